This design comes from an exercise in tuning for small area and a short achievable clock period on the open sky130 flow, not from production work.
RTL that was checked went through simulation tests only; none was proved equivalent to the original.
The runs stand in the order in which they began. Some may have run side by side, so a run need not build on the results above it, and the first need not be the original design.
The series may have gaps, and a smaller design here may also do less where the tests do not look.
The RTL of runs 1, 5 to 11, 14, 18 to 29, 33, 34 and 38 was laid out without a check of its function.
Power is estimated from default activity; no workload was simulated.

File: flow/run.sh
#!/bin/bash
# synth_recipe.tcl (not shown) runs the flow's synth.tcl, then flattens the netlist and writes it again
# the make line also repeats each setting of config.mk as NAME=value (left out here)
make -C /OpenROAD-flow-scripts/flow DESIGN_CONFIG=/design/flow/config.mk WORK_HOME=/design/flow/orfs CLKGATE_MAP_FILE= SYNTH_SCRIPT=/design/flow/synth_recipe.tcl finish
File: flow/config.mk
export PLATFORM = sky130hd
export DESIGN_NAME = logic_probe_trigger
export DESIGN_NICKNAME = logic_probe_trigger
export VERILOG_FILES = /design/flow/design.v
export SDC_FILE = /design/flow/constraint.sdc
export NUM_CORES = 4
export LEC_CHECK = 0
export CAP_MARGIN = 20
export CORE_MARGIN = 2
export CORE_UTILIZATION = 40
export SLEW_MARGIN = 20
File: flow/constraint.sdc
create_clock -name core_clock -period 3.5 [get_ports {clock}]
set_input_delay 0.7000 -clock core_clock [delete_from_list [all_inputs] [get_ports {clock}]]
set_output_delay 0.7000 -clock core_clock [all_outputs]
set_load 0.01 [all_outputs]
File: flow/design.v
module logic_probe_trigger #(
    parameter int WIDTH = 128,
    parameter int CNTW  = 16
) (
    input  logic                  clock,
    input  logic                  reset,
    input  logic                  arm,
    input  logic [WIDTH-1:0]      channels,
    input  logic [WIDTH-1:0]      match_mask,
    input  logic [WIDTH-1:0]      match_value,
    input  logic [WIDTH-1:0]      edge_mask,
    input  logic [CNTW-1:0]       occurrences,
    input  logic [CNTW-1:0]       delay,
    input  logic [CNTW-1:0]       sample_div,
    output logic [WIDTH-1:0]      channels_out,
    output logic                  trigger,
    output logic                  sample,
    output logic [1:0]            status
);
    typedef enum logic [1:0] {
        IDLE  = 2'd0,
        ARMED = 2'd1,
        DELAY = 2'd2,
        FIRED = 2'd3
    } state_t;
    state_t           state_q;
    logic [WIDTH-1:0] ch_q;
    logic [WIDTH-1:0] ch_qq;
    logic [WIDTH-1:0] chout_q;
    logic [WIDTH-1:0] mask_q;
    logic [WIDTH-1:0] value_q;
    logic [WIDTH-1:0] edge_q;
    logic [CNTW-1:0]  delay_q;
    logic [CNTW-1:0]  occ_cnt_q;
    logic [CNTW-1:0]  dly_cnt_q;
    logic [CNTW-1:0]  div_cnt_q;
    logic             trigger_q;
    logic             sample_q;
    logic [WIDTH-1:0] bit_ok_s;
    logic             match_s;
    logic             arm_ok_s;
    logic [CNTW-1:0]  occ_load_s;
    always_comb begin
        bit_ok_s   = ~mask_q | (~(ch_q ^ value_q) & (~edge_q | (ch_qq ^ value_q)));
        match_s    = &bit_ok_s;
        arm_ok_s   = arm && (state_q != FIRED);
        occ_load_s = (occurrences == {CNTW{1'b0}}) ? {{(CNTW-1){1'b0}}, 1'b1}
                                                       : occurrences;
    end
    always_ff @(posedge clock) begin
        if (reset) begin
            ch_q    <= {WIDTH{1'b0}};
            ch_qq   <= {WIDTH{1'b0}};
            chout_q <= {WIDTH{1'b0}};
        end else begin
            ch_q    <= channels;
            ch_qq   <= ch_q;
            chout_q <= ch_q;
        end
    end
    always_ff @(posedge clock) begin
        if (reset) begin
            mask_q  <= {WIDTH{1'b0}};
            value_q <= {WIDTH{1'b0}};
            edge_q  <= {WIDTH{1'b0}};
            delay_q <= {CNTW{1'b0}};
        end else if (arm_ok_s) begin
            mask_q  <= match_mask;
            value_q <= match_value;
            edge_q  <= edge_mask;
            delay_q <= delay;
        end else begin
            mask_q  <= mask_q;
            value_q <= value_q;
            edge_q  <= edge_q;
            delay_q <= delay_q;
        end
    end
    always_ff @(posedge clock) begin
        if (reset) begin
            state_q   <= IDLE;
            occ_cnt_q <= {CNTW{1'b0}};
            dly_cnt_q <= {CNTW{1'b0}};
            trigger_q <= 1'b0;
        end else begin
            case (state_q)
                IDLE, ARMED, DELAY: begin
                    if (arm_ok_s) begin
                        state_q   <= ARMED;
                        occ_cnt_q <= occ_load_s;
                    end else if (state_q == ARMED && match_s) begin
                        if (occ_cnt_q > {{(CNTW-1){1'b0}}, 1'b1}) begin
                            occ_cnt_q <= occ_cnt_q - {{(CNTW-1){1'b0}}, 1'b1};
                        end else if (delay_q == {CNTW{1'b0}}) begin
                            state_q   <= FIRED;
                            trigger_q <= 1'b1;
                        end else begin
                            state_q   <= DELAY;
                            dly_cnt_q <= delay_q;
                        end
                    end else if (state_q == DELAY) begin
                        if (dly_cnt_q <= {{(CNTW-1){1'b0}}, 1'b1}) begin
                            state_q   <= FIRED;
                            trigger_q <= 1'b1;
                        end else begin
                            dly_cnt_q <= dly_cnt_q - {{(CNTW-1){1'b0}}, 1'b1};
                        end
                    end else begin
                        state_q <= state_q;
                    end
                end
                FIRED: begin
                    trigger_q <= 1'b1;
                end
                default: begin
                    state_q   <= IDLE;
                    trigger_q <= 1'b0;
                end
            endcase
        end
    end
    always_ff @(posedge clock) begin
        if (reset) begin
            div_cnt_q <= {CNTW{1'b0}};
            sample_q  <= 1'b0;
        end else if (div_cnt_q == {CNTW{1'b0}}) begin
            div_cnt_q <= sample_div;
            sample_q  <= 1'b1;
        end else begin
            div_cnt_q <= div_cnt_q - {{(CNTW-1){1'b0}}, 1'b1};
            sample_q  <= 1'b0;
        end
    end
    assign channels_out = chout_q;
    assign trigger      = trigger_q;
    assign sample       = sample_q;
    assign status       = state_q;
endmodule
==> impl_metrics.toml, run 1 <==
[yosys]
yosysMostFrequentCell = "nand2_1"
synth_top_area_cell = "dfxtp_1"
synthTopCellsByArea = "dfxtp_1, nand2_1, a21oi_1, nor2b_1, xor2_1"
ys_seq_area_share_pct = 51.0
synthDistinctLibCells = 63
synth_ff_type = "dfxtp_1"
syn_inst = 3259
syn_area_mm2 = 0.0278
yosysWarningCount = 1
syn_area_per_cell_um2 = 8.52
ys_ff_latch = 708
async_flop_share_pct = 0
synth_commonest_cells = "nand2_1, dfxtp_1, a21oi_1"
synth_edf_count = 0
post-synth-top-area-fraction_pct = 51.0
syn_nets = 3828

[worst_setup_path]
cp-start-kind = "register"
crit_path_max_incr_delay_ns = 0.48
crit_path_end_kind = "register"
cp_cell_sequence = "xnor2_1, a32oi_2, nand4_1, a2111oi_1, buf_4, and4_1, nand4_1, buf_4, or4_1, a311oi_1"
cp.required_ns = 4.03
path_max_fanout = 16
worstPathArrival_ns = 3.77
worst-setup-path-type = "reg2reg"
crit_path_top_delay_cell = "or4_1"

[global_route]
grt_pass1_wl_um = 158000
overflow = 0
track_usage_pct = 30.3
grt_pass1_vias = 23871
antenna_found_initial = 47
grt_max_degree = 161

[finish]
design_area_mm2 = 0.0383
drive_above_1_share_pct = 4.53
register_area_mm2 = 0.0142
final_cells = 4900
fillers = 6427
nets = 4462
final_core_util_pct = 55.8
syn2layout_area_growth_pct = 38.0
multiInputGateArea_mm2 = 0.0127

[power]
ir_drop_mv = 0.374
cellInternalPower_mw = 14.8
clock_power_share_pct = 40.9
p_leak_nw = 15.2
p_seq_share_pct = 44.6
p_sw_mw = 5.34
power.density_mw_per_mm2 = 526
p_sw_share_pct = 26.5
combPwrFrac_pct = 14.5

[sta]
finClkSkew_ns = 0.0236
finalSetupTns_ns = 0
fin_crit_ns = 3.24
setup_viol = 0
maxSlewViolCount = 0
relSlewSlack_pct = 38.0
rsz0062_at_grt = "false"
max_freq_mhz = 309
hold_viol = 0
worst_pin_slew_ns = 0.930
fin_crit_sh_pct = 92.6

[routing]
wl_per_cell_um = 22.8
drt_iter0_drc = 1806
drc = 0
via_count = 24920
ant_nets = 0
via_per_inst = 5.09
drtPass1Iterations = 6
wl_um = 112000

[clocking]
h-tree-depth = 3
clk_latency_ns = 0.64
ctsRootBufferMaster = "clkbuf_16"
hold_buffers = 0
cts_max_path_buffers = 3
clock_sinks = 708
cts_tree = "done"
clkSlewWorstSetupHoldPaths_ns = 0.06
cts_buffers = 78

[die]
die-area_mm2 = 0.0716
die_x_um = 268
core_mm2 = 0.0687
io_pins = 695
die_h_um = 268
rows = 96
initial_core_util_pct = 40.4

[min_path]
worstHoldPathType = "reg2reg"

[placed_design]
hpwl_um = 86600
portBuffers = 694
dp_cells = 4744
place_area_mm2 = 0.0357
gp_congestion = 0.920

[job]
drv_cap = 0

[status]
status = "finished clean"
==> power by group through the flow <==
stage	Sequential [mW]	Combinational (mW)	Clock, mW
floorplan	9.08	1.49	0
CTS	9.00	2.92	8.37
global route	9.06	3.17	8.68
global placement	9.16	2.89	0
finish	9.00	2.92	8.25
detailed placement	9.17	2.91	0
==> path summary, 6_finish.rpt <==
check                           slack (ns)                startpoint  cells after the start                   endpoint
worst max-delay path                  0.26  value_q[81]$_SDFFE_PP0P_                     10  occ_cnt_q[9]$_SDFFE_PP0P_
worst min-delay path                  0.45   edge_q[96]$_SDFFE_PP0P_                      2    edge_q[96]$_SDFFE_PP0P_
worst max register to register        0.26  value_q[81]$_SDFFE_PP0P_                     10  occ_cnt_q[9]$_SDFFE_PP0P_
worst min register to register        0.45   edge_q[96]$_SDFFE_PP0P_                      2    edge_q[96]$_SDFFE_PP0P_
==> area by class of cell <==
type                    instances  area share [%]
clock buffers                 119            5.96
multi-input cells            2298            33.1
well taps                     931            3.04
clock inverters                17           0.666
diodes                         20           0.131
repair buffers                740            19.5
flip-flops and latches        708            37.0
inverters                      67           0.656
==> routing by layer <==
metal / global-route usage [%] / part of all wire (%) / vias to the layer above
met4: 8.95 / 2.7 / 62
met3: 10.1 / 8.9 / 202
met1: 37.0 / 41 / 11772
met5: 0 / 0.36 / -
met2: 50.5 / 48 / 768
li1: - / - / 12116
==> state kept, by name, summed over array words and instances (netlist names) <==
signal,count
state_q,2
ch_q,128
edge_q,128
sample_q,1
chout_q,128
delay_q,16
div_cnt_q,16
occ_cnt_q,16
value_q,128
trigger_q,1
dly_cnt_q,16
mask_q,128
==> worst max-delay path, delay by kind of cell (launching register included) <==
kind / cells / cell delay (ns)
simple gates: 4 / 1.04
buf+inv: 2 / 0.45
flops: 1 / 0.33
compound gates: 3 / 1.15
xor+xnor: 1 / 0.16
==> cells in the final DEF, fill, tap and decap left out, drive strengths merged, types with 7 or more instances in the layout <==
cell type and count:
a211oi 21, a21o 12, a21oi 438, a22o 8
a22oi 39, a2bb2oi 8, a311oi 7, a32oi 11
buf 47, clkbuf 119, clkdlybuf4s50 693, clkinv 9
dfxtp 708, diode 20, inv 70, mux2i 14
nand2 890, nand3 26, nand4 22, nor2 51
nor2b 258, nor3 20, nor4 32, o21ai 12
o22ai 43, o32ai 16, or3 12, or4 12
xnor2 93, xor2 176
==> cells by family (layout without fill, tap and decap cells) <==
family                   after synthesis  count (layout)  synth area share (%)
flip-flops                           708             708                  51.0
AND/OR/NAND/NOR                     1344            1344                  22.0
multiplexers                          14              14                 0.505
AO/OA/AOI/OAI                        665             665                  14.2
XOR/XNOR                             269             269                  8.48
buffers and inverters                253             943                  3.46
adder cells (fa/ha/maj)                6               6                 0.270
other                                  0              20                     0
==> metrics by stage <==
stage / setup slack, ns / hold slack (ns) / power [mW]
after floorplan: 0.711 / 0.430 / 10.6
after global placement: 0.128 / 0.443 / 12.1
after detailed placement: 0.00542 / 0.444 / 12.1
after CTS: 0.166 / 0.452 / 20.3
after global routing: 0.0454 / 0.470 / 20.9
final: 0.260 / 0.450 / 20.2
==> repair_timing <==
item | in CTS | in global routing
pin swaps | 0 | 0
resized for setup | 1 | 2
endpoints found under the setup margin | 1 | 1
setup buffers | 0 | 0
==> run 2, diff against run 1 <==
==> flow/design.v (replaced) <==
module logic_probe_trigger #(
    parameter int WIDTH = 128,
    parameter int CNTW  = 16
) (
    input  logic                  clock,
    input  logic                  reset,
    input  logic                  arm,
    input  logic [WIDTH-1:0]      channels,
    input  logic [WIDTH-1:0]      match_mask,
    input  logic [WIDTH-1:0]      match_value,
    input  logic [WIDTH-1:0]      edge_mask,
    input  logic [CNTW-1:0]       occurrences,
    input  logic [CNTW-1:0]       delay,
    input  logic [CNTW-1:0]       sample_div,
    output logic [WIDTH-1:0]      channels_out,
    output logic                  trigger,
    output logic                  sample,
    output logic [1:0]            status
);
    localparam logic [1:0] IDLE  = 2'd0;
    localparam logic [1:0] ARMED = 2'd1;
    localparam logic [1:0] DELAY = 2'd2;
    localparam logic [1:0] FIRED = 2'd3;
    logic [1:0]       state_q;
    logic [WIDTH-1:0] ch_q;
    logic [WIDTH-1:0] chout_q;
    logic             rst_q;
    logic [WIDTH-1:0] mask_q;
    logic [WIDTH-1:0] value_q;
    logic [WIDTH-1:0] edge_q;
    logic [CNTW-1:0]  occ_cnt_q;
    logic [CNTW-1:0]  dly_cnt_q;
    logic [CNTW-1:0]  div_cnt_q;
    logic             trigger_q;
    logic             sample_q;
    logic [WIDTH-1:0] bit_ok_s;
    logic             match_s;
    logic             arm_ok_s;
    logic             clr_s;
    logic             occ_gt1_s;
    logic             dly_zero_s;
    logic             dly_le1_s;
    always_comb begin
        bit_ok_s   = ~mask_q | (~(ch_q ^ value_q) & (~edge_q | (chout_q ^ value_q)));
        match_s    = &bit_ok_s;
        arm_ok_s   = arm && (state_q != FIRED);
        occ_gt1_s  = |occ_cnt_q[CNTW-1:1];
        dly_zero_s = (dly_cnt_q == {CNTW{1'b0}});
        dly_le1_s  = ~|dly_cnt_q[CNTW-1:1];
        clr_s      = reset | rst_q;
    end
    always_ff @(posedge clock) begin
        ch_q    <= channels;
        rst_q   <= reset;
        chout_q <= clr_s ? {WIDTH{1'b0}} : ch_q;
    end
    always_ff @(posedge clock) begin
        if (arm_ok_s) begin
            mask_q  <= match_mask;
            value_q <= match_value;
            edge_q  <= edge_mask;
        end
    end
    always_ff @(posedge clock) begin
        if (arm_ok_s) begin
            occ_cnt_q <= (occurrences == {CNTW{1'b0}}) ? {{(CNTW-1){1'b0}}, 1'b1} : occurrences;
        end else if (state_q == ARMED && match_s && occ_gt1_s) begin
            occ_cnt_q <= occ_cnt_q - {{(CNTW-1){1'b0}}, 1'b1};
        end
    end
    always_ff @(posedge clock) begin
        if (arm_ok_s) begin
            dly_cnt_q <= delay;
        end else if (state_q == DELAY) begin
            dly_cnt_q <= dly_cnt_q - {{(CNTW-1){1'b0}}, 1'b1};
        end
    end
    always_ff @(posedge clock) begin
        if (reset) begin
            state_q   <= IDLE;
            trigger_q <= 1'b0;
        end else if (arm_ok_s) begin
            state_q   <= ARMED;
        end else if (state_q == ARMED) begin
            if (match_s && !occ_gt1_s) begin
                state_q   <= dly_zero_s ? FIRED : DELAY;
                trigger_q <= dly_zero_s;
            end
        end else if (state_q == DELAY) begin
            if (dly_le1_s) begin
                state_q   <= FIRED;
                trigger_q <= 1'b1;
            end
        end
    end
    always_ff @(posedge clock) begin
        if (reset) begin
            div_cnt_q <= {CNTW{1'b0}};
            sample_q  <= 1'b0;
        end else if (div_cnt_q == {CNTW{1'b0}}) begin
            div_cnt_q <= sample_div;
            sample_q  <= 1'b1;
        end else begin
            div_cnt_q <= div_cnt_q - {{(CNTW-1){1'b0}}, 1'b1};
            sample_q  <= 1'b0;
        end
    end
    assign channels_out = chout_q;
    assign trigger      = trigger_q;
    assign sample       = sample_q;
    assign status       = state_q;
endmodule
==> impl_metrics.toml, run 2 <==
[status]
status = "finished clean"

[power]
p_leak_nw = 13.1
power_mw = 19.5
p_seq_share_pct = 49.5
p_sw_share_pct = 22.2
power.density_mw_per_mm2 = 555
ir_drop_mv = 0.310
clock_power_share_pct = 40.1
cellInternalPower_mw = 15.2
combPwrFrac_pct = 10.4
p_sw_mw = 4.33

[routing]
wl_per_cell_um = 21.8
via_per_inst = 4.95
drt_iter0_drc = 885
drc = 0
drtPass1Iterations = 5
wl_um = 73600
ant_nets = 0
via_count = 16747

[clocking]
ctsRootBufferMaster = "clkbuf_16"
cts_buffers = 76
h-tree-depth = 3
postCtsResizedCells = 1
clk_latency_ns = 0.59
cts_setup_buffers = 0
clock_sinks = 693
clkSlewWorstSetupHoldPaths_ns = 0.06
hold_buffers = 0
cts_max_path_buffers = 3
cts_tree = "done"

[global_route]
grt_max_degree = 70
grt_pass1_vias = 17479
overflow = 0
grt_pass1_wl_um = 107000
track_usage_pct = 22.8
antenna_found_initial = 33

[yosys]
synth_compound_area_share_pct = 11.4
syn_area_mm2 = 0.0246
synth_comb_area_leader = "simple AND/OR/NAND/NOR gates"
post-synth-top-area-fraction_pct = 50.9
yosysWarningCount = 1
synth_top_area_cell = "edfxtp_1"
synth_edf_count = 416
synthAdderAreaFrac_pct = 0.357
yosysMostFrequentCell = "edfxtp_1"
async_flop_share_pct = 0
synthDistinctLibCells = 48
synth_commonest_cells = "edfxtp_1, dfxtp_1, nor2_1"
synth-simple-area-share_pct = 11.5
synthTopCellsByArea = "edfxtp_1, dfxtp_1, a221oi_1, nand2b_1, and2_1"
synth_ff_type = "edfxtp_1"
syn_nets = 2319
ys_seq_area_share_pct = 73.4
synthMuxAreaShare_pct = 0
ys_ff_latch = 693
syn_inst = 1749
synth-xor-area-share_pct = 1.25
syn_area_per_cell_um2 = 14.0

[worst_setup_path]
crit_start = "edge_q[46]$_DFFE_PP_"
rrSetupSlack_ns = 0.34
crit_path_top_delay_cell = "a2111oi_1"
crit_path_max_incr_delay_ns = 0.66
worst-setup-path-type = "reg2reg"
crit_end = "occ_cnt_q[15]$_DFFE_PP_"
cp_cell_sequence = "a21boi_1, a22oi_1, a2111oi_1, buf_4, nand4_1, nor4_4, buf_4, nand2_1, o21ai_1, buf_4"
cp-start-kind = "register"
cpMostUsedCell = "buf_4"
cp.required_ns = 3.77
worstPathArrival_ns = 3.43
rr_worst_depth = 10
r2r_end = "occ_cnt_q[15]$_DFFE_PP_"
path_max_fanout = 16
r2r-start = "edge_q[46]$_DFFE_PP_"
crit_path_end_kind = "register"

[die]
core_mm2 = 0.0606
die_x_um = 252
rows = 90
io_pins = 695
die-area_mm2 = 0.0634
die_h_um = 252
initial_core_util_pct = 40.5

[sta]
timing.hold.ws_ns = 0.461
hold_viol = 0
fin_crit_ns = 3.16
rsz0062_at_grt = "false"
finClkSkew_ns = 0.0228
max_freq_mhz = 316
setup_viol = 0
maxSlewViolCount = 0
fin_crit_sh_pct = 90.3
worst_pin_slew_ns = 0.930
relSlewSlack_pct = 38.0

[finish]
drive_above_1_share_pct = 6.31
nets = 3095
final_cells = 3380
fillers = 4941
design_area_mm2 = 0.0352
final_cell_mix = "clkdlybuf4s50_1, edfxtp_1, dfxtp_1"
final_common_cell = "clkdlybuf4s50_1"
syn2layout_area_growth_pct = 43.3

[min_path]
worstHoldPathType = "reg2reg"

[placed_design]
hpwl_um = 57300
portBuffers = 694
dp_cells = 3229
place_area_mm2 = 0.0327
gp_congestion = 0.874

[job]
drv_cap = 0
## run 2: metrics by stage
| step | setup TNS [ns] | setup slack (ns) | util, % |
|---|---|---|---|
| CTS | 0 | 0.0993 | 58.0 |
| detailed placement | -0.262 | -0.0169 | 54.0 |
| finish | 0 | 0.340 | 58.1 |
| global route | 0 | 0.0453 | 58.1 |
| floorplan | 0 | 0.339 | - |
| global placement | 0 | 0.0330 | 54.0 |
## run 2: cell families (layout without fill, tap and decap cells)
logic type | count (synthesis) | count (layout)
compound gates | 350 | 350
xor+xnor | 35 | 35
fa+ha+maj | 7 | 7
buf+inv | 133 | 968
flops | 693 | 693
other cells | 0 | 14
simple gates | 531 | 531
## run 2: how the worst min path moves through the flow
stage / depth (start not counted) / from / to / slack, ns
5_1_grt: 1 / div_cnt_q[0]$_SDFF_PP0_ / div_cnt_q[0]$_SDFF_PP0_ / 0.49
3_5_place_dp: 1 / div_cnt_q[0]$_SDFF_PP0_ / div_cnt_q[0]$_SDFF_PP0_ / 0.46
6_report: 1 / div_cnt_q[0]$_SDFF_PP0_ / div_cnt_q[0]$_SDFF_PP0_ / 0.46
3_3_place_gp: 1 / ch_q[17]$_DFF_P_ / chout_q[17]$_SDFF_PP0_ / 0.46
4_1_cts: 1 / div_cnt_q[0]$_SDFF_PP0_ / div_cnt_q[0]$_SDFF_PP0_ / 0.47
2_1_floorplan: 1 / div_cnt_q[0]$_SDFF_PP0_ / div_cnt_q[0]$_SDFF_PP0_ / 0.43
## run 2: worst max-delay path: cells and delay by family, from the launching register on
family	cells	cell delay [ns]
AO/OA/AOI/OAI	4	1.06
AND/OR/NAND/NOR	3	0.73
buffers and inverters	3	0.68
flip-flops	1	0.39
## run 2: power groups by stage
stage | registers (mW) | clock network, mW | logic, mW
global route | 9.74 | 8.33 | 2.24
detailed placement | 9.83 | 0 | 2.05
CTS | 9.67 | 8.01 | 2.07
floorplan | 9.78 | 0 | 0.930
finish | 9.67 | 7.82 | 2.04
global placement | 9.80 | 0 | 2.02
## run 2: layout make-up
cell class	count	area, um^2	share of cell area, %
clock buffer	99	2040	5.79
clock inverter	38	390	1.11
tap	782	978	2.78
sequential	693	18000	51.2
antenna	14	35.0	0.0995
multi-input combinational	923	6040	17.2
timing repair buffer	724	7270	20.7
inverter	107	409	1.16
## run 2: routing by layer
layer	track usage, %	vias up	share of wire [%]
li1	-	7980	-
met1	25.3	8042	37
met2	40.3	555	51
met3	8.64	136	8.9
met4	7.71	34	2.6
met5	0	-	0.32
==> run 3, diff against run 2 <==
--- a/flow/config.mk
+++ b/flow/config.mk
@@ -5,7 +5,10 @@
 export SDC_FILE = /design/flow/constraint.sdc
 export NUM_CORES = 4
 export LEC_CHECK = 0
+export ABC_CLOCK_PERIOD_IN_PS = 1800
 export CAP_MARGIN = 20
 export CORE_MARGIN = 2
 export CORE_UTILIZATION = 40
+export SETUP_SLACK_MARGIN = 1.7
 export SLEW_MARGIN = 20
+export TNS_END_PERCENT = 5
==> impl_metrics.toml, run 3 <==
[routing]
wl_per_cell_um = 22.4
ant_nets = 0
drt_iter0_drc = 852
drc = 0
drtPass1Iterations = 5
via_per_inst = 4.96
via_count = 16804
wl_um = 76000

[die]
io_pins = 695
initial_core_util_pct = 40.5
core_mm2 = 0.0606
die_h_um = 252
rows = 90
die-area_mm2 = 0.0634
die_x_um = 252

[yosys]
synthDistinctLibCells = 48
yosysMostFrequentCell = "edfxtp_1"
synth_compound_area_share_pct = 11.4
synth_top_area_cell = "edfxtp_1"
syn_area_per_cell_um2 = 14.0
post-synth-top-area-fraction_pct = 50.9
synthMuxAreaShare_pct = 0
syn_inst = 1749
syn_nets = 2319
synth_comb_area_leader = "simple AND/OR/NAND/NOR gates"
ys_ff_latch = 693
ys_seq_area_share_pct = 73.4
synthTopCellsByArea = "edfxtp_1, dfxtp_1, a221oi_1, nand2b_1, and2_1"
synth-xor-area-share_pct = 1.25
synth-simple-area-share_pct = 11.5
synthAdderAreaFrac_pct = 0.357
synth_edf_count = 416
yosysWarningCount = 1
synth_commonest_cells = "edfxtp_1, dfxtp_1, nor2_1"
synth_ff_type = "edfxtp_1"
syn_area_mm2 = 0.0246
async_flop_share_pct = 0

[worst_setup_path]
critPathTopFamily = "compound AO/OA/AOI/OAI gates"
crit_start = "edge_q[79]$_DFFE_PP_"
cp.buffers_inverters = 3
cpMostUsedCell = "buf_4"
crit_path_max_incr_delay_ns = 0.42
crit_path_end_kind = "register"
crit_path_top_delay_cell = "nor4_2"
path_max_fanout = 8
cp-start-kind = "register"
r2r-start = "edge_q[79]$_DFFE_PP_"
worst-setup-path-type = "reg2reg"
worstPathArrival_ns = 3.22
cp_cell_sequence = "a21boi_1, a221oi_1, a2111oi_2, buf_4, nand4_1, nor4_2, buf_4, nand2_4, o21ai_4, clkbuf_16"
cp.required_ns = 3.82

[placed_design]
place_worst_setup_slack_ns = 0.182
dp_cells = 3222
hpwl_um = 58200
gp_congestion = 0.865
portBuffers = 694
place_area_mm2 = 0.0327

[power]
p_leak_nw = 13.2
p_sw_mw = 4.59
cellInternalPower_mw = 15.3
ir_drop_mv = 0.453
clock_power_share_pct = 39.2
power.density_mw_per_mm2 = 557
p_seq_share_pct = 48.9
p_sw_share_pct = 23.1
power_mw = 19.9
combPwrFrac_pct = 11.8

[global_route]
antenna_found_initial = 36
grt_max_degree = 131
overflow = 0
grt_pass1_wl_um = 108000
grt_pass1_vias = 17258
track_usage_pct = 23.2

[finish]
multiInputGateArea_mm2 = 0.00643
final_cells = 3391
fillers = 4789
register_area_mm2 = 0.0181
drive_above_1_share_pct = 9.14
final_common_cell = "clkdlybuf4s50_1"
final_cell_mix = "clkdlybuf4s50_1, edfxtp_1, dfxtp_1"
syn2layout_area_growth_pct = 45.2
nets = 3101
design_area_mm2 = 0.0357

[sta]
layout_setup_ws_ns = 0.604
setup_viol = 0
hold_viol = 0
rsz0062_at_grt = "true"
max_freq_mhz = 345
fin_crit_ns = 2.90
finalSetupTns_ns = 0
maxSlewViolCount = 0
relSlewSlack_pct = 45.6
finClkSkew_ns = 0.0251
worst_pin_slew_ns = 0.816
fin_crit_sh_pct = 82.7

[clocking]
h-tree-depth = 3
cts_tree = "done"
hold_buffers = 0
clock_sinks = 693
cts_max_path_buffers = 3
cts_buffers = 75
ctsRootBufferMaster = "clkbuf_16"
clk_latency_ns = 0.62
clkSlewWorstSetupHoldPaths_ns = 0.06

[min_path]
worstHoldPathType = "reg2reg"
hp-start = "ch_q[54]$_DFF_P_"

[status]
status = "finished clean"

[job]
drv_cap = 0
## run 3: cell types whose count changed in the layout (fill, tap and decap cells not counted), sizes merged
cell,before,now
clkinv,28,20
buf,30,40
clkinvlp,1,2
inv,108,109
clkdlybuf4s50,694,687
diode,14,17
or3,3,6
clkbuf,99,111
bufinv,8,4
## run 3: cells by family after synthesis
kind of cell,count (synthesis)
AO/OA/AOI/OAI,350
XOR/XNOR,35
adder cells (fa/ha/maj),7
buffers and inverters,133
flip-flops,693
AND/OR/NAND/NOR,531
## run 3: worst reg2reg max path, cell delays in order, from the launching register on
cell and delay [ns]:
edfxtp_1 0.39, a21boi_1 0.15, a221oi_1 0.11, a2111oi_2 0.41, buf_4 0.19, nand4_1 0.32
nor4_2 0.42, buf_4 0.19, nand2_4 0.05, o21ai_4 0.19, clkbuf_16 0.19
## run 3: layout make-up
| class | count | area share [%] |
|---|---|---|
| sequential | 693 | 50.6 |
| clock buffer | 110 | 6.06 |
| inverter | 107 | 1.20 |
| multi-input combinational | 926 | 18.0 |
| clock inverter | 28 | 0.761 |
| timing repair buffer | 728 | 20.5 |
| tap | 782 | 2.74 |
| antenna | 17 | 0.119 |
## run 3: metal layers
layer / global-route usage [%] / vias to the layer above / part of all wire, %
met3: 9.16 / 149 / 8.9
li1: - / 7980 / -
met1: 25.6 / 8093 / 37
met5: 0 / - / 0.33
met2: 41.0 / 546 / 52
met4: 7.20 / 36 / 2.6
## run 3: path summary, 6_finish.rpt
check	end	slack, ns	cells past startpoint
worst max-delay path	occ_cnt_q[15]$_DFFE_PP_	0.60	10
worst min-delay path	chout_q[54]$_SDFF_PP0_	0.48	1
worst min register to register	chout_q[54]$_SDFF_PP0_	0.48	1
worst max register to register	occ_cnt_q[15]$_DFFE_PP_	0.60	10
## run 3: repair_timing
| item | CTS | global route |
|---|---|---|
| endpoints found under the setup margin | 522 | 591 |
| setup buffers | 3 | 7 |
| gates resized for setup | 101 | 40 |
| pin swaps | 22 | 13 |
| cloned | 1 | 3 |
## run 3: power by group through the flow
| stage | logic [mW] | clock network (mW) | registers, mW |
|---|---|---|---|
| after detailed placement | 2.05 | 0 | 9.84 |
| after CTS | 2.11 | 7.97 | 9.68 |
| final | 2.35 | 7.79 | 9.71 |
| after global placement | 2.01 | 0 | 9.80 |
| after floorplan | 0.935 | 0 | 9.77 |
| after global routing | 2.55 | 8.32 | 9.78 |
## run 3: stage by stage
step	util [%]	hold WS [ns]
after floorplan	-	0.427
after global routing	58.8	0.497
after global placement	53.9	0.459
final	58.9	0.478
after CTS	58.4	0.480
after detailed placement	54.0	0.467
==> run 4, diff against run 3 <==
==> flow/config.mk (replaced) <==
export PLATFORM = sky130hd
export DESIGN_NAME = logic_probe_trigger
export DESIGN_NICKNAME = logic_probe_trigger
export VERILOG_FILES = /design/flow/design.v
export SDC_FILE = /design/flow/constraint.sdc
export NUM_CORES = 4
export LEC_CHECK = 0
export ABC_CLOCK_PERIOD_IN_PS = 1500
export CAP_MARGIN = 20
export CORE_MARGIN = 2
export CORE_UTILIZATION = 40
export SLEW_MARGIN = 20
==> impl_metrics.toml, run 4 <==
[worst_setup_path]
crit_end = "occ_cnt_q[15]$_DFFE_PP_"
crit_path_end_kind = "register"
r2r-start = "edge_q[46]$_DFFE_PP_"
crit_path_top_delay_cell = "a2111oi_1"
path_max_fanout = 16
rr_worst_depth = 10
worstPathArrival_ns = 3.43
cp-start-kind = "register"
crit_path_max_incr_delay_ns = 0.66
r2r_end = "occ_cnt_q[15]$_DFFE_PP_"
cpMostUsedCell = "buf_4"
crit_start = "edge_q[46]$_DFFE_PP_"
rrSetupSlack_ns = 0.34
cp.required_ns = 3.77
worst-setup-path-type = "reg2reg"
cp_cell_sequence = "a21boi_1, a22oi_1, a2111oi_1, buf_4, nand4_1, nor4_4, buf_4, nand2_1, o21ai_1, buf_4"

[routing]
drt_iter0_drc = 885
drc = 0
ant_nets = 0
via_per_inst = 4.95
via_count = 16747
wl_per_cell_um = 21.8
wl_um = 73600
drtPass1Iterations = 5

[yosys]
yosysMostFrequentCell = "edfxtp_1"
synthTopCellsByArea = "edfxtp_1, dfxtp_1, a221oi_1, nand2b_1, and2_1"
yosysWarningCount = 1
async_flop_share_pct = 0
ys_ff_latch = 693
synth_ff_type = "edfxtp_1"
synth_top_area_cell = "edfxtp_1"
syn_nets = 2319
syn_area_per_cell_um2 = 14.0
post-synth-top-area-fraction_pct = 50.9
synthDistinctLibCells = 48
synth_edf_count = 416
ys_seq_area_share_pct = 73.4
syn_area_mm2 = 0.0246
synth_commonest_cells = "edfxtp_1, dfxtp_1, nor2_1"
syn_inst = 1749

[finish]
nets = 3095
final_cell_mix = "clkdlybuf4s50_1, edfxtp_1, dfxtp_1"
final_common_cell = "clkdlybuf4s50_1"
syn2layout_area_growth_pct = 43.3
design_area_mm2 = 0.0352
drive_above_1_share_pct = 6.31

[sta]
finClkSkew_ns = 0.0228
setup_viol = 0
worst_pin_slew_ns = 0.930
hold_viol = 0
timing.hold.ws_ns = 0.461
layout_setup_ws_ns = 0.340
fin_crit_ns = 3.16
relSlewSlack_pct = 38.0
rsz0062_at_grt = "false"
finalSetupTns_ns = 0
maxSlewViolCount = 0
fin_crit_sh_pct = 90.3
max_freq_mhz = 316

[global_route]
track_usage_pct = 22.8
met1_usage_pct = 25.3
overflow = 0
grt_pass1_wl_um = 107000
grt_pass1_vias = 17479
grtUsageMet3_pct = 8.64
grt_use_met2_pct = 40.3
antenna_found_initial = 33
grt_max_degree = 70
grt_busiest_layer = "met2"

[placed_design]
place_worst_setup_slack_ns = -0.0169
place_area_mm2 = 0.0327
gp_congestion = 0.874
portBuffers = 694
hpwl_um = 57300

[clocking]
clk_latency_ns = 0.59
ctsRootBufferMaster = "clkbuf_16"
h-tree-depth = 3
hold_buffers = 0
cts_buffers = 76
cts_tree = "done"
clkSlewWorstSetupHoldPaths_ns = 0.06
cts_max_path_buffers = 3
clock_sinks = 693

[die]
initial_core_util_pct = 40.5
core_mm2 = 0.0606
die_x_um = 252
die-area_mm2 = 0.0634
die_h_um = 252
io_pins = 695
rows = 90

[job]
drv_cap = 0

[power]
power.density_mw_per_mm2 = 555
power_mw = 19.5
ir_drop_mv = 0.310
p_leak_nw = 13.1

[status]
status = "finished clean"

[min_path]
worstHoldPathType = "reg2reg"
-- run 4: cell counts after synthesis --
No cell type changed its count.
-- run 4: worst max-delay path: cells and delay by family, from the launching register on --
| family | cells | cell delay [ns] |
|---|---|---|
| AOI/OAI and AO/OA | 4 | 1.06 |
| buffers and inverters | 3 | 0.68 |
| DFF | 1 | 0.39 |
| and+or+nand+nor | 3 | 0.73 |
-- run 4: routing by layer --
layer | share of wire (%) | vias up
met1 | 37 | 8042
met2 | 51 | 555
met4 | 2.6 | 34
met3 | 8.9 | 136
li1 | - | 7980
met5 | 0.32 | -
-- run 4: metrics by stage --
step,instances,utilization (%)
finish,3380,58.1
global route,3377,58.1
CTS,3366,58.0
detailed placement,3229,54.0
global placement,3229,54.0
floorplan,1749,-
-- run 4: cell families (layout without fill, tap and decap cells) --
group                    after synthesis  in the layout  share of synthesized area [%]
flip-flops                           693            693                           73.4
AND/OR/NAND/NOR                      531            531                           11.5
AO/OA/AOI/OAI                        350            350                           11.4
buffers and inverters                133            968                           2.04
XOR/XNOR                              35             35                           1.25
adder cells (fa/ha/maj)                7              7                          0.357
other                                  0             14                              0
-- run 4: worst min-delay path by stage --
stage,startpoint,to,slack (ns),cells past startpoint
after detailed placement,div_cnt_q[0]$_SDFF_PP0_,div_cnt_q[0]$_SDFF_PP0_,0.46,1
after global placement,ch_q[17]$_DFF_P_,chout_q[17]$_SDFF_PP0_,0.46,1
after CTS,div_cnt_q[0]$_SDFF_PP0_,div_cnt_q[0]$_SDFF_PP0_,0.47,1
final,div_cnt_q[0]$_SDFF_PP0_,div_cnt_q[0]$_SDFF_PP0_,0.46,1
after global routing,div_cnt_q[0]$_SDFF_PP0_,div_cnt_q[0]$_SDFF_PP0_,0.49,1
after floorplan,div_cnt_q[0]$_SDFF_PP0_,div_cnt_q[0]$_SDFF_PP0_,0.43,1
-- run 4: what timing repair did --
action	in CTS	in global routing
endpoints found under the setup margin	16	16
gates resized for setup	1	2
setup buffers	0	0
-- run 4: cell type report --
cell class	instances	area [um^2]
clock buffer	99	2040
inverter	107	409
timing repair buffer	724	7270
multi-input combinational	923	6040
sequential	693	18000
clock inverter	38	390
tap	782	978
antenna	14	35.0
fill	4941	25400
-- run 4: where the power goes --
| part | switching [mW] | internal [mW] | total, mW |
|---|---|---|---|
| registers | 0.352 | 9.32 | 9.67 |
| clock network | 3.13 | 4.69 | 7.82 |
| logic | 0.847 | 1.19 | 2.04 |
==> run 5, diff against run 4 <==
--- a/flow/design.v
+++ b/flow/design.v
@@ -29,6 +29,7 @@
     logic [WIDTH-1:0] value_q;
     logic [WIDTH-1:0] edge_q;
     logic [CNTW-1:0]  occ_cnt_q;
+    logic             occ_dec_q;
     logic [CNTW-1:0]  dly_cnt_q;
     logic [CNTW-1:0]  div_cnt_q;
     logic             trigger_q;
@@ -37,17 +38,30 @@
     logic             match_s;
     logic             arm_ok_s;
     logic             clr_s;
-    logic             occ_gt1_s;
-    logic             dly_zero_s;
-    logic             dly_le1_s;
+    logic             more_s;
+    logic [1:0]       hit_state_s;
+    logic [1:0]       idle_state_s;
+    logic             count_s;
     always_comb begin
-        bit_ok_s   = ~mask_q | (~(ch_q ^ value_q) & (~edge_q | (chout_q ^ value_q)));
-        match_s    = &bit_ok_s;
-        arm_ok_s   = arm && (state_q != FIRED);
-        occ_gt1_s  = |occ_cnt_q[CNTW-1:1];
-        dly_zero_s = (dly_cnt_q == {CNTW{1'b0}});
-        dly_le1_s  = ~|dly_cnt_q[CNTW-1:1];
-        clr_s      = reset | rst_q;
+        bit_ok_s = ~mask_q | (~(ch_q ^ value_q) & (~edge_q | (chout_q ^ value_q)));
+        match_s  = &bit_ok_s;
+        arm_ok_s = arm && (state_q != FIRED);
+        clr_s    = reset | rst_q;
+        more_s   = occ_dec_q ? (|occ_cnt_q[CNTW-1:2] | &occ_cnt_q[1:0]) : |occ_cnt_q[CNTW-1:1];
+        count_s  = (state_q == ARMED) && !arm_ok_s;
+        if (arm_ok_s) begin
+            idle_state_s = ARMED;
+            hit_state_s  = ARMED;
+        end else if (state_q == ARMED) begin
+            idle_state_s = ARMED;
+            hit_state_s  = more_s ? ARMED : ((dly_cnt_q == {CNTW{1'b0}}) ? FIRED : DELAY);
+        end else if (state_q == DELAY && ~|dly_cnt_q[CNTW-1:1]) begin
+            idle_state_s = FIRED;
+            hit_state_s  = FIRED;
+        end else begin
+            idle_state_s = state_q;
+            hit_state_s  = state_q;
+        end
     end
     always_ff @(posedge clock) begin
         ch_q    <= channels;
@@ -62,9 +76,10 @@
         end
     end
     always_ff @(posedge clock) begin
+        occ_dec_q <= count_s && match_s && more_s;
         if (arm_ok_s) begin
             occ_cnt_q <= (occurrences == {CNTW{1'b0}}) ? {{(CNTW-1){1'b0}}, 1'b1} : occurrences;
-        end else if (state_q == ARMED && match_s && occ_gt1_s) begin
+        end else if (occ_dec_q) begin
             occ_cnt_q <= occ_cnt_q - {{(CNTW-1){1'b0}}, 1'b1};
         end
     end
@@ -79,18 +94,12 @@
         if (reset) begin
             state_q   <= IDLE;
             trigger_q <= 1'b0;
-        end else if (arm_ok_s) begin
-            state_q   <= ARMED;
-        end else if (state_q == ARMED) begin
-            if (match_s && !occ_gt1_s) begin
-                state_q   <= dly_zero_s ? FIRED : DELAY;
-                trigger_q <= dly_zero_s;
-            end
-        end else if (state_q == DELAY) begin
-            if (dly_le1_s) begin
-                state_q   <= FIRED;
-                trigger_q <= 1'b1;
-            end
+        end else if (match_s) begin
+            state_q   <= hit_state_s;
+            trigger_q <= (hit_state_s == FIRED);
+        end else begin
+            state_q   <= idle_state_s;
+            trigger_q <= (idle_state_s == FIRED);
         end
     end
     always_ff @(posedge clock) begin
==> flow/flow/run.sh (new file) <==
#!/bin/bash
# Standard layout, with plain buffers (buf_1) on the ports instead of the default delay buffers.
set -euo pipefail
bash standard.sh "BUFFER_PORTS_ARGS=-buffer_cell sky130_fd_sc_hd__buf_1" finish > standard_make.log 2>&1
==> flow/standard.sh (new file) <==
#!/bin/bash
# synth_recipe.tcl (not shown) runs the flow's synth.tcl, then flattens the netlist and writes it again
# the make line also repeats each setting of config.mk as NAME=value (left out here)
make -C /OpenROAD-flow-scripts/flow DESIGN_CONFIG=/design/flow/config.mk WORK_HOME=/design/flow/orfs CLKGATE_MAP_FILE= SYNTH_SCRIPT=/design/flow/synth_recipe.tcl "${@:-finish}"
--- a/flow/config.mk
+++ b/flow/config.mk
@@ -5,7 +5,6 @@
 export SDC_FILE = /design/flow/constraint.sdc
 export NUM_CORES = 4
 export LEC_CHECK = 0
-export ABC_CLOCK_PERIOD_IN_PS = 1500
 export CAP_MARGIN = 20
 export CORE_MARGIN = 2
 export CORE_UTILIZATION = 40
removed: flow/run.sh
==> impl_metrics.toml, run 5 <==
[min_path]
hp-start = "channels[61]"
holdPathEnd = "ch_q[61]$_DFF_P_"
holdPathStages = 1
worstHoldPathType = "in2reg"

[yosys]
synth-xor-area-share_pct = 1.45
post-synth-top-area-fraction_pct = 51.5
synth_commonest_cells = "edfxtp_1, dfxtp_1, nor2_1"
yosysWarningCount = 1
syn_area_per_cell_um2 = 13.9
synth_top_area_cell = "edfxtp_1"
synthTopCellsByArea = "edfxtp_1, dfxtp_1, and2_1, nand2b_1, nor2_1"
synthDistinctLibCells = 40
syn_nets = 2316
synthMuxAreaShare_pct = 0.0465
yosysMostFrequentCell = "edfxtp_1"
synthAdderAreaFrac_pct = 0.310
syn_inst = 1747
syn_area_mm2 = 0.0242
synth_comb_area_leader = "simple AND/OR/NAND/NOR gates"
synth_ff_type = "edfxtp_1"
ys_ff_latch = 694
synth_edf_count = 416
synth_compound_area_share_pct = 10.0
ys_seq_area_share_pct = 74.5
async_flop_share_pct = 0
synth-simple-area-share_pct = 11.9

[worst_setup_path]
rrSetupSlack_ns = 0.49
critPathTopFamily = "compound AO/OA/AOI/OAI gates"
crit_path_end_kind = "register"
crit_path_top_delay_cell = "a2111oi_0"
r2r_end = "trigger_q$_SDFF_PP0_"
cp.required_ns = 4.00
crit_path_max_incr_delay_ns = 0.78
path_max_fanout = 3
worstPathArrival_ns = 3.52
cpMostUsedCell = "nand4_1"
worst-setup-path-type = "reg2reg"
r2r-start = "edge_q[30]$_DFFE_PP_"
cp_num_cells = 8
cp.buffers_inverters = 1
cp_cell_sequence = "a21boi_0, a221oi_1, a2111oi_0, nand4_1, nor4_1, buf_4, nand4_1, a2111oi_2"
rr_worst_depth = 8
cp-start-kind = "register"

[sta]
finClkSkew_ns = 0.0167
fin_crit_ns = 3.01
finalSetupTns_ns = 0
setup_viol = 0
max_freq_mhz = 332
hold_viol = 0
worst_pin_slew_ns = 0.886
maxSlewViolCount = 0
timing.hold.ws_ns = 0.172
rsz0062_at_grt = "false"
layout_setup_ws_ns = 0.487
relSlewSlack_pct = 39.4
fin_crit_sh_pct = 86.1

[routing]
wl_per_cell_um = 19.4
ant_nets = 0
drt_iter0_drc = 876
wl_um = 65700
via_per_inst = 4.90
drtPass1Iterations = 7
via_count = 16559
drc = 0

[global_route]
track_usage_pct = 20.6
grt_pass1_vias = 17057
grt_pass1_wl_um = 97600
antenna_found_initial = 22
overflow = 0
grt_max_degree = 74

[finish]
design_area_mm2 = 0.0306
multiInputGateArea_mm2 = 0.00577
final_cell_mix = "buf_1, edfxtp_1, dfxtp_1"
fillers = 5361
register_area_mm2 = 0.0181
syn2layout_area_growth_pct = 26.2
nets = 3087
drive_above_1_share_pct = 5.54
final_cells = 3377
final_core_util_pct = 50.9
final_common_cell = "buf_1"

[clocking]
h-tree-depth = 3
clk_latency_ns = 0.62
cts_setup_buffers = 0
ctsRootBufferMaster = "clkbuf_16"
cts_buffers = 75
clock_sinks = 694
postCtsResizedCells = 0
hold_buffers = 0
cts_tree = "done"
clkSlewWorstSetupHoldPaths_ns = 0.06
cts_max_path_buffers = 3

[placed_design]
gp_congestion = 0.922
place_worst_setup_slack_ns = 0.482
place_area_mm2 = 0.0280
portBuffers = 694
hpwl_um = 50400
dp_cells = 3223

[power]
combPwrFrac_pct = 7.3
cellInternalPower_mw = 14.7
clock_power_share_pct = 42.6
ir_drop_mv = 0.410
p_sw_share_pct = 22.6
p_seq_share_pct = 50.1
power.density_mw_per_mm2 = 620
p_leak_nw = 11.0
p_sw_mw = 4.28
power_mw = 19.0

[die]
initial_core_util_pct = 40.3
rows = 90
core_mm2 = 0.0601
die-area_mm2 = 0.0626
die_x_um = 250
die_h_um = 250
io_pins = 695

[job]
drv_cap = 0

[status]
status = "finished clean"
[run 5: metal layers]
layer / part of all wire [%] / track usage [%]
met3: 8.6 / 7.51
met1: 37 / 22.4
met5: 0.18 / 0
met2: 51 / 36.4
met4: 3.5 / 8.33
[run 5: worst max path at each step]
stage,from,to
global placement,edge_q[30]$_DFFE_PP_,trigger_q$_SDFF_PP0_
CTS,edge_q[30]$_DFFE_PP_,trigger_q$_SDFF_PP0_
global route,edge_q[30]$_DFFE_PP_,trigger_q$_SDFF_PP0_
floorplan,arm,edge_q[0]$_DFFE_PP_
finish,edge_q[30]$_DFFE_PP_,trigger_q$_SDFF_PP0_
detailed placement,edge_q[30]$_DFFE_PP_,trigger_q$_SDFF_PP0_
[run 5: area by class of cell]
class	instances	area share [%]
flip-flops and latches	694	59.0
clock buffers	101	6.75
multi-input cells	939	18.9
clock inverters	39	1.66
well taps	782	3.20
diodes	14	0.115
inverters	89	1.12
repair buffers	719	9.25
[run 5: cell families (layout without fill, tap and decap cells)]
kind of cell,count (synthesis),after routing
flops,694,694
simple gates,567,567
compound gates,325,325
buf+inv,114,948
other cells,0,14
mux,1,1
xor+xnor,40,40
fa+ha+maj,6,6
[run 5: power by group through the flow]
stage / logic, mW / registers [mW] / clock network, mW
global placement: 1.35 / 9.65 / 0
CTS: 1.40 / 9.51 / 8.25
global route: 1.55 / 9.57 / 8.57
finish: 1.38 / 9.51 / 8.08
detailed placement: 1.39 / 9.67 / 0
floorplan: 0.806 / 9.64 / 0
==> run 6, diff against run 5 <==
--- a/flow/config.mk
+++ b/flow/config.mk
@@ -7,5 +7,6 @@
 export LEC_CHECK = 0
 export CAP_MARGIN = 20
 export CORE_MARGIN = 2
-export CORE_UTILIZATION = 40
+export CORE_UTILIZATION = 60
+export SETUP_SLACK_MARGIN = 1.9
 export SLEW_MARGIN = 20
==> impl_metrics.toml, run 6 <==
[die]
initial_core_util_pct = 60.9
die_h_um = 205
rows = 73
die-area_mm2 = 0.0420
core_mm2 = 0.0398
die_x_um = 205
io_pins = 695

[sta]
finClkSkew_ns = 0.0135
worst_pin_slew_ns = 0.782
maxSlewViolCount = 0
max_freq_mhz = 400
setup_viol = 0
rsz0062_at_grt = "true"
layout_setup_ws_ns = 1.00
fin_crit_sh_pct = 71.4
hold_viol = 0
timing.hold.ws_ns = 0.186
fin_crit_ns = 2.50
finalSetupTns_ns = 0
relSlewSlack_pct = 47.9

[worst_setup_path]
cpMostUsedCell = "nand4_1"
crit_path_top_delay_cell = "nor4_4"
worstPathArrival_ns = 3.00
cp.required_ns = 4.00
crit_path_end_kind = "register"
r2r-start = "edge_q[33]$_DFFE_PP_"
worst-setup-path-type = "reg2reg"
path_max_fanout = 3
cp-start-kind = "register"
cp_cell_sequence = "a21boi_0, a221oi_1, a2111oi_1, nand4_1, nor4_4, nand4_1, a211oi_2"
crit_start = "edge_q[33]$_DFFE_PP_"
crit_path_max_incr_delay_ns = 0.44

[yosys]
syn_inst = 1747
syn_area_per_cell_um2 = 13.9
ys_ff_latch = 694
syn_area_mm2 = 0.0242
syn_nets = 2316
synth_ff_type = "edfxtp_1"
yosysWarningCount = 1
yosysMostFrequentCell = "edfxtp_1"
synthTopCellsByArea = "edfxtp_1, dfxtp_1, and2_1, nand2b_1, nor2_1"
synth_commonest_cells = "edfxtp_1, dfxtp_1, nor2_1"
synth_edf_count = 416
synthDistinctLibCells = 40
ys_seq_area_share_pct = 74.5
synth_top_area_cell = "edfxtp_1"
post-synth-top-area-fraction_pct = 51.5
async_flop_share_pct = 0

[placed_design]
place_worst_setup_slack_ns = 0.636
gp_congestion = 0.933
dp_cells = 2956
portBuffers = 694
hpwl_um = 54100
place_area_mm2 = 0.0277

[power]
ir_drop_mv = 0.506
power.density_mw_per_mm2 = 593
p_leak_nw = 12.0

[routing]
drc = 0
via_count = 17447
wl_um = 74500
wl_per_cell_um = 23.6
drt_iter0_drc = 1314
ant_nets = 0
drtPass1Iterations = 5
via_per_inst = 5.52

[finish]
fillers = 2311
final_cell_mix = "buf_1, edfxtp_1, nor2_1"
nets = 3112
register_area_mm2 = 0.0182
syn2layout_area_growth_pct = 32.9
final_cells = 3160
final_common_cell = "buf_1"
multiInputGateArea_mm2 = 0.00636
drive_above_1_share_pct = 19.3
design_area_mm2 = 0.0322

[status]
status = "finished clean"

[clocking]
h-tree-depth = 3
clk_latency_ns = 0.59
clock_sinks = 694
cts_max_path_buffers = 3
clkSlewWorstSetupHoldPaths_ns = 0.06
hold_buffers = 0
cts_tree = "done"
ctsRootBufferMaster = "clkbuf_16"
cts_buffers = 69

[global_route]
overflow = 0
antenna_found_initial = 46
track_usage_pct = 34.0
grt_pass1_wl_um = 104000
grt_max_degree = 116
grt_pass1_vias = 17554

[min_path]
hp-start = "channels[48]"
worstHoldPathType = "in2reg"

[job]
drv_cap = 0
[run 6: changes by cell type in the layout (fill, tap and decap cells not counted), moves of 17 or more]
cell | before | now
dfxtp_1 | 278 | 144
diode_2 | 14 | 35
buf_6 | 0 | 132
nor2_4 | 1 | 18
dfxtp_2 | 0 | 127
buf_1 | 694 | 562
nor2_1 | 166 | 146
buf_4 | 22 | 41
[run 6: logic make-up after synthesis]
group | share of synthesized area (%)
xor+xnor | 1.45
flops | 74.5
simple gates | 11.9
mux | 0.0465
fa+ha+maj | 0.310
buf+inv | 1.77
compound gates | 10.0
[run 6: stage by stage]
stage / util (%) / power [mW]
after global placement: 69.5 / 11.0
after detailed placement: 69.5 / 11.1
after CTS: 79.6 / 18.9
final: 80.9 / 19.1
after floorplan: - / 10.5
after global routing: 80.8 / 19.7
[run 6: metal layers]
metal	GRT usage, %	vias to the layer above	wire length (um)
li1	-	8008	-
met1	36.3	8437	25800
met2	58.9	775	38000
met3	13.7	203	7430
met4	15.9	24	3080
met5	0	-	176
[run 6: repair_timing]
item,4_1_cts,5_1_grt
gates resized for setup,556,52
setup buffers,20,12
endpoints found under the setup margin,518,526
gates cloned,4,5
pin swaps,17,14
[run 6: power by group]
group / switching, mW / internal (mW) / total, mW
Clock: 3.09 / 4.36 / 7.45
Sequential: 0.367 / 9.22 / 9.59
Combinational: 1.05 / 1.00 / 2.05
[run 6: worst max-delay path, delay by kind of cell (launching register included)]
family           cells  cell delay, ns
AO/OA/AOI/OAI        4            1.11
AND/OR/NAND/NOR      3            0.87
flip-flops           1            0.41
[run 6: cell type report]
cell class / instances / share of cell area (%)
diodes: 35 / 0.272
clock buffers: 95 / 5.92
clock inverters: 33 / 1.11
inverters: 89 / 1.12
multi-input cells: 939 / 19.7
flip-flops and latches: 694 / 56.6
well taps: 525 / 2.04
repair buffers: 749 / 13.1
repair inverters: 1 / 0.0505
[run 6: final timing paths]
path         slack (ns)  cells after the start               endpoint
max reg2reg        1.00                      7  state_q[1]$_SDFF_PP0_
min reg2reg        0.47                      1  chout_q[6]$_SDFF_PP0_
max                1.00                      7  state_q[1]$_SDFF_PP0_
min                0.19                      1       ch_q[48]$_DFF_P_
==> run 7, diff against run 6 <==
--- a/flow/design.v
+++ b/flow/design.v
@@ -42,9 +42,28 @@
     logic [1:0]       hit_state_s;
     logic [1:0]       idle_state_s;
     logic             count_s;
+    logic [31:0] grp4_n_s;
+    logic [15:0] grp8_s;
+    logic [3:0]  grp32_n_s;
+    logic [1:0]  grp64_s;
+    for (genvar i = 0; i < WIDTH; i++) begin : g_bit
+        lpt_bit_ok u_ok (.q(ch_q[i]), .qq(chout_q[i]), .m(mask_q[i]), .v(value_q[i]),
+                         .e(edge_q[i]), .ok(bit_ok_s[i]));
+    end
+    for (genvar i = 0; i < 32; i++) begin : g_l1
+        lpt_nand4 u_n (.a(bit_ok_s[4*i +: 4]), .y(grp4_n_s[i]));
+    end
+    for (genvar i = 0; i < 16; i++) begin : g_l2
+        lpt_nor2 u_n (.a(grp4_n_s[2*i +: 2]), .y(grp8_s[i]));
+    end
+    for (genvar i = 0; i < 4; i++) begin : g_l3
+        lpt_nand4 u_n (.a(grp8_s[4*i +: 4]), .y(grp32_n_s[i]));
+    end
+    for (genvar i = 0; i < 2; i++) begin : g_l4
+        lpt_nor2 u_n (.a(grp32_n_s[2*i +: 2]), .y(grp64_s[i]));
+    end
+    assign match_s = &grp64_s;
     always_comb begin
-        bit_ok_s = ~mask_q | (~(ch_q ^ value_q) & (~edge_q | (chout_q ^ value_q)));
-        match_s  = &bit_ok_s;
         arm_ok_s = arm && (state_q != FIRED);
         clr_s    = reset | rst_q;
         more_s   = occ_dec_q ? (|occ_cnt_q[CNTW-1:2] | &occ_cnt_q[1:0]) : |occ_cnt_q[CNTW-1:1];
@@ -119,3 +138,25 @@
     assign sample       = sample_q;
     assign status       = state_q;
 endmodule
+module lpt_bit_ok (
+    input  logic q,
+    input  logic qq,
+    input  logic m,
+    input  logic v,
+    input  logic e,
+    output logic ok
+);
+    assign ok = ~m | (~(q ^ v) & (~e | (qq ^ v)));
+endmodule
+module lpt_nand4 (
+    input  logic [3:0] a,
+    output logic       y
+);
+    assign y = ~&a;
+endmodule
+module lpt_nor2 (
+    input  logic [1:0] a,
+    output logic       y
+);
+    assign y = ~|a;
+endmodule
--- a/flow/config.mk
+++ b/flow/config.mk
@@ -10,3 +10,4 @@
 export CORE_UTILIZATION = 60
 export SETUP_SLACK_MARGIN = 1.9
 export SLEW_MARGIN = 20
+export SYNTH_HIERARCHICAL = 1
==> impl_metrics.toml, run 7 <==
[sta]
layout_setup_ws_ns = 0.979
rsz0062_at_grt = "true"
maxSlewViolCount = 0
setup_viol = 0
finClkSkew_ns = 0.0300
hold_viol = 0
fin_crit_ns = 2.52
max_freq_mhz = 397
worst_pin_slew_ns = 0.666
relSlewSlack_pct = 55.6
finalSetupTns_ns = 0
fin_crit_sh_pct = 72.0

[yosys]
yosysMostFrequentCell = "edfxtp_1"
synthDistinctLibCells = 47
yosysWarningCount = 7
ys_ff_latch = 694
syn_area_per_cell_um2 = 13.8
synth_top_area_cell = "edfxtp_1"
syn_inst = 1800
async_flop_share_pct = 0
synth_edf_count = 416
ys_seq_area_share_pct = 72.6
syn_area_mm2 = 0.0249
syn_nets = 2369
synthTopCellsByArea = "edfxtp_1, dfxtp_1, a221o_1, a21boi_1, and2_1"
synth_commonest_cells = "edfxtp_1, dfxtp_1, nor2_1"
post-synth-top-area-fraction_pct = 50.2
synth_ff_type = "edfxtp_1"

[global_route]
grt_pass1_vias = 17911
antenna_found_initial = 39
grt_pass1_wl_um = 106000
overflow = 0
grt_max_degree = 79
track_usage_pct = 33.2

[finish]
nets = 3182
final_cell_mix = "buf_1, edfxtp_1, nor2_1"
fillers = 2487
multiInputGateArea_mm2 = 0.00665
syn2layout_area_growth_pct = 31.6
drive_above_1_share_pct = 19.4
register_area_mm2 = 0.0182
design_area_mm2 = 0.0327
final_cells = 3230
final_common_cell = "buf_1"

[worst_setup_path]
rrSetupSlack_ns = 0.98
worstPathArrival_ns = 2.99
cp.required_ns = 3.97
cp-start-kind = "register"
crit_path_end_kind = "register"
crit_path_top_delay_cell = "edfxtp_1"
cp_cell_sequence = "a21boi_1, a221o_1, nand4_1, nor2_4, nand4_1, nor2_2, nand3_2, or3_4, nor2_2, a211o_1, nor4_1"
crit_path_max_incr_delay_ns = 0.38
worst-setup-path-type = "reg2reg"
path_max_fanout = 2

[routing]
drtPass1Iterations = 8
ant_nets = 0
wl_per_cell_um = 23.1
wl_um = 74500
via_count = 17816
via_per_inst = 5.52
drc = 0
drt_iter0_drc = 1448

[placed_design]
place_worst_setup_slack_ns = 0.908
hpwl_um = 54100
place_area_mm2 = 0.0283
dp_cells = 3011
gp_congestion = 0.903
portBuffers = 694

[clocking]
clkSlewWorstSetupHoldPaths_ns = 0.06
cts_max_path_buffers = 3
cts_buffers = 68
clk_latency_ns = 0.61
ctsRootBufferMaster = "clkbuf_16"
clock_sinks = 694
h-tree-depth = 3
cts_tree = "done"

[die]
core_mm2 = 0.0408
die_x_um = 208
rows = 74
io_pins = 695
die-area_mm2 = 0.0431
initial_core_util_pct = 60.9
die_h_um = 208

[min_path]
worstHoldPathType = "in2reg"

[power]
p_leak_nw = 12.5
power_mw = 19.3
ir_drop_mv = 0.440
power.density_mw_per_mm2 = 589

[status]
status = "finished clean"

[job]
drv_cap = 0
==> run 7: cell types whose count changed after synthesis, sizes merged, moves of 31 or more <==
cell	previous run	this run
inv	88	138
a21boi	98	129
a221o	0	128
a22oi	44	0
a221oi	54	1
nand2	80	41
==> run 7: layer usage <==
| layer | vias to the layer above | wire length, um | GRT usage, % | part of all wire (%) |
|---|---|---|---|---|
| met1 | 8606 | 26000 | 36.5 | 35 |
| li1 | 8185 | - | - | - |
| met5 | - | 181 | 0 | 0.24 |
| met3 | 203 | 6450 | 11.1 | 8.6 |
| met4 | 26 | 3070 | 14.4 | 4.1 |
| met2 | 796 | 38800 | 58.5 | 52 |
==> run 7: final timing paths <==
check,start,to,depth (start not counted)
worst max-delay path,edge_q[59]$_DFFE_PP_,trigger_q$_SDFF_PP0_,11
worst max register to register,edge_q[59]$_DFFE_PP_,trigger_q$_SDFF_PP0_,11
worst min register to register,ch_q[71]$_DFF_P_,chout_q[71]$_SDFF_PP0_,1
worst min-delay path,channels[84],ch_q[84]$_DFF_P_,1
==> run 7: cell type report <==
type / count / share of cell area [%]
clock buffer: 103 / 6.13
clock inverter: 19 / 0.788
antenna: 33 / 0.252
multi-input combinational: 945 / 20.3
timing repair inverter: 3 / 0.161
sequential: 694 / 55.7
timing repair buffer: 763 / 12.9
inverter: 138 / 1.66
tap: 532 / 2.03
==> run 7: metrics by stage <==
stage                     hold slack, ns  util, %
after floorplan                    0.447        -
after global placement             0.451     69.3
after detailed placement           0.459     69.3
after CTS                          0.161     78.7
after global routing               0.179     80.1
final                              0.182     80.1
==> run 7: power breakdown <==
group	switching, mW	total, mW	internal (mW)	leakage (nW)
Clock	3.03	7.37	4.34	1.11
Combinational	1.18	2.32	1.14	5.00
Sequential	0.347	9.56	9.22	6.44
==> run 7: logic make-up after synthesis <==
| family | count (synthesis) | synth area share (%) |
|---|---|---|
| muxes | 2 | 0.0805 |
| adders and majority gates | 6 | 0.302 |
| and+or+nand+nor | 581 | 12.5 |
| AOI/OAI and AO/OA | 317 | 10.7 |
| xor gates and xnor gates | 35 | 1.23 |
| buffers and inverters | 165 | 2.56 |
| DFF | 694 | 72.6 |
==> run 7: modules after synthesis, one instance, submodules excluded <==
module | cells | flip-flops and latches | area, um^2 | copies in the design
lpt_bit_ok | 5 | 0 | 31.3 | 128
lpt_nor2 | 1 | 0 | 3.75 | 18
logic_probe_trigger | 1106 | 694 | 20600 | 1
lpt_nand4 | 1 | 0 | 6.26 | 36
==> run 7: critical path: cells and delay by family, from the launching register on <==
| family | cells | cell delay (ns) |
|---|---|---|
| AND/OR/NAND/NOR | 8 | 1.49 |
| flip-flops | 1 | 0.38 |
| AO/OA/AOI/OAI | 3 | 0.51 |
==> run 7: repair_timing <==
item                                    CTS  global route
gates resized for setup                 479            63
hold buffers                              0             0
endpoints found under the setup margin  560           543
setup buffers                            34            23
pin swaps                                19            35
cloned                                    4             3
==> run 8, diff against run 7 <==
--- a/flow/design.v
+++ b/flow/design.v
@@ -34,18 +34,20 @@
     logic [CNTW-1:0]  div_cnt_q;
     logic             trigger_q;
     logic             sample_q;
-    logic [WIDTH-1:0] bit_ok_s;
-    logic             match_s;
     logic             arm_ok_s;
     logic             clr_s;
     logic             more_s;
+    logic             count_s;
     logic [1:0]       hit_state_s;
     logic [1:0]       idle_state_s;
-    logic             count_s;
-    logic [31:0] grp4_n_s;
-    logic [15:0] grp8_s;
-    logic [3:0]  grp32_n_s;
-    logic [1:0]  grp64_s;
+    logic [3:0]       hit_d_s;
+    logic [3:0]       idle_d_s;
+    logic [3:0]       next_d_s;
+    logic [WIDTH-1:0] bit_ok_s;
+    logic [31:0]      grp4_n_s;
+    logic [15:0]      grp8_s;
+    logic [3:0]       grp32_n_s;
+    logic [1:0]       grp64_s;
     for (genvar i = 0; i < WIDTH; i++) begin : g_bit
         lpt_bit_ok u_ok (.q(ch_q[i]), .qq(chout_q[i]), .m(mask_q[i]), .v(value_q[i]),
                          .e(edge_q[i]), .ok(bit_ok_s[i]));
@@ -62,7 +64,10 @@
     for (genvar i = 0; i < 2; i++) begin : g_l4
         lpt_nor2 u_n (.a(grp32_n_s[2*i +: 2]), .y(grp64_s[i]));
     end
-    assign match_s = &grp64_s;
+    for (genvar i = 0; i < 4; i++) begin : g_sel
+        lpt_sel u_s (.a(grp64_s[0]), .b(grp64_s[1]), .h(hit_d_s[i]), .i(idle_d_s[i]),
+                     .y(next_d_s[i]));
+    end
     always_comb begin
         arm_ok_s = arm && (state_q != FIRED);
         clr_s    = reset | rst_q;
@@ -81,6 +86,12 @@
             idle_state_s = state_q;
             hit_state_s  = state_q;
         end
+        if (reset) begin
+            idle_state_s = IDLE;
+            hit_state_s  = IDLE;
+        end
+        hit_d_s  = {count_s && more_s, hit_state_s == FIRED, hit_state_s};
+        idle_d_s = {1'b0, idle_state_s == FIRED, idle_state_s};
     end
     always_ff @(posedge clock) begin
         ch_q    <= channels;
@@ -95,7 +106,11 @@
         end
     end
     always_ff @(posedge clock) begin
-        occ_dec_q <= count_s && match_s && more_s;
+        state_q   <= next_d_s[1:0];
+        trigger_q <= next_d_s[2];
+        occ_dec_q <= next_d_s[3];
+    end
+    always_ff @(posedge clock) begin
         if (arm_ok_s) begin
             occ_cnt_q <= (occurrences == {CNTW{1'b0}}) ? {{(CNTW-1){1'b0}}, 1'b1} : occurrences;
         end else if (occ_dec_q) begin
@@ -107,18 +122,6 @@
             dly_cnt_q <= delay;
         end else if (state_q == DELAY) begin
             dly_cnt_q <= dly_cnt_q - {{(CNTW-1){1'b0}}, 1'b1};
-        end
-    end
-    always_ff @(posedge clock) begin
-        if (reset) begin
-            state_q   <= IDLE;
-            trigger_q <= 1'b0;
-        end else if (match_s) begin
-            state_q   <= hit_state_s;
-            trigger_q <= (hit_state_s == FIRED);
-        end else begin
-            state_q   <= idle_state_s;
-            trigger_q <= (idle_state_s == FIRED);
         end
     end
     always_ff @(posedge clock) begin
@@ -160,3 +163,12 @@
 );
     assign y = ~|a;
 endmodule
+module lpt_sel (
+    input  logic a,
+    input  logic b,
+    input  logic h,
+    input  logic i,
+    output logic y
+);
+    assign y = (a & b) ? h : i;
+endmodule
--- a/flow/config.mk
+++ b/flow/config.mk
@@ -8,6 +8,8 @@
 export CAP_MARGIN = 20
 export CORE_MARGIN = 2
 export CORE_UTILIZATION = 60
+export CTS_CLUSTER_DIAMETER = 60
+export CTS_CLUSTER_SIZE = 24
 export SETUP_SLACK_MARGIN = 1.9
 export SLEW_MARGIN = 20
 export SYNTH_HIERARCHICAL = 1
==> impl_metrics.toml, run 8 <==
[power]
clock_power_share_pct = 31.3
p_seq_share_pct = 55.4
combPwrFrac_pct = 13.2
ir_drop_mv = 0.429
power.density_mw_per_mm2 = 535
p_sw_mw = 4.45
p_sw_share_pct = 25.6
p_leak_nw = 12.4
cellInternalPower_mw = 12.9

[yosys]
yosysMostFrequentCell = "edfxtp_1"
post-synth-top-area-fraction_pct = 50.0
synth_commonest_cells = "edfxtp_1, dfxtp_1, nor2_1"
syn_inst = 1821
synth_ff_type = "edfxtp_1"
synthTopCellsByArea = "edfxtp_1, dfxtp_1, a221o_1, a21boi_1, nand2b_1"
syn_area_per_cell_um2 = 13.7
synthDistinctLibCells = 50
yosysWarningCount = 7
synth_top_area_cell = "edfxtp_1"
ys_ff_latch = 694
async_flop_share_pct = 0
syn_nets = 2389
synth_edf_count = 416
syn_area_mm2 = 0.0250
ys_seq_area_share_pct = 72.3

[sta]
rsz0062_at_grt = "true"
setup_viol = 0
fin_crit_sh_pct = 67.3
fin_crit_ns = 2.36
finalSetupTns_ns = 0
maxSlewViolCount = 0
finClkSkew_ns = 0.0273
timing.hold.ws_ns = 0.185
hold_viol = 0
worst_pin_slew_ns = 0.613
relSlewSlack_pct = 59.1
max_freq_mhz = 425
layout_setup_ws_ns = 1.14

[global_route]
overflow = 0
grt_max_degree = 129
grt_pass1_wl_um = 105000
track_usage_pct = 32.7
antenna_found_initial = 48
grt_pass1_vias = 17891

[routing]
via_count = 17956
drtPass1Iterations = 5
drt_iter0_drc = 1426
wl_per_cell_um = 23.0
ant_nets = 0
drc = 0
wl_um = 74100
via_per_inst = 5.57

[placed_design]
place_worst_setup_slack_ns = 0.879
portBuffers = 694
gp_congestion = 0.890
hpwl_um = 53500
dp_cells = 3029

[min_path]
holdPathStages = 1
worstHoldPathType = "in2reg"
hp-start = "channels[71]"
holdPathEnd = "ch_q[71]$_DFF_P_"

[worst_setup_path]
cp.required_ns = 4.03
crit_path_end_kind = "register"
rr_worst_depth = 5
worst-setup-path-type = "reg2reg"
r2r-start = "occ_cnt_q[7]$_DFFE_PP_"
r2r_end = "trigger_q$_DFF_P_"
worstPathArrival_ns = 2.89
path_max_fanout = 4
rrSetupSlack_ns = 1.14
cp-start-kind = "register"

[job]
drv_cap = 0

[die]
core_mm2 = 0.0409
die_x_um = 208
io_pins = 695
rows = 74
initial_core_util_pct = 61.0
die_h_um = 208
die-area_mm2 = 0.0433

[clocking]
clock_sinks = 694
ctsRootBufferMaster = "clkbuf_16"
h-tree-depth = 2
cts_max_path_buffers = 3
clk_latency_ns = 0.60
clkSlewWorstSetupHoldPaths_ns = 0.09
cts_tree = "done"
cts_buffers = 42

[finish]
nets = 3189
final_core_util_pct = 79.5
final_cell_mix = "buf_1, edfxtp_1, nor2_1"
final_cells = 3223
drive_above_1_share_pct = 20.5
final_common_cell = "buf_1"
syn2layout_area_growth_pct = 30.2

[status]
status = "finished clean"
==> run 8: worst max path at each step <==
stage / startpoint / to / slack (ns)
after global routing: occ_cnt_q[7]$_DFFE_PP_ / trigger_q$_DFF_P_ / 1.09
after CTS: occ_cnt_q[11]$_DFFE_PP_ / trigger_q$_DFF_P_ / 1.18
final: occ_cnt_q[7]$_DFFE_PP_ / trigger_q$_DFF_P_ / 1.14
after floorplan: arm / edge_q[0]$_DFFE_PP_ / 1.21
after detailed placement: dly_cnt_q[1]$_DFFE_PP_ / trigger_q$_DFF_P_ / 0.88
after global placement: dly_cnt_q[0]$_DFFE_PP_ / trigger_q$_DFF_P_ / 0.99
==> run 8: stage by stage <==
stage,cell area [um^2],power [mW]
after floorplan,25300,10.8
after detailed placement,28500,11.4
after CTS,31900,17.1
after global routing,32500,18.0
after global placement,28500,11.4
final,32500,17.4
==> run 8: final cells by class <==
| type | count | area (um^2) |
|---|---|---|
| inverters | 139 | 559 |
| repair buffers | 783 | 4550 |
| flip-flops and latches | 694 | 18300 |
| multi-input cells | 958 | 6950 |
| well taps | 532 | 666 |
| clock inverters | 24 | 259 |
| fillers | 2440 | 8400 |
| clock buffers | 54 | 1170 |
| repair inverters | 3 | 28.8 |
| diodes | 36 | 90.1 |
==> run 8: power by group through the flow <==
stage	Sequential, mW	Clock [mW]	Combinational [mW]
6_report	9.64	5.45	2.30
5_1_grt	9.70	5.79	2.47
4_1_cts	9.59	5.48	2.07
3_5_place_dp	9.75	0	1.70
3_3_place_gp	9.72	0	1.66
2_1_floorplan	9.68	0	1.14
==> run 8: kinds of logic after synthesis <==
logic type	after synthesis	synth area share (%)
AO/OA/AOI/OAI	322	10.7
XOR/XNOR	33	1.16
adder cells (fa/ha/maj)	5	0.250
buffers and inverters	171	2.60
flip-flops	694	72.3
multiplexers	5	0.280
other	1	0.0150
AND/OR/NAND/NOR	590	12.8
==> run 8: routing by layer <==
metal	track usage (%)	vias to the layer above	part of all wire [%]	wire, um
li1	-	8269	-	-
met3	9.74	185	8.9	6590
met2	55.9	775	51	37500
met5	0	-	0.16	118
met1	37.2	8707	36	26600
met4	16.8	20	4.5	3320
==> run 8: worst max-delay path: stages, from the launching register on <==
cell and delay [ns]:
edfxtp_1 0.48, or3_4 0.46, or4b_4 0.57, a2111o_1 0.44, a211oi_2 0.20, mux2_4 0.17
==> run 8: Yosys stat by module (local to each module, per instance) <==
module / cells / cell area [um^2] / times used / flops+latches
lpt_sel: 2 / 18.8 / 4 / 0
lpt_nand4: 1 / 6.26 / 36 / 0
lpt_bit_ok: 5 / 31.3 / 128 / 0
logic_probe_trigger: 1119 / 20600 / 1 / 694
lpt_nor2: 1 / 3.75 / 18 / 0
==> run 8: what timing repair did <==
item | 4_1_cts | 5_1_grt
setup buffers | 44 | 23
hold buffers | 0 | 0
cloned | 9 | 4
gates resized for setup | 541 | 64
pin swaps | 28 | 22
endpoints found under the setup margin | 583 | 299
==> run 9, diff against run 8 <==
--- a/flow/config.mk
+++ b/flow/config.mk
@@ -8,8 +8,6 @@
 export CAP_MARGIN = 20
 export CORE_MARGIN = 2
 export CORE_UTILIZATION = 60
-export CTS_CLUSTER_DIAMETER = 60
-export CTS_CLUSTER_SIZE = 24
 export SETUP_SLACK_MARGIN = 1.9
 export SLEW_MARGIN = 20
 export SYNTH_HIERARCHICAL = 1
==> impl_metrics.toml, run 9 <==
[routing]
drc = 0
drtPass1Iterations = 6
drt_iter0_drc = 1459
via_count = 18188
wl_per_cell_um = 23.1
wl_um = 75700
via_per_inst = 5.56
ant_nets = 0

[yosys]
syn_inst = 1821
synthDistinctLibCells = 50
yosysMostFrequentCell = "edfxtp_1"
synth_edf_count = 416
ys_seq_area_share_pct = 72.3
async_flop_share_pct = 0
synth_ff_type = "edfxtp_1"
post-synth-top-area-fraction_pct = 50.0
synth_commonest_cells = "edfxtp_1, dfxtp_1, nor2_1"
syn_area_per_cell_um2 = 13.7
yosysWarningCount = 7
syn_nets = 2389
synthTopCellsByArea = "edfxtp_1, dfxtp_1, a221o_1, a21boi_1, nand2b_1"
syn_area_mm2 = 0.0250
ys_ff_latch = 694
synth_top_area_cell = "edfxtp_1"

[die]
die_x_um = 208
initial_core_util_pct = 61.0
rows = 74
die_h_um = 208
core_mm2 = 0.0409
die-area_mm2 = 0.0433
io_pins = 695

[worst_setup_path]
path_max_fanout = 2
crit_end = "trigger_q$_DFF_P_"
rrSetupSlack_ns = 1.11
cp.buffers_inverters = 0
worstPathArrival_ns = 2.92
rr_worst_depth = 5
cp_num_cells = 5
cp.required_ns = 4.04
cp_cell_sequence = "or4_4, or4b_4, a2111o_1, a211oi_2, mux2_4"
crit_start = "occ_cnt_q[13]$_DFFE_PP_"
worst-setup-path-type = "reg2reg"
r2r_end = "trigger_q$_DFF_P_"
crit_path_max_incr_delay_ns = 0.59
critPathTopFamily = "simple AND/OR/NAND/NOR gates"
r2r-start = "occ_cnt_q[13]$_DFFE_PP_"
cp-start-kind = "register"
crit_path_end_kind = "register"
crit_path_top_delay_cell = "or4_4"

[clocking]
cts_max_path_buffers = 3
clk_latency_ns = 0.60
clkSlewWorstSetupHoldPaths_ns = 0.06
clock_sinks = 694
ctsRootBufferMaster = "clkbuf_16"
cts_buffers = 69
h-tree-depth = 3
cts_tree = "done"

[finish]
drive_above_1_share_pct = 21.1
nets = 3208
final_common_cell = "buf_1"
syn2layout_area_growth_pct = 33.2
final_cell_mix = "buf_1, edfxtp_1, nor2_1"

[sta]
finClkSkew_ns = 0.0193
setup_viol = 0
max_freq_mhz = 419
fin_crit_sh_pct = 68.2
maxSlewViolCount = 0
hold_viol = 0
worst_pin_slew_ns = 0.622
layout_setup_ws_ns = 1.11
finalSetupTns_ns = 0
fin_crit_ns = 2.39
rsz0062_at_grt = "true"
relSlewSlack_pct = 58.5

[min_path]
worstHoldPathType = "in2reg"

[placed_design]
portBuffers = 694
gp_congestion = 0.890
place_worst_setup_slack_ns = 0.879
hpwl_um = 53500

[global_route]
antenna_found_initial = 49
grt_pass1_wl_um = 107000
track_usage_pct = 33.2
grt_pass1_vias = 18275
grt_max_degree = 129
overflow = 0

[power]
p_leak_nw = 12.7
power.density_mw_per_mm2 = 578
ir_drop_mv = 0.455
power_mw = 19.2

[status]
status = "finished clean"

[job]
drv_cap = 0
-- run 9: cell count changes in the layout (fill, tap and decap cells not counted), moves of 7 or more --
cell       change
clkbuf_16     +25
clkinv_2      +13
clkbuf_1       +9
buf_4          -7
diode_2        +8
buf_6          +9
-- run 9: stage by stage --
stage / cell area, um^2 / std cells / utilization, % / hold WS [ns]
floorplan: 25300 / 1821 / - / 0.447
global placement: 28500 / 3029 / 69.7 / 0.453
detailed placement: 28500 / 3029 / 69.7 / 0.461
CTS: 32700 / 3203 / 80.0 / 0.166
global route: 33300 / 3264 / 81.3 / 0.169
finish: 33300 / 3272 / 81.3 / 0.191
-- run 9: modules after synthesis, one instance, submodules excluded --
module	cells inside	cell area, um^2
lpt_nor2	1	3.75
lpt_nand4	1	6.26
logic_probe_trigger	1119	20600
lpt_sel	2	18.8
lpt_bit_ok	5	31.3
-- run 9: layout make-up --
class                      count  area, um^2
sequential                   694       18300
fill                        2331        7650
multi-input combinational    958        6970
timing repair buffer         777        4490
clock buffer                  94        1930
tap                          532         666
inverter                     139         552
clock inverter                33         290
antenna                       44         110
timing repair inverter         1        8.76
-- run 9: report_power, final --
group	total (mW)	internal [mW]	switching (mW)
Clock	7.27	4.20	3.08
Combinational	2.28	1.12	1.16
Sequential	9.66	9.24	0.422
-- run 9: metal layers --
layer	vias up	track usage [%]	part of all wire, %
met5	-	0	0.19
met4	20	17.6	5.1
met3	184	10.3	8.5
met2	788	56.2	51
met1	8884	37.9	35
li1	8312	-	-
-- run 9: cell families after synthesis --
group | synth area share [%]
compound gates | 10.7
xor+xnor | 1.16
fa+ha+maj | 0.250
buf+inv | 2.60
flops | 72.3
mux | 0.280
other cells | 0.0150
simple gates | 12.8
-- run 9: worst min path at each step --
| stage | depth (start not counted) | slack [ns] | end | from |
|---|---|---|---|---|
| floorplan | 1 | 0.45 | chout_q[0]$_SDFF_PP0_ | ch_q[0]$_DFF_P_ |
| global placement | 1 | 0.45 | chout_q[27]$_SDFF_PP0_ | ch_q[27]$_DFF_P_ |
| detailed placement | 1 | 0.46 | chout_q[118]$_SDFF_PP0_ | ch_q[118]$_DFF_P_ |
| CTS | 1 | 0.17 | ch_q[58]$_DFF_P_ | channels[58] |
| global route | 1 | 0.17 | ch_q[23]$_DFF_P_ | channels[23] |
| finish | 1 | 0.19 | ch_q[71]$_DFF_P_ | channels[71] |
-- run 9: what timing repair did --
item,in CTS,in global routing
hold buffers,0,0
gates cloned,7,1
gates resized for setup,541,62
setup endpoints to repair,582,251
pin swaps,29,24
setup buffers,40,24
-- run 9: worst reg2reg max path, cell delays in order, from the launching register on --
cell and delay (ns):
edfxtp_1 0.45, or4_4 0.59, or4b_4 0.51, a2111o_1 0.44
a211oi_2 0.18, mux2_4 0.17
==> run 10, diff against run 9 <==
==> flow/design.v (replaced) <==
module logic_probe_trigger #(
    parameter int WIDTH = 128,
    parameter int CNTW  = 16
) (
    input  logic                  clock,
    input  logic                  reset,
    input  logic                  arm,
    input  logic [WIDTH-1:0]      channels,
    input  logic [WIDTH-1:0]      match_mask,
    input  logic [WIDTH-1:0]      match_value,
    input  logic [WIDTH-1:0]      edge_mask,
    input  logic [CNTW-1:0]       occurrences,
    input  logic [CNTW-1:0]       delay,
    input  logic [CNTW-1:0]       sample_div,
    output logic [WIDTH-1:0]      channels_out,
    output logic                  trigger,
    output logic                  sample,
    output logic [1:0]            status
);
    localparam logic [1:0] IDLE  = 2'd0;
    localparam logic [1:0] ARMED = 2'd1;
    localparam logic [1:0] DELAY = 2'd2;
    localparam logic [1:0] FIRED = 2'd3;
    localparam int NGRP = WIDTH / 4;
    logic [1:0]       state_q;
    logic [1:0]       stat_q;
    logic             trigger_q;
    logic             sample_q;
    logic [WIDTH-1:0] ch_q;
    logic [WIDTH-1:0] chout_q;
    logic [WIDTH-1:0] mask_q;
    logic [WIDTH-1:0] value_q;
    logic [WIDTH-1:0] edge_q;
    logic [NGRP-1:0]  grp_q;
    logic [CNTW-1:0]  occ_cnt_q;
    logic             occ_dec_q;
    logic             occ_gt1_q;
    logic             occ_gt2_q;
    logic [CNTW-1:0]  dly_cnt_q;
    logic             dly_zero_q;
    logic             dly_le1_q;
    logic [CNTW-1:0]  div_cnt_q;
    logic             div_zero_q;
    logic             arm_ok_s;
    logic             more_s;
    logic             count_s;
    logic [1:0]       hit_state_s;
    logic [1:0]       idle_state_s;
    logic [WIDTH-1:0] mask_d_s;
    logic [WIDTH-1:0] value_d_s;
    logic [WIDTH-1:0] edge_d_s;
    logic [5:0]       hit_d_s;
    logic [5:0]       idle_d_s;
    logic [5:0]       next_d_s;
    assign arm_ok_s = arm && (state_q != FIRED);
    for (genvar i = 0; i < WIDTH; i++) begin : g_cfg
        lpt_mux u_m (.s(arm_ok_s), .a(match_mask[i]),  .b(mask_q[i]),  .y(mask_d_s[i]));
        lpt_mux u_v (.s(arm_ok_s), .a(match_value[i]), .b(value_q[i]), .y(value_d_s[i]));
        lpt_mux u_e (.s(arm_ok_s), .a(edge_mask[i]),   .b(edge_q[i]),  .y(edge_d_s[i]));
    end
    logic [WIDTH-1:0] bit_ok_s;
    logic [NGRP-1:0]  grp_d_s;
    for (genvar i = 0; i < WIDTH; i++) begin : g_bit
        lpt_bit_ok u_ok (.q(channels[i]), .qq(ch_q[i]), .m(mask_d_s[i]), .v(value_d_s[i]),
                         .e(edge_d_s[i]), .ok(bit_ok_s[i]));
    end
    for (genvar i = 0; i < NGRP; i++) begin : g_l1
        lpt_nand4 u_n (.a(bit_ok_s[4*i +: 4]), .y(grp_d_s[i]));
    end
    logic [15:0] grp8_s;
    logic [3:0]  grp32_n_s;
    logic [1:0]  grp64_s;
    for (genvar i = 0; i < 16; i++) begin : g_l2
        lpt_nor2 u_n (.a(grp_q[2*i +: 2]), .y(grp8_s[i]));
    end
    for (genvar i = 0; i < 4; i++) begin : g_l3
        lpt_nand4 u_n (.a(grp8_s[4*i +: 4]), .y(grp32_n_s[i]));
    end
    for (genvar i = 0; i < 2; i++) begin : g_l4
        lpt_nor2 u_n (.a(grp32_n_s[2*i +: 2]), .y(grp64_s[i]));
    end
    for (genvar i = 0; i < 6; i++) begin : g_sel
        lpt_sel u_s (.a(grp64_s[0]), .b(grp64_s[1]), .h(hit_d_s[i]), .i(idle_d_s[i]),
                     .y(next_d_s[i]));
    end
    always_comb begin
        more_s  = occ_dec_q ? occ_gt2_q : occ_gt1_q;
        count_s = (state_q == ARMED) && !arm_ok_s;
        if (arm_ok_s) begin
            idle_state_s = ARMED;
            hit_state_s  = ARMED;
        end else if (state_q == ARMED) begin
            idle_state_s = ARMED;
            hit_state_s  = more_s ? ARMED : (dly_zero_q ? FIRED : DELAY);
        end else if (state_q == DELAY && dly_le1_q) begin
            idle_state_s = FIRED;
            hit_state_s  = FIRED;
        end else begin
            idle_state_s = state_q;
            hit_state_s  = state_q;
        end
        if (reset) begin
            idle_state_s = IDLE;
            hit_state_s  = IDLE;
        end
        hit_d_s  = {count_s && more_s && !reset, hit_state_s == FIRED, hit_state_s, hit_state_s};
        idle_d_s = {1'b0, idle_state_s == FIRED, idle_state_s, idle_state_s};
    end
    always_ff @(posedge clock) begin
        if (reset) begin
            ch_q    <= {WIDTH{1'b0}};
            chout_q <= {WIDTH{1'b0}};
        end else begin
            ch_q    <= channels;
            chout_q <= ch_q;
        end
    end
    always_ff @(posedge clock) begin
        mask_q  <= mask_d_s;
        value_q <= value_d_s;
        edge_q  <= edge_d_s;
        grp_q   <= grp_d_s;
    end
    always_ff @(posedge clock) begin
        state_q   <= next_d_s[1:0];
        stat_q    <= next_d_s[3:2];
        trigger_q <= next_d_s[4];
        occ_dec_q <= next_d_s[5];
    end
    always_ff @(posedge clock) begin
        if (arm_ok_s) begin
            occ_cnt_q <= (occurrences == {CNTW{1'b0}}) ? {{(CNTW-1){1'b0}}, 1'b1} : occurrences;
            occ_gt1_q <= |occurrences[CNTW-1:1];
            occ_gt2_q <= |occurrences[CNTW-1:2] | &occurrences[1:0];
        end else if (occ_dec_q) begin
            occ_cnt_q <= occ_cnt_q - {{(CNTW-1){1'b0}}, 1'b1};
            occ_gt1_q <= occ_cnt_q > CNTW'(2);
            occ_gt2_q <= occ_cnt_q > CNTW'(3);
        end
    end
    always_ff @(posedge clock) begin
        if (arm_ok_s) begin
            dly_cnt_q  <= delay;
            dly_zero_q <= delay == {CNTW{1'b0}};
            dly_le1_q  <= ~|delay[CNTW-1:1];
        end else if (state_q == DELAY) begin
            dly_cnt_q  <= dly_cnt_q - {{(CNTW-1){1'b0}}, 1'b1};
            dly_le1_q  <= dly_cnt_q <= CNTW'(2);
        end
    end
    always_ff @(posedge clock) begin
        if (reset) begin
            div_cnt_q  <= {CNTW{1'b0}};
            div_zero_q <= 1'b1;
            sample_q   <= 1'b0;
        end else if (div_zero_q) begin
            div_cnt_q  <= sample_div;
            div_zero_q <= sample_div == {CNTW{1'b0}};
            sample_q   <= 1'b1;
        end else begin
            div_cnt_q  <= div_cnt_q - {{(CNTW-1){1'b0}}, 1'b1};
            div_zero_q <= div_cnt_q == {{(CNTW-1){1'b0}}, 1'b1};
            sample_q   <= 1'b0;
        end
    end
    assign channels_out = chout_q;
    assign trigger      = trigger_q;
    assign sample       = sample_q;
    assign status       = stat_q;
endmodule
module lpt_bit_ok (
    input  logic q,
    input  logic qq,
    input  logic m,
    input  logic v,
    input  logic e,
    output logic ok
);
    assign ok = ~m | (~(q ^ v) & (~e | (qq ^ v)));
endmodule
module lpt_mux (
    input  logic s,
    input  logic a,
    input  logic b,
    output logic y
);
    assign y = s ? a : b;
endmodule
module lpt_nand4 (
    input  logic [3:0] a,
    output logic       y
);
    assign y = ~&a;
endmodule
module lpt_nor2 (
    input  logic [1:0] a,
    output logic       y
);
    assign y = ~|a;
endmodule
module lpt_sel (
    input  logic a,
    input  logic b,
    input  logic h,
    input  logic i,
    output logic y
);
    assign y = (a & b) ? h : i;
endmodule
==> flow/flow/run.sh (replaced) <==
#!/bin/bash
# Standard layout, with plain buffers (buf_1) on the ports instead of the default delay buffers,
# and ABC told that gate outputs drive a light load (so that it does not pick x4 cells for the
# small single-gate modules of the design).
set -euo pipefail
bash standard.sh "BUFFER_PORTS_ARGS=-buffer_cell sky130_fd_sc_hd__buf_1" "ABC_LOAD_IN_FF=1" finish > standard_make.log 2>&1
--- a/flow/config.mk
+++ b/flow/config.mk
@@ -8,6 +8,8 @@
 export CAP_MARGIN = 20
 export CORE_MARGIN = 2
 export CORE_UTILIZATION = 60
-export SETUP_SLACK_MARGIN = 1.9
+export CTS_CLUSTER_DIAMETER = 60
+export CTS_CLUSTER_SIZE = 24
+export SETUP_SLACK_MARGIN = 2.2
 export SLEW_MARGIN = 20
 export SYNTH_HIERARCHICAL = 1
==> impl_metrics.toml, run 10 <==
[die]
die-area_mm2 = 0.0470
initial_core_util_pct = 60.3
core_mm2 = 0.0451
die_h_um = 217
rows = 78
die_x_um = 217
io_pins = 695

[yosys]
post-synth-top-area-fraction_pct = 51.2
synth_compound_area_share_pct = 9.94
syn_area_mm2 = 0.0272
synth_edf_count = 36
ys_ff_latch = 732
syn_nets = 2976
synthDistinctLibCells = 47
yosysWarningCount = 7
synth_top_area_cell = "dfxtp_1"
syn_area_per_cell_um2 = 11.3
syn_inst = 2407
synth_comb_area_leader = "multiplexers"
yosysMostFrequentCell = "dfxtp_1"
synthAdderAreaFrac_pct = 0.276
synthMuxAreaShare_pct = 16.3
async_flop_share_pct = 0
synth-simple-area-share_pct = 14.6
ys_seq_area_share_pct = 55.2
synthTopCellsByArea = "dfxtp_1, mux2_1, nor2b_1, a221o_1, edfxtp_1"
synth_commonest_cells = "dfxtp_1, mux2_1, nor2b_1"
synth_ff_type = "dfxtp_1"
synth-xor-area-share_pct = 1.03

[sta]
worst_pin_slew_ns = 0.705
finalSetupTns_ns = 0
max_freq_mhz = 421
maxSlewViolCount = 0
finClkSkew_ns = 0.0185
fin_crit_sh_pct = 67.9
setup_viol = 0
rsz0062_at_grt = "true"
fin_crit_ns = 2.38
timing.hold.ws_ns = 0.326
relSlewSlack_pct = 53.0
hold_viol = 0

[finish]
final_cell_mix = "dfxtp_1, buf_1, mux2_4"
syn2layout_area_growth_pct = 43.0
register_area_mm2 = 0.0152
nets = 3888
multiInputGateArea_mm2 = 0.0136
final_common_cell = "dfxtp_1"
design_area_mm2 = 0.0389
fillers = 2242
drive_above_1_share_pct = 33.3
final_cells = 4010

[routing]
ant_nets = 0
wl_per_cell_um = 26.2
drc = 0
wl_um = 105000
via_per_inst = 5.84
via_count = 23401
drt_iter0_drc = 1951
drtPass1Iterations = 8

[worst_setup_path]
crit_start = "state_q[0]$_DFF_P_"
cp_cell_sequence = "nand2_8, nand2_8, buf_12, clkinv_16, buf_8, buf_16, mux2_4, nor2_1, a221o_1, nand4_1"
cpMostUsedCell = "nand2_8"
crit_path_top_delay_cell = "a221o_1"
crit_path_max_incr_delay_ns = 0.44
r2r-start = "state_q[0]$_DFF_P_"
cp.required_ns = 3.96
worst-setup-path-type = "reg2reg"
worstPathArrival_ns = 2.84
path_max_fanout = 6
cp-start-kind = "register"
rrSetupSlack_ns = 1.12
crit_path_end_kind = "register"

[job]
drv_cap = 0

[power]
p_leak_nw = 16.6
power.density_mw_per_mm2 = 478
power_mw = 18.6
ir_drop_mv = 0.459

[min_path]
worstHoldPathType = "in2reg"
hp-start = "match_mask[126]"

[clocking]
h-tree-depth = 2
clk_latency_ns = 0.61
clock_sinks = 732
cts_max_path_buffers = 3
ctsRootBufferMaster = "clkbuf_16"
clkSlewWorstSetupHoldPaths_ns = 0.09
cts_tree = "done"
cts_buffers = 43

[placed_design]
place_area_mm2 = 0.0307
portBuffers = 694
hpwl_um = 59900
dp_cells = 3680
gp_congestion = 0.899

[global_route]
overflow = 0
antenna_found_initial = 74
grt_pass1_vias = 23299
track_usage_pct = 39.4
grt_max_degree = 79
grt_pass1_wl_um = 140000

[status]
status = "finished clean"
[run 10: changes by cell type after synthesis, sizes merged, moves of 13 or more]
cell	before	now
dfxtp	278	696
nor3	28	12
mux2	4	390
a21oi	7	20
nor2b	0	257
and2	128	0
edfxtp	416	36
a211oi	17	1
clkbuf	30	43
[run 10: report_power, final]
group	internal [mW]	switching (mW)
combinational	1.81	1.59
clock	2.62	3.07
sequential	9.14	0.351
[run 10: path summary, 6_finish.rpt]
check | to | cells after the start
max reg2reg | grp_q[3]$_DFF_P_ | 10
min reg2reg | chout_q[107]$_SDFF_PP0_ | 1
max | grp_q[3]$_DFF_P_ | 10
min | mask_q[126]$_DFF_P_ | 2
[run 10: worst max-delay path, delay by kind of cell, from the launching register on]
| kind | cells | cell delay [ns] |
|---|---|---|
| simple gates | 4 | 0.54 |
| buf+inv | 4 | 0.52 |
| compound gates | 1 | 0.44 |
| flops | 1 | 0.40 |
| mux | 1 | 0.32 |
[run 10: per-module statistics from Yosys (local to each module, per instance)]
module | cell area, um^2 | flops+latches
lpt_mux | 11.3 | 0
logic_probe_trigger | 18500 | 732
lpt_sel | 15.0 | 0
lpt_bit_ok | 31.3 | 0
lpt_nand4 | 6.26 | 0
lpt_nor2 | 3.75 | 0
[run 10: metrics by stage]
step	worst slack, ns	util, %
floorplan	0.744	-
global placement	0.754	68.2
detailed placement	0.683	68.2
CTS	1.42	83.1
global route	1.17	86.2
finish	1.12	86.2
[run 10: repair_timing]
item	4_1_cts	5_1_grt
pin swaps	84	116
setup buffers	91	39
cloned	59	5
resized for setup	1127	243
endpoints found under the setup margin	810	640
hold buffers	0	0
endpoints found under the hold margin	0	0
[run 10: cells by family after synthesis]
kind of cell	count (synthesis)
mux	394
compound gates	333
fa+ha+maj	6
flops	732
simple gates	718
buf+inv	191
other cells	1
xor+xnor	32
[run 10: final cells by class]
class / count / area share (%)
clock inverter: 23 / 0.637
antenna: 63 / 0.405
clock buffer: 50 / 2.99
inverter: 148 / 1.50
sequential: 732 / 39.1
timing repair inverter: 22 / 1.60
timing repair buffer: 884 / 16.8
multi-input combinational: 1488 / 35.1
tap: 600 / 1.93
[run 10: metal layers]
layer / global-route usage [%] / part of all wire (%) / up-vias
met2: 65.7 / 47 / 1288
li1: - / - / 10284
met1: 43.8 / 35 / 11283
met4: 24.5 / 7.8 / 34
met5: 0 / 0.20 / -
met3: 12.8 / 10 / 512
==> run 11, diff against run 10 <==
--- a/flow/config.mk
+++ b/flow/config.mk
@@ -10,6 +10,6 @@
 export CORE_UTILIZATION = 60
 export CTS_CLUSTER_DIAMETER = 60
 export CTS_CLUSTER_SIZE = 24
-export SETUP_SLACK_MARGIN = 2.2
+export SETUP_SLACK_MARGIN = 1.9
 export SLEW_MARGIN = 20
 export SYNTH_HIERARCHICAL = 1
==> impl_metrics.toml, run 11 <==
[status]
status = "finished clean"

[placed_design]
portBuffers = 694
place_worst_setup_slack_ns = 0.683
hpwl_um = 59900
dp_cells = 3680
place_area_mm2 = 0.0307
gp_congestion = 0.899

[worst_setup_path]
cp-start-kind = "register"
worst-setup-path-type = "reg2reg"
crit_path_end_kind = "register"
crit_start = "state_q[0]$_DFF_P_"
worstPathArrival_ns = 2.66
path_max_fanout = 9
cp.required_ns = 3.98
r2r-start = "state_q[0]$_DFF_P_"

[global_route]
grt_busiest_layer = "met2"
track_usage_pct = 36.4
grt_pass1_wl_um = 129000
grt_max_degree = 79
grt_pass1_vias = 21897
grt_use_met2_pct = 62.6
met1_usage_pct = 40.3
antenna_found_initial = 61
grtUsageMet3_pct = 11.9
overflow = 0

[yosys]
yosysMostFrequentCell = "dfxtp_1"
ys_seq_area_share_pct = 55.2
syn_area_mm2 = 0.0272
syn_area_per_cell_um2 = 11.3
synthDistinctLibCells = 47
synth-simple-area-share_pct = 14.6
ys_ff_latch = 732
synth_edf_count = 36
synthMuxAreaShare_pct = 16.3
synth_top_area_cell = "dfxtp_1"
yosysWarningCount = 7
post-synth-top-area-fraction_pct = 51.2
synth_compound_area_share_pct = 9.94
synth_comb_area_leader = "multiplexers"
synthTopCellsByArea = "dfxtp_1, mux2_1, nor2b_1, a221o_1, edfxtp_1"
synthAdderAreaFrac_pct = 0.276
synth-xor-area-share_pct = 1.03
synth_commonest_cells = "dfxtp_1, mux2_1, nor2b_1"
syn_nets = 2976
synth_ff_type = "dfxtp_1"
async_flop_share_pct = 0
syn_inst = 2407

[clocking]
cts_buffers = 43
hold_buffers = 0
cts_tree = "done"
cts_max_path_buffers = 3
ctsRootBufferMaster = "clkbuf_16"
clk_latency_ns = 0.60
clock_sinks = 732
clkSlewWorstSetupHoldPaths_ns = 0.10
h-tree-depth = 2

[finish]
drive_above_1_share_pct = 28.6
design_area_mm2 = 0.0374
syn2layout_area_growth_pct = 37.4
final_common_cell = "dfxtp_1"
final_cell_mix = "dfxtp_1, buf_1, nor2b_1"
final_cells = 3960
nets = 3844

[min_path]
worstHoldPathType = "in2reg"
hp-start = "match_mask[51]"

[die]
die_h_um = 217
die_x_um = 217
core_mm2 = 0.0451
io_pins = 695
initial_core_util_pct = 60.3
die-area_mm2 = 0.0470
rows = 78

[sta]
hold_viol = 0
layout_setup_ws_ns = 1.32
rsz0062_at_grt = "true"
finalSetupTns_ns = 0
setup_viol = 0
fin_crit_sh_pct = 62.2
finClkSkew_ns = 0.0124
relSlewSlack_pct = 45.3
max_freq_mhz = 459
fin_crit_ns = 2.18
maxSlewViolCount = 0
worst_pin_slew_ns = 0.821

[routing]
drc = 0
drt_iter0_drc = 1713
wl_um = 96100
via_count = 22518
via_per_inst = 5.69
ant_nets = 0
drtPass1Iterations = 6
wl_per_cell_um = 24.3

[power]
p_leak_nw = 15.6
power.density_mw_per_mm2 = 485
ir_drop_mv = 0.460
power_mw = 18.1

[job]
drv_cap = 0
==> run 11: cell counts after synthesis <==
No cell type changed its count.
==> run 11: worst max-delay path: stages, from the launching register on <==
cell	delay [ns]
dfxtp_4	0.39
nand2_8	0.07
nand2_8	0.11
buf_12	0.12
buf_12	0.12
clkinv_16	0.09
buf_12	0.17
buf_16	0.15
mux2_4	0.32
nor2_2	0.14
a221o_1	0.20
nand4_1	0.13
==> run 11: path summary, 6_finish.rpt <==
| path | slack (ns) | cells past startpoint | end |
|---|---|---|---|
| hold / removal | 0.33 | 2 | mask_q[51]$_DFF_P_ |
| setup / recovery | 1.32 | 11 | grp_q[14]$_DFF_P_ |
| setup reg to reg | 1.32 | 11 | grp_q[14]$_DFF_P_ |
| hold reg to reg | 0.46 | 1 | chout_q[107]$_SDFF_PP0_ |
==> run 11: what timing repair did <==
item | CTS | global route
setup buffers | 62 | 36
pin swaps | 76 | 116
gates resized for setup | 710 | 398
endpoints found under the setup margin | 618 | 398
gates cloned | 39 | 13
==> run 11: through the flow <==
stage	util (%)	hold slack (ns)
after floorplan	-	0.433
after global placement	68.2	0.441
after detailed placement	68.2	0.444
after CTS	78.8	0.297
after global routing	82.8	0.312
final	82.9	0.325
==> run 11: area by class of cell <==
type / instances / area [um^2]
Sequential cell: 732 / 15200
Timing Repair Buffer: 844 / 5910
Clock inverter: 23 / 248
Inverter: 148 / 584
Antenna cell: 57 / 143
Fill cell: 2600 / 7720
Clock buffer: 50 / 1160
Multi-Input combinational cell: 1488 / 12900
Tap cell: 600 / 751
Timing Repair inverter: 18 / 485
==> run 11: kinds of logic after synthesis <==
logic type / count (synthesis)
buffers and inverters: 191
and+or+nand+nor: 718
adders and majority gates: 6
other: 1
AOI/OAI and AO/OA: 333
xor gates and xnor gates: 32
muxes: 394
DFF: 732
==> run 11: per-layer routing <==
metal,vias to the layer above,routed length (um)
met1,10973,35300
met3,322,8380
met4,28,5510
met5,-,169
met2,997,46800
li1,10198,-
==> run 11: power by group <==
| group | leakage, nW | internal, mW | switching [mW] |
|---|---|---|---|
| Clock | 0.697 | 2.62 | 3.01 |
| Sequential | 6.23 | 9.14 | 0.331 |
| Combinational | 8.63 | 1.58 | 1.43 |
==> run 11: Yosys stat by module, one instance, submodules excluded <==
module               cells inside  times used  cell area [um^2]
lpt_sel                         2           6              15.0
lpt_mux                         1         384              11.3
logic_probe_trigger          1317           1             18500
lpt_nand4                       1          36              6.26
lpt_nor2                        1          18              3.75
lpt_bit_ok                      5         128              31.3
==> run 12, diff against run 11 <==
--- a/flow/design.v
+++ b/flow/design.v
@@ -54,9 +54,9 @@
     logic [5:0]       next_d_s;
     assign arm_ok_s = arm && (state_q != FIRED);
     for (genvar i = 0; i < WIDTH; i++) begin : g_cfg
-        lpt_mux u_m (.s(arm_ok_s), .a(match_mask[i]),  .b(mask_q[i]),  .y(mask_d_s[i]));
-        lpt_mux u_v (.s(arm_ok_s), .a(match_value[i]), .b(value_q[i]), .y(value_d_s[i]));
-        lpt_mux u_e (.s(arm_ok_s), .a(edge_mask[i]),   .b(edge_q[i]),  .y(edge_d_s[i]));
+        lpt_mux u_m (.s(arm), .a(match_mask[i]),  .b(mask_q[i]),  .y(mask_d_s[i]));
+        lpt_mux u_v (.s(arm), .a(match_value[i]), .b(value_q[i]), .y(value_d_s[i]));
+        lpt_mux u_e (.s(arm), .a(edge_mask[i]),   .b(edge_q[i]),  .y(edge_d_s[i]));
     end
     logic [WIDTH-1:0] bit_ok_s;
     logic [NGRP-1:0]  grp_d_s;
@@ -128,7 +128,7 @@
         occ_dec_q <= next_d_s[5];
     end
     always_ff @(posedge clock) begin
-        if (arm_ok_s) begin
+        if (arm) begin
             occ_cnt_q <= (occurrences == {CNTW{1'b0}}) ? {{(CNTW-1){1'b0}}, 1'b1} : occurrences;
             occ_gt1_q <= |occurrences[CNTW-1:1];
             occ_gt2_q <= |occurrences[CNTW-1:2] | &occurrences[1:0];
@@ -139,7 +139,7 @@
         end
     end
     always_ff @(posedge clock) begin
-        if (arm_ok_s) begin
+        if (arm) begin
             dly_cnt_q  <= delay;
             dly_zero_q <= delay == {CNTW{1'b0}};
             dly_le1_q  <= ~|delay[CNTW-1:1];
--- a/flow/config.mk
+++ b/flow/config.mk
@@ -10,6 +10,6 @@
 export CORE_UTILIZATION = 60
 export CTS_CLUSTER_DIAMETER = 60
 export CTS_CLUSTER_SIZE = 24
-export SETUP_SLACK_MARGIN = 1.9
+export SETUP_SLACK_MARGIN = 1.75
 export SLEW_MARGIN = 20
 export SYNTH_HIERARCHICAL = 1
==> impl_metrics.toml, run 12 <==
[die]
die_h_um = 217
rows = 78
initial_core_util_pct = 60.4
die-area_mm2 = 0.0472
die_x_um = 217
core_mm2 = 0.0452
io_pins = 695

[yosys]
synth_commonest_cells = "dfxtp_1, mux2_1, nor2b_1"
yosysWarningCount = 7
syn_nets = 2971
synth_compound_area_share_pct = 10.0
synthMuxAreaShare_pct = 16.3
ys_ff_latch = 732
synth_edf_count = 36
syn_area_per_cell_um2 = 11.4
synth_top_area_cell = "dfxtp_1"
syn_area_mm2 = 0.0273
synth-simple-area-share_pct = 14.6
synth_ff_type = "dfxtp_1"
yosysMostFrequentCell = "dfxtp_1"
post-synth-top-area-fraction_pct = 51.0
synth-xor-area-share_pct = 1.12
ys_seq_area_share_pct = 55.0
synth_comb_area_leader = "multiplexers"
syn_inst = 2402
synthTopCellsByArea = "dfxtp_1, mux2_1, nor2b_1, a221o_1, edfxtp_1"
synthDistinctLibCells = 57
async_flop_share_pct = 0
synthAdderAreaFrac_pct = 0.275

[clocking]
h-tree-depth = 2
cts_buffers = 44
clkSlewWorstSetupHoldPaths_ns = 0.09
hold_buffers = 0
cts_tree = "done"
clk_latency_ns = 0.61
ctsRootBufferMaster = "clkbuf_16"
cts_max_path_buffers = 3
clock_sinks = 732

[routing]
drt_iter0_drc = 1252
wl_per_cell_um = 21.0
drc = 0
via_per_inst = 5.45
drtPass1Iterations = 5
ant_nets = 0
wl_um = 80400
via_count = 20867

[global_route]
antenna_found_initial = 35
track_usage_pct = 32.2
overflow = 0
grt_max_degree = 78
grt_pass1_vias = 20687
grt_pass1_wl_um = 117000

[sta]
finalSetupTns_ns = 0
fin_crit_sh_pct = 52.0
hold_viol = 0
finClkSkew_ns = 0.0145
max_freq_mhz = 550
fin_crit_ns = 1.82
worst_pin_slew_ns = 0.610
rsz0062_at_grt = "true"
setup_viol = 0
relSlewSlack_pct = 59.4
maxSlewViolCount = 0

[finish]
fillers = 3256
drive_above_1_share_pct = 13.3
syn2layout_area_growth_pct = 25.1
design_area_mm2 = 0.0342
final_core_util_pct = 75.6
final_cell_mix = "dfxtp_1, buf_1, mux2_1"
nets = 3736
final_common_cell = "dfxtp_1"

[worst_setup_path]
cp.required_ns = 3.84
cp.buffers_inverters = 0
path_max_fanout = 5
cp-start-kind = "register"
cp_cell_sequence = "or4_4, nor3b_2, xnor2_1, o21ai_1"
worst-setup-path-type = "reg2reg"
critPathTopFamily = "simple AND/OR/NAND/NOR gates"
crit_path_end_kind = "register"
rrSetupSlack_ns = 1.68
crit_path_max_incr_delay_ns = 0.63
worstPathArrival_ns = 2.16
crit_path_top_delay_cell = "or4_4"

[placed_design]
place_area_mm2 = 0.0308
portBuffers = 694
hpwl_um = 60300
gp_congestion = 0.897

[status]
status = "finished clean"

[min_path]
worstHoldPathType = "in2reg"

[power]
p_leak_nw = 13.9
power.density_mw_per_mm2 = 513
ir_drop_mv = 0.542
power_mw = 17.5

[job]
drv_cap = 0
==> run 12: cell types whose count changed after synthesis, moves of 5 or more <==
cell / before / now
a31oi_1: 9 / 2
nor2_1: 182 / 177
nor3_1: 12 / 3
nor3b_2: 0 / 5
o21ai_0: 26 / 17
o21ai_1: 0 / 10
or3_1: 8 / 2
or4_1: 12 / 1
==> run 12: cell families after synthesis <==
kind of cell / count (synthesis)
multiplexers: 396
adder cells (fa/ha/maj): 6
flip-flops: 732
XOR/XNOR: 35
other: 1
AO/OA/AOI/OAI: 335
AND/OR/NAND/NOR: 704
buffers and inverters: 193
==> run 12: cell type report <==
type,count,area (um^2),share of cell area [%]
tap,600,751,2.20
multi-input combinational,1477,11700,34.4
clock buffer,50,1180,3.44
timing repair buffer,764,4360,12.8
clock inverter,27,352,1.03
inverter,148,559,1.64
sequential,732,15200,44.3
antenna,32,80.1,0.234
==> run 12: path summary, 6_finish.rpt <==
| path | start | endpoint | cells after the start |
|---|---|---|---|
| min | match_mask[45] | mask_q[45]$_DFF_P_ | 2 |
| max reg2reg | occ_cnt_q[3]$_DFFE_PP_ | occ_cnt_q[9]$_DFFE_PP_ | 4 |
| min reg2reg | mask_q[102]$_DFF_P_ | mask_q[102]$_DFF_P_ | 1 |
| max | occ_cnt_q[3]$_DFFE_PP_ | occ_cnt_q[9]$_DFFE_PP_ | 4 |
==> run 12: repair_timing <==
| item | 4_1_cts | 5_1_grt |
|---|---|---|
| pin swaps | 8 | 18 |
| setup buffers | 11 | 29 |
| setup endpoints to repair | 184 | 175 |
| cloned | 3 | 7 |
| gates resized for setup | 365 | 64 |
==> run 12: per-stage QoR <==
step	cells	setup slack, ns	hold slack, ns
finish	3830	1.68	0.313
global route	3819	1.60	0.310
CTS	3762	1.67	0.290
detailed placement	3671	0.837	0.445
global placement	3671	0.910	0.440
floorplan	2402	1.76	0.433
==> run 12: modules after synthesis, one instance, submodules excluded <==
module               cell area (um^2)  times used  cells
logic_probe_trigger             18600           1   1312
lpt_mux                          11.3         384      1
lpt_bit_ok                       31.3         128      5
lpt_nand4                        6.26          36      1
lpt_sel                          15.0           6      2
lpt_nor2                         3.75          18      1
==> run 12: layer usage <==
metal,share of wire (%),GRT usage (%)
met5,0.12,0
met4,4.7,15.8
met3,7.6,9.48
met2,50,56.8
met1,38,35.4
==> run 12: report_power, final <==
| part | leakage [nW] | switching, mW | total, mW | internal (mW) |
|---|---|---|---|---|
| Sequential | 6.22 | 0.274 | 9.40 | 9.13 |
| Combinational | 6.91 | 1.14 | 2.28 | 1.14 |
| Clock | 0.739 | 3.03 | 5.85 | 2.82 |
| Total | 13.9 | 4.45 | 17.5 | 13.1 |
==> run 13, diff against run 12 <==
--- a/flow/config.mk
+++ b/flow/config.mk
@@ -10,6 +10,6 @@
 export CORE_UTILIZATION = 60
 export CTS_CLUSTER_DIAMETER = 60
 export CTS_CLUSTER_SIZE = 24
-export SETUP_SLACK_MARGIN = 1.75
+export SETUP_SLACK_MARGIN = 1.55
 export SLEW_MARGIN = 20
 export SYNTH_HIERARCHICAL = 1
==> impl_metrics.toml, run 13 <==
[worst_setup_path]
cp.buffers_inverters = 1
path_max_fanout = 1
r2r-start = "occ_cnt_q[1]$_DFFE_PP_"
crit_path_max_incr_delay_ns = 0.32
crit_path_end_kind = "primary output"
worstPathArrival_ns = 1.22
cp.required_ns = 2.80
cp_num_cells = 1
crit_start = "chout_q[104]$_SDFF_PP0_"
worst-setup-path-type = "reg2out"
cp-start-kind = "register"
r2r_end = "occ_cnt_q[9]$_DFFE_PP_"
crit_path_top_delay_cell = "dfxtp_1"
cp_cell_sequence = "buf_1"
crit_end = "channels_out[104]"
rr_worst_depth = 4
critPathTopFamily = "flip-flops"
rrSetupSlack_ns = 1.63

[job]
drv_cap = 0

[die]
die_h_um = 217
core_mm2 = 0.0452
die-area_mm2 = 0.0472
die_x_um = 217
rows = 78
io_pins = 695
initial_core_util_pct = 60.4

[sta]
layout_setup_ws_ns = 1.58
relSlewSlack_pct = 60.0
fin_crit_ns = 1.92
max_freq_mhz = 522
fin_crit_sh_pct = 54.7
rsz0062_at_grt = "true"
finalSetupTns_ns = 0
timing.hold.ws_ns = 0.329
hold_viol = 0
maxSlewViolCount = 0
finClkSkew_ns = 0.0136
setup_viol = 0
worst_pin_slew_ns = 0.583

[clocking]
cts_tree = "done"
cts_buffers = 43
clk_latency_ns = 0.60
h-tree-depth = 2
ctsRootBufferMaster = "clkbuf_16"
clock_sinks = 732
cts_max_path_buffers = 3
hold_buffers = 0
clkSlewWorstSetupHoldPaths_ns = 0.09

[min_path]
worstHoldPathType = "in2reg"
hp-start = "match_mask[75]"

[yosys]
ys_seq_area_share_pct = 55.0
synth_ff_type = "dfxtp_1"
yosysMostFrequentCell = "dfxtp_1"
synthDistinctLibCells = 57
syn_area_per_cell_um2 = 11.4
synth_commonest_cells = "dfxtp_1, mux2_1, nor2b_1"
ys_ff_latch = 732
synth_edf_count = 36
yosysWarningCount = 7
synthTopCellsByArea = "dfxtp_1, mux2_1, nor2b_1, a221o_1, edfxtp_1"
async_flop_share_pct = 0
syn_inst = 2402
syn_area_mm2 = 0.0273
post-synth-top-area-fraction_pct = 51.0
synth_top_area_cell = "dfxtp_1"
syn_nets = 2971

[status]
status = "finished clean"

[routing]
wl_um = 76000
via_per_inst = 5.42
drc = 0
ant_nets = 0
wl_per_cell_um = 20.1
drt_iter0_drc = 1171
via_count = 20540
drtPass1Iterations = 5

[global_route]
grt_max_degree = 111
overflow = 0
track_usage_pct = 30.9
antenna_found_initial = 36
grt_pass1_vias = 20274
grt_pass1_wl_um = 112000

[finish]
final_common_cell = "dfxtp_1"
syn2layout_area_growth_pct = 18.9
fillers = 3469
register_area_mm2 = 0.0150
final_core_util_pct = 71.9
multiInputGateArea_mm2 = 0.0116
nets = 3698
final_cell_mix = "dfxtp_1, buf_1, mux2_1"
drive_above_1_share_pct = 4.40

[power]
power.density_mw_per_mm2 = 527
power_mw = 17.1
ir_drop_mv = 0.406
p_leak_nw = 12.9

[placed_design]
portBuffers = 694
hpwl_um = 59800
gp_congestion = 0.894
place_worst_setup_slack_ns = 0.789
[run 13: changes by cell type in the layout (fill, tap and decap cells not counted), sizes merged]
cell      before  now
buf          754  724
clkinv        11    6
inv          156  161
clkbuf        58   55
clkinvlp       4    1
bufbuf         2    0
bufinv         4    2
[run 13: per-layer routing]
metal  routed length, um  up-vias  GRT usage [%]
met5                 146        -              0
met4                3570       24           16.1
met1               29200     9847           33.7
met2               37300      650           54.1
li1                    -     9832              -
met3                5770      187           9.28
[run 13: Yosys stat by module, one instance, submodules excluded]
| module | cells | cell area [um^2] | flops+latches | copies in the design |
|---|---|---|---|---|
| logic_probe_trigger | 1312 | 18600 | 732 | 1 |
| lpt_bit_ok | 5 | 31.3 | 0 | 128 |
| lpt_mux | 1 | 11.3 | 0 | 384 |
| lpt_nand4 | 1 | 6.26 | 0 | 36 |
| lpt_nor2 | 1 | 3.75 | 0 | 18 |
| lpt_sel | 2 | 15.0 | 0 | 6 |
[run 13: stage by stage]
stage | instances | instance area [um^2]
detailed placement | 3673 | 30800
CTS | 3747 | 32300
global placement | 3673 | 30800
global route | 3778 | 32400
floorplan | 2402 | 27300
finish | 3790 | 32500
[run 13: worst min-delay path by stage]
| stage | cells past startpoint | slack (ns) | end |
|---|---|---|---|
| after floorplan | 1 | 0.43 | mask_q[0]$_DFF_P_ |
| after global placement | 1 | 0.44 | mask_q[90]$_DFF_P_ |
| after detailed placement | 1 | 0.44 | mask_q[77]$_DFF_P_ |
| after CTS | 2 | 0.30 | mask_q[75]$_DFF_P_ |
| after global routing | 2 | 0.33 | mask_q[121]$_DFF_P_ |
| final | 2 | 0.33 | mask_q[75]$_DFF_P_ |
[run 13: cells by family (layout without fill, tap and decap cells)]
kind of cell	count (synthesis)	after routing	synth area share, %
AOI/OAI and AO/OA	335	335	10.0
xor gates and xnor gates	35	35	1.12
adders and majority gates	6	6	0.275
buffers and inverters	193	949	2.65
DFF	732	732	55.0
muxes	396	396	16.3
other	1	33	0.0137
and+or+nand+nor	704	704	14.6
[run 13: cell type report]
cell class	instances	area share, %
repair buffers	727	9.26
clock inverters	22	0.809
well taps	600	2.31
inverters	148	1.71
multi-input cells	1477	35.8
clock buffers	52	3.67
diodes	32	0.247
flip-flops and latches	732	46.2
[run 13: what timing repair did]
action	CTS	global route
endpoints found under the setup margin	19	12
pin swaps	0	3
setup buffers	0	11
endpoints found under the hold margin	0	0
resized for setup	8	8
[run 13: power breakdown]
part / internal, mW / total (mW) / switching [mW]
clock: 2.69 / 5.69 / 3.00
combinational: 0.990 / 2.06 / 1.07
sequential: 9.12 / 9.38 / 0.261
==> run 14, diff against run 13 <==
--- a/flow/design.v
+++ b/flow/design.v
@@ -53,6 +53,12 @@
     logic [5:0]       idle_d_s;
     logic [5:0]       next_d_s;
     assign arm_ok_s = arm && (state_q != FIRED);
+    function automatic logic [CNTW-1:0] dec(input logic [CNTW-1:0] x);
+        logic [CNTW-1:0] flip;
+        flip[0] = 1'b1;
+        for (int i = 1; i < CNTW; i++) flip[i] = flip[i-1] & ~x[i-1];
+        dec = x ^ flip;
+    endfunction
     for (genvar i = 0; i < WIDTH; i++) begin : g_cfg
         lpt_mux u_m (.s(arm), .a(match_mask[i]),  .b(mask_q[i]),  .y(mask_d_s[i]));
         lpt_mux u_v (.s(arm), .a(match_value[i]), .b(value_q[i]), .y(value_d_s[i]));
@@ -69,19 +75,19 @@
     end
     logic [15:0] grp8_s;
     logic [3:0]  grp32_n_s;
-    logic [1:0]  grp64_s;
+    logic [5:0]  grp64_s;
     for (genvar i = 0; i < 16; i++) begin : g_l2
         lpt_nor2 u_n (.a(grp_q[2*i +: 2]), .y(grp8_s[i]));
     end
     for (genvar i = 0; i < 4; i++) begin : g_l3
         lpt_nand4 u_n (.a(grp8_s[4*i +: 4]), .y(grp32_n_s[i]));
     end
-    for (genvar i = 0; i < 2; i++) begin : g_l4
-        lpt_nor2 u_n (.a(grp32_n_s[2*i +: 2]), .y(grp64_s[i]));
+    for (genvar i = 0; i < 6; i++) begin : g_l4
+        lpt_nor2 u_n (.a(grp32_n_s[2*(i%2) +: 2]), .y(grp64_s[i]));
     end
     for (genvar i = 0; i < 6; i++) begin : g_sel
-        lpt_sel u_s (.a(grp64_s[0]), .b(grp64_s[1]), .h(hit_d_s[i]), .i(idle_d_s[i]),
-                     .y(next_d_s[i]));
+        lpt_sel u_s (.a(grp64_s[2*(i/2)]), .b(grp64_s[2*(i/2)+1]), .h(hit_d_s[i]),
+                     .i(idle_d_s[i]), .y(next_d_s[i]));
     end
     always_comb begin
         more_s  = occ_dec_q ? occ_gt2_q : occ_gt1_q;
@@ -133,9 +139,9 @@
             occ_gt1_q <= |occurrences[CNTW-1:1];
             occ_gt2_q <= |occurrences[CNTW-1:2] | &occurrences[1:0];
         end else if (occ_dec_q) begin
-            occ_cnt_q <= occ_cnt_q - {{(CNTW-1){1'b0}}, 1'b1};
-            occ_gt1_q <= occ_cnt_q > CNTW'(2);
-            occ_gt2_q <= occ_cnt_q > CNTW'(3);
+            occ_cnt_q <= dec(occ_cnt_q);
+            occ_gt1_q <= |occ_cnt_q[CNTW-1:2] | &occ_cnt_q[1:0];
+            occ_gt2_q <= |occ_cnt_q[CNTW-1:2];
         end
     end
     always_ff @(posedge clock) begin
@@ -144,8 +150,8 @@
             dly_zero_q <= delay == {CNTW{1'b0}};
             dly_le1_q  <= ~|delay[CNTW-1:1];
         end else if (state_q == DELAY) begin
-            dly_cnt_q  <= dly_cnt_q - {{(CNTW-1){1'b0}}, 1'b1};
-            dly_le1_q  <= dly_cnt_q <= CNTW'(2);
+            dly_cnt_q  <= dec(dly_cnt_q);
+            dly_le1_q  <= ~|dly_cnt_q[CNTW-1:2] & ~&dly_cnt_q[1:0];
         end
     end
     always_ff @(posedge clock) begin
@@ -158,8 +164,8 @@
             div_zero_q <= sample_div == {CNTW{1'b0}};
             sample_q   <= 1'b1;
         end else begin
-            div_cnt_q  <= div_cnt_q - {{(CNTW-1){1'b0}}, 1'b1};
-            div_zero_q <= div_cnt_q == {{(CNTW-1){1'b0}}, 1'b1};
+            div_cnt_q  <= dec(div_cnt_q);
+            div_zero_q <= ~|div_cnt_q[CNTW-1:1] & div_cnt_q[0];
             sample_q   <= 1'b0;
         end
     end
--- a/flow/config.mk
+++ b/flow/config.mk
@@ -7,9 +7,9 @@
 export LEC_CHECK = 0
 export CAP_MARGIN = 20
 export CORE_MARGIN = 2
-export CORE_UTILIZATION = 60
+export CORE_UTILIZATION = 65
 export CTS_CLUSTER_DIAMETER = 60
 export CTS_CLUSTER_SIZE = 24
-export SETUP_SLACK_MARGIN = 1.55
+export SETUP_SLACK_MARGIN = 1.7
 export SLEW_MARGIN = 20
 export SYNTH_HIERARCHICAL = 1
==> impl_metrics.toml, run 14 <==
[placed_design]
portBuffers = 694
hpwl_um = 60600
gp_congestion = 0.939

[sta]
maxSlewViolCount = 0
finClkSkew_ns = 0.0175
hold_viol = 0
finalSetupTns_ns = 0
rsz0062_at_grt = "true"
worst_pin_slew_ns = 0.889
relSlewSlack_pct = 40.7
max_freq_mhz = 327
fin_crit_sh_pct = 87.5
setup_viol = 0
timing.hold.ws_ns = 0.329
fin_crit_ns = 3.06

[yosys]
synthDistinctLibCells = 35
synth_top_area_cell = "dfxtp_1"
synth_edf_count = 36
synthTopCellsByArea = "dfxtp_1, mux2_1, nor2b_1, a221o_1, edfxtp_1"
yosysWarningCount = 7
post-synth-top-area-fraction_pct = 51.3
syn_area_mm2 = 0.0272
syn_nets = 2997
ys_seq_area_share_pct = 55.3
yosysMostFrequentCell = "dfxtp_1"
synth_ff_type = "dfxtp_1"
synth_commonest_cells = "dfxtp_1, mux2_1, nor2b_1"
ys_ff_latch = 732
async_flop_share_pct = 0
syn_area_per_cell_um2 = 11.4
syn_inst = 2390

[clocking]
ctsRootBufferMaster = "clkbuf_16"
h-tree-depth = 2
cts_max_path_buffers = 3
cts_tree = "done"
clkSlewWorstSetupHoldPaths_ns = 0.09
clock_sinks = 732
clk_latency_ns = 0.60
cts_buffers = 43

[power]
p_sw_share_pct = 25.4
p_sw_mw = 4.32
p_seq_share_pct = 54.9
p_leak_nw = 13.6
power.density_mw_per_mm2 = 511
combPwrFrac_pct = 13.1
cellInternalPower_mw = 12.7
clock_power_share_pct = 32.0
ir_drop_mv = 0.393

[global_route]
track_usage_pct = 34.8
antenna_found_initial = 56
grt_pass1_wl_um = 116000
grt_pass1_vias = 20859
overflow = 0
grt_max_degree = 75

[worst_setup_path]
r2r_end = "dly_cnt_q[15]$_DFFE_PP_"
rrSetupSlack_ns = 0.44
r2r-start = "dly_cnt_q[0]$_DFFE_PP_"
crit_path_top_delay_cell = "edfxtp_1"
crit_end = "dly_cnt_q[15]$_DFFE_PP_"
critPathTopFamily = "adder cells"
path_max_fanout = 2
crit_path_end_kind = "register"
cp_cell_sequence = "inv_2, ha_4, ha_4, ha_4, ha_4, ha_4, ha_4, ha_4, ha_4, ha_4, ha_4, ha_4, ha_4, ha_4, ha_4, xnor2_2, o21ai_1"
crit_start = "dly_cnt_q[0]$_DFFE_PP_"
worst-setup-path-type = "reg2reg"
worstPathArrival_ns = 3.42
cp.required_ns = 3.85
rr_worst_depth = 17
cpMostUsedCell = "ha_4"
cp.buffers_inverters = 1
cp_num_cells = 17
cp-start-kind = "register"
crit_path_max_incr_delay_ns = 0.37

[routing]
drt_iter0_drc = 1345
drc = 0
drtPass1Iterations = 8
via_per_inst = 5.52
via_count = 20576
wl_um = 77900
ant_nets = 0
wl_per_cell_um = 20.9

[finish]
fillers = 2623
final_common_cell = "dfxtp_1"
final_cell_mix = "dfxtp_1, buf_1, mux2_1"
drive_above_1_share_pct = 10.9
nets = 3732
syn2layout_area_growth_pct = 22.6

[die]
core_mm2 = 0.0410
io_pins = 695
die-area_mm2 = 0.0434
die_h_um = 208
die_x_um = 208
rows = 74
initial_core_util_pct = 66.2

[min_path]
worstHoldPathType = "in2reg"
hp-start = "match_mask[0]"

[job]
drv_cap = 0

[status]
status = "finished clean"
run 14: cell count changes in the layout (fill, tap and decap cells not counted), sizes merged, moves of 6 or more:
cell / before / now
a21oi: 22 / 28
clkbuf: 55 / 64
diode: 32 / 44
ha: 6 / 44
inv: 161 / 187
nand2: 37 / 29
nand3: 7 / 1
nor2: 178 / 196
o21a: 9 / 2
xnor2: 19 / 3
xor2: 16 / 0
run 14: kinds of logic (layout without fill, tap and decap cells):
group | count (synthesis) | in the layout | share of synthesized area, %
other cells | 1 | 45 | 0.0138
xor+xnor | 3 | 3 | 0.0968
mux | 393 | 393 | 16.3
simple gates | 682 | 682 | 13.7
flops | 732 | 732 | 55.3
buf+inv | 220 | 983 | 3.12
compound gates | 315 | 315 | 9.41
fa+ha+maj | 44 | 44 | 2.03
run 14: routing by layer:
metal  up-vias  track usage [%]  routed length [um]
met4        22             21.1                4600
li1       9740                -                   -
met1      9879             36.5               28500
met2       691             59.7               37900
met3       244             12.8                6810
met5         -                0                 149
run 14: worst min-delay path by stage:
| stage | end | slack (ns) | depth (start not counted) |
|---|---|---|---|
| after CTS | mask_q[69]$_DFF_P_ | 0.30 | 2 |
| final | mask_q[0]$_DFF_P_ | 0.33 | 2 |
| after detailed placement | mask_q[76]$_DFF_P_ | 0.44 | 1 |
| after global routing | mask_q[64]$_DFF_P_ | 0.31 | 2 |
| after global placement | mask_q[108]$_DFF_P_ | 0.44 | 1 |
| after floorplan | mask_q[0]$_DFF_P_ | 0.43 | 1 |
run 14: through the flow:
stage / total power, mW / cells / setup WS, ns / utilization (%) / area [um^2]
2_1_floorplan: 10.8 / 2390 / 0.539 / - / 27700
3_3_place_gp: 11.5 / 3594 / 0.494 / 75.7 / 31000
3_5_place_dp: 11.6 / 3594 / 0.413 / 75.7 / 31000
4_1_cts: 17.0 / 3672 / 0.450 / 80.0 / 32800
5_1_grt: 17.7 / 3725 / 0.354 / 81.2 / 33300
6_report: 17.0 / 3729 / 0.439 / 81.2 / 33300
run 14: what timing repair did:
action,4_1_cts,5_1_grt
resized for setup,162,94
cloned,1,0
endpoints found under the setup margin,183,89
pin swaps,9,6
setup buffers,4,13
hold buffers,0,0
run 14: modules after synthesis, one instance, submodules excluded:
module	cells inside	area (um^2)	times used	flops+latches
logic_probe_trigger	1296	18400	1	732
lpt_mux	1	11.3	384	0
lpt_nand4	1	6.26	36	0
lpt_sel	2	15.0	6	0
lpt_bit_ok	5	31.3	128	0
lpt_nor2	1	3.75	22	0
run 14: area by class of cell:
cell class | count | area [um^2] | share of cell area [%]
tap | 532 | 666 | 2.00
sequential | 732 | 15100 | 45.2
clock buffer | 51 | 1170 | 3.51
clock inverter | 22 | 230 | 0.691
antenna | 44 | 110 | 0.331
multi-input combinational | 1438 | 12000 | 35.9
inverter | 177 | 664 | 2.00
timing repair buffer | 733 | 3450 | 10.4
run 14: power groups by stage:
stage / Sequential [mW] / Combinational (mW) / Clock, mW
after floorplan: 9.47 / 1.30 / 0
final: 9.34 / 2.22 / 5.45
after CTS: 9.34 / 2.15 / 5.52
after detailed placement: 9.53 / 2.08 / 0
after global routing: 9.41 / 2.45 / 5.81
after global placement: 9.49 / 1.98 / 0
==> run 15, diff against run 14 <==
--- a/flow/design.v
+++ b/flow/design.v
@@ -55,8 +55,7 @@
     assign arm_ok_s = arm && (state_q != FIRED);
     function automatic logic [CNTW-1:0] dec(input logic [CNTW-1:0] x);
         logic [CNTW-1:0] flip;
-        flip[0] = 1'b1;
-        for (int i = 1; i < CNTW; i++) flip[i] = flip[i-1] & ~x[i-1];
+        for (int i = 0; i < CNTW; i++) flip[i] = ~|(x & ((CNTW'(1) << i) - CNTW'(1)));
         dec = x ^ flip;
     endfunction
     for (genvar i = 0; i < WIDTH; i++) begin : g_cfg
@@ -182,7 +181,35 @@
     input  logic e,
     output logic ok
 );
-    assign ok = ~m | (~(q ^ v) & (~e | (qq ^ v)));
+    logic diff_s;   
+    logic same_s;   
+    lpt_xor2 u_d (.a(q), .b(v), .y(diff_s));
+    lpt_xnor2 u_s (.a(qq), .b(v), .y(same_s));
+    lpt_aoi32 u_o (.a1(m), .a2(e), .a3(same_s), .b1(m), .b2(diff_s), .y(ok));
+endmodule
+module lpt_xor2 (
+    input  logic a,
+    input  logic b,
+    output logic y
+);
+    assign y = a ^ b;
+endmodule
+module lpt_xnor2 (
+    input  logic a,
+    input  logic b,
+    output logic y
+);
+    assign y = ~(a ^ b);
+endmodule
+module lpt_aoi32 (
+    input  logic a1,
+    input  logic a2,
+    input  logic a3,
+    input  logic b1,
+    input  logic b2,
+    output logic y
+);
+    assign y = ~((a1 & a2 & a3) | (b1 & b2));
 endmodule
 module lpt_mux (
     input  logic s,
==> impl_metrics.toml, run 15 <==
[status]
status = "finished clean"

[sta]
finClkSkew_ns = 0.0193
layout_setup_ws_ns = 1.61
max_freq_mhz = 530
hold_viol = 0
rsz0062_at_grt = "true"
worst_pin_slew_ns = 0.703
finalSetupTns_ns = 0
maxSlewViolCount = 0
relSlewSlack_pct = 53.1
fin_crit_sh_pct = 53.9
fin_crit_ns = 1.89
setup_viol = 0

[finish]
drive_above_1_share_pct = 8.99
final_cells = 3484
design_area_mm2 = 0.0323
nets = 3460
final_cell_mix = "dfxtp_1, buf_1, mux2_1"
final_common_cell = "dfxtp_1"
syn2layout_area_growth_pct = 21.9

[routing]
via_count = 19218
drt_iter0_drc = 1041
ant_nets = 0
drc = 0
wl_per_cell_um = 22.1
drtPass1Iterations = 5
wl_um = 76900
via_per_inst = 5.52

[yosys]
synthTopCellsByArea = "dfxtp_1, mux2_1, nor2b_1, xor2_1, xnor2_1"
async_flop_share_pct = 0
ys_seq_area_share_pct = 56.7
synthDistinctLibCells = 49
synth_edf_count = 36
yosysWarningCount = 7
syn_area_per_cell_um2 = 12.4
synth_commonest_cells = "dfxtp_1, mux2_1, nor2b_1"
syn_nets = 2715
ys_ff_latch = 732
syn_inst = 2138
synth_ff_type = "dfxtp_1"
syn_area_mm2 = 0.0265
yosysMostFrequentCell = "dfxtp_1"
synth_top_area_cell = "dfxtp_1"
post-synth-top-area-fraction_pct = 52.7

[die]
core_mm2 = 0.0399
rows = 73
initial_core_util_pct = 66.3
die-area_mm2 = 0.0423
io_pins = 695
die_h_um = 206
die_x_um = 206

[placed_design]
place_worst_setup_slack_ns = 0.704
hpwl_um = 58100
place_area_mm2 = 0.0299
portBuffers = 694
dp_cells = 3335
gp_congestion = 0.894

[worst_setup_path]
worstPathArrival_ns = 2.22
rrSetupSlack_ns = 1.61
crit_path_end_kind = "register"
r2r-start = "dly_cnt_q[0]$_DFFE_PP_"
critPathTopFamily = "flip-flops"
cp.buffers_inverters = 2
cp.required_ns = 3.83
cp-start-kind = "register"
crit_path_top_delay_cell = "edfxtp_1"
worst-setup-path-type = "reg2reg"
crit_start = "dly_cnt_q[0]$_DFFE_PP_"
path_max_fanout = 4
cp_cell_sequence = "inv_1, ha_2, nor3b_4, buf_4, nand4_1, xnor2_1, mux2_4"
crit_path_max_incr_delay_ns = 0.42

[clocking]
ctsRootBufferMaster = "clkbuf_16"
cts_buffers = 42
clk_latency_ns = 0.59
h-tree-depth = 2
clock_sinks = 732
cts_max_path_buffers = 3
hold_buffers = 0
cts_tree = "done"
clkSlewWorstSetupHoldPaths_ns = 0.09

[job]
drv_cap = 0

[power]
p_leak_nw = 12.3
ir_drop_mv = 0.508
power_mw = 17.3
power.density_mw_per_mm2 = 535

[min_path]
hp-start = "edge_mask[41]"
worstHoldPathType = "in2reg"

[global_route]
overflow = 0
antenna_found_initial = 57
grt_pass1_wl_um = 109000
grt_pass1_vias = 19124
grt_max_degree = 95
track_usage_pct = 34.3
-- run 15: area by class of cell --
cell class,count,area (um^2)
inverter,22,82.6
multi-input combinational,1342,11400
fill,2551,7650
antenna,46,115
timing repair buffer,743,3540
clock inverter,16,204
clock buffer,58,1240
tap,525,657
sequential,732,15000
-- run 15: power breakdown --
| part | total [mW] | switching [mW] | leakage (nW) | internal, mW |
|---|---|---|---|---|
| registers | 9.40 | 0.268 | 6.19 | 9.14 |
| clock network | 5.57 | 2.82 | 0.701 | 2.76 |
| logic | 2.27 | 1.17 | 5.42 | 1.10 |
-- run 15: metal layers --
layer	wire length, um	global-route usage, %	vias up
li1	-	-	9103
met1	27700	35.7	9138
met2	37900	59.0	700
met3	6820	12.4	253
met4	4310	21.1	24
met5	164	0	-
-- run 15: modules after synthesis (local to each module, per instance), a selection --
module / cell area (um^2) / flip-flops and latches
lpt_mux: 11.3 / 0
lpt_nor2: 3.75 / 0
lpt_nand4: 6.26 / 0
lpt_sel: 15.0 / 0
lpt_xor2: 8.76 / 0
lpt_xnor2: 8.76 / 0
lpt_aoi32: 8.76 / 0
logic_probe_trigger: 18400 / 732
-- run 15: cells by family after synthesis --
family                     after synthesis  share of synthesized area [%]
DFF                                    732                           56.7
other                                    1                         0.0142
muxes                                  394                           16.8
buffers and inverters                   64                          0.908
adders and majority gates               14                          0.662
and+or+nand+nor                        462                           10.0
xor gates and xnor gates               279                           9.23
AOI/OAI and AO/OA                      192                           5.67
-- run 15: path summary, 6_finish.rpt --
path	endpoint	cells after the start
max	dly_cnt_q[14]$_DFFE_PP_	7
min	edge_q[41]$_DFF_P_	2
max reg2reg	dly_cnt_q[14]$_DFFE_PP_	7
min reg2reg	edge_q[108]$_DFF_P_	1
-- run 15: what timing repair did --
| item | 4_1_cts | 5_1_grt |
|---|---|---|
| gates cloned | 3 | 4 |
| endpoints found under the setup margin | 157 | 98 |
| setup buffers | 10 | 12 |
| pin swaps | 8 | 10 |
| gates resized for setup | 122 | 79 |
-- run 15: per-stage QoR --
step,hold slack (ns),util (%)
after CTS,0.307,79.6
after global routing,0.318,80.7
after detailed placement,0.444,74.8
after global placement,0.439,74.8
final,0.330,80.8
after floorplan,0.433,-
==> run 16, diff against run 15 <==
--- a/flow/config.mk
+++ b/flow/config.mk
@@ -7,9 +7,9 @@
 export LEC_CHECK = 0
 export CAP_MARGIN = 20
 export CORE_MARGIN = 2
-export CORE_UTILIZATION = 65
-export CTS_CLUSTER_DIAMETER = 60
-export CTS_CLUSTER_SIZE = 24
+export CORE_UTILIZATION = 72
+export CTS_CLUSTER_DIAMETER = 80
+export CTS_CLUSTER_SIZE = 30
 export SETUP_SLACK_MARGIN = 1.7
 export SLEW_MARGIN = 20
 export SYNTH_HIERARCHICAL = 1
==> impl_metrics.toml, run 16 <==
[yosys]
syn_nets = 2715
synth_top_area_cell = "dfxtp_1"
synth_ff_type = "dfxtp_1"
syn_area_mm2 = 0.0265
synth_commonest_cells = "dfxtp_1, mux2_1, nor2b_1"
synthTopCellsByArea = "dfxtp_1, mux2_1, nor2b_1, xor2_1, xnor2_1"
yosysWarningCount = 7
post-synth-top-area-fraction_pct = 52.7
yosysMostFrequentCell = "dfxtp_1"
async_flop_share_pct = 0
ys_ff_latch = 732
syn_inst = 2138
synthDistinctLibCells = 49
ys_seq_area_share_pct = 56.7
synth_edf_count = 36
syn_area_per_cell_um2 = 12.4

[worst_setup_path]
crit_path_end_kind = "register"
r2r_end = "div_cnt_q[11]$_SDFF_PP0_"
worst-setup-path-type = "reg2reg"
worstPathArrival_ns = 2.38
rr_worst_depth = 5
cp-start-kind = "register"
cp.required_ns = 4.01
rrSetupSlack_ns = 1.62
r2r-start = "div_cnt_q[0]$_SDFF_PP0_"
path_max_fanout = 5

[die]
die_h_um = 196
rows = 70
die-area_mm2 = 0.0383
io_pins = 695
die_x_um = 196
core_mm2 = 0.0364
initial_core_util_pct = 72.6

[routing]
drc = 0
drtPass1Iterations = 5
wl_per_cell_um = 23.3
ant_nets = 0
via_count = 19672
drt_iter0_drc = 1152
via_per_inst = 5.76
wl_um = 79600

[power]
ir_drop_mv = 0.529
power.density_mw_per_mm2 = 508
p_leak_nw = 12.2

[sta]
finalSetupTns_ns = 0
fin_crit_sh_pct = 53.6
setup_viol = 0
rsz0062_at_grt = "true"
fin_crit_ns = 1.88
worst_pin_slew_ns = 0.764
relSlewSlack_pct = 49.0
max_freq_mhz = 533
hold_viol = 0
maxSlewViolCount = 0
finClkSkew_ns = 0.0176

[global_route]
track_usage_pct = 38.7
grt_pass1_wl_um = 113000
met1_usage_pct = 39.4
overflow = 0
grt_use_met2_pct = 66.2
grt_pass1_vias = 19653
antenna_found_initial = 68
grt_busiest_layer = "met2"
grtUsageMet3_pct = 12.2
grt_max_degree = 111

[clocking]
cts_buffers = 30
ctsRootBufferMaster = "clkbuf_16"
cts_max_path_buffers = 3
cts_tree = "done"
h-tree-depth = 1
clkSlewWorstSetupHoldPaths_ns = 0.12
clk_latency_ns = 0.62
clock_sinks = 732

[placed_design]
hpwl_um = 59000
dp_cells = 3279
gp_congestion = 0.963
portBuffers = 694

[status]
status = "finished clean"

[min_path]
holdPathEnd = "edge_q[126]$_DFF_P_"
worstHoldPathType = "in2reg"
holdPathStages = 2
hp-start = "edge_mask[126]"

[finish]
final_cells = 3416
syn2layout_area_growth_pct = 20.4
drive_above_1_share_pct = 10.2
nets = 3446
final_common_cell = "dfxtp_1"
final_cell_mix = "dfxtp_1, buf_1, mux2_1"

[job]
drv_cap = 0
## run 16: what timing repair did
item                       4_1_cts  5_1_grt
hold endpoints to repair         0        0
hold buffers                     0        0
setup buffers                   12        8
setup endpoints to repair      203      134
gates cloned                     2        4
resized for setup              169      119
pin swaps                        7       12
## run 16: report_power, final
group	switching [mW]	internal, mW	total (mW)
combinational	1.22	1.10	2.32
clock	2.59	1.86	4.44
sequential	0.277	9.14	9.42
total	4.08	12.1	16.2
## run 16: per-stage QoR
step | hold WS [ns] | instance area [um^2] | setup slack (ns) | power [mW] | utilization, %
global route | 0.315 | 31800 | 1.57 | 16.7 | 87.4
CTS | 0.301 | 31300 | 1.64 | 16.1 | 85.8
detailed placement | 0.444 | 29800 | 0.814 | 11.7 | 81.8
finish | 0.315 | 31900 | 1.62 | 16.2 | 87.5
floorplan | 0.433 | 26500 | 1.65 | 10.9 | -
global placement | 0.439 | 29800 | 0.859 | 11.6 | 81.8
## run 16: cells by family (layout without fill, tap and decap cells)
group                    after synthesis  in the layout  synth area share, %
flip-flops                           732            732                 56.7
AO/OA/AOI/OAI                        192            192                 5.67
adder cells (fa/ha/maj)               14             14                0.662
multiplexers                         394            394                 16.8
buffers and inverters                 64            810                0.908
AND/OR/NAND/NOR                      462            462                 10.0
XOR/XNOR                             279            279                 9.23
other                                  1             65               0.0142
## run 16: worst max path at each step
stage / startpoint / to / slack, ns / cells past startpoint
after floorplan: div_cnt_q[1]$_SDFF_PP0_ / div_cnt_q[14]$_SDFF_PP0_ / 1.65 / 7
after global placement: arm / grp_q[17]$_DFF_P_ / 0.86 / 7
after detailed placement: arm / grp_q[17]$_DFF_P_ / 0.81 / 7
after CTS: div_cnt_q[0]$_SDFF_PP0_ / div_cnt_q[13]$_SDFF_PP0_ / 1.64 / 6
after global routing: dly_cnt_q[4]$_DFFE_PP_ / dly_cnt_q[14]$_DFFE_PP_ / 1.57 / 4
final: div_cnt_q[0]$_SDFF_PP0_ / div_cnt_q[11]$_SDFF_PP0_ / 1.62 / 5
## run 16: Yosys stat by module, one instance, submodules excluded, a selection
module | cells inside | cell area, um^2
lpt_aoi32 | 1 | 8.76
lpt_sel | 2 | 15.0
logic_probe_trigger | 1300 | 18400
lpt_mux | 1 | 11.3
lpt_xor2 | 1 | 8.76
lpt_xnor2 | 1 | 8.76
lpt_nor2 | 1 | 3.75
lpt_nand4 | 1 | 6.26
## run 16: final cells by class
cell class,count,area (um^2)
inverter,22,86.3
fill,1855,4560
antenna,64,160
clock buffer,36,815
sequential,732,15100
tap,468,586
multi-input combinational,1342,11300
timing repair buffer,741,3650
clock inverter,11,143
## run 16: layer usage
| metal | vias to the layer above | part of all wire [%] |
|---|---|---|
| li1 | 9101 | - |
| met1 | 9339 | 33 |
| met2 | 897 | 50 |
| met3 | 313 | 8.8 |
| met4 | 22 | 8.0 |
| met5 | - | 0.16 |
## run 16: worst max-delay path, cell delays in order (launching register included)
cell,delay [ns]
dfxtp_2,0.34
inv_2,0.06
ha_4,0.12
or3b_4,0.41
or4_4,0.53
a311oi_1,0.31
==> run 17, diff against run 16 <==
--- a/flow/config.mk
+++ b/flow/config.mk
@@ -7,9 +7,10 @@
 export LEC_CHECK = 0
 export CAP_MARGIN = 20
 export CORE_MARGIN = 2
-export CORE_UTILIZATION = 72
+export CORE_UTILIZATION = 80
 export CTS_CLUSTER_DIAMETER = 80
 export CTS_CLUSTER_SIZE = 30
 export SETUP_SLACK_MARGIN = 1.7
 export SLEW_MARGIN = 20
 export SYNTH_HIERARCHICAL = 1
+export TNS_END_PERCENT = 20
==> impl_metrics.toml, run 17 <==
[yosys]
ys_seq_area_share_pct = 56.7
synth_edf_count = 36
syn_inst = 2138
synthDistinctLibCells = 49
yosysWarningCount = 7
syn_area_mm2 = 0.0265
synth_commonest_cells = "dfxtp_1, mux2_1, nor2b_1"
syn_area_per_cell_um2 = 12.4
async_flop_share_pct = 0
yosysMostFrequentCell = "dfxtp_1"
post-synth-top-area-fraction_pct = 52.7
ys_ff_latch = 732
syn_nets = 2715
synth_ff_type = "dfxtp_1"
synthTopCellsByArea = "dfxtp_1, mux2_1, nor2b_1, xor2_1, xnor2_1"
synth_top_area_cell = "dfxtp_1"

[die]
rows = 66
die_x_um = 186
die_h_um = 186
initial_core_util_pct = 81.3

[status]
error_line = "[ERROR PPL-0024] Number of IO pins (695) exceeds maximum number of available positions (666). Increase the die perimeter from 743.50um to 945.20um."
status = "did not finish"
haltStage = "3_2_place_iop"
==> run 17: cell counts after synthesis <==
No cell type changed its count.
==> run 17: cell families after synthesis <==
family	count (synthesis)	share of synthesized area, %
flip-flops	732	56.7
AND/OR/NAND/NOR	462	10.0
multiplexers	394	16.8
XOR/XNOR	279	9.23
AO/OA/AOI/OAI	192	5.67
buffers and inverters	64	0.908
adder cells (fa/ha/maj)	14	0.662
other	1	0.0142
==> run 17: per-module statistics from Yosys, one instance, submodules excluded, excerpt <==
module               cells inside  flip-flops and latches  copies in the design  cell area [um^2]
lpt_mux                         1                       0                   384              11.3
lpt_sel                         2                       0                     6              15.0
lpt_aoi32                       1                       0                   128              8.76
lpt_xnor2                       1                       0                   128              8.76
lpt_xor2                        1                       0                   128              8.76
lpt_nor2                        1                       0                    22              3.75
logic_probe_trigger          1300                     732                     1             18400
lpt_nand4                       1                       0                    36              6.26
==> run 18, diff against run 17 <==
--- a/flow/design.v
+++ b/flow/design.v
@@ -53,11 +53,10 @@
     logic [5:0]       idle_d_s;
     logic [5:0]       next_d_s;
     assign arm_ok_s = arm && (state_q != FIRED);
-    function automatic logic [CNTW-1:0] dec(input logic [CNTW-1:0] x);
-        logic [CNTW-1:0] flip;
-        for (int i = 0; i < CNTW; i++) flip[i] = ~|(x & ((CNTW'(1) << i) - CNTW'(1)));
-        dec = x ^ flip;
-    endfunction
+    logic [CNTW-1:0] occ_dec_s, dly_dec_s, div_dec_s;
+    lpt_dec u_dec_occ (.x(occ_cnt_q), .y(occ_dec_s));
+    lpt_dec u_dec_dly (.x(dly_cnt_q), .y(dly_dec_s));
+    lpt_dec u_dec_div (.x(div_cnt_q), .y(div_dec_s));
     for (genvar i = 0; i < WIDTH; i++) begin : g_cfg
         lpt_mux u_m (.s(arm), .a(match_mask[i]),  .b(mask_q[i]),  .y(mask_d_s[i]));
         lpt_mux u_v (.s(arm), .a(match_value[i]), .b(value_q[i]), .y(value_d_s[i]));
@@ -138,7 +137,7 @@
             occ_gt1_q <= |occurrences[CNTW-1:1];
             occ_gt2_q <= |occurrences[CNTW-1:2] | &occurrences[1:0];
         end else if (occ_dec_q) begin
-            occ_cnt_q <= dec(occ_cnt_q);
+            occ_cnt_q <= occ_dec_s;
             occ_gt1_q <= |occ_cnt_q[CNTW-1:2] | &occ_cnt_q[1:0];
             occ_gt2_q <= |occ_cnt_q[CNTW-1:2];
         end
@@ -149,7 +148,7 @@
             dly_zero_q <= delay == {CNTW{1'b0}};
             dly_le1_q  <= ~|delay[CNTW-1:1];
         end else if (state_q == DELAY) begin
-            dly_cnt_q  <= dec(dly_cnt_q);
+            dly_cnt_q  <= dly_dec_s;
             dly_le1_q  <= ~|dly_cnt_q[CNTW-1:2] & ~&dly_cnt_q[1:0];
         end
     end
@@ -163,7 +162,7 @@
             div_zero_q <= sample_div == {CNTW{1'b0}};
             sample_q   <= 1'b1;
         end else begin
-            div_cnt_q  <= dec(div_cnt_q);
+            div_cnt_q  <= div_dec_s;
             div_zero_q <= ~|div_cnt_q[CNTW-1:1] & div_cnt_q[0];
             sample_q   <= 1'b0;
         end
@@ -184,7 +183,7 @@
     logic diff_s;   
     logic same_s;   
     lpt_xor2 u_d (.a(q), .b(v), .y(diff_s));
-    lpt_xnor2 u_s (.a(qq), .b(v), .y(same_s));
+    lpt_xnor2 u_s (.a(q), .b(qq), .y(same_s));
     lpt_aoi32 u_o (.a1(m), .a2(e), .a3(same_s), .b1(m), .b2(diff_s), .y(ok));
 endmodule
 module lpt_xor2 (
@@ -240,3 +239,13 @@
 );
     assign y = (a & b) ? h : i;
 endmodule
+module lpt_dec (
+    input  logic [15:0] x,
+    output logic [15:0] y
+);
+    logic [15:0] flip;
+    always_comb begin
+        for (int i = 0; i < 16; i++) flip[i] = ~|(x & ((16'd1 << i) - 16'd1));
+        y = x ^ flip;
+    end
+endmodule
--- a/flow/config.mk
+++ b/flow/config.mk
@@ -7,10 +7,9 @@
 export LEC_CHECK = 0
 export CAP_MARGIN = 20
 export CORE_MARGIN = 2
-export CORE_UTILIZATION = 80
+export CORE_UTILIZATION = 72
 export CTS_CLUSTER_DIAMETER = 80
 export CTS_CLUSTER_SIZE = 30
 export SETUP_SLACK_MARGIN = 1.7
 export SLEW_MARGIN = 20
 export SYNTH_HIERARCHICAL = 1
-export TNS_END_PERCENT = 20
==> impl_metrics.toml, run 18 <==
[clocking]
cts_max_path_buffers = 3
ctsRootBufferMaster = "clkbuf_16"
clkSlewWorstSetupHoldPaths_ns = 0.11
cts_tree = "done"
hold_buffers = 0
h-tree-depth = 1
cts_buffers = 29
clock_sinks = 732
clk_latency_ns = 0.61

[yosys]
syn_inst = 2121
synth_top_area_cell = "dfxtp_1"
yosysMostFrequentCell = "dfxtp_1"
post-synth-top-area-fraction_pct = 52.1
yosysWarningCount = 8
synthTopCellsByArea = "dfxtp_1, mux2_1, nor2b_1, xnor2_1, xor2_1"
ys_ff_latch = 732
syn_nets = 2696
synth_ff_type = "dfxtp_1"
syn_area_per_cell_um2 = 12.6
ys_seq_area_share_pct = 56.2
synthDistinctLibCells = 38
async_flop_share_pct = 0
syn_area_mm2 = 0.0267
synth_commonest_cells = "dfxtp_1, mux2_1, nor2b_1"
synth_edf_count = 36

[routing]
drt_iter0_drc = 903
met1_length_um = 27400
drtPass1Iterations = 5
wl_met2_um = 38300
dr_wl_met3_um = 6570
wl_um = 78100
wl_per_cell_um = 23.1
ant_nets = 0
via_per_inst = 5.77
top_layer_used = "met5"
drc = 0
via_count = 19499

[finish]
register_area_mm2 = 0.0151
nets = 3425
fillers = 1831
syn2layout_area_growth_pct = 20.1
drive_above_1_share_pct = 11.5
multiInputGateArea_mm2 = 0.0116
final_common_cell = "dfxtp_1"
final_cell_mix = "dfxtp_1, buf_1, mux2_1"

[global_route]
grt_pass1_vias = 19406
grt_max_degree = 98
antenna_found_initial = 50
grt_pass1_wl_um = 110000
overflow = 0
track_usage_pct = 37.3

[sta]
fin_crit_sh_pct = 54.4
rsz0062_at_grt = "true"
setup_viol = 0
timing.hold.ws_ns = 0.316
maxSlewViolCount = 0
hold_viol = 0
max_freq_mhz = 525
worst_pin_slew_ns = 0.770
fin_crit_ns = 1.90
relSlewSlack_pct = 48.6
finalSetupTns_ns = 0
finClkSkew_ns = 0.0180

[die]
io_pins = 695
die_h_um = 197
rows = 70
initial_core_util_pct = 73.0
core_mm2 = 0.0366
die-area_mm2 = 0.0387
die_x_um = 197

[power]
power.density_mw_per_mm2 = 496
p_leak_nw = 12.3
ir_drop_mv = 0.493
power_mw = 15.9

[worst_setup_path]
cp-start-kind = "register"
worst-setup-path-type = "reg2reg"
crit_path_top_delay_cell = "edfxtp_1"
r2r_end = "occ_cnt_q[11]$_DFFE_PP_"
rrSetupSlack_ns = 1.60
cp_cell_sequence = "inv_2, ha_4, nor3b_4, buf_4, nand4b_1, xnor2_1, mux2_2"
path_max_fanout = 4
crit_path_end_kind = "register"
crit_path_max_incr_delay_ns = 0.42
worstPathArrival_ns = 2.26
cp.required_ns = 3.86
r2r-start = "occ_cnt_q[1]$_DFFE_PP_"
rr_worst_depth = 7

[placed_design]
portBuffers = 694
gp_congestion = 0.952
hpwl_um = 59000

[status]
status = "finished clean"

[job]
drv_cap = 0

[min_path]
worstHoldPathType = "in2reg"
holdPathEnd = "edge_q[61]$_DFF_P_"
hp-start = "edge_mask[61]"
holdPathStages = 2
==> run 18: layout make-up <==
cell class                 count  area share, %
clock inverter                 9          0.374
antenna                       50          0.390
clock buffer                  34           2.32
tap                          468           1.83
sequential                   732           47.0
inverter                      29          0.339
multi-input combinational   1322           36.1
timing repair buffer         736           11.6
==> run 18: stage by stage <==
| stage | worst slack (ns) | cells | utilization (%) | area (um^2) |
|---|---|---|---|---|
| after floorplan | 1.67 | 2121 | - | 26700 |
| after global placement | 0.890 | 3268 | 82.0 | 30000 |
| after detailed placement | 0.818 | 3268 | 82.0 | 30000 |
| after CTS | 1.67 | 3322 | 85.8 | 31400 |
| after global routing | 1.53 | 3368 | 87.6 | 32100 |
| final | 1.60 | 3380 | 87.6 | 32100 |
==> run 18: power by group <==
part	switching, mW	internal, mW
sequential	0.304	9.15
combinational	1.15	1.10
clock	2.51	1.70
==> run 18: repair_timing <==
item,CTS,global route
setup buffers,7,6
endpoints found under the setup margin,148,126
gates cloned,4,2
pin swaps,8,9
gates resized for setup,161,161
==> run 18: layer usage <==
layer  vias to the layer above  global-route usage (%)
li1                       9000                       -
met2                       834                    64.7
met4                        18                    25.5
met5                         -                       0
met1                      9363                    38.3
met3                       284                    12.1
==> run 18: kinds of logic (layout without fill, tap and decap cells) <==
family / after synthesis / in the layout / synth area share, %
xor+xnor: 289 / 289 / 9.47
compound gates: 142 / 142 / 4.50
mux: 438 / 438 / 18.4
simple gates: 440 / 440 / 9.89
flops: 732 / 732 / 56.2
fa+ha+maj: 12 / 12 / 0.562
other cells: 1 / 51 / 0.0140
buf+inv: 67 / 808 / 0.993
==> run 18: worst max-delay path by stage <==
stage | from | end | cells after the start
final | occ_cnt_q[1]$_DFFE_PP_ | occ_cnt_q[11]$_DFFE_PP_ | 7
after global placement | arm | grp_q[15]$_DFF_P_ | 7
after global routing | occ_cnt_q[1]$_DFFE_PP_ | occ_cnt_q[11]$_DFFE_PP_ | 7
after detailed placement | arm | grp_q[12]$_DFF_P_ | 7
after CTS | occ_cnt_q[0]$_DFFE_PP_ | occ_cnt_q[12]$_DFFE_PP_ | 7
after floorplan | occ_cnt_q[0]$_DFFE_PP_ | occ_cnt_q[9]$_DFFE_PP_ | 8
==> run 18: modules after synthesis, one instance, submodules excluded, excerpt <==
| module | area (um^2) | cells inside | copies in the design | flip-flops and latches |
|---|---|---|---|---|
| lpt_aoi32 | 8.76 | 1 | 128 | 0 |
| lpt_mux | 11.3 | 1 | 384 | 0 |
| lpt_nand4 | 6.26 | 1 | 36 | 0 |
| lpt_nor2 | 3.75 | 1 | 22 | 0 |
| lpt_xnor2 | 8.76 | 1 | 128 | 0 |
| lpt_xor2 | 8.76 | 1 | 128 | 0 |
==> run 18: worst max-delay path: cells and delay by family (launching register included) <==
kind	cells	cell delay, ns
adders and majority gates	1	0.13
DFF	1	0.42
muxes	1	0.27
and+or+nand+nor	2	0.39
xor gates and xnor gates	1	0.16
buffers and inverters	2	0.28
==> run 19, diff against run 18 <==
--- a/flow/config.mk
+++ b/flow/config.mk
@@ -10,6 +10,6 @@
 export CORE_UTILIZATION = 72
 export CTS_CLUSTER_DIAMETER = 80
 export CTS_CLUSTER_SIZE = 30
-export SETUP_SLACK_MARGIN = 1.7
+export SETUP_SLACK_MARGIN = 1.85
 export SLEW_MARGIN = 20
 export SYNTH_HIERARCHICAL = 1
==> impl_metrics.toml, run 19 <==
[clocking]
clock_sinks = 732
hold_buffers = 0
clk_latency_ns = 0.61
cts_max_path_buffers = 3
h-tree-depth = 1
cts_buffers = 30
clkSlewWorstSetupHoldPaths_ns = 0.11
cts_tree = "done"
ctsRootBufferMaster = "clkbuf_16"

[worst_setup_path]
path_max_fanout = 5
cp-start-kind = "register"
rrSetupSlack_ns = 1.53
worstPathArrival_ns = 2.34
r2r-start = "dly_cnt_q[5]$_DFFE_PP_"
cp.required_ns = 3.87
crit_path_end_kind = "register"
crit_start = "dly_cnt_q[5]$_DFFE_PP_"
worst-setup-path-type = "reg2reg"

[yosys]
synth_commonest_cells = "dfxtp_1, mux2_1, nor2b_1"
syn_inst = 2121
async_flop_share_pct = 0
synth_edf_count = 36
syn_area_per_cell_um2 = 12.6
synth_top_area_cell = "dfxtp_1"
post-synth-top-area-fraction_pct = 52.1
yosysMostFrequentCell = "dfxtp_1"
ys_ff_latch = 732
synthDistinctLibCells = 38
yosysWarningCount = 8
synthTopCellsByArea = "dfxtp_1, mux2_1, nor2b_1, xnor2_1, xor2_1"
ys_seq_area_share_pct = 56.2
syn_area_mm2 = 0.0267
synth_ff_type = "dfxtp_1"
syn_nets = 2696

[placed_design]
place_area_mm2 = 0.0301
hpwl_um = 58200
gp_congestion = 0.899
portBuffers = 694

[die]
die-area_mm2 = 0.0387
rows = 70
initial_core_util_pct = 73.0
io_pins = 695
core_mm2 = 0.0366
die_h_um = 197
die_x_um = 197

[finish]
drive_above_1_share_pct = 14.6
multiInputGateArea_mm2 = 0.0117
register_area_mm2 = 0.0151
syn2layout_area_growth_pct = 23.4
final_core_util_pct = 90.1
fillers = 1585
final_common_cell = "dfxtp_1"
design_area_mm2 = 0.0330
final_cell_mix = "dfxtp_1, buf_1, mux2_1"
nets = 3448

[global_route]
grt_pass1_vias = 20175
grt_max_degree = 123
track_usage_pct = 39.2
grt_pass1_wl_um = 115000
overflow = 0
antenna_found_initial = 58

[power]
p_leak_nw = 12.6
ir_drop_mv = 0.472
power_mw = 16.1
power.density_mw_per_mm2 = 490

[status]
status = "finished clean"

[routing]
drtPass1Iterations = 5
ant_nets = 0
via_per_inst = 5.84
wl_um = 83100
drc = 0
wl_per_cell_um = 24.3
drt_iter0_drc = 1063
via_count = 19991

[sta]
setup_viol = 0
worst_pin_slew_ns = 0.612
rsz0062_at_grt = "true"
timing.hold.ws_ns = 0.311
max_freq_mhz = 507
relSlewSlack_pct = 59.2
fin_crit_sh_pct = 56.3
maxSlewViolCount = 0
finClkSkew_ns = 0.0267
fin_crit_ns = 1.97
hold_viol = 0
finalSetupTns_ns = 0

[min_path]
worstHoldPathType = "in2reg"
hp-start = "edge_mask[13]"

[job]
drv_cap = 0
-- run 19: timing repair --
action	4_1_cts	5_1_grt
gates resized for setup	361	81
gates cloned	6	6
setup buffers	12	17
hold endpoints to repair	0	0
endpoints found under the setup margin	282	190
pin swaps	13	17
-- run 19: cell families after synthesis --
logic type	Yosys count	synth area share (%)
flip-flops	732	56.2
AND/OR/NAND/NOR	440	9.89
multiplexers	438	18.4
XOR/XNOR	289	9.47
AO/OA/AOI/OAI	142	4.50
buffers and inverters	67	0.993
adder cells (fa/ha/maj)	12	0.562
other	1	0.0140
-- run 19: metrics by stage --
stage	setup WS, ns	cells
floorplan	1.67	2121
global placement	0.745	3268
detailed placement	0.682	3268
CTS	1.65	3329
global route	1.47	3400
finish	1.53	3426
-- run 19: final timing paths --
path | end | cells past startpoint
max reg2reg | dly_cnt_q[12]$_DFFE_PP_ | 4
min reg2reg | chout_q[124]$_SDFF_PP0_ | 1
min | edge_q[13]$_DFF_P_ | 2
max | dly_cnt_q[12]$_DFFE_PP_ | 4
-- run 19: layout make-up --
type	instances	share of cell area (%)
diodes	74	0.562
clock buffers	36	2.47
clock inverters	7	0.292
inverters	29	0.330
multi-input cells	1322	35.5
flip-flops and latches	732	45.9
well taps	468	1.78
repair buffers	758	13.1
-- run 19: routing by layer --
metal / up-vias / global-route usage, % / wire (um) / part of all wire, %
met5: - / 0 / 87 / 0.10
met4: 12 / 28.9 / 6250 / 7.5
met3: 335 / 11.5 / 7210 / 8.7
met2: 932 / 67.4 / 41100 / 49
met1: 9642 / 41.0 / 28500 / 34
li1: 9070 / - / - / -
-- run 19: power by group --
| group | switching (mW) | internal [mW] |
|---|---|---|
| clock | 2.60 | 1.71 |
| combinational | 1.21 | 1.16 |
| sequential | 0.314 | 9.15 |
-- run 19: modules after synthesis, one instance, submodules excluded, a selection --
module,flip-flops and latches,cells inside
logic_probe_trigger,732,1157
lpt_dec,0,42
lpt_sel,0,2
lpt_mux,0,1
lpt_aoi32,0,1
lpt_xnor2,0,1
lpt_xor2,0,1
lpt_nand4,0,1
lpt_nor2,0,1
-- run 19: worst max-delay path, cell delays in order, from the launching register on --
cell	delay (ns)
edfxtp_1	0.51
nor4_2	0.55
nand4_1	0.24
xnor2_1	0.18
mux2_2	0.26
==> run 20, diff against run 19 <==
--- a/flow/config.mk
+++ b/flow/config.mk
@@ -10,6 +10,7 @@
 export CORE_UTILIZATION = 72
 export CTS_CLUSTER_DIAMETER = 80
 export CTS_CLUSTER_SIZE = 30
-export SETUP_SLACK_MARGIN = 1.85
+export GPL_TIMING_DRIVEN = 1
+export SETUP_SLACK_MARGIN = 1.7
 export SLEW_MARGIN = 20
 export SYNTH_HIERARCHICAL = 1
==> impl_metrics.toml, run 20 <==
[die]
core_mm2 = 0.0366
die_h_um = 197
io_pins = 695
initial_core_util_pct = 73.0
die_x_um = 197
die-area_mm2 = 0.0387
rows = 70

[global_route]
grt_pass1_vias = 19406
antenna_found_initial = 50
grt_pass1_wl_um = 110000
track_usage_pct = 37.3
grt_max_degree = 98
overflow = 0

[yosys]
syn_inst = 2121
ys_ff_latch = 732
syn_area_mm2 = 0.0267
yosysWarningCount = 8
yosysMostFrequentCell = "dfxtp_1"
synthDistinctLibCells = 38
ys_seq_area_share_pct = 56.2
syn_area_per_cell_um2 = 12.6
synthTopCellsByArea = "dfxtp_1, mux2_1, nor2b_1, xnor2_1, xor2_1"
post-synth-top-area-fraction_pct = 52.1
synth_top_area_cell = "dfxtp_1"
async_flop_share_pct = 0
syn_nets = 2696
synth_edf_count = 36
synth_ff_type = "dfxtp_1"
synth_commonest_cells = "dfxtp_1, mux2_1, nor2b_1"

[sta]
finClkSkew_ns = 0.0180
finalSetupTns_ns = 0
fin_crit_sh_pct = 54.4
relSlewSlack_pct = 48.6
max_freq_mhz = 525
layout_setup_ws_ns = 1.60
timing.hold.ws_ns = 0.316
hold_viol = 0
maxSlewViolCount = 0
rsz0062_at_grt = "true"
setup_viol = 0
worst_pin_slew_ns = 0.770
fin_crit_ns = 1.90

[clocking]
cts_max_path_buffers = 3
h-tree-depth = 1
clk_latency_ns = 0.61
ctsRootBufferMaster = "clkbuf_16"
clock_sinks = 732
clkSlewWorstSetupHoldPaths_ns = 0.11
cts_buffers = 29
hold_buffers = 0
cts_tree = "done"

[finish]
final_cells = 3380
nets = 3425
multiInputGateArea_mm2 = 0.0116
final_cell_mix = "dfxtp_1, buf_1, mux2_1"
fillers = 1831
design_area_mm2 = 0.0321
final_core_util_pct = 87.6
drive_above_1_share_pct = 11.5
register_area_mm2 = 0.0151
syn2layout_area_growth_pct = 20.1
final_common_cell = "dfxtp_1"

[placed_design]
dp_cells = 3268
portBuffers = 694
gp_congestion = 0.952
hpwl_um = 59000
place_worst_setup_slack_ns = 0.818
place_area_mm2 = 0.0300

[worst_setup_path]
worstPathArrival_ns = 2.26
crit_path_end_kind = "register"
cp_cell_sequence = "inv_2, ha_4, nor3b_4, buf_4, nand4b_1, xnor2_1, mux2_2"
cp_num_cells = 7
cp.required_ns = 3.86
r2r-start = "occ_cnt_q[1]$_DFFE_PP_"
cp-start-kind = "register"
worst-setup-path-type = "reg2reg"
crit_path_max_incr_delay_ns = 0.42
critPathTopFamily = "flip-flops"
crit_start = "occ_cnt_q[1]$_DFFE_PP_"
cp.buffers_inverters = 2
path_max_fanout = 4
r2r_end = "occ_cnt_q[11]$_DFFE_PP_"
rr_worst_depth = 7
rrSetupSlack_ns = 1.60
crit_end = "occ_cnt_q[11]$_DFFE_PP_"
crit_path_top_delay_cell = "edfxtp_1"

[power]
ir_drop_mv = 0.493
power.density_mw_per_mm2 = 496
clock_power_share_pct = 26.5
p_sw_mw = 3.96
combPwrFrac_pct = 14.1
p_sw_share_pct = 24.9
p_leak_nw = 12.3
cellInternalPower_mw = 11.9
power_mw = 15.9
p_seq_share_pct = 59.4

[min_path]
worstHoldPathType = "in2reg"

[routing]
wl_per_cell_um = 23.1
via_per_inst = 5.77
ant_nets = 0
via_count = 19499
drc = 0
drt_iter0_drc = 903
wl_um = 78100
drtPass1Iterations = 5

[job]
drv_cap = 0

[status]
status = "finished clean"
[run 20: cell counts after synthesis]
No cell type changed its count.
[run 20: modules after synthesis, one instance, submodules excluded, excerpt]
module               cells  copies in the design  cell area [um^2]  flops+latches
logic_probe_trigger   1157                     1             17700            732
lpt_aoi32                1                   128              8.76              0
lpt_dec                 42                     3               302              0
lpt_mux                  1                   384              11.3              0
lpt_nand4                1                    36              6.26              0
lpt_nor2                 1                    22              3.75              0
lpt_sel                  2                     6              15.0              0
lpt_xor2                 1                   128              8.76              0
[run 20: power by group through the flow]
stage	Clock, mW	Combinational (mW)	Sequential [mW]
global placement	0	1.95	9.57
CTS	4.22	2.15	9.43
detailed placement	0	2.06	9.61
global route	4.51	2.43	9.51
floorplan	0	1.29	9.54
finish	4.21	2.25	9.45
[run 20: worst min path at each step]
stage	from	to	slack, ns	depth (start not counted)
after CTS	edge_mask[31]	edge_q[31]$_DFF_P_	0.30	2
after global routing	edge_mask[68]	edge_q[68]$_DFF_P_	0.31	2
after detailed placement	edge_q[114]$_DFF_P_	edge_q[114]$_DFF_P_	0.45	1
after global placement	edge_q[85]$_DFF_P_	edge_q[85]$_DFF_P_	0.44	1
final	edge_mask[61]	edge_q[61]$_DFF_P_	0.32	2
after floorplan	edge_q[0]$_DFF_P_	edge_q[0]$_DFF_P_	0.43	1
[run 20: layer usage]
metal  vias to the layer above  routed length (um)  GRT usage (%)
met4                        18                5710           25.5
met1                      9363               27400           38.3
li1                       9000                   -              -
met2                       834               38300           64.7
met5                         -                 112              0
met3                       284                6570           12.1
[run 20: worst register-to-register path, stage by stage, from the launching register on]
cell and delay [ns]:
edfxtp_1 0.42, inv_2 0.09, ha_4 0.13, nor3b_4 0.28, buf_4 0.19, nand4b_1 0.11
xnor2_1 0.16, mux2_2 0.27
[run 20: kinds of logic (layout without fill, tap and decap cells)]
kind of cell	after synthesis	count (layout)	share of synthesized area, %
fa+ha+maj	12	12	0.562
xor+xnor	289	289	9.47
simple gates	440	440	9.89
mux	438	438	18.4
compound gates	142	142	4.50
flops	732	732	56.2
buf+inv	67	808	0.993
other cells	1	51	0.0140
[run 20: what timing repair did]
| action | 4_1_cts | 5_1_grt |
|---|---|---|
| setup buffers | 7 | 6 |
| endpoints found under the setup margin | 148 | 126 |
| hold endpoints to repair | 0 | 0 |
| gates cloned | 4 | 2 |
| gates resized for setup | 161 | 161 |
| pin swaps | 8 | 9 |
[run 20: area by class of cell]
| cell class | count | share of cell area, % |
|---|---|---|
| Clock inverter | 9 | 0.374 |
| Antenna cell | 50 | 0.390 |
| Tap cell | 468 | 1.83 |
| Timing Repair Buffer | 736 | 11.6 |
| Sequential cell | 732 | 47.0 |
| Multi-Input combinational cell | 1322 | 36.1 |
| Inverter | 29 | 0.339 |
| Clock buffer | 34 | 2.32 |
==> run 21, diff against run 20 <==
--- a/flow/design.v
+++ b/flow/design.v
@@ -243,9 +243,102 @@
     input  logic [15:0] x,
     output logic [15:0] y
 );
-    logic [15:0] flip;
-    always_comb begin
-        for (int i = 0; i < 16; i++) flip[i] = ~|(x & ((16'd1 << i) - 16'd1));
-        y = x ^ flip;
-    end
-endmodule
+    logic [6:0] pz;      
+    logic [7:3]  fl;     
+    logic [15:9] fh;     
+    logic       lo_nz;   
+    logic [15:12] hi_nz;
+    for (genvar k = 0; k < 7; k++) begin : g_pz
+        lpt_nor2 u_p (.a(x[2*k +: 2]), .y(pz[k]));
+    end
+    lpt_inv   u_y0  (.a(x[0]), .y(y[0]));
+    lpt_xnor2 u_y1  (.a(x[1]), .b(x[0]), .y(y[1]));
+    lpt_xor2  u_y2  (.a(x[2]), .b(pz[0]), .y(y[2]));
+    lpt_nor3  u_f3  (.a(x[0]), .b(x[1]), .c(x[2]), .y(fl[3]));
+    lpt_xor2  u_y3  (.a(x[3]), .b(fl[3]), .y(y[3]));
+    lpt_nand2 u_f4  (.a(pz[0]), .b(pz[1]), .y(fl[4]));
+    lpt_xnor2 u_y4  (.a(x[4]), .b(fl[4]), .y(y[4]));
+    lpt_nand3b u_f5 (.an(x[4]), .b(pz[0]), .c(pz[1]), .y(fl[5]));
+    lpt_xnor2 u_y5  (.a(x[5]), .b(fl[5]), .y(y[5]));
+    lpt_nand3 u_f6  (.a(pz[0]), .b(pz[1]), .c(pz[2]), .y(fl[6]));
+    lpt_xnor2 u_y6  (.a(x[6]), .b(fl[6]), .y(y[6]));
+    lpt_nand4b u_f7 (.an(x[6]), .b(pz[0]), .c(pz[1]), .d(pz[2]), .y(fl[7]));
+    lpt_xnor2 u_y7  (.a(x[7]), .b(fl[7]), .y(y[7]));
+    lpt_nand4 u_f8  (.a(pz[3:0]), .y(lo_nz));
+    lpt_xnor2 u_y8  (.a(x[8]), .b(lo_nz), .y(y[8]));
+    lpt_nor2  u_f9  (.a({x[8], lo_nz}), .y(fh[9]));
+    lpt_xor2  u_y9  (.a(x[9]), .b(fh[9]), .y(y[9]));
+    lpt_nor2b u_f10 (.a(lo_nz), .bn(pz[4]), .y(fh[10]));
+    lpt_xor2  u_y10 (.a(x[10]), .b(fh[10]), .y(y[10]));
+    lpt_nor3b u_f11 (.a(lo_nz), .b(x[10]), .cn(pz[4]), .y(fh[11]));
+    lpt_xor2  u_y11 (.a(x[11]), .b(fh[11]), .y(y[11]));
+    lpt_nand2 u_h12 (.a(pz[4]), .b(pz[5]), .y(hi_nz[12]));
+    lpt_nand3b u_h13 (.an(x[12]), .b(pz[4]), .c(pz[5]), .y(hi_nz[13]));
+    lpt_nand3 u_h14 (.a(pz[4]), .b(pz[5]), .c(pz[6]), .y(hi_nz[14]));
+    lpt_nand4b u_h15 (.an(x[14]), .b(pz[4]), .c(pz[5]), .d(pz[6]), .y(hi_nz[15]));
+    for (genvar i = 12; i < 16; i++) begin : g_hi
+        lpt_nor2 u_f (.a({hi_nz[i], lo_nz}), .y(fh[i]));
+        lpt_xor2 u_y (.a(x[i]), .b(fh[i]), .y(y[i]));
+    end
+endmodule
+module lpt_inv (
+    input  logic a,
+    output logic y
+);
+    assign y = ~a;
+endmodule
+module lpt_nand2 (
+    input  logic a,
+    input  logic b,
+    output logic y
+);
+    assign y = ~(a & b);
+endmodule
+module lpt_nand3 (
+    input  logic a,
+    input  logic b,
+    input  logic c,
+    output logic y
+);
+    assign y = ~(a & b & c);
+endmodule
+module lpt_nand3b (
+    input  logic an,
+    input  logic b,
+    input  logic c,
+    output logic y
+);
+    assign y = ~(~an & b & c);
+endmodule
+module lpt_nand4b (
+    input  logic an,
+    input  logic b,
+    input  logic c,
+    input  logic d,
+    output logic y
+);
+    assign y = ~(~an & b & c & d);
+endmodule
+module lpt_nor3 (
+    input  logic a,
+    input  logic b,
+    input  logic c,
+    output logic y
+);
+    assign y = ~(a | b | c);
+endmodule
+module lpt_nor2b (
+    input  logic a,
+    input  logic bn,
+    output logic y
+);
+    assign y = ~(a | ~bn);
+endmodule
+module lpt_nor3b (
+    input  logic a,
+    input  logic b,
+    input  logic cn,
+    output logic y
+);
+    assign y = ~(a | b | ~cn);
+endmodule
--- a/flow/config.mk
+++ b/flow/config.mk
@@ -10,7 +10,6 @@
 export CORE_UTILIZATION = 72
 export CTS_CLUSTER_DIAMETER = 80
 export CTS_CLUSTER_SIZE = 30
-export GPL_TIMING_DRIVEN = 1
 export SETUP_SLACK_MARGIN = 1.7
 export SLEW_MARGIN = 20
 export SYNTH_HIERARCHICAL = 1
==> impl_metrics.toml, run 21 <==
[status]
status = "finished clean"

[routing]
wl_um = 81600
via_count = 19714
wl_per_cell_um = 23.8
drt_iter0_drc = 1142
drtPass1Iterations = 5
via_per_inst = 5.76
ant_nets = 0
drc = 0

[sta]
relSlewSlack_pct = 57.5
maxSlewViolCount = 0
finalSetupTns_ns = 0
finClkSkew_ns = 0.0280
worst_pin_slew_ns = 0.638
hold_viol = 0
rsz0062_at_grt = "true"
fin_crit_sh_pct = 55.9
fin_crit_ns = 1.96
setup_viol = 0
max_freq_mhz = 511

[global_route]
grt_use_met2_pct = 67.1
grt_busiest_layer = "met2"
track_usage_pct = 38.7
grt_pass1_wl_um = 112000
overflow = 0
met1_usage_pct = 39.0
grt_max_degree = 70
grtUsageMet3_pct = 13.0
grt_pass1_vias = 19754
antenna_found_initial = 72

[finish]
final_common_cell = "dfxtp_1"
final_cells = 3421
final_cell_mix = "dfxtp_1, buf_1, mux2_1"
drive_above_1_share_pct = 13.3
syn2layout_area_growth_pct = 21.8
nets = 3430

[placed_design]
portBuffers = 694
gp_congestion = 0.976
dp_cells = 3266
hpwl_um = 59300

[die]
die_x_um = 196
die-area_mm2 = 0.0385
io_pins = 695
core_mm2 = 0.0365
rows = 70
initial_core_util_pct = 72.8
die_h_um = 196

[yosys]
synth_compound_area_share_pct = 4.52
syn_area_mm2 = 0.0266
yosysWarningCount = 7
syn_nets = 2678
ys_ff_latch = 732
synth_commonest_cells = "dfxtp_1, mux2_1, nor2b_1"
post-synth-top-area-fraction_pct = 52.4
synthAdderAreaFrac_pct = 0
ys_seq_area_share_pct = 56.5
async_flop_share_pct = 0
syn_inst = 2115
syn_area_per_cell_um2 = 12.6
synthTopCellsByArea = "dfxtp_1, mux2_1, nor2b_1, xor2_1, xnor2_1"
synthMuxAreaShare_pct = 18.5
synth-xor-area-share_pct = 9.92
synth_ff_type = "dfxtp_1"
synth_top_area_cell = "dfxtp_1"
synthDistinctLibCells = 36
synth_edf_count = 36
synth_comb_area_leader = "multiplexers"
synth-simple-area-share_pct = 9.93
yosysMostFrequentCell = "dfxtp_1"

[worst_setup_path]
critPathTopFamily = "simple AND/OR/NAND/NOR gates"
cp.required_ns = 3.88
crit_path_top_delay_cell = "edfxtp_1"
path_max_fanout = 4
r2r-start = "dly_cnt_q[4]$_DFFE_PP_"
worst-setup-path-type = "reg2reg"
worstPathArrival_ns = 2.34
cp.buffers_inverters = 0
cp-start-kind = "register"
crit_start = "dly_cnt_q[4]$_DFFE_PP_"
crit_path_max_incr_delay_ns = 0.48
crit_path_end_kind = "register"
cp_cell_sequence = "nor2_2, nand4_1, nor3b_1, xor2_1, mux2_2"
rrSetupSlack_ns = 1.54

[clocking]
cts_buffers = 30
ctsRootBufferMaster = "clkbuf_16"
clk_latency_ns = 0.62
cts_max_path_buffers = 3
clock_sinks = 732
hold_buffers = 0
clkSlewWorstSetupHoldPaths_ns = 0.12
h-tree-depth = 1
cts_tree = "done"

[min_path]
hp-start = "edge_mask[109]"
worstHoldPathType = "in2reg"

[power]
p_leak_nw = 12.3
ir_drop_mv = 0.626
power.density_mw_per_mm2 = 496

[job]
drv_cap = 0
## run 21: changes by cell type in the layout (fill, tap and decap cells not counted), sizes merged, moves of 4 or more
cell	before	now
buf	700	743
bufbuf	4	0
clkbuf	66	51
clkinv	3	7
diode	50	71
ha	12	0
inv	32	7
nand3b	0	6
nand4	53	44
nor2	60	84
nor4	27	18
xnor2	152	146
xor2	137	155
## run 21: worst reg2reg max path: cells and delay by family, from the launching register on
kind / cells / cell delay [ns]
XOR/XNOR: 1 / 0.14
multiplexers: 1 / 0.31
AND/OR/NAND/NOR: 3 / 0.79
flip-flops: 1 / 0.48
## run 21: cell families after synthesis
logic type             count (synthesis)
flip-flops                           732
AND/OR/NAND/NOR                      458
multiplexers                         438
XOR/XNOR                             301
AO/OA/AOI/OAI                        142
buffers and inverters                 43
other                                  1
## run 21: final timing paths
kind                                           endpoint  cells after the start
worst min-delay path                edge_q[109]$_DFF_P_                      2
worst min register to register   chout_q[64]$_SDFF_PP0_                      1
worst max-delay path            dly_cnt_q[11]$_DFFE_PP_                      5
worst max register to register  dly_cnt_q[11]$_DFFE_PP_                      5
## run 21: through the flow
stage | worst slack (ns) | cell area (um^2) | total power, mW | utilization, % | hold slack, ns
floorplan | 1.70 | 26600 | 10.8 | - | 0.433
global placement | 0.898 | 30000 | 11.5 | 82.1 | 0.439
detailed placement | 0.818 | 30000 | 11.7 | 82.1 | 0.444
CTS | 1.67 | 31600 | 15.9 | 86.4 | 0.286
global route | 1.25 | 32300 | 16.6 | 88.5 | 0.294
finish | 1.54 | 32400 | 16.1 | 88.6 | 0.299
## run 21: repair_timing
item                       4_1_cts  5_1_grt
setup buffers                   13       21
hold endpoints to repair         0        0
setup endpoints to repair      171      141
resized for setup              261      126
pin swaps                        4        7
cloned                           0        3
## run 21: layout make-up
class | instances | area (um^2)
tap | 468 | 586
multi-input combinational | 1340 | 11500
antenna | 71 | 178
timing repair buffer | 758 | 4100
fill | 1707 | 4150
clock buffer | 36 | 805
clock inverter | 11 | 98.8
sequential | 732 | 15100
inverter | 5 | 18.8
## run 21: report_power, final
part	switching (mW)	internal, mW
registers	0.292	9.15
clock network	2.63	1.69
logic	1.19	1.12
## run 21: per-module statistics from Yosys, one instance, submodules excluded, excerpt
module	cell area (um^2)	times used	cells inside
lpt_nand4	6.26	39	1
logic_probe_trigger	17700	1	1157
lpt_nand3b	7.51	6	1
lpt_xor2	8.76	155	1
lpt_nand2	3.75	6	1
lpt_nor3b	7.51	3	1
lpt_sel	15.0	6	2
## run 21: layer usage
layer | wire length, um | share of wire, % | vias to the layer above
li1 | - | - | 9051
met1 | 27600 | 34 | 9406
met2 | 40000 | 49 | 911
met3 | 6910 | 8.5 | 326
met4 | 6920 | 8.5 | 20
met5 | 125 | 0.15 | -
==> run 22, diff against run 21 <==
--- a/flow/config.mk
+++ b/flow/config.mk
@@ -10,6 +10,6 @@
 export CORE_UTILIZATION = 72
 export CTS_CLUSTER_DIAMETER = 80
 export CTS_CLUSTER_SIZE = 30
-export SETUP_SLACK_MARGIN = 1.7
+export SETUP_SLACK_MARGIN = 1.5
 export SLEW_MARGIN = 20
 export SYNTH_HIERARCHICAL = 1
==> impl_metrics.toml, run 22 <==
[finish]
nets = 3397
final_common_cell = "dfxtp_1"
final_core_util_pct = 85.1
drive_above_1_share_pct = 3.90
final_cell_mix = "dfxtp_1, buf_1, mux2_1"
syn2layout_area_growth_pct = 16.9

[worst_setup_path]
cp-start-kind = "input port"
crit_path_top_delay_cell = "mux2_1"
r2r-start = "dly_cnt_q[1]$_DFFE_PP_"
crit_start = "arm"
worst-setup-path-type = "in2reg"
crit_path_end_kind = "register"
path_max_fanout = 33
critPathTopFamily = "buffers and inverters"
cp.buffers_inverters = 3
rr_worst_depth = 6
cp_cell_sequence = "clkbuf_8, buf_12, buf_12, mux2_1, xor2_1, a32oi_1, nand4_1"
cp.required_ns = 3.98
r2r_end = "dly_cnt_q[15]$_DFFE_PP_"
crit_path_max_incr_delay_ns = 0.39
worstPathArrival_ns = 2.46
rrSetupSlack_ns = 1.57
cpMostUsedCell = "buf_12"

[clocking]
clkSlewWorstSetupHoldPaths_ns = 0.11
cts_tree = "done"
h-tree-depth = 1
hold_buffers = 0
clk_latency_ns = 0.60
cts_max_path_buffers = 3
cts_buffers = 29
ctsRootBufferMaster = "clkbuf_16"
clock_sinks = 732

[die]
die_h_um = 196
initial_core_util_pct = 72.8
die-area_mm2 = 0.0385
die_x_um = 196
rows = 70
io_pins = 695
core_mm2 = 0.0365

[power]
combPwrFrac_pct = 13.5
p_sw_mw = 3.91
cellInternalPower_mw = 11.8
ir_drop_mv = 0.461
p_leak_nw = 11.5
p_sw_share_pct = 24.9
clock_power_share_pct = 26.5
power.density_mw_per_mm2 = 505
p_seq_share_pct = 60.0

[routing]
drt_iter0_drc = 958
wl_um = 76200
via_per_inst = 5.68
drc = 0
via_count = 19249
drtPass1Iterations = 5
wl_per_cell_um = 22.5
ant_nets = 0

[sta]
setup_viol = 0
finClkSkew_ns = 0.0196
maxSlewViolCount = 0
relSlewSlack_pct = 39.9
fin_crit_sh_pct = 56.7
fin_crit_ns = 1.99
worst_pin_slew_ns = 0.902
hold_viol = 0
max_freq_mhz = 504
finalSetupTns_ns = 0
timing.hold.ws_ns = 0.317
rsz0062_at_grt = "false"

[yosys]
synthDistinctLibCells = 36
synth_top_area_cell = "dfxtp_1"
ys_ff_latch = 732
synthTopCellsByArea = "dfxtp_1, mux2_1, nor2b_1, xor2_1, xnor2_1"
async_flop_share_pct = 0
yosysWarningCount = 7
syn_area_mm2 = 0.0266
yosysMostFrequentCell = "dfxtp_1"
post-synth-top-area-fraction_pct = 52.4
synth_ff_type = "dfxtp_1"
syn_inst = 2115
synth_commonest_cells = "dfxtp_1, mux2_1, nor2b_1"
syn_area_per_cell_um2 = 12.6
ys_seq_area_share_pct = 56.5
syn_nets = 2678
synth_edf_count = 36

[placed_design]
portBuffers = 694
hpwl_um = 60100
gp_congestion = 0.939

[min_path]
holdPathEnd = "edge_q[83]$_DFF_P_"
holdPathStages = 2
hp-start = "edge_mask[83]"
worstHoldPathType = "in2reg"

[global_route]
antenna_found_initial = 67
overflow = 0
grt_pass1_vias = 19446
grt_pass1_wl_um = 109000
track_usage_pct = 37.5
grt_max_degree = 70

[job]
drv_cap = 0

[status]
status = "finished clean"
-- run 22: routing by layer --
layer | up-vias | global-route usage (%) | part of all wire, %
met2 | 804 | 62.5 | 48
met5 | - | 0 | 0.077
met1 | 9177 | 39.0 | 36
met3 | 280 | 11.2 | 7.9
li1 | 8980 | - | -
met4 | 8 | 31.9 | 8.6
-- run 22: cell type report --
type | count | area, um^2
Tap cell | 468 | 586
Inverter | 5 | 18.8
Clock inverter | 11 | 98.8
Sequential cell | 732 | 15000
Clock buffer | 34 | 754
Antenna cell | 75 | 188
Multi-Input combinational cell | 1340 | 11400
Timing Repair Buffer | 726 | 3010
Fill cell | 2084 | 5450
-- run 22: cells by family after synthesis --
logic type,synth area share [%]
DFF,56.5
and+or+nand+nor,9.93
muxes,18.5
xor gates and xnor gates,9.92
AOI/OAI and AO/OA,4.52
buffers and inverters,0.659
other,0.0141
-- run 22: worst reg2reg max path: cells and delay by family, from the launching register on --
kind | cells | cell delay (ns)
buffers and inverters | 1 | 0.23
DFF | 1 | 0.51
and+or+nand+nor | 3 | 0.61
xor gates and xnor gates | 1 | 0.09
muxes | 1 | 0.26
-- run 22: through the flow --
step | cell area [um^2] | worst slack (ns) | cells | total power [mW]
global route | 31000 | 1.49 | 3371 | 16.2
floorplan | 26600 | 1.61 | 2115 | 10.8
CTS | 30900 | 1.50 | 3314 | 15.7
detailed placement | 30000 | 0.778 | 3266 | 11.7
finish | 31100 | 1.51 | 3391 | 15.7
global placement | 30000 | 0.839 | 3266 | 11.5
-- run 22: worst max-delay path by stage --
stage	endpoint	slack, ns	cells after the start
after detailed placement	grp_q[22]$_DFF_P_	0.78	7
final	grp_q[22]$_DFF_P_	1.51	7
after global routing	grp_q[22]$_DFF_P_	1.49	7
after CTS	dly_cnt_q[15]$_DFFE_PP_	1.50	6
after global placement	grp_q[19]$_DFF_P_	0.84	6
after floorplan	dly_cnt_q[11]$_DFFE_PP_	1.61	5
-- run 22: Yosys stat by module (local to each module, per instance), a selection --
| module | cells | cell area, um^2 | flip-flops and latches |
|---|---|---|---|
| lpt_nand3 | 1 | 5.00 | 0 |
| lpt_xnor2 | 1 | 8.76 | 0 |
| lpt_aoi32 | 1 | 8.76 | 0 |
| lpt_inv | 1 | 3.75 | 0 |
| lpt_nor2 | 1 | 3.75 | 0 |
| lpt_xor2 | 1 | 8.76 | 0 |
| lpt_nor3b | 1 | 7.51 | 0 |
| lpt_nor3 | 1 | 5.00 | 0 |
| lpt_nand2 | 1 | 3.75 | 0 |
| logic_probe_trigger | 1157 | 17700 | 732 |
| lpt_nor2b | 1 | 6.26 | 0 |
| lpt_nand4 | 1 | 6.26 | 0 |
| lpt_mux | 1 | 11.3 | 0 |
| lpt_nand3b | 1 | 7.51 | 0 |
| lpt_nand4b | 1 | 8.76 | 0 |
| lpt_sel | 2 | 15.0 | 0 |
-- run 22: what timing repair did --
| item | 4_1_cts | 5_1_grt |
|---|---|---|
| setup buffers | 3 | 2 |
| setup endpoints to repair | 24 | 11 |
| hold endpoints to repair | 0 | 0 |
| resized for setup | 1 | 5 |
| pin swaps | 2 | 1 |
-- run 22: power by group through the flow --
stage	Combinational [mW]	Clock, mW	Sequential (mW)
detailed placement	2.07	0	9.60
global route	2.29	4.47	9.49
CTS	2.09	4.18	9.41
floorplan	1.28	0	9.53
finish	2.12	4.17	9.42
global placement	1.97	0	9.56
==> run 23, diff against run 22 <==
--- a/flow/config.mk
+++ b/flow/config.mk
@@ -8,8 +8,8 @@
 export CAP_MARGIN = 20
 export CORE_MARGIN = 2
 export CORE_UTILIZATION = 72
-export CTS_CLUSTER_DIAMETER = 80
-export CTS_CLUSTER_SIZE = 30
-export SETUP_SLACK_MARGIN = 1.5
+export CTS_CLUSTER_DIAMETER = 50
+export CTS_CLUSTER_SIZE = 20
+export SETUP_SLACK_MARGIN = 1.6
 export SLEW_MARGIN = 20
 export SYNTH_HIERARCHICAL = 1
==> impl_metrics.toml, run 23 <==
[sta]
relSlewSlack_pct = 40.2
worst_pin_slew_ns = 0.898
timing.hold.ws_ns = 0.332
maxSlewViolCount = 0
rsz0062_at_grt = "true"
finClkSkew_ns = 0.0133
layout_setup_ws_ns = 1.59
setup_viol = 0
hold_viol = 0
fin_crit_ns = 1.91
finalSetupTns_ns = 0
max_freq_mhz = 523
fin_crit_sh_pct = 54.6

[die]
io_pins = 695
die_h_um = 196
core_mm2 = 0.0365
die_x_um = 196
die-area_mm2 = 0.0385
rows = 70
initial_core_util_pct = 72.8

[finish]
drive_above_1_share_pct = 5.75
final_common_cell = "dfxtp_1"
fillers = 1889
multiInputGateArea_mm2 = 0.0114
final_cell_mix = "dfxtp_1, buf_1, mux2_1"
register_area_mm2 = 0.0150
nets = 3420
syn2layout_area_growth_pct = 19.9

[min_path]
worstHoldPathType = "in2reg"
holdPathStages = 2
holdPathEnd = "edge_q[74]$_DFF_P_"
hp-start = "edge_mask[74]"

[clocking]
clk_latency_ns = 0.60
h-tree-depth = 2
clock_sinks = 732
clkSlewWorstSetupHoldPaths_ns = 0.08
ctsRootBufferMaster = "clkbuf_16"
hold_buffers = 0
cts_max_path_buffers = 3
cts_tree = "done"
cts_buffers = 49

[yosys]
synth_top_area_cell = "dfxtp_1"
syn_area_mm2 = 0.0266
synth_edf_count = 36
synth_compound_area_share_pct = 4.52
syn_area_per_cell_um2 = 12.6
syn_inst = 2115
syn_nets = 2678
post-synth-top-area-fraction_pct = 52.4
synthDistinctLibCells = 36
synthTopCellsByArea = "dfxtp_1, mux2_1, nor2b_1, xor2_1, xnor2_1"
synth_comb_area_leader = "multiplexers"
yosysWarningCount = 7
async_flop_share_pct = 0
synth-simple-area-share_pct = 9.93
ys_ff_latch = 732
ys_seq_area_share_pct = 56.5
synth_commonest_cells = "dfxtp_1, mux2_1, nor2b_1"
synth-xor-area-share_pct = 9.92
synth_ff_type = "dfxtp_1"
synthAdderAreaFrac_pct = 0
yosysMostFrequentCell = "dfxtp_1"
synthMuxAreaShare_pct = 18.5

[global_route]
grt_busiest_layer = "met2"
met1_usage_pct = 40.0
track_usage_pct = 38.8
grt_pass1_vias = 19795
overflow = 0
grt_use_met2_pct = 65.5
antenna_found_initial = 60
grtUsageMet3_pct = 12.3
grt_pass1_wl_um = 112000
grt_max_degree = 70

[power]
ir_drop_mv = 0.493
p_sw_share_pct = 25.0
p_sw_mw = 4.37
combPwrFrac_pct = 12.3
p_seq_share_pct = 53.9
p_leak_nw = 11.9
cellInternalPower_mw = 13.1
power.density_mw_per_mm2 = 549
clock_power_share_pct = 33.8

[worst_setup_path]
rrSetupSlack_ns = 1.62
cp.required_ns = 3.97
crit_path_max_incr_delay_ns = 0.41
worst-setup-path-type = "in2reg"
path_max_fanout = 60
r2r-start = "dly_cnt_q[1]$_DFFE_PP_"
rr_worst_depth = 6
cp_cell_sequence = "clkbuf_16, buf_12, mux2_1, xor2_1, a32oi_1, nand4_1"
crit_path_top_delay_cell = "mux2_1"
cp-start-kind = "input port"
r2r_end = "dly_cnt_q[15]$_DFFE_PP_"
crit_path_end_kind = "register"
worstPathArrival_ns = 2.38

[placed_design]
portBuffers = 694
gp_congestion = 0.939
hpwl_um = 60100
place_worst_setup_slack_ns = 0.778

[job]
drv_cap = 0

[routing]
via_per_inst = 5.72
wl_um = 78900
ant_nets = 0
via_count = 19566
wl_per_cell_um = 23.1
drt_iter0_drc = 1181
drc = 0
drtPass1Iterations = 5

[status]
status = "finished clean"
run 23: cell counts after synthesis:
Identical to the previous run, type by type.
run 23: layer usage:
layer	wire length, um	vias up	part of all wire (%)
met3	6470	314	8.2
li1	-	9042	-
met2	37800	838	48
met1	27800	9356	35
met4	6710	16	8.5
met5	109	-	0.14
run 23: cell type report:
cell class              instances  area share [%]
multi-input cells            1340            35.8
clock inverters                25           0.836
diodes                         62           0.487
inverters                       5          0.0589
well taps                     468            1.84
flip-flops and latches        732            47.1
clock buffers                  57            4.16
repair buffers                729            9.66
run 23: worst max path at each step:
| stage | from | end | slack, ns | cells after the start |
|---|---|---|---|---|
| 6_report | arm | grp_q[19]$_DFF_P_ | 1.59 | 6 |
| 5_1_grt | dly_cnt_q[5]$_DFFE_PP_ | dly_cnt_q[11]$_DFFE_PP_ | 1.55 | 5 |
| 4_1_cts | stat_q[0]$_DFF_P_ | status[0] | 1.61 | 1 |
| 3_5_place_dp | arm | grp_q[22]$_DFF_P_ | 0.78 | 7 |
| 3_3_place_gp | arm | grp_q[19]$_DFF_P_ | 0.84 | 6 |
| 2_1_floorplan | dly_cnt_q[0]$_DFFE_PP_ | dly_cnt_q[11]$_DFFE_PP_ | 1.61 | 5 |
run 23: Yosys stat by module, one instance, submodules excluded, a selection:
module,times used,cells
lpt_nand2,6,1
lpt_mux,384,1
lpt_aoi32,128,1
lpt_sel,6,2
lpt_inv,3,1
lpt_nor2,58,1
lpt_nor2b,3,1
lpt_nor3,3,1
logic_probe_trigger,1,1157
lpt_nand4,39,1
lpt_nand4b,6,1
run 23: critical path: cells and delay by family:
family                 cells  cell delay [ns]
AND/OR/NAND/NOR            1             0.13
multiplexers               1             0.41
AO/OA/AOI/OAI              1             0.31
XOR/XNOR                   1             0.20
buffers and inverters      2             0.52
run 23: logic make-up after synthesis:
group	count (synthesis)
XOR/XNOR	301
AND/OR/NAND/NOR	458
buffers and inverters	43
AO/OA/AOI/OAI	142
flip-flops	732
other	1
multiplexers	438
run 23: power groups by stage:
stage                     Combinational, mW  Clock [mW]  Sequential (mW)
after floorplan                        1.28           0             9.53
after global placement                 1.97           0             9.56
after detailed placement               2.07           0             9.60
after CTS                              2.10        5.92             9.41
after global routing                   2.32        6.22             9.49
final                                  2.15        5.92             9.43
run 23: timing repair:
action / 4_1_cts / 5_1_grt
pin swaps: 2 / 1
setup endpoints to repair: 53 / 21
resized for setup: 14 / 7
endpoints found under the hold margin: 0 / 0
cloned: 0 / 1
setup buffers: 3 / 4
run 23: through the flow:
step	area [um^2]	cells	utilization (%)	power, mW
3_3_place_gp	30000	3266	82.1	11.5
2_1_floorplan	26600	2115	-	10.8
6_report	31900	3418	87.2	17.5
4_1_cts	31600	3351	86.6	17.4
5_1_grt	31800	3403	87.1	18.0
3_5_place_dp	30000	3266	82.1	11.7
==> run 24, diff against run 23 <==
--- a/flow/design.v
+++ b/flow/design.v
@@ -48,6 +48,7 @@
     logic [1:0]       idle_state_s;
     logic [WIDTH-1:0] mask_d_s;
     logic [WIDTH-1:0] value_d_s;
+    logic [WIDTH-1:0] value_dn_s;   
     logic [WIDTH-1:0] edge_d_s;
     logic [5:0]       hit_d_s;
     logic [5:0]       idle_d_s;
@@ -59,13 +60,14 @@
     lpt_dec u_dec_div (.x(div_cnt_q), .y(div_dec_s));
     for (genvar i = 0; i < WIDTH; i++) begin : g_cfg
         lpt_mux u_m (.s(arm), .a(match_mask[i]),  .b(mask_q[i]),  .y(mask_d_s[i]));
-        lpt_mux u_v (.s(arm), .a(match_value[i]), .b(value_q[i]), .y(value_d_s[i]));
+        lpt_muxi u_v (.s(arm), .a(match_value[i]), .b(value_q[i]), .y(value_dn_s[i]));
+        lpt_inv  u_vi (.a(value_dn_s[i]), .y(value_d_s[i]));
         lpt_mux u_e (.s(arm), .a(edge_mask[i]),   .b(edge_q[i]),  .y(edge_d_s[i]));
     end
     logic [WIDTH-1:0] bit_ok_s;
     logic [NGRP-1:0]  grp_d_s;
     for (genvar i = 0; i < WIDTH; i++) begin : g_bit
-        lpt_bit_ok u_ok (.q(channels[i]), .qq(ch_q[i]), .m(mask_d_s[i]), .v(value_d_s[i]),
+        lpt_bit_ok u_ok (.q(channels[i]), .qq(ch_q[i]), .m(mask_d_s[i]), .vn(value_dn_s[i]),
                          .e(edge_d_s[i]), .ok(bit_ok_s[i]));
     end
     for (genvar i = 0; i < NGRP; i++) begin : g_l1
@@ -176,13 +178,13 @@
     input  logic q,
     input  logic qq,
     input  logic m,
-    input  logic v,
+    input  logic vn,
     input  logic e,
     output logic ok
 );
     logic diff_s;   
     logic same_s;   
-    lpt_xor2 u_d (.a(q), .b(v), .y(diff_s));
+    lpt_xnor2 u_d (.a(q), .b(vn), .y(diff_s));
     lpt_xnor2 u_s (.a(q), .b(qq), .y(same_s));
     lpt_aoi32 u_o (.a1(m), .a2(e), .a3(same_s), .b1(m), .b2(diff_s), .y(ok));
 endmodule
@@ -218,6 +220,14 @@
 );
     assign y = s ? a : b;
 endmodule
+module lpt_muxi (
+    input  logic s,
+    input  logic a,
+    input  logic b,
+    output logic y
+);
+    assign y = ~(s ? a : b);
+endmodule
 module lpt_nand4 (
     input  logic [3:0] a,
     output logic       y
--- a/flow/config.mk
+++ b/flow/config.mk
@@ -8,8 +8,8 @@
 export CAP_MARGIN = 20
 export CORE_MARGIN = 2
 export CORE_UTILIZATION = 72
-export CTS_CLUSTER_DIAMETER = 50
-export CTS_CLUSTER_SIZE = 20
+export CTS_CLUSTER_DIAMETER = 80
+export CTS_CLUSTER_SIZE = 30
 export SETUP_SLACK_MARGIN = 1.6
 export SLEW_MARGIN = 20
 export SYNTH_HIERARCHICAL = 1
==> impl_metrics.toml, run 24 <==
[worst_setup_path]
cp-start-kind = "register"
cp.required_ns = 3.86
path_max_fanout = 5
worst-setup-path-type = "reg2reg"
crit_path_end_kind = "register"
worstPathArrival_ns = 2.26

[min_path]
worstHoldPathType = "in2reg"

[clocking]
cts_tree = "done"
h-tree-depth = 1
cts_max_path_buffers = 3
clkSlewWorstSetupHoldPaths_ns = 0.12
clock_sinks = 732
ctsRootBufferMaster = "clkbuf_16"
clk_latency_ns = 0.62
cts_buffers = 29

[yosys]
ys_ff_latch = 732
async_flop_share_pct = 0
synthTopCellsByArea = "dfxtp_1, mux2_1, xnor2_1, nor2b_1, mux2i_1"
syn_inst = 2243
syn_area_mm2 = 0.0269
syn_area_per_cell_um2 = 12.0
yosysWarningCount = 7
synthDistinctLibCells = 36
yosysMostFrequentCell = "dfxtp_1"
synth_commonest_cells = "dfxtp_1, xnor2_1, mux2_1"
ys_seq_area_share_pct = 55.8
post-synth-top-area-fraction_pct = 51.8
synth_edf_count = 36
synth_top_area_cell = "dfxtp_1"
syn_nets = 2806
synth_ff_type = "dfxtp_1"

[power]
p_leak_nw = 12.2
ir_drop_mv = 0.433
power.density_mw_per_mm2 = 503
power_mw = 15.8

[sta]
max_freq_mhz = 527
layout_setup_ws_ns = 1.60
fin_crit_sh_pct = 54.3
relSlewSlack_pct = 45.3
worst_pin_slew_ns = 0.821
finalSetupTns_ns = 0
setup_viol = 0
rsz0062_at_grt = "true"
fin_crit_ns = 1.90
maxSlewViolCount = 0
finClkSkew_ns = 0.0270
hold_viol = 0

[finish]
drive_above_1_share_pct = 4.38
final_cell_mix = "dfxtp_1, buf_1, xnor2_1"
final_common_cell = "dfxtp_1"
nets = 3525
syn2layout_area_growth_pct = 16.6

[placed_design]
gp_congestion = 0.930
place_worst_setup_slack_ns = 0.810
hpwl_um = 58900
portBuffers = 694

[routing]
via_count = 19404
drt_iter0_drc = 912
drc = 0
ant_nets = 0
via_per_inst = 5.57
drtPass1Iterations = 5
wl_per_cell_um = 21.5
wl_um = 75000

[global_route]
overflow = 0
antenna_found_initial = 51
grt_max_degree = 95
track_usage_pct = 36.7
grt_pass1_vias = 19584
grt_pass1_wl_um = 109000

[die]
rows = 70
core_mm2 = 0.0367
die_x_um = 197
initial_core_util_pct = 73.3
io_pins = 695
die-area_mm2 = 0.0389
die_h_um = 197

[job]
drv_cap = 0

[status]
status = "finished clean"
==> run 24: changes by cell type after synthesis <==
cell | before | now
xnor2_1 | 146 | 274
inv_1 | 5 | 133
xor2_1 | 155 | 27
mux2_1 | 390 | 262
mux2i_1 | 17 | 145
==> run 24: routing by layer <==
layer | global-route usage (%) | vias to the layer above | part of all wire, %
li1 | - | 9216 | -
met1 | 39.3 | 9269 | 36
met2 | 63.2 | 672 | 49
met3 | 11.1 | 229 | 8.0
met4 | 23.6 | 18 | 6.3
met5 | 0 | - | 0.15
==> run 24: critical path: stages, from the launching register on <==
cell	delay (ns)
edfxtp_1	0.49
nor2_2	0.25
nand4_1	0.19
buf_4	0.19
nor2_1	0.13
xor2_1	0.10
mux2_2	0.27
==> run 24: modules after synthesis, one instance, submodules excluded, a selection <==
| module | cell area (um^2) | flip-flops and latches | copies in the design | cells inside |
|---|---|---|---|---|
| lpt_nand4b | 8.76 | 0 | 6 | 1 |
| lpt_muxi | 10.0 | 0 | 128 | 1 |
| lpt_inv | 3.75 | 0 | 131 | 1 |
| lpt_sel | 15.0 | 0 | 6 | 2 |
| lpt_nor3b | 7.51 | 0 | 3 | 1 |
| lpt_xor2 | 8.76 | 0 | 27 | 1 |
| logic_probe_trigger | 17700 | 732 | 1 | 1157 |
| lpt_mux | 11.3 | 0 | 256 | 1 |
| lpt_nand3 | 5.00 | 0 | 6 | 1 |
| lpt_nor2 | 3.75 | 0 | 58 | 1 |
| lpt_aoi32 | 8.76 | 0 | 128 | 1 |
| lpt_nand4 | 6.26 | 0 | 39 | 1 |
| lpt_nor2b | 6.26 | 0 | 3 | 1 |
| lpt_nand2 | 3.75 | 0 | 6 | 1 |
| lpt_nand3b | 7.51 | 0 | 6 | 1 |
| lpt_nor3 | 5.00 | 0 | 3 | 1 |
==> run 24: final timing paths <==
path / startpoint / to / slack, ns / cells past startpoint
worst max-delay path: occ_cnt_q[3]$_DFFE_PP_ / occ_cnt_q[9]$_DFFE_PP_ / 1.60 / 6
worst max register to register: occ_cnt_q[3]$_DFFE_PP_ / occ_cnt_q[9]$_DFFE_PP_ / 1.60 / 6
worst min-delay path: edge_mask[79] / edge_q[79]$_DFF_P_ / 0.31 / 2
worst min register to register: edge_q[89]$_DFF_P_ / edge_q[89]$_DFF_P_ / 0.47 / 1
==> run 24: final cells by class <==
class / count / area [um^2]
sequential: 732 / 15000
clock buffer: 35 / 768
fill: 2050 / 5320
tap: 468 / 586
multi-input combinational: 1340 / 11300
antenna: 47 / 118
inverter: 133 / 499
timing repair buffer: 726 / 3070
clock inverter: 5 / 67.6
==> run 24: metrics by stage <==
stage / hold WS (ns) / instances / cell area (um^2) / util [%]
after floorplan: 0.433 / 2243 / 26900 / -
after global placement: 0.439 / 3391 / 30300 / 82.6
after detailed placement: 0.444 / 3391 / 30300 / 82.6
after CTS: 0.293 / 3437 / 31200 / 85.0
after global routing: 0.304 / 3476 / 31400 / 85.4
final: 0.310 / 3486 / 31400 / 85.5
==> run 24: what timing repair did <==
action | in CTS | in global routing
endpoints found under the setup margin | 60 | 31
resized for setup | 14 | 19
setup buffers | 6 | 2
hold buffers | 0 | 0
pin swaps | 3 | 0
hold endpoints to repair | 0 | 0
==> run 24: power breakdown <==
group          leakage, nW  internal, mW  switching, mW
clock network        0.413          1.63           2.51
registers             6.18          9.14          0.278
logic                 5.60          1.06           1.16
total                 12.2          11.8           3.94
==> run 24: logic make-up after synthesis <==
family          synth area share [%]
mux                             17.7
compound gates                  4.47
flops                           55.8
other cells                   0.0139
buf+inv                         2.44
simple gates                    9.81
xor+xnor                        9.80
==> run 25, diff against run 24 <==
==> flow/flow/run.sh (replaced) <==
#!/bin/bash
# Standard layout, with plain buffers (buf_1) on the ports instead of the default delay buffers,
# ABC told that gate outputs drive a light load (so that it does not pick x4 cells for the small
# single-gate modules of the design), and timing repair free to resize cells across footprints.
set -euo pipefail
bash standard.sh "BUFFER_PORTS_ARGS=-buffer_cell sky130_fd_sc_hd__buf_1" "ABC_LOAD_IN_FF=1" "MATCH_CELL_FOOTPRINT=0" finish > standard_make.log 2>&1
--- a/flow/config.mk
+++ b/flow/config.mk
@@ -10,6 +10,6 @@
 export CORE_UTILIZATION = 72
 export CTS_CLUSTER_DIAMETER = 80
 export CTS_CLUSTER_SIZE = 30
-export SETUP_SLACK_MARGIN = 1.6
+export SETUP_SLACK_MARGIN = 1.7
 export SLEW_MARGIN = 20
 export SYNTH_HIERARCHICAL = 1
==> impl_metrics.toml, run 25 <==
[yosys]
synthTopCellsByArea = "dfxtp_1, mux2_1, xnor2_1, nor2b_1, mux2i_1"
synthDistinctLibCells = 36
syn_inst = 2243
synth_edf_count = 36
synth_top_area_cell = "dfxtp_1"
syn_nets = 2806
syn_area_per_cell_um2 = 12.0
post-synth-top-area-fraction_pct = 51.8
synth_commonest_cells = "dfxtp_1, xnor2_1, mux2_1"
async_flop_share_pct = 0
synth_ff_type = "dfxtp_1"
yosysMostFrequentCell = "dfxtp_1"
syn_area_mm2 = 0.0269
ys_seq_area_share_pct = 55.8
yosysWarningCount = 7
ys_ff_latch = 732

[die]
core_mm2 = 0.0367
die-area_mm2 = 0.0389
die_x_um = 197
rows = 70
initial_core_util_pct = 73.3
io_pins = 695
die_h_um = 197

[routing]
wl_per_cell_um = 22.3
via_per_inst = 5.65
wl_um = 78200
ant_nets = 0
via_count = 19815
drc = 0
drt_iter0_drc = 1070
drtPass1Iterations = 5

[worst_setup_path]
r2r-start = "dly_cnt_q[5]$_DFFE_PP_"
r2r_end = "dly_cnt_q[10]$_DFFE_PP_"
crit_start = "arm"
cp-start-kind = "input port"
worst-setup-path-type = "in2reg"
path_max_fanout = 82
worstPathArrival_ns = 2.33
rr_worst_depth = 6
crit_end = "grp_q[3]$_DFF_P_"
cp.required_ns = 3.97
crit_path_end_kind = "register"
rrSetupSlack_ns = 1.68

[clocking]
cts_tree = "done"
h-tree-depth = 1
ctsRootBufferMaster = "clkbuf_16"
clk_latency_ns = 0.62
cts_buffers = 30
cts_max_path_buffers = 3
hold_buffers = 0
clkSlewWorstSetupHoldPaths_ns = 0.11
clock_sinks = 732

[job]
drv_cap = 0

[global_route]
grt_pass1_vias = 20007
overflow = 0
grt_pass1_wl_um = 112000
antenna_found_initial = 48
grt_max_degree = 89
track_usage_pct = 37.7

[status]
status = "finished clean"

[min_path]
worstHoldPathType = "in2reg"
hp-start = "edge_mask[85]"

[sta]
fin_crit_sh_pct = 53.3
rsz0062_at_grt = "true"
max_freq_mhz = 536
finClkSkew_ns = 0.0229
hold_viol = 0
relSlewSlack_pct = 54.6
setup_viol = 0
fin_crit_ns = 1.87
maxSlewViolCount = 0
finalSetupTns_ns = 0
worst_pin_slew_ns = 0.682

[finish]
fillers = 1820
register_area_mm2 = 0.0151
final_common_cell = "dfxtp_1"
nets = 3543
final_core_util_pct = 88.3
multiInputGateArea_mm2 = 0.0113
drive_above_1_share_pct = 12.1
final_cell_mix = "dfxtp_1, buf_1, xnor2_1"
syn2layout_area_growth_pct = 20.4

[power]
power.density_mw_per_mm2 = 502
ir_drop_mv = 0.490
p_leak_nw = 12.9

[placed_design]
gp_congestion = 0.959
portBuffers = 694
hpwl_um = 59400
run 25: cell counts after synthesis:
No cell type changed its count.
run 25: metrics by stage:
step | area (um^2) | total power [mW] | worst slack, ns | instances | hold slack, ns
global placement | 30300 | 11.6 | 0.961 | 3390 | 0.439
floorplan | 26900 | 10.9 | 1.70 | 2243 | 0.433
CTS | 31700 | 16.1 | 1.64 | 3446 | 0.284
global route | 32400 | 16.8 | 1.62 | 3498 | 0.293
finish | 32400 | 16.3 | 1.63 | 3505 | 0.303
detailed placement | 30300 | 11.8 | 0.922 | 3390 | 0.444
run 25: repair_timing:
| item | CTS | global route |
|---|---|---|
| resized for setup | 257 | 205 |
| setup buffers | 9 | 17 |
| setup endpoints to repair | 151 | 144 |
| cloned | 0 | 0 |
| pin swaps | 4 | 3 |
run 25: layer usage:
metal  track usage, %  routed length, um  up-vias
li1                 -                  -     9248
met1             39.7              27900     9444
met2             65.5              38800      844
met3             11.1               6220      263
met4             25.0               5210       16
met5                0                110        -
run 25: cells by family (layout without fill, tap and decap cells):
logic type | after synthesis | after routing | share of synthesized area (%)
AO/OA/AOI/OAI | 142 | 142 | 4.47
XOR/XNOR | 301 | 301 | 9.80
buffers and inverters | 171 | 923 | 2.44
flip-flops | 732 | 732 | 55.8
multiplexers | 438 | 438 | 17.7
other | 1 | 43 | 0.0139
AND/OR/NAND/NOR | 458 | 458 | 9.81
run 25: Yosys stat by module, one instance, submodules excluded, a selection:
module	copies in the design	area, um^2
lpt_nand4b	6	8.76
lpt_nand3	6	5.00
lpt_nor2	58	3.75
lpt_nand3b	6	7.51
lpt_nand2	6	3.75
lpt_aoi32	128	8.76
lpt_nor3	3	5.00
lpt_mux	256	11.3
lpt_nor3b	3	7.51
logic_probe_trigger	1	17700
lpt_muxi	128	10.0
lpt_nand4	39	6.26
lpt_xor2	27	8.76
run 25: worst min path at each step:
stage / cells past startpoint / slack (ns) / to
floorplan: 1 / 0.43 / edge_q[0]$_DFF_P_
global placement: 1 / 0.44 / edge_q[20]$_DFF_P_
detailed placement: 1 / 0.44 / edge_q[65]$_DFF_P_
CTS: 2 / 0.28 / edge_q[85]$_DFF_P_
global route: 2 / 0.29 / edge_q[85]$_DFF_P_
finish: 2 / 0.30 / edge_q[85]$_DFF_P_
run 25: final cells by class:
type	instances	area share, %
Timing Repair Buffer	743	11.7
Tap cell	468	1.81
Clock inverter	10	0.436
Multi-Input combinational cell	1340	35.0
Clock buffer	37	2.50
Inverter	133	1.54
Antenna cell	42	0.324
Sequential cell	732	46.7
run 25: power breakdown:
group          switching, mW  internal (mW)  total, mW
sequential             0.298           9.15       9.45
clock                   2.60           1.84       4.44
combinational           1.21           1.15       2.36
total                   4.11           12.1       16.3
run 25: critical path, stage by stage:
cell and delay (ns):
buf_6 0.22, buf_16 0.36, mux2i_1 0.34, xnor2_1 0.13, a32oi_1 0.29, nand4_1 0.16
==> run 26, diff against run 25 <==
--- a/flow/config.mk
+++ b/flow/config.mk
@@ -11,5 +11,5 @@
 export CTS_CLUSTER_DIAMETER = 80
 export CTS_CLUSTER_SIZE = 30
 export SETUP_SLACK_MARGIN = 1.7
-export SLEW_MARGIN = 20
+export SLEW_MARGIN = 60
 export SYNTH_HIERARCHICAL = 1
==> impl_metrics.toml, run 26 <==
[sta]
fin_crit_sh_pct = 53.3
max_freq_mhz = 536
hold_viol = 0
layout_setup_ws_ns = 1.63
setup_viol = 0
rsz0062_at_grt = "true"
maxSlewViolCount = 0
finClkSkew_ns = 0.0290
fin_crit_ns = 1.87
finalSetupTns_ns = 0

[worst_setup_path]
worstPathArrival_ns = 2.33
crit_path_end_kind = "register"
worst-setup-path-type = "in2reg"
cp.required_ns = 3.97
cp-start-kind = "input port"
path_max_fanout = 82

[yosys]
ys_ff_latch = 732
synth_commonest_cells = "dfxtp_1, xnor2_1, mux2_1"
syn_inst = 2243
yosysMostFrequentCell = "dfxtp_1"
ys_seq_area_share_pct = 55.8
synthTopCellsByArea = "dfxtp_1, mux2_1, xnor2_1, nor2b_1, mux2i_1"
synth_top_area_cell = "dfxtp_1"
async_flop_share_pct = 0
syn_area_per_cell_um2 = 12.0
syn_area_mm2 = 0.0269
synth_edf_count = 36
post-synth-top-area-fraction_pct = 51.8
synth_ff_type = "dfxtp_1"
syn_nets = 2806
synthDistinctLibCells = 36
yosysWarningCount = 7

[die]
rows = 70
die_h_um = 197
core_mm2 = 0.0367
io_pins = 695
die_x_um = 197
initial_core_util_pct = 73.3
die-area_mm2 = 0.0389

[power]
ir_drop_mv = 0.488
p_leak_nw = 12.8
power.density_mw_per_mm2 = 502

[finish]
nets = 3542
syn2layout_area_growth_pct = 20.5
drive_above_1_share_pct = 12.1
design_area_mm2 = 0.0324
final_cell_mix = "dfxtp_1, buf_1, xnor2_1"
final_common_cell = "dfxtp_1"

[clocking]
clk_latency_ns = 0.63
h-tree-depth = 1
clkSlewWorstSetupHoldPaths_ns = 0.11
cts_buffers = 30
ctsRootBufferMaster = "clkbuf_16"
clock_sinks = 732
cts_tree = "done"
hold_buffers = 0
cts_max_path_buffers = 3

[job]
drv_cap = 0

[status]
status = "finished clean"

[placed_design]
portBuffers = 694
place_area_mm2 = 0.0303
hpwl_um = 59400
gp_congestion = 0.959
place_worst_setup_slack_ns = 0.922

[global_route]
track_usage_pct = 37.7
overflow = 0
grt_pass1_vias = 19980
grt_pass1_wl_um = 112000
grt_max_degree = 89
antenna_found_initial = 49

[min_path]
worstHoldPathType = "in2reg"

[routing]
drt_iter0_drc = 1058
via_count = 19820
via_per_inst = 5.65
drtPass1Iterations = 5
drc = 0
wl_um = 78300
wl_per_cell_um = 22.3
ant_nets = 0
## run 26: cell types whose count changed in the layout (fill, tap and decap cells not counted)
cell      change
clkbuf_4      -1
diode_2       +3
nor2_2        +1
clkbuf_2      -1
buf_4         -1
nor2_1        -1
buf_6         +2
## run 26: what timing repair did
item	4_1_cts	5_1_grt
setup buffers	8	17
pin swaps	4	3
resized for setup	257	208
endpoints found under the setup margin	151	148
## run 26: modules after synthesis, one instance, submodules excluded, excerpt
module / area (um^2) / cells inside
lpt_mux: 11.3 / 1
lpt_nand2: 3.75 / 1
lpt_nand3: 5.00 / 1
lpt_nand4b: 8.76 / 1
lpt_nor2: 3.75 / 1
lpt_nor2b: 6.26 / 1
lpt_nor3: 5.00 / 1
lpt_nor3b: 7.51 / 1
lpt_xnor2: 8.76 / 1
lpt_xor2: 8.76 / 1
## run 26: cell type report
cell class,instances,area (um^2)
Timing Repair Buffer,742,3810
Clock inverter,10,141
Clock buffer,37,808
Tap cell,468,586
Fill cell,1813,4290
Antenna cell,45,113
Inverter,133,499
Sequential cell,732,15100
Multi-Input combinational cell,1340,11300
## run 26: final timing paths
check / startpoint / endpoint / slack, ns / cells past startpoint
worst min-delay path: edge_mask[85] / edge_q[85]$_DFF_P_ / 0.30 / 2
worst max-delay path: arm / grp_q[3]$_DFF_P_ / 1.63 / 6
worst min register to register: ch_q[7]$_SDFF_PP0_ / chout_q[7]$_SDFF_PP0_ / 0.46 / 1
worst max register to register: occ_cnt_q[5]$_DFFE_PP_ / occ_cnt_q[10]$_DFFE_PP_ / 1.71 / 6
## run 26: routing by layer
metal / track usage [%] / up-vias / part of all wire (%)
li1: - / 9248 / -
met1: 39.9 / 9427 / 35
met2: 65.4 / 856 / 49
met3: 11.0 / 271 / 8.1
met4: 25.1 / 18 / 6.8
met5: 0 / - / 0.15
## run 26: logic make-up (layout without fill, tap and decap cells)
family                    Yosys count  in the layout  synth area share, %
AOI/OAI and AO/OA                 142            142                 4.47
xor gates and xnor gates          301            301                 9.80
and+or+nand+nor                   458            458                 9.81
buffers and inverters             171            922                 2.44
muxes                             438            438                 17.7
other                               1             46               0.0139
DFF                               732            732                 55.8
## run 26: per-stage QoR
stage | power (mW) | util, % | instances | hold WS (ns)
after floorplan | 10.9 | - | 2243 | 0.433
after global placement | 11.6 | 82.5 | 3390 | 0.439
after detailed placement | 11.8 | 82.5 | 3390 | 0.444
after CTS | 16.1 | 86.3 | 3445 | 0.284
after global routing | 16.8 | 88.2 | 3497 | 0.293
final | 16.3 | 88.3 | 3507 | 0.300
## run 26: critical path: stages
cell and delay [ns]:
buf_6 0.22, buf_16 0.37, mux2i_1 0.34, xnor2_1 0.13, a32oi_1 0.29, nand4_1 0.17
## run 26: power breakdown
part | switching, mW | internal (mW) | leakage [nW] | total, mW
Sequential | 0.298 | 9.15 | 6.21 | 9.45
Clock | 2.61 | 1.84 | 0.463 | 4.45
Combinational | 1.21 | 1.15 | 6.17 | 2.36
Total | 4.11 | 12.1 | 12.8 | 16.3
==> run 27, diff against run 26 <==
--- a/flow/config.mk
+++ b/flow/config.mk
@@ -11,5 +11,5 @@
 export CTS_CLUSTER_DIAMETER = 80
 export CTS_CLUSTER_SIZE = 30
 export SETUP_SLACK_MARGIN = 1.7
-export SLEW_MARGIN = 60
+export SLEW_MARGIN = 80
 export SYNTH_HIERARCHICAL = 1
==> impl_metrics.toml, run 27 <==
[status]
status = "finished clean"

[yosys]
synth_top_area_cell = "dfxtp_1"
synthTopCellsByArea = "dfxtp_1, mux2_1, xnor2_1, nor2b_1, mux2i_1"
synth_commonest_cells = "dfxtp_1, xnor2_1, mux2_1"
synthDistinctLibCells = 36
ys_seq_area_share_pct = 55.8
syn_nets = 2806
async_flop_share_pct = 0
ys_ff_latch = 732
synth_edf_count = 36
synth_ff_type = "dfxtp_1"
post-synth-top-area-fraction_pct = 51.8
syn_area_per_cell_um2 = 12.0
yosysMostFrequentCell = "dfxtp_1"
yosysWarningCount = 7
syn_area_mm2 = 0.0269
syn_inst = 2243

[die]
io_pins = 695
die-area_mm2 = 0.0389
initial_core_util_pct = 73.3
rows = 70
core_mm2 = 0.0367
die_x_um = 197
die_h_um = 197

[power]
p_sw_share_pct = 25.4
p_sw_mw = 4.07
cellInternalPower_mw = 12.0
power.density_mw_per_mm2 = 491
p_leak_nw = 12.9
combPwrFrac_pct = 15.4
p_seq_share_pct = 59.0
clock_power_share_pct = 25.6
ir_drop_mv = 0.392
power_mw = 16.0

[job]
drv_cap = 0

[worst_setup_path]
cp.buffers_inverters = 1
cp-start-kind = "register"
r2r_end = "occ_cnt_q[11]$_DFFE_PP_"
worstPathArrival_ns = 2.25
crit_path_end_kind = "register"
path_max_fanout = 5
rr_worst_depth = 6
crit_path_max_incr_delay_ns = 0.51
cp.required_ns = 3.87
crit_path_top_delay_cell = "edfxtp_1"
critPathTopFamily = "simple AND/OR/NAND/NOR gates"
rrSetupSlack_ns = 1.63
cp_cell_sequence = "nor2_4, nand4_1, clkbuf_2, nor3b_2, xor2_1, mux2_2"
r2r-start = "occ_cnt_q[2]$_DFFE_PP_"
worst-setup-path-type = "reg2reg"

[global_route]
antenna_found_initial = 47
track_usage_pct = 37.9
grt_pass1_wl_um = 112000
overflow = 0
grt_max_degree = 63
grt_pass1_vias = 19969

[placed_design]
portBuffers = 694
place_area_mm2 = 0.0305
hpwl_um = 59700
gp_congestion = 0.959

[routing]
wl_per_cell_um = 23.1
drc = 0
drtPass1Iterations = 5
ant_nets = 0
wl_um = 81800
drt_iter0_drc = 1056
via_count = 20296
via_per_inst = 5.74

[clocking]
clock_sinks = 732
cts_buffers = 28
h-tree-depth = 1
clkSlewWorstSetupHoldPaths_ns = 0.12
clk_latency_ns = 0.61
cts_tree = "done"
cts_max_path_buffers = 3
ctsRootBufferMaster = "clkbuf_16"
hold_buffers = 0

[sta]
finalSetupTns_ns = 0
setup_viol = 0
fin_crit_sh_pct = 53.5
max_freq_mhz = 535
maxSlewViolCount = 0
hold_viol = 0
finClkSkew_ns = 0.0157
fin_crit_ns = 1.87
rsz0062_at_grt = "true"

[finish]
drive_above_1_share_pct = 13.1
register_area_mm2 = 0.0151
multiInputGateArea_mm2 = 0.0115
final_cell_mix = "dfxtp_1, buf_1, xnor2_1"
design_area_mm2 = 0.0327
nets = 3565
fillers = 1690
syn2layout_area_growth_pct = 21.4
final_common_cell = "dfxtp_1"

[min_path]
hp-start = "edge_mask[39]"
holdPathStages = 2
worstHoldPathType = "in2reg"
holdPathEnd = "edge_q[39]$_DFF_P_"
-- run 27: cell count changes in the layout (fill, tap and decap cells not counted), sizes merged --
cell,delta
dlymetal6s2s,+2
bufinv,-2
inv,-5
clkbuf,+41
diode,+10
clkinvlp,-1
buf,-17
-- run 27: cell families (layout without fill, tap and decap cells) --
group | Yosys count | after routing | synth area share, %
DFF | 732 | 732 | 55.8
muxes | 438 | 438 | 17.7
other | 1 | 56 | 0.0139
and+or+nand+nor | 458 | 458 | 9.81
AOI/OAI and AO/OA | 142 | 142 | 4.47
xor gates and xnor gates | 301 | 301 | 9.80
buffers and inverters | 171 | 940 | 2.44
-- run 27: cell type report --
type,count,share of cell area [%]
Clock buffer,38,2.45
Sequential cell,732,46.2
Inverter,133,1.53
Antenna cell,55,0.421
Tap cell,468,1.79
Multi-Input combinational cell,1340,35.4
Timing Repair Buffer,767,12.2
Clock inverter,2,0.0421
-- run 27: worst max path at each step --
stage                                    endpoint  slack (ns)  depth (start not counted)                    from
after global routing      occ_cnt_q[11]$_DFFE_PP_        1.58                          6  occ_cnt_q[2]$_DFFE_PP_
final                     occ_cnt_q[11]$_DFFE_PP_        1.63                          6  occ_cnt_q[2]$_DFFE_PP_
after CTS                 occ_cnt_q[11]$_DFFE_PP_        1.65                          6  occ_cnt_q[3]$_DFFE_PP_
after detailed placement         grp_q[3]$_DFF_P_        0.89                          8                     arm
after global placement          grp_q[17]$_DFF_P_        0.96                          6                     arm
after floorplan           dly_cnt_q[11]$_DFFE_PP_        1.70                          5  dly_cnt_q[1]$_DFFE_PP_
-- run 27: per-module statistics from Yosys, one instance, submodules excluded, excerpt --
module     cell area (um^2)  times used
lpt_inv                3.75         131
lpt_nor3               5.00           3
lpt_xnor2              8.76         274
lpt_sel                15.0           6
lpt_mux                11.3         256
lpt_nor2               3.75          58
lpt_aoi32              8.76         128
-- run 27: metrics by stage --
step                util, %  instances  hold slack, ns  setup slack (ns)
detailed placement     83.1       3401           0.444             0.891
CTS                    86.4       3452           0.301              1.65
finish                 89.0       3535           0.312              1.63
global placement       82.5       3390           0.439             0.961
global route           88.9       3516           0.310              1.58
floorplan                 -       2243           0.433              1.70
-- run 27: what timing repair did --
item | 4_1_cts | 5_1_grt
setup endpoints to repair | 114 | 120
cloned | 2 | 2
resized for setup | 190 | 173
pin swaps | 2 | 6
setup buffers | 9 | 23
-- run 27: power groups by stage --
stage / combinational (mW) / sequential, mW / clock, mW
floorplan: 1.37 / 9.54 / 0
global placement: 2.06 / 9.57 / 0
detailed placement: 2.19 / 9.61 / 0
CTS: 2.27 / 9.42 / 4.09
global route: 2.65 / 9.52 / 4.36
finish: 2.47 / 9.46 / 4.11
-- run 27: layer usage --
metal  track usage (%)  share of wire [%]  wire length (um)  vias to the layer above
li1                  -                  -                 -                     9307
met1              40.1                 35             28700                     9750
met2              65.9                 49             40400                      902
met3              10.9                8.3              6820                      325
met4              25.1                7.1              5850                       12
met5                 0               0.11                86                        -
==> run 28, diff against run 27 <==
--- a/flow/config.mk
+++ b/flow/config.mk
@@ -10,6 +10,6 @@
 export CORE_UTILIZATION = 72
 export CTS_CLUSTER_DIAMETER = 80
 export CTS_CLUSTER_SIZE = 30
-export SETUP_SLACK_MARGIN = 1.7
-export SLEW_MARGIN = 80
+export SETUP_SLACK_MARGIN = 1.6
+export SLEW_MARGIN = 60
 export SYNTH_HIERARCHICAL = 1
==> impl_metrics.toml, run 28 <==
[status]
status = "finished clean"

[worst_setup_path]
worst-setup-path-type = "reg2reg"
path_max_fanout = 5
crit_path_end_kind = "register"
cp-start-kind = "register"
cp.required_ns = 3.87
worstPathArrival_ns = 2.26

[yosys]
syn_nets = 2806
synth_top_area_cell = "dfxtp_1"
synthTopCellsByArea = "dfxtp_1, mux2_1, xnor2_1, nor2b_1, mux2i_1"
ys_ff_latch = 732
syn_area_per_cell_um2 = 12.0
yosysMostFrequentCell = "dfxtp_1"
post-synth-top-area-fraction_pct = 51.8
syn_inst = 2243
syn_area_mm2 = 0.0269
synth_commonest_cells = "dfxtp_1, xnor2_1, mux2_1"
async_flop_share_pct = 0
synthDistinctLibCells = 36
synth_edf_count = 36
synth_ff_type = "dfxtp_1"
yosysWarningCount = 7
ys_seq_area_share_pct = 55.8

[die]
die-area_mm2 = 0.0389
die_h_um = 197
core_mm2 = 0.0367
die_x_um = 197
rows = 70
io_pins = 695
initial_core_util_pct = 73.3

[routing]
drc = 0
drtPass1Iterations = 6
via_per_inst = 5.57
wl_um = 75000
drt_iter0_drc = 927
via_count = 19405
ant_nets = 0
wl_per_cell_um = 21.5

[sta]
rsz0062_at_grt = "false"
setup_viol = 0
finClkSkew_ns = 0.0200
finalSetupTns_ns = 0
maxSlewViolCount = 0
hold_viol = 0
worst_pin_slew_ns = 0.539
fin_crit_sh_pct = 54.1
fin_crit_ns = 1.89
max_freq_mhz = 528
layout_setup_ws_ns = 1.61
relSlewSlack_pct = 64.1

[power]
ir_drop_mv = 0.493
p_leak_nw = 12.2
power.density_mw_per_mm2 = 504

[clocking]
cts_buffers = 29
cts_tree = "done"
clkSlewWorstSetupHoldPaths_ns = 0.12
clock_sinks = 732
ctsRootBufferMaster = "clkbuf_16"
clk_latency_ns = 0.62
hold_buffers = 0
cts_max_path_buffers = 3
h-tree-depth = 1

[finish]
design_area_mm2 = 0.0314
nets = 3520
final_common_cell = "dfxtp_1"
syn2layout_area_growth_pct = 16.5
fillers = 2086
final_cell_mix = "dfxtp_1, buf_1, xnor2_1"
drive_above_1_share_pct = 4.25

[global_route]
antenna_found_initial = 46
grt_pass1_wl_um = 109000
grt_pass1_vias = 19560
track_usage_pct = 36.7
overflow = 0
grt_max_degree = 95

[job]
drv_cap = 0

[placed_design]
portBuffers = 694
place_worst_setup_slack_ns = 0.810
hpwl_um = 59000
place_area_mm2 = 0.0303
gp_congestion = 0.930

[min_path]
worstHoldPathType = "in2reg"
[run 28: cell counts after synthesis]
No cell type changed its count.
[run 28: timing repair]
action	4_1_cts	5_1_grt
endpoints found under the setup margin	57	35
hold endpoints to repair	0	0
resized for setup	15	20
setup buffers	3	0
pin swaps	3	0
[run 28: stage by stage]
stage	total power, mW	instances	util [%]	hold WS [ns]
after global placement	11.6	3391	82.6	0.439
after floorplan	10.9	2243	-	0.433
after global routing	16.3	3469	85.3	0.317
after detailed placement	11.8	3391	82.6	0.444
final	15.8	3484	85.4	0.306
after CTS	15.8	3434	85.0	0.294
[run 28: cells by family (layout without fill, tap and decap cells)]
| family | after synthesis | after routing | synth area share, % |
|---|---|---|---|
| other | 1 | 51 | 0.0139 |
| muxes | 438 | 438 | 17.7 |
| buffers and inverters | 171 | 894 | 2.44 |
| DFF | 732 | 732 | 55.8 |
| xor gates and xnor gates | 301 | 301 | 9.80 |
| AOI/OAI and AO/OA | 142 | 142 | 4.47 |
| and+or+nand+nor | 458 | 458 | 9.81 |
[run 28: per-layer routing]
metal	wire length [um]	up-vias	track usage [%]
li1	-	9212	-
met2	37300	659	63.9
met1	27100	9305	38.7
met4	4570	12	22.9
met3	6050	217	11.3
met5	85	-	0
[run 28: path summary, 6_finish.rpt]
kind,start,end,slack (ns),depth (start not counted)
hold reg to reg,edge_q[89]$_DFF_P_,edge_q[89]$_DFF_P_,0.47,1
setup reg to reg,occ_cnt_q[3]$_DFFE_PP_,occ_cnt_q[11]$_DFFE_PP_,1.61,5
setup / recovery,occ_cnt_q[3]$_DFFE_PP_,occ_cnt_q[11]$_DFFE_PP_,1.61,5
hold / removal,edge_mask[2],edge_q[2]$_DFF_P_,0.31,2
[run 28: cell type report]
cell class	instances	area [um^2]	area share, %
Sequential cell	732	15000	47.9
Multi-Input combinational cell	1340	11300	35.9
Timing Repair Buffer	721	3030	9.66
Clock buffer	34	754	2.41
Tap cell	468	586	1.87
Inverter	133	499	1.59
Antenna cell	50	125	0.399
Clock inverter	6	81.3	0.259
[run 28: power breakdown]
group | total, mW | switching [mW] | internal (mW) | leakage [nW]
clock network | 4.16 | 2.52 | 1.64 | 0.410
logic | 2.21 | 1.15 | 1.06 | 5.57
registers | 9.42 | 0.278 | 9.14 | 6.18
[run 28: per-module statistics from Yosys, one instance, submodules excluded, a selection]
module / area, um^2 / cells inside
logic_probe_trigger: 17700 / 1157
lpt_sel: 15.0 / 2
lpt_mux: 11.3 / 1
lpt_muxi: 10.0 / 1
lpt_xnor2: 8.76 / 1
lpt_xor2: 8.76 / 1
lpt_nand4b: 8.76 / 1
lpt_aoi32: 8.76 / 1
lpt_nand3b: 7.51 / 1
lpt_nor3b: 7.51 / 1
lpt_nand4: 6.26 / 1
lpt_nor3: 5.00 / 1
lpt_nand3: 5.00 / 1
lpt_nor2: 3.75 / 1
lpt_nand2: 3.75 / 1
[run 28: worst max-delay path: stages, from the launching register on]
cell and delay, ns:
edfxtp_1 0.48, nor2_2 0.24, nand4_1 0.19, nor3b_1 0.33, xor2_1 0.13, mux2_2 0.27
==> run 29, diff against run 28 <==
--- a/flow/config.mk
+++ b/flow/config.mk
@@ -7,9 +7,9 @@
 export LEC_CHECK = 0
 export CAP_MARGIN = 20
 export CORE_MARGIN = 2
-export CORE_UTILIZATION = 72
+export CORE_UTILIZATION = 76
 export CTS_CLUSTER_DIAMETER = 80
 export CTS_CLUSTER_SIZE = 30
-export SETUP_SLACK_MARGIN = 1.6
+export SETUP_SLACK_MARGIN = 1.7
 export SLEW_MARGIN = 60
 export SYNTH_HIERARCHICAL = 1
==> impl_metrics.toml, run 29 <==
[yosys]
syn_nets = 2806
synthTopCellsByArea = "dfxtp_1, mux2_1, xnor2_1, nor2b_1, mux2i_1"
async_flop_share_pct = 0
synth_comb_area_leader = "multiplexers"
synth-simple-area-share_pct = 9.81
post-synth-top-area-fraction_pct = 51.8
ys_ff_latch = 732
synthMuxAreaShare_pct = 17.7
ys_seq_area_share_pct = 55.8
yosysMostFrequentCell = "dfxtp_1"
synth_ff_type = "dfxtp_1"
synth_commonest_cells = "dfxtp_1, xnor2_1, mux2_1"
syn_inst = 2243
synth-xor-area-share_pct = 9.80
synth_edf_count = 36
syn_area_per_cell_um2 = 12.0
synthAdderAreaFrac_pct = 0
syn_area_mm2 = 0.0269
synth_compound_area_share_pct = 4.47
synthDistinctLibCells = 36
yosysWarningCount = 7
synth_top_area_cell = "dfxtp_1"

[die]
rows = 68
die_h_um = 192
die_x_um = 192
initial_core_util_pct = 77.5

[status]
error_line = "[ERROR PPL-0024] Number of IO pins (695) exceeds maximum number of available positions (688). Increase the die perimeter from 768.58um to 945.20um."
haltStage = "3_2_place_iop"
status = "did not finish"
## run 29: cell counts after synthesis
No cell type changed its count.
## run 29: cell families after synthesis
kind of cell / after synthesis
DFF: 732
and+or+nand+nor: 458
muxes: 438
xor gates and xnor gates: 301
buffers and inverters: 171
AOI/OAI and AO/OA: 142
other: 1
## run 29: per-module statistics from Yosys (local to each module, per instance), a selection
module	flip-flops and latches	cells inside	area, um^2
logic_probe_trigger	732	1157	17700
lpt_sel	0	2	15.0
lpt_muxi	0	1	10.0
lpt_nand4b	0	1	8.76
lpt_xnor2	0	1	8.76
lpt_xor2	0	1	8.76
lpt_aoi32	0	1	8.76
lpt_nor2b	0	1	6.26
lpt_nor3	0	1	5.00
lpt_nor2	0	1	3.75
lpt_nand2	0	1	3.75
lpt_inv	0	1	3.75
==> run 30, diff against run 29 <==
==> flow/design.v: back to that of run 15 <==
--- a/flow/config.mk
+++ b/flow/config.mk
@@ -7,7 +7,7 @@
 export LEC_CHECK = 0
 export CAP_MARGIN = 20
 export CORE_MARGIN = 2
-export CORE_UTILIZATION = 76
+export CORE_UTILIZATION = 72
 export CTS_CLUSTER_DIAMETER = 80
 export CTS_CLUSTER_SIZE = 30
 export SETUP_SLACK_MARGIN = 1.7
==> impl_metrics.toml, run 30 <==
[die]
rows = 70
die_h_um = 196
initial_core_util_pct = 72.6
core_mm2 = 0.0364
die-area_mm2 = 0.0383
io_pins = 695
die_x_um = 196

[global_route]
overflow = 0
track_usage_pct = 38.6
grt_max_degree = 78
grt_pass1_wl_um = 112000
antenna_found_initial = 57
grt_pass1_vias = 20072

[clocking]
clkSlewWorstSetupHoldPaths_ns = 0.11
cts_tree = "done"
cts_buffers = 30
hold_buffers = 0
ctsRootBufferMaster = "clkbuf_16"
clk_latency_ns = 0.61
cts_max_path_buffers = 3
clock_sinks = 732
h-tree-depth = 1

[power]
ir_drop_mv = 0.492
power.density_mw_per_mm2 = 503
power_mw = 16.0
p_leak_nw = 12.1

[yosys]
syn_inst = 2138
post-synth-top-area-fraction_pct = 52.7
synth_top_area_cell = "dfxtp_1"
async_flop_share_pct = 0
syn_area_mm2 = 0.0265
synthAdderAreaFrac_pct = 0.662
yosysMostFrequentCell = "dfxtp_1"
synthMuxAreaShare_pct = 16.8
synth_commonest_cells = "dfxtp_1, mux2_1, nor2b_1"
syn_area_per_cell_um2 = 12.4
ys_seq_area_share_pct = 56.7
synth-xor-area-share_pct = 9.23
synth_comb_area_leader = "multiplexers"
synthDistinctLibCells = 49
synth-simple-area-share_pct = 10.0
yosysWarningCount = 7
synth_ff_type = "dfxtp_1"
synth_compound_area_share_pct = 5.67
syn_nets = 2715
ys_ff_latch = 732
synthTopCellsByArea = "dfxtp_1, mux2_1, nor2b_1, xor2_1, xnor2_1"
synth_edf_count = 36

[finish]
drive_above_1_share_pct = 10.8
syn2layout_area_growth_pct = 20.1
final_cell_mix = "dfxtp_1, buf_1, mux2_1"
final_common_cell = "dfxtp_1"
design_area_mm2 = 0.0318
nets = 3453
fillers = 1890

[sta]
finalSetupTns_ns = 0
fin_crit_ns = 1.92
worst_pin_slew_ns = 0.579
fin_crit_sh_pct = 55.0
max_freq_mhz = 520
relSlewSlack_pct = 61.4
hold_viol = 0
maxSlewViolCount = 0
rsz0062_at_grt = "true"
finClkSkew_ns = 0.0285
setup_viol = 0

[worst_setup_path]
crit_path_end_kind = "register"
worst-setup-path-type = "reg2reg"
r2r_end = "div_cnt_q[12]$_SDFF_PP0_"
critPathTopFamily = "simple AND/OR/NAND/NOR gates"
rr_worst_depth = 5
cp.buffers_inverters = 1
rrSetupSlack_ns = 1.58
cp-start-kind = "register"
path_max_fanout = 5
worstPathArrival_ns = 2.43
crit_path_max_incr_delay_ns = 0.59
cp.required_ns = 4.00
r2r-start = "div_cnt_q[1]$_SDFF_PP0_"
cp_cell_sequence = "inv_2, ha_4, or3b_4, or4b_4, a311oi_2"
crit_path_top_delay_cell = "or4b_4"

[min_path]
hp-start = "edge_mask[65]"
worstHoldPathType = "in2reg"
holdPathStages = 2
holdPathEnd = "edge_q[65]$_DFF_P_"

[job]
drv_cap = 0

[status]
status = "finished clean"

[placed_design]
place_area_mm2 = 0.0299
hpwl_um = 59800
portBuffers = 694
gp_congestion = 0.981

[routing]
via_per_inst = 5.75
via_count = 19627
drtPass1Iterations = 6
wl_per_cell_um = 23.2
ant_nets = 0
drc = 0
wl_um = 79100
drt_iter0_drc = 1004
## run 30: worst max path at each step
stage	to	cells after the start	slack (ns)	from
after floorplan	div_cnt_q[14]$_SDFF_PP0_	7	1.67	div_cnt_q[1]$_SDFF_PP0_
after global placement	grp_q[21]$_DFF_P_	6	0.83	arm
after detailed placement	grp_q[21]$_DFF_P_	6	0.82	arm
after CTS	div_cnt_q[14]$_SDFF_PP0_	6	1.61	div_cnt_q[1]$_SDFF_PP0_
after global routing	div_cnt_q[13]$_SDFF_PP0_	6	1.53	div_cnt_q[1]$_SDFF_PP0_
final	div_cnt_q[12]$_SDFF_PP0_	5	1.58	div_cnt_q[1]$_SDFF_PP0_
## run 30: logic make-up after synthesis
kind of cell,Yosys count
mux,394
simple gates,462
xor+xnor,279
compound gates,192
fa+ha+maj,14
buf+inv,64
flops,732
other cells,1
## run 30: layer usage
metal  up-vias  share of wire (%)  global-route usage (%)
met5         -               0.15                       0
met4        18                8.3                    29.1
met3       303                8.0                    11.0
met2       837                 49                    67.6
met1      9397                 34                    39.4
li1       9072                  -                       -
## run 30: timing repair
action / in CTS / in global routing
endpoints found under the hold margin: 0 / 0
gates resized for setup: 176 / 182
setup buffers: 11 / 12
endpoints found under the setup margin: 149 / 151
cloned: 2 / 1
pin swaps: 6 / 10
## run 30: final cells by class
class                   count  area, um^2  share of cell area (%)
clock buffers              35         811                    2.55
multi-input cells        1342       11400                    35.7
inverters                  22        82.6                   0.260
well taps                 468         586                    1.84
diodes                     56         140                   0.441
flip-flops and latches    732       15100                    47.5
repair buffers            748        3640                    11.4
clock inverters             9        93.8                   0.295
## run 30: modules after synthesis (local to each module, per instance), a selection
| module | flops+latches | cell area (um^2) |
|---|---|---|
| lpt_nor2 | 0 | 3.75 |
| lpt_aoi32 | 0 | 8.76 |
| lpt_nand4 | 0 | 6.26 |
| logic_probe_trigger | 732 | 18400 |
| lpt_xor2 | 0 | 8.76 |
| lpt_xnor2 | 0 | 8.76 |
| lpt_sel | 0 | 15.0 |
## run 30: report_power, final
group	leakage, nW	internal (mW)	switching [mW]
logic	5.48	1.10	1.21
registers	6.20	9.14	0.278
clock network	0.446	1.70	2.56
## run 30: worst register-to-register path, stage by stage (launching register included)
cell and delay, ns:
dfxtp_2 0.34, inv_2 0.07, ha_4 0.13, or3b_4 0.41, or4b_4 0.59, a311oi_2 0.29
## run 30: stage by stage
step / hold WS, ns / worst slack [ns] / utilization, % / std cells
6_report: 0.315 / 1.58 / 87.2 / 3412
5_1_grt: 0.316 / 1.53 / 87.1 / 3396
4_1_cts: 0.300 / 1.61 / 85.7 / 3343
3_5_place_dp: 0.444 / 0.825 / 82.0 / 3286
3_3_place_gp: 0.440 / 0.834 / 81.9 / 3286
2_1_floorplan: 0.433 / 1.67 / - / 2138
==> run 31, diff against run 30 <==
==> flow/flow/run.sh (replaced) <==
#!/bin/bash
# Standard layout, with plain buffers (buf_1) on the ports instead of the default delay buffers,
# and ABC told that gate outputs drive a light load (so that it does not pick x4 cells for the
# small single-gate modules of the design).
set -euo pipefail
bash standard.sh "BUFFER_PORTS_ARGS=-buffer_cell sky130_fd_sc_hd__buf_1" "ABC_LOAD_IN_FF=1" finish > standard_make.log 2>&1
--- a/flow/config.mk
+++ b/flow/config.mk
@@ -10,6 +10,6 @@
 export CORE_UTILIZATION = 72
 export CTS_CLUSTER_DIAMETER = 80
 export CTS_CLUSTER_SIZE = 30
-export SETUP_SLACK_MARGIN = 1.7
-export SLEW_MARGIN = 60
+export SETUP_SLACK_MARGIN = 1.65
+export SLEW_MARGIN = 20
 export SYNTH_HIERARCHICAL = 1
==> impl_metrics.toml, run 31 <==
[yosys]
yosysMostFrequentCell = "dfxtp_1"
syn_inst = 2138
yosysWarningCount = 7
ys_ff_latch = 732
synth_ff_type = "dfxtp_1"
synth-simple-area-share_pct = 10.0
post-synth-top-area-fraction_pct = 52.7
synth-xor-area-share_pct = 9.23
synth_edf_count = 36
synthTopCellsByArea = "dfxtp_1, mux2_1, nor2b_1, xor2_1, xnor2_1"
async_flop_share_pct = 0
ys_seq_area_share_pct = 56.7
syn_nets = 2715
synthDistinctLibCells = 49
synth_comb_area_leader = "multiplexers"
synth_compound_area_share_pct = 5.67
syn_area_per_cell_um2 = 12.4
synth_commonest_cells = "dfxtp_1, mux2_1, nor2b_1"
syn_area_mm2 = 0.0265
synthAdderAreaFrac_pct = 0.662
synthMuxAreaShare_pct = 16.8
synth_top_area_cell = "dfxtp_1"

[sta]
setup_viol = 0
fin_crit_sh_pct = 54.7
finClkSkew_ns = 0.0189
maxSlewViolCount = 0
hold_viol = 0
finalSetupTns_ns = 0
relSlewSlack_pct = 49.6
rsz0062_at_grt = "true"
fin_crit_ns = 1.92
max_freq_mhz = 522
worst_pin_slew_ns = 0.755
layout_setup_ws_ns = 1.58

[worst_setup_path]
worstPathArrival_ns = 2.46
cp.required_ns = 4.04
crit_path_end_kind = "register"
rrSetupSlack_ns = 1.58
worst-setup-path-type = "reg2reg"
path_max_fanout = 7
cp-start-kind = "register"

[die]
die_x_um = 196
die_h_um = 196
io_pins = 695
core_mm2 = 0.0364
rows = 70
die-area_mm2 = 0.0383
initial_core_util_pct = 72.6

[clocking]
cts_max_path_buffers = 3
cts_buffers = 30
hold_buffers = 0
cts_tree = "done"
clk_latency_ns = 0.63
clkSlewWorstSetupHoldPaths_ns = 0.12
clock_sinks = 732
ctsRootBufferMaster = "clkbuf_16"
h-tree-depth = 1

[finish]
syn2layout_area_growth_pct = 18.7
drive_above_1_share_pct = 6.76
final_cell_mix = "dfxtp_1, buf_1, mux2_1"
final_cells = 3414
final_common_cell = "dfxtp_1"
final_core_util_pct = 86.2
fillers = 1902
nets = 3444

[routing]
wl_um = 79200
drtPass1Iterations = 5
via_count = 19416
drc = 0
ant_nets = 0
drt_iter0_drc = 1019
via_per_inst = 5.69
wl_per_cell_um = 23.2

[power]
p_leak_nw = 11.9
power.density_mw_per_mm2 = 509
ir_drop_mv = 0.493
power_mw = 16.0

[global_route]
antenna_found_initial = 66
overflow = 0
track_usage_pct = 38.8
grt_max_degree = 55
grt_pass1_wl_um = 113000
grt_pass1_vias = 19701

[placed_design]
gp_congestion = 1.00
place_worst_setup_slack_ns = 0.571
hpwl_um = 60500
portBuffers = 694
dp_cells = 3288

[status]
status = "finished clean"

[min_path]
worstHoldPathType = "in2reg"

[job]
drv_cap = 0
==> run 31: changes by cell type in the layout (fill, tap and decap cells not counted), sizes merged <==
| cell | previous run | this run |
|---|---|---|
| clkbuf | 105 | 60 |
| buf | 678 | 717 |
| diode | 56 | 61 |
| clkinvlp | 0 | 2 |
| clkinv | 6 | 7 |
==> run 31: through the flow <==
step                hold WS (ns)  cell area [um^2]
floorplan                  0.433             26500
global placement           0.439             29900
detailed placement         0.444             29900
CTS                        0.279             31000
global route               0.297             31400
finish                     0.304             31400
==> run 31: area by class of cell <==
cell class                 instances  area (um^2)  area share [%]
antenna                           61          153           0.486
inverter                          22         86.3           0.275
clock buffer                      38          812            2.59
multi-input combinational       1342        11300            36.1
timing repair buffer             739         3300            10.5
sequential                       732        15000            47.9
tap                              468          586            1.86
clock inverter                    12          106           0.339
==> run 31: cells by family after synthesis <==
kind of cell	Yosys count
DFF	732
and+or+nand+nor	462
muxes	394
xor gates and xnor gates	279
AOI/OAI and AO/OA	192
buffers and inverters	64
adders and majority gates	14
other	1
==> run 31: worst max-delay path, cell delays in order (launching register included) <==
cell      delay [ns]
dfxtp_2         0.35
inv_2           0.06
ha_4            0.13
or3b_4          0.43
or4b_4          0.58
a311oi_2        0.30
==> run 31: metal layers <==
layer | up-vias | GRT usage [%] | share of wire, % | routed length (um)
met5 | - | 0 | 0.20 | 161
met2 | 785 | 67.3 | 49 | 39100
li1 | 9063 | - | - | -
met1 | 9269 | 38.9 | 34 | 27100
met4 | 22 | 29.9 | 8.1 | 6380
met3 | 277 | 12.2 | 8.2 | 6500
==> run 31: modules after synthesis, one instance, submodules excluded, excerpt <==
module	cells inside	times used	cell area, um^2	flops+latches
lpt_xnor2	1	128	8.76	0
lpt_mux	1	384	11.3	0
lpt_xor2	1	128	8.76	0
lpt_aoi32	1	128	8.76	0
lpt_sel	2	6	15.0	0
lpt_nor2	1	22	3.75	0
logic_probe_trigger	1300	1	18400	732
lpt_nand4	1	36	6.26	0
==> run 31: what timing repair did <==
| action | 4_1_cts | 5_1_grt |
|---|---|---|
| setup buffers | 6 | 5 |
| setup endpoints to repair | 144 | 52 |
| cloned | 0 | 4 |
| pin swaps | 6 | 13 |
| resized for setup | 81 | 41 |
==> run 31: power breakdown <==
part	internal, mW	switching [mW]
Combinational	1.07	1.22
Sequential	9.14	0.267
Clock	1.70	2.59
Total	11.9	4.08
==> run 31: final timing paths <==
path,endpoint,cells after the start,from
worst min-delay path,edge_q[56]$_DFF_P_,2,edge_mask[56]
worst max register to register,div_cnt_q[12]$_SDFF_PP0_,5,div_cnt_q[0]$_SDFF_PP0_
worst max-delay path,div_cnt_q[12]$_SDFF_PP0_,5,div_cnt_q[0]$_SDFF_PP0_
worst min register to register,chout_q[0]$_SDFF_PP0_,1,ch_q[0]$_SDFF_PP0_
==> run 32, diff against run 31 <==
--- a/flow/config.mk
+++ b/flow/config.mk
@@ -7,9 +7,9 @@
 export LEC_CHECK = 0
 export CAP_MARGIN = 20
 export CORE_MARGIN = 2
-export CORE_UTILIZATION = 72
+export CORE_UTILIZATION = 70
 export CTS_CLUSTER_DIAMETER = 80
 export CTS_CLUSTER_SIZE = 30
-export SETUP_SLACK_MARGIN = 1.65
+export SETUP_SLACK_MARGIN = 1.75
 export SLEW_MARGIN = 20
 export SYNTH_HIERARCHICAL = 1
==> impl_metrics.toml, run 32 <==
[clocking]
clkSlewWorstSetupHoldPaths_ns = 0.12
cts_tree = "done"
clk_latency_ns = 0.62
h-tree-depth = 1
cts_buffers = 30
ctsRootBufferMaster = "clkbuf_16"
clock_sinks = 732
cts_max_path_buffers = 3

[global_route]
grt_pass1_wl_um = 111000
antenna_found_initial = 70
grt_pass1_vias = 19829
grt_max_degree = 112
track_usage_pct = 37.6
overflow = 0

[sta]
rsz0062_at_grt = "true"
setup_viol = 0
fin_crit_sh_pct = 55.8
hold_viol = 0
relSlewSlack_pct = 51.0
layout_setup_ws_ns = 1.55
finClkSkew_ns = 0.0231
worst_pin_slew_ns = 0.736
fin_crit_ns = 1.95
finalSetupTns_ns = 0
maxSlewViolCount = 0
max_freq_mhz = 512

[finish]
drive_above_1_share_pct = 13.9
syn2layout_area_growth_pct = 23.9
final_cell_mix = "dfxtp_1, buf_1, mux2_1"
final_common_cell = "dfxtp_1"
final_cells = 3481
nets = 3466

[yosys]
syn_nets = 2715
synth_ff_type = "dfxtp_1"
ys_seq_area_share_pct = 56.7
post-synth-top-area-fraction_pct = 52.7
yosysWarningCount = 7
synth_top_area_cell = "dfxtp_1"
synthDistinctLibCells = 49
syn_inst = 2138
async_flop_share_pct = 0
ys_ff_latch = 732
syn_area_per_cell_um2 = 12.4
synthTopCellsByArea = "dfxtp_1, mux2_1, nor2b_1, xor2_1, xnor2_1"
synth_commonest_cells = "dfxtp_1, mux2_1, nor2b_1"
yosysMostFrequentCell = "dfxtp_1"
syn_area_mm2 = 0.0265
synth_edf_count = 36

[placed_design]
hpwl_um = 58900
dp_cells = 3326
gp_congestion = 0.940
place_worst_setup_slack_ns = 0.769
portBuffers = 694

[worst_setup_path]
crit_path_top_delay_cell = "xor2_1"
path_max_fanout = 13
rr_worst_depth = 9
rrSetupSlack_ns = 1.57
cp_cell_sequence = "clkbuf_16, buf_16, buf_4, mux2_2, xor2_1, a32oi_1, nand4_1"
cp-start-kind = "input port"
crit_path_max_incr_delay_ns = 0.51
worst-setup-path-type = "in2reg"
crit_start = "arm"
worstPathArrival_ns = 2.50
r2r-start = "div_cnt_q[0]$_SDFF_PP0_"
r2r_end = "div_cnt_q[5]$_SDFF_PP0_"
cp.buffers_inverters = 3
critPathTopFamily = "buffers and inverters"
crit_path_end_kind = "register"
cp.required_ns = 4.05

[power]
p_leak_nw = 12.5
ir_drop_mv = 0.486
power.density_mw_per_mm2 = 498
power_mw = 16.3

[routing]
via_per_inst = 5.71
drt_iter0_drc = 933
drc = 0
via_count = 19888
drtPass1Iterations = 5
wl_per_cell_um = 23.5
wl_um = 81900
ant_nets = 0

[die]
initial_core_util_pct = 70.6
core_mm2 = 0.0375
die_x_um = 198
die-area_mm2 = 0.0394
rows = 71
die_h_um = 198
io_pins = 695

[min_path]
holdPathEnd = "edge_q[125]$_DFF_P_"
worstHoldPathType = "in2reg"
holdPathStages = 2
hp-start = "edge_mask[125]"

[status]
status = "finished clean"

[job]
drv_cap = 0
-- run 32: cell counts after synthesis --
No cell type changed its count.
-- run 32: timing repair --
item,in CTS,in global routing
hold buffers,0,0
setup endpoints to repair,215,180
setup buffers,24,10
pin swaps,14,27
gates resized for setup,333,127
cloned,6,2
-- run 32: cells by family (layout without fill, tap and decap cells) --
kind of cell / after synthesis / in the layout / synth area share, %
fa+ha+maj: 14 / 14 / 0.662
buf+inv: 64 / 829 / 0.908
mux: 394 / 394 / 16.8
simple gates: 462 / 462 / 10.0
compound gates: 192 / 192 / 5.67
other cells: 1 / 68 / 0.0142
xor+xnor: 279 / 279 / 9.23
flops: 732 / 732 / 56.7
-- run 32: how the worst max path moves through the flow --
stage	endpoint	slack, ns	depth (start not counted)
3_5_place_dp	grp_q[30]$_DFF_P_	0.77	7
4_1_cts	div_cnt_q[14]$_SDFF_PP0_	1.64	6
5_1_grt	grp_q[27]$_DFF_P_	1.46	7
3_3_place_gp	grp_q[30]$_DFF_P_	0.79	7
2_1_floorplan	div_cnt_q[14]$_SDFF_PP0_	1.65	7
6_report	grp_q[27]$_DFF_P_	1.55	7
-- run 32: cell type report --
cell class | instances | area [um^2]
Inverter | 22 | 86.3
Clock buffer | 34 | 787
Antenna cell | 67 | 168
Clock inverter | 12 | 151
Timing Repair Buffer | 761 | 4300
Sequential cell | 732 | 15200
Multi-Input combinational cell | 1342 | 11500
Fill cell | 1884 | 4710
Tap cell | 511 | 639
-- run 32: power by group --
group	internal, mW	leakage (nW)	total, mW	switching (mW)
clock network	1.81	0.462	4.41	2.60
logic	1.19	5.80	2.46	1.27
registers	9.15	6.22	9.44	0.291
-- run 32: per-module statistics from Yosys, one instance, submodules excluded, excerpt --
| module | copies in the design | cells |
|---|---|---|
| lpt_nor2 | 22 | 1 |
| lpt_nand4 | 36 | 1 |
| lpt_xor2 | 128 | 1 |
| lpt_aoi32 | 128 | 1 |
| logic_probe_trigger | 1 | 1300 |
| lpt_xnor2 | 128 | 1 |
| lpt_sel | 6 | 2 |
| lpt_mux | 384 | 1 |
-- run 32: metal layers --
layer	routed length (um)	share of wire [%]	vias up	track usage (%)
met2	39800	49	888	63.7
met5	165	0.20	-	0
met4	6880	8.4	24	30.0
met3	7040	8.6	358	11.9
met1	27900	34	9483	38.4
li1	-	-	9135	-
-- run 32: per-stage QoR --
step	hold slack, ns	util (%)	cell area (um^2)
2_1_floorplan	0.433	-	26500
3_3_place_gp	0.440	79.8	29900
3_5_place_dp	0.446	79.8	29900
4_1_cts	0.302	85.6	32100
5_1_grt	0.308	87.3	32700
6_report	0.306	87.4	32800
-- run 32: worst reg2reg max path, delay by kind of cell (launching register included) --
family / cells / cell delay (ns)
and+or+nand+nor: 2 / 0.51
buffers and inverters: 3 / 0.45
DFF: 1 / 0.34
adders and majority gates: 2 / 0.32
xor gates and xnor gates: 1 / 0.13
AOI/OAI and AO/OA: 1 / 0.12
==> run 33, diff against run 32 <==
--- a/flow/design.v
+++ b/flow/design.v
@@ -33,6 +33,9 @@
     logic [WIDTH-1:0] edge_q;
     logic [NGRP-1:0]  grp_q;
     logic [CNTW-1:0]  occ_cnt_q;
+    logic             occ_lz_q;
+    logic             dly_lz_q;
+    logic             div_lz_q;
     logic             occ_dec_q;
     logic             occ_gt1_q;
     logic             occ_gt2_q;
@@ -48,25 +51,31 @@
     logic [1:0]       idle_state_s;
     logic [WIDTH-1:0] mask_d_s;
     logic [WIDTH-1:0] value_d_s;
+    logic [WIDTH-1:0] value_dn_s;   
     logic [WIDTH-1:0] edge_d_s;
     logic [5:0]       hit_d_s;
     logic [5:0]       idle_d_s;
     logic [5:0]       next_d_s;
     assign arm_ok_s = arm && (state_q != FIRED);
-    function automatic logic [CNTW-1:0] dec(input logic [CNTW-1:0] x);
-        logic [CNTW-1:0] flip;
-        for (int i = 0; i < CNTW; i++) flip[i] = ~|(x & ((CNTW'(1) << i) - CNTW'(1)));
-        dec = x ^ flip;
-    endfunction
+    logic [CNTW-1:0] occ_dec_s, dly_dec_s, div_dec_s;
+    lpt_dec8 u_dec_occ_lo (.x(occ_cnt_q[7:0]),  .y(occ_dec_s[7:0]));
+    lpt_dec8 u_dec_occ_hi (.x(occ_cnt_q[15:8]), .y(occ_dec_s[15:8]));
+    lpt_dec8 u_dec_dly_lo (.x(dly_cnt_q[7:0]),  .y(dly_dec_s[7:0]));
+    lpt_dec8 u_dec_dly_hi (.x(dly_cnt_q[15:8]), .y(dly_dec_s[15:8]));
+    lpt_dec8 u_dec_div_lo (.x(div_cnt_q[7:0]),  .y(div_dec_s[7:0]));
+    lpt_dec8 u_dec_div_hi (.x(div_cnt_q[15:8]), .y(div_dec_s[15:8]));
+    logic [CNTW-1:0] occ_load_s;
+    assign occ_load_s = (occurrences == {CNTW{1'b0}}) ? {{(CNTW-1){1'b0}}, 1'b1} : occurrences;
     for (genvar i = 0; i < WIDTH; i++) begin : g_cfg
         lpt_mux u_m (.s(arm), .a(match_mask[i]),  .b(mask_q[i]),  .y(mask_d_s[i]));
-        lpt_mux u_v (.s(arm), .a(match_value[i]), .b(value_q[i]), .y(value_d_s[i]));
+        lpt_muxi u_v (.s(arm), .a(match_value[i]), .b(value_q[i]), .y(value_dn_s[i]));
+        lpt_inv  u_vi (.a(value_dn_s[i]), .y(value_d_s[i]));
         lpt_mux u_e (.s(arm), .a(edge_mask[i]),   .b(edge_q[i]),  .y(edge_d_s[i]));
     end
     logic [WIDTH-1:0] bit_ok_s;
     logic [NGRP-1:0]  grp_d_s;
     for (genvar i = 0; i < WIDTH; i++) begin : g_bit
-        lpt_bit_ok u_ok (.q(channels[i]), .qq(ch_q[i]), .m(mask_d_s[i]), .v(value_d_s[i]),
+        lpt_bit_ok u_ok (.q(channels[i]), .qq(ch_q[i]), .m(mask_d_s[i]), .vn(value_dn_s[i]),
                          .e(edge_d_s[i]), .ok(bit_ok_s[i]));
     end
     for (genvar i = 0; i < NGRP; i++) begin : g_l1
@@ -134,11 +143,14 @@
     end
     always_ff @(posedge clock) begin
         if (arm) begin
-            occ_cnt_q <= (occurrences == {CNTW{1'b0}}) ? {{(CNTW-1){1'b0}}, 1'b1} : occurrences;
+            occ_cnt_q <= occ_load_s;
+            occ_lz_q  <= occ_load_s[7:0] == 8'd0;
             occ_gt1_q <= |occurrences[CNTW-1:1];
             occ_gt2_q <= |occurrences[CNTW-1:2] | &occurrences[1:0];
         end else if (occ_dec_q) begin
-            occ_cnt_q <= dec(occ_cnt_q);
+            occ_cnt_q[7:0] <= occ_dec_s[7:0];
+            if (occ_lz_q) occ_cnt_q[15:8] <= occ_dec_s[15:8];
+            occ_lz_q  <= occ_cnt_q[7:0] == 8'd1;
             occ_gt1_q <= |occ_cnt_q[CNTW-1:2] | &occ_cnt_q[1:0];
             occ_gt2_q <= |occ_cnt_q[CNTW-1:2];
         end
@@ -146,24 +158,31 @@
     always_ff @(posedge clock) begin
         if (arm) begin
             dly_cnt_q  <= delay;
+            dly_lz_q   <= delay[7:0] == 8'd0;
             dly_zero_q <= delay == {CNTW{1'b0}};
             dly_le1_q  <= ~|delay[CNTW-1:1];
         end else if (state_q == DELAY) begin
-            dly_cnt_q  <= dec(dly_cnt_q);
+            dly_cnt_q[7:0] <= dly_dec_s[7:0];
+            if (dly_lz_q) dly_cnt_q[15:8] <= dly_dec_s[15:8];
+            dly_lz_q   <= dly_cnt_q[7:0] == 8'd1;
             dly_le1_q  <= ~|dly_cnt_q[CNTW-1:2] & ~&dly_cnt_q[1:0];
         end
     end
     always_ff @(posedge clock) begin
         if (reset) begin
             div_cnt_q  <= {CNTW{1'b0}};
+            div_lz_q   <= 1'b1;
             div_zero_q <= 1'b1;
             sample_q   <= 1'b0;
         end else if (div_zero_q) begin
             div_cnt_q  <= sample_div;
+            div_lz_q   <= sample_div[7:0] == 8'd0;
             div_zero_q <= sample_div == {CNTW{1'b0}};
             sample_q   <= 1'b1;
         end else begin
-            div_cnt_q  <= dec(div_cnt_q);
+            div_cnt_q[7:0] <= div_dec_s[7:0];
+            if (div_lz_q) div_cnt_q[15:8] <= div_dec_s[15:8];
+            div_lz_q   <= div_cnt_q[7:0] == 8'd1;
             div_zero_q <= ~|div_cnt_q[CNTW-1:1] & div_cnt_q[0];
             sample_q   <= 1'b0;
         end
@@ -177,14 +196,14 @@
     input  logic q,
     input  logic qq,
     input  logic m,
-    input  logic v,
+    input  logic vn,
     input  logic e,
     output logic ok
 );
     logic diff_s;   
     logic same_s;   
-    lpt_xor2 u_d (.a(q), .b(v), .y(diff_s));
-    lpt_xnor2 u_s (.a(qq), .b(v), .y(same_s));
+    lpt_xnor2 u_d (.a(q), .b(vn), .y(diff_s));
+    lpt_xnor2 u_s (.a(q), .b(qq), .y(same_s));
     lpt_aoi32 u_o (.a1(m), .a2(e), .a3(same_s), .b1(m), .b2(diff_s), .y(ok));
 endmodule
 module lpt_xor2 (
@@ -219,6 +238,14 @@
 );
     assign y = s ? a : b;
 endmodule
+module lpt_muxi (
+    input  logic s,
+    input  logic a,
+    input  logic b,
+    output logic y
+);
+    assign y = ~(s ? a : b);
+endmodule
 module lpt_nand4 (
     input  logic [3:0] a,
     output logic       y
@@ -240,3 +267,72 @@
 );
     assign y = (a & b) ? h : i;
 endmodule
+module lpt_dec8 (
+    input  logic [7:0] x,
+    output logic [7:0] y
+);
+    logic [2:0] pz;      
+    logic [7:3] fl;      
+    for (genvar k = 0; k < 3; k++) begin : g_pz
+        lpt_nor2 u_p (.a(x[2*k +: 2]), .y(pz[k]));
+    end
+    lpt_inv    u_y0 (.a(x[0]), .y(y[0]));
+    lpt_xnor2  u_y1 (.a(x[1]), .b(x[0]), .y(y[1]));
+    lpt_xor2   u_y2 (.a(x[2]), .b(pz[0]), .y(y[2]));
+    lpt_nor3   u_f3 (.a(x[0]), .b(x[1]), .c(x[2]), .y(fl[3]));
+    lpt_xor2   u_y3 (.a(x[3]), .b(fl[3]), .y(y[3]));
+    lpt_nand2  u_f4 (.a(pz[0]), .b(pz[1]), .y(fl[4]));
+    lpt_xnor2  u_y4 (.a(x[4]), .b(fl[4]), .y(y[4]));
+    lpt_nand3b u_f5 (.an(x[4]), .b(pz[0]), .c(pz[1]), .y(fl[5]));
+    lpt_xnor2  u_y5 (.a(x[5]), .b(fl[5]), .y(y[5]));
+    lpt_nand3  u_f6 (.a(pz[0]), .b(pz[1]), .c(pz[2]), .y(fl[6]));
+    lpt_xnor2  u_y6 (.a(x[6]), .b(fl[6]), .y(y[6]));
+    lpt_nand4b u_f7 (.an(x[6]), .b(pz[0]), .c(pz[1]), .d(pz[2]), .y(fl[7]));
+    lpt_xnor2  u_y7 (.a(x[7]), .b(fl[7]), .y(y[7]));
+endmodule
+module lpt_inv (
+    input  logic a,
+    output logic y
+);
+    assign y = ~a;
+endmodule
+module lpt_nand2 (
+    input  logic a,
+    input  logic b,
+    output logic y
+);
+    assign y = ~(a & b);
+endmodule
+module lpt_nand3 (
+    input  logic a,
+    input  logic b,
+    input  logic c,
+    output logic y
+);
+    assign y = ~(a & b & c);
+endmodule
+module lpt_nand3b (
+    input  logic an,
+    input  logic b,
+    input  logic c,
+    output logic y
+);
+    assign y = ~(~an & b & c);
+endmodule
+module lpt_nand4b (
+    input  logic an,
+    input  logic b,
+    input  logic c,
+    input  logic d,
+    output logic y
+);
+    assign y = ~(~an & b & c & d);
+endmodule
+module lpt_nor3 (
+    input  logic a,
+    input  logic b,
+    input  logic c,
+    output logic y
+);
+    assign y = ~(a | b | c);
+endmodule
==> flow/flow/run.sh (replaced) <==
#!/bin/bash
# Standard layout, with plain buffers (buf_1) on the ports instead of the default delay buffers,
# ABC told that gate outputs drive a light load (so that it does not pick x4 cells for the small
# single-gate modules of the design), and timing repair free to resize cells across footprints.
set -euo pipefail
bash standard.sh "BUFFER_PORTS_ARGS=-buffer_cell sky130_fd_sc_hd__buf_1" "ABC_LOAD_IN_FF=1" "MATCH_CELL_FOOTPRINT=0" finish > standard_make.log 2>&1
--- a/flow/config.mk
+++ b/flow/config.mk
@@ -7,9 +7,9 @@
 export LEC_CHECK = 0
 export CAP_MARGIN = 20
 export CORE_MARGIN = 2
-export CORE_UTILIZATION = 70
+export CORE_UTILIZATION = 72
 export CTS_CLUSTER_DIAMETER = 80
 export CTS_CLUSTER_SIZE = 30
-export SETUP_SLACK_MARGIN = 1.75
+export SETUP_SLACK_MARGIN = 1.7
 export SLEW_MARGIN = 20
 export SYNTH_HIERARCHICAL = 1
==> impl_metrics.toml, run 33 <==
[placed_design]
place_area_mm2 = 0.0303
hpwl_um = 58700
gp_congestion = 0.925
portBuffers = 694
dp_cells = 3398

[yosys]
synth_edf_count = 38
syn_inst = 2261
synthTopCellsByArea = "dfxtp_1, mux2_1, xnor2_1, nor2b_1, mux2i_1"
synth_ff_type = "dfxtp_1"
syn_nets = 2824
syn_area_per_cell_um2 = 12.0
post-synth-top-area-fraction_pct = 51.6
synth_top_area_cell = "dfxtp_1"
synthDistinctLibCells = 41
yosysWarningCount = 7
ys_seq_area_share_pct = 55.8
ys_ff_latch = 735
syn_area_mm2 = 0.0271
yosysMostFrequentCell = "dfxtp_1"
synth_commonest_cells = "dfxtp_1, xnor2_1, mux2_1"
async_flop_share_pct = 0

[finish]
syn2layout_area_growth_pct = 18.7
drive_above_1_share_pct = 10.1
fillers = 1919
final_cell_mix = "dfxtp_1, buf_1, xnor2_1"
final_core_util_pct = 87.3
nets = 3526
final_cells = 3507
design_area_mm2 = 0.0321
final_common_cell = "dfxtp_1"

[sta]
fin_crit_ns = 1.85
hold_viol = 0
relSlewSlack_pct = 29.0
setup_viol = 0
finClkSkew_ns = 0.0222
worst_pin_slew_ns = 1.06
finalSetupTns_ns = 0
maxSlewViolCount = 0
rsz0062_at_grt = "true"
max_freq_mhz = 541
fin_crit_sh_pct = 52.8

[power]
p_seq_share_pct = 57.5
cellInternalPower_mw = 12.4
ir_drop_mv = 0.643
p_sw_share_pct = 26.6
combPwrFrac_pct = 16.4
clock_power_share_pct = 26.2
p_sw_mw = 4.49
power.density_mw_per_mm2 = 526
p_leak_nw = 12.6

[routing]
via_per_inst = 5.60
wl_per_cell_um = 22.0
drt_iter0_drc = 921
wl_um = 77200
ant_nets = 0
via_count = 19651
drc = 0
drtPass1Iterations = 5

[die]
rows = 70
io_pins = 695
die_x_um = 198
die_h_um = 198
die-area_mm2 = 0.0391
core_mm2 = 0.0368
initial_core_util_pct = 73.5

[global_route]
track_usage_pct = 36.7
overflow = 0
grt_max_degree = 88
grt_pass1_wl_um = 108000
grt_pass1_vias = 19782
antenna_found_initial = 67

[min_path]
hp-start = "edge_mask[104]"
holdPathStages = 2
worstHoldPathType = "in2reg"

[status]
status = "finished clean"

[worst_setup_path]
rr_worst_depth = 4
cp_cell_sequence = "buf_6, buf_16, mux2i_1, xnor2_1, a32oi_1, nand4_1"
crit_start = "arm"
cp-start-kind = "input port"
path_max_fanout = 76
crit_path_end_kind = "register"
r2r-start = "occ_cnt_q[0]$_DFFE_PP_"
worstPathArrival_ns = 2.35
cp.required_ns = 4.00
worst-setup-path-type = "in2reg"
crit_path_top_delay_cell = "mux2i_1"
crit_path_max_incr_delay_ns = 0.39

[clocking]
clk_latency_ns = 0.62
clkSlewWorstSetupHoldPaths_ns = 0.11
hold_buffers = 0
cts_tree = "done"
cts_max_path_buffers = 3
ctsRootBufferMaster = "clkbuf_16"
clock_sinks = 735
cts_buffers = 31
h-tree-depth = 1
cts_setup_buffers = 0

[job]
drv_cap = 0
## run 33: cells by family (layout without fill, tap and decap cells)
logic type                count (synthesis)  in the layout  synth area share, %
AOI/OAI and AO/OA                       157            157                 4.76
and+or+nand+nor                         453            453                 9.67
other                                     1             62               0.0139
xor gates and xnor gates                298            298                 9.65
muxes                                   439            439                 17.6
buffers and inverters                   178            895                 2.51
DFF                                     735            735                 55.8
## run 33: metrics by stage
stage	hold slack [ns]	setup slack [ns]	power [mW]
3_5_place_dp	0.444	0.876	12.5
2_1_floorplan	0.433	1.71	11.6
5_1_grt	0.299	1.58	17.5
4_1_cts	0.285	1.67	16.8
6_report	0.305	1.65	16.9
3_3_place_gp	0.439	0.943	12.3
## run 33: worst paths after layout
| path | endpoint | slack, ns |
|---|---|---|
| max reg2reg | occ_cnt_q[6]$_DFFE_PP_ | 1.82 |
| min reg2reg | edge_q[13]$_DFF_P_ | 0.47 |
| max | grp_q[12]$_DFF_P_ | 1.65 |
| min | edge_q[104]$_DFF_P_ | 0.30 |
## run 33: area by class of cell
class                           count  area (um^2)  area share (%)
Sequential cell                   735        15200            47.3
Clock inverter                     12          158           0.491
Tap cell                          468          586            1.82
Multi-Input combinational cell   1348        11300            35.1
Clock buffer                       36          795            2.47
Antenna cell                       61          153           0.475
Timing Repair Buffer              710         3440            10.7
Inverter                          137          514            1.60
## run 33: metal layers
| metal | global-route usage [%] | vias up | wire length, um |
|---|---|---|---|
| met1 | 37.0 | 9344 | 26600 |
| met4 | 26.0 | 16 | 5830 |
| met5 | 0 | - | 103 |
| met3 | 10.9 | 278 | 6100 |
| met2 | 64.9 | 776 | 38600 |
| li1 | - | 9237 | - |
## run 33: critical path, delay by kind of cell
kind | cells | cell delay, ns
buffers and inverters | 2 | 0.67
multiplexers | 1 | 0.39
AO/OA/AOI/OAI | 1 | 0.20
XOR/XNOR | 1 | 0.15
AND/OR/NAND/NOR | 1 | 0.12
## run 33: Yosys stat by module, one instance, submodules excluded, excerpt
module	times used	cell area [um^2]	flops+latches
logic_probe_trigger	1	18000	735
lpt_sel	6	15.0	0
lpt_mux	256	11.3	0
lpt_muxi	128	10.0	0
lpt_xnor2	286	8.76	0
lpt_nand4b	6	8.76	0
lpt_aoi32	128	8.76	0
lpt_nand3b	6	7.51	0
lpt_nand4	36	6.26	0
lpt_nand3	6	5.00	0
lpt_nor3	6	5.00	0
lpt_nor2	40	3.75	0
lpt_nand2	6	3.75	0
lpt_inv	134	3.75	0
## run 33: power groups by stage
stage                     combinational [mW]  clock [mW]  sequential (mW)
final                                   2.76        4.42             9.71
after global routing                    3.01        4.69             9.79
after CTS                               2.69        4.42             9.69
after detailed placement                2.63           0             9.87
after global placement                  2.50           0             9.83
after floorplan                         1.85           0             9.72
## run 33: repair_timing
item,in CTS,in global routing
setup endpoints to repair,133,105
gates cloned,0,0
gates resized for setup,268,130
==> run 34, diff against run 33 <==
==> flow/flow/run.sh (replaced) <==
#!/bin/bash
# Standard layout, with plain buffers (buf_1) on the ports instead of the default delay buffers,
# and ABC told that gate outputs drive a light load (so that it does not pick x4 cells for the
# small single-gate modules of the design).
set -euo pipefail
bash standard.sh "BUFFER_PORTS_ARGS=-buffer_cell sky130_fd_sc_hd__buf_1" "ABC_LOAD_IN_FF=1" finish > standard_make.log 2>&1
==> impl_metrics.toml, run 34 <==
[status]
status = "finished clean"

[die]
rows = 70
initial_core_util_pct = 73.5
die_x_um = 198
die-area_mm2 = 0.0391
die_h_um = 198
io_pins = 695
core_mm2 = 0.0368

[power]
power.density_mw_per_mm2 = 526
p_seq_share_pct = 57.5
clock_power_share_pct = 26.1
combPwrFrac_pct = 16.3
p_sw_mw = 4.47
p_leak_nw = 12.7
cellInternalPower_mw = 12.4
p_sw_share_pct = 26.5
ir_drop_mv = 0.642

[finish]
drive_above_1_share_pct = 9.74
final_common_cell = "dfxtp_1"
nets = 3526
syn2layout_area_growth_pct = 18.6
final_cell_mix = "dfxtp_1, buf_1, xnor2_1"

[sta]
finClkSkew_ns = 0.0230
hold_viol = 0
layout_setup_ws_ns = 1.67
worst_pin_slew_ns = 1.06
setup_viol = 0
fin_crit_ns = 1.83
finalSetupTns_ns = 0
fin_crit_sh_pct = 52.3
relSlewSlack_pct = 29.3
maxSlewViolCount = 0
rsz0062_at_grt = "true"
max_freq_mhz = 546

[global_route]
track_usage_pct = 36.7
grt_pass1_vias = 19822
grt_pass1_wl_um = 108000
overflow = 0
grt_max_degree = 88
antenna_found_initial = 64

[yosys]
ys_seq_area_share_pct = 55.8
syn_inst = 2261
syn_nets = 2824
synthTopCellsByArea = "dfxtp_1, mux2_1, xnor2_1, nor2b_1, mux2i_1"
synth_edf_count = 38
syn_area_per_cell_um2 = 12.0
synth_top_area_cell = "dfxtp_1"
ys_ff_latch = 735
synth_commonest_cells = "dfxtp_1, xnor2_1, mux2_1"
post-synth-top-area-fraction_pct = 51.6
synthDistinctLibCells = 41
syn_area_mm2 = 0.0271
yosysMostFrequentCell = "dfxtp_1"
async_flop_share_pct = 0
synth_ff_type = "dfxtp_1"
yosysWarningCount = 7

[worst_setup_path]
crit_path_top_delay_cell = "buf_16"
rrSetupSlack_ns = 1.81
crit_start = "arm"
rr_worst_depth = 4
worst-setup-path-type = "in2reg"
cp.required_ns = 3.99
r2r-start = "occ_cnt_q[0]$_DFFE_PP_"
cp-start-kind = "input port"
r2r_end = "occ_cnt_q[6]$_DFFE_PP_"
crit_path_end_kind = "register"
path_max_fanout = 69
worstPathArrival_ns = 2.32
crit_path_max_incr_delay_ns = 0.37
cp_cell_sequence = "clkbuf_8, buf_16, mux2i_1, xnor2_1, a32oi_1, nand4_1"

[routing]
drtPass1Iterations = 5
ant_nets = 0
drc = 0
wl_um = 76800
drt_iter0_drc = 948
wl_per_cell_um = 21.9
via_count = 19592
via_per_inst = 5.59

[min_path]
holdPathEnd = "edge_q[104]$_DFF_P_"
holdPathStages = 2
worstHoldPathType = "in2reg"
hp-start = "edge_mask[104]"

[clocking]
clock_sinks = 735
cts_max_path_buffers = 3
cts_buffers = 31
h-tree-depth = 1
ctsRootBufferMaster = "clkbuf_16"
clk_latency_ns = 0.62
clkSlewWorstSetupHoldPaths_ns = 0.11
cts_tree = "done"

[placed_design]
hpwl_um = 58700
place_worst_setup_slack_ns = 0.876
gp_congestion = 0.925
portBuffers = 694

[job]
drv_cap = 0
[run 34: cell counts after synthesis]
No cell type changed its count.
[run 34: metal layers]
metal,part of all wire [%],vias to the layer above,GRT usage [%]
met5,0.14,-,0
met4,7.3,16,25.8
met3,7.9,262,11.0
met2,50,758,65.0
met1,34,9335,36.9
li1,-,9221,-
[run 34: area by class of cell]
cell class                 count  area, um^2
clock buffer                  36         795
multi-input combinational   1348       11300
fill                        1922        4690
sequential                   735       15200
timing repair buffer         710        3440
tap                          468         586
inverter                     137         514
antenna                       58         145
clock inverter                12         158
[run 34: per-module statistics from Yosys, one instance, submodules excluded, excerpt]
module / area (um^2) / cells inside / times used / flops+latches
lpt_nor3: 5.00 / 1 / 6 / 0
lpt_xor2: 8.76 / 1 / 12 / 0
lpt_mux: 11.3 / 1 / 256 / 0
lpt_muxi: 10.0 / 1 / 128 / 0
lpt_nor2: 3.75 / 1 / 40 / 0
lpt_nand3b: 7.51 / 1 / 6 / 0
logic_probe_trigger: 18000 / 1199 / 1 / 735
lpt_nand4: 6.26 / 1 / 36 / 0
lpt_aoi32: 8.76 / 1 / 128 / 0
lpt_nand2: 3.75 / 1 / 6 / 0
lpt_inv: 3.75 / 1 / 134 / 0
lpt_nand3: 5.00 / 1 / 6 / 0
[run 34: worst max-delay path by stage]
stage | endpoint | slack, ns | depth (start not counted)
final | grp_q[6]$_DFF_P_ | 1.67 | 6
after global routing | grp_q[6]$_DFF_P_ | 1.59 | 6
after CTS | channels_out[110] | 1.67 | 1
after detailed placement | grp_q[30]$_DFF_P_ | 0.88 | 5
after global placement | grp_q[30]$_DFF_P_ | 0.94 | 5
after floorplan | stat_q[1]$_DFF_P_ | 1.71 | 6
[run 34: power groups by stage]
stage / clock network [mW] / registers, mW / logic [mW]
floorplan: 0 / 9.72 / 1.85
global placement: 0 / 9.83 / 2.50
detailed placement: 0 / 9.87 / 2.63
CTS: 4.42 / 9.69 / 2.69
global route: 4.69 / 9.79 / 3.01
finish: 4.41 / 9.70 / 2.75
[run 34: per-stage QoR]
| step | power, mW | instance area, um^2 | std cells | utilization (%) | hold slack (ns) |
|---|---|---|---|---|---|
| after floorplan | 11.6 | 27100 | 2261 | - | 0.433 |
| after global placement | 12.3 | 30300 | 3398 | 82.4 | 0.439 |
| after detailed placement | 12.5 | 30300 | 3398 | 82.4 | 0.444 |
| after CTS | 16.8 | 31700 | 3446 | 86.1 | 0.285 |
| after global routing | 17.5 | 32100 | 3497 | 87.2 | 0.299 |
| final | 16.9 | 32100 | 3504 | 87.3 | 0.303 |
[run 34: worst max-delay path: cells and delay by family]
family / cells / cell delay (ns)
muxes: 1 / 0.34
xor gates and xnor gates: 1 / 0.12
and+or+nand+nor: 1 / 0.15
buffers and inverters: 2 / 0.67
AOI/OAI and AO/OA: 1 / 0.27
[run 34: kinds of logic after synthesis]
logic type | after synthesis | share of synthesized area [%]
flip-flops | 735 | 55.8
AND/OR/NAND/NOR | 453 | 9.67
multiplexers | 439 | 17.6
XOR/XNOR | 298 | 9.65
buffers and inverters | 178 | 2.51
AO/OA/AOI/OAI | 157 | 4.76
other | 1 | 0.0139
[run 34: repair_timing]
action | in CTS | in global routing
hold buffers | 0 | 0
cloned | 0 | 0
gates resized for setup | 201 | 99
endpoints found under the setup margin | 133 | 92
setup buffers | 0 | 0
pin swaps | 0 | 0
==> run 35, diff against run 34 <==
--- a/flow/design.v
+++ b/flow/design.v
@@ -66,11 +66,15 @@
     lpt_dec8 u_dec_div_hi (.x(div_cnt_q[15:8]), .y(div_dec_s[15:8]));
     logic [CNTW-1:0] occ_load_s;
     assign occ_load_s = (occurrences == {CNTW{1'b0}}) ? {{(CNTW-1){1'b0}}, 1'b1} : occurrences;
+    logic [8:0] load_s;
+    for (genvar k = 0; k < 9; k++) begin : g_load
+        lpt_and2b u_l (.a(arm), .bn(reset), .y(load_s[k]));
+    end
     for (genvar i = 0; i < WIDTH; i++) begin : g_cfg
-        lpt_mux u_m (.s(arm), .a(match_mask[i]),  .b(mask_q[i]),  .y(mask_d_s[i]));
-        lpt_muxi u_v (.s(arm), .a(match_value[i]), .b(value_q[i]), .y(value_dn_s[i]));
+        lpt_mux  u_m  (.s(load_s[i/16]), .a(match_mask[i]),  .b(mask_q[i]),  .y(mask_d_s[i]));
+        lpt_muxi u_v  (.s(load_s[i/16]), .a(match_value[i]), .b(value_q[i]), .y(value_dn_s[i]));
         lpt_inv  u_vi (.a(value_dn_s[i]), .y(value_d_s[i]));
-        lpt_mux u_e (.s(arm), .a(edge_mask[i]),   .b(edge_q[i]),  .y(edge_d_s[i]));
+        lpt_mux  u_e  (.s(load_s[i/16]), .a(edge_mask[i]),   .b(edge_q[i]),  .y(edge_d_s[i]));
     end
     logic [WIDTH-1:0] bit_ok_s;
     logic [NGRP-1:0]  grp_d_s;
@@ -142,9 +146,9 @@
         occ_dec_q <= next_d_s[5];
     end
     always_ff @(posedge clock) begin
-        if (arm) begin
+        if (load_s[8]) begin
             occ_cnt_q <= occ_load_s;
-            occ_lz_q  <= occ_load_s[7:0] == 8'd0;
+            occ_lz_q  <= ~|occurrences[7:0] & |occurrences[15:8];
             occ_gt1_q <= |occurrences[CNTW-1:1];
             occ_gt2_q <= |occurrences[CNTW-1:2] | &occurrences[1:0];
         end else if (occ_dec_q) begin
@@ -156,7 +160,7 @@
         end
     end
     always_ff @(posedge clock) begin
-        if (arm) begin
+        if (load_s[8]) begin
             dly_cnt_q  <= delay;
             dly_lz_q   <= delay[7:0] == 8'd0;
             dly_zero_q <= delay == {CNTW{1'b0}};
@@ -246,6 +250,13 @@
 );
     assign y = ~(s ? a : b);
 endmodule
+module lpt_and2b (
+    input  logic a,
+    input  logic bn,
+    output logic y
+);
+    assign y = a & ~bn;
+endmodule
 module lpt_nand4 (
     input  logic [3:0] a,
     output logic       y
==> impl_metrics.toml, run 35 <==
[status]
status = "finished clean"

[routing]
via_per_inst = 5.63
ant_nets = 0
wl_per_cell_um = 22.1
wl_um = 77800
drtPass1Iterations = 5
drc = 0
drt_iter0_drc = 971
via_count = 19868

[sta]
maxSlewViolCount = 0
rsz0062_at_grt = "true"
fin_crit_ns = 1.78
finClkSkew_ns = 0.0129
fin_crit_sh_pct = 50.8
worst_pin_slew_ns = 1.09
relSlewSlack_pct = 27.5
max_freq_mhz = 563
setup_viol = 0
finalSetupTns_ns = 0
timing.hold.ws_ns = 0.360
hold_viol = 0
layout_setup_ws_ns = 1.72

[clocking]
clk_latency_ns = 0.57
cts_buffers = 34
ctsRootBufferMaster = "clkbuf_16"
cts_tree = "done"
hold_buffers = 0
clock_sinks = 735
h-tree-depth = 2
cts_max_path_buffers = 3
clkSlewWorstSetupHoldPaths_ns = 0.11

[yosys]
syn_area_per_cell_um2 = 12.0
syn_nets = 2823
synth_commonest_cells = "dfxtp_1, xnor2_1, nor2b_1"
synth_ff_type = "dfxtp_1"
syn_area_mm2 = 0.0271
post-synth-top-area-fraction_pct = 51.5
async_flop_share_pct = 0
syn_inst = 2260
ys_ff_latch = 735
synthTopCellsByArea = "dfxtp_1, mux2_1, xnor2_1, nor2b_1, mux2i_1"
yosysMostFrequentCell = "dfxtp_1"
ys_seq_area_share_pct = 55.8
yosysWarningCount = 7
synth_edf_count = 38
synth_top_area_cell = "dfxtp_1"
synthDistinctLibCells = 40

[power]
p_seq_share_pct = 54.7
p_leak_nw = 12.3
p_sw_share_pct = 26.7
p_sw_mw = 4.87
cellInternalPower_mw = 13.4
power.density_mw_per_mm2 = 567
clock_power_share_pct = 28.0
combPwrFrac_pct = 17.3
ir_drop_mv = 0.472

[finish]
final_common_cell = "dfxtp_1"
final_cell_mix = "dfxtp_1, buf_1, xnor2_1"
drive_above_1_share_pct = 7.37
nets = 3540
syn2layout_area_growth_pct = 19.0

[worst_setup_path]
critPathTopFamily = "flip-flops"
path_max_fanout = 1
worst-setup-path-type = "reg2out"
crit_path_max_incr_delay_ns = 0.35
cp.buffers_inverters = 1
cp.required_ns = 2.80
crit_path_top_delay_cell = "dfxtp_1"
cp-start-kind = "register"
crit_path_end_kind = "primary output"
worstPathArrival_ns = 1.08
cp_cell_sequence = "buf_2"

[job]
drv_cap = 0

[die]
rows = 71
die_x_um = 198
core_mm2 = 0.0373
die_h_um = 198
initial_core_util_pct = 72.6
io_pins = 695
die-area_mm2 = 0.0392

[placed_design]
place_worst_setup_slack_ns = 0.424
hpwl_um = 58000
portBuffers = 694
gp_congestion = 0.952

[global_route]
grt_pass1_vias = 19756
track_usage_pct = 37.1
antenna_found_initial = 55
grt_pass1_wl_um = 110000
grt_max_degree = 73
overflow = 0

[min_path]
worstHoldPathType = "in2reg"
## run 35: metal layers
layer | track usage (%) | wire [um]
met1 | 39.1 | 27700
met2 | 63.6 | 37800
met3 | 12.9 | 7260
met4 | 23.6 | 4870
met5 | 0 | 135
## run 35: final timing paths
path	startpoint	endpoint	slack [ns]	cells after the start
worst max-delay path	chout_q[1]$_SDFF_PP0_	channels_out[1]	1.72	1
worst min-delay path	edge_mask[46]	edge_q[46]$_DFF_P_	0.36	2
worst max register to register	state_q[0]$_DFF_P_	trigger_q$_DFF_P_	1.76	5
worst min register to register	edge_q[56]$_DFF_P_	edge_q[56]$_DFF_P_	0.47	1
## run 35: area by class of cell
| cell class | instances | area (um^2) |
|---|---|---|
| sequential | 735 | 15100 |
| multi-input combinational | 1348 | 11400 |
| fill | 2029 | 5090 |
| timing repair buffer | 721 | 3230 |
| clock buffer | 38 | 940 |
| tap | 474 | 593 |
| inverter | 137 | 514 |
| clock inverter | 19 | 270 |
| antenna | 56 | 140 |
## run 35: repair_timing
item	4_1_cts	5_1_grt
setup buffers	1	2
gates cloned	2	7
pin swaps	0	1
setup endpoints to repair	594	80
gates resized for setup	61	59
## run 35: cell families (layout without fill, tap and decap cells)
family | count (synthesis) | in the layout | synth area share (%)
AOI/OAI and AO/OA | 157 | 157 | 4.79
xor gates and xnor gates | 298 | 298 | 9.64
buffers and inverters | 177 | 915 | 2.49
DFF | 735 | 735 | 55.8
muxes | 438 | 438 | 17.5
other | 1 | 57 | 0.0139
and+or+nand+nor | 454 | 454 | 9.76
## run 35: power groups by stage
stage	Clock, mW	Combinational, mW	Sequential (mW)
6_report	5.11	3.16	10.0
5_1_grt	5.42	3.46	10.1
4_1_cts	5.12	3.07	9.99
3_5_place_dp	0	3.01	10.2
3_3_place_gp	0	2.86	10.1
2_1_floorplan	0	2.26	10.0
## run 35: through the flow
stage / instances / cell area, um^2 / power (mW) / utilization [%]
finish: 3528 / 32200 / 18.3 / 86.4
global route: 3511 / 32200 / 19.0 / 86.2
CTS: 3463 / 31800 / 18.2 / 85.2
detailed placement: 3403 / 30400 / 13.2 / 81.5
global placement: 3403 / 30400 / 13.0 / 81.5
floorplan: 2260 / 27100 / 12.3 / -
## run 35: per-module statistics from Yosys (local to each module, per instance), excerpt
| module | flip-flops and latches | cell area (um^2) |
|---|---|---|
| lpt_aoi32 | 0 | 8.76 |
| lpt_xnor2 | 0 | 8.76 |
| lpt_sel | 0 | 15.0 |
| lpt_nor3 | 0 | 5.00 |
| lpt_nand4 | 0 | 6.26 |
| lpt_xor2 | 0 | 8.76 |
| lpt_nand2 | 0 | 3.75 |
| lpt_nand3 | 0 | 5.00 |
| logic_probe_trigger | 735 | 18000 |
| lpt_nor2 | 0 | 3.75 |
| lpt_nand3b | 0 | 7.51 |
| lpt_muxi | 0 | 10.0 |
==> run 36, diff against run 35 <==
--- a/flow/config.mk
+++ b/flow/config.mk
@@ -10,6 +10,6 @@
 export CORE_UTILIZATION = 72
 export CTS_CLUSTER_DIAMETER = 80
 export CTS_CLUSTER_SIZE = 30
-export SETUP_SLACK_MARGIN = 1.7
+export SETUP_SLACK_MARGIN = 1.8
 export SLEW_MARGIN = 20
 export SYNTH_HIERARCHICAL = 1
==> impl_metrics.toml, run 36 <==
[die]
rows = 71
die-area_mm2 = 0.0392
die_h_um = 198
io_pins = 695
core_mm2 = 0.0373
die_x_um = 198
initial_core_util_pct = 72.6

[finish]
syn2layout_area_growth_pct = 25.5
final_common_cell = "dfxtp_1"
nets = 3577
final_cell_mix = "dfxtp_1, buf_1, xnor2_1"
drive_above_1_share_pct = 15.6

[yosys]
async_flop_share_pct = 0
synth_top_area_cell = "dfxtp_1"
synth_edf_count = 38
ys_seq_area_share_pct = 55.8
syn_area_mm2 = 0.0271
synth_ff_type = "dfxtp_1"
syn_area_per_cell_um2 = 12.0
post-synth-top-area-fraction_pct = 51.5
yosysMostFrequentCell = "dfxtp_1"
ys_ff_latch = 735
syn_nets = 2823
yosysWarningCount = 7
syn_inst = 2260
synth_commonest_cells = "dfxtp_1, xnor2_1, nor2b_1"
synthTopCellsByArea = "dfxtp_1, mux2_1, xnor2_1, nor2b_1, mux2i_1"
synthDistinctLibCells = 40

[global_route]
track_usage_pct = 38.6
grtUsageMet3_pct = 13.8
grt_pass1_vias = 20253
grt_busiest_layer = "met2"
grt_pass1_wl_um = 113000
met1_usage_pct = 40.1
overflow = 0
grt_use_met2_pct = 65.9
antenna_found_initial = 66
grt_max_degree = 73

[sta]
finalSetupTns_ns = 0
finClkSkew_ns = 0.0223
rsz0062_at_grt = "true"
fin_crit_sh_pct = 51.6
fin_crit_ns = 1.81
max_freq_mhz = 553
maxSlewViolCount = 0
relSlewSlack_pct = 43.1
hold_viol = 0
setup_viol = 0
worst_pin_slew_ns = 0.854

[power]
ir_drop_mv = 0.487
p_leak_nw = 13.1
power.density_mw_per_mm2 = 553
power_mw = 18.8

[clocking]
cts_buffers = 34
clock_sinks = 735
clk_latency_ns = 0.58
cts_max_path_buffers = 3
ctsRootBufferMaster = "clkbuf_16"
h-tree-depth = 2
clkSlewWorstSetupHoldPaths_ns = 0.11
hold_buffers = 0
cts_tree = "done"

[placed_design]
gp_congestion = 0.952
portBuffers = 694
hpwl_um = 58000

[routing]
via_count = 21274
drc = 0
ant_nets = 0
wl_um = 90700
wl_per_cell_um = 25.3
drt_iter0_drc = 1530
drtPass1Iterations = 6
via_per_inst = 5.93

[status]
status = "finished clean"

[worst_setup_path]
cp-start-kind = "input port"
crit_path_end_kind = "register"
path_max_fanout = 14
r2r-start = "grp_q[24]$_DFF_P_"
worstPathArrival_ns = 2.24
rrSetupSlack_ns = 1.77
cp.required_ns = 3.93
crit_start = "reset"
worst-setup-path-type = "in2reg"

[min_path]
worstHoldPathType = "in2reg"
hp-start = "edge_mask[122]"

[job]
drv_cap = 0
[run 36: layout make-up]
class                           instances  area, um^2
Multi-Input combinational cell       1348       11700
Tap cell                              474         593
Antenna cell                           77         193
Inverter                              137         514
Timing Repair Buffer                  758        4520
Clock buffer                           38         940
Sequential cell                       735       15200
Clock inverter                         19         270
Fill cell                            1532        3320
[run 36: kinds of logic after synthesis]
group           count (synthesis)  synth area share, %
flops                         735                 55.8
simple gates                  454                 9.76
mux                           438                 17.5
xor+xnor                      298                 9.64
buf+inv                       177                 2.49
compound gates                157                 4.79
other cells                     1               0.0139
[run 36: per-module statistics from Yosys, one instance, submodules excluded, excerpt]
module               area [um^2]  cells inside
lpt_and2b                   6.26             1
lpt_nand4                   6.26             1
lpt_xnor2                   8.76             1
lpt_nor3                    5.00             1
lpt_nand3b                  7.51             1
lpt_nor2                    3.75             1
lpt_nand4b                  8.76             1
lpt_aoi32                   8.76             1
lpt_nand3                   5.00             1
lpt_nand2                   3.75             1
logic_probe_trigger        18000          1189
lpt_sel                     15.0             2
lpt_inv                     3.75             1
lpt_mux                     11.3             1
lpt_muxi                    10.0             1
[run 36: what timing repair did]
item,in CTS,in global routing
gates resized for setup,345,142
pin swaps,3,13
setup buffers,8,13
hold endpoints to repair,0,0
gates cloned,7,21
setup endpoints to repair,687,189
[run 36: path summary, 6_finish.rpt]
kind / to / depth (start not counted)
min: edge_q[122]$_DFF_P_ / 2
max reg2reg: state_q[0]$_DFF_P_ / 5
max: grp_q[21]$_DFF_P_ / 7
min reg2reg: edge_q[86]$_DFF_P_ / 1
[run 36: layer usage]
metal	wire (um)	vias up	part of all wire, %
met5	174	-	0.19
met4	7720	24	8.5
met3	9440	476	10
met2	43300	1268	48
met1	30000	10120	33
li1	-	9386	-
[run 36: report_power, final]
group	total [mW]	internal (mW)	switching (mW)
Sequential	10.1	9.52	0.548
Combinational	3.55	1.74	1.82
Clock	5.16	2.33	2.82
[run 36: worst max-delay path: stages]
cell and delay, ns:
clkbuf_16 0.18, nor2b_4 0.16, buf_12 0.15, clkbuf_16 0.16, mux2_1 0.36, a32oi_1 0.31, nand4_1 0.17
[run 36: metrics by stage]
step	utilization (%)	hold WS [ns]	setup WS (ns)	cell area (um^2)	std cells
floorplan	-	0.433	1.09	27100	2260
global placement	81.5	0.439	0.447	30400	3403
detailed placement	81.5	0.444	0.424	30400	3403
CTS	87.6	0.338	1.71	32700	3475
global route	90.9	0.355	1.65	33900	3559
finish	91.1	0.349	1.69	34000	3586
==> run 37, diff against run 36 <==
--- a/flow/config.mk
+++ b/flow/config.mk
@@ -10,6 +10,6 @@
 export CORE_UTILIZATION = 72
 export CTS_CLUSTER_DIAMETER = 80
 export CTS_CLUSTER_SIZE = 30
-export SETUP_SLACK_MARGIN = 1.8
+export SETUP_SLACK_MARGIN = 1.6
 export SLEW_MARGIN = 20
 export SYNTH_HIERARCHICAL = 1
==> impl_metrics.toml, run 37 <==
[yosys]
syn_nets = 2823
syn_inst = 2260
syn_area_per_cell_um2 = 12.0
synth_top_area_cell = "dfxtp_1"
synthTopCellsByArea = "dfxtp_1, mux2_1, xnor2_1, nor2b_1, mux2i_1"
post-synth-top-area-fraction_pct = 51.5
async_flop_share_pct = 0
yosysWarningCount = 7
synthDistinctLibCells = 40
yosysMostFrequentCell = "dfxtp_1"
ys_seq_area_share_pct = 55.8
ys_ff_latch = 735
synth_commonest_cells = "dfxtp_1, xnor2_1, nor2b_1"
synth_edf_count = 38
synth_ff_type = "dfxtp_1"
syn_area_mm2 = 0.0271

[die]
die_h_um = 198
core_mm2 = 0.0373
rows = 71
die-area_mm2 = 0.0392
initial_core_util_pct = 72.6
die_x_um = 198
io_pins = 695

[power]
p_leak_nw = 12.0
power.density_mw_per_mm2 = 571
p_sw_share_pct = 26.5
clock_power_share_pct = 28.0
p_sw_mw = 4.82
cellInternalPower_mw = 13.4
p_seq_share_pct = 54.9
ir_drop_mv = 0.472
combPwrFrac_pct = 17.1
power_mw = 18.2

[finish]
drive_above_1_share_pct = 4.48
multiInputGateArea_mm2 = 0.0114
final_common_cell = "dfxtp_1"
final_cells = 3516
final_cell_mix = "dfxtp_1, buf_1, xnor2_1"
syn2layout_area_growth_pct = 17.7
register_area_mm2 = 0.0151
fillers = 2113
nets = 3532

[global_route]
overflow = 0
grt_max_degree = 73
grt_pass1_vias = 19639
grt_pass1_wl_um = 109000
antenna_found_initial = 53
track_usage_pct = 36.8

[worst_setup_path]
crit_end = "grp_q[14]$_DFF_P_"
cp.required_ns = 3.92
rr_worst_depth = 4
r2r-start = "dly_cnt_q[5]$_DFFE_PP_"
r2r_end = "dly_le1_q$_DFFE_PP_"
worstPathArrival_ns = 2.36
cp-start-kind = "input port"
rrSetupSlack_ns = 1.70
path_max_fanout = 24
crit_path_end_kind = "register"
crit_start = "arm"
worst-setup-path-type = "in2reg"

[sta]
maxSlewViolCount = 0
setup_viol = 0
finalSetupTns_ns = 0
relSlewSlack_pct = 26.7
max_freq_mhz = 516
hold_viol = 0
rsz0062_at_grt = "true"
timing.hold.ws_ns = 0.360
fin_crit_sh_pct = 55.4
finClkSkew_ns = 0.0141
worst_pin_slew_ns = 1.10
fin_crit_ns = 1.94

[clocking]
hold_buffers = 0
cts_max_path_buffers = 3
cts_buffers = 34
clock_sinks = 735
clk_latency_ns = 0.57
h-tree-depth = 2
ctsRootBufferMaster = "clkbuf_16"
cts_tree = "done"
clkSlewWorstSetupHoldPaths_ns = 0.11

[routing]
wl_per_cell_um = 21.5
drc = 0
via_per_inst = 5.56
drt_iter0_drc = 960
drtPass1Iterations = 5
wl_um = 75700
via_count = 19553
ant_nets = 0

[placed_design]
dp_cells = 3403
portBuffers = 694
hpwl_um = 58000
gp_congestion = 0.952

[status]
status = "finished clean"

[min_path]
worstHoldPathType = "in2reg"

[job]
drv_cap = 0
run 37: power by group through the flow:
| stage | clock, mW | combinational (mW) | sequential [mW] |
|---|---|---|---|
| after floorplan | 0 | 2.26 | 10.0 |
| after global placement | 0 | 2.86 | 10.1 |
| after detailed placement | 0 | 3.01 | 10.2 |
| after CTS | 5.12 | 3.06 | 9.99 |
| after global routing | 5.42 | 3.41 | 10.1 |
| final | 5.09 | 3.10 | 9.99 |
run 37: layout make-up:
type	instances	share of cell area, %
diodes	52	0.408
clock buffers	38	2.95
clock inverters	19	0.848
inverters	137	1.61
multi-input cells	1348	35.7
flip-flops and latches	735	47.4
well taps	474	1.86
repair buffers	713	9.21
run 37: through the flow:
step / cell area, um^2 / setup WS (ns) / util, %
CTS: 31600 / 1.62 / 84.8
finish: 31900 / 1.56 / 85.4
global route: 31800 / 1.53 / 85.3
floorplan: 27100 / 1.09 / -
detailed placement: 30400 / 0.424 / 81.5
global placement: 30400 / 0.447 / 81.5
run 37: layer usage:
layer / global-route usage [%] / vias up / wire, um
met5: 0 / - / 162
met4: 23.4 / 24 / 4450
met3: 13.1 / 238 / 7040
met2: 63.0 / 740 / 37300
met1: 38.6 / 9278 / 26800
li1: - / 9273 / -
run 37: worst min-delay path by stage:
stage                        from  depth (start not counted)             endpoint
6_report           edge_mask[112]                          2  edge_q[112]$_DFF_P_
5_1_grt             edge_mask[35]                          2   edge_q[35]$_DFF_P_
4_1_cts             edge_mask[66]                          2   edge_q[66]$_DFF_P_
3_5_place_dp   edge_q[33]$_DFF_P_                          1   edge_q[33]$_DFF_P_
3_3_place_gp   edge_q[35]$_DFF_P_                          1   edge_q[35]$_DFF_P_
2_1_floorplan   edge_q[0]$_DFF_P_                          1    edge_q[0]$_DFF_P_
run 37: modules after synthesis, one instance, submodules excluded, a selection:
module     area (um^2)  times used  cells inside  flip-flops and latches
lpt_sel           15.0           6             2                       0
lpt_xor2          8.76          12             1                       0
lpt_xnor2         8.76         286             1                       0
lpt_and2b         6.26           9             1                       0
lpt_nor3          5.00           6             1                       0
lpt_inv           3.75         134             1                       0
run 37: timing repair:
item,CTS,global route
setup endpoints to repair,492,10
setup buffers,1,0
pin swaps,0,0
gates resized for setup,11,7
cloned,0,3
run 37: critical path, cell delays in order:
cell,delay (ns)
buf_4,0.24
nor2b_4,0.27
buf_12,0.23
mux2_1,0.39
a32oi_1,0.31
nand4_1,0.19
run 37: kinds of logic (layout without fill, tap and decap cells):
group	after synthesis	after routing	synth area share, %
xor+xnor	298	298	9.64
simple gates	454	454	9.76
mux	438	438	17.5
buf+inv	177	907	2.49
other cells	1	53	0.0139
flops	735	735	55.8
compound gates	157	157	4.79
==> run 38, diff against run 37 <==
--- a/flow/design.v
+++ b/flow/design.v
@@ -51,7 +51,6 @@
     logic [1:0]       idle_state_s;
     logic [WIDTH-1:0] mask_d_s;
     logic [WIDTH-1:0] value_d_s;
-    logic [WIDTH-1:0] value_dn_s;   
     logic [WIDTH-1:0] edge_d_s;
     logic [5:0]       hit_d_s;
     logic [5:0]       idle_d_s;
@@ -72,14 +71,13 @@
     end
     for (genvar i = 0; i < WIDTH; i++) begin : g_cfg
         lpt_mux  u_m  (.s(load_s[i/16]), .a(match_mask[i]),  .b(mask_q[i]),  .y(mask_d_s[i]));
-        lpt_muxi u_v  (.s(load_s[i/16]), .a(match_value[i]), .b(value_q[i]), .y(value_dn_s[i]));
-        lpt_inv  u_vi (.a(value_dn_s[i]), .y(value_d_s[i]));
+        lpt_mux  u_v  (.s(load_s[i/16]), .a(match_value[i]), .b(value_q[i]), .y(value_d_s[i]));
         lpt_mux  u_e  (.s(load_s[i/16]), .a(edge_mask[i]),   .b(edge_q[i]),  .y(edge_d_s[i]));
     end
     logic [WIDTH-1:0] bit_ok_s;
     logic [NGRP-1:0]  grp_d_s;
     for (genvar i = 0; i < WIDTH; i++) begin : g_bit
-        lpt_bit_ok u_ok (.q(channels[i]), .qq(ch_q[i]), .m(mask_d_s[i]), .vn(value_dn_s[i]),
+        lpt_bit_ok u_ok (.q(channels[i]), .qq(ch_q[i]), .m(mask_d_s[i]), .v(value_d_s[i]),
                          .e(edge_d_s[i]), .ok(bit_ok_s[i]));
     end
     for (genvar i = 0; i < NGRP; i++) begin : g_l1
@@ -200,13 +198,13 @@
     input  logic q,
     input  logic qq,
     input  logic m,
-    input  logic vn,
+    input  logic v,
     input  logic e,
     output logic ok
 );
     logic diff_s;   
     logic same_s;   
-    lpt_xnor2 u_d (.a(q), .b(vn), .y(diff_s));
+    lpt_xor2 u_d (.a(q), .b(v), .y(diff_s));
     lpt_xnor2 u_s (.a(q), .b(qq), .y(same_s));
     lpt_aoi32 u_o (.a1(m), .a2(e), .a3(same_s), .b1(m), .b2(diff_s), .y(ok));
 endmodule
@@ -242,14 +240,6 @@
 );
     assign y = s ? a : b;
 endmodule
-module lpt_muxi (
-    input  logic s,
-    input  logic a,
-    input  logic b,
-    output logic y
-);
-    assign y = ~(s ? a : b);
-endmodule
 module lpt_and2b (
     input  logic a,
     input  logic bn,
--- a/flow/config.mk
+++ b/flow/config.mk
@@ -10,6 +10,6 @@
 export CORE_UTILIZATION = 72
 export CTS_CLUSTER_DIAMETER = 80
 export CTS_CLUSTER_SIZE = 30
-export SETUP_SLACK_MARGIN = 1.6
+export SETUP_SLACK_MARGIN = 1.7
 export SLEW_MARGIN = 20
 export SYNTH_HIERARCHICAL = 1
==> impl_metrics.toml, run 38 <==
[finish]
final_cell_mix = "dfxtp_1, buf_1, mux2_1"
drive_above_1_share_pct = 15.3
final_common_cell = "dfxtp_1"
nets = 3455
syn2layout_area_growth_pct = 24.4
final_core_util_pct = 90.9

[routing]
drtPass1Iterations = 7
wl_um = 96700
via_count = 21368
wl_per_cell_um = 28.0
ant_nets = 0
drc = 0
drt_iter0_drc = 1728
via_per_inst = 6.18

[sta]
relSlewSlack_pct = 31.6
worst_pin_slew_ns = 1.02
setup_viol = 0
fin_crit_sh_pct = 59.9
hold_viol = 0
rsz0062_at_grt = "true"
fin_crit_ns = 2.10
maxSlewViolCount = 0
finClkSkew_ns = 0.0224
timing.hold.ws_ns = 0.308
finalSetupTns_ns = 0
max_freq_mhz = 477

[worst_setup_path]
cp-start-kind = "input port"
cp.required_ns = 3.98
path_max_fanout = 6
crit_path_top_delay_cell = "a32oi_1"
cp_cell_sequence = "clkbuf_16, buf_8, nor2b_4, buf_12, buf_12, buf_16, mux2_1, a32oi_1, nand4_1"
cpMostUsedCell = "buf_12"
crit_path_end_kind = "register"
worst-setup-path-type = "in2reg"
worstPathArrival_ns = 2.57
rr_worst_depth = 4
r2r_end = "dly_cnt_q[4]$_DFFE_PP_"
rrSetupSlack_ns = 1.68
r2r-start = "dly_cnt_q[1]$_DFFE_PP_"
crit_path_max_incr_delay_ns = 0.44

[yosys]
syn_nets = 2695
synth_ff_type = "dfxtp_1"
synth_edf_count = 38
ys_ff_latch = 735
yosysMostFrequentCell = "dfxtp_1"
async_flop_share_pct = 0
post-synth-top-area-fraction_pct = 52.2
synth_top_area_cell = "dfxtp_1"
syn_area_per_cell_um2 = 12.5
yosysWarningCount = 7
synthTopCellsByArea = "dfxtp_1, mux2_1, nor2b_1, xnor2_1, xor2_1"
synth_commonest_cells = "dfxtp_1, mux2_1, nor2b_1"
ys_seq_area_share_pct = 56.4
syn_inst = 2132
synthDistinctLibCells = 40
syn_area_mm2 = 0.0268

[die]
core_mm2 = 0.0366
rows = 70
die-area_mm2 = 0.0387
die_x_um = 197
initial_core_util_pct = 73.1
die_h_um = 197
io_pins = 695

[clocking]
clock_sinks = 735
clk_latency_ns = 0.62
ctsRootBufferMaster = "clkbuf_16"
cts_tree = "done"
h-tree-depth = 1
clkSlewWorstSetupHoldPaths_ns = 0.12
cts_buffers = 29
cts_max_path_buffers = 3

[global_route]
track_usage_pct = 39.9
overflow = 0
antenna_found_initial = 65
grt_pass1_wl_um = 117000
grt_max_degree = 82
grt_pass1_vias = 20459

[power]
power.density_mw_per_mm2 = 541
ir_drop_mv = 0.501
p_leak_nw = 12.7

[min_path]
hp-start = "edge_mask[121]"
holdPathEnd = "edge_q[121]$_DFF_P_"
worstHoldPathType = "in2reg"
holdPathStages = 2

[placed_design]
hpwl_um = 58200
gp_congestion = 0.945
portBuffers = 694

[status]
status = "finished clean"

[job]
drv_cap = 0
[run 38: cell types whose count changed in the layout (fill, tap and decap cells not counted), moves of 48 or more]
cell,before,now
mux2_1,262,310
dfxtp_1,696,646
dfxtp_2,1,49
inv_1,137,9
xnor2_1,286,158
mux2i_1,140,16
buf_1,686,568
xor2_1,12,138
mux2_4,0,52
[run 38: cell type report]
class | instances | area [um^2]
antenna | 82 | 205
clock buffer | 35 | 758
clock inverter | 9 | 118
fill | 1432 | 3340
inverter | 9 | 33.8
multi-input combinational | 1348 | 11900
sequential | 735 | 15200
tap | 468 | 586
timing repair buffer | 769 | 4470
[run 38: per-layer routing]
| layer | global-route usage, % | vias up | wire length [um] |
|---|---|---|---|
| li1 | - | 9137 | - |
| met1 | 40.6 | 10176 | 30600 |
| met2 | 66.1 | 1451 | 46000 |
| met3 | 13.9 | 586 | 9970 |
| met4 | 33.2 | 18 | 9950 |
| met5 | 1.40 | - | 146 |
[run 38: repair_timing]
item                                    in CTS  in global routing
setup buffers                               21                  5
endpoints found under the setup margin     292                118
gates cloned                                20                 12
resized for setup                          200                231
hold buffers                                 0                  0
pin swaps                                   19                 52
[run 38: cells by family (layout without fill, tap and decap cells)]
logic type      Yosys count  count (layout)  share of synthesized area [%]
other cells               1              83                         0.0140
compound gates          157             157                           4.85
simple gates            454             454                           9.87
flops                   735             735                           56.4
mux                     438             438                           18.4
buf+inv                  49             822                          0.725
xor+xnor                298             298                           9.76
[run 38: worst max path at each step]
stage,startpoint,to,slack (ns),depth (start not counted)
3_5_place_dp,arm,grp_q[20]$_DFF_P_,0.52,8
6_report,reset,grp_q[15]$_DFF_P_,1.40,9
3_3_place_gp,arm,grp_q[20]$_DFF_P_,0.60,8
4_1_cts,chout_q[4]$_SDFF_PP0_,channels_out[4],1.69,1
5_1_grt,reset,grp_q[15]$_DFF_P_,1.44,9
2_1_floorplan,arm,grp_q[0]$_DFF_P_,1.07,5
[run 38: metrics by stage]
stage / area, um^2 / setup slack, ns / power, mW / cells
floorplan: 26800 / 1.07 / 12.1 / 2132
global placement: 30100 / 0.601 / 12.8 / 3271
detailed placement: 30100 / 0.524 / 13.1 / 3271
CTS: 32200 / 1.69 / 17.4 / 3356
global route: 33200 / 1.44 / 18.5 / 3437
finish: 33300 / 1.40 / 18.0 / 3455
[run 38: report_power, final]
group	internal (mW)	leakage, nW	switching, mW
clock network	1.72	0.428	2.61
registers	9.52	6.21	0.555
logic	1.73	6.06	1.86
[run 38: modules after synthesis (local to each module, per instance), a selection]
module	cells inside	copies in the design	cell area, um^2	flops+latches
lpt_aoi32	1	128	8.76	0
lpt_inv	1	6	3.75	0
lpt_nand4	1	36	6.26	0
logic_probe_trigger	1189	1	18000	735
lpt_nand3b	1	6	7.51	0
lpt_xnor2	1	158	8.76	0
lpt_xor2	1	140	8.76	0
lpt_nand2	1	6	3.75	0
lpt_sel	2	6	15.0	0
lpt_nor2	1	40	3.75	0
lpt_nand4b	1	6	8.76	0
lpt_mux	1	384	11.3	0
lpt_nand3	1	6	5.00	0
lpt_and2b	1	9	6.26	0
lpt_nor3	1	6	5.00	0
[run 38: critical path, delay by kind of cell]
kind            cells  cell delay, ns
buf+inv             5            0.68
compound gates      1            0.44
mux                 1            0.40
simple gates        2            0.34
==> run 39, diff against run 38 <==
--- a/flow/design.v
+++ b/flow/design.v
@@ -51,6 +51,7 @@
     logic [1:0]       idle_state_s;
     logic [WIDTH-1:0] mask_d_s;
     logic [WIDTH-1:0] value_d_s;
+    logic [WIDTH-1:0] value_dn_s;   
     logic [WIDTH-1:0] edge_d_s;
     logic [5:0]       hit_d_s;
     logic [5:0]       idle_d_s;
@@ -71,13 +72,14 @@
     end
     for (genvar i = 0; i < WIDTH; i++) begin : g_cfg
         lpt_mux  u_m  (.s(load_s[i/16]), .a(match_mask[i]),  .b(mask_q[i]),  .y(mask_d_s[i]));
-        lpt_mux  u_v  (.s(load_s[i/16]), .a(match_value[i]), .b(value_q[i]), .y(value_d_s[i]));
+        lpt_muxi u_v  (.s(load_s[i/16]), .a(match_value[i]), .b(value_q[i]), .y(value_dn_s[i]));
+        lpt_inv  u_vi (.a(value_dn_s[i]), .y(value_d_s[i]));
         lpt_mux  u_e  (.s(load_s[i/16]), .a(edge_mask[i]),   .b(edge_q[i]),  .y(edge_d_s[i]));
     end
     logic [WIDTH-1:0] bit_ok_s;
     logic [NGRP-1:0]  grp_d_s;
     for (genvar i = 0; i < WIDTH; i++) begin : g_bit
-        lpt_bit_ok u_ok (.q(channels[i]), .qq(ch_q[i]), .m(mask_d_s[i]), .v(value_d_s[i]),
+        lpt_bit_ok u_ok (.q(channels[i]), .qq(ch_q[i]), .m(mask_d_s[i]), .vn(value_dn_s[i]),
                          .e(edge_d_s[i]), .ok(bit_ok_s[i]));
     end
     for (genvar i = 0; i < NGRP; i++) begin : g_l1
@@ -198,13 +200,13 @@
     input  logic q,
     input  logic qq,
     input  logic m,
-    input  logic v,
+    input  logic vn,
     input  logic e,
     output logic ok
 );
     logic diff_s;   
     logic same_s;   
-    lpt_xor2 u_d (.a(q), .b(v), .y(diff_s));
+    lpt_xnor2 u_d (.a(q), .b(vn), .y(diff_s));
     lpt_xnor2 u_s (.a(q), .b(qq), .y(same_s));
     lpt_aoi32 u_o (.a1(m), .a2(e), .a3(same_s), .b1(m), .b2(diff_s), .y(ok));
 endmodule
@@ -240,6 +242,14 @@
 );
     assign y = s ? a : b;
 endmodule
+module lpt_muxi (
+    input  logic s,
+    input  logic a,
+    input  logic b,
+    output logic y
+);
+    assign y = ~(s ? a : b);
+endmodule
 module lpt_and2b (
     input  logic a,
     input  logic bn,
--- a/flow/config.mk
+++ b/flow/config.mk
@@ -7,7 +7,7 @@
 export LEC_CHECK = 0
 export CAP_MARGIN = 20
 export CORE_MARGIN = 2
-export CORE_UTILIZATION = 72
+export CORE_UTILIZATION = 68
 export CTS_CLUSTER_DIAMETER = 80
 export CTS_CLUSTER_SIZE = 30
 export SETUP_SLACK_MARGIN = 1.7
==> impl_metrics.toml, run 39 <==
[placed_design]
gp_congestion = 0.921
place_worst_setup_slack_ns = 0.642
portBuffers = 694
place_area_mm2 = 0.0305
hpwl_um = 58100

[die]
die-area_mm2 = 0.0414
core_mm2 = 0.0395
rows = 73
io_pins = 695
die_h_um = 204
initial_core_util_pct = 68.5
die_x_um = 204

[routing]
drc = 0
wl_per_cell_um = 21.6
via_per_inst = 5.47
wl_um = 77600
ant_nets = 0
drtPass1Iterations = 5
via_count = 19612
drt_iter0_drc = 1311

[worst_setup_path]
path_max_fanout = 7
worstPathArrival_ns = 2.34
rrSetupSlack_ns = 1.78
cp-start-kind = "input port"
crit_path_end_kind = "register"
rr_worst_depth = 5
r2r_end = "trigger_q$_DFF_P_"
worst-setup-path-type = "in2reg"
r2r-start = "occ_dec_q$_DFF_P_"
cp.required_ns = 3.99

[yosys]
synth_edf_count = 38
syn_area_per_cell_um2 = 12.0
syn_nets = 2823
synth_commonest_cells = "dfxtp_1, xnor2_1, nor2b_1"
ys_seq_area_share_pct = 55.8
syn_area_mm2 = 0.0271
syn_inst = 2260
post-synth-top-area-fraction_pct = 51.5
synthTopCellsByArea = "dfxtp_1, mux2_1, xnor2_1, nor2b_1, mux2i_1"
synth_ff_type = "dfxtp_1"
synthDistinctLibCells = 40
yosysWarningCount = 7
ys_ff_latch = 735
synth_top_area_cell = "dfxtp_1"
yosysMostFrequentCell = "dfxtp_1"
async_flop_share_pct = 0

[clocking]
clk_latency_ns = 0.59
hold_buffers = 0
h-tree-depth = 2
clkSlewWorstSetupHoldPaths_ns = 0.11
ctsRootBufferMaster = "clkbuf_16"
cts_tree = "done"
cts_max_path_buffers = 3
cts_buffers = 34
clock_sinks = 735

[sta]
layout_setup_ws_ns = 1.65
finalSetupTns_ns = 0
relSlewSlack_pct = 36.0
rsz0062_at_grt = "true"
finClkSkew_ns = 0.0301
max_freq_mhz = 540
fin_crit_sh_pct = 53.0
setup_viol = 0
maxSlewViolCount = 0
fin_crit_ns = 1.85
hold_viol = 0
worst_pin_slew_ns = 0.961

[power]
clock_power_share_pct = 27.2
ir_drop_mv = 0.527
combPwrFrac_pct = 17.8
p_leak_nw = 12.6
power.density_mw_per_mm2 = 556
cellInternalPower_mw = 13.3
p_sw_share_pct = 26.7
power_mw = 18.2
p_seq_share_pct = 55.0
p_sw_mw = 4.85

[finish]
register_area_mm2 = 0.0151
syn2layout_area_growth_pct = 20.8
drive_above_1_share_pct = 9.75
fillers = 2436
nets = 3560
final_common_cell = "dfxtp_1"
multiInputGateArea_mm2 = 0.0116
design_area_mm2 = 0.0327
final_cell_mix = "dfxtp_1, buf_1, xnor2_1"

[min_path]
holdPathEnd = "edge_q[18]$_DFF_P_"
worstHoldPathType = "in2reg"
holdPathStages = 2
hp-start = "edge_mask[18]"

[global_route]
overflow = 0
antenna_found_initial = 56
track_usage_pct = 34.6
grt_pass1_vias = 19198
grt_pass1_wl_um = 108000
grt_max_degree = 84

[job]
drv_cap = 0

[status]
status = "finished clean"
-- run 39: cell type report --
cell class / count / area share [%]
Multi-Input combinational cell: 1348 / 35.3
Clock inverter: 12 / 0.444
Inverter: 137 / 1.57
Clock buffer: 43 / 3.09
Tap cell: 525 / 2.01
Antenna cell: 47 / 0.360
Sequential cell: 735 / 46.2
Timing Repair Buffer: 741 / 11.0
-- run 39: metrics by stage --
| step | utilization (%) | hold slack (ns) | cells |
|---|---|---|---|
| 3_5_place_dp | 77.1 | 0.445 | 3458 |
| 5_1_grt | 82.6 | 0.331 | 3574 |
| 3_3_place_gp | 77.1 | 0.439 | 3458 |
| 2_1_floorplan | - | 0.433 | 2260 |
| 6_report | 82.7 | 0.338 | 3588 |
| 4_1_cts | 80.7 | 0.308 | 3520 |
-- run 39: cells by family (layout without fill, tap and decap cells) --
kind of cell / count (synthesis) / in the layout / share of synthesized area [%]
AO/OA/AOI/OAI: 157 / 157 / 4.79
XOR/XNOR: 298 / 298 / 9.64
buffers and inverters: 177 / 933 / 2.49
flip-flops: 735 / 735 / 55.8
multiplexers: 438 / 438 / 17.5
other: 1 / 48 / 0.0139
AND/OR/NAND/NOR: 454 / 454 / 9.76
-- run 39: critical path, cell delays in order --
cell       delay [ns]
buf_4            0.14
buf_6            0.15
nor2b_4          0.23
buf_6            0.18
clkbuf_16        0.18
mux2i_4          0.27
xnor2_1          0.16
a32oi_1          0.22
nand4_1          0.11
-- run 39: worst max-delay path by stage --
stage | startpoint | end
finish | arm | grp_q[16]$_DFF_P_
global placement | reset | grp_q[26]$_DFF_P_
detailed placement | reset | grp_q[26]$_DFF_P_
global route | arm | grp_q[16]$_DFF_P_
CTS | reset | grp_q[26]$_DFF_P_
floorplan | arm | grp_q[0]$_DFF_P_
-- run 39: repair_timing --
action	CTS	global route
setup endpoints to repair	160	64
setup buffers	5	5
gates resized for setup	113	80
gates cloned	2	16
pin swaps	1	5
-- run 39: layer usage --
layer  GRT usage (%)  wire (um)
met5               0        190
met1            37.1      28600
met3            11.6       6660
met4            20.6       4690
met2            59.3      37500
-- run 39: power by group through the flow --
stage	combinational, mW	sequential (mW)	clock, mW
floorplan	2.26	10.0	0
global placement	2.87	10.1	0
detailed placement	3.01	10.2	0
CTS	3.07	9.98	4.97
global route	3.54	10.1	5.27
finish	3.24	10.0	4.94
-- run 39: Yosys stat by module (local to each module, per instance), a selection --
| module | flip-flops and latches | area (um^2) |
|---|---|---|
| lpt_and2b | 0 | 6.26 |
| lpt_nand3b | 0 | 7.51 |
| lpt_muxi | 0 | 10.0 |
| lpt_nand2 | 0 | 3.75 |
| lpt_nor3 | 0 | 5.00 |
| lpt_xor2 | 0 | 8.76 |
| lpt_sel | 0 | 15.0 |
| lpt_nor2 | 0 | 3.75 |
| lpt_aoi32 | 0 | 8.76 |
| lpt_nand4 | 0 | 6.26 |
| lpt_nand3 | 0 | 5.00 |
| lpt_inv | 0 | 3.75 |
| logic_probe_trigger | 735 | 18000 |
| lpt_xnor2 | 0 | 8.76 |
==> run 40, diff against run 39 <==
==> flow/flow/run.sh (replaced) <==
#!/bin/bash
# Standard layout, with plain buffers (buf_1) on the ports instead of the default delay buffers,
# ABC told that gate outputs drive a light load (so that it does not pick x4 cells for the small
# single-gate modules of the design), and timing repair free to resize cells across footprints.
set -euo pipefail
bash standard.sh "BUFFER_PORTS_ARGS=-buffer_cell sky130_fd_sc_hd__buf_1" "ABC_LOAD_IN_FF=1" "MATCH_CELL_FOOTPRINT=0" finish > standard_make.log 2>&1
--- a/flow/config.mk
+++ b/flow/config.mk
@@ -7,7 +7,7 @@
 export LEC_CHECK = 0
 export CAP_MARGIN = 20
 export CORE_MARGIN = 2
-export CORE_UTILIZATION = 68
+export CORE_UTILIZATION = 72
 export CTS_CLUSTER_DIAMETER = 80
 export CTS_CLUSTER_SIZE = 30
 export SETUP_SLACK_MARGIN = 1.7
==> impl_metrics.toml, run 40 <==
[placed_design]
place_area_mm2 = 0.0304
portBuffers = 694
hpwl_um = 58000
gp_congestion = 0.952

[die]
die-area_mm2 = 0.0392
die_x_um = 198
die_h_um = 198
io_pins = 695
core_mm2 = 0.0373
initial_core_util_pct = 72.6
rows = 71

[finish]
design_area_mm2 = 0.0322
fillers = 2027
drive_above_1_share_pct = 7.18
syn2layout_area_growth_pct = 18.8
nets = 3537
final_common_cell = "dfxtp_1"
final_cell_mix = "dfxtp_1, buf_1, xnor2_1"

[worst_setup_path]
crit_path_top_delay_cell = "mux2_1"
r2r_end = "trigger_q$_DFF_P_"
cp.buffers_inverters = 3
cp_num_cells = 7
worst-setup-path-type = "in2reg"
critPathTopFamily = "buffers and inverters"
cp.required_ns = 3.94
cp-start-kind = "input port"
crit_path_end_kind = "register"
path_max_fanout = 27
cp_cell_sequence = "buf_8, nor2b_4, buf_12, clkbuf_16, mux2_1, a32oi_1, nand4_1"
rrSetupSlack_ns = 1.76
crit_path_max_incr_delay_ns = 0.37
rr_worst_depth = 5
worstPathArrival_ns = 2.25
r2r-start = "state_q[0]$_DFF_P_"

[yosys]
yosysWarningCount = 7
ys_seq_area_share_pct = 55.8
synthDistinctLibCells = 40
syn_inst = 2260
synth_comb_area_leader = "multiplexers"
yosysMostFrequentCell = "dfxtp_1"
syn_nets = 2823
synth_edf_count = 38
synth_compound_area_share_pct = 4.79
synth_ff_type = "dfxtp_1"
synth-simple-area-share_pct = 9.76
synth-xor-area-share_pct = 9.64
synthMuxAreaShare_pct = 17.5
ys_ff_latch = 735
synthAdderAreaFrac_pct = 0
synthTopCellsByArea = "dfxtp_1, mux2_1, xnor2_1, nor2b_1, mux2i_1"
async_flop_share_pct = 0
post-synth-top-area-fraction_pct = 51.5
synth_top_area_cell = "dfxtp_1"
syn_area_mm2 = 0.0271
synth_commonest_cells = "dfxtp_1, xnor2_1, nor2b_1"
syn_area_per_cell_um2 = 12.0

[job]
drv_cap = 0

[power]
power_mw = 18.3
p_leak_nw = 12.3
ir_drop_mv = 0.478
power.density_mw_per_mm2 = 568

[sta]
relSlewSlack_pct = 25.2
rsz0062_at_grt = "true"
worst_pin_slew_ns = 1.12
hold_viol = 0
max_freq_mhz = 552
maxSlewViolCount = 0
setup_viol = 0
fin_crit_sh_pct = 51.8
finalSetupTns_ns = 0
fin_crit_ns = 1.81
finClkSkew_ns = 0.0114

[clocking]
clkSlewWorstSetupHoldPaths_ns = 0.11
ctsRootBufferMaster = "clkbuf_16"
clk_latency_ns = 0.57
hold_buffers = 0
clock_sinks = 735
h-tree-depth = 2
cts_buffers = 34
cts_tree = "done"
cts_max_path_buffers = 3

[min_path]
worstHoldPathType = "in2reg"
hp-start = "edge_mask[112]"
holdPathStages = 2
holdPathEnd = "edge_q[112]$_DFF_P_"

[global_route]
track_usage_pct = 37.2
grt_max_degree = 73
overflow = 0
grt_pass1_wl_um = 110000
antenna_found_initial = 56
grt_pass1_vias = 19776

[status]
status = "finished clean"

[routing]
drtPass1Iterations = 6
drc = 0
via_per_inst = 5.59
drt_iter0_drc = 1102
via_count = 19704
ant_nets = 0
wl_per_cell_um = 22.0
wl_um = 77400
## run 40: cell counts after synthesis
Identical to the previous run, type by type.
## run 40: routing by layer
metal / vias to the layer above / track usage [%] / wire length [um]
met3: 243 / 13.4 / 7160
met4: 26 / 23.8 / 4700
met5: - / 0 / 178
met2: 754 / 63.7 / 37600
li1: 9280 / - / -
met1: 9401 / 38.7 / 27700
## run 40: through the flow
step           hold slack (ns)  setup slack [ns]  utilization, %  std cells
2_1_floorplan            0.433              1.09               -       2260
3_3_place_gp             0.439             0.447            81.5       3403
3_5_place_dp             0.444             0.424            81.5       3403
4_1_cts                  0.338              1.70            85.2       3464
5_1_grt                  0.357              1.68            86.1       3507
6_report                 0.358              1.69            86.2       3524
## run 40: worst max-delay path by stage
stage	from	to	slack, ns
global route	chout_q[51]$_SDFF_PP0_	channels_out[51]	1.68
global placement	arm	grp_q[11]$_DFF_P_	0.45
finish	reset	grp_q[12]$_DFF_P_	1.69
floorplan	arm	grp_q[0]$_DFF_P_	1.09
detailed placement	arm	grp_q[11]$_DFF_P_	0.42
CTS	chout_q[63]$_SDFF_PP0_	channels_out[63]	1.70
## run 40: kinds of logic (layout without fill, tap and decap cells)
family / Yosys count / count (layout)
flip-flops: 735 / 735
buffers and inverters: 177 / 912
AO/OA/AOI/OAI: 157 / 157
other: 1 / 56
AND/OR/NAND/NOR: 454 / 454
multiplexers: 438 / 438
XOR/XNOR: 298 / 298
## run 40: what timing repair did
action | in CTS | in global routing
cloned | 2 | 4
pin swaps | 0 | 3
gates resized for setup | 67 | 78
endpoints found under the setup margin | 594 | 64
setup buffers | 2 | 1
## run 40: cell type report
type                       instances  area, um^2  share of cell area, %
inverter                         137         514                   1.60
sequential                       735       15100                   47.0
clock inverter                    19         270                  0.840
timing repair buffer             718        3170                   9.86
multi-input combinational       1348       11400                   35.5
tap                              474         593                   1.84
clock buffer                      38         940                   2.92
antenna                           55         138                  0.428
## run 40: Yosys stat by module, one instance, submodules excluded, excerpt
module | area, um^2 | cells inside | copies in the design
lpt_sel | 15.0 | 2 | 6
lpt_mux | 11.3 | 1 | 256
logic_probe_trigger | 18000 | 1189 | 1
lpt_nand3 | 5.00 | 1 | 6
lpt_muxi | 10.0 | 1 | 128
lpt_aoi32 | 8.76 | 1 | 128
lpt_xor2 | 8.76 | 1 | 12
lpt_inv | 3.75 | 1 | 134
lpt_nor2 | 3.75 | 1 | 40
## run 40: power by group
part | switching (mW) | leakage (nW) | internal, mW
Clock | 2.78 | 0.586 | 2.33
Combinational | 1.60 | 5.50 | 1.55
Sequential | 0.493 | 6.19 | 9.51

==> re-timing with driven ports <==
The results above use ideal ports. As a check the final layouts listed here were re-extracted and re-timed, cells and wires unchanged. Step 1 assumes that a clkbuf_16 drives the clock port and a buf_2 every other input. Step 2, shift: input delay + t, output delay - t, t = (earliest + latest rising clock arrival at the registers) / 2. This alone moves slack from input paths to output paths. a / b / c = no drivers / after step 1 / after step 2; a / b = the first two.
run | t, ns | slack for setup (ns) | slew at the worst register clock pin (ns) | worst data-port slew with drivers (ns)
run 1 | 0.703 | 0.260 / 0.260 / 0.260 | 0.06 / 0.06 | 0.19
run 2 | 0.645 | 0.340 / 0.340 / 0.340 | 0.06 / 0.06 | 0.15
run 3 | 0.663 | 0.604 / 0.604 / 0.604 | 0.07 / 0.07 | 0.22
run 4 | 0.645 | 0.340 / 0.340 / 0.340 | 0.06 / 0.06 | 0.15
run 5 | 0.665 | 0.487 / 0.487 / 0.487 | 0.06 / 0.06 | 0.11
run 6 | 0.650 | 1.003 / 1.003 / 1.003 | 0.06 / 0.06 | 0.16
run 7 | 0.653 | 0.979 / 0.979 / 0.979 | 0.07 / 0.07 | 0.15
run 8 | 0.643 | 1.145 / 1.145 / 1.145 | 0.10 / 0.10 | 0.14
run 9 | 0.647 | 1.114 / 1.114 / 1.114 | 0.07 / 0.07 | 0.17
run 10 | 0.662 | 1.122 / 1.122 / 0.683 | 0.10 / 0.10 | 0.14
run 11 | 0.659 | 1.323 / 1.323 / 0.873 | 0.10 / 0.10 | 0.14
run 12 | 0.660 | 1.681 / 1.652 / 1.101 | 0.09 / 0.09 | 0.17
run 13 | 0.646 | 1.585 / 1.527 / 0.983 | 0.09 / 0.09 | 0.15
run 14 | 0.653 | 0.439 / 0.439 / 0.439 | 0.09 / 0.09 | 0.14
run 15 | 0.643 | 1.615 / 1.542 / 0.899 | 0.09 / 0.09 | 0.19
run 16 | 0.659 | 1.625 / 1.554 / 0.895 | 0.12 / 0.12 | 0.19
run 18 | 0.659 | 1.596 / 1.596 / 1.052 | 0.12 / 0.12 | 0.15
run 19 | 0.662 | 1.529 / 1.529 / 1.020 | 0.12 / 0.12 | 0.19
run 20 | 0.659 | 1.596 / 1.596 / 1.052 | 0.12 / 0.12 | 0.15
run 21 | 0.666 | 1.543 / 1.543 / 0.945 | 0.12 / 0.12 | 0.17
run 22 | 0.649 | 1.514 / 1.486 / 0.874 | 0.12 / 0.12 | 0.16
run 23 | 0.647 | 1.588 / 1.567 / 0.939 | 0.08 / 0.08 | 0.17
run 24 | 0.659 | 1.601 / 1.557 / 1.041 | 0.12 / 0.12 | 0.16
run 25 | 0.670 | 1.635 / 1.635 / 0.982 | 0.11 / 0.11 | 0.15
run 26 | 0.671 | 1.634 / 1.635 / 0.980 | 0.11 / 0.11 | 0.15
run 27 | 0.665 | 1.629 / 1.625 / 1.027 | 0.12 / 0.12 | 0.14
run 28 | 0.661 | 1.607 / 1.565 / 1.066 | 0.12 / 0.12 | 0.15
run 30 | 0.651 | 1.577 / 1.577 / 0.993 | 0.12 / 0.12 | 0.16
run 31 | 0.675 | 1.585 / 1.505 / 0.830 | 0.12 / 0.12 | 0.18
run 32 | 0.663 | 1.547 / 1.402 / 0.739 | 0.12 / 0.12 | 0.21
run 33 | 0.669 | 1.653 / 1.608 / 0.999 | 0.12 / 0.12 | 0.14
run 34 | 0.666 | 1.669 / 1.617 / 1.018 | 0.12 / 0.12 | 0.14
run 35 | 0.615 | 1.722 / 1.666 / 1.125 | 0.11 / 0.11 | 0.17
run 36 | 0.625 | 1.693 / 1.626 / 1.000 | 0.12 / 0.12 | 0.19
run 37 | 0.613 | 1.561 / 1.560 / 0.977 | 0.11 / 0.11 | 0.17
run 38 | 0.667 | 1.403 / 1.319 / 0.652 | 0.12 / 0.12 | 0.23
run 39 | 0.635 | 1.647 / 1.573 / 0.938 | 0.11 / 0.11 | 0.16
run 40 | 0.614 | 1.688 / 1.650 / 1.088 | 0.11 / 0.11 | 0.17
After both steps setup and hold are still met in every run listed. The setup slack of run 32, which loses most, moves by -0.145 ns with the drivers and by -0.808 ns with both steps.
